This design comes from an exercise in tuning for small area, a short achievable clock period and few clock cycles per item on the open sky130 flow, not from production work. RTL that was checked went through simulation tests only; none was proved equivalent to the original. The runs stand in the order in which they began. Some may have run side by side, so a run need not build on the results above it, and the first need not be the original design. Not every run is shown, and edits may drop behaviour that the tests do not exercise. Function not checked in runs 2, 3, 5, 6, 8, 9, 21 and 22: the RTL went through the layout flow alone. Power and IR drop assume default switching activity.

`design.v`:
```
package gdiff_pkg;
	localparam int MAX_WIDTH_DEF   = 32;
	localparam int AMOUNT_BITS_DEF = 16;
	localparam int CFG_INDEX_W = 2;
	localparam int CFG_DATA_W  = 16;
	localparam int GRID_W_BITS = 6;
	localparam int GRID_H_BITS = 16;
	localparam int RATE_BITS   = 16;
	localparam logic [GRID_W_BITS-1:0] GRID_WIDTH_RESET  = 6'd32;
	localparam logic [GRID_H_BITS-1:0] GRID_HEIGHT_RESET = 16'd32;
	localparam logic [RATE_BITS-1:0]   FLOW_RATE_RESET   = 16'd8;
	typedef enum logic [CFG_INDEX_W-1:0] {
		CFG_GRID_WIDTH  = 2'd0,
		CFG_GRID_HEIGHT = 2'd1,
		CFG_FLOW_RATE   = 2'd2
	} cfg_index_t;
	function automatic int dcol(input logic [1:0] k);
		case (k)
			2'd0:    dcol = -1;
			2'd1:    dcol = 1;
			default: dcol = 0;
		endcase
	endfunction
	function automatic int drow(input logic [1:0] k);
		case (k)
			2'd2:    drow = -1;
			2'd3:    drow = 1;
			default: drow = 0;
		endcase
	endfunction
	localparam logic [1:0] NBR_DOWN = 2'd3;
	typedef struct packed {
		logic busy;
		logic done;
	} div_stat_t;
endpackage
module gdiff_div #(
	parameter int WIDTH = gdiff_pkg::AMOUNT_BITS_DEF,
	parameter int DIV_W = gdiff_pkg::RATE_BITS
) (
	input  logic                  clk,
	input  logic                  arst_n,
	input  logic                  start,
	input  logic [WIDTH-1:0]      dividend,
	input  logic [DIV_W-1:0]      divisor,
	output gdiff_pkg::div_stat_t  stat,
	output logic [WIDTH-1:0]      quotient
);
	localparam int CNT_W = $clog2(WIDTH + 1);
	logic [CNT_W-1:0] cnt_q;
	logic             done_q;
	logic [WIDTH-1:0] num_q;
	logic [DIV_W-1:0] rem_q;
	logic [DIV_W-1:0] den_q;
	logic [DIV_W:0]   shifted;
	logic [DIV_W:0]   diff;
	logic             fits;
	assign shifted = {rem_q, num_q[WIDTH-1]};
	assign diff    = shifted - {1'b0, den_q};
	assign fits    = ~diff[DIV_W];
	always_ff @(posedge clk or negedge arst_n) begin
		if (!arst_n) begin
			cnt_q  <= '0;
			done_q <= 1'b0;
		end else if (start) begin
			cnt_q  <= CNT_W'(WIDTH);
			done_q <= 1'b0;
		end else if (cnt_q != '0) begin
			cnt_q  <= cnt_q - CNT_W'(1);
			done_q <= (cnt_q == CNT_W'(1));
		end else begin
			done_q <= 1'b0;
		end
	end
	always_ff @(posedge clk) begin
		if (start) begin
			num_q <= dividend;
			rem_q <= '0;
			den_q <= (divisor == '0) ? DIV_W'(1) : divisor;
		end else if (cnt_q != '0) begin
			num_q <= {num_q[WIDTH-2:0], fits};
			rem_q <= fits ? diff[DIV_W-1:0] : shifted[DIV_W-1:0];
		end
	end
	assign stat.busy = (cnt_q != '0);
	assign stat.done = done_q;
	assign quotient  = num_q;
endmodule
module gdiff_ram #(
	parameter int WIDTH = 16,
	parameter int DEPTH = 32
) (
	input  logic                     clk,
	input  logic                     we,
	input  logic [$clog2(DEPTH)-1:0] waddr,
	input  logic [WIDTH-1:0]         wdata,
	input  logic [$clog2(DEPTH)-1:0] raddr,
	output logic [WIDTH-1:0]         rdata
);
	logic [WIDTH-1:0] mem_q [DEPTH];
	always_ff @(posedge clk) begin
		if (we) begin
			mem_q[waddr] <= wdata;
		end
		rdata <= mem_q[raddr];
	end
endmodule
module grid_liquid_diffusion_step_unit #(
	parameter int MAX_WIDTH   = gdiff_pkg::MAX_WIDTH_DEF,
	parameter int AMOUNT_BITS = gdiff_pkg::AMOUNT_BITS_DEF,
	localparam int DATA_W     = ((AMOUNT_BITS + 7) / 8) * 8
) (
	input  logic                              clk,
	input  logic                              arst_n,
	input  logic                              s_axis_tvalid,
	output logic                              s_axis_tready,
	input  logic [DATA_W-1:0]                 s_axis_tdata,    
	output logic                              m_axis_tvalid,
	input  logic                              m_axis_tready,
	output logic [DATA_W-1:0]                 m_axis_tdata,    
	output logic                              m_axis_tlast,
	input  logic                              cfg_valid,
	output logic                              cfg_ready,
	input  logic [gdiff_pkg::CFG_INDEX_W-1:0] cfg_index,
	input  logic [gdiff_pkg::CFG_DATA_W-1:0]  cfg_data
);
	localparam int CW   = $clog2(MAX_WIDTH);
	localparam int SAW  = $clog2(2 * MAX_WIDTH);
	localparam int AW   = AMOUNT_BITS + 4;
	localparam int HB   = gdiff_pkg::GRID_H_BITS;
	localparam logic [2:0] LAST_STEP = 3'd4;
	typedef enum logic [2:0] {
		S_IDLE,
		S_DIV,
		S_RADDR,
		S_RDATA,
		S_OUT,
		S_WRITE
	} state_t;
	state_t state_q;
	logic [gdiff_pkg::GRID_W_BITS-1:0] width_q;
	logic [HB-1:0]                     height_q;
	logic [gdiff_pkg::RATE_BITS-1:0]   rate_q;
	logic [CW-1:0] col_q;
	logic [HB-1:0] row_q;
	logic [CW-1:0]          cur_col_q;
	logic [HB-1:0]          cur_row_q;
	logic                   flush_q;
	logic [2:0]             step_q;
	logic signed [AW-1:0]   acc_q;
	logic [AMOUNT_BITS-1:0] own_share_q;
	logic [AMOUNT_BITS-1:0] amount_q;
	logic [AMOUNT_BITS-1:0] share_q;
	logic                   m_valid_q;
	logic [AMOUNT_BITS-1:0] out_amount_q;
	logic                   out_last_q;
	logic [CW-1:0] w_last;
	logic [HB-1:0] h_last;
	logic          last_col;
	logic          last_cell;
	logic          out_free;
	logic          in_beat;
	gdiff_pkg::div_stat_t   div_stat;
	logic                   div_start;
	logic [AMOUNT_BITS-1:0] div_quot;
	logic [1:0]             nbr_k;
	logic signed [CW+1:0]   nbr_col;
	logic signed [HB+1:0]   nbr_row;
	logic                   nbr_inside;
	logic [AMOUNT_BITS-1:0] nbr_share;
	logic                   store_we;
	logic [SAW-1:0]         share_waddr;
	logic [SAW-1:0]         share_raddr;
	logic [AMOUNT_BITS-1:0] share_rdata;
	logic [AMOUNT_BITS-1:0] pend_rdata;
	logic [AMOUNT_BITS-1:0] clamped;
	function automatic logic [SAW-1:0] slot(input logic row_odd, input logic [CW-1:0] col);
		slot = SAW'(col) + (row_odd ? SAW'(MAX_WIDTH) : SAW'(0));
	endfunction
	always_comb begin
		if (width_q == '0) begin
			w_last = '0;
		end else if (int'(width_q) > MAX_WIDTH) begin
			w_last = CW'(MAX_WIDTH - 1);
		end else begin
			w_last = CW'(width_q - 6'd1);
		end
		h_last = (height_q == '0) ? '0 : height_q - HB'(1);
	end
	assign last_col  = (col_q == w_last);
	assign last_cell = last_col && (row_q == h_last);
	assign out_free  = !m_valid_q || m_axis_tready;
	assign cfg_ready     = (state_q == S_IDLE);
	assign s_axis_tready = (state_q == S_IDLE) && !cfg_valid;
	assign in_beat       = s_axis_tvalid && s_axis_tready;
	assign div_start     = in_beat;
	gdiff_div #(
		.WIDTH (AMOUNT_BITS),
		.DIV_W (gdiff_pkg::RATE_BITS)
	) u_div (
		.clk      (clk),
		.arst_n   (arst_n),
		.start    (div_start),
		.dividend (s_axis_tdata[AMOUNT_BITS-1:0]),
		.divisor  (rate_q),
		.stat     (div_stat),
		.quotient (div_quot)
	);
	assign nbr_k   = 2'(step_q - 3'd1);
	assign nbr_col = $signed({2'b00, cur_col_q}) + (CW + 2)'(gdiff_pkg::dcol(nbr_k));
	assign nbr_row = $signed({2'b00, cur_row_q}) + (HB + 2)'(gdiff_pkg::drow(nbr_k));
	assign nbr_inside = !nbr_col[CW+1] && (nbr_col[CW:0] <= {1'b0, w_last})
		&& !nbr_row[HB+1] && (nbr_row[HB:0] <= {1'b0, h_last});
	assign nbr_share = (nbr_k == gdiff_pkg::NBR_DOWN) ? share_q : share_rdata;
	assign share_raddr = (step_q == 3'd0) ? slot(cur_row_q[0], cur_col_q)
		: slot(nbr_row[0], nbr_col[CW-1:0]);
	assign share_waddr = slot(row_q[0], col_q);
	assign store_we    = (state_q == S_WRITE);
	gdiff_ram #(
		.WIDTH (AMOUNT_BITS),
		.DEPTH (2 * MAX_WIDTH)
	) u_share_rows (
		.clk   (clk),
		.we    (store_we),
		.waddr (share_waddr),
		.wdata (share_q),
		.raddr (share_raddr),
		.rdata (share_rdata)
	);
	gdiff_ram #(
		.WIDTH (AMOUNT_BITS),
		.DEPTH (MAX_WIDTH)
	) u_pending (
		.clk   (clk),
		.we    (store_we),
		.waddr (col_q),
		.wdata (amount_q),
		.raddr (cur_col_q),
		.rdata (pend_rdata)
	);
	always_comb begin
		if (acc_q[AW-1]) begin
			clamped = '0;
		end else if (|acc_q[AW-2:AMOUNT_BITS]) begin
			clamped = '1;
		end else begin
			clamped = acc_q[AMOUNT_BITS-1:0];
		end
	end
	always_ff @(posedge clk or negedge arst_n) begin
		if (!arst_n) begin
			state_q   <= S_IDLE;
			width_q   <= gdiff_pkg::GRID_WIDTH_RESET;
			height_q  <= gdiff_pkg::GRID_HEIGHT_RESET;
			rate_q    <= gdiff_pkg::FLOW_RATE_RESET;
			col_q     <= '0;
			row_q     <= '0;
			flush_q   <= 1'b0;
			step_q    <= '0;
			m_valid_q <= 1'b0;
		end else begin
			if ((state_q == S_OUT) && out_free) begin
				m_valid_q <= 1'b1;
			end else if (m_axis_tready) begin
				m_valid_q <= 1'b0;
			end
			case (state_q)
				S_IDLE: begin
					if (in_beat) begin
						state_q <= S_DIV;
					end
				end
				S_DIV: begin
					if (div_stat.done) begin
						if (row_q != '0) begin
							flush_q <= 1'b0;
							step_q  <= '0;
							state_q <= S_RADDR;
						end else begin
							state_q <= S_WRITE;
						end
					end
				end
				S_RADDR: begin
					state_q <= S_RDATA;
				end
				S_RDATA: begin
					if (step_q == LAST_STEP) begin
						state_q <= S_OUT;
					end else begin
						step_q  <= step_q + 3'd1;
						state_q <= S_RADDR;
					end
				end
				S_OUT: begin
					if (out_free) begin
						if (!flush_q) begin
							state_q <= S_WRITE;
						end else if (cur_col_q == w_last) begin
							col_q   <= '0;
							row_q   <= '0;
							flush_q <= 1'b0;
							state_q <= S_IDLE;
						end else begin
							step_q  <= '0;
							state_q <= S_RADDR;
						end
					end
				end
				S_WRITE: begin
					if (last_cell) begin
						flush_q <= 1'b1;
						step_q  <= '0;
						state_q <= S_RADDR;
					end else if (last_col) begin
						col_q   <= '0;
						row_q   <= row_q + HB'(1);
						state_q <= S_IDLE;
					end else begin
						col_q   <= col_q + CW'(1);
						state_q <= S_IDLE;
					end
				end
				default: begin
					state_q <= S_IDLE;
				end
			endcase
			if (cfg_valid && cfg_ready) begin
				case (cfg_index)
					gdiff_pkg::CFG_GRID_WIDTH: begin
						width_q <= cfg_data[gdiff_pkg::GRID_W_BITS-1:0];
						col_q   <= '0;
						row_q   <= '0;
					end
					gdiff_pkg::CFG_GRID_HEIGHT: begin
						height_q <= cfg_data[HB-1:0];
						col_q    <= '0;
						row_q    <= '0;
					end
					gdiff_pkg::CFG_FLOW_RATE: begin
						rate_q <= cfg_data[gdiff_pkg::RATE_BITS-1:0];
						col_q  <= '0;
						row_q  <= '0;
					end
					default: begin
					end
				endcase
			end
		end
	end
	always_ff @(posedge clk) begin
		case (state_q)
			S_IDLE: begin
				if (in_beat) begin
					amount_q <= s_axis_tdata[AMOUNT_BITS-1:0];
				end
			end
			S_DIV: begin
				if (div_stat.done) begin
					share_q   <= div_quot;
					cur_col_q <= col_q;
					cur_row_q <= row_q - HB'(1);
				end
			end
			S_RDATA: begin
				if (step_q == 3'd0) begin
					acc_q       <= $signed({4'b0000, pend_rdata});
					own_share_q <= share_rdata;
				end else if (nbr_inside) begin
					acc_q <= acc_q + $signed({4'b0000, nbr_share})
						- $signed({4'b0000, own_share_q});
				end
			end
			S_OUT: begin
				if (out_free) begin
					out_amount_q <= clamped;
					out_last_q   <= flush_q && (cur_col_q == w_last);
					cur_col_q    <= cur_col_q + CW'(1);
				end
			end
			S_WRITE: begin
				if (last_cell) begin
					cur_col_q <= '0;
					cur_row_q <= row_q;
				end
			end
			default: begin
			end
		endcase
	end
	assign m_axis_tvalid = m_valid_q;
	assign m_axis_tdata  = DATA_W'(out_amount_q);
	assign m_axis_tlast  = out_last_q;
endmodule
```
`run.sh`:
```
#!/bin/bash
# synth_recipe.tcl (not shown) runs the flow's synth.tcl, then flattens the netlist and writes it again
# the make line also repeats each setting of config.mk as NAME=value (left out here)
make -C /OpenROAD-flow-scripts/flow DESIGN_CONFIG=/design/flow/config.mk WORK_HOME=/design/flow/orfs CLKGATE_MAP_FILE= SYNTH_SCRIPT=/design/flow/synth_recipe.tcl finish
```
`config.mk`:
```
export PLATFORM = sky130hd
export DESIGN_NAME = grid_liquid_diffusion_step_unit
export DESIGN_NICKNAME = grid_liquid_diffusion_step_unit
export VERILOG_FILES = /design/flow/design.v
export SDC_FILE = /design/flow/constraint.sdc
export NUM_CORES = 4
export LEC_CHECK = 0
export CAP_MARGIN = 20
export CORE_MARGIN = 2
export CORE_UTILIZATION = 40
export SLEW_MARGIN = 20
```
`constraint.sdc`:
```
create_clock -name core_clock -period 7.0 [get_ports {clk}]
set_input_delay 1.4000 -clock core_clock [delete_from_list [all_inputs] [get_ports {clk}]]
set_output_delay 1.4000 -clock core_clock [all_outputs]
set_load 0.01 [all_outputs]
```
==> results of run 1 <==
==> Yosys cell counts, types with 5 or more instances <==
library cell               instances
sky130_fd_sc_hd__a211o_1           6
sky130_fd_sc_hd__a211oi_1         76
sky130_fd_sc_hd__a21o_1           10
sky130_fd_sc_hd__a21oi_1         143
sky130_fd_sc_hd__a22oi_1           5
sky130_fd_sc_hd__a31oi_1          37
sky130_fd_sc_hd__a32oi_1           5
sky130_fd_sc_hd__and2_1            5
sky130_fd_sc_hd__and3_1            8
sky130_fd_sc_hd__and4_1            5
sky130_fd_sc_hd__buf_1            58
sky130_fd_sc_hd__clkbuf_1        172
sky130_fd_sc_hd__dfrtp_1          70
sky130_fd_sc_hd__dfxtp_1          48
sky130_fd_sc_hd__edfxtp_1       1674
sky130_fd_sc_hd__fa_1             18
sky130_fd_sc_hd__ha_1             85
sky130_fd_sc_hd__inv_1           110
sky130_fd_sc_hd__mux2_2           40
sky130_fd_sc_hd__mux2i_1         150
sky130_fd_sc_hd__mux4_2          416
sky130_fd_sc_hd__nand2_1         216
sky130_fd_sc_hd__nand2b_1         21
sky130_fd_sc_hd__nand3_1          61
sky130_fd_sc_hd__nand4_1          12
sky130_fd_sc_hd__nor2_1          190
sky130_fd_sc_hd__nor2b_1          80
sky130_fd_sc_hd__nor3_1           50
sky130_fd_sc_hd__nor3b_1          10
sky130_fd_sc_hd__nor4_1           26
sky130_fd_sc_hd__nor4b_1           7
sky130_fd_sc_hd__o211ai_1         12
sky130_fd_sc_hd__o21a_1           19
sky130_fd_sc_hd__o21ai_0          71
sky130_fd_sc_hd__o22ai_1           7
sky130_fd_sc_hd__o31ai_1          11
sky130_fd_sc_hd__or2_2            10
sky130_fd_sc_hd__or3_1            21
sky130_fd_sc_hd__or4_1            18
sky130_fd_sc_hd__xnor2_1          51
sky130_fd_sc_hd__xor2_1           34
==> layer usage <==
metal	routed length [um]	global-route usage	vias to the layer above
li1	-	-	16932
met1	76700	0.261	20226
met2	86800	0.300	1186
met3	10200	0.0299	261
met4	5100	0.0588	2
met5	12	0	-
==> stage by stage <==
| stage | utilization | hold slack, ns | power (W) | cell area (um^2) | worst slack (ns) |
|---|---|---|---|---|---|
| floorplan | - | 0.408 | 0.0243 | 74700 | 0.500 |
| global placement | 0.425 | 0.436 | 0.0294 | 78800 | 1.69 |
| detailed placement | 0.425 | 0.440 | 0.0294 | 78800 | 1.64 |
| CTS | 0.457 | 0.328 | 0.0390 | 84700 | 1.53 |
| global route | 0.457 | 0.345 | 0.0405 | 84700 | 1.04 |
| finish | 0.457 | 0.398 | 0.0386 | 84700 | 1.47 |
==> final cells by class <==
type | instances | area (um^2)
Antenna cell | 3 | 7.51
Clock buffer | 242 | 4900
Fill cell | 15883 | 101000
Timing Repair Buffer | 207 | 1840
Multi-Input combinational cell | 2016 | 20400
Sequential cell | 1795 | 53100
Clock inverter | 92 | 967
Inverter | 113 | 424
Tap cell | 2480 | 3100
==> state kept, by name, indices dropped and copies added, names as in the netlist, 3 cells and up <==
signal	flops
u_share_rows.mem_q	1024
u_pending.mem_q	512
acc_q	20
amount_q	16
cur_row_q	16
height_q	16
out_amount_q	16
own_share_q	16
rate_q	16
row_q	16
share_q	16
u_div.den_q	16
u_div.num_q	16
u_div.rem_q	16
u_pending.rdata	16
u_share_rows.rdata	16
width_q	6
col_q	5
cur_col_q	5
u_div.cnt_q	5
state_q	3
step_q	3
==> worst max-delay path, delay by kind of cell, from the launching register on <==
kind | cells | cell delay [ns]
DFF | 1 | 0.41
adders and majority gates | 3 | 0.65
AOI/OAI and AO/OA | 9 | 2.30
buffers and inverters | 2 | 0.56
xor gates and xnor gates | 2 | 0.31
and+or+nand+nor | 3 | 0.90
==> cells in the final DEF (no fill, tap or decap), drive strengths merged, types with 28 or more instances in the layout <==
master,netlist,layout
a211oi,76,76
a21oi,143,143
a31oi,37,37
buf,66,150
clkbuf,172,242
clkdlybuf4s50,0,57
clkinv,2,67
dfrtp,70,70
dfxtp,48,48
edfxtp,1674,1674
ha,85,85
inv,111,118
mux2,40,40
mux2i,150,150
mux4,416,416
nand2,216,216
nand3,62,62
nor2,190,190
nor2b,80,80
nor3,50,50
nor4,28,28
o21ai,73,73
xnor2,51,51
xor2,34,34
==> path summary, 6_finish.rpt <==
| kind | endpoint | from | slack, ns | cells after the start |
|---|---|---|---|---|
| worst min-delay path | rate_q[11]$_DFFE_PN0P_ | arst_n | 0.40 | 1 |
| worst max register to register | acc_q[1]$_DFFE_PP_ | step_q[0]$_DFFE_PN0P_ | 1.47 | 19 |
| worst max-delay path | acc_q[1]$_DFFE_PP_ | step_q[0]$_DFFE_PN0P_ | 1.47 | 19 |
| worst min register to register | share_q[12]$_DFFE_PP_ | u_div.num_q[12]$_DFFE_PP_ | 0.46 | 0 |
| min in group core_clock | share_q[12]$_DFFE_PP_ | u_div.num_q[12]$_DFFE_PP_ | 0.46 | 0 |
| max in group asynchronous | step_q[1]$_DFFE_PN0P_ | arst_n | 5.44 | 2 |
==> kinds of logic after synthesis <==
group           count (synthesis)  share of synthesized area
buf+inv                       351                     0.0181
mux                           606                      0.152
flops                        1795                      0.711
fa+ha+maj                     105                     0.0193
simple gates                  763                     0.0506
compound gates                453                     0.0387
xor+xnor                       89                     0.0112
==> power groups by stage <==
| stage | clock network, W | registers, W | logic, W |
|---|---|---|---|
| global route | 0.0102 | 0.0131 | 0.0173 |
| CTS | 0.00978 | 0.0130 | 0.0162 |
| finish | 0.00958 | 0.0130 | 0.0160 |
| detailed placement | 0 | 0.0132 | 0.0162 |
| floorplan | 0 | 0.0129 | 0.0114 |
| global placement | 0 | 0.0132 | 0.0161 |
==> flow_summary_export.csv, run 1 <==
group,metric,value,unit
run_status,result_of_the_run,"no timing/DRC/antenna violations",
sta,timing.setup.tns,0,ns
detailed_routing,average_wire_per_cell_in_the_routed_design,25.7,um
floorplan,starting_density_of_the_core,0.403,
setup_path,setup.worst_path.start_class,"register",
setup_path,critical_path_arrival,5.97,ns
floorplan,die_width,436,um
detailed_routing,detailedRoute.firstPassIterationCount,5,
sta,finalCritPeriodShare,0.790,
cts,cts.repair.resized,0,
synthesis,synth-edff-count,1674,
detailed_routing,ant_nets,0,
synthesis,cell_count_after_synthesis,4162,
synthesis,ys_seq_elements,1795,
synthesis,synth_top_area_frac,0.673,
sta,worst-slew-pin-transition,1.13,ns
setup_path,timing_worst_setup_path_type,"register to register",
finish,syn_to_final_growth,13.5,%
pwr,power_density,455,nW/um^2
run,maxCapViolations,0,
synthesis,synth_fp_nets,4304,
setup_path,crit_path_max_fanout,45,
cts,tritoncts,"done",
pwr,vdd.ir_drop.worst,0.000754,V
floorplan,die-height,436,um
sta,maximum_operating_frequency,0.181,GHz
sta,final_period_minus_worst_setup_slack,5.53,ns
floorplan,fp-row-count,158,
setup_path,cp_common_cell,"sky130_fd_sc_hd__ha_1",
cts,clock_path_buffers,3,
pwr,sw_share,0.357,
placed_design,place.port_buffers,58,
synthesis,synth.yosys.seq_area_share,0.711,
cts,cts_hold_repair.buffers,0,
detailed_routing,wl,179000,um
sta,final_max_slew_viol_count,0,
synthesis,synthesis.area,74700,um^2
cts,clock_insertion_delay_worst_skew,0.82,ns
sta,final_hold_viol_count,0,
global_routing,grt_pass1_vias,38557,
synthesis,yosys_most_used_dff,"sky130_fd_sc_hd__edfxtp_1",
cts,clock_tree.root_cell,"sky130_fd_sc_hd__clkbuf_16",
synthesis,netlist-cell-type-count,83,
setup_path,critPathCaptureType,"register",
sta,grt_setup_unrepaired,"false",
min_path,min-delay-path-class,"primary input to asynchronous set/reset pin",
finish,fraction_of_final_layout_cells_sized_beyond_drive_strength_1,0.209,
synthesis,synth_area_per_cell,17.9,um^2
pwr,cellInternalPower,0.0248,W
setup_path,cp_slowest_stage_delay,0.56,ns
placed_design,hpwl,105000,um
finish,final_cells,6948,
placed_design,place.gp.congestion,0.832,
cts,tritoncts.num_buffers,181,
global_routing,pin_count_of_the_biggest_net_entering_global_routing,131,
cts,cts_max_level,4,
detailed_routing,viasPerCell,5.56,
global_routing,groute.usage.overall,0.186,
setup_path,path_cells,"ha_1 -> buf_4 -> xor2_1 -> ha_1 -> and3b_1 -> o21ai_0 -> a2111oi_0 -> o311ai_0 -> a21boi_0 -> a21oi_1 -> a31oi_1 -> xnor2_1 -> ha_1 -> a211o_1 -> nor4_1 -> a31oi_1 -> or4_1 -> o22ai_2 -> buf_4",
floorplan,core_region_area,185000,um^2
detailed_routing,drt_drc_violations_left,0,
global_routing,grt_antenna_before_repair,3,
pwr,net_switching_power,0.0138,W
setup_path,cpMaxStageDelayCell,"sky130_fd_sc_hd__o311ai_0",
sta,setup_viol,0,
detailed_routing,dr_total_vias,38607,
cts,number_of_sinks_handled_by_clock_tree_synthesis,1795,
synthesis,ffs_w_async_s_r_synth,0.0407,
cts,cts.repair_timing.setup_buffer_count,0,
synthesis,top_cells_by_area_synth,"sky130_fd_sc_hd__edfxtp_1 67%, sky130_fd_sc_hd__mux4_2 13%, sky130_fd_sc_hd__dfrtp_1 2.3%",
floorplan,die_area,190000,um^2
pwr,power.leakage,27.9,nW
cts,cts.clk_slew.worst_paths,0.06,ns
sta,maxSlewHeadroom,0.243,
synthesis,yosysWarningCount,4,
synthesis,largest_area_contributor_in_the_synthesized_netlist,"sky130_fd_sc_hd__edfxtp_1",
global_routing,grt_pass1_wl,263000,um
pwr,power_frac_seq,0.338,
sta,final_clock_skew,0.0727,ns
global_routing,grt_remaining_overflow,0,
floorplan,boundaryPins,59,
detailed_routing,drtIter0Drc,3811,
finish,design.final.nets,4456,
pwr,power.share.clock,0.248,
pwr,combPwrFrac,0.414,
placed_design,placed_cells_incl_taps,6609,
setup_path,crit_required,7.43,ns
Testbench counts, summed over its fixed seeds: cycles 193,928, items 6,464.
==> inputs of run 2 (changes only) <==
==> design.v (replaced) <==
package gdiff_pkg;
	localparam int MAX_WIDTH_DEF   = 32;
	localparam int AMOUNT_BITS_DEF = 16;
	localparam int CFG_INDEX_W = 2;
	localparam int CFG_DATA_W  = 16;
	localparam int GRID_W_BITS = 6;
	localparam int GRID_H_BITS = 16;
	localparam int RATE_BITS   = 16;
	localparam int OUT_SLOTS = 5;
	localparam int ZW = 18;
endpackage
module gdiff_div (
	input  logic        clk,
	input  logic        arst_n,
	input  logic        start,      
	input  logic [15:0] den,        
	output logic        hold,       
	output logic [15:0] m_lo,
	output logic [4:0]  shift       
);
	logic [4:0]  cnt_q;
	logic [15:0] rem_q;
	logic [15:0] num_q;
	logic [4:0]  l_q;
	logic [15:0] dm1;
	logic [15:0] smear;
	logic [4:0]  l_enc;
	logic [16:0] sh;
	logic [16:0] dif;
	logic        fits;
	assign dm1 = den - 16'd1;
	always_comb begin
		smear[15] = dm1[15];
		for (int i = 14; i >= 0; i--) begin
			smear[i] = smear[i+1] | dm1[i];
		end
		l_enc = '0;
		for (int i = 0; i < 16; i++) begin
			if (dm1[i]) begin
				l_enc = 5'(i + 1);
			end
		end
	end
	assign sh   = {rem_q, num_q[15]};
	assign dif  = sh - {1'b0, den};
	assign fits = !dif[16];
	always_ff @(posedge clk or negedge arst_n) begin
		if (!arst_n) begin
			cnt_q <= '0;
			num_q <= 16'd1;
			l_q   <= 5'd3;
		end else if (start) begin
			cnt_q <= 5'd17;
		end else if (cnt_q == 5'd17) begin
			cnt_q <= 5'd16;
			num_q <= den;
			l_q   <= l_enc;
		end else if (cnt_q != '0) begin
			cnt_q <= cnt_q - 5'd1;
			num_q <= {num_q[14:0], fits};
		end
	end
	always_ff @(posedge clk) begin
		if (cnt_q == 5'd17) begin
			rem_q <= ~dm1 & smear;
		end else begin
			rem_q <= fits ? dif[15:0] : sh[15:0];
		end
	end
	assign hold  = (cnt_q > 5'd2);
	assign m_lo  = num_q;
	assign shift = l_q;
endmodule
module gdiff_mul (
	input  logic [15:0] a,
	input  logic [15:0] m,
	output logic [32:0] s,
	output logic [32:0] c
);
	logic t1;
	logic t2;
	logic t3;
	logic t4;
	logic t5;
	logic t6;
	logic t7;
	logic t8;
	logic t9;
	logic t10;
	logic t11;
	logic t12;
	logic t13;
	logic t14;
	logic t15;
	logic t16;
	logic t17;
	logic t18;
	logic t19;
	logic t20;
	logic t21;
	logic t22;
	logic t23;
	logic t24;
	logic t25;
	logic t26;
	logic t27;
	logic t28;
	logic t29;
	logic t30;
	logic t31;
	logic t32;
	logic t33;
	logic t34;
	logic t35;
	logic t36;
	logic t37;
	logic t38;
	logic t39;
	logic t40;
	logic t41;
	logic t42;
	logic t43;
	logic t44;
	logic t45;
	logic t46;
	logic t47;
	logic t48;
	logic t49;
	logic t50;
	logic t51;
	logic t52;
	logic t53;
	logic t54;
	logic t55;
	logic t56;
	logic t57;
	logic t58;
	logic t59;
	logic t60;
	logic t61;
	logic t62;
	logic t63;
	logic t64;
	logic t65;
	logic t66;
	logic t67;
	logic t68;
	logic t69;
	logic t70;
	logic t71;
	logic t72;
	logic t73;
	logic t74;
	logic t75;
	logic t76;
	logic t77;
	logic t78;
	logic t79;
	logic t80;
	logic t81;
	logic t82;
	logic t83;
	logic t84;
	logic t85;
	logic t86;
	logic t87;
	logic t88;
	logic t89;
	logic t90;
	logic t91;
	logic t92;
	logic t93;
	logic t94;
	logic t95;
	logic t96;
	logic t97;
	logic t98;
	logic t99;
	logic t100;
	logic t101;
	logic t102;
	logic t103;
	logic t104;
	logic t105;
	logic t106;
	logic t107;
	logic t108;
	logic t109;
	logic t110;
	logic t111;
	logic t112;
	logic t113;
	logic t114;
	logic t115;
	logic t116;
	logic t117;
	logic t118;
	logic t119;
	logic t120;
	logic t121;
	logic t122;
	logic t123;
	logic t124;
	logic t125;
	logic t126;
	logic t127;
	logic t128;
	logic t129;
	logic t130;
	logic t131;
	logic t132;
	logic t133;
	logic t134;
	logic t135;
	logic t136;
	logic t137;
	logic t138;
	logic t139;
	logic t140;
	logic t141;
	logic t142;
	logic t143;
	logic t144;
	logic t145;
	logic t146;
	logic t147;
	logic t148;
	logic t149;
	logic t150;
	logic t151;
	logic t152;
	logic t153;
	logic t154;
	logic t155;
	logic t156;
	logic t157;
	logic t158;
	logic t159;
	logic t160;
	logic t161;
	logic t162;
	logic t163;
	logic t164;
	logic t165;
	logic t166;
	logic t167;
	logic t168;
	logic t169;
	logic t170;
	logic t171;
	logic t172;
	logic t173;
	logic t174;
	logic t175;
	logic t176;
	logic t177;
	logic t178;
	logic t179;
	logic t180;
	logic t181;
	logic t182;
	logic t183;
	logic t184;
	logic t185;
	logic t186;
	logic t187;
	logic t188;
	logic t189;
	logic t190;
	logic t191;
	logic t192;
	logic t193;
	logic t194;
	logic t195;
	logic t196;
	logic t197;
	logic t198;
	logic t199;
	logic t200;
	logic t201;
	logic t202;
	logic t203;
	logic t204;
	logic t205;
	logic t206;
	logic t207;
	logic t208;
	logic t209;
	logic t210;
	logic t211;
	logic t212;
	logic t213;
	logic t214;
	logic t215;
	logic t216;
	logic t217;
	logic t218;
	logic t219;
	logic t220;
	logic t221;
	logic t222;
	logic t223;
	logic t224;
	logic t225;
	logic t226;
	logic t227;
	logic t228;
	logic t229;
	logic t230;
	logic t231;
	logic t232;
	logic t233;
	logic t234;
	logic t235;
	logic t236;
	logic t237;
	logic t238;
	logic t239;
	logic t240;
	logic t241;
	logic t242;
	logic t243;
	logic t244;
	logic t245;
	logic t246;
	logic t247;
	logic t248;
	logic t249;
	logic t250;
	logic t251;
	logic t252;
	logic t253;
	logic t254;
	logic t255;
	logic t256;
	logic t257;
	logic t258;
	logic t259;
	logic t260;
	logic t261;
	logic t262;
	logic t263;
	logic t264;
	logic t265;
	logic t266;
	logic t267;
	logic t268;
	logic t269;
	logic t270;
	logic t271;
	logic t272;
	logic t273;
	logic t274;
	logic t275;
	logic t276;
	logic t277;
	logic t278;
	logic t279;
	logic t280;
	logic t281;
	logic t282;
	logic t283;
	logic t284;
	logic t285;
	logic t286;
	logic t287;
	logic t288;
	logic t289;
	logic t290;
	logic t291;
	logic t292;
	logic t293;
	logic t294;
	logic t295;
	logic t296;
	logic t297;
	logic t298;
	logic t299;
	logic t300;
	logic t301;
	logic t302;
	logic t303;
	logic t304;
	logic t305;
	logic t306;
	logic t307;
	logic t308;
	logic t309;
	logic t310;
	logic t311;
	logic t312;
	logic t313;
	logic t314;
	logic t315;
	logic t316;
	logic t317;
	logic t318;
	logic t319;
	logic t320;
	logic t321;
	logic t322;
	logic t323;
	logic t324;
	logic t325;
	logic t326;
	logic t327;
	logic t328;
	logic t329;
	logic t330;
	logic t331;
	logic t332;
	logic t333;
	logic t334;
	logic t335;
	logic t336;
	logic t337;
	logic t338;
	logic t339;
	logic t340;
	logic t341;
	logic t342;
	logic t343;
	logic t344;
	logic t345;
	logic t346;
	logic t347;
	logic t348;
	logic t349;
	logic t350;
	logic t351;
	logic t352;
	logic t353;
	logic t354;
	logic t355;
	logic t356;
	logic t357;
	logic t358;
	logic t359;
	logic t360;
	logic t361;
	logic t362;
	logic t363;
	logic t364;
	logic t365;
	logic t366;
	logic t367;
	logic t368;
	logic t369;
	logic t370;
	logic t371;
	logic t372;
	logic t373;
	logic t374;
	logic t375;
	logic t376;
	logic t377;
	logic t378;
	logic t379;
	logic t380;
	logic t381;
	logic t382;
	logic t383;
	logic t384;
	logic t385;
	logic t386;
	logic t387;
	logic t388;
	logic t389;
	logic t390;
	logic t391;
	logic t392;
	logic t393;
	logic t394;
	logic t395;
	logic t396;
	logic t397;
	logic t398;
	logic t399;
	logic t400;
	logic t401;
	logic t402;
	logic t403;
	logic t404;
	logic t405;
	logic t406;
	logic t407;
	logic t408;
	logic t409;
	logic t410;
	logic t411;
	logic t412;
	logic t413;
	logic t414;
	logic t415;
	logic t416;
	logic t417;
	logic t418;
	logic t419;
	logic t420;
	logic t421;
	logic t422;
	logic t423;
	logic t424;
	logic t425;
	logic t426;
	logic t427;
	logic t428;
	logic t429;
	logic t430;
	logic t431;
	logic t432;
	logic t433;
	logic t434;
	logic t435;
	logic t436;
	logic t437;
	logic t438;
	logic t439;
	logic t440;
	logic t441;
	logic t442;
	logic t443;
	logic t444;
	logic t445;
	logic t446;
	logic t447;
	logic t448;
	assign t1 = (a[13] & m[0]) ^ (a[12] & m[1]);
	assign t2 = (a[13] & m[0]) & (a[12] & m[1]);
	assign t3 = (a[14] & m[0]) ^ (a[13] & m[1]) ^ (a[12] & m[2]);
	assign t4 = ((a[14] & m[0]) & (a[13] & m[1])) | ((a[14] & m[0]) & (a[12] & m[2])) | ((a[13] & m[1]) & (a[12] & m[2]));
	assign t5 = (a[11] & m[3]) ^ (a[10] & m[4]);
	assign t6 = (a[11] & m[3]) & (a[10] & m[4]);
	assign t7 = (a[15] & m[0]) ^ (a[14] & m[1]) ^ (a[13] & m[2]);
	assign t8 = ((a[15] & m[0]) & (a[14] & m[1])) | ((a[15] & m[0]) & (a[13] & m[2])) | ((a[14] & m[1]) & (a[13] & m[2]));
	assign t9 = (a[12] & m[3]) ^ (a[11] & m[4]) ^ (a[10] & m[5]);
	assign t10 = ((a[12] & m[3]) & (a[11] & m[4])) | ((a[12] & m[3]) & (a[10] & m[5])) | ((a[11] & m[4]) & (a[10] & m[5]));
	assign t11 = (a[9] & m[6]) ^ (a[8] & m[7]);
	assign t12 = (a[9] & m[6]) & (a[8] & m[7]);
	assign t13 = (a[15] & m[1]) ^ (a[14] & m[2]) ^ (a[13] & m[3]);
	assign t14 = ((a[15] & m[1]) & (a[14] & m[2])) | ((a[15] & m[1]) & (a[13] & m[3])) | ((a[14] & m[2]) & (a[13] & m[3]));
	assign t15 = (a[12] & m[4]) ^ (a[11] & m[5]) ^ (a[10] & m[6]);
	assign t16 = ((a[12] & m[4]) & (a[11] & m[5])) | ((a[12] & m[4]) & (a[10] & m[6])) | ((a[11] & m[5]) & (a[10] & m[6]));
	assign t17 = (a[9] & m[7]) ^ (a[8] & m[8]) ^ (a[7] & m[9]);
	assign t18 = ((a[9] & m[7]) & (a[8] & m[8])) | ((a[9] & m[7]) & (a[7] & m[9])) | ((a[8] & m[8]) & (a[7] & m[9]));
	assign t19 = (a[15] & m[2]) ^ (a[14] & m[3]) ^ (a[13] & m[4]);
	assign t20 = ((a[15] & m[2]) & (a[14] & m[3])) | ((a[15] & m[2]) & (a[13] & m[4])) | ((a[14] & m[3]) & (a[13] & m[4]));
	assign t21 = (a[12] & m[5]) ^ (a[11] & m[6]) ^ (a[10] & m[7]);
	assign t22 = ((a[12] & m[5]) & (a[11] & m[6])) | ((a[12] & m[5]) & (a[10] & m[7])) | ((a[11] & m[6]) & (a[10] & m[7]));
	assign t23 = (a[9] & m[8]) ^ (a[8] & m[9]);
	assign t24 = (a[9] & m[8]) & (a[8] & m[9]);
	assign t25 = (a[15] & m[3]) ^ (a[14] & m[4]) ^ (a[13] & m[5]);
	assign t26 = ((a[15] & m[3]) & (a[14] & m[4])) | ((a[15] & m[3]) & (a[13] & m[5])) | ((a[14] & m[4]) & (a[13] & m[5]));
	assign t27 = (a[12] & m[6]) ^ (a[11] & m[7]) ^ (a[10] & m[8]);
	assign t28 = ((a[12] & m[6]) & (a[11] & m[7])) | ((a[12] & m[6]) & (a[10] & m[8])) | ((a[11] & m[7]) & (a[10] & m[8]));
	assign t29 = (a[15] & m[4]) ^ (a[14] & m[5]) ^ (a[13] & m[6]);
	assign t30 = ((a[15] & m[4]) & (a[14] & m[5])) | ((a[15] & m[4]) & (a[13] & m[6])) | ((a[14] & m[5]) & (a[13] & m[6]));
	assign t31 = (a[9] & m[0]) ^ (a[8] & m[1]);
	assign t32 = (a[9] & m[0]) & (a[8] & m[1]);
	assign t33 = (a[10] & m[0]) ^ (a[9] & m[1]) ^ (a[8] & m[2]);
	assign t34 = ((a[10] & m[0]) & (a[9] & m[1])) | ((a[10] & m[0]) & (a[8] & m[2])) | ((a[9] & m[1]) & (a[8] & m[2]));
	assign t35 = (a[7] & m[3]) ^ (a[6] & m[4]);
	assign t36 = (a[7] & m[3]) & (a[6] & m[4]);
	assign t37 = (a[11] & m[0]) ^ (a[10] & m[1]) ^ (a[9] & m[2]);
	assign t38 = ((a[11] & m[0]) & (a[10] & m[1])) | ((a[11] & m[0]) & (a[9] & m[2])) | ((a[10] & m[1]) & (a[9] & m[2]));
	assign t39 = (a[8] & m[3]) ^ (a[7] & m[4]) ^ (a[6] & m[5]);
	assign t40 = ((a[8] & m[3]) & (a[7] & m[4])) | ((a[8] & m[3]) & (a[6] & m[5])) | ((a[7] & m[4]) & (a[6] & m[5]));
	assign t41 = (a[5] & m[6]) ^ (a[4] & m[7]);
	assign t42 = (a[5] & m[6]) & (a[4] & m[7]);
	assign t43 = (a[12] & m[0]) ^ (a[11] & m[1]) ^ (a[10] & m[2]);
	assign t44 = ((a[12] & m[0]) & (a[11] & m[1])) | ((a[12] & m[0]) & (a[10] & m[2])) | ((a[11] & m[1]) & (a[10] & m[2]));
	assign t45 = (a[9] & m[3]) ^ (a[8] & m[4]) ^ (a[7] & m[5]);
	assign t46 = ((a[9] & m[3]) & (a[8] & m[4])) | ((a[9] & m[3]) & (a[7] & m[5])) | ((a[8] & m[4]) & (a[7] & m[5]));
	assign t47 = (a[6] & m[6]) ^ (a[5] & m[7]) ^ (a[4] & m[8]);
	assign t48 = ((a[6] & m[6]) & (a[5] & m[7])) | ((a[6] & m[6]) & (a[4] & m[8])) | ((a[5] & m[7]) & (a[4] & m[8]));
	assign t49 = (a[3] & m[9]) ^ (a[2] & m[10]);
	assign t50 = (a[3] & m[9]) & (a[2] & m[10]);
	assign t51 = t1 ^ (a[11] & m[2]) ^ (a[10] & m[3]);
	assign t52 = (t1 & (a[11] & m[2])) | (t1 & (a[10] & m[3])) | ((a[11] & m[2]) & (a[10] & m[3]));
	assign t53 = (a[9] & m[4]) ^ (a[8] & m[5]) ^ (a[7] & m[6]);
	assign t54 = ((a[9] & m[4]) & (a[8] & m[5])) | ((a[9] & m[4]) & (a[7] & m[6])) | ((a[8] & m[5]) & (a[7] & m[6]));
	assign t55 = (a[6] & m[7]) ^ (a[5] & m[8]) ^ (a[4] & m[9]);
	assign t56 = ((a[6] & m[7]) & (a[5] & m[8])) | ((a[6] & m[7]) & (a[4] & m[9])) | ((a[5] & m[8]) & (a[4] & m[9]));
	assign t57 = (a[3] & m[10]) ^ (a[2] & m[11]) ^ (a[1] & m[12]);
	assign t58 = ((a[3] & m[10]) & (a[2] & m[11])) | ((a[3] & m[10]) & (a[1] & m[12])) | ((a[2] & m[11]) & (a[1] & m[12]));
	assign t59 = t2 ^ t3 ^ t5;
	assign t60 = (t2 & t3) | (t2 & t5) | (t3 & t5);
	assign t61 = (a[9] & m[5]) ^ (a[8] & m[6]) ^ (a[7] & m[7]);
	assign t62 = ((a[9] & m[5]) & (a[8] & m[6])) | ((a[9] & m[5]) & (a[7] & m[7])) | ((a[8] & m[6]) & (a[7] & m[7]));
	assign t63 = (a[6] & m[8]) ^ (a[5] & m[9]) ^ (a[4] & m[10]);
	assign t64 = ((a[6] & m[8]) & (a[5] & m[9])) | ((a[6] & m[8]) & (a[4] & m[10])) | ((a[5] & m[9]) & (a[4] & m[10]));
	assign t65 = (a[3] & m[11]) ^ (a[2] & m[12]) ^ (a[1] & m[13]);
	assign t66 = ((a[3] & m[11]) & (a[2] & m[12])) | ((a[3] & m[11]) & (a[1] & m[13])) | ((a[2] & m[12]) & (a[1] & m[13]));
	assign t67 = t4 ^ t6 ^ t7;
	assign t68 = (t4 & t6) | (t4 & t7) | (t6 & t7);
	assign t69 = t9 ^ t11 ^ (a[7] & m[8]);
	assign t70 = (t9 & t11) | (t9 & (a[7] & m[8])) | (t11 & (a[7] & m[8]));
	assign t71 = (a[6] & m[9]) ^ (a[5] & m[10]) ^ (a[4] & m[11]);
	assign t72 = ((a[6] & m[9]) & (a[5] & m[10])) | ((a[6] & m[9]) & (a[4] & m[11])) | ((a[5] & m[10]) & (a[4] & m[11]));
	assign t73 = (a[3] & m[12]) ^ (a[2] & m[13]) ^ (a[1] & m[14]);
	assign t74 = ((a[3] & m[12]) & (a[2] & m[13])) | ((a[3] & m[12]) & (a[1] & m[14])) | ((a[2] & m[13]) & (a[1] & m[14]));
	assign t75 = t8 ^ t10 ^ t12;
	assign t76 = (t8 & t10) | (t8 & t12) | (t10 & t12);
	assign t77 = t13 ^ t15 ^ t17;
	assign t78 = (t13 & t15) | (t13 & t17) | (t15 & t17);
	assign t79 = (a[6] & m[10]) ^ (a[5] & m[11]) ^ (a[4] & m[12]);
	assign t80 = ((a[6] & m[10]) & (a[5] & m[11])) | ((a[6] & m[10]) & (a[4] & m[12])) | ((a[5] & m[11]) & (a[4] & m[12]));
	assign t81 = (a[3] & m[13]) ^ (a[2] & m[14]) ^ (a[1] & m[15]);
	assign t82 = ((a[3] & m[13]) & (a[2] & m[14])) | ((a[3] & m[13]) & (a[1] & m[15])) | ((a[2] & m[14]) & (a[1] & m[15]));
	assign t83 = t14 ^ t16 ^ t18;
	assign t84 = (t14 & t16) | (t14 & t18) | (t16 & t18);
	assign t85 = t19 ^ t21 ^ t23;
	assign t86 = (t19 & t21) | (t19 & t23) | (t21 & t23);
	assign t87 = (a[7] & m[10]) ^ (a[6] & m[11]) ^ (a[5] & m[12]);
	assign t88 = ((a[7] & m[10]) & (a[6] & m[11])) | ((a[7] & m[10]) & (a[5] & m[12])) | ((a[6] & m[11]) & (a[5] & m[12]));
	assign t89 = (a[4] & m[13]) ^ (a[3] & m[14]) ^ (a[2] & m[15]);
	assign t90 = ((a[4] & m[13]) & (a[3] & m[14])) | ((a[4] & m[13]) & (a[2] & m[15])) | ((a[3] & m[14]) & (a[2] & m[15]));
	assign t91 = t20 ^ t22 ^ t24;
	assign t92 = (t20 & t22) | (t20 & t24) | (t22 & t24);
	assign t93 = t25 ^ t27 ^ (a[9] & m[9]);
	assign t94 = (t25 & t27) | (t25 & (a[9] & m[9])) | (t27 & (a[9] & m[9]));
	assign t95 = (a[8] & m[10]) ^ (a[7] & m[11]) ^ (a[6] & m[12]);
	assign t96 = ((a[8] & m[10]) & (a[7] & m[11])) | ((a[8] & m[10]) & (a[6] & m[12])) | ((a[7] & m[11]) & (a[6] & m[12]));
	assign t97 = (a[5] & m[13]) ^ (a[4] & m[14]) ^ (a[3] & m[15]);
	assign t98 = ((a[5] & m[13]) & (a[4] & m[14])) | ((a[5] & m[13]) & (a[3] & m[15])) | ((a[4] & m[14]) & (a[3] & m[15]));
	assign t99 = t26 ^ t28 ^ t29;
	assign t100 = (t26 & t28) | (t26 & t29) | (t28 & t29);
	assign t101 = (a[12] & m[7]) ^ (a[11] & m[8]) ^ (a[10] & m[9]);
	assign t102 = ((a[12] & m[7]) & (a[11] & m[8])) | ((a[12] & m[7]) & (a[10] & m[9])) | ((a[11] & m[8]) & (a[10] & m[9]));
	assign t103 = (a[9] & m[10]) ^ (a[8] & m[11]) ^ (a[7] & m[12]);
	assign t104 = ((a[9] & m[10]) & (a[8] & m[11])) | ((a[9] & m[10]) & (a[7] & m[12])) | ((a[8] & m[11]) & (a[7] & m[12]));
	assign t105 = (a[6] & m[13]) ^ (a[5] & m[14]) ^ (a[4] & m[15]);
	assign t106 = ((a[6] & m[13]) & (a[5] & m[14])) | ((a[6] & m[13]) & (a[4] & m[15])) | ((a[5] & m[14]) & (a[4] & m[15]));
	assign t107 = t30 ^ (a[15] & m[5]) ^ (a[14] & m[6]);
	assign t108 = (t30 & (a[15] & m[5])) | (t30 & (a[14] & m[6])) | ((a[15] & m[5]) & (a[14] & m[6]));
	assign t109 = (a[13] & m[7]) ^ (a[12] & m[8]) ^ (a[11] & m[9]);
	assign t110 = ((a[13] & m[7]) & (a[12] & m[8])) | ((a[13] & m[7]) & (a[11] & m[9])) | ((a[12] & m[8]) & (a[11] & m[9]));
	assign t111 = (a[10] & m[10]) ^ (a[9] & m[11]) ^ (a[8] & m[12]);
	assign t112 = ((a[10] & m[10]) & (a[9] & m[11])) | ((a[10] & m[10]) & (a[8] & m[12])) | ((a[9] & m[11]) & (a[8] & m[12]));
	assign t113 = (a[7] & m[13]) ^ (a[6] & m[14]) ^ (a[5] & m[15]);
	assign t114 = ((a[7] & m[13]) & (a[6] & m[14])) | ((a[7] & m[13]) & (a[5] & m[15])) | ((a[6] & m[14]) & (a[5] & m[15]));
	assign t115 = (a[15] & m[6]) ^ (a[14] & m[7]) ^ (a[13] & m[8]);
	assign t116 = ((a[15] & m[6]) & (a[14] & m[7])) | ((a[15] & m[6]) & (a[13] & m[8])) | ((a[14] & m[7]) & (a[13] & m[8]));
	assign t117 = (a[12] & m[9]) ^ (a[11] & m[10]) ^ (a[10] & m[11]);
	assign t118 = ((a[12] & m[9]) & (a[11] & m[10])) | ((a[12] & m[9]) & (a[10] & m[11])) | ((a[11] & m[10]) & (a[10] & m[11]));
	assign t119 = (a[9] & m[12]) ^ (a[8] & m[13]) ^ (a[7] & m[14]);
	assign t120 = ((a[9] & m[12]) & (a[8] & m[13])) | ((a[9] & m[12]) & (a[7] & m[14])) | ((a[8] & m[13]) & (a[7] & m[14]));
	assign t121 = (a[15] & m[7]) ^ (a[14] & m[8]) ^ (a[13] & m[9]);
	assign t122 = ((a[15] & m[7]) & (a[14] & m[8])) | ((a[15] & m[7]) & (a[13] & m[9])) | ((a[14] & m[8]) & (a[13] & m[9]));
	assign t123 = (a[12] & m[10]) ^ (a[11] & m[11]) ^ (a[10] & m[12]);
	assign t124 = ((a[12] & m[10]) & (a[11] & m[11])) | ((a[12] & m[10]) & (a[10] & m[12])) | ((a[11] & m[11]) & (a[10] & m[12]));
	assign t125 = (a[15] & m[8]) ^ (a[14] & m[9]) ^ (a[13] & m[10]);
	assign t126 = ((a[15] & m[8]) & (a[14] & m[9])) | ((a[15] & m[8]) & (a[13] & m[10])) | ((a[14] & m[9]) & (a[13] & m[10]));
	assign t127 = (a[6] & m[0]) ^ (a[5] & m[1]);
	assign t128 = (a[6] & m[0]) & (a[5] & m[1]);
	assign t129 = (a[7] & m[0]) ^ (a[6] & m[1]) ^ (a[5] & m[2]);
	assign t130 = ((a[7] & m[0]) & (a[6] & m[1])) | ((a[7] & m[0]) & (a[5] & m[2])) | ((a[6] & m[1]) & (a[5] & m[2]));
	assign t131 = (a[4] & m[3]) ^ (a[3] & m[4]);
	assign t132 = (a[4] & m[3]) & (a[3] & m[4]);
	assign t133 = (a[8] & m[0]) ^ (a[7] & m[1]) ^ (a[6] & m[2]);
	assign t134 = ((a[8] & m[0]) & (a[7] & m[1])) | ((a[8] & m[0]) & (a[6] & m[2])) | ((a[7] & m[1]) & (a[6] & m[2]));
	assign t135 = (a[5] & m[3]) ^ (a[4] & m[4]) ^ (a[3] & m[5]);
	assign t136 = ((a[5] & m[3]) & (a[4] & m[4])) | ((a[5] & m[3]) & (a[3] & m[5])) | ((a[4] & m[4]) & (a[3] & m[5]));
	assign t137 = (a[2] & m[6]) ^ (a[1] & m[7]);
	assign t138 = (a[2] & m[6]) & (a[1] & m[7]);
	assign t139 = t31 ^ (a[7] & m[2]) ^ (a[6] & m[3]);
	assign t140 = (t31 & (a[7] & m[2])) | (t31 & (a[6] & m[3])) | ((a[7] & m[2]) & (a[6] & m[3]));
	assign t141 = (a[5] & m[4]) ^ (a[4] & m[5]) ^ (a[3] & m[6]);
	assign t142 = ((a[5] & m[4]) & (a[4] & m[5])) | ((a[5] & m[4]) & (a[3] & m[6])) | ((a[4] & m[5]) & (a[3] & m[6]));
	assign t143 = (a[2] & m[7]) ^ (a[1] & m[8]) ^ (a[0] & m[9]);
	assign t144 = ((a[2] & m[7]) & (a[1] & m[8])) | ((a[2] & m[7]) & (a[0] & m[9])) | ((a[1] & m[8]) & (a[0] & m[9]));
	assign t145 = t32 ^ t33 ^ t35;
	assign t146 = (t32 & t33) | (t32 & t35) | (t33 & t35);
	assign t147 = (a[5] & m[5]) ^ (a[4] & m[6]) ^ (a[3] & m[7]);
	assign t148 = ((a[5] & m[5]) & (a[4] & m[6])) | ((a[5] & m[5]) & (a[3] & m[7])) | ((a[4] & m[6]) & (a[3] & m[7]));
	assign t149 = (a[2] & m[8]) ^ (a[1] & m[9]) ^ (a[0] & m[10]);
	assign t150 = ((a[2] & m[8]) & (a[1] & m[9])) | ((a[2] & m[8]) & (a[0] & m[10])) | ((a[1] & m[9]) & (a[0] & m[10]));
	assign t151 = t34 ^ t36 ^ t37;
	assign t152 = (t34 & t36) | (t34 & t37) | (t36 & t37);
	assign t153 = t39 ^ t41 ^ (a[3] & m[8]);
	assign t154 = (t39 & t41) | (t39 & (a[3] & m[8])) | (t41 & (a[3] & m[8]));
	assign t155 = (a[2] & m[9]) ^ (a[1] & m[10]) ^ (a[0] & m[11]);
	assign t156 = ((a[2] & m[9]) & (a[1] & m[10])) | ((a[2] & m[9]) & (a[0] & m[11])) | ((a[1] & m[10]) & (a[0] & m[11]));
	assign t157 = t38 ^ t40 ^ t42;
	assign t158 = (t38 & t40) | (t38 & t42) | (t40 & t42);
	assign t159 = t43 ^ t45 ^ t47;
	assign t160 = (t43 & t45) | (t43 & t47) | (t45 & t47);
	assign t161 = t49 ^ (a[1] & m[11]) ^ (a[0] & m[12]);
	assign t162 = (t49 & (a[1] & m[11])) | (t49 & (a[0] & m[12])) | ((a[1] & m[11]) & (a[0] & m[12]));
	assign t163 = t44 ^ t46 ^ t48;
	assign t164 = (t44 & t46) | (t44 & t48) | (t46 & t48);
	assign t165 = t50 ^ t51 ^ t53;
	assign t166 = (t50 & t51) | (t50 & t53) | (t51 & t53);
	assign t167 = t55 ^ t57 ^ (a[0] & m[13]);
	assign t168 = (t55 & t57) | (t55 & (a[0] & m[13])) | (t57 & (a[0] & m[13]));
	assign t169 = t52 ^ t54 ^ t56;
	assign t170 = (t52 & t54) | (t52 & t56) | (t54 & t56);
	assign t171 = t58 ^ t59 ^ t61;
	assign t172 = (t58 & t59) | (t58 & t61) | (t59 & t61);
	assign t173 = t63 ^ t65 ^ (a[0] & m[14]);
	assign t174 = (t63 & t65) | (t63 & (a[0] & m[14])) | (t65 & (a[0] & m[14]));
	assign t175 = t60 ^ t62 ^ t64;
	assign t176 = (t60 & t62) | (t60 & t64) | (t62 & t64);
	assign t177 = t66 ^ t67 ^ t69;
	assign t178 = (t66 & t67) | (t66 & t69) | (t67 & t69);
	assign t179 = t71 ^ t73 ^ (a[0] & m[15]);
	assign t180 = (t71 & t73) | (t71 & (a[0] & m[15])) | (t73 & (a[0] & m[15]));
	assign t181 = t68 ^ t70 ^ t72;
	assign t182 = (t68 & t70) | (t68 & t72) | (t70 & t72);
	assign t183 = t74 ^ t75 ^ t77;
	assign t184 = (t74 & t75) | (t74 & t77) | (t75 & t77);
	assign t185 = t79 ^ t81 ^ a[0];
	assign t186 = (t79 & t81) | (t79 & a[0]) | (t81 & a[0]);
	assign t187 = t76 ^ t78 ^ t80;
	assign t188 = (t76 & t78) | (t76 & t80) | (t78 & t80);
	assign t189 = t82 ^ t83 ^ t85;
	assign t190 = (t82 & t83) | (t82 & t85) | (t83 & t85);
	assign t191 = t87 ^ t89 ^ a[1];
	assign t192 = (t87 & t89) | (t87 & a[1]) | (t89 & a[1]);
	assign t193 = t84 ^ t86 ^ t88;
	assign t194 = (t84 & t86) | (t84 & t88) | (t86 & t88);
	assign t195 = t90 ^ t91 ^ t93;
	assign t196 = (t90 & t91) | (t90 & t93) | (t91 & t93);
	assign t197 = t95 ^ t97 ^ a[2];
	assign t198 = (t95 & t97) | (t95 & a[2]) | (t97 & a[2]);
	assign t199 = t92 ^ t94 ^ t96;
	assign t200 = (t92 & t94) | (t92 & t96) | (t94 & t96);
	assign t201 = t98 ^ t99 ^ t101;
	assign t202 = (t98 & t99) | (t98 & t101) | (t99 & t101);
	assign t203 = t103 ^ t105 ^ a[3];
	assign t204 = (t103 & t105) | (t103 & a[3]) | (t105 & a[3]);
	assign t205 = t100 ^ t102 ^ t104;
	assign t206 = (t100 & t102) | (t100 & t104) | (t102 & t104);
	assign t207 = t106 ^ t107 ^ t109;
	assign t208 = (t106 & t107) | (t106 & t109) | (t107 & t109);
	assign t209 = t111 ^ t113 ^ a[4];
	assign t210 = (t111 & t113) | (t111 & a[4]) | (t113 & a[4]);
	assign t211 = t108 ^ t110 ^ t112;
	assign t212 = (t108 & t110) | (t108 & t112) | (t110 & t112);
	assign t213 = t114 ^ t115 ^ t117;
	assign t214 = (t114 & t115) | (t114 & t117) | (t115 & t117);
	assign t215 = t119 ^ (a[6] & m[15]) ^ a[5];
	assign t216 = (t119 & (a[6] & m[15])) | (t119 & a[5]) | ((a[6] & m[15]) & a[5]);
	assign t217 = t116 ^ t118 ^ t120;
	assign t218 = (t116 & t118) | (t116 & t120) | (t118 & t120);
	assign t219 = t121 ^ t123 ^ (a[9] & m[13]);
	assign t220 = (t121 & t123) | (t121 & (a[9] & m[13])) | (t123 & (a[9] & m[13]));
	assign t221 = (a[8] & m[14]) ^ (a[7] & m[15]) ^ a[6];
	assign t222 = ((a[8] & m[14]) & (a[7] & m[15])) | ((a[8] & m[14]) & a[6]) | ((a[7] & m[15]) & a[6]);
	assign t223 = t122 ^ t124 ^ t125;
	assign t224 = (t122 & t124) | (t122 & t125) | (t124 & t125);
	assign t225 = (a[12] & m[11]) ^ (a[11] & m[12]) ^ (a[10] & m[13]);
	assign t226 = ((a[12] & m[11]) & (a[11] & m[12])) | ((a[12] & m[11]) & (a[10] & m[13])) | ((a[11] & m[12]) & (a[10] & m[13]));
	assign t227 = (a[9] & m[14]) ^ (a[8] & m[15]) ^ a[7];
	assign t228 = ((a[9] & m[14]) & (a[8] & m[15])) | ((a[9] & m[14]) & a[7]) | ((a[8] & m[15]) & a[7]);
	assign t229 = t126 ^ (a[15] & m[9]) ^ (a[14] & m[10]);
	assign t230 = (t126 & (a[15] & m[9])) | (t126 & (a[14] & m[10])) | ((a[15] & m[9]) & (a[14] & m[10]));
	assign t231 = (a[13] & m[11]) ^ (a[12] & m[12]) ^ (a[11] & m[13]);
	assign t232 = ((a[13] & m[11]) & (a[12] & m[12])) | ((a[13] & m[11]) & (a[11] & m[13])) | ((a[12] & m[12]) & (a[11] & m[13]));
	assign t233 = (a[10] & m[14]) ^ (a[9] & m[15]) ^ a[8];
	assign t234 = ((a[10] & m[14]) & (a[9] & m[15])) | ((a[10] & m[14]) & a[8]) | ((a[9] & m[15]) & a[8]);
	assign t235 = (a[15] & m[10]) ^ (a[14] & m[11]) ^ (a[13] & m[12]);
	assign t236 = ((a[15] & m[10]) & (a[14] & m[11])) | ((a[15] & m[10]) & (a[13] & m[12])) | ((a[14] & m[11]) & (a[13] & m[12]));
	assign t237 = (a[12] & m[13]) ^ (a[11] & m[14]) ^ (a[10] & m[15]);
	assign t238 = ((a[12] & m[13]) & (a[11] & m[14])) | ((a[12] & m[13]) & (a[10] & m[15])) | ((a[11] & m[14]) & (a[10] & m[15]));
	assign t239 = (a[15] & m[11]) ^ (a[14] & m[12]) ^ (a[13] & m[13]);
	assign t240 = ((a[15] & m[11]) & (a[14] & m[12])) | ((a[15] & m[11]) & (a[13] & m[13])) | ((a[14] & m[12]) & (a[13] & m[13]));
	assign t241 = (a[4] & m[0]) ^ (a[3] & m[1]);
	assign t242 = (a[4] & m[0]) & (a[3] & m[1]);
	assign t243 = (a[5] & m[0]) ^ (a[4] & m[1]) ^ (a[3] & m[2]);
	assign t244 = ((a[5] & m[0]) & (a[4] & m[1])) | ((a[5] & m[0]) & (a[3] & m[2])) | ((a[4] & m[1]) & (a[3] & m[2]));
	assign t245 = (a[2] & m[3]) ^ (a[1] & m[4]);
	assign t246 = (a[2] & m[3]) & (a[1] & m[4]);
	assign t247 = t127 ^ (a[4] & m[2]) ^ (a[3] & m[3]);
	assign t248 = (t127 & (a[4] & m[2])) | (t127 & (a[3] & m[3])) | ((a[4] & m[2]) & (a[3] & m[3]));
	assign t249 = (a[2] & m[4]) ^ (a[1] & m[5]) ^ (a[0] & m[6]);
	assign t250 = ((a[2] & m[4]) & (a[1] & m[5])) | ((a[2] & m[4]) & (a[0] & m[6])) | ((a[1] & m[5]) & (a[0] & m[6]));
	assign t251 = t128 ^ t129 ^ t131;
	assign t252 = (t128 & t129) | (t128 & t131) | (t129 & t131);
	assign t253 = (a[2] & m[5]) ^ (a[1] & m[6]) ^ (a[0] & m[7]);
	assign t254 = ((a[2] & m[5]) & (a[1] & m[6])) | ((a[2] & m[5]) & (a[0] & m[7])) | ((a[1] & m[6]) & (a[0] & m[7]));
	assign t255 = t130 ^ t132 ^ t133;
	assign t256 = (t130 & t132) | (t130 & t133) | (t132 & t133);
	assign t257 = t135 ^ t137 ^ (a[0] & m[8]);
	assign t258 = (t135 & t137) | (t135 & (a[0] & m[8])) | (t137 & (a[0] & m[8]));
	assign t259 = t134 ^ t136 ^ t138;
	assign t260 = (t134 & t136) | (t134 & t138) | (t136 & t138);
	assign t261 = t139 ^ t141 ^ t143;
	assign t262 = (t139 & t141) | (t139 & t143) | (t141 & t143);
	assign t263 = t140 ^ t142 ^ t144;
	assign t264 = (t140 & t142) | (t140 & t144) | (t142 & t144);
	assign t265 = t145 ^ t147 ^ t149;
	assign t266 = (t145 & t147) | (t145 & t149) | (t147 & t149);
	assign t267 = t146 ^ t148 ^ t150;
	assign t268 = (t146 & t148) | (t146 & t150) | (t148 & t150);
	assign t269 = t151 ^ t153 ^ t155;
	assign t270 = (t151 & t153) | (t151 & t155) | (t153 & t155);
	assign t271 = t152 ^ t154 ^ t156;
	assign t272 = (t152 & t154) | (t152 & t156) | (t154 & t156);
	assign t273 = t157 ^ t159 ^ t161;
	assign t274 = (t157 & t159) | (t157 & t161) | (t159 & t161);
	assign t275 = t158 ^ t160 ^ t162;
	assign t276 = (t158 & t160) | (t158 & t162) | (t160 & t162);
	assign t277 = t163 ^ t165 ^ t167;
	assign t278 = (t163 & t165) | (t163 & t167) | (t165 & t167);
	assign t279 = t164 ^ t166 ^ t168;
	assign t280 = (t164 & t166) | (t164 & t168) | (t166 & t168);
	assign t281 = t169 ^ t171 ^ t173;
	assign t282 = (t169 & t171) | (t169 & t173) | (t171 & t173);
	assign t283 = t170 ^ t172 ^ t174;
	assign t284 = (t170 & t172) | (t170 & t174) | (t172 & t174);
	assign t285 = t175 ^ t177 ^ t179;
	assign t286 = (t175 & t177) | (t175 & t179) | (t177 & t179);
	assign t287 = t176 ^ t178 ^ t180;
	assign t288 = (t176 & t178) | (t176 & t180) | (t178 & t180);
	assign t289 = t181 ^ t183 ^ t185;
	assign t290 = (t181 & t183) | (t181 & t185) | (t183 & t185);
	assign t291 = t182 ^ t184 ^ t186;
	assign t292 = (t182 & t184) | (t182 & t186) | (t184 & t186);
	assign t293 = t187 ^ t189 ^ t191;
	assign t294 = (t187 & t189) | (t187 & t191) | (t189 & t191);
	assign t295 = t188 ^ t190 ^ t192;
	assign t296 = (t188 & t190) | (t188 & t192) | (t190 & t192);
	assign t297 = t193 ^ t195 ^ t197;
	assign t298 = (t193 & t195) | (t193 & t197) | (t195 & t197);
	assign t299 = t194 ^ t196 ^ t198;
	assign t300 = (t194 & t196) | (t194 & t198) | (t196 & t198);
	assign t301 = t199 ^ t201 ^ t203;
	assign t302 = (t199 & t201) | (t199 & t203) | (t201 & t203);
	assign t303 = t200 ^ t202 ^ t204;
	assign t304 = (t200 & t202) | (t200 & t204) | (t202 & t204);
	assign t305 = t205 ^ t207 ^ t209;
	assign t306 = (t205 & t207) | (t205 & t209) | (t207 & t209);
	assign t307 = t206 ^ t208 ^ t210;
	assign t308 = (t206 & t208) | (t206 & t210) | (t208 & t210);
	assign t309 = t211 ^ t213 ^ t215;
	assign t310 = (t211 & t213) | (t211 & t215) | (t213 & t215);
	assign t311 = t212 ^ t214 ^ t216;
	assign t312 = (t212 & t214) | (t212 & t216) | (t214 & t216);
	assign t313 = t217 ^ t219 ^ t221;
	assign t314 = (t217 & t219) | (t217 & t221) | (t219 & t221);
	assign t315 = t218 ^ t220 ^ t222;
	assign t316 = (t218 & t220) | (t218 & t222) | (t220 & t222);
	assign t317 = t223 ^ t225 ^ t227;
	assign t318 = (t223 & t225) | (t223 & t227) | (t225 & t227);
	assign t319 = t224 ^ t226 ^ t228;
	assign t320 = (t224 & t226) | (t224 & t228) | (t226 & t228);
	assign t321 = t229 ^ t231 ^ t233;
	assign t322 = (t229 & t231) | (t229 & t233) | (t231 & t233);
	assign t323 = t230 ^ t232 ^ t234;
	assign t324 = (t230 & t232) | (t230 & t234) | (t232 & t234);
	assign t325 = t235 ^ t237 ^ a[9];
	assign t326 = (t235 & t237) | (t235 & a[9]) | (t237 & a[9]);
	assign t327 = t236 ^ t238 ^ t239;
	assign t328 = (t236 & t238) | (t236 & t239) | (t238 & t239);
	assign t329 = (a[12] & m[14]) ^ (a[11] & m[15]) ^ a[10];
	assign t330 = ((a[12] & m[14]) & (a[11] & m[15])) | ((a[12] & m[14]) & a[10]) | ((a[11] & m[15]) & a[10]);
	assign t331 = t240 ^ (a[15] & m[12]) ^ (a[14] & m[13]);
	assign t332 = (t240 & (a[15] & m[12])) | (t240 & (a[14] & m[13])) | ((a[15] & m[12]) & (a[14] & m[13]));
	assign t333 = (a[13] & m[14]) ^ (a[12] & m[15]) ^ a[11];
	assign t334 = ((a[13] & m[14]) & (a[12] & m[15])) | ((a[13] & m[14]) & a[11]) | ((a[12] & m[15]) & a[11]);
	assign t335 = (a[15] & m[13]) ^ (a[14] & m[14]) ^ (a[13] & m[15]);
	assign t336 = ((a[15] & m[13]) & (a[14] & m[14])) | ((a[15] & m[13]) & (a[13] & m[15])) | ((a[14] & m[14]) & (a[13] & m[15]));
	assign t337 = (a[3] & m[0]) ^ (a[2] & m[1]);
	assign t338 = (a[3] & m[0]) & (a[2] & m[1]);
	assign t339 = t241 ^ (a[2] & m[2]) ^ (a[1] & m[3]);
	assign t340 = (t241 & (a[2] & m[2])) | (t241 & (a[1] & m[3])) | ((a[2] & m[2]) & (a[1] & m[3]));
	assign t341 = t242 ^ t243 ^ t245;
	assign t342 = (t242 & t243) | (t242 & t245) | (t243 & t245);
	assign t343 = t244 ^ t246 ^ t247;
	assign t344 = (t244 & t246) | (t244 & t247) | (t246 & t247);
	assign t345 = t248 ^ t250 ^ t251;
	assign t346 = (t248 & t250) | (t248 & t251) | (t250 & t251);
	assign t347 = t252 ^ t254 ^ t255;
	assign t348 = (t252 & t254) | (t252 & t255) | (t254 & t255);
	assign t349 = t256 ^ t258 ^ t259;
	assign t350 = (t256 & t258) | (t256 & t259) | (t258 & t259);
	assign t351 = t260 ^ t262 ^ t263;
	assign t352 = (t260 & t262) | (t260 & t263) | (t262 & t263);
	assign t353 = t264 ^ t266 ^ t267;
	assign t354 = (t264 & t266) | (t264 & t267) | (t266 & t267);
	assign t355 = t268 ^ t270 ^ t271;
	assign t356 = (t268 & t270) | (t268 & t271) | (t270 & t271);
	assign t357 = t272 ^ t274 ^ t275;
	assign t358 = (t272 & t274) | (t272 & t275) | (t274 & t275);
	assign t359 = t276 ^ t278 ^ t279;
	assign t360 = (t276 & t278) | (t276 & t279) | (t278 & t279);
	assign t361 = t280 ^ t282 ^ t283;
	assign t362 = (t280 & t282) | (t280 & t283) | (t282 & t283);
	assign t363 = t284 ^ t286 ^ t287;
	assign t364 = (t284 & t286) | (t284 & t287) | (t286 & t287);
	assign t365 = t288 ^ t290 ^ t291;
	assign t366 = (t288 & t290) | (t288 & t291) | (t290 & t291);
	assign t367 = t292 ^ t294 ^ t295;
	assign t368 = (t292 & t294) | (t292 & t295) | (t294 & t295);
	assign t369 = t296 ^ t298 ^ t299;
	assign t370 = (t296 & t298) | (t296 & t299) | (t298 & t299);
	assign t371 = t300 ^ t302 ^ t303;
	assign t372 = (t300 & t302) | (t300 & t303) | (t302 & t303);
	assign t373 = t304 ^ t306 ^ t307;
	assign t374 = (t304 & t306) | (t304 & t307) | (t306 & t307);
	assign t375 = t308 ^ t310 ^ t311;
	assign t376 = (t308 & t310) | (t308 & t311) | (t310 & t311);
	assign t377 = t312 ^ t314 ^ t315;
	assign t378 = (t312 & t314) | (t312 & t315) | (t314 & t315);
	assign t379 = t316 ^ t318 ^ t319;
	assign t380 = (t316 & t318) | (t316 & t319) | (t318 & t319);
	assign t381 = t320 ^ t322 ^ t323;
	assign t382 = (t320 & t322) | (t320 & t323) | (t322 & t323);
	assign t383 = t324 ^ t326 ^ t327;
	assign t384 = (t324 & t326) | (t324 & t327) | (t326 & t327);
	assign t385 = t328 ^ t330 ^ t331;
	assign t386 = (t328 & t330) | (t328 & t331) | (t330 & t331);
	assign t387 = t332 ^ t334 ^ t335;
	assign t388 = (t332 & t334) | (t332 & t335) | (t334 & t335);
	assign t389 = t336 ^ (a[15] & m[14]) ^ (a[14] & m[15]);
	assign t390 = (t336 & (a[15] & m[14])) | (t336 & (a[14] & m[15])) | ((a[15] & m[14]) & (a[14] & m[15]));
	assign t391 = (a[2] & m[0]) ^ (a[1] & m[1]);
	assign t392 = (a[2] & m[0]) & (a[1] & m[1]);
	assign t393 = t337 ^ (a[1] & m[2]) ^ (a[0] & m[3]);
	assign t394 = (t337 & (a[1] & m[2])) | (t337 & (a[0] & m[3])) | ((a[1] & m[2]) & (a[0] & m[3]));
	assign t395 = t338 ^ t339 ^ (a[0] & m[4]);
	assign t396 = (t338 & t339) | (t338 & (a[0] & m[4])) | (t339 & (a[0] & m[4]));
	assign t397 = t340 ^ t341 ^ (a[0] & m[5]);
	assign t398 = (t340 & t341) | (t340 & (a[0] & m[5])) | (t341 & (a[0] & m[5]));
	assign t399 = t342 ^ t343 ^ t249;
	assign t400 = (t342 & t343) | (t342 & t249) | (t343 & t249);
	assign t401 = t344 ^ t345 ^ t253;
	assign t402 = (t344 & t345) | (t344 & t253) | (t345 & t253);
	assign t403 = t346 ^ t347 ^ t257;
	assign t404 = (t346 & t347) | (t346 & t257) | (t347 & t257);
	assign t405 = t348 ^ t349 ^ t261;
	assign t406 = (t348 & t349) | (t348 & t261) | (t349 & t261);
	assign t407 = t350 ^ t351 ^ t265;
	assign t408 = (t350 & t351) | (t350 & t265) | (t351 & t265);
	assign t409 = t352 ^ t353 ^ t269;
	assign t410 = (t352 & t353) | (t352 & t269) | (t353 & t269);
	assign t411 = t354 ^ t355 ^ t273;
	assign t412 = (t354 & t355) | (t354 & t273) | (t355 & t273);
	assign t413 = t356 ^ t357 ^ t277;
	assign t414 = (t356 & t357) | (t356 & t277) | (t357 & t277);
	assign t415 = t358 ^ t359 ^ t281;
	assign t416 = (t358 & t359) | (t358 & t281) | (t359 & t281);
	assign t417 = t360 ^ t361 ^ t285;
	assign t418 = (t360 & t361) | (t360 & t285) | (t361 & t285);
	assign t419 = t362 ^ t363 ^ t289;
	assign t420 = (t362 & t363) | (t362 & t289) | (t363 & t289);
	assign t421 = t364 ^ t365 ^ t293;
	assign t422 = (t364 & t365) | (t364 & t293) | (t365 & t293);
	assign t423 = t366 ^ t367 ^ t297;
	assign t424 = (t366 & t367) | (t366 & t297) | (t367 & t297);
	assign t425 = t368 ^ t369 ^ t301;
	assign t426 = (t368 & t369) | (t368 & t301) | (t369 & t301);
	assign t427 = t370 ^ t371 ^ t305;
	assign t428 = (t370 & t371) | (t370 & t305) | (t371 & t305);
	assign t429 = t372 ^ t373 ^ t309;
	assign t430 = (t372 & t373) | (t372 & t309) | (t373 & t309);
	assign t431 = t374 ^ t375 ^ t313;
	assign t432 = (t374 & t375) | (t374 & t313) | (t375 & t313);
	assign t433 = t376 ^ t377 ^ t317;
	assign t434 = (t376 & t377) | (t376 & t317) | (t377 & t317);
	assign t435 = t378 ^ t379 ^ t321;
	assign t436 = (t378 & t379) | (t378 & t321) | (t379 & t321);
	assign t437 = t380 ^ t381 ^ t325;
	assign t438 = (t380 & t381) | (t380 & t325) | (t381 & t325);
	assign t439 = t382 ^ t383 ^ t329;
	assign t440 = (t382 & t383) | (t382 & t329) | (t383 & t329);
	assign t441 = t384 ^ t385 ^ t333;
	assign t442 = (t384 & t385) | (t384 & t333) | (t385 & t333);
	assign t443 = t386 ^ t387 ^ a[12];
	assign t444 = (t386 & t387) | (t386 & a[12]) | (t387 & a[12]);
	assign t445 = t388 ^ t389 ^ a[13];
	assign t446 = (t388 & t389) | (t388 & a[13]) | (t389 & a[13]);
	assign t447 = t390 ^ (a[15] & m[15]) ^ a[14];
	assign t448 = (t390 & (a[15] & m[15])) | (t390 & a[14]) | ((a[15] & m[15]) & a[14]);
	assign s[0] = (a[0] & m[0]);
	assign c[0] = '0;
	assign s[1] = (a[1] & m[0]);
	assign c[1] = (a[0] & m[1]);
	assign s[2] = t391;
	assign c[2] = (a[0] & m[2]);
	assign s[3] = t392;
	assign c[3] = t393;
	assign s[4] = t394;
	assign c[4] = t395;
	assign s[5] = t396;
	assign c[5] = t397;
	assign s[6] = t398;
	assign c[6] = t399;
	assign s[7] = t400;
	assign c[7] = t401;
	assign s[8] = t402;
	assign c[8] = t403;
	assign s[9] = t404;
	assign c[9] = t405;
	assign s[10] = t406;
	assign c[10] = t407;
	assign s[11] = t408;
	assign c[11] = t409;
	assign s[12] = t410;
	assign c[12] = t411;
	assign s[13] = t412;
	assign c[13] = t413;
	assign s[14] = t414;
	assign c[14] = t415;
	assign s[15] = t416;
	assign c[15] = t417;
	assign s[16] = t418;
	assign c[16] = t419;
	assign s[17] = t420;
	assign c[17] = t421;
	assign s[18] = t422;
	assign c[18] = t423;
	assign s[19] = t424;
	assign c[19] = t425;
	assign s[20] = t426;
	assign c[20] = t427;
	assign s[21] = t428;
	assign c[21] = t429;
	assign s[22] = t430;
	assign c[22] = t431;
	assign s[23] = t432;
	assign c[23] = t433;
	assign s[24] = t434;
	assign c[24] = t435;
	assign s[25] = t436;
	assign c[25] = t437;
	assign s[26] = t438;
	assign c[26] = t439;
	assign s[27] = t440;
	assign c[27] = t441;
	assign s[28] = t442;
	assign c[28] = t443;
	assign s[29] = t444;
	assign c[29] = t445;
	assign s[30] = t446;
	assign c[30] = t447;
	assign s[31] = t448;
	assign c[31] = a[15];
	assign s[32] = '0;
	assign c[32] = '0;
endmodule
module gdiff_ram #(
	parameter int WIDTH = 16,
	parameter int DEPTH = 32,
	parameter int LAG   = 0
) (
	input  logic             clk,
	input  logic             we,
	input  logic [WIDTH-1:0] wdata,
	output logic [WIDTH-1:0] head,
	output logic [WIDTH-1:0] next
);
	logic [WIDTH-1:0] ring_q [DEPTH];
	always_ff @(posedge clk) begin
		for (int p = 0; p < DEPTH; p++) begin
			if (p == DEPTH - 1 - LAG) begin
				ring_q[p] <= we ? wdata : ring_q[(p + 1) % DEPTH];
			end else begin
				ring_q[p] <= ring_q[(p + 1) % DEPTH];
			end
		end
	end
	assign head = ring_q[0];
	assign next = ring_q[1];
endmodule
module grid_liquid_diffusion_step_unit #(
	parameter int MAX_WIDTH   = gdiff_pkg::MAX_WIDTH_DEF,
	parameter int AMOUNT_BITS = gdiff_pkg::AMOUNT_BITS_DEF,
	localparam int DATA_W     = ((AMOUNT_BITS + 7) / 8) * 8
) (
	input  logic                              clk,
	input  logic                              arst_n,
	input  logic                              s_axis_tvalid,
	output logic                              s_axis_tready,
	input  logic [DATA_W-1:0]                 s_axis_tdata,    
	output logic                              m_axis_tvalid,
	input  logic                              m_axis_tready,
	output logic [DATA_W-1:0]                 m_axis_tdata,    
	output logic                              m_axis_tlast,
	input  logic                              cfg_valid,
	output logic                              cfg_ready,
	input  logic [gdiff_pkg::CFG_INDEX_W-1:0] cfg_index,
	input  logic [gdiff_pkg::CFG_DATA_W-1:0]  cfg_data
);
	localparam int AB = AMOUNT_BITS;
	localparam int CW = $clog2(MAX_WIDTH);
	localparam int HB = gdiff_pkg::GRID_H_BITS;
	localparam int D  = gdiff_pkg::OUT_SLOTS;
	localparam int NB = D - 1;
	localparam int PB = (NB > 1) ? $clog2(NB) : 1;
	localparam int RW = $clog2(D + 1);
	localparam int ZW = gdiff_pkg::ZW;
	localparam int SW = ZW + 2;
	localparam logic signed [SW-1:0] ZMAX = SW'(65535);
	localparam logic signed [SW-1:0] ZMIN = -SW'(131072);
	logic [CW-1:0] wl_q, wl_n;
	logic [HB-1:0] hl_q, hl_n;
	logic [AB-1:0] den_q, den_n;
	logic [CW-1:0] col_q, col_n;
	logic [HB-1:0] row_q, row_n;
	logic          top_q, top_n;
	logic          bot_q, bot_n;
	logic [CW-1:0] pa_q, pa_n;
	logic          fpend_q, fpend_n;
	logic [CW-1:0] fcol_q, fcol_n;
	logic          cfg_wait_q, cfg_wait_n;
	logic [RW-1:0] resv_q, resv_n;
	logic          tready_q, tready_n;
	logic          cready_q, cready_n;
	logic          res_ok;
	logic          fiss;
	logic          start_free;
	logic          acc;
	logic          cfg_take;
	logic          rate_take;
	logic          produce;
	logic          pop;
	logic [CW-1:0] tok_col;
	logic          v0_q;
	logic          rc_hold;
	logic [15:0]   m_lo;
	logic [4:0]    l_sh;
	assign res_ok     = (resv_q < RW'(D));
	assign fiss       = fpend_q && (pa_q == fcol_q) && res_ok;
	assign start_free = top_q && (col_q == '0) && !fpend_q;
	assign acc        = s_axis_tvalid && tready_q;
	assign cfg_take   = cfg_valid && cready_q;
	assign rate_take  = cfg_take && (cfg_index == 2'd2);
	assign produce    = fiss || (acc && !top_q);
	assign tok_col    = start_free ? '0 : pa_q;
	assign s_axis_tready = tready_q;
	assign cfg_ready     = cready_q;
	always_comb begin
		wl_n       = wl_q;
		hl_n       = hl_q;
		den_n      = den_q;
		col_n      = col_q;
		row_n      = row_q;
		top_n      = top_q;
		bot_n      = bot_q;
		fpend_n    = fpend_q;
		fcol_n     = fcol_q;
		cfg_wait_n = cfg_valid && !cready_q;
		resv_n     = resv_q + RW'(produce) - RW'(pop);
		pa_n       = (acc && start_free) ? CW'(1) : pa_q + CW'(1);
		if (fiss) begin
			fcol_n = fcol_q + CW'(1);
			if (fcol_q == wl_q) begin
				fpend_n = 1'b0;
			end
		end
		if (acc) begin
			if (col_q == wl_q) begin
				col_n = '0;
				if (bot_q) begin
					row_n   = '0;
					top_n   = 1'b1;
					bot_n   = (hl_q == '0);
					fpend_n = 1'b1;
					fcol_n  = '0;
				end else begin
					row_n = row_q + HB'(1);
					top_n = 1'b0;
					bot_n = ((row_q + HB'(1)) == hl_q);
				end
			end else begin
				col_n = col_q + CW'(1);
			end
		end
		if (cfg_take) begin
			case (cfg_index)
				2'd0: begin
					if (cfg_data[5:0] == 6'd0) begin
						wl_n = '0;
					end else if (cfg_data[5:0] > 6'(MAX_WIDTH)) begin
						wl_n = CW'(MAX_WIDTH - 1);
					end else begin
						wl_n = CW'(cfg_data[5:0] - 6'd1);
					end
					col_n = '0;
					row_n = '0;
					top_n = 1'b1;
					bot_n = (hl_q == '0);
				end
				2'd1: begin
					hl_n  = (cfg_data == '0) ? '0 : cfg_data - HB'(1);
					col_n = '0;
					row_n = '0;
					top_n = 1'b1;
					bot_n = (cfg_data[HB-1:1] == '0);
				end
				2'd2: begin
					den_n = (cfg_data == '0) ? AB'(1) : cfg_data;
					col_n = '0;
					row_n = '0;
					top_n = 1'b1;
					bot_n = (hl_q == '0);
				end
				default: begin
				end
			endcase
		end
	end
	logic res_ok_n;
	logic fiss_n;
	logic rc_wait_n;
	always_comb begin
		res_ok_n  = (resv_n < RW'(D));
		fiss_n    = fpend_n && (pa_n == fcol_n) && res_ok_n;
		rc_wait_n = rate_take || rc_hold;
		tready_n  = !cfg_wait_n && !rc_wait_n
			&& ((top_n && (col_n == '0) && !fpend_n)
			|| ((pa_n == col_n) && (top_n ? (!fpend_n || (col_n < fcol_n) || fiss_n)
				: res_ok_n)));
		cready_n  = !tready_n && !fpend_n;
	end
	always_ff @(posedge clk or negedge arst_n) begin
		if (!arst_n) begin
			wl_q       <= CW'(MAX_WIDTH - 1);
			hl_q       <= HB'(31);
			den_q      <= AB'(8);
			col_q      <= '0;
			row_q      <= '0;
			top_q      <= 1'b1;
			bot_q      <= 1'b0;
			pa_q       <= '0;
			fpend_q    <= 1'b0;
			fcol_q     <= '0;
			cfg_wait_q <= 1'b0;
			resv_q     <= '0;
			tready_q   <= 1'b0;
			cready_q   <= 1'b0;
		end else begin
			wl_q       <= wl_n;
			hl_q       <= hl_n;
			den_q      <= den_n;
			col_q      <= col_n;
			row_q      <= row_n;
			top_q      <= top_n;
			bot_q      <= bot_n;
			pa_q       <= pa_n;
			fpend_q    <= fpend_n;
			fcol_q     <= fcol_n;
			cfg_wait_q <= cfg_wait_n;
			resv_q     <= resv_n;
			tready_q   <= tready_n;
			cready_q   <= cready_n;
		end
	end
	gdiff_div u_recip (
		.clk    (clk),
		.arst_n (arst_n),
		.start  (rate_take),
		.den    (den_q),
		.hold   (rc_hold),
		.m_lo   (m_lo),
		.shift  (l_sh)
	);
	logic          f0_q;
	logic [AB-1:0] a0_q;
	logic          lm0_q, rm0_q, top0_q, bot0_q;
	always_ff @(posedge clk or negedge arst_n) begin
		if (!arst_n) begin
			v0_q <= 1'b0;
			f0_q <= 1'b0;
		end else begin
			v0_q <= acc;
			f0_q <= fiss;
		end
	end
	always_ff @(posedge clk) begin
		a0_q   <= s_axis_tdata[AB-1:0];
		lm0_q  <= (tok_col == '0);
		rm0_q  <= (tok_col == wl_q);
		top0_q <= top_q;
		bot0_q <= bot_q;
	end
	logic [32:0]   ms, mc;
	logic          v1_q, f1_q;
	logic [AB-1:0] a1_q;
	logic [32:0]   ms1_q, mc1_q;
	logic          lm1_q, rm1_q, top1_q, bot1_q;
	gdiff_mul u_mul (
		.a (a0_q),
		.m (m_lo),
		.s (ms),
		.c (mc)
	);
	always_ff @(posedge clk or negedge arst_n) begin
		if (!arst_n) begin
			v1_q <= 1'b0;
			f1_q <= 1'b0;
		end else begin
			v1_q <= v0_q;
			f1_q <= f0_q;
		end
	end
	always_ff @(posedge clk) begin
		a1_q   <= a0_q;
		ms1_q  <= ms;
		mc1_q  <= mc;
		lm1_q  <= lm0_q;
		rm1_q  <= rm0_q;
		top1_q <= top0_q;
		bot1_q <= bot0_q;
	end
	logic [32:0]   prod;
	logic [16:0]   t16;        
	logic [AB-1:0] share;
	assign prod  = ms1_q + mc1_q;
	assign t16   = prod[32:16];
	assign share = AB'(t16 >> l_sh);
	logic          v_r, f_r;
	logic [AB-1:0] s_r;
	logic [ZW-1:0] base_r;     
	logic [2:0]    k_r;        
	logic          rm_r, top_r;
	logic [AB-1:0] prev_s_q;
	logic [AB-1:0] s_next;
	logic [AB-1:0] left_e;
	logic [AB-1:0] up_m, left_m;
	assign left_e = v_r ? s_r : prev_s_q;
	assign up_m   = top1_q ? '0 : s_next;
	assign left_m = lm1_q ? '0 : left_e;
	always_ff @(posedge clk or negedge arst_n) begin
		if (!arst_n) begin
			v_r <= 1'b0;
			f_r <= 1'b0;
		end else begin
			v_r <= v1_q;
			f_r <= f1_q;
		end
	end
	always_ff @(posedge clk) begin
		s_r    <= share;
		base_r <= {2'b00, a1_q} + {2'b00, up_m} + {2'b00, left_m};
		k_r    <= 3'(!top1_q) + 3'(!bot1_q) + 3'(!lm1_q) + 3'(!rm1_q);
		rm_r   <= rm1_q;
		top_r  <= top1_q;
		if (v_r) begin
			prev_s_q <= s_r;
		end
	end
	logic [ZW-1:0] z_head;
	logic [ZW-1:0] z_next_unused;
	logic [AB-1:0] s_head_unused;
	logic signed [SW-1:0] sum;
	logic signed [SW-1:0] zsum;
	logic [ZW-1:0] z_new;
	logic [AB-1:0] res;
	logic          res_v;
	logic          res_l;
	logic [AB-1:0] right_m, down_m;
	logic [AB+1:0] ks0, ks1, ks2;
	logic                 v_e;
	logic signed [SW-1:0] zsum_e;
	gdiff_ram #(
		.WIDTH (ZW),
		.DEPTH (MAX_WIDTH),
		.LAG   (1)
	) u_zring (
		.clk   (clk),
		.we    (v_e),
		.wdata (z_new),
		.head  (z_head),
		.next  (z_next_unused)
	);
	gdiff_ram #(
		.WIDTH (AB),
		.DEPTH (MAX_WIDTH),
		.LAG   (0)
	) u_sring (
		.clk   (clk),
		.we    (v_r),
		.wdata (s_r),
		.head  (s_head_unused),
		.next  (s_next)
	);
	assign right_m = rm_r ? '0 : s_next;
	assign down_m  = f_r ? '0 : s_r;
	assign sum     = $signed(SW'($signed(z_head))) + $signed(SW'(right_m)) + $signed(SW'(down_m));
	always_comb begin
		if (sum[SW-1]) begin
			res = '0;
		end else if (|sum[SW-2:AB]) begin
			res = '1;
		end else begin
			res = sum[AB-1:0];
		end
	end
	assign ks0  = k_r[0] ? {2'b00, s_r} : '0;
	assign ks1  = k_r[1] ? {1'b0, s_r, 1'b0} : '0;
	assign ks2  = k_r[2] ? {s_r, 2'b00} : '0;
	assign zsum = $signed(SW'(base_r)) - $signed(SW'(ks0)) - $signed(SW'(ks1))
		- $signed(SW'(ks2));
	always_ff @(posedge clk or negedge arst_n) begin
		if (!arst_n) begin
			v_e <= 1'b0;
		end else begin
			v_e <= v_r;
		end
	end
	always_ff @(posedge clk) begin
		zsum_e <= zsum;
	end
	always_comb begin
		if (zsum_e > ZMAX) begin
			z_new = ZW'(ZMAX);
		end else if (zsum_e < ZMIN) begin
			z_new = ZW'(ZMIN);
		end else begin
			z_new = zsum_e[ZW-1:0];
		end
	end
	assign res_v = f_r || (v_r && !top_r);
	assign res_l = f_r && rm_r;
	logic          m_valid_q;
	logic [AB-1:0] m_data_q;
	logic          m_last_q;
	logic [AB:0]   buf_q [NB];
	logic [PB-1:0] rd_q, wr_q;
	logic [RW-1:0] cnt_q;
	logic          load_out;
	logic          to_buf;
	logic          from_buf;
	assign pop      = m_valid_q && m_axis_tready;
	assign load_out = !m_valid_q || pop;
	assign from_buf = load_out && (cnt_q != '0);
	assign to_buf   = res_v && !(load_out && (cnt_q == '0));
	always_ff @(posedge clk or negedge arst_n) begin
		if (!arst_n) begin
			m_valid_q <= 1'b0;
			rd_q      <= '0;
			wr_q      <= '0;
			cnt_q     <= '0;
		end else begin
			if (load_out) begin
				m_valid_q <= (cnt_q != '0) || res_v;
			end
			if (from_buf) begin
				rd_q <= (rd_q == PB'(NB - 1)) ? '0 : rd_q + PB'(1);
			end
			if (to_buf) begin
				wr_q <= (wr_q == PB'(NB - 1)) ? '0 : wr_q + PB'(1);
			end
			cnt_q <= cnt_q + RW'(to_buf) - RW'(from_buf);
		end
	end
	always_ff @(posedge clk) begin
		if (load_out) begin
			if (cnt_q != '0) begin
				{m_last_q, m_data_q} <= buf_q[rd_q];
			end else begin
				{m_last_q, m_data_q} <= {res_l, res};
			end
		end
		if (to_buf) begin
			buf_q[wr_q] <= {res_l, res};
		end
	end
	assign m_axis_tvalid = m_valid_q;
	assign m_axis_tdata  = DATA_W'(m_data_q);
	assign m_axis_tlast  = m_last_q;
endmodule
--- a/config.mk
+++ b/config.mk
@@ -8,4 +8,5 @@
 export CAP_MARGIN = 20
 export CORE_MARGIN = 2
 export CORE_UTILIZATION = 40
+export SETUP_SLACK_MARGIN = 4.0
 export SLEW_MARGIN = 20
==> flow_summary_export.csv, run 2 <==
group,metric,value,unit
run_status,result_of_the_run,"no timing/DRC/antenna violations",
placed_design,hpwl,62600,um
sta,setup_viol,0,
detailed_routing,detailedRoute.firstPassIterationCount,6,
setup_path,crit_path_max_fanout,5,
finish,design.final.nets,4910,
floorplan,boundaryPins,59,
synthesis,netlist-cell-type-count,93,
synthesis,synth-edff-count,85,
sta,final_max_slew_viol_count,0,
finish,layout_top_registers,"u_zring.ring_q (576), u_sring.ring_q (512), buf_q (68)",
synthesis,main_combinational_cell_family_by_area_after_synthesis,"adder cells",
cts,cts.clk_slew.worst_paths,0.07,ns
setup_path,setup.worst_path.start_class,"register",
setup_path,crit_required,7.63,ns
finish,regMostFlops,"u_zring.ring_q",
sta,final_clock_skew,0.0578,ns
global_routing,grt_pass1_wl,161000,um
synthesis,top_cells_by_area_synth,"sky130_fd_sc_hd__dfxtp_1 50%, sky130_fd_sc_hd__fa_1 10%, sky130_fd_sc_hd__dfrtp_1 5.0%",
placed_design,place.port_buffers,58,
min_path,holdPathStages,0,
placed_design,placed_cells_incl_taps,5764,
synthesis,synth_area_per_cell,12.2,um^2
detailed_routing,dr_total_vias,29105,
global_routing,grt_pass1_vias,29630,
synthesis,cell_count_after_synthesis,4146,
sta,worst-slew-pin-transition,1.13,ns
floorplan,die_width,360,um
global_routing,groute.usage.overall,0.156,
sta,final_hold_viol_count,0,
floorplan,die-height,360,um
sta,grt_setup_unrepaired,"true",
cts,tritoncts,"done",
setup_path,worstRegToRegCells,19,
synthesis,synthSimpleGateAreaFrac,0.0955,
setup_path,reg2reg_setup_slack,2.69,ns
cts,clock_insertion_delay_worst_skew,0.78,ns
synthesis,post_synth_mux_area_share,0.0201,
setup_path,timing.rr.end,"zsum_e[18]$_DFF_P_",
cts,number_of_sinks_handled_by_clock_tree_synthesis,1466,
placed_design,place.gp.congestion,0.849,
synthesis,synth_top_area_frac,0.499,
min_path,hold_path.startpoint,"u_sring.ring_q[17][2]$_DFF_P_",
global_routing,grt_antenna_before_repair,0,
detailed_routing,ant_nets,0,
finish,fraction_of_final_layout_cells_sized_beyond_drive_strength_1,0.220,
min_path,min-delay-path-class,"register to register",
cts,clock_path_buffers,3,
setup_path,critical_path.reg2reg.startpoint,"k_r[0]$_DFF_P_",
synthesis,synth.cells.most_frequent,"1264 x sky130_fd_sc_hd__dfxtp_1, 434 x sky130_fd_sc_hd__inv_1, 335 x sky130_fd_sc_hd__nand2_1",
min_path,holdPathEnd,"u_sring.ring_q[16][2]$_DFF_P_",
floorplan,die_area,130000,um^2
synthesis,post-synth-top-count-cell,"sky130_fd_sc_hd__dfxtp_1",
sta,maximum_operating_frequency,0.232,GHz
synthesis,synth_xor_xnor_area_share,0.0280,
finish,syn_to_final_growth,22.6,%
floorplan,starting_density_of_the_core,0.403,
sta,finalCritPeriodShare,0.616,
synthesis,yosys.area_share.adder,0.142,
synthesis,synth_fp_nets,4602,
detailed_routing,viasPerCell,4.68,
floorplan,core_region_area,126000,um^2
detailed_routing,drtIter0Drc,1708,
cts,tritoncts.num_buffers,141,
setup_path,timing_worst_setup_path_type,"register to register",
finish,most_used_cells_in_the_layout_excluding_fill_and_tap_cells,"1247 x sky130_fd_sc_hd__dfxtp_1, 370 x sky130_fd_sc_hd__inv_1, 301 x sky130_fd_sc_hd__nand2_1, 174 x sky130_fd_sc_hd__fa_1, 173 x sky130_fd_sc_hd__and2_1",
synthesis,synthesis.area,50700,um^2
sta,timing.setup.tns,0,ns
setup_path,critPathCaptureType,"register",
cts,cts_max_level,4,
run,maxCapViolations,0,
synthesis,ffs_w_async_s_r_synth,0.0798,
setup_path,critical_path_arrival,4.95,ns
cts,clock_tree.root_cell,"sky130_fd_sc_hd__clkbuf_16",
synthesis,yosysWarningCount,6,
sta,final_period_minus_worst_setup_slack,4.31,ns
synthesis,largest_area_contributor_in_the_synthesized_netlist,"sky130_fd_sc_hd__dfxtp_1",
detailed_routing,drt_drc_violations_left,0,
synthesis,yosys_most_used_dff,"sky130_fd_sc_hd__dfxtp_1",
synthesis,fraction_of_the_mapped_netlist_area_in_compound_gates,0.0656,
detailed_routing,average_wire_per_cell_in_the_routed_design,16.1,um
global_routing,pin_count_of_the_biggest_net_entering_global_routing,63,
detailed_routing,wl,100000,um
synthesis,ys_seq_elements,1466,
sta,maxSlewHeadroom,0.248,
synthesis,synth.yosys.seq_area_share,0.608,
floorplan,fp-row-count,130,
finish,layout.cells.most_common,"sky130_fd_sc_hd__dfxtp_1",
global_routing,grt_remaining_overflow,0,
finish,final_cells,6223,
finish,largest_register_ffs,576,
==> run 2: cell types whose count changed after synthesis, sizes merged, moves of 69 or more <==
cell | before | now
dfxtp | 48 | 1264
clkbuf | 172 | 97
nand2 | 216 | 335
fa | 18 | 263
mux2i | 150 | 25
inv | 111 | 434
o21ai | 73 | 173
mux4 | 416 | 22
ha | 85 | 154
edfxtp | 1674 | 85
and2 | 5 | 203
==> run 2: worst max-delay path: stages, from the launching register on <==
cell	delay, ns
sky130_fd_sc_hd__dfxtp_4	0.41
sky130_fd_sc_hd__buf_4	0.14
sky130_fd_sc_hd__nand2_1	0.08
sky130_fd_sc_hd__ha_4	0.25
sky130_fd_sc_hd__a21boi_2	0.16
sky130_fd_sc_hd__o21ai_2	0.15
sky130_fd_sc_hd__a21oi_2	0.08
sky130_fd_sc_hd__a41o_1	0.26
sky130_fd_sc_hd__o41a_1	0.38
sky130_fd_sc_hd__a21o_1	0.21
sky130_fd_sc_hd__a21oi_2	0.14
sky130_fd_sc_hd__xnor2_1	0.14
sky130_fd_sc_hd__fa_1	0.48
sky130_fd_sc_hd__ha_4	0.32
sky130_fd_sc_hd__nand3_4	0.07
sky130_fd_sc_hd__a2111oi_4	0.22
sky130_fd_sc_hd__nor3_2	0.10
sky130_fd_sc_hd__o41ai_2	0.32
sky130_fd_sc_hd__a21oi_1	0.13
sky130_fd_sc_hd__xnor2_1	0.14
==> run 2: logic make-up (layout without fill, tap and decap cells) <==
kind of cell,Yosys count,in the layout
flip-flops,1466,1466
AND/OR/NAND/NOR,974,974
buffers and inverters,543,966
AO/OA/AOI/OAI,512,514
adder cells (fa/ha/maj),419,419
XOR/XNOR,161,161
multiplexers,71,71
other,0,2
==> run 2: final cells by class <==
cell class | count | area (um^2)
tap | 1650 | 2060
inverter | 437 | 1650
clock buffer | 193 | 4060
multi-input combinational | 2139 | 19900
sequential | 1466 | 30900
timing repair buffer | 269 | 2510
fill | 10847 | 63600
clock inverter | 67 | 987
antenna | 2 | 5.00
==> run 2: worst max path at each step <==
stage          slack (ns)            endpoint           start
2_1_floorplan        2.90  zsum_e[18]$_DFF_P_  k_r[0]$_DFF_P_
3_3_place_gp         2.37  zsum_e[18]$_DFF_P_  k_r[0]$_DFF_P_
3_5_place_dp         2.39  zsum_e[18]$_DFF_P_  k_r[0]$_DFF_P_
4_1_cts              2.68  zsum_e[18]$_DFF_P_  k_r[0]$_DFF_P_
5_1_grt              2.45  zsum_e[18]$_DFF_P_  k_r[0]$_DFF_P_
6_report             2.69  zsum_e[18]$_DFF_P_  k_r[0]$_DFF_P_
==> run 2: per-stage QoR <==
stage | util | instance area (um^2) | hold slack [ns] | setup slack [ns]
floorplan | - | 51500 | 0.310 | 2.90
global placement | 0.426 | 53600 | 0.310 | 2.37
detailed placement | 0.426 | 53600 | 0.312 | 2.39
CTS | 0.484 | 60900 | 0.303 | 2.68
global route | 0.494 | 62100 | 0.307 | 2.45
finish | 0.494 | 62100 | 0.297 | 2.69
==> run 2: repair_timing <==
item,4_1_cts,5_1_grt
pin swaps,135,123
hold buffers,0,0
cloned,3,1
endpoints found under the setup margin,260,196
resized for setup,312,208
setup buffers,142,51
==> run 2: routing by layer <==
layer	GRT usage	vias to the layer above	part of all wire
li1	-	14071	-
met1	0.212	14327	0.47
met2	0.248	526	0.46
met3	0.0297	181	0.039
met4	0.0539	0	0.026
met5	0	-	0
Power of run 2 is not shown: the default activity estimate is doubtful for this run.
==> inputs of run 3 (changes only) <==
--- a/config.mk
+++ b/config.mk
@@ -8,5 +8,5 @@
 export CAP_MARGIN = 20
 export CORE_MARGIN = 2
 export CORE_UTILIZATION = 40
-export SETUP_SLACK_MARGIN = 4.0
+export SETUP_SLACK_MARGIN = 3.0
 export SLEW_MARGIN = 20
==> flow_summary_export.csv, run 3 <==
group,metric,value,unit
sta,final_clock_skew,0.0382,ns
sta,final_max_slew_viol_count,0,
floorplan,die_width,360,um
floorplan,core_region_area,126000,um^2
finish,design.final.nets,4799,
detailed_routing,wl,95000,um
synthesis,top_cells_by_area_synth,"sky130_fd_sc_hd__dfxtp_1 50%, sky130_fd_sc_hd__fa_1 10%, sky130_fd_sc_hd__dfrtp_1 5.0%",
sta,grt_setup_unrepaired,"true",
finish,final_cells,6110,
synthesis,synthesis.area,50700,um^2
cts,cts_max_level,4,
cts,number_of_sinks_handled_by_clock_tree_synthesis,1466,
detailed_routing,dr_total_vias,28398,
setup_path,cp_slowest_stage_delay,0.48,ns
synthesis,yosysWarningCount,6,
global_routing,grt_remaining_overflow,0,
cts,tritoncts,"done",
setup_path,critical_path_arrival,4.98,ns
detailed_routing,average_wire_per_cell_in_the_routed_design,15.5,um
synthesis,synth-edff-count,85,
sta,maximum_operating_frequency,0.229,GHz
finish,antenna-diode-count,0,
setup_path,critPathCaptureType,"register",
finish,most_used_cells_in_the_layout_excluding_fill_and_tap_cells,"1251 x sky130_fd_sc_hd__dfxtp_1, 431 x sky130_fd_sc_hd__inv_1, 331 x sky130_fd_sc_hd__nand2_1, 251 x sky130_fd_sc_hd__fa_1, 199 x sky130_fd_sc_hd__and2_1",
global_routing,grt_pass1_vias,28998,
setup_path,path_cells,"buf_4 -> buf_6 -> nand2_2 -> ha_4 -> a21boi_1 -> o21ai_1 -> a21oi_2 -> a41o_1 -> o41a_1 -> a21o_1 -> a21oi_2 -> xnor2_1 -> fa_1 -> ha_4 -> nand3_4 -> a2111oi_4 -> nor3_2 -> o41ai_2 -> a21oi_1 -> xnor2_1",
placed_design,place.gp.congestion,0.842,
setup_path,crit_path_max_fanout,6,
finish,multiInputGateArea,18400,um^2
global_routing,groute.usage.overall,0.149,
global_routing,pin_count_of_the_biggest_net_entering_global_routing,49,
finish,largest_register_ffs,576,
synthesis,yosys_most_used_dff,"sky130_fd_sc_hd__dfxtp_1",
cts,clock_path_buffers,3,
sta,setup_viol,0,
sta,timing.setup.tns,0,ns
synthesis,synth.cells.most_frequent,"1264 x sky130_fd_sc_hd__dfxtp_1, 434 x sky130_fd_sc_hd__inv_1, 335 x sky130_fd_sc_hd__nand2_1",
setup_path,crit_required,7.62,ns
global_routing,grt_pass1_wl,155000,um
floorplan,boundaryPins,59,
setup_path,worstRegToRegCells,20,
cts,tritoncts.num_buffers,143,
synthesis,post-synth-top-count-cell,"sky130_fd_sc_hd__dfxtp_1",
sta,finalWorstSetupSlack,2.63,ns
finish,fraction_of_final_layout_cells_sized_beyond_drive_strength_1,0.122,
sta,worst-slew-pin-transition,1.02,ns
finish,regMostFlops,"u_zring.ring_q",
detailed_routing,drtIter0Drc,1636,
synthesis,synth_area_per_cell,12.2,um^2
global_routing,grt_antenna_before_repair,5,
detailed_routing,drt_drc_violations_left,0,
placed_design,detailedPlace.worstSlack,2.32,ns
synthesis,largest_area_contributor_in_the_synthesized_netlist,"sky130_fd_sc_hd__dfxtp_1",
min_path,min-delay-path-class,"register to register",
cts,clock_tree.root_cell,"sky130_fd_sc_hd__clkbuf_16",
floorplan,fp-row-count,130,
synthesis,synth.yosys.seq_area_share,0.608,
synthesis,ys_seq_elements,1466,
synthesis,synth_fp_nets,4602,
synthesis,cell_count_after_synthesis,4146,
floorplan,die_area,130000,um^2
finish,layout_top_registers,"u_zring.ring_q (576), u_sring.ring_q (512), buf_q (68)",
placed_design,place.port_buffers,58,
synthesis,synth_top_area_frac,0.499,
cts,cts.clk_slew.worst_paths,0.07,ns
finish,regArea,30900,um^2
run,maxCapViolations,0,
setup_path,setup.worst_path.start_class,"register",
min_path,holdPathStages,0,
finish,layout.cells.most_common,"sky130_fd_sc_hd__dfxtp_1",
run_status,result_of_the_run,"no timing/DRC/antenna violations",
detailed_routing,ant_nets,0,
detailed_routing,viasPerCell,4.65,
cts,clock_insertion_delay_worst_skew,0.74,ns
sta,finalCritPeriodShare,0.624,
detailed_routing,detailedRoute.firstPassIterationCount,7,
placed_design,placed_cells_incl_taps,5768,
finish,fillerInstances,11200,
finish,syn_to_final_growth,17.0,%
floorplan,die-height,360,um
sta,final_hold_viol_count,0,
finish,layout.core_utilization,0.472,
sta,final_period_minus_worst_setup_slack,4.37,ns
sta,maxSlewHeadroom,0.320,
floorplan,starting_density_of_the_core,0.403,
setup_path,cpMaxStageDelayCell,"sky130_fd_sc_hd__fa_1",
synthesis,netlist-cell-type-count,93,
placed_design,hpwl,62600,um
setup_path,timing_worst_setup_path_type,"register to register",
cts,cts_hold_repair.buffers,0,
synthesis,ffs_w_async_s_r_synth,0.0798,
run 3: cell counts after synthesis:
Identical to the previous run, type by type.
run 3: path summary, 6_finish.rpt:
kind / slack (ns) / start / end
worst max register to register: 2.63 / k_r[0]$_DFF_P_ / zsum_e[18]$_DFF_P_
worst min register to register: 0.30 / u_sring.ring_q[20][3]$_DFF_P_ / u_sring.ring_q[19][3]$_DFF_P_
min in group asynchronous: 0.55 / arst_n / row_q[6]$_DFF_PN0_
worst min-delay path: 0.30 / u_sring.ring_q[20][3]$_DFF_P_ / u_sring.ring_q[19][3]$_DFF_P_
worst max-delay path: 2.63 / k_r[0]$_DFF_P_ / zsum_e[18]$_DFF_P_
max in group asynchronous: 5.39 / arst_n / v_r$_DFF_PN0_
run 3: final cells by class:
cell class                 instances  share of cell area
clock inverter                    66              0.0138
multi-input combinational       2137               0.310
clock buffer                     196              0.0694
timing repair buffer             158              0.0231
inverter                         437              0.0277
tap                             1650              0.0348
sequential                      1466               0.521
run 3: logic make-up (layout without fill, tap and decap cells):
kind of cell | after synthesis | count (layout) | share of synthesized area
DFF | 1466 | 1466 | 0.608
xor gates and xnor gates | 161 | 161 | 0.0280
AOI/OAI and AO/OA | 512 | 512 | 0.0656
buffers and inverters | 543 | 857 | 0.0404
and+or+nand+nor | 974 | 974 | 0.0955
adders and majority gates | 419 | 419 | 0.142
muxes | 71 | 71 | 0.0201
run 3: metal layers:
metal,vias to the layer above,part of all wire,global-route usage
li1,13842,-,-
met4,2,0.028,0.0503
met2,535,0.45,0.236
met1,13835,0.48,0.204
met3,184,0.043,0.0287
met5,-,0.00013,0
run 3: stage by stage:
| step | cell area, um^2 | hold WS, ns |
|---|---|---|
| 2_1_floorplan | 50700 | 0.310 |
| 3_3_place_gp | 53100 | 0.310 |
| 3_5_place_dp | 53100 | 0.312 |
| 4_1_cts | 58600 | 0.292 |
| 5_1_grt | 59300 | 0.315 |
| 6_report | 59300 | 0.302 |
run 3: critical path, delay by kind of cell, from the launching register on:
family | cells | cell delay [ns]
AOI/OAI and AO/OA | 10 | 2.08
adders and majority gates | 3 | 1.03
DFF | 1 | 0.39
xor gates and xnor gates | 2 | 0.28
and+or+nand+nor | 3 | 0.24
buffers and inverters | 2 | 0.23
run 3: timing repair:
action	4_1_cts	5_1_grt
pin swaps	26	66
resized for setup	86	71
setup buffers	28	51
endpoints found under the setup margin	122	121
cloned	1	0
hold endpoints to repair	0	0
Power of run 3 is not shown: the default activity estimate is doubtful for this run.
==> inputs of run 4 (changes only) <==
--- a/design.v
+++ b/design.v
@@ -1048,8 +1048,9 @@
 	input  logic             clk,
 	input  logic             we,
 	input  logic [WIDTH-1:0] wdata,
-	output logic [WIDTH-1:0] head,
-	output logic [WIDTH-1:0] next
+	output logic [WIDTH-1:0] tap0,
+	output logic [WIDTH-1:0] tap1,
+	output logic [WIDTH-1:0] tap2
 );
 	logic [WIDTH-1:0] ring_q [DEPTH];
 	always_ff @(posedge clk) begin
@@ -1061,8 +1062,9 @@
 			end
 		end
 	end
-	assign head = ring_q[0];
-	assign next = ring_q[1];
+	assign tap0 = ring_q[0];
+	assign tap1 = ring_q[1];
+	assign tap2 = ring_q[2];
 endmodule
 module grid_liquid_diffusion_step_unit #(
 	parameter int MAX_WIDTH   = gdiff_pkg::MAX_WIDTH_DEF,
@@ -1089,17 +1091,16 @@
 	localparam int D  = gdiff_pkg::OUT_SLOTS;
 	localparam int NB = D - 1;
 	localparam int PB = (NB > 1) ? $clog2(NB) : 1;
-	localparam int RW = $clog2(D + 1);
+	localparam int RW = $clog2(D + 2);
 	localparam int ZW = gdiff_pkg::ZW;
 	localparam int SW = ZW + 2;
-	localparam logic signed [SW-1:0] ZMAX = SW'(65535);
-	localparam logic signed [SW-1:0] ZMIN = -SW'(131072);
 	logic [CW-1:0] wl_q, wl_n;
 	logic [HB-1:0] hl_q, hl_n;
 	logic [AB-1:0] den_q, den_n;
 	logic [CW-1:0] col_q, col_n;
 	logic [HB-1:0] row_q, row_n;
 	logic          top_q, top_n;
+	logic          sec_q, sec_n;
 	logic          bot_q, bot_n;
 	logic [CW-1:0] pa_q, pa_n;
 	logic          fpend_q, fpend_n;
@@ -1108,7 +1109,6 @@
 	logic [RW-1:0] resv_q, resv_n;
 	logic          tready_q, tready_n;
 	logic          cready_q, cready_n;
-	logic          res_ok;
 	logic          fiss;
 	logic          start_free;
 	logic          acc;
@@ -1117,12 +1117,10 @@
 	logic          produce;
 	logic          pop;
 	logic [CW-1:0] tok_col;
-	logic          v0_q;
 	logic          rc_hold;
 	logic [15:0]   m_lo;
 	logic [4:0]    l_sh;
-	assign res_ok     = (resv_q < RW'(D));
-	assign fiss       = fpend_q && (pa_q == fcol_q) && res_ok;
+	assign fiss       = fpend_q && (pa_q == fcol_q) && (resv_q < RW'(D));
 	assign start_free = top_q && (col_q == '0) && !fpend_q;
 	assign acc        = s_axis_tvalid && tready_q;
 	assign cfg_take   = cfg_valid && cready_q;
@@ -1131,6 +1129,38 @@
 	assign tok_col    = start_free ? '0 : pa_q;
 	assign s_axis_tready = tready_q;
 	assign cfg_ready     = cready_q;
+	logic          fpend_nf;
+	logic [CW-1:0] fcol_nf;
+	assign fpend_nf = fpend_q && !(fiss && (fcol_q == wl_q));
+	assign fcol_nf  = fiss ? fcol_q + CW'(1) : fcol_q;
+	logic [CW-1:0] col_a;
+	logic [HB-1:0] row_a;
+	logic          top_a, sec_a, bot_a, fend_a;
+	logic [CW-1:0] pa_a;
+	always_comb begin
+		col_a  = col_q + CW'(1);
+		row_a  = row_q;
+		top_a  = top_q;
+		sec_a  = sec_q;
+		bot_a  = bot_q;
+		fend_a = 1'b0;
+		if (col_q == wl_q) begin
+			col_a = '0;
+			if (bot_q) begin
+				row_a  = '0;
+				top_a  = 1'b1;
+				sec_a  = 1'b0;
+				bot_a  = (hl_q == '0);
+				fend_a = 1'b1;
+			end else begin
+				row_a = row_q + HB'(1);
+				top_a = 1'b0;
+				sec_a = top_q;
+				bot_a = ((row_q + HB'(1)) == hl_q);
+			end
+		end
+		pa_a = start_free ? CW'(1) : pa_q + CW'(1);
+	end
 	always_comb begin
 		wl_n       = wl_q;
 		hl_n       = hl_q;
@@ -1138,37 +1168,31 @@
 		col_n      = col_q;
 		row_n      = row_q;
 		top_n      = top_q;
+		sec_n      = sec_q;
 		bot_n      = bot_q;
-		fpend_n    = fpend_q;
-		fcol_n     = fcol_q;
+		fpend_n    = fpend_nf;
+		fcol_n     = fcol_nf;
 		cfg_wait_n = cfg_valid && !cready_q;
 		resv_n     = resv_q + RW'(produce) - RW'(pop);
-		pa_n       = (acc && start_free) ? CW'(1) : pa_q + CW'(1);
-		if (fiss) begin
-			fcol_n = fcol_q + CW'(1);
-			if (fcol_q == wl_q) begin
-				fpend_n = 1'b0;
-			end
-		end
+		pa_n       = pa_q + CW'(1);
 		if (acc) begin
-			if (col_q == wl_q) begin
-				col_n = '0;
-				if (bot_q) begin
-					row_n   = '0;
-					top_n   = 1'b1;
-					bot_n   = (hl_q == '0);
-					fpend_n = 1'b1;
-					fcol_n  = '0;
-				end else begin
-					row_n = row_q + HB'(1);
-					top_n = 1'b0;
-					bot_n = ((row_q + HB'(1)) == hl_q);
-				end
-			end else begin
-				col_n = col_q + CW'(1);
+			col_n = col_a;
+			row_n = row_a;
+			top_n = top_a;
+			sec_n = sec_a;
+			bot_n = bot_a;
+			pa_n  = pa_a;
+			if (fend_a) begin
+				fpend_n = 1'b1;
+				fcol_n  = '0;
 			end
 		end
-		if (cfg_take) begin
+		if (cfg_take && (cfg_index != 2'd3)) begin
+			col_n = '0;
+			row_n = '0;
+			top_n = 1'b1;
+			sec_n = 1'b0;
+			bot_n = (hl_q == '0);
 			case (cfg_index)
 				2'd0: begin
 					if (cfg_data[5:0] == 6'd0) begin
@@ -1178,42 +1202,50 @@
 					end else begin
 						wl_n = CW'(cfg_data[5:0] - 6'd1);
 					end
-					col_n = '0;
-					row_n = '0;
-					top_n = 1'b1;
-					bot_n = (hl_q == '0);
 				end
 				2'd1: begin
 					hl_n  = (cfg_data == '0) ? '0 : cfg_data - HB'(1);
-					col_n = '0;
-					row_n = '0;
-					top_n = 1'b1;
 					bot_n = (cfg_data[HB-1:1] == '0);
 				end
-				2'd2: begin
-					den_n = (cfg_data == '0) ? AB'(1) : cfg_data;
-					col_n = '0;
-					row_n = '0;
-					top_n = 1'b1;
-					bot_n = (hl_q == '0);
-				end
 				default: begin
+					den_n = (cfg_data == '0) ? AB'(1) : cfg_data;
 				end
 			endcase
 		end
 	end
-	logic res_ok_n;
-	logic fiss_n;
-	logic rc_wait_n;
+	function automatic logic can_take(input logic top, input logic [CW-1:0] col,
+			input logic [CW-1:0] pa, input logic fpend, input logic [CW-1:0] fcol,
+			input logic slot);
+		can_take = (top && (col == '0) && !fpend)
+			|| ((pa == col) && (top ? (!fpend || (col < fcol) || ((pa == fcol) && slot))
+				: slot));
+	endfunction
+	logic [RW-1:0] r_base;
+	logic          slot_n0, slot_a0;
+	logic          t_n0, t_n1, t_a0, t_a1;
+	logic          slot_n, slot_a;
+	logic          t_sel;
 	always_comb begin
-		res_ok_n  = (resv_n < RW'(D));
-		fiss_n    = fpend_n && (pa_n == fcol_n) && res_ok_n;
-		rc_wait_n = rate_take || rc_hold;
-		tready_n  = !cfg_wait_n && !rc_wait_n
-			&& ((top_n && (col_n == '0) && !fpend_n)
-			|| ((pa_n == col_n) && (top_n ? (!fpend_n || (col_n < fcol_n) || fiss_n)
-				: res_ok_n)));
-		cready_n  = !tready_n && !fpend_n;
+		r_base  = resv_q + RW'(fiss);
+		slot_n0 = (r_base < RW'(D));
+		slot_a0 = top_q ? slot_n0 : (r_base < RW'(D - 1));
+		t_n0    = can_take(top_q, col_q, pa_q + CW'(1), fpend_nf, fcol_nf, 1'b0);
+		t_n1    = can_take(top_q, col_q, pa_q + CW'(1), fpend_nf, fcol_nf, 1'b1);
+		t_a0    = can_take(top_a, col_a, pa_a, fend_a || fpend_nf, fend_a ? '0 : fcol_nf,
+			1'b0);
+		t_a1    = can_take(top_a, col_a, pa_a, fend_a || fpend_nf, fend_a ? '0 : fcol_nf,
+			1'b1);
+		slot_n  = pop || slot_n0;
+		slot_a  = top_q ? slot_n : (pop ? slot_n0 : slot_a0);
+		if (cfg_take) begin
+			t_sel = (cfg_index == 2'd3) ? (slot_n ? t_n1 : t_n0) : 1'b1;
+		end else if (acc) begin
+			t_sel = slot_a ? t_a1 : t_a0;
+		end else begin
+			t_sel = slot_n ? t_n1 : t_n0;
+		end
+		tready_n = t_sel && !cfg_wait_n && !rate_take && !rc_hold;
+		cready_n = !tready_n && !(acc ? (fend_a || fpend_nf) : fpend_nf);
 	end
 	always_ff @(posedge clk or negedge arst_n) begin
 		if (!arst_n) begin
@@ -1223,6 +1255,7 @@
 			col_q      <= '0;
 			row_q      <= '0;
 			top_q      <= 1'b1;
+			sec_q      <= 1'b0;
 			bot_q      <= 1'b0;
 			pa_q       <= '0;
 			fpend_q    <= 1'b0;
@@ -1238,6 +1271,7 @@
 			col_q      <= col_n;
 			row_q      <= row_n;
 			top_q      <= top_n;
+			sec_q      <= sec_n;
 			bot_q      <= bot_n;
 			pa_q       <= pa_n;
 			fpend_q    <= fpend_n;
@@ -1257,9 +1291,14 @@
 		.m_lo   (m_lo),
 		.shift  (l_sh)
 	);
-	logic          f0_q;
+	logic          v0_q, f0_q;
 	logic [AB-1:0] a0_q;
-	logic          lm0_q, rm0_q, top0_q, bot0_q;
+	logic          lm0_q, rm0_q, top0_q;
+	logic [2:0]    k0_q;
+	logic          lm_t, rm_t, uptop_t;
+	assign lm_t    = (tok_col == '0);
+	assign rm_t    = (tok_col == wl_q);
+	assign uptop_t = fiss ? (hl_q == '0) : sec_q;
 	always_ff @(posedge clk or negedge arst_n) begin
 		if (!arst_n) begin
 			v0_q <= 1'b0;
@@ -1271,16 +1310,19 @@
 	end
 	always_ff @(posedge clk) begin
 		a0_q   <= s_axis_tdata[AB-1:0];
-		lm0_q  <= (tok_col == '0);
-		rm0_q  <= (tok_col == wl_q);
+		lm0_q  <= lm_t;
+		rm0_q  <= rm_t;
 		top0_q <= top_q;
-		bot0_q <= bot_q;
+		k0_q   <= 3'(!fiss) + 3'(!uptop_t) + 3'(!lm_t) + 3'(!rm_t);
 	end
 	logic [32:0]   ms, mc;
 	logic          v1_q, f1_q;
 	logic [AB-1:0] a1_q;
 	logic [32:0]   ms1_q, mc1_q;
-	logic          lm1_q, rm1_q, top1_q, bot1_q;
+	logic [ZW-1:0] ks1_q;
+	logic          lm1_q, rm1_q, top1_q;
+	logic [AB-1:0] s_tap1, s_tap2;
+	logic [ZW-1:0] z_tap1;
 	gdiff_mul u_mul (
 		.a (a0_q),
 		.m (m_lo),
@@ -1300,29 +1342,28 @@
 		a1_q   <= a0_q;
 		ms1_q  <= ms;
 		mc1_q  <= mc;
+		ks1_q  <= (k0_q[0] ? ZW'(s_tap2) : '0) + (k0_q[1] ? ZW'({s_tap2, 1'b0}) : '0)
+			+ (k0_q[2] ? ZW'({s_tap2, 2'b00}) : '0);
 		lm1_q  <= lm0_q;
 		rm1_q  <= rm0_q;
 		top1_q <= top0_q;
-		bot1_q <= bot0_q;
 	end
 	logic [32:0]   prod;
-	logic [16:0]   t16;        
+	logic [16:0]   t16;
 	logic [AB-1:0] share;
-	assign prod  = ms1_q + mc1_q;
-	assign t16   = prod[32:16];
-	assign share = AB'(t16 >> l_sh);
 	logic          v_r, f_r;
 	logic [AB-1:0] s_r;
-	logic [ZW-1:0] base_r;     
-	logic [2:0]    k_r;        
+	logic [ZW-1:0] base_r;
+	logic signed [SW-1:0] pre_r;
 	logic          rm_r, top_r;
 	logic [AB-1:0] prev_s_q;
-	logic [AB-1:0] s_next;
-	logic [AB-1:0] left_e;
-	logic [AB-1:0] up_m, left_m;
-	assign left_e = v_r ? s_r : prev_s_q;
-	assign up_m   = top1_q ? '0 : s_next;
-	assign left_m = lm1_q ? '0 : left_e;
+	logic [AB-1:0] left_m, up_m, right_m;
+	assign prod    = ms1_q + mc1_q;
+	assign t16     = prod[32:16];
+	assign share   = AB'(t16 >> l_sh);
+	assign left_m  = lm1_q ? '0 : (v_r ? s_r : prev_s_q);
+	assign up_m    = top1_q ? '0 : s_tap1;
+	assign right_m = rm1_q ? '0 : s_tap2;
 	always_ff @(posedge clk or negedge arst_n) begin
 		if (!arst_n) begin
 			v_r <= 1'b0;
@@ -1334,37 +1375,31 @@
 	end
 	always_ff @(posedge clk) begin
 		s_r    <= share;
-		base_r <= {2'b00, a1_q} + {2'b00, up_m} + {2'b00, left_m};
-		k_r    <= 3'(!top1_q) + 3'(!bot1_q) + 3'(!lm1_q) + 3'(!rm1_q);
+		base_r <= ZW'(a1_q) + ZW'(up_m) + ZW'(left_m);
+		pre_r  <= $signed(SW'(z_tap1)) + $signed(SW'(right_m)) - $signed(SW'(ks1_q));
 		rm_r   <= rm1_q;
 		top_r  <= top1_q;
 		if (v_r) begin
 			prev_s_q <= s_r;
 		end
 	end
-	logic [ZW-1:0] z_head;
-	logic [ZW-1:0] z_next_unused;
-	logic [AB-1:0] s_head_unused;
+	logic [AB-1:0] s_tap0_unused;
+	logic [ZW-1:0] z_tap0_unused, z_tap2_unused;
 	logic signed [SW-1:0] sum;
-	logic signed [SW-1:0] zsum;
-	logic [ZW-1:0] z_new;
 	logic [AB-1:0] res;
 	logic          res_v;
 	logic          res_l;
-	logic [AB-1:0] right_m, down_m;
-	logic [AB+1:0] ks0, ks1, ks2;
-	logic                 v_e;
-	logic signed [SW-1:0] zsum_e;
 	gdiff_ram #(
 		.WIDTH (ZW),
 		.DEPTH (MAX_WIDTH),
-		.LAG   (1)
+		.LAG   (0)
 	) u_zring (
 		.clk   (clk),
-		.we    (v_e),
-		.wdata (z_new),
-		.head  (z_head),
-		.next  (z_next_unused)
+		.we    (v_r),
+		.wdata (base_r),
+		.tap0  (z_tap0_unused),
+		.tap1  (z_tap1),
+		.tap2  (z_tap2_unused)
 	);
 	gdiff_ram #(
 		.WIDTH (AB),
@@ -1374,12 +1409,11 @@
 		.clk   (clk),
 		.we    (v_r),
 		.wdata (s_r),
-		.head  (s_head_unused),
-		.next  (s_next)
+		.tap0  (s_tap0_unused),
+		.tap1  (s_tap1),
+		.tap2  (s_tap2)
 	);
-	assign right_m = rm_r ? '0 : s_next;
-	assign down_m  = f_r ? '0 : s_r;
-	assign sum     = $signed(SW'($signed(z_head))) + $signed(SW'(right_m)) + $signed(SW'(down_m));
+	assign sum = pre_r + $signed(SW'(f_r ? '0 : s_r));
 	always_comb begin
 		if (sum[SW-1]) begin
 			res = '0;
@@ -1389,30 +1423,6 @@
 			res = sum[AB-1:0];
 		end
 	end
-	assign ks0  = k_r[0] ? {2'b00, s_r} : '0;
-	assign ks1  = k_r[1] ? {1'b0, s_r, 1'b0} : '0;
-	assign ks2  = k_r[2] ? {s_r, 2'b00} : '0;
-	assign zsum = $signed(SW'(base_r)) - $signed(SW'(ks0)) - $signed(SW'(ks1))
-		- $signed(SW'(ks2));
-	always_ff @(posedge clk or negedge arst_n) begin
-		if (!arst_n) begin
-			v_e <= 1'b0;
-		end else begin
-			v_e <= v_r;
-		end
-	end
-	always_ff @(posedge clk) begin
-		zsum_e <= zsum;
-	end
-	always_comb begin
-		if (zsum_e > ZMAX) begin
-			z_new = ZW'(ZMAX);
-		end else if (zsum_e < ZMIN) begin
-			z_new = ZW'(ZMIN);
-		end else begin
-			z_new = zsum_e[ZW-1:0];
-		end
-	end
 	assign res_v = f_r || (v_r && !top_r);
 	assign res_l = f_r && rm_r;
 	logic          m_valid_q;
--- a/config.mk
+++ b/config.mk
@@ -8,5 +8,5 @@
 export CAP_MARGIN = 20
 export CORE_MARGIN = 2
 export CORE_UTILIZATION = 40
-export SETUP_SLACK_MARGIN = 3.0
+export SETUP_SLACK_MARGIN = 4.5
 export SLEW_MARGIN = 20
==> flow_summary_export.csv, run 4 <==
group,metric,value,unit
synthesis,fraction_of_the_mapped_netlist_area_in_compound_gates,0.0725,
synthesis,synth.cells.most_frequent,"1296 x sky130_fd_sc_hd__dfxtp_1, 443 x sky130_fd_sc_hd__inv_1, 382 x sky130_fd_sc_hd__nand2_1",
finish,layout.cells.most_common,"sky130_fd_sc_hd__dfxtp_1",
finish,syn_to_final_growth,26.6,%
synthesis,synth-edff-count,85,
finish,most_used_cells_in_the_layout_excluding_fill_and_tap_cells,"1257 x sky130_fd_sc_hd__dfxtp_1, 365 x sky130_fd_sc_hd__inv_1, 343 x sky130_fd_sc_hd__nand2_1, 227 x sky130_fd_sc_hd__buf_4, 165 x sky130_fd_sc_hd__and2_1",
global_routing,groute.usage.overall,0.166,
sta,final_hold_viol_count,0,
sta,timing.setup.tns,0,ns
finish,layout_top_registers,"u_zring.ring_q (576), u_sring.ring_q (512), buf_q (68)",
floorplan,fp-row-count,133,
sta,worst-slew-pin-transition,0.889,ns
finish,design.final.nets,5338,
placed_design,dpl_cell_area,56300,um^2
finish,regMostFlops,"u_zring.ring_q",
sta,maxSlewHeadroom,0.407,
sta,final_max_slew_viol_count,0,
synthesis,yosys_most_used_dff,"sky130_fd_sc_hd__dfxtp_1",
sta,hold_ws,0.309,ns
sta,final_period_minus_worst_setup_slack,3.80,ns
setup_path,timing.rr.end,"mc1_q[17]$_DFF_P_",
detailed_routing,average_wire_per_cell_in_the_routed_design,16.8,um
floorplan,boundaryPins,59,
cts,clock_path_buffers,3,
min_path,holdPathStages,0,
synthesis,synth_fp_nets,4931,
finish,fillerInstances,11217,
synthesis,yosysWarningCount,6,
synthesis,cell_count_after_synthesis,4466,
cts,cts_max_level,4,
synthesis,top_cells_by_area_synth,"sky130_fd_sc_hd__dfxtp_1 49%, sky130_fd_sc_hd__fa_1 9.9%, sky130_fd_sc_hd__dfrtp_1 4.8%",
placed_design,hpwl,73500,um
sta,finalCritPeriodShare,0.543,
synthesis,netlist-cell-type-count,99,
detailed_routing,drtIter0Drc,1907,
cts,clock_insertion_delay_worst_skew,0.77,ns
synthesis,largest_area_contributor_in_the_synthesized_netlist,"sky130_fd_sc_hd__dfxtp_1",
floorplan,die_area,135000,um^2
setup_path,critical_path_arrival,4.43,ns
synthesis,post-synth-top-count-cell,"sky130_fd_sc_hd__dfxtp_1",
detailed_routing,wl,113000,um
cts,clock_tree.root_cell,"sky130_fd_sc_hd__clkbuf_16",
detailed_routing,ant_nets,0,
cts,cts.clk_slew.worst_paths,0.06,ns
synthesis,ys_seq_elements,1498,
run,maxCapViolations,0,
synthesis,synthesis.area,52800,um^2
floorplan,core_region_area,131000,um^2
min_path,min-delay-path-class,"register to register",
detailed_routing,drt_drc_violations_left,0,
finish,fraction_of_final_layout_cells_sized_beyond_drive_strength_1,0.275,
global_routing,grt_remaining_overflow,0,
sta,maximum_operating_frequency,0.263,GHz
synthesis,synth_area_per_cell,11.8,um^2
synthesis,yosys.area_share.adder,0.139,
setup_path,crit_required,7.63,ns
detailed_routing,viasPerCell,4.78,
finish,multiInputGateArea,22500,um^2
setup_path,critPathCaptureType,"register",
setup_path,worstRegToRegCells,11,
floorplan,starting_density_of_the_core,0.402,
cts,tritoncts.num_buffers,145,
synthesis,synth_xor_xnor_area_share,0.0268,
placed_design,place.port_buffers,58,
finish,largest_register_ffs,576,
setup_path,setup.worst_path.start_class,"register",
sta,setup_viol,0,
finish,postLayoutCellArea,66900,um^2
global_routing,grt_antenna_before_repair,7,
min_path,hold_path.startpoint,"u_sring.ring_q[23][6]$_DFF_P_",
synthesis,post_synth_mux_area_share,0.0172,
synthesis,ffs_w_async_s_r_synth,0.0781,
finish,regArea,31600,um^2
global_routing,grt_pass1_wl,178000,um
cts,tritoncts,"done",
cts,number_of_sinks_handled_by_clock_tree_synthesis,1498,
global_routing,grt_pass1_vias,32605,
setup_path,critical_path.reg2reg.startpoint,"u_recip.num_q[4]$_DFFE_PN0P_",
global_routing,pin_count_of_the_biggest_net_entering_global_routing,50,
synthesis,synth.yosys.seq_area_share,0.595,
cts,cts_hold_repair.buffers,0,
floorplan,die-height,367,um
synthesis,synth_top_area_frac,0.491,
floorplan,die_width,367,um
sta,grt_setup_unrepaired,"true",
setup_path,reg2reg_setup_slack,3.20,ns
placed_design,place.gp.congestion,0.848,
detailed_routing,dr_total_vias,32242,
setup_path,timing_worst_setup_path_type,"register to register",
detailed_routing,detailedRoute.firstPassIterationCount,6,
sta,final_clock_skew,0.0387,ns
synthesis,main_combinational_cell_family_by_area_after_synthesis,"adder cells",
min_path,holdPathEnd,"u_sring.ring_q[22][6]$_DFF_P_",
synthesis,synthSimpleGateAreaFrac,0.108,
setup_path,crit_path_max_fanout,4,
run_status,result_of_the_run,"no timing/DRC/antenna violations",
run 4: cell count changes after synthesis, sizes merged, moves of 13 or more:
cell,change
a21oi,+24
buf,+13
dfxtp,+32
nand2,+47
nand3,+18
nor2,+60
nor2b,+29
o21a,-21
o21ai,+21
run 4: worst max-delay path: stages, from the launching register on:
cell and delay [ns]:
sky130_fd_sc_hd__dfrtp_4 0.50, sky130_fd_sc_hd__and2_4 0.15, sky130_fd_sc_hd__fa_1 0.53, sky130_fd_sc_hd__inv_1 0.05
sky130_fd_sc_hd__fa_1 0.52, sky130_fd_sc_hd__inv_1 0.06, sky130_fd_sc_hd__fa_2 0.52, sky130_fd_sc_hd__inv_2 0.04
sky130_fd_sc_hd__fa_2 0.33, sky130_fd_sc_hd__fa_1 0.50, sky130_fd_sc_hd__inv_1 0.05, sky130_fd_sc_hd__fa_1 0.42
run 4: worst max-delay path by stage:
| stage | slack [ns] | cells past startpoint | to | from |
|---|---|---|---|---|
| after floorplan | 3.30 | 12 | mc1_q[17]$_DFF_P_ | u_recip.num_q[9]$_DFFE_PN0P_ |
| after global placement | 2.95 | 10 | mc1_q[18]$_DFF_P_ | u_recip.num_q[2]$_DFFE_PN0P_ |
| after detailed placement | 2.88 | 10 | mc1_q[17]$_DFF_P_ | u_recip.num_q[3]$_DFFE_PN0P_ |
| after CTS | 3.19 | 11 | mc1_q[17]$_DFF_P_ | u_recip.num_q[9]$_DFFE_PN0P_ |
| after global routing | 3.10 | 11 | mc1_q[17]$_DFF_P_ | u_recip.num_q[4]$_DFFE_PN0P_ |
| final | 3.20 | 11 | mc1_q[17]$_DFF_P_ | u_recip.num_q[4]$_DFFE_PN0P_ |
run 4: final cells by class:
class | count | share of cell area
well taps | 1755 | 0.0328
diodes | 1 | 0.0000374
repair inverters | 1 | 0.0000748
multi-input cells | 2397 | 0.337
flip-flops and latches | 1498 | 0.473
clock inverters | 69 | 0.0167
inverters | 443 | 0.0255
clock buffers | 197 | 0.0617
repair buffers | 387 | 0.0538
run 4: routing by layer:
metal / GRT usage / up-vias / share of wire / routed length [um]
li1: - / 15433 / - / -
met1: 0.222 / 15776 / 0.45 / 51400
met2: 0.271 / 817 / 0.47 / 53100
met3: 0.0304 / 216 / 0.050 / 5690
met4: 0.0567 / 0 / 0.029 / 3300
met5: 0 / - / 0 / 0
run 4: repair_timing:
action / 4_1_cts / 5_1_grt
setup buffers: 212 / 95
resized for setup: 520 / 287
endpoints found under the setup margin: 351 / 258
cloned: 3 / 4
pin swaps: 213 / 199
run 4: logic make-up (layout without fill, tap and decap cells):
kind of cell / Yosys count / after routing
flip-flops: 1498 / 1498
AND/OR/NAND/NOR: 1147 / 1148
AO/OA/AOI/OAI: 601 / 601
buffers and inverters: 572 / 1097
adder cells (fa/ha/maj): 429 / 429
XOR/XNOR: 155 / 155
multiplexers: 64 / 64
other: 0 / 1
run 4: per-stage QoR:
step	worst slack [ns]	instances	utilization
2_1_floorplan	3.30	4466	-
3_3_place_gp	2.95	6165	0.429
3_5_place_dp	2.88	6167	0.429
4_1_cts	3.19	6648	0.495
5_1_grt	3.10	6747	0.510
6_report	3.20	6748	0.510
Testbench counts for the RTL of run 4, summed over its fixed seeds: cycles 6,872, items 6,464.
Power of run 4 is not shown: the default activity estimate is doubtful for this run.
==> inputs of run 5 (changes only) <==
==> design.v (replaced) <==
package gdiff_pkg;
	localparam int MAX_WIDTH_DEF   = 32;
	localparam int AMOUNT_BITS_DEF = 16;
	localparam int CFG_INDEX_W = 2;
	localparam int CFG_DATA_W  = 16;
	localparam int GRID_W_BITS = 6;
	localparam int GRID_H_BITS = 16;
	localparam int RATE_BITS   = 16;
	localparam int OUT_SLOTS = 5;
	localparam int ZW = 18;
endpackage
module gdiff_div (
	input  logic        clk,
	input  logic        arst_n,
	input  logic        start,      
	input  logic [15:0] den,        
	output logic        hold,       
	output logic [15:0] m_lo,
	output logic [4:0]  shift       
);
	logic [4:0]  cnt_q;
	logic [15:0] rem_q;
	logic [15:0] num_q;
	logic [4:0]  l_q;
	logic [15:0] dm1;
	logic [15:0] smear;
	logic [4:0]  l_enc;
	logic [16:0] sh;
	logic [16:0] dif;
	logic        fits;
	assign dm1 = den - 16'd1;
	always_comb begin
		smear[15] = dm1[15];
		for (int i = 14; i >= 0; i--) begin
			smear[i] = smear[i+1] | dm1[i];
		end
		l_enc = '0;
		for (int i = 0; i < 16; i++) begin
			if (dm1[i]) begin
				l_enc = 5'(i + 1);
			end
		end
	end
	assign sh = {rem_q, num_q[15]};
	gdiff_add #(
		.W (17)
	) u_sub (
		.a    (sh),
		.b    (~{1'b0, den}),
		.cin  (1'b1),
		.sum  (dif),
		.cout (fits)
	);
	always_ff @(posedge clk or negedge arst_n) begin
		if (!arst_n) begin
			cnt_q <= '0;
			num_q <= 16'd1;
			l_q   <= 5'd3;
		end else if (start) begin
			cnt_q <= 5'd17;
		end else if (cnt_q == 5'd17) begin
			cnt_q <= 5'd16;
			num_q <= den;
			l_q   <= l_enc;
		end else if (cnt_q != '0) begin
			cnt_q <= cnt_q - 5'd1;
			num_q <= {num_q[14:0], fits};
		end
	end
	always_ff @(posedge clk) begin
		if (cnt_q == 5'd17) begin
			rem_q <= ~dm1 & smear;
		end else begin
			rem_q <= fits ? dif[15:0] : sh[15:0];
		end
	end
	assign hold  = (cnt_q > 5'd2);
	assign m_lo  = num_q;
	assign shift = l_q;
endmodule
module gdiff_mul (
	input  logic [15:0] a,
	input  logic [15:0] m,
	output logic [34:0] s,
	output logic [34:0] c
);
	logic [8:0] one, two, neg;
	logic t1, t2, t3, t4, t5, t6, t7, t8, t9, t10, t11, t12, t13, t14, t15, t16;
	logic t17, t18, t19, t20, t21, t22, t23, t24, t25, t26, t27, t28, t29, t30, t31, t32;
	logic t33, t34, t35, t36, t37, t38, t39, t40, t41, t42, t43, t44, t45, t46, t47, t48;
	logic t49, t50, t51, t52, t53, t54, t55, t56, t57, t58, t59, t60, t61, t62, t63, t64;
	logic t65, t66, t67, t68, t69, t70, t71, t72, t73, t74, t75, t76, t77, t78, t79, t80;
	logic t81, t82, t83, t84, t85, t86, t87, t88, t89, t90, t91, t92, t93, t94, t95, t96;
	logic t97, t98, t99, t100, t101, t102, t103, t104, t105, t106, t107, t108, t109, t110, t111, t112;
	logic t113, t114, t115, t116, t117, t118, t119, t120, t121, t122, t123, t124, t125, t126, t127, t128;
	logic t129, t130, t131, t132, t133, t134, t135, t136, t137, t138, t139, t140, t141, t142, t143, t144;
	logic t145, t146, t147, t148, t149, t150, t151, t152, t153, t154, t155, t156, t157, t158, t159, t160;
	logic t161, t162, t163, t164, t165, t166, t167, t168, t169, t170, t171, t172, t173, t174, t175, t176;
	logic t177, t178, t179, t180, t181, t182, t183, t184, t185, t186, t187, t188, t189, t190, t191, t192;
	logic t193, t194, t195, t196, t197, t198, t199, t200, t201, t202, t203, t204, t205, t206, t207, t208;
	logic t209, t210, t211, t212, t213, t214, t215, t216, t217, t218, t219, t220, t221, t222, t223, t224;
	logic t225, t226, t227, t228, t229, t230, t231, t232, t233, t234, t235, t236, t237, t238, t239, t240;
	logic t241, t242, t243, t244, t245, t246, t247, t248, t249, t250, t251, t252, t253, t254, t255, t256;
	logic t257, t258, t259, t260, t261, t262, t263, t264, t265, t266, t267, t268, t269, t270, t271, t272;
	logic t273, t274, t275, t276, t277, t278, t279, t280, t281, t282, t283, t284, t285, t286, t287, t288;
	logic t289, t290, t291, t292, t293, t294, t295, t296, t297, t298, t299, t300, t301, t302, t303, t304;
	logic t305, t306, t307, t308, t309, t310, t311, t312, t313, t314, t315, t316, t317, t318, t319, t320;
	logic t321, t322, t323, t324, t325, t326, t327, t328, t329, t330, t331, t332, t333, t334, t335, t336;
	logic t337, t338, t339, t340, t341, t342, t343, t344, t345, t346, t347, t348, t349, t350, t351, t352;
	logic t353, t354, t355, t356, t357, t358, t359, t360, t361, t362, t363, t364, t365, t366, t367, t368;
	logic t369, t370, t371, t372, t373, t374, t375, t376, t377, t378, t379, t380, t381, t382, t383, t384;
	logic t385, t386, t387, t388, t389, t390, t391, t392, t393, t394, t395, t396, t397, t398, t399, t400;
	logic t401, t402, t403, t404, t405, t406, t407, t408, t409, t410, t411, t412, t413, t414, t415, t416;
	logic t417, t418, t419, t420, t421, t422, t423, t424, t425, t426, t427, t428, t429;
	assign one[0] = m[0] ^ 1'b0;
	assign two[0] = (m[1] & ~m[0] & ~1'b0) | (~m[1] & m[0] & 1'b0);
	assign neg[0] = m[1] & ~(m[0] & 1'b0);
	assign t1 = ((one[0] & a[0]) | (two[0] & 1'b0)) ^ neg[0];
	assign t2 = ((one[0] & a[1]) | (two[0] & a[0])) ^ neg[0];
	assign t3 = ((one[0] & a[2]) | (two[0] & a[1])) ^ neg[0];
	assign t4 = ((one[0] & a[3]) | (two[0] & a[2])) ^ neg[0];
	assign t5 = ((one[0] & a[4]) | (two[0] & a[3])) ^ neg[0];
	assign t6 = ((one[0] & a[5]) | (two[0] & a[4])) ^ neg[0];
	assign t7 = ((one[0] & a[6]) | (two[0] & a[5])) ^ neg[0];
	assign t8 = ((one[0] & a[7]) | (two[0] & a[6])) ^ neg[0];
	assign t9 = ((one[0] & a[8]) | (two[0] & a[7])) ^ neg[0];
	assign t10 = ((one[0] & a[9]) | (two[0] & a[8])) ^ neg[0];
	assign t11 = ((one[0] & a[10]) | (two[0] & a[9])) ^ neg[0];
	assign t12 = ((one[0] & a[11]) | (two[0] & a[10])) ^ neg[0];
	assign t13 = ((one[0] & a[12]) | (two[0] & a[11])) ^ neg[0];
	assign t14 = ((one[0] & a[13]) | (two[0] & a[12])) ^ neg[0];
	assign t15 = ((one[0] & a[14]) | (two[0] & a[13])) ^ neg[0];
	assign t16 = ((one[0] & a[15]) | (two[0] & a[14])) ^ neg[0];
	assign t17 = ((one[0] & 1'b0) | (two[0] & a[15])) ^ neg[0];
	assign t18 = ~neg[0];
	assign one[1] = m[2] ^ m[1];
	assign two[1] = (m[3] & ~m[2] & ~m[1]) | (~m[3] & m[2] & m[1]);
	assign neg[1] = m[3] & ~(m[2] & m[1]);
	assign t19 = ((one[1] & a[0]) | (two[1] & 1'b0)) ^ neg[1];
	assign t20 = ((one[1] & a[1]) | (two[1] & a[0])) ^ neg[1];
	assign t21 = ((one[1] & a[2]) | (two[1] & a[1])) ^ neg[1];
	assign t22 = ((one[1] & a[3]) | (two[1] & a[2])) ^ neg[1];
	assign t23 = ((one[1] & a[4]) | (two[1] & a[3])) ^ neg[1];
	assign t24 = ((one[1] & a[5]) | (two[1] & a[4])) ^ neg[1];
	assign t25 = ((one[1] & a[6]) | (two[1] & a[5])) ^ neg[1];
	assign t26 = ((one[1] & a[7]) | (two[1] & a[6])) ^ neg[1];
	assign t27 = ((one[1] & a[8]) | (two[1] & a[7])) ^ neg[1];
	assign t28 = ((one[1] & a[9]) | (two[1] & a[8])) ^ neg[1];
	assign t29 = ((one[1] & a[10]) | (two[1] & a[9])) ^ neg[1];
	assign t30 = ((one[1] & a[11]) | (two[1] & a[10])) ^ neg[1];
	assign t31 = ((one[1] & a[12]) | (two[1] & a[11])) ^ neg[1];
	assign t32 = ((one[1] & a[13]) | (two[1] & a[12])) ^ neg[1];
	assign t33 = ((one[1] & a[14]) | (two[1] & a[13])) ^ neg[1];
	assign t34 = ((one[1] & a[15]) | (two[1] & a[14])) ^ neg[1];
	assign t35 = ((one[1] & 1'b0) | (two[1] & a[15])) ^ neg[1];
	assign t36 = ~neg[1];
	assign one[2] = m[4] ^ m[3];
	assign two[2] = (m[5] & ~m[4] & ~m[3]) | (~m[5] & m[4] & m[3]);
	assign neg[2] = m[5] & ~(m[4] & m[3]);
	assign t37 = ((one[2] & a[0]) | (two[2] & 1'b0)) ^ neg[2];
	assign t38 = ((one[2] & a[1]) | (two[2] & a[0])) ^ neg[2];
	assign t39 = ((one[2] & a[2]) | (two[2] & a[1])) ^ neg[2];
	assign t40 = ((one[2] & a[3]) | (two[2] & a[2])) ^ neg[2];
	assign t41 = ((one[2] & a[4]) | (two[2] & a[3])) ^ neg[2];
	assign t42 = ((one[2] & a[5]) | (two[2] & a[4])) ^ neg[2];
	assign t43 = ((one[2] & a[6]) | (two[2] & a[5])) ^ neg[2];
	assign t44 = ((one[2] & a[7]) | (two[2] & a[6])) ^ neg[2];
	assign t45 = ((one[2] & a[8]) | (two[2] & a[7])) ^ neg[2];
	assign t46 = ((one[2] & a[9]) | (two[2] & a[8])) ^ neg[2];
	assign t47 = ((one[2] & a[10]) | (two[2] & a[9])) ^ neg[2];
	assign t48 = ((one[2] & a[11]) | (two[2] & a[10])) ^ neg[2];
	assign t49 = ((one[2] & a[12]) | (two[2] & a[11])) ^ neg[2];
	assign t50 = ((one[2] & a[13]) | (two[2] & a[12])) ^ neg[2];
	assign t51 = ((one[2] & a[14]) | (two[2] & a[13])) ^ neg[2];
	assign t52 = ((one[2] & a[15]) | (two[2] & a[14])) ^ neg[2];
	assign t53 = ((one[2] & 1'b0) | (two[2] & a[15])) ^ neg[2];
	assign t54 = ~neg[2];
	assign one[3] = m[6] ^ m[5];
	assign two[3] = (m[7] & ~m[6] & ~m[5]) | (~m[7] & m[6] & m[5]);
	assign neg[3] = m[7] & ~(m[6] & m[5]);
	assign t55 = ((one[3] & a[0]) | (two[3] & 1'b0)) ^ neg[3];
	assign t56 = ((one[3] & a[1]) | (two[3] & a[0])) ^ neg[3];
	assign t57 = ((one[3] & a[2]) | (two[3] & a[1])) ^ neg[3];
	assign t58 = ((one[3] & a[3]) | (two[3] & a[2])) ^ neg[3];
	assign t59 = ((one[3] & a[4]) | (two[3] & a[3])) ^ neg[3];
	assign t60 = ((one[3] & a[5]) | (two[3] & a[4])) ^ neg[3];
	assign t61 = ((one[3] & a[6]) | (two[3] & a[5])) ^ neg[3];
	assign t62 = ((one[3] & a[7]) | (two[3] & a[6])) ^ neg[3];
	assign t63 = ((one[3] & a[8]) | (two[3] & a[7])) ^ neg[3];
	assign t64 = ((one[3] & a[9]) | (two[3] & a[8])) ^ neg[3];
	assign t65 = ((one[3] & a[10]) | (two[3] & a[9])) ^ neg[3];
	assign t66 = ((one[3] & a[11]) | (two[3] & a[10])) ^ neg[3];
	assign t67 = ((one[3] & a[12]) | (two[3] & a[11])) ^ neg[3];
	assign t68 = ((one[3] & a[13]) | (two[3] & a[12])) ^ neg[3];
	assign t69 = ((one[3] & a[14]) | (two[3] & a[13])) ^ neg[3];
	assign t70 = ((one[3] & a[15]) | (two[3] & a[14])) ^ neg[3];
	assign t71 = ((one[3] & 1'b0) | (two[3] & a[15])) ^ neg[3];
	assign t72 = ~neg[3];
	assign one[4] = m[8] ^ m[7];
	assign two[4] = (m[9] & ~m[8] & ~m[7]) | (~m[9] & m[8] & m[7]);
	assign neg[4] = m[9] & ~(m[8] & m[7]);
	assign t73 = ((one[4] & a[0]) | (two[4] & 1'b0)) ^ neg[4];
	assign t74 = ((one[4] & a[1]) | (two[4] & a[0])) ^ neg[4];
	assign t75 = ((one[4] & a[2]) | (two[4] & a[1])) ^ neg[4];
	assign t76 = ((one[4] & a[3]) | (two[4] & a[2])) ^ neg[4];
	assign t77 = ((one[4] & a[4]) | (two[4] & a[3])) ^ neg[4];
	assign t78 = ((one[4] & a[5]) | (two[4] & a[4])) ^ neg[4];
	assign t79 = ((one[4] & a[6]) | (two[4] & a[5])) ^ neg[4];
	assign t80 = ((one[4] & a[7]) | (two[4] & a[6])) ^ neg[4];
	assign t81 = ((one[4] & a[8]) | (two[4] & a[7])) ^ neg[4];
	assign t82 = ((one[4] & a[9]) | (two[4] & a[8])) ^ neg[4];
	assign t83 = ((one[4] & a[10]) | (two[4] & a[9])) ^ neg[4];
	assign t84 = ((one[4] & a[11]) | (two[4] & a[10])) ^ neg[4];
	assign t85 = ((one[4] & a[12]) | (two[4] & a[11])) ^ neg[4];
	assign t86 = ((one[4] & a[13]) | (two[4] & a[12])) ^ neg[4];
	assign t87 = ((one[4] & a[14]) | (two[4] & a[13])) ^ neg[4];
	assign t88 = ((one[4] & a[15]) | (two[4] & a[14])) ^ neg[4];
	assign t89 = ((one[4] & 1'b0) | (two[4] & a[15])) ^ neg[4];
	assign t90 = ~neg[4];
	assign one[5] = m[10] ^ m[9];
	assign two[5] = (m[11] & ~m[10] & ~m[9]) | (~m[11] & m[10] & m[9]);
	assign neg[5] = m[11] & ~(m[10] & m[9]);
	assign t91 = ((one[5] & a[0]) | (two[5] & 1'b0)) ^ neg[5];
	assign t92 = ((one[5] & a[1]) | (two[5] & a[0])) ^ neg[5];
	assign t93 = ((one[5] & a[2]) | (two[5] & a[1])) ^ neg[5];
	assign t94 = ((one[5] & a[3]) | (two[5] & a[2])) ^ neg[5];
	assign t95 = ((one[5] & a[4]) | (two[5] & a[3])) ^ neg[5];
	assign t96 = ((one[5] & a[5]) | (two[5] & a[4])) ^ neg[5];
	assign t97 = ((one[5] & a[6]) | (two[5] & a[5])) ^ neg[5];
	assign t98 = ((one[5] & a[7]) | (two[5] & a[6])) ^ neg[5];
	assign t99 = ((one[5] & a[8]) | (two[5] & a[7])) ^ neg[5];
	assign t100 = ((one[5] & a[9]) | (two[5] & a[8])) ^ neg[5];
	assign t101 = ((one[5] & a[10]) | (two[5] & a[9])) ^ neg[5];
	assign t102 = ((one[5] & a[11]) | (two[5] & a[10])) ^ neg[5];
	assign t103 = ((one[5] & a[12]) | (two[5] & a[11])) ^ neg[5];
	assign t104 = ((one[5] & a[13]) | (two[5] & a[12])) ^ neg[5];
	assign t105 = ((one[5] & a[14]) | (two[5] & a[13])) ^ neg[5];
	assign t106 = ((one[5] & a[15]) | (two[5] & a[14])) ^ neg[5];
	assign t107 = ((one[5] & 1'b0) | (two[5] & a[15])) ^ neg[5];
	assign t108 = ~neg[5];
	assign one[6] = m[12] ^ m[11];
	assign two[6] = (m[13] & ~m[12] & ~m[11]) | (~m[13] & m[12] & m[11]);
	assign neg[6] = m[13] & ~(m[12] & m[11]);
	assign t109 = ((one[6] & a[0]) | (two[6] & 1'b0)) ^ neg[6];
	assign t110 = ((one[6] & a[1]) | (two[6] & a[0])) ^ neg[6];
	assign t111 = ((one[6] & a[2]) | (two[6] & a[1])) ^ neg[6];
	assign t112 = ((one[6] & a[3]) | (two[6] & a[2])) ^ neg[6];
	assign t113 = ((one[6] & a[4]) | (two[6] & a[3])) ^ neg[6];
	assign t114 = ((one[6] & a[5]) | (two[6] & a[4])) ^ neg[6];
	assign t115 = ((one[6] & a[6]) | (two[6] & a[5])) ^ neg[6];
	assign t116 = ((one[6] & a[7]) | (two[6] & a[6])) ^ neg[6];
	assign t117 = ((one[6] & a[8]) | (two[6] & a[7])) ^ neg[6];
	assign t118 = ((one[6] & a[9]) | (two[6] & a[8])) ^ neg[6];
	assign t119 = ((one[6] & a[10]) | (two[6] & a[9])) ^ neg[6];
	assign t120 = ((one[6] & a[11]) | (two[6] & a[10])) ^ neg[6];
	assign t121 = ((one[6] & a[12]) | (two[6] & a[11])) ^ neg[6];
	assign t122 = ((one[6] & a[13]) | (two[6] & a[12])) ^ neg[6];
	assign t123 = ((one[6] & a[14]) | (two[6] & a[13])) ^ neg[6];
	assign t124 = ((one[6] & a[15]) | (two[6] & a[14])) ^ neg[6];
	assign t125 = ((one[6] & 1'b0) | (two[6] & a[15])) ^ neg[6];
	assign t126 = ~neg[6];
	assign one[7] = m[14] ^ m[13];
	assign two[7] = (m[15] & ~m[14] & ~m[13]) | (~m[15] & m[14] & m[13]);
	assign neg[7] = m[15] & ~(m[14] & m[13]);
	assign t127 = ((one[7] & a[0]) | (two[7] & 1'b0)) ^ neg[7];
	assign t128 = ((one[7] & a[1]) | (two[7] & a[0])) ^ neg[7];
	assign t129 = ((one[7] & a[2]) | (two[7] & a[1])) ^ neg[7];
	assign t130 = ((one[7] & a[3]) | (two[7] & a[2])) ^ neg[7];
	assign t131 = ((one[7] & a[4]) | (two[7] & a[3])) ^ neg[7];
	assign t132 = ((one[7] & a[5]) | (two[7] & a[4])) ^ neg[7];
	assign t133 = ((one[7] & a[6]) | (two[7] & a[5])) ^ neg[7];
	assign t134 = ((one[7] & a[7]) | (two[7] & a[6])) ^ neg[7];
	assign t135 = ((one[7] & a[8]) | (two[7] & a[7])) ^ neg[7];
	assign t136 = ((one[7] & a[9]) | (two[7] & a[8])) ^ neg[7];
	assign t137 = ((one[7] & a[10]) | (two[7] & a[9])) ^ neg[7];
	assign t138 = ((one[7] & a[11]) | (two[7] & a[10])) ^ neg[7];
	assign t139 = ((one[7] & a[12]) | (two[7] & a[11])) ^ neg[7];
	assign t140 = ((one[7] & a[13]) | (two[7] & a[12])) ^ neg[7];
	assign t141 = ((one[7] & a[14]) | (two[7] & a[13])) ^ neg[7];
	assign t142 = ((one[7] & a[15]) | (two[7] & a[14])) ^ neg[7];
	assign t143 = ((one[7] & 1'b0) | (two[7] & a[15])) ^ neg[7];
	assign t144 = ~neg[7];
	assign one[8] = 1'b1 ^ m[15];
	assign two[8] = (1'b0 & ~1'b1 & ~m[15]) | (~1'b0 & 1'b1 & m[15]);
	assign neg[8] = 1'b0 & ~(1'b1 & m[15]);
	assign t145 = ((one[8] & a[0]) | (two[8] & 1'b0)) ^ neg[8];
	assign t146 = ((one[8] & a[1]) | (two[8] & a[0])) ^ neg[8];
	assign t147 = ((one[8] & a[2]) | (two[8] & a[1])) ^ neg[8];
	assign t148 = ((one[8] & a[3]) | (two[8] & a[2])) ^ neg[8];
	assign t149 = ((one[8] & a[4]) | (two[8] & a[3])) ^ neg[8];
	assign t150 = ((one[8] & a[5]) | (two[8] & a[4])) ^ neg[8];
	assign t151 = ((one[8] & a[6]) | (two[8] & a[5])) ^ neg[8];
	assign t152 = ((one[8] & a[7]) | (two[8] & a[6])) ^ neg[8];
	assign t153 = ((one[8] & a[8]) | (two[8] & a[7])) ^ neg[8];
	assign t154 = ((one[8] & a[9]) | (two[8] & a[8])) ^ neg[8];
	assign t155 = ((one[8] & a[10]) | (two[8] & a[9])) ^ neg[8];
	assign t156 = ((one[8] & a[11]) | (two[8] & a[10])) ^ neg[8];
	assign t157 = ((one[8] & a[12]) | (two[8] & a[11])) ^ neg[8];
	assign t158 = ((one[8] & a[13]) | (two[8] & a[12])) ^ neg[8];
	assign t159 = ((one[8] & a[14]) | (two[8] & a[13])) ^ neg[8];
	assign t160 = ((one[8] & a[15]) | (two[8] & a[14])) ^ neg[8];
	assign t161 = ((one[8] & 1'b0) | (two[8] & a[15])) ^ neg[8];
	assign t162 = ~t18;
	assign t163 = ~t35;
	assign t164 = t11 ^ t27;
	assign t165 = t11 & t27;
	assign t166 = t12 ^ t28;
	assign t167 = t12 & t28;
	assign t168 = t13 ^ t29 ^ t45;
	assign t169 = (t13 & t29) | (t13 & t45) | (t29 & t45);
	assign t170 = t61 ^ t77;
	assign t171 = t61 & t77;
	assign t172 = t14 ^ t30 ^ t46;
	assign t173 = (t14 & t30) | (t14 & t46) | (t30 & t46);
	assign t174 = t62 ^ t78;
	assign t175 = t62 & t78;
	assign t176 = t15 ^ t31 ^ t47;
	assign t177 = (t15 & t31) | (t15 & t47) | (t31 & t47);
	assign t178 = t63 ^ t79 ^ t95;
	assign t179 = (t63 & t79) | (t63 & t95) | (t79 & t95);
	assign t180 = t111 ^ t127;
	assign t181 = t111 & t127;
	assign t182 = t16 ^ t32 ^ t48;
	assign t183 = (t16 & t32) | (t16 & t48) | (t32 & t48);
	assign t184 = t64 ^ t80 ^ t96;
	assign t185 = (t64 & t80) | (t64 & t96) | (t80 & t96);
	assign t186 = t112 ^ t128;
	assign t187 = t112 & t128;
	assign t188 = t17 ^ t33 ^ t49;
	assign t189 = (t17 & t33) | (t17 & t49) | (t33 & t49);
	assign t190 = t65 ^ t81 ^ t97;
	assign t191 = (t65 & t81) | (t65 & t97) | (t81 & t97);
	assign t192 = t113 ^ t129 ^ t145;
	assign t193 = (t113 & t129) | (t113 & t145) | (t129 & t145);
	assign t194 = t34 ^ t50 ^ t66;
	assign t195 = (t34 & t50) | (t34 & t66) | (t50 & t66);
	assign t196 = t82 ^ t98 ^ t114;
	assign t197 = (t82 & t98) | (t82 & t114) | (t98 & t114);
	assign t198 = t130 ^ t146 ^ t162;
	assign t199 = (t130 & t146) | (t130 & t162) | (t146 & t162);
	assign t200 = t51 ^ t67 ^ t83;
	assign t201 = (t51 & t67) | (t51 & t83) | (t67 & t83);
	assign t202 = t99 ^ t115 ^ t131;
	assign t203 = (t99 & t115) | (t99 & t131) | (t115 & t131);
	assign t204 = t147 ^ t18 ^ t163;
	assign t205 = (t147 & t18) | (t147 & t163) | (t18 & t163);
	assign t206 = t36 ^ t52 ^ t68;
	assign t207 = (t36 & t52) | (t36 & t68) | (t52 & t68);
	assign t208 = t84 ^ t100 ^ t116;
	assign t209 = (t84 & t100) | (t84 & t116) | (t100 & t116);
	assign t210 = t132 ^ t148 ^ t35;
	assign t211 = (t132 & t148) | (t132 & t35) | (t148 & t35);
	assign t212 = t53 ^ t69 ^ t85;
	assign t213 = (t53 & t69) | (t53 & t85) | (t69 & t85);
	assign t214 = t101 ^ t117 ^ t133;
	assign t215 = (t101 & t117) | (t101 & t133) | (t117 & t133);
	assign t216 = t149 ^ 1'b1;
	assign t217 = t149 & 1'b1;
	assign t218 = t54 ^ t70 ^ t86;
	assign t219 = (t54 & t70) | (t54 & t86) | (t70 & t86);
	assign t220 = t102 ^ t118 ^ t134;
	assign t221 = (t102 & t118) | (t102 & t134) | (t118 & t134);
	assign t222 = t71 ^ t87 ^ t103;
	assign t223 = (t71 & t87) | (t71 & t103) | (t87 & t103);
	assign t224 = t119 ^ t135;
	assign t225 = t119 & t135;
	assign t226 = t72 ^ t88 ^ t104;
	assign t227 = (t72 & t88) | (t72 & t104) | (t88 & t104);
	assign t228 = t89 ^ t105;
	assign t229 = t89 & t105;
	assign t230 = t7 ^ t23;
	assign t231 = t7 & t23;
	assign t232 = t8 ^ t24;
	assign t233 = t8 & t24;
	assign t234 = t9 ^ t25 ^ t41;
	assign t235 = (t9 & t25) | (t9 & t41) | (t25 & t41);
	assign t236 = t57 ^ t73;
	assign t237 = t57 & t73;
	assign t238 = t10 ^ t26 ^ t42;
	assign t239 = (t10 & t26) | (t10 & t42) | (t26 & t42);
	assign t240 = t58 ^ t74;
	assign t241 = t58 & t74;
	assign t242 = t164 ^ t43 ^ t59;
	assign t243 = (t164 & t43) | (t164 & t59) | (t43 & t59);
	assign t244 = t75 ^ t91 ^ neg[5];
	assign t245 = (t75 & t91) | (t75 & neg[5]) | (t91 & neg[5]);
	assign t246 = t165 ^ t166 ^ t44;
	assign t247 = (t165 & t166) | (t165 & t44) | (t166 & t44);
	assign t248 = t60 ^ t76 ^ t92;
	assign t249 = (t60 & t76) | (t60 & t92) | (t76 & t92);
	assign t250 = t167 ^ t168 ^ t170;
	assign t251 = (t167 & t168) | (t167 & t170) | (t168 & t170);
	assign t252 = t93 ^ t109 ^ neg[6];
	assign t253 = (t93 & t109) | (t93 & neg[6]) | (t109 & neg[6]);
	assign t254 = t169 ^ t171 ^ t172;
	assign t255 = (t169 & t171) | (t169 & t172) | (t171 & t172);
	assign t256 = t174 ^ t94 ^ t110;
	assign t257 = (t174 & t94) | (t174 & t110) | (t94 & t110);
	assign t258 = t173 ^ t175 ^ t176;
	assign t259 = (t173 & t175) | (t173 & t176) | (t175 & t176);
	assign t260 = t178 ^ t180 ^ neg[7];
	assign t261 = (t178 & t180) | (t178 & neg[7]) | (t180 & neg[7]);
	assign t262 = t177 ^ t179 ^ t181;
	assign t263 = (t177 & t179) | (t177 & t181) | (t179 & t181);
	assign t264 = t182 ^ t184 ^ t186;
	assign t265 = (t182 & t184) | (t182 & t186) | (t184 & t186);
	assign t266 = t183 ^ t185 ^ t187;
	assign t267 = (t183 & t185) | (t183 & t187) | (t185 & t187);
	assign t268 = t188 ^ t190 ^ t192;
	assign t269 = (t188 & t190) | (t188 & t192) | (t190 & t192);
	assign t270 = t189 ^ t191 ^ t193;
	assign t271 = (t189 & t191) | (t189 & t193) | (t191 & t193);
	assign t272 = t194 ^ t196 ^ t198;
	assign t273 = (t194 & t196) | (t194 & t198) | (t196 & t198);
	assign t274 = t195 ^ t197 ^ t199;
	assign t275 = (t195 & t197) | (t195 & t199) | (t197 & t199);
	assign t276 = t200 ^ t202 ^ t204;
	assign t277 = (t200 & t202) | (t200 & t204) | (t202 & t204);
	assign t278 = t201 ^ t203 ^ t205;
	assign t279 = (t201 & t203) | (t201 & t205) | (t203 & t205);
	assign t280 = t206 ^ t208 ^ t210;
	assign t281 = (t206 & t208) | (t206 & t210) | (t208 & t210);
	assign t282 = t207 ^ t209 ^ t211;
	assign t283 = (t207 & t209) | (t207 & t211) | (t209 & t211);
	assign t284 = t212 ^ t214 ^ t216;
	assign t285 = (t212 & t214) | (t212 & t216) | (t214 & t216);
	assign t286 = t213 ^ t215 ^ t217;
	assign t287 = (t213 & t215) | (t213 & t217) | (t215 & t217);
	assign t288 = t218 ^ t220 ^ t150;
	assign t289 = (t218 & t220) | (t218 & t150) | (t220 & t150);
	assign t290 = t219 ^ t221 ^ t222;
	assign t291 = (t219 & t221) | (t219 & t222) | (t221 & t222);
	assign t292 = t224 ^ t151 ^ 1'b1;
	assign t293 = (t224 & t151) | (t224 & 1'b1) | (t151 & 1'b1);
	assign t294 = t223 ^ t225 ^ t226;
	assign t295 = (t223 & t225) | (t223 & t226) | (t225 & t226);
	assign t296 = t120 ^ t136 ^ t152;
	assign t297 = (t120 & t136) | (t120 & t152) | (t136 & t152);
	assign t298 = t227 ^ t228 ^ t121;
	assign t299 = (t227 & t228) | (t227 & t121) | (t228 & t121);
	assign t300 = t137 ^ t153 ^ 1'b1;
	assign t301 = (t137 & t153) | (t137 & 1'b1) | (t153 & 1'b1);
	assign t302 = t229 ^ t90 ^ t106;
	assign t303 = (t229 & t90) | (t229 & t106) | (t90 & t106);
	assign t304 = t122 ^ t138 ^ t154;
	assign t305 = (t122 & t138) | (t122 & t154) | (t138 & t154);
	assign t306 = t107 ^ t123 ^ t139;
	assign t307 = (t107 & t123) | (t107 & t139) | (t123 & t139);
	assign t308 = t155 ^ 1'b1;
	assign t309 = t155 & 1'b1;
	assign t310 = t108 ^ t124 ^ t140;
	assign t311 = (t108 & t124) | (t108 & t140) | (t124 & t140);
	assign t312 = t125 ^ t141;
	assign t313 = t125 & t141;
	assign t314 = t5 ^ t21;
	assign t315 = t5 & t21;
	assign t316 = t6 ^ t22;
	assign t317 = t6 & t22;
	assign t318 = t230 ^ t39 ^ t55;
	assign t319 = (t230 & t39) | (t230 & t55) | (t39 & t55);
	assign t320 = t231 ^ t232 ^ t40;
	assign t321 = (t231 & t232) | (t231 & t40) | (t232 & t40);
	assign t322 = t233 ^ t234 ^ t236;
	assign t323 = (t233 & t234) | (t233 & t236) | (t234 & t236);
	assign t324 = t235 ^ t237 ^ t238;
	assign t325 = (t235 & t237) | (t235 & t238) | (t237 & t238);
	assign t326 = t239 ^ t241 ^ t242;
	assign t327 = (t239 & t241) | (t239 & t242) | (t241 & t242);
	assign t328 = t243 ^ t245 ^ t246;
	assign t329 = (t243 & t245) | (t243 & t246) | (t245 & t246);
	assign t330 = t247 ^ t249 ^ t250;
	assign t331 = (t247 & t249) | (t247 & t250) | (t249 & t250);
	assign t332 = t251 ^ t253 ^ t254;
	assign t333 = (t251 & t253) | (t251 & t254) | (t253 & t254);
	assign t334 = t255 ^ t257 ^ t258;
	assign t335 = (t255 & t257) | (t255 & t258) | (t257 & t258);
	assign t336 = t259 ^ t261 ^ t262;
	assign t337 = (t259 & t261) | (t259 & t262) | (t261 & t262);
	assign t338 = t263 ^ t265 ^ t266;
	assign t339 = (t263 & t265) | (t263 & t266) | (t265 & t266);
	assign t340 = t267 ^ t269 ^ t270;
	assign t341 = (t267 & t269) | (t267 & t270) | (t269 & t270);
	assign t342 = t271 ^ t273 ^ t274;
	assign t343 = (t271 & t273) | (t271 & t274) | (t273 & t274);
	assign t344 = t275 ^ t277 ^ t278;
	assign t345 = (t275 & t277) | (t275 & t278) | (t277 & t278);
	assign t346 = t279 ^ t281 ^ t282;
	assign t347 = (t279 & t281) | (t279 & t282) | (t281 & t282);
	assign t348 = t283 ^ t285 ^ t286;
	assign t349 = (t283 & t285) | (t283 & t286) | (t285 & t286);
	assign t350 = t287 ^ t289 ^ t290;
	assign t351 = (t287 & t289) | (t287 & t290) | (t289 & t290);
	assign t352 = t291 ^ t293 ^ t294;
	assign t353 = (t291 & t293) | (t291 & t294) | (t293 & t294);
	assign t354 = t295 ^ t297 ^ t298;
	assign t355 = (t295 & t297) | (t295 & t298) | (t297 & t298);
	assign t356 = t299 ^ t301 ^ t302;
	assign t357 = (t299 & t301) | (t299 & t302) | (t301 & t302);
	assign t358 = t303 ^ t305 ^ t306;
	assign t359 = (t303 & t305) | (t303 & t306) | (t305 & t306);
	assign t360 = t307 ^ t309 ^ t310;
	assign t361 = (t307 & t309) | (t307 & t310) | (t309 & t310);
	assign t362 = t311 ^ t312 ^ t157;
	assign t363 = (t311 & t312) | (t311 & t157) | (t312 & t157);
	assign t364 = t313 ^ t126 ^ t142;
	assign t365 = (t313 & t126) | (t313 & t142) | (t126 & t142);
	assign t366 = t143 ^ t159;
	assign t367 = t143 & t159;
	assign t368 = t3 ^ t19;
	assign t369 = t3 & t19;
	assign t370 = t4 ^ t20;
	assign t371 = t4 & t20;
	assign t372 = t314 ^ t37 ^ neg[2];
	assign t373 = (t314 & t37) | (t314 & neg[2]) | (t37 & neg[2]);
	assign t374 = t315 ^ t316 ^ t38;
	assign t375 = (t315 & t316) | (t315 & t38) | (t316 & t38);
	assign t376 = t317 ^ t318 ^ neg[3];
	assign t377 = (t317 & t318) | (t317 & neg[3]) | (t318 & neg[3]);
	assign t378 = t319 ^ t320 ^ t56;
	assign t379 = (t319 & t320) | (t319 & t56) | (t320 & t56);
	assign t380 = t321 ^ t322 ^ neg[4];
	assign t381 = (t321 & t322) | (t321 & neg[4]) | (t322 & neg[4]);
	assign t382 = t323 ^ t324 ^ t240;
	assign t383 = (t323 & t324) | (t323 & t240) | (t324 & t240);
	assign t384 = t325 ^ t326 ^ t244;
	assign t385 = (t325 & t326) | (t325 & t244) | (t326 & t244);
	assign t386 = t327 ^ t328 ^ t248;
	assign t387 = (t327 & t328) | (t327 & t248) | (t328 & t248);
	assign t388 = t329 ^ t330 ^ t252;
	assign t389 = (t329 & t330) | (t329 & t252) | (t330 & t252);
	assign t390 = t331 ^ t332 ^ t256;
	assign t391 = (t331 & t332) | (t331 & t256) | (t332 & t256);
	assign t392 = t333 ^ t334 ^ t260;
	assign t393 = (t333 & t334) | (t333 & t260) | (t334 & t260);
	assign t394 = t335 ^ t336 ^ t264;
	assign t395 = (t335 & t336) | (t335 & t264) | (t336 & t264);
	assign t396 = t337 ^ t338 ^ t268;
	assign t397 = (t337 & t338) | (t337 & t268) | (t338 & t268);
	assign t398 = t339 ^ t340 ^ t272;
	assign t399 = (t339 & t340) | (t339 & t272) | (t340 & t272);
	assign t400 = t341 ^ t342 ^ t276;
	assign t401 = (t341 & t342) | (t341 & t276) | (t342 & t276);
	assign t402 = t343 ^ t344 ^ t280;
	assign t403 = (t343 & t344) | (t343 & t280) | (t344 & t280);
	assign t404 = t345 ^ t346 ^ t284;
	assign t405 = (t345 & t346) | (t345 & t284) | (t346 & t284);
	assign t406 = t347 ^ t348 ^ t288;
	assign t407 = (t347 & t348) | (t347 & t288) | (t348 & t288);
	assign t408 = t349 ^ t350 ^ t292;
	assign t409 = (t349 & t350) | (t349 & t292) | (t350 & t292);
	assign t410 = t351 ^ t352 ^ t296;
	assign t411 = (t351 & t352) | (t351 & t296) | (t352 & t296);
	assign t412 = t353 ^ t354 ^ t300;
	assign t413 = (t353 & t354) | (t353 & t300) | (t354 & t300);
	assign t414 = t355 ^ t356 ^ t304;
	assign t415 = (t355 & t356) | (t355 & t304) | (t356 & t304);
	assign t416 = t357 ^ t358 ^ t308;
	assign t417 = (t357 & t358) | (t357 & t308) | (t358 & t308);
	assign t418 = t359 ^ t360 ^ t156;
	assign t419 = (t359 & t360) | (t359 & t156) | (t360 & t156);
	assign t420 = t361 ^ t362 ^ 1'b1;
	assign t421 = (t361 & t362) | (t361 & 1'b1) | (t362 & 1'b1);
	assign t422 = t363 ^ t364 ^ t158;
	assign t423 = (t363 & t364) | (t363 & t158) | (t364 & t158);
	assign t424 = t365 ^ t366 ^ 1'b1;
	assign t425 = (t365 & t366) | (t365 & 1'b1) | (t366 & 1'b1);
	assign t426 = t367 ^ t144 ^ t160;
	assign t427 = (t367 & t144) | (t367 & t160) | (t144 & t160);
	assign t428 = t161 ^ 1'b1;
	assign t429 = t161 & 1'b1;
	assign s[0] = t1;
	assign c[0] = neg[0];
	assign s[1] = t2;
	assign c[1] = '0;
	assign s[2] = t368;
	assign c[2] = neg[1];
	assign s[3] = t369;
	assign c[3] = t370;
	assign s[4] = t371;
	assign c[4] = t372;
	assign s[5] = t373;
	assign c[5] = t374;
	assign s[6] = t375;
	assign c[6] = t376;
	assign s[7] = t377;
	assign c[7] = t378;
	assign s[8] = t379;
	assign c[8] = t380;
	assign s[9] = t381;
	assign c[9] = t382;
	assign s[10] = t383;
	assign c[10] = t384;
	assign s[11] = t385;
	assign c[11] = t386;
	assign s[12] = t387;
	assign c[12] = t388;
	assign s[13] = t389;
	assign c[13] = t390;
	assign s[14] = t391;
	assign c[14] = t392;
	assign s[15] = t393;
	assign c[15] = t394;
	assign s[16] = t395;
	assign c[16] = t396;
	assign s[17] = t397;
	assign c[17] = t398;
	assign s[18] = t399;
	assign c[18] = t400;
	assign s[19] = t401;
	assign c[19] = t402;
	assign s[20] = t403;
	assign c[20] = t404;
	assign s[21] = t405;
	assign c[21] = t406;
	assign s[22] = t407;
	assign c[22] = t408;
	assign s[23] = t409;
	assign c[23] = t410;
	assign s[24] = t411;
	assign c[24] = t412;
	assign s[25] = t413;
	assign c[25] = t414;
	assign s[26] = t415;
	assign c[26] = t416;
	assign s[27] = t417;
	assign c[27] = t418;
	assign s[28] = t419;
	assign c[28] = t420;
	assign s[29] = t421;
	assign c[29] = t422;
	assign s[30] = t423;
	assign c[30] = t424;
	assign s[31] = t425;
	assign c[31] = t426;
	assign s[32] = t427;
	assign c[32] = t428;
	assign s[33] = t429;
	assign c[33] = 1'b1;
	assign s[34] = 1'b1;
	assign c[34] = '0;
endmodule
module gdiff_ram #(
	parameter int WIDTH = 16,
	parameter int DEPTH = 32,
	parameter int LAG   = 0
) (
	input  logic             clk,
	input  logic             we,
	input  logic [WIDTH-1:0] wdata,
	output logic [WIDTH-1:0] tap0,
	output logic [WIDTH-1:0] tap1,
	output logic [WIDTH-1:0] tap2,
	output logic [WIDTH-1:0] tap3
);
	logic [WIDTH-1:0] ring_q [DEPTH];
	always_ff @(posedge clk) begin
		for (int p = 0; p < DEPTH; p++) begin
			if (p == DEPTH - 1 - LAG) begin
				ring_q[p] <= we ? wdata : ring_q[(p + 1) % DEPTH];
			end else begin
				ring_q[p] <= ring_q[(p + 1) % DEPTH];
			end
		end
	end
	assign tap0 = ring_q[0];
	assign tap1 = ring_q[1];
	assign tap2 = ring_q[2];
	assign tap3 = ring_q[3];
endmodule
module gdiff_add #(
	parameter int W = 16
) (
	input  logic [W-1:0] a,
	input  logic [W-1:0] b,
	input  logic         cin,
	output logic [W-1:0] sum,
	output logic         cout
);
	localparam int N = W + 1;        
	localparam int L = $clog2(N);
	logic [N-1:0] g [L+1];
	logic [N-1:0] p [L+1];
	assign g[0] = {a & b, cin};
	assign p[0] = {a ^ b, 1'b0};
	for (genvar l = 0; l < L; l++) begin : g_lvl
		for (genvar i = 0; i < N; i++) begin : g_bit
			if (((i >> l) & 1) == 1) begin : g_op
				localparam int J = ((i >> l) << l) - 1;
				assign g[l+1][i] = g[l][i] | (p[l][i] & g[l][J]);
				assign p[l+1][i] = p[l][i] & p[l][J];
			end else begin : g_pass
				assign g[l+1][i] = g[l][i];
				assign p[l+1][i] = p[l][i];
			end
		end
	end
	assign sum  = p[0][N-1:1] ^ g[L][N-2:0];
	assign cout = g[L][N-1];
endmodule
module grid_liquid_diffusion_step_unit #(
	parameter int MAX_WIDTH   = gdiff_pkg::MAX_WIDTH_DEF,
	parameter int AMOUNT_BITS = gdiff_pkg::AMOUNT_BITS_DEF,
	localparam int DATA_W     = ((AMOUNT_BITS + 7) / 8) * 8
) (
	input  logic                              clk,
	input  logic                              arst_n,
	input  logic                              s_axis_tvalid,
	output logic                              s_axis_tready,
	input  logic [DATA_W-1:0]                 s_axis_tdata,    
	output logic                              m_axis_tvalid,
	input  logic                              m_axis_tready,
	output logic [DATA_W-1:0]                 m_axis_tdata,    
	output logic                              m_axis_tlast,
	input  logic                              cfg_valid,
	output logic                              cfg_ready,
	input  logic [gdiff_pkg::CFG_INDEX_W-1:0] cfg_index,
	input  logic [gdiff_pkg::CFG_DATA_W-1:0]  cfg_data
);
	localparam int AB = AMOUNT_BITS;
	localparam int CW = $clog2(MAX_WIDTH);
	localparam int HB = gdiff_pkg::GRID_H_BITS;
	localparam int D  = gdiff_pkg::OUT_SLOTS;
	localparam int NB = D - 1;
	localparam int PB = (NB > 1) ? $clog2(NB) : 1;
	localparam int RW = $clog2(D + 2);
	localparam int ZW = gdiff_pkg::ZW;
	localparam int SW = ZW + 2;
	logic [CW-1:0] wl_q, wl_n;
	logic [HB-1:0] hl_q, hl_n;
	logic [AB-1:0] den_q, den_n;
	logic [CW-1:0] col_q, col_n;
	logic [HB-1:0] row_q, row_n;
	logic          top_q, top_n;
	logic          sec_q, sec_n;
	logic          bot_q, bot_n;
	logic [CW-1:0] pa_q, pa_n;
	logic          fpend_q, fpend_n;
	logic [CW-1:0] fcol_q, fcol_n;
	logic          cfg_wait_q, cfg_wait_n;
	logic [RW-1:0] resv_q, resv_n;
	logic          tready_q, tready_n;
	logic          cready_q, cready_n;
	logic          fiss;
	logic          start_free;
	logic          acc;
	logic          cfg_take;
	logic          rate_take;
	logic          produce;
	logic          pop;
	logic [CW-1:0] tok_col;
	logic          rc_hold;
	logic [15:0]   m_lo;
	logic [4:0]    l_sh;
	assign fiss       = fpend_q && (pa_q == fcol_q) && (resv_q < RW'(D));
	assign start_free = top_q && (col_q == '0) && !fpend_q;
	assign acc        = s_axis_tvalid && tready_q;
	assign cfg_take   = cfg_valid && cready_q;
	assign rate_take  = cfg_take && (cfg_index == 2'd2);
	assign produce    = fiss || (acc && !top_q);
	assign tok_col    = start_free ? '0 : pa_q;
	assign s_axis_tready = tready_q;
	assign cfg_ready     = cready_q;
	logic          fpend_nf;
	logic [CW-1:0] fcol_nf;
	assign fpend_nf = fpend_q && !(fiss && (fcol_q == wl_q));
	assign fcol_nf  = fiss ? fcol_q + CW'(1) : fcol_q;
	logic [CW-1:0] col_a;
	logic [HB-1:0] row_a;
	logic          top_a, sec_a, bot_a, fend_a;
	logic [CW-1:0] pa_a;
	always_comb begin
		col_a  = col_q + CW'(1);
		row_a  = row_q;
		top_a  = top_q;
		sec_a  = sec_q;
		bot_a  = bot_q;
		fend_a = 1'b0;
		if (col_q == wl_q) begin
			col_a = '0;
			if (bot_q) begin
				row_a  = '0;
				top_a  = 1'b1;
				sec_a  = 1'b0;
				bot_a  = (hl_q == '0);
				fend_a = 1'b1;
			end else begin
				row_a = row_q + HB'(1);
				top_a = 1'b0;
				sec_a = top_q;
				bot_a = ((row_q + HB'(1)) == hl_q);
			end
		end
		pa_a = start_free ? CW'(1) : pa_q + CW'(1);
	end
	always_comb begin
		wl_n       = wl_q;
		hl_n       = hl_q;
		den_n      = den_q;
		col_n      = col_q;
		row_n      = row_q;
		top_n      = top_q;
		sec_n      = sec_q;
		bot_n      = bot_q;
		fpend_n    = fpend_nf;
		fcol_n     = fcol_nf;
		cfg_wait_n = cfg_valid && !cready_q;
		resv_n     = resv_q + RW'(produce) - RW'(pop);
		pa_n       = pa_q + CW'(1);
		if (acc) begin
			col_n = col_a;
			row_n = row_a;
			top_n = top_a;
			sec_n = sec_a;
			bot_n = bot_a;
			pa_n  = pa_a;
			if (fend_a) begin
				fpend_n = 1'b1;
				fcol_n  = '0;
			end
		end
		if (cfg_take && (cfg_index != 2'd3)) begin
			col_n = '0;
			row_n = '0;
			top_n = 1'b1;
			sec_n = 1'b0;
			bot_n = (hl_q == '0);
			case (cfg_index)
				2'd0: begin
					if (cfg_data[5:0] == 6'd0) begin
						wl_n = '0;
					end else if (cfg_data[5:0] > 6'(MAX_WIDTH)) begin
						wl_n = CW'(MAX_WIDTH - 1);
					end else begin
						wl_n = CW'(cfg_data[5:0] - 6'd1);
					end
				end
				2'd1: begin
					hl_n  = (cfg_data == '0) ? '0 : cfg_data - HB'(1);
					bot_n = (cfg_data[HB-1:1] == '0);
				end
				default: begin
					den_n = (cfg_data == '0) ? AB'(1) : cfg_data;
				end
			endcase
		end
	end
	function automatic logic can_take(input logic top, input logic [CW-1:0] col,
			input logic [CW-1:0] pa, input logic fpend, input logic [CW-1:0] fcol,
			input logic slot);
		can_take = (top && (col == '0) && !fpend)
			|| ((pa == col) && (top ? (!fpend || (col < fcol) || ((pa == fcol) && slot))
				: slot));
	endfunction
	logic [RW-1:0] r_base;
	logic          slot_n0, slot_a0;
	logic          t_n0, t_n1, t_a0, t_a1;
	logic          slot_n, slot_a;
	logic          t_sel;
	always_comb begin
		r_base  = resv_q + RW'(fiss);
		slot_n0 = (r_base < RW'(D));
		slot_a0 = top_q ? slot_n0 : (r_base < RW'(D - 1));
		t_n0    = can_take(top_q, col_q, pa_q + CW'(1), fpend_nf, fcol_nf, 1'b0);
		t_n1    = can_take(top_q, col_q, pa_q + CW'(1), fpend_nf, fcol_nf, 1'b1);
		t_a0    = can_take(top_a, col_a, pa_a, fend_a || fpend_nf, fend_a ? '0 : fcol_nf,
			1'b0);
		t_a1    = can_take(top_a, col_a, pa_a, fend_a || fpend_nf, fend_a ? '0 : fcol_nf,
			1'b1);
		slot_n  = pop || slot_n0;
		slot_a  = top_q ? slot_n : (pop ? slot_n0 : slot_a0);
		if (cfg_take) begin
			t_sel = (cfg_index == 2'd3) ? (slot_n ? t_n1 : t_n0) : 1'b1;
		end else if (acc) begin
			t_sel = slot_a ? t_a1 : t_a0;
		end else begin
			t_sel = slot_n ? t_n1 : t_n0;
		end
		tready_n = t_sel && !cfg_wait_n && !rate_take && !rc_hold;
		cready_n = !tready_n && !(acc ? (fend_a || fpend_nf) : fpend_nf);
	end
	always_ff @(posedge clk or negedge arst_n) begin
		if (!arst_n) begin
			wl_q       <= CW'(MAX_WIDTH - 1);
			hl_q       <= HB'(31);
			den_q      <= AB'(8);
			col_q      <= '0;
			row_q      <= '0;
			top_q      <= 1'b1;
			sec_q      <= 1'b0;
			bot_q      <= 1'b0;
			pa_q       <= '0;
			fpend_q    <= 1'b0;
			fcol_q     <= '0;
			cfg_wait_q <= 1'b0;
			resv_q     <= '0;
			tready_q   <= 1'b0;
			cready_q   <= 1'b0;
		end else begin
			wl_q       <= wl_n;
			hl_q       <= hl_n;
			den_q      <= den_n;
			col_q      <= col_n;
			row_q      <= row_n;
			top_q      <= top_n;
			sec_q      <= sec_n;
			bot_q      <= bot_n;
			pa_q       <= pa_n;
			fpend_q    <= fpend_n;
			fcol_q     <= fcol_n;
			cfg_wait_q <= cfg_wait_n;
			resv_q     <= resv_n;
			tready_q   <= tready_n;
			cready_q   <= cready_n;
		end
	end
	gdiff_div u_recip (
		.clk    (clk),
		.arst_n (arst_n),
		.start  (rate_take),
		.den    (den_q),
		.hold   (rc_hold),
		.m_lo   (m_lo),
		.shift  (l_sh)
	);
	logic          v0_q, f0_q;
	logic [AB-1:0] a0_q;
	logic          lm0_q, rm0_q, top0_q;
	logic [2:0]    k0_q;
	logic          lm_t, rm_t, uptop_t;
	assign lm_t    = (tok_col == '0);
	assign rm_t    = (tok_col == wl_q);
	assign uptop_t = fiss ? (hl_q == '0) : sec_q;
	always_ff @(posedge clk or negedge arst_n) begin
		if (!arst_n) begin
			v0_q <= 1'b0;
			f0_q <= 1'b0;
		end else begin
			v0_q <= acc;
			f0_q <= fiss;
		end
	end
	always_ff @(posedge clk) begin
		a0_q   <= s_axis_tdata[AB-1:0];
		lm0_q  <= lm_t;
		rm0_q  <= rm_t;
		top0_q <= top_q;
		k0_q   <= 3'(!fiss) + 3'(!uptop_t) + 3'(!lm_t) + 3'(!rm_t);
	end
	logic [34:0]   ms, mc;
	logic          v1_q, f1_q;
	logic [34:0]   ms1_q, mc1_q;
	logic [AB:0]   au1_q;
	logic [ZW:0]   zr1_q;
	logic [ZW-1:0] ks1_q;
	logic          lm1_q, rm1_q, top1_q;
	logic [AB-1:0] s_tap0_unused, s_tap1_unused, s_tap2, s_tap3;
	logic [ZW-1:0] z_tap0_unused, z_tap1_unused, z_tap2, z_tap3_unused;
	logic [AB:0]   au;
	logic [AB-1:0] up_m0, right_m0;
	logic [ZW:0]   zr;
	logic [ZW-1:0] s3x;
	logic [ZW-1:0] ks;
	gdiff_mul u_mul (
		.a (a0_q),
		.m (m_lo),
		.s (ms),
		.c (mc)
	);
	assign up_m0    = top0_q ? '0 : s_tap2;
	assign right_m0 = rm0_q ? '0 : s_tap3;
	gdiff_add #(
		.W (AB + 1)
	) u_add_au (
		.a    ({1'b0, a0_q}),
		.b    ({1'b0, up_m0}),
		.cin  (1'b0),
		.sum  (au),
		.cout ()
	);
	gdiff_add #(
		.W (ZW + 1)
	) u_add_zr (
		.a    ({1'b0, z_tap2}),
		.b    ({3'b000, right_m0}),
		.cin  (1'b0),
		.sum  (zr),
		.cout ()
	);
	gdiff_add #(
		.W (ZW)
	) u_add_s3 (
		.a    ({2'b00, s_tap2}),
		.b    ({1'b0, s_tap2, 1'b0}),
		.cin  (1'b0),
		.sum  (s3x),
		.cout ()
	);
	always_comb begin
		case (k0_q)
			3'd0:    ks = '0;
			3'd1:    ks = ZW'(s_tap2);
			3'd2:    ks = ZW'({s_tap2, 1'b0});
			3'd3:    ks = s3x;
			default: ks = ZW'({s_tap2, 2'b00});
		endcase
	end
	always_ff @(posedge clk or negedge arst_n) begin
		if (!arst_n) begin
			v1_q <= 1'b0;
			f1_q <= 1'b0;
		end else begin
			v1_q <= v0_q;
			f1_q <= f0_q;
		end
	end
	always_ff @(posedge clk) begin
		ms1_q  <= ms;
		mc1_q  <= mc;
		au1_q  <= au;
		zr1_q  <= zr;
		ks1_q  <= ks;
		lm1_q  <= lm0_q;
		rm1_q  <= rm0_q;
		top1_q <= top0_q;
	end
	logic [34:0]   prod;
	logic [16:0]   t16;
	logic [AB-1:0] share;
	logic          v_r, f_r;
	logic [AB-1:0] s_r;
	logic [ZW-1:0] base_r;
	logic signed [SW-1:0] pre_r;
	logic          rm_r, top_r;
	logic [AB-1:0] prev_s_q;
	logic [AB-1:0] left_m;
	logic [ZW-1:0] base;
	logic [SW-1:0] pre;
	gdiff_add #(
		.W (35)
	) u_add_prod (
		.a    (ms1_q),
		.b    (mc1_q),
		.cin  (1'b0),
		.sum  (prod),
		.cout ()
	);
	assign t16    = prod[32:16];
	assign share  = AB'(t16 >> l_sh);
	assign left_m = lm1_q ? '0 : (v_r ? s_r : prev_s_q);
	gdiff_add #(
		.W (ZW)
	) u_add_base (
		.a    ({1'b0, au1_q}),
		.b    ({2'b00, left_m}),
		.cin  (1'b0),
		.sum  (base),
		.cout ()
	);
	gdiff_add #(
		.W (SW)
	) u_add_pre (
		.a    ({1'b0, zr1_q}),
		.b    (~{2'b00, ks1_q}),
		.cin  (1'b1),
		.sum  (pre),
		.cout ()
	);
	always_ff @(posedge clk or negedge arst_n) begin
		if (!arst_n) begin
			v_r <= 1'b0;
			f_r <= 1'b0;
		end else begin
			v_r <= v1_q;
			f_r <= f1_q;
		end
	end
	always_ff @(posedge clk) begin
		s_r    <= share;
		base_r <= base;
		pre_r  <= $signed(pre);
		rm_r   <= rm1_q;
		top_r  <= top1_q;
		if (v_r) begin
			prev_s_q <= s_r;
		end
	end
	logic [SW-1:0] sum;
	logic [AB-1:0] down_m;
	logic [AB-1:0] res;
	logic          res_v;
	logic          res_l;
	gdiff_ram #(
		.WIDTH (ZW),
		.DEPTH (MAX_WIDTH),
		.LAG   (0)
	) u_zring (
		.clk   (clk),
		.we    (v_r),
		.wdata (base_r),
		.tap0  (z_tap0_unused),
		.tap1  (z_tap1_unused),
		.tap2  (z_tap2),
		.tap3  (z_tap3_unused)
	);
	gdiff_ram #(
		.WIDTH (AB),
		.DEPTH (MAX_WIDTH),
		.LAG   (0)
	) u_sring (
		.clk   (clk),
		.we    (v_r),
		.wdata (s_r),
		.tap0  (s_tap0_unused),
		.tap1  (s_tap1_unused),
		.tap2  (s_tap2),
		.tap3  (s_tap3)
	);
	assign down_m = f_r ? '0 : s_r;
	gdiff_add #(
		.W (SW)
	) u_add_sum (
		.a    (pre_r),
		.b    ({4'b0000, down_m}),
		.cin  (1'b0),
		.sum  (sum),
		.cout ()
	);
	always_comb begin
		if (sum[SW-1]) begin
			res = '0;
		end else if (|sum[SW-2:AB]) begin
			res = '1;
		end else begin
			res = sum[AB-1:0];
		end
	end
	assign res_v = f_r || (v_r && !top_r);
	assign res_l = f_r && rm_r;
	logic          m_valid_q;
	logic [AB-1:0] m_data_q;
	logic          m_last_q;
	logic [AB:0]   buf_q [NB];
	logic [PB-1:0] rd_q, wr_q;
	logic [RW-1:0] cnt_q;
	logic          load_out;
	logic          to_buf;
	logic          from_buf;
	assign pop      = m_valid_q && m_axis_tready;
	assign load_out = !m_valid_q || pop;
	assign from_buf = load_out && (cnt_q != '0);
	assign to_buf   = res_v && !(load_out && (cnt_q == '0));
	always_ff @(posedge clk or negedge arst_n) begin
		if (!arst_n) begin
			m_valid_q <= 1'b0;
			rd_q      <= '0;
			wr_q      <= '0;
			cnt_q     <= '0;
		end else begin
			if (load_out) begin
				m_valid_q <= (cnt_q != '0) || res_v;
			end
			if (from_buf) begin
				rd_q <= (rd_q == PB'(NB - 1)) ? '0 : rd_q + PB'(1);
			end
			if (to_buf) begin
				wr_q <= (wr_q == PB'(NB - 1)) ? '0 : wr_q + PB'(1);
			end
			cnt_q <= cnt_q + RW'(to_buf) - RW'(from_buf);
		end
	end
	always_ff @(posedge clk) begin
		if (load_out) begin
			if (cnt_q != '0) begin
				{m_last_q, m_data_q} <= buf_q[rd_q];
			end else begin
				{m_last_q, m_data_q} <= {res_l, res};
			end
		end
		if (to_buf) begin
			buf_q[wr_q] <= {res_l, res};
		end
	end
	assign m_axis_tvalid = m_valid_q;
	assign m_axis_tdata  = DATA_W'(m_data_q);
	assign m_axis_tlast  = m_last_q;
endmodule
--- a/config.mk
+++ b/config.mk
@@ -8,5 +8,5 @@
 export CAP_MARGIN = 20
 export CORE_MARGIN = 2
 export CORE_UTILIZATION = 40
-export SETUP_SLACK_MARGIN = 4.5
+export SETUP_SLACK_MARGIN = 4.0
 export SLEW_MARGIN = 20
==> flow_summary_export.csv, run 5 <==
group,metric,value,unit
run_status,result_of_the_run,"no timing/DRC/antenna violations",
finish,most_used_cells_in_the_layout_excluding_fill_and_tap_cells,"1302 x sky130_fd_sc_hd__dfxtp_1, 252 x sky130_fd_sc_hd__inv_1, 236 x sky130_fd_sc_hd__nand2_1, 205 x sky130_fd_sc_hd__buf_4, 198 x sky130_fd_sc_hd__xnor2_1",
sta,setup_viol,0,
cts,tritoncts,"done",
synthesis,synth_area_per_cell,12.1,um^2
synthesis,synth.cells.most_frequent,"1320 x sky130_fd_sc_hd__dfxtp_1, 294 x sky130_fd_sc_hd__inv_1, 258 x sky130_fd_sc_hd__nand2_1",
finish,fraction_of_final_layout_cells_sized_beyond_drive_strength_1,0.235,
synthesis,post-synth-top-count-cell,"sky130_fd_sc_hd__dfxtp_1",
synthesis,yosys_most_used_dff,"sky130_fd_sc_hd__dfxtp_1",
finish,regMostFlops,"u_zring.ring_q",
cts,number_of_sinks_handled_by_clock_tree_synthesis,1522,
sta,finalCritPeriodShare,0.576,
sta,final_clock_skew,0.0563,ns
setup_path,setup.worst_path.start_class,"register",
setup_path,critPathCaptureType,"register",
setup_path,crit_required,7.54,ns
setup_path,path_cells,"nand2b_4 -> inv_2 -> ha_4 -> a21o_1 -> a21o_1 -> a2111o_1 -> a2111oi_4 -> or2_1 -> o21ai_2 -> a21oi_2 -> nor2b_1 -> nor2_1 -> fa_2 -> buf_12 -> xnor2_4 -> nor2_4 -> o21ai_1 -> mux2_4 -> mux2_4",
sta,final_max_slew_viol_count,0,
synthesis,synth_fp_nets,4628,
placed_design,detailedPlace.worstSlack,2.38,ns
cts,cts.clk_slew.worst_paths,0.06,ns
floorplan,boundaryPins,59,
detailed_routing,drt_drc_violations_left,0,
placed_design,place.port_buffers,58,
synthesis,cell_count_after_synthesis,4253,
sta,worst-slew-pin-transition,0.964,ns
finish,syn_to_final_growth,23.3,%
synthesis,synth.yosys.seq_area_share,0.622,
detailed_routing,ant_nets,0,
synthesis,netlist-cell-type-count,95,
finish,fillerInstances,10991,
finish,regArea,32000,um^2
run,maxCapViolations,0,
sta,finalWorstSetupSlack,2.96,ns
synthesis,synthesis.area,51300,um^2
detailed_routing,viasPerCell,4.77,
synthesis,top_cells_by_area_synth,"sky130_fd_sc_hd__dfxtp_1 51%, sky130_fd_sc_hd__fa_1 5.1%, sky130_fd_sc_hd__dfrtp_1 5.0%",
sta,timing.setup.tns,0,ns
floorplan,core_region_area,128000,um^2
global_routing,grt_pass1_vias,30176,
setup_path,critical_path_arrival,4.57,ns
synthesis,ffs_w_async_s_r_synth,0.0769,
detailed_routing,dr_total_vias,30299,
synthesis,synth-edff-count,85,
floorplan,die-height,362,um
synthesis,synth_top_area_frac,0.515,
floorplan,starting_density_of_the_core,0.403,
global_routing,grt_pass1_wl,165000,um
synthesis,ys_seq_elements,1522,
detailed_routing,wl,104000,um
cts,tritoncts.num_buffers,138,
finish,antenna-diode-count,0,
detailed_routing,average_wire_per_cell_in_the_routed_design,16.4,um
sta,grt_setup_unrepaired,"true",
synthesis,largest_area_contributor_in_the_synthesized_netlist,"sky130_fd_sc_hd__dfxtp_1",
floorplan,die_width,362,um
placed_design,place.gp.congestion,0.845,
global_routing,pin_count_of_the_biggest_net_entering_global_routing,68,
placed_design,hpwl,66300,um
global_routing,grt_antenna_before_repair,4,
sta,maximum_operating_frequency,0.248,GHz
setup_path,reg2reg_setup_slack,2.96,ns
cts,clock_insertion_delay_worst_skew,0.78,ns
setup_path,cp_slowest_stage_delay,0.44,ns
min_path,min-delay-path-class,"register to register",
detailed_routing,drtIter0Drc,1605,
floorplan,die_area,131000,um^2
sta,maxSlewHeadroom,0.357,
finish,largest_register_ffs,576,
floorplan,fp-row-count,131,
global_routing,groute.usage.overall,0.158,
setup_path,cpMaxStageDelayCell,"sky130_fd_sc_hd__dfrtp_2",
synthesis,yosysWarningCount,21,
finish,design.final.nets,4947,
global_routing,grt_remaining_overflow,0,
detailed_routing,detailedRoute.firstPassIterationCount,5,
cts,clock_tree.root_cell,"sky130_fd_sc_hd__clkbuf_16",
cts,cts_hold_repair.buffers,0,
sta,final_period_minus_worst_setup_slack,4.04,ns
cts,clock_path_buffers,3,
setup_path,timing_worst_setup_path_type,"register to register",
finish,layout_top_registers,"u_zring.ring_q (576), u_sring.ring_q (512), buf_q (68)",
finish,multiInputGateArea,19900,um^2
setup_path,crit_path_max_fanout,5,
sta,final_hold_viol_count,0,
cts,cts_max_level,4,
finish,layout.cells.most_common,"sky130_fd_sc_hd__dfxtp_1",
[run 5: what timing repair did]
item / in CTS / in global routing
setup buffers: 206 / 60
endpoints found under the setup margin: 253 / 214
pin swaps: 161 / 108
resized for setup: 358 / 219
gates cloned: 6 / 0
[run 5: path summary, 6_finish.rpt]
kind | start | cells after the start | endpoint
max in group asynchronous | arst_n | 2 | row_q[0]$_DFFE_PN0P_
min in group asynchronous | arst_n | 1 | den_q[8]$_DFFE_PN0P_
setup reg to reg | f_r$_DFF_PN0_ | 19 | m_data_q[11]$_DFFE_PP_
hold reg to reg | u_zring.ring_q[1][10]$_DFF_P_ | 0 | u_zring.ring_q[0][10]$_DFF_P_
setup / recovery | f_r$_DFF_PN0_ | 19 | m_data_q[11]$_DFFE_PP_
hold / removal | u_zring.ring_q[1][10]$_DFF_P_ | 0 | u_zring.ring_q[0][10]$_DFF_P_
[run 5: cell families (layout without fill, tap and decap cells)]
group / after synthesis / count (layout) / share of synthesized area
and+or+nand+nor: 844 / 845 / 0.0796
adders and majority gates: 341 / 341 / 0.102
muxes: 103 / 103 / 0.0254
DFF: 1522 / 1522 / 0.622
AOI/OAI and AO/OA: 662 / 662 / 0.0843
xor gates and xnor gates: 300 / 300 / 0.0512
buffers and inverters: 481 / 911 / 0.0356
[run 5: cell type report]
class | instances | share of cell area
Clock buffer | 197 | 0.0617
Tap cell | 1662 | 0.0328
Inverter | 299 | 0.0185
Sequential cell | 1522 | 0.506
Multi-Input combinational cell | 2251 | 0.315
Clock inverter | 55 | 0.0121
Timing Repair Buffer | 360 | 0.0543
[run 5: routing by layer]
layer / vias to the layer above / global-route usage / share of wire
met2: 621 / 0.248 / 0.45
li1: 14868 / - / -
met4: 0 / 0.0549 / 0.024
met1: 14623 / 0.220 / 0.48
met5: - / 0 / 0
met3: 187 / 0.0285 / 0.042
[run 5: per-stage QoR]
stage | hold slack [ns] | instance area (um^2) | std cells | util
4_1_cts | 0.300 | 61900 | 6286 | 0.485
2_1_floorplan | 0.310 | 52200 | 4253 | -
5_1_grt | 0.311 | 63300 | 6346 | 0.497
6_report | 0.307 | 63300 | 6346 | 0.497
3_3_place_gp | 0.310 | 54100 | 5821 | 0.424
3_5_place_dp | 0.312 | 54100 | 5822 | 0.424
[run 5: critical path, delay by kind of cell, from the launching register on]
family          cells  cell delay, ns
fa+ha+maj           2            0.46
xor+xnor            1            0.08
simple gates        5            0.65
flops               1            0.44
buf+inv             2            0.19
mux                 2            0.54
compound gates      7            1.40
Power of run 5 is not shown: default switching activity piles up to over one toggle a cycle in this logic, so the estimate is an artifact.
==> inputs of run 6 (changes only) <==
--- a/config.mk
+++ b/config.mk
@@ -8,5 +8,5 @@
 export CAP_MARGIN = 20
 export CORE_MARGIN = 2
 export CORE_UTILIZATION = 40
-export SETUP_SLACK_MARGIN = 4.0
+export SETUP_SLACK_MARGIN = 4.5
 export SLEW_MARGIN = 20
==> flow_summary_export.csv, run 6 <==
group,metric,value,unit
finish,design.final.nets,5018,
setup_path,timing_worst_setup_path_type,"register to register",
sta,maxSlewHeadroom,0.247,
setup_path,crit_path_max_fanout,4,
placed_design,place.port_buffers,58,
min_path,holdPathStages,0,
finish,fraction_of_final_layout_cells_sized_beyond_drive_strength_1,0.279,
synthesis,synth_fp_nets,4628,
detailed_routing,average_wire_per_cell_in_the_routed_design,16.5,um
setup_path,path_cells,"nand2b_4 -> inv_2 -> ha_4 -> a21o_1 -> a21o_1 -> a2111o_1 -> a2111oi_4 -> or2_1 -> o21ai_2 -> a21oi_2 -> nor2b_1 -> nor2_2 -> fa_2 -> xnor2_4 -> nor2_2 -> a21oi_1 -> mux2_4 -> mux2_4",
placed_design,place.gp.congestion,0.833,
synthesis,ffs_w_async_s_r_synth,0.0769,
floorplan,core_region_area,128000,um^2
setup_path,crit_path_start,"f_r$_DFF_PN0_",
floorplan,starting_density_of_the_core,0.403,
synthesis,ys_seq_elements,1522,
synthesis,netlist-cell-type-count,95,
global_routing,grt_pass1_vias,30210,
setup_path,cp_slowest_stage_delay,0.43,ns
cts,cts_max_level,4,
synthesis,synthesis.area,51300,um^2
setup_path,timing.critical_path.depth,18,
cts,cts.clk_slew.worst_paths,0.06,ns
sta,worst-slew-pin-transition,1.13,ns
global_routing,grt_antenna_before_repair,8,
setup_path,worstRegToRegCells,18,
synthesis,largest_area_contributor_in_the_synthesized_netlist,"sky130_fd_sc_hd__dfxtp_1",
sta,setup_viol,0,
cts,clock_insertion_delay_worst_skew,0.77,ns
setup_path,crit_required,7.50,ns
sta,final_max_slew_viol_count,0,
setup_path,setup.worst_path.start_class,"register",
detailed_routing,ant_nets,0,
floorplan,die_area,131000,um^2
cts,tritoncts,"done",
setup_path,worst_path_dominant_cell_family,"compound AO/OA/AOI/OAI gates",
detailed_routing,viasPerCell,4.80,
setup_path,critPathCaptureType,"register",
floorplan,fp-row-count,131,
finish,syn_to_final_growth,26.5,%
sta,final_period_minus_worst_setup_slack,3.95,ns
finish,regMostFlops,"u_zring.ring_q",
setup_path,crit_buf_inv,1,
detailed_routing,dr_total_vias,30825,
floorplan,boundaryPins,59,
synthesis,synth-edff-count,85,
sta,maximum_operating_frequency,0.253,GHz
sta,grt_setup_unrepaired,"true",
setup_path,reg2reg_setup_slack,3.05,ns
finish,largest_register_ffs,576,
setup_path,critical_path.reg2reg.startpoint,"f_r$_DFF_PN0_",
synthesis,synth_area_per_cell,12.1,um^2
sta,timing.setup.tns,0,ns
cts,cts_hold_repair.buffers,0,
synthesis,top_cells_by_area_synth,"sky130_fd_sc_hd__dfxtp_1 51%, sky130_fd_sc_hd__fa_1 5.1%, sky130_fd_sc_hd__dfrtp_1 5.0%",
finish,most_used_cells_in_the_layout_excluding_fill_and_tap_cells,"1300 x sky130_fd_sc_hd__dfxtp_1, 247 x sky130_fd_sc_hd__buf_4, 231 x sky130_fd_sc_hd__inv_1, 231 x sky130_fd_sc_hd__nand2_1, 187 x sky130_fd_sc_hd__xnor2_1",
cts,clock_path_buffers,3,
global_routing,pin_count_of_the_biggest_net_entering_global_routing,52,
min_path,min-delay-path-class,"register to register",
run_status,result_of_the_run,"no timing/DRC/antenna violations",
detailed_routing,detailedRoute.firstPassIterationCount,6,
detailed_routing,wl,106000,um
sta,final_clock_skew,0.0384,ns
floorplan,die-height,362,um
global_routing,groute.usage.overall,0.161,
setup_path,crit_end,"m_data_q[11]$_DFFE_PP_",
global_routing,grt_pass1_wl,166000,um
finish,layout.cells.most_common,"sky130_fd_sc_hd__dfxtp_1",
synthesis,yosys_most_used_dff,"sky130_fd_sc_hd__dfxtp_1",
cts,clock_tree.root_cell,"sky130_fd_sc_hd__clkbuf_16",
synthesis,synth_top_area_frac,0.515,
cts,number_of_sinks_handled_by_clock_tree_synthesis,1522,
synthesis,cell_count_after_synthesis,4253,
setup_path,cpMaxStageDelayCell,"sky130_fd_sc_hd__dfrtp_2",
global_routing,grt_remaining_overflow,0,
detailed_routing,drt_drc_violations_left,0,
finish,fillerInstances,10982,
setup_path,critical_path_arrival,4.45,ns
setup_path,timing.rr.end,"m_data_q[11]$_DFFE_PP_",
run,maxCapViolations,0,
cts,tritoncts.num_buffers,142,
placed_design,hpwl,66700,um
synthesis,yosysWarningCount,21,
finish,layout_top_registers,"u_zring.ring_q (576), u_sring.ring_q (512), buf_q (68)",
detailed_routing,drtIter0Drc,1810,
sta,final_hold_viol_count,0,
floorplan,die_width,362,um
synthesis,post-synth-top-count-cell,"sky130_fd_sc_hd__dfxtp_1",
sta,finalCritPeriodShare,0.564,
synthesis,synth.yosys.seq_area_share,0.622,
synthesis,synth.cells.most_frequent,"1320 x sky130_fd_sc_hd__dfxtp_1, 294 x sky130_fd_sc_hd__inv_1, 258 x sky130_fd_sc_hd__nand2_1",
[run 6: through the flow]
step                instances  hold slack (ns)   util  instance area [um^2]  setup WS (ns)
floorplan                4253            0.310      -                 52900           3.16
global route             6424            0.295  0.509                 64900           2.86
CTS                      6318            0.295  0.495                 63100           3.00
finish                   6425            0.301  0.509                 64900           3.05
detailed placement       5821            0.312  0.428                 54600           2.61
global placement         5821            0.310  0.428                 54600           2.69
[run 6: cells by family (layout without fill, tap and decap cells)]
group,after synthesis,in the layout,synth area share
xor gates and xnor gates,300,300,0.0512
and+or+nand+nor,844,847,0.0796
muxes,103,103,0.0254
DFF,1522,1522,0.622
other,0,1,0
buffers and inverters,481,987,0.0356
adders and majority gates,341,341,0.102
AOI/OAI and AO/OA,662,662,0.0843
[run 6: layout make-up]
cell class              instances  area (um^2)  share of cell area
diodes                          1         2.50           0.0000385
repair buffers                425         4000              0.0616
clock buffers                 200         4100              0.0631
inverters                     299         1190              0.0184
well taps                    1662         2080              0.0320
multi-input cells            2253        20600               0.317
clock inverters                63          933              0.0144
flip-flops and latches       1522        32000               0.493
[run 6: how the worst min path moves through the flow]
stage,from,end
floorplan,lm0_q$_DFF_P_,lm1_q$_DFF_P_
global placement,u_sring.ring_q[7][9]$_DFF_P_,u_sring.ring_q[6][9]$_DFF_P_
detailed placement,u_sring.ring_q[4][3]$_DFF_P_,u_sring.ring_q[3][3]$_DFF_P_
CTS,u_sring.ring_q[1][5]$_DFF_P_,u_sring.ring_q[0][5]$_DFF_P_
global route,u_sring.ring_q[1][5]$_DFF_P_,u_sring.ring_q[0][5]$_DFF_P_
finish,u_sring.ring_q[1][5]$_DFF_P_,u_sring.ring_q[0][5]$_DFF_P_
[run 6: layer usage]
layer	GRT usage	vias to the layer above	routed length (um)
met2	0.247	704	47800
li1	-	15021	-
met3	0.0331	227	5560
met1	0.222	14871	49600
met4	0.0657	2	3350
met5	0	-	13
[run 6: what timing repair did]
action                     CTS  global route
pin swaps                  214           185
setup buffers              225           106
setup endpoints to repair  366           273
hold endpoints to repair     0             0
cloned                       9             0
resized for setup          483           261
[run 6: worst register-to-register path, cell delays in order, from the launching register on]
cell,delay (ns)
sky130_fd_sc_hd__dfrtp_2,0.43
sky130_fd_sc_hd__nand2b_4,0.16
sky130_fd_sc_hd__inv_2,0.06
sky130_fd_sc_hd__ha_4,0.19
sky130_fd_sc_hd__a21o_1,0.16
sky130_fd_sc_hd__a21o_1,0.17
sky130_fd_sc_hd__a2111o_1,0.41
sky130_fd_sc_hd__a2111oi_4,0.33
sky130_fd_sc_hd__or2_1,0.19
sky130_fd_sc_hd__o21ai_2,0.08
sky130_fd_sc_hd__a21oi_2,0.15
sky130_fd_sc_hd__nor2b_1,0.07
sky130_fd_sc_hd__nor2_2,0.14
sky130_fd_sc_hd__fa_2,0.29
sky130_fd_sc_hd__xnor2_4,0.10
sky130_fd_sc_hd__nor2_2,0.11
sky130_fd_sc_hd__a21oi_1,0.08
sky130_fd_sc_hd__mux2_4,0.28
sky130_fd_sc_hd__mux2_4,0.27
Power of run 6 is left out for the same reason.
==> inputs of run 7 (changes only) <==
==> design.v: back to that of run 4 <==
--- a/config.mk
+++ b/config.mk
@@ -8,5 +8,5 @@
 export CAP_MARGIN = 20
 export CORE_MARGIN = 2
 export CORE_UTILIZATION = 40
-export SETUP_SLACK_MARGIN = 4.5
+export SETUP_SLACK_MARGIN = 4.0
 export SLEW_MARGIN = 20
==> flow_summary_export.csv, run 7 <==
group,metric,value,unit
cts,clock_path_buffers,3,
finish,fraction_of_final_layout_cells_sized_beyond_drive_strength_1,0.217,
sta,maxSlewHeadroom,0.297,
sta,final_clock_skew,0.0359,ns
synthesis,ys_seq_elements,1498,
sta,setup_viol,0,
synthesis,largest_area_contributor_in_the_synthesized_netlist,"sky130_fd_sc_hd__dfxtp_1",
setup_path,crit_required,7.62,ns
detailed_routing,drt_drc_violations_left,0,
synthesis,synth_fp_nets,4931,
finish,layout_top_registers,"u_zring.ring_q (576), u_sring.ring_q (512), buf_q (68)",
floorplan,starting_density_of_the_core,0.402,
global_routing,pin_count_of_the_biggest_net_entering_global_routing,61,
finish,most_used_cells_in_the_layout_excluding_fill_and_tap_cells,"1267 x sky130_fd_sc_hd__dfxtp_1, 385 x sky130_fd_sc_hd__inv_1, 349 x sky130_fd_sc_hd__nand2_1, 184 x sky130_fd_sc_hd__and2_1, 176 x sky130_fd_sc_hd__fa_1",
floorplan,die_area,135000,um^2
placed_design,place.gp.congestion,0.849,
cts,cts.clk_slew.worst_paths,0.06,ns
global_routing,groute.usage.overall,0.164,
floorplan,boundaryPins,59,
finish,regArea,31600,um^2
run_status,result_of_the_run,"no timing/DRC/antenna violations",
detailed_routing,drtIter0Drc,1989,
sta,final_hold_viol_count,0,
synthesis,netlist-cell-type-count,99,
finish,design.final.nets,5234,
cts,number_of_sinks_handled_by_clock_tree_synthesis,1498,
finish,regMostFlops,"u_zring.ring_q",
synthesis,yosysWarningCount,6,
global_routing,grt_antenna_before_repair,7,
finish,fillerInstances,11445,
detailed_routing,average_wire_per_cell_in_the_routed_design,16.6,um
detailed_routing,viasPerCell,4.75,
synthesis,synth_top_area_frac,0.491,
min_path,min-delay-path-class,"register to register",
setup_path,crit_path_max_fanout,18,
placed_design,hpwl,71100,um
sta,hold_ws,0.299,ns
finish,layout.core_utilization,0.493,
sta,final_max_slew_viol_count,0,
cts,cts_hold_repair.buffers,0,
sta,worst-slew-pin-transition,1.05,ns
floorplan,die-height,367,um
setup_path,timing_worst_setup_path_type,"register to register",
sta,grt_setup_unrepaired,"true",
cts,clock_insertion_delay_worst_skew,0.76,ns
floorplan,die_width,367,um
detailed_routing,dr_total_vias,31519,
cts,clock_tree.root_cell,"sky130_fd_sc_hd__clkbuf_16",
synthesis,synth.cells.most_frequent,"1296 x sky130_fd_sc_hd__dfxtp_1, 443 x sky130_fd_sc_hd__inv_1, 382 x sky130_fd_sc_hd__nand2_1",
sta,maximum_operating_frequency,0.262,GHz
global_routing,grt_pass1_wl,176000,um
global_routing,grt_remaining_overflow,0,
synthesis,ffs_w_async_s_r_synth,0.0781,
synthesis,synth-edff-count,85,
synthesis,synthesis.area,52800,um^2
setup_path,setup.worst_path.start_class,"register",
synthesis,top_cells_by_area_synth,"sky130_fd_sc_hd__dfxtp_1 49%, sky130_fd_sc_hd__fa_1 9.9%, sky130_fd_sc_hd__dfrtp_1 4.8%",
cts,tritoncts.num_buffers,142,
finish,largest_register_ffs,576,
global_routing,grt_pass1_vias,32197,
setup_path,critical_path_arrival,4.43,ns
cts,cts_max_level,4,
synthesis,post-synth-top-count-cell,"sky130_fd_sc_hd__dfxtp_1",
synthesis,synth.yosys.seq_area_share,0.595,
sta,final_period_minus_worst_setup_slack,3.81,ns
synthesis,cell_count_after_synthesis,4466,
finish,layout.cells.most_common,"sky130_fd_sc_hd__dfxtp_1",
finish,antenna-diode-count,0,
placed_design,place.port_buffers,58,
setup_path,critPathCaptureType,"register",
synthesis,synth_area_per_cell,11.8,um^2
floorplan,fp-row-count,133,
detailed_routing,ant_nets,0,
finish,syn_to_final_growth,22.5,%
sta,finalCritPeriodShare,0.545,
cts,tritoncts,"done",
sta,timing.setup.tns,0,ns
detailed_routing,detailedRoute.firstPassIterationCount,6,
synthesis,yosys_most_used_dff,"sky130_fd_sc_hd__dfxtp_1",
floorplan,core_region_area,131000,um^2
run,maxCapViolations,0,
placed_design,detailedPlace.worstSlack,2.81,ns
detailed_routing,wl,110000,um
sta,finalWorstSetupSlack,3.19,ns
finish,multiInputGateArea,21600,um^2
-- run 7: cell types whose count changed after synthesis, sizes merged, moves of 25 or more --
cell,previous run,this run
fa,132,262
xnor2,237,109
mux2,50,25
nand2,259,382
inv,297,443
and2,24,202
clkbuf,155,107
ha,204,164
a22oi,124,4
-- run 7: worst paths after layout --
check	cells after the start	end	slack [ns]	start
worst max-delay path	11	mc1_q[17]$_DFF_P_	3.19	a0_q[8]$_DFF_P_
worst min-delay path	0	u_sring.ring_q[17][6]$_DFF_P_	0.30	u_sring.ring_q[18][6]$_DFF_P_
worst max register to register	11	mc1_q[17]$_DFF_P_	3.19	a0_q[8]$_DFF_P_
worst min register to register	0	u_sring.ring_q[17][6]$_DFF_P_	0.30	u_sring.ring_q[18][6]$_DFF_P_
max in group asynchronous	2	u_recip.num_q[4]$_DFFE_PN0P_	4.71	arst_n
min in group asynchronous	1	row_q[5]$_DFFE_PN0P_	0.70	arst_n
-- run 7: per-layer routing --
metal / share of wire / GRT usage
met5: 0 / 0
met4: 0.025 / 0.0541
met3: 0.042 / 0.0284
met2: 0.46 / 0.260
met1: 0.47 / 0.226
-- run 7: repair_timing --
action / in CTS / in global routing
pin swaps: 162 / 134
setup endpoints to repair: 301 / 188
cloned: 2 / 1
gates resized for setup: 393 / 228
setup buffers: 161 / 50
-- run 7: area by class of cell --
class,count,share of cell area
clock buffer,208,0.0641
clock inverter,54,0.0127
inverter,443,0.0259
multi-input combinational,2397,0.334
sequential,1498,0.488
tap,1755,0.0339
timing repair buffer,286,0.0408
timing repair inverter,1,0.0000774
-- run 7: through the flow --
step | cell area (um^2) | cells
2_1_floorplan | 53500 | 4466
3_3_place_gp | 55600 | 6166
3_5_place_dp | 55600 | 6166
4_1_cts | 63200 | 6591
5_1_grt | 64700 | 6642
6_report | 64700 | 6642
-- run 7: kinds of logic (layout without fill, tap and decap cells) --
kind of cell,Yosys count,count (layout),share of synthesized area
XOR/XNOR,155,155,0.0268
AND/OR/NAND/NOR,1147,1148,0.108
buffers and inverters,572,992,0.0415
multiplexers,64,64,0.0172
flip-flops,1498,1498,0.595
AO/OA/AOI/OAI,601,601,0.0725
adder cells (fa/ha/maj),429,429,0.139
-- run 7: worst max-delay path, cell delays in order (launching register included) --
cell and delay [ns]:
sky130_fd_sc_hd__dfxtp_2 0.45, sky130_fd_sc_hd__and2_1 0.24, sky130_fd_sc_hd__fa_1 0.51, sky130_fd_sc_hd__inv_1 0.05
sky130_fd_sc_hd__fa_1 0.50, sky130_fd_sc_hd__inv_2 0.04, sky130_fd_sc_hd__fa_2 0.33, sky130_fd_sc_hd__fa_1 0.50
sky130_fd_sc_hd__inv_1 0.05, sky130_fd_sc_hd__fa_1 0.50, sky130_fd_sc_hd__inv_1 0.05, sky130_fd_sc_hd__fa_1 0.44
Testbench counts for the RTL of run 7, summed over its fixed seeds: cycles 6,872, items 6,464.
Power of run 7 is not shown: the default activity estimate is doubtful for this run.
==> inputs of run 8 (changes only) <==
==> design.v: back to that of run 5 <==
--- a/config.mk
+++ b/config.mk
@@ -5,6 +5,7 @@
 export SDC_FILE = /design/flow/constraint.sdc
 export NUM_CORES = 4
 export LEC_CHECK = 0
+export ABC_CLOCK_PERIOD_IN_PS = 2000
 export CAP_MARGIN = 20
 export CORE_MARGIN = 2
 export CORE_UTILIZATION = 40
==> flow_summary_export.csv, run 8 <==
group,metric,value,unit
global_routing,grt_pass1_vias,30176,
sta,final_clock_skew,0.0563,ns
setup_path,timing_worst_setup_path_type,"register to register",
setup_path,crit_required,7.54,ns
sta,worst-slew-pin-transition,0.964,ns
setup_path,critPathCaptureType,"register",
synthesis,yosysWarningCount,21,
sta,timing.setup.tns,0,ns
floorplan,boundaryPins,59,
finish,most_used_cells_in_the_layout_excluding_fill_and_tap_cells,"1302 x sky130_fd_sc_hd__dfxtp_1, 252 x sky130_fd_sc_hd__inv_1, 236 x sky130_fd_sc_hd__nand2_1, 205 x sky130_fd_sc_hd__buf_4, 198 x sky130_fd_sc_hd__xnor2_1",
finish,regMostFlops,"u_zring.ring_q",
synthesis,largest_area_contributor_in_the_synthesized_netlist,"sky130_fd_sc_hd__dfxtp_1",
finish,fraction_of_final_layout_cells_sized_beyond_drive_strength_1,0.235,
global_routing,groute.usage.overall,0.158,
run_status,result_of_the_run,"no timing/DRC/antenna violations",
finish,largest_register_ffs,576,
finish,layout_top_registers,"u_zring.ring_q (576), u_sring.ring_q (512), buf_q (68)",
finish,antenna-diode-count,0,
cts,clock_path_buffers,3,
setup_path,cpMaxStageDelayCell,"sky130_fd_sc_hd__dfrtp_2",
synthesis,synth-edff-count,85,
cts,clock_tree.root_cell,"sky130_fd_sc_hd__clkbuf_16",
synthesis,ffs_w_async_s_r_synth,0.0769,
sta,grt_setup_unrepaired,"true",
sta,setup_viol,0,
setup_path,worst_path_dominant_cell_family,"compound AO/OA/AOI/OAI gates",
floorplan,die-height,362,um
global_routing,grt_antenna_before_repair,4,
synthesis,synthesis.area,51300,um^2
synthesis,main_combinational_cell_family_by_area_after_synthesis,"adder cells",
detailed_routing,average_wire_per_cell_in_the_routed_design,16.4,um
synthesis,post-synth-top-count-cell,"sky130_fd_sc_hd__dfxtp_1",
cts,cts_hold_repair.buffers,0,
floorplan,starting_density_of_the_core,0.403,
synthesis,synth_top_area_frac,0.515,
synthesis,yosys_most_used_dff,"sky130_fd_sc_hd__dfxtp_1",
global_routing,pin_count_of_the_biggest_net_entering_global_routing,68,
finish,multiInputGateArea,19900,um^2
cts,tritoncts,"done",
sta,final_period_minus_worst_setup_slack,4.04,ns
placed_design,place.gp.congestion,0.845,
synthesis,synth_xor_xnor_area_share,0.0512,
setup_path,crit_path_max_fanout,5,
run,maxCapViolations,0,
synthesis,top_cells_by_area_synth,"sky130_fd_sc_hd__dfxtp_1 51%, sky130_fd_sc_hd__fa_1 5.1%, sky130_fd_sc_hd__dfrtp_1 5.0%",
synthesis,synth.yosys.seq_area_share,0.622,
floorplan,die_area,131000,um^2
setup_path,path_cells,"nand2b_4 -> inv_2 -> ha_4 -> a21o_1 -> a21o_1 -> a2111o_1 -> a2111oi_4 -> or2_1 -> o21ai_2 -> a21oi_2 -> nor2b_1 -> nor2_1 -> fa_2 -> buf_12 -> xnor2_4 -> nor2_4 -> o21ai_1 -> mux2_4 -> mux2_4",
synthesis,cell_count_after_synthesis,4253,
detailed_routing,drtIter0Drc,1605,
synthesis,synth_fp_nets,4628,
placed_design,place.port_buffers,58,
detailed_routing,ant_nets,0,
detailed_routing,dr_total_vias,30299,
finish,layout.core_utilization,0.497,
detailed_routing,viasPerCell,4.77,
finish,fillerInstances,10991,
floorplan,die_width,362,um
setup_path,setup.worst_path.start_class,"register",
sta,final_max_slew_viol_count,0,
finish,design.final.nets,4947,
global_routing,grt_remaining_overflow,0,
synthesis,fraction_of_the_mapped_netlist_area_in_compound_gates,0.0843,
cts,number_of_sinks_handled_by_clock_tree_synthesis,1522,
placed_design,hpwl,66300,um
synthesis,post_synth_mux_area_share,0.0254,
synthesis,ys_seq_elements,1522,
cts,cts_max_level,4,
synthesis,synth_area_per_cell,12.1,um^2
floorplan,core_region_area,128000,um^2
finish,layout.cells.most_common,"sky130_fd_sc_hd__dfxtp_1",
setup_path,crit_buf_inv,2,
detailed_routing,detailedRoute.firstPassIterationCount,5,
sta,finalCritPeriodShare,0.576,
cts,tritoncts.num_buffers,138,
min_path,min-delay-path-class,"register to register",
finish,syn_to_final_growth,23.3,%
synthesis,synth.cells.most_frequent,"1320 x sky130_fd_sc_hd__dfxtp_1, 294 x sky130_fd_sc_hd__inv_1, 258 x sky130_fd_sc_hd__nand2_1",
sta,maxSlewHeadroom,0.357,
sta,finalWorstSetupSlack,2.96,ns
sta,maximum_operating_frequency,0.248,GHz
cts,cts.clk_slew.worst_paths,0.06,ns
detailed_routing,drt_drc_violations_left,0,
global_routing,grt_pass1_wl,165000,um
setup_path,critical_path_arrival,4.57,ns
synthesis,synthSimpleGateAreaFrac,0.0796,
synthesis,yosys.area_share.adder,0.102,
sta,final_hold_viol_count,0,
floorplan,fp-row-count,131,
finish,regArea,32000,um^2
setup_path,cp_slowest_stage_delay,0.44,ns
detailed_routing,wl,104000,um
placed_design,detailedPlace.worstSlack,2.38,ns
cts,clock_insertion_delay_worst_skew,0.78,ns
synthesis,netlist-cell-type-count,95,
==> run 8: stage by stage <==
step	hold WS (ns)	cell area [um^2]	std cells
after detailed placement	0.312	54100	5822
final	0.307	63300	6346
after global placement	0.310	54100	5821
after CTS	0.300	61900	6286
after floorplan	0.310	52200	4253
after global routing	0.311	63300	6346
==> run 8: path summary, 6_finish.rpt <==
check | end | depth (start not counted) | slack [ns] | startpoint
worst min-delay path | u_zring.ring_q[0][10]$_DFF_P_ | 0 | 0.31 | u_zring.ring_q[1][10]$_DFF_P_
worst min register to register | u_zring.ring_q[0][10]$_DFF_P_ | 0 | 0.31 | u_zring.ring_q[1][10]$_DFF_P_
worst max register to register | m_data_q[11]$_DFFE_PP_ | 19 | 2.96 | f_r$_DFF_PN0_
max in group asynchronous | row_q[0]$_DFFE_PN0P_ | 2 | 5.14 | arst_n
worst max-delay path | m_data_q[11]$_DFFE_PP_ | 19 | 2.96 | f_r$_DFF_PN0_
min in group asynchronous | den_q[8]$_DFFE_PN0P_ | 1 | 0.66 | arst_n
==> run 8: cell families (layout without fill, tap and decap cells) <==
kind of cell / Yosys count / after routing
AOI/OAI and AO/OA: 662 / 662
buffers and inverters: 481 / 911
muxes: 103 / 103
adders and majority gates: 341 / 341
xor gates and xnor gates: 300 / 300
DFF: 1522 / 1522
and+or+nand+nor: 844 / 845
==> run 8: what timing repair did <==
action                     in CTS  in global routing
setup buffers                 206                 60
gates resized for setup       358                219
pin swaps                     161                108
setup endpoints to repair     253                214
cloned                          6                  0
==> run 8: cell type report <==
| type | instances | area share |
|---|---|---|
| Clock inverter | 55 | 0.0121 |
| Inverter | 299 | 0.0185 |
| Timing Repair Buffer | 360 | 0.0543 |
| Multi-Input combinational cell | 2251 | 0.315 |
| Tap cell | 1662 | 0.0328 |
| Clock buffer | 197 | 0.0617 |
| Sequential cell | 1522 | 0.506 |
==> run 8: routing by layer <==
| metal | track usage | wire (um) | share of wire |
|---|---|---|---|
| met2 | 0.248 | 47100 | 0.45 |
| met3 | 0.0285 | 4320 | 0.042 |
| met4 | 0.0549 | 2550 | 0.024 |
| met5 | 0 | 0 | 0 |
| met1 | 0.220 | 50000 | 0.48 |
Power of run 8 is left out: the tool's default activity adds up to more than one toggle a clock period on the data nets, which glitch-free logic cannot reach.
==> inputs of run 9 (changes only) <==
--- a/design.v
+++ b/design.v
@@ -676,26 +676,7 @@
 	output logic [W-1:0] sum,
 	output logic         cout
 );
-	localparam int N = W + 1;        
-	localparam int L = $clog2(N);
-	logic [N-1:0] g [L+1];
-	logic [N-1:0] p [L+1];
-	assign g[0] = {a & b, cin};
-	assign p[0] = {a ^ b, 1'b0};
-	for (genvar l = 0; l < L; l++) begin : g_lvl
-		for (genvar i = 0; i < N; i++) begin : g_bit
-			if (((i >> l) & 1) == 1) begin : g_op
-				localparam int J = ((i >> l) << l) - 1;
-				assign g[l+1][i] = g[l][i] | (p[l][i] & g[l][J]);
-				assign p[l+1][i] = p[l][i] & p[l][J];
-			end else begin : g_pass
-				assign g[l+1][i] = g[l][i];
-				assign p[l+1][i] = p[l][i];
-			end
-		end
-	end
-	assign sum  = p[0][N-1:1] ^ g[L][N-2:0];
-	assign cout = g[L][N-1];
+	assign {cout, sum} = {1'b0, a} + {1'b0, b} + (W + 1)'(cin);
 endmodule
 module grid_liquid_diffusion_step_unit #(
 	parameter int MAX_WIDTH   = gdiff_pkg::MAX_WIDTH_DEF,
--- a/config.mk
+++ b/config.mk
@@ -5,7 +5,6 @@
 export SDC_FILE = /design/flow/constraint.sdc
 export NUM_CORES = 4
 export LEC_CHECK = 0
-export ABC_CLOCK_PERIOD_IN_PS = 2000
 export CAP_MARGIN = 20
 export CORE_MARGIN = 2
 export CORE_UTILIZATION = 40
==> flow_summary_export.csv, run 9 <==
group,metric,value,unit
finish,layout_top_registers,"u_zring.ring_q (576), u_sring.ring_q (512), buf_q (68)",
synthesis,synthSimpleGateAreaFrac,0.0790,
floorplan,die-height,365,um
synthesis,synth.yosys.seq_area_share,0.614,
setup_path,cpMaxStageDelayCell,"sky130_fd_sc_hd__o41a_1",
sta,final_max_slew_viol_count,0,
floorplan,starting_density_of_the_core,0.402,
global_routing,grt_antenna_before_repair,2,
placed_design,hpwl,71100,um
synthesis,synth.cells.most_frequent,"1320 x sky130_fd_sc_hd__dfxtp_1, 288 x sky130_fd_sc_hd__inv_1, 271 x sky130_fd_sc_hd__nand2_1",
finish,design.final.nets,5122,
global_routing,grt.met1_usage,0.227,
setup_path,setup.worst_path.start_class,"register",
global_routing,met2_use_gr,0.267,
floorplan,die_area,133000,um^2
global_routing,pin_count_of_the_biggest_net_entering_global_routing,66,
detailed_routing,wl,111000,um
synthesis,synth_xor_xnor_area_share,0.0533,
floorplan,boundaryPins,59,
sta,grt_setup_unrepaired,"true",
cts,cts_hold_repair.buffers,0,
cts,cts.clk_slew.worst_paths,0.06,ns
detailed_routing,drt_drc_violations_left,0,
sta,setup_viol,0,
global_routing,grt_remaining_overflow,0,
global_routing,grt_pass1_wl,175000,um
cts,cts_max_level,4,
finish,most_used_cells_in_the_layout_excluding_fill_and_tap_cells,"1300 x sky130_fd_sc_hd__dfxtp_1, 254 x sky130_fd_sc_hd__nand2_1, 240 x sky130_fd_sc_hd__inv_1, 233 x sky130_fd_sc_hd__buf_4, 202 x sky130_fd_sc_hd__xnor2_1",
synthesis,ys_seq_elements,1522,
detailed_routing,detailedRoute.firstPassIterationCount,5,
cts,clock_insertion_delay_worst_skew,0.75,ns
setup_path,critical_path_arrival,4.15,ns
floorplan,core_region_area,129000,um^2
global_routing,groute.usage.overall,0.166,
sta,worst-slew-pin-transition,1.05,ns
synthesis,largest_area_contributor_in_the_synthesized_netlist,"sky130_fd_sc_hd__dfxtp_1",
synthesis,fraction_of_the_mapped_netlist_area_in_compound_gates,0.0972,
floorplan,fp-row-count,132,
finish,fraction_of_final_layout_cells_sized_beyond_drive_strength_1,0.252,
detailed_routing,drtIter0Drc,2024,
setup_path,path_cells,"nor2b_2 -> ha_2 -> inv_2 -> fa_2 -> nor2b_1 -> o31a_1 -> o41ai_2 -> o21ai_1 -> o41a_1 -> a31oi_4 -> o21ai_4 -> nor3_4 -> buf_6 -> a31o_4 -> buf_12 -> a21oi_4 -> mux2_2",
sta,maxSlewHeadroom,0.301,
synthesis,ffs_w_async_s_r_synth,0.0769,
finish,multiInputGateArea,21300,um^2
floorplan,die_width,365,um
detailed_routing,dr_total_vias,32243,
synthesis,synth_fp_nets,4758,
global_routing,grt_pass1_vias,32229,
synthesis,yosys.area_share.adder,0.0935,
run_status,result_of_the_run,"no timing/DRC/antenna violations",
setup_path,cp_slowest_stage_delay,0.39,ns
sta,maximum_operating_frequency,0.274,GHz
synthesis,synth_top_area_frac,0.508,
finish,syn_to_final_growth,25.5,%
synthesis,cell_count_after_synthesis,4401,
setup_path,crit_required,7.50,ns
setup_path,timing_worst_setup_path_type,"register to register",
placed_design,place.gp.congestion,0.849,
synthesis,yosysWarningCount,6,
cts,clock_path_buffers,3,
placed_design,place.port_buffers,58,
detailed_routing,viasPerCell,4.87,
finish,regArea,32000,um^2
sta,timing.setup.tns,0,ns
cts,tritoncts,"done",
finish,layout.cells.most_common,"sky130_fd_sc_hd__dfxtp_1",
synthesis,post_synth_mux_area_share,0.0290,
synthesis,synthesis.area,52000,um^2
synthesis,main_combinational_cell_family_by_area_after_synthesis,"compound AO/OA/AOI/OAI gates",
finish,fillerInstances,11117,
min_path,min-delay-path-class,"register to register",
synthesis,post-synth-top-count-cell,"sky130_fd_sc_hd__dfxtp_1",
finish,largest_register_ffs,576,
detailed_routing,ant_nets,0,
cts,number_of_sinks_handled_by_clock_tree_synthesis,1522,
cts,tritoncts.num_buffers,142,
run,maxCapViolations,0,
synthesis,top_cells_by_area_synth,"sky130_fd_sc_hd__dfxtp_1 51%, sky130_fd_sc_hd__ha_1 5.0%, sky130_fd_sc_hd__dfrtp_1 4.9%",
setup_path,critPathCaptureType,"register",
synthesis,synth-edff-count,85,
sta,final_hold_viol_count,0,
global_routing,grtUsageMet3,0.0271,
sta,final_clock_skew,0.0424,ns
detailed_routing,average_wire_per_cell_in_the_routed_design,16.8,um
sta,final_period_minus_worst_setup_slack,3.65,ns
cts,clock_tree.root_cell,"sky130_fd_sc_hd__clkbuf_16",
synthesis,synth_area_per_cell,11.8,um^2
global_routing,globalRoute.busiestLayer,"met2",
sta,finalCritPeriodShare,0.522,
setup_path,crit_path_max_fanout,3,
finish,regMostFlops,"u_zring.ring_q",
synthesis,netlist-cell-type-count,84,
synthesis,yosys_most_used_dff,"sky130_fd_sc_hd__dfxtp_1",
[run 9: changes by cell type after synthesis, sizes merged, moves of 10 or more]
cell / change
a21oi: +52
a22o: +14
buf: -11
fa: -21
nand2: +13
nand2b: -17
nor2b: +10
nor3: +11
o21ai: +22
o31ai: +12
[run 9: worst max-delay path, delay by kind of cell, from the launching register on]
kind	cells	cell delay, ns
AO/OA/AOI/OAI	8	1.62
adder cells (fa/ha/maj)	2	0.39
buffers and inverters	3	0.31
flip-flops	1	0.38
multiplexers	1	0.27
AND/OR/NAND/NOR	3	0.42
[run 9: through the flow]
| step | instances | worst slack [ns] | hold WS, ns | area (um^2) | util |
|---|---|---|---|---|---|
| after floorplan | 4401 | 3.54 | 0.310 | 53000 | - |
| after global placement | 6054 | 2.36 | 0.310 | 55000 | 0.426 |
| after detailed placement | 6054 | 2.24 | 0.312 | 55000 | 0.426 |
| after CTS | 6533 | 3.36 | 0.290 | 63500 | 0.491 |
| after global routing | 6623 | 3.20 | 0.297 | 65300 | 0.505 |
| final | 6626 | 3.35 | 0.290 | 65300 | 0.505 |
[run 9: cell type report]
class,instances,share of cell area
antenna,3,0.000115
clock buffer,194,0.0615
clock inverter,66,0.0147
inverter,292,0.0174
multi-input combinational,2412,0.326
sequential,1522,0.490
tap,1742,0.0334
timing repair buffer,395,0.0569
[run 9: what timing repair did]
action	CTS	global route
gates cloned	5	2
setup buffers	214	88
gates resized for setup	442	258
hold endpoints to repair	0	0
endpoints found under the setup margin	292	295
pin swaps	196	185
[run 9: kinds of logic (layout without fill, tap and decap cells)]
logic type	Yosys count	in the layout
adder cells (fa/ha/maj)	323	323
AND/OR/NAND/NOR	866	867
other	0	3
AO/OA/AOI/OAI	785	787
flip-flops	1522	1522
XOR/XNOR	315	315
buffers and inverters	470	947
multiplexers	120	120
[run 9: path summary, 6_finish.rpt]
kind	startpoint	depth (start not counted)	slack [ns]	to
max	s_r[0]$_DFF_P_	17	3.35	m_data_q[2]$_DFFE_PP_
min	u_zring.ring_q[19][8]$_DFF_P_	0	0.29	u_zring.ring_q[18][8]$_DFF_P_
max reg2reg	s_r[0]$_DFF_P_	17	3.35	m_data_q[2]$_DFFE_PP_
min reg2reg	u_zring.ring_q[19][8]$_DFF_P_	0	0.29	u_zring.ring_q[18][8]$_DFF_P_
max in group asynchronous	arst_n	2	4.89	f_r$_DFF_PN0_
min in group asynchronous	arst_n	1	0.77	den_q[6]$_DFFE_PN0P_
[run 9: per-layer routing]
metal,wire length (um),share of wire,up-vias
li1,-,-,15666
met1,52200,0.47,15592
met2,51000,0.46,785
met3,5180,0.047,200
met4,2780,0.025,0
met5,0,0,-
Power of run 9 is left out for the same reason.
==> inputs of run 10 (changes only) <==
==> design.v: back to that of run 4 <==
--- a/config.mk
+++ b/config.mk
@@ -8,5 +8,7 @@
 export CAP_MARGIN = 20
 export CORE_MARGIN = 2
 export CORE_UTILIZATION = 40
+export CTS_BUF_LIST = sky130_fd_sc_hd__clkbuf_8
+export CTS_CLUSTER_SIZE = 30
 export SETUP_SLACK_MARGIN = 4.0
 export SLEW_MARGIN = 20
==> flow_summary_export.csv, run 10 <==
group,metric,value,unit
setup_path,worstRegToRegCells,11,
detailed_routing,drt_drc_violations_left,0,
synthesis,post-synth-top-count-cell,"sky130_fd_sc_hd__dfxtp_1",
setup_path,critical_path_arrival,4.58,ns
global_routing,pin_count_of_the_biggest_net_entering_global_routing,61,
detailed_routing,viasPerCell,4.71,
global_routing,grt_remaining_overflow,0,
cts,clock_path_buffers,3,
synthesis,synth.cells.most_frequent,"1296 x sky130_fd_sc_hd__dfxtp_1, 443 x sky130_fd_sc_hd__inv_1, 382 x sky130_fd_sc_hd__nand2_1",
finish,largest_register_ffs,576,
cts,tritoncts.num_buffers,218,
synthesis,synth_fp_nets,4931,
finish,fraction_of_final_layout_cells_sized_beyond_drive_strength_1,0.245,
sta,maximum_operating_frequency,0.263,GHz
global_routing,groute.usage.overall,0.165,
placed_design,placed_cells_incl_taps,6166,
setup_path,crit_required,7.77,ns
setup_path,critPathCaptureType,"register",
sta,final_period_minus_worst_setup_slack,3.81,ns
synthesis,top_cells_by_area_synth,"sky130_fd_sc_hd__dfxtp_1 49%, sky130_fd_sc_hd__fa_1 9.9%, sky130_fd_sc_hd__dfrtp_1 4.8%",
setup_path,timing.rr.end,"mc1_q[17]$_DFF_P_",
placed_design,hpwl,71100,um
setup_path,critical_path.reg2reg.startpoint,"u_recip.num_q[4]$_DFFE_PN0P_",
synthesis,synth.yosys.seq_area_share,0.595,
sta,final_max_slew_viol_count,0,
synthesis,ys_seq_elements,1498,
synthesis,ffs_w_async_s_r_synth,0.0781,
detailed_routing,wl,112000,um
floorplan,boundaryPins,59,
floorplan,die-height,367,um
cts,tritoncts,"done",
synthesis,synthesis.area,52800,um^2
setup_path,timing_worst_setup_path_type,"register to register",
cts,cts_max_level,4,
placed_design,place.port_buffers,58,
detailed_routing,detailedRoute.firstPassIterationCount,6,
sta,grt_setup_unrepaired,"true",
synthesis,largest_area_contributor_in_the_synthesized_netlist,"sky130_fd_sc_hd__dfxtp_1",
sta,timing.setup.tns,0,ns
sta,setup_viol,0,
sta,maxSlewHeadroom,0.303,
global_routing,grt_pass1_vias,32896,
finish,layout_top_registers,"u_zring.ring_q (576), u_sring.ring_q (512), buf_q (68)",
detailed_routing,average_wire_per_cell_in_the_routed_design,16.5,um
synthesis,synth_top_area_frac,0.491,
finish,design.final.nets,5324,
detailed_routing,drtIter0Drc,1773,
cts,clock_tree.root_cell,"sky130_fd_sc_hd__clkbuf_8",
cts,cts.clk_slew.worst_paths,0.07,ns
synthesis,cell_count_after_synthesis,4466,
setup_path,reg2reg_setup_slack,3.19,ns
cts,number_of_sinks_handled_by_clock_tree_synthesis,1498,
finish,syn_to_final_growth,22.5,%
floorplan,die_area,135000,um^2
floorplan,die_width,367,um
synthesis,synth_area_per_cell,11.8,um^2
global_routing,grt_pass1_wl,178000,um
run,maxCapViolations,0,
finish,regMostFlops,"u_zring.ring_q",
floorplan,core_region_area,131000,um^2
setup_path,setup.worst_path.start_class,"register",
placed_design,place.gp.congestion,0.849,
finish,layout.cells.most_common,"sky130_fd_sc_hd__dfxtp_1",
synthesis,yosysWarningCount,6,
synthesis,synth-edff-count,85,
setup_path,crit_path_start,"u_recip.num_q[4]$_DFFE_PN0P_",
global_routing,grt_antenna_before_repair,8,
sta,final_clock_skew,0.0508,ns
sta,worst-slew-pin-transition,1.05,ns
detailed_routing,dr_total_vias,32031,
run_status,result_of_the_run,"no timing/DRC/antenna violations",
floorplan,starting_density_of_the_core,0.402,
finish,final_cells,6807,
detailed_routing,ant_nets,0,
synthesis,yosys_most_used_dff,"sky130_fd_sc_hd__dfxtp_1",
setup_path,crit_path_max_fanout,5,
finish,most_used_cells_in_the_layout_excluding_fill_and_tap_cells,"1267 x sky130_fd_sc_hd__dfxtp_1, 432 x sky130_fd_sc_hd__inv_1, 352 x sky130_fd_sc_hd__nand2_1, 289 x sky130_fd_sc_hd__clkbuf_8, 178 x sky130_fd_sc_hd__and2_1",
min_path,min-delay-path-class,"register to register",
sta,finalCritPeriodShare,0.544,
sta,final_hold_viol_count,0,
synthesis,netlist-cell-type-count,99,
setup_path,crit_end,"mc1_q[17]$_DFF_P_",
floorplan,fp-row-count,133,
cts,clock_insertion_delay_worst_skew,0.91,ns
[run 10: cell types whose count changed after synthesis, moves of 27 or more]
| cell | delta |
|---|---|
| sky130_fd_sc_hd__and2_1 | +185 |
| sky130_fd_sc_hd__inv_1 | +155 |
| sky130_fd_sc_hd__fa_1 | +151 |
| sky130_fd_sc_hd__xnor2_1 | -136 |
| sky130_fd_sc_hd__a22oi_1 | -114 |
| sky130_fd_sc_hd__nand2_1 | +111 |
| sky130_fd_sc_hd__o21ai_0 | -65 |
| sky130_fd_sc_hd__clkbuf_1 | -56 |
| sky130_fd_sc_hd__o21ai_1 | +44 |
| sky130_fd_sc_hd__ha_1 | -43 |
| sky130_fd_sc_hd__mux2_2 | -32 |
| sky130_fd_sc_hd__a21oi_1 | -30 |
| sky130_fd_sc_hd__nor2b_1 | -27 |
| sky130_fd_sc_hd__xor2_1 | -27 |
[run 10: layout make-up]
class / instances / area (um^2)
antenna: 1 / 2.50
sequential: 1498 / 31600
multi-input combinational: 2397 / 21500
clock buffer: 289 / 3980
timing repair buffer: 300 / 2780
tap: 1755 / 2200
clock inverter: 123 / 937
fill: 11521 / 66600
inverter: 443 / 1670
timing repair inverter: 1 / 5.00
[run 10: worst max-delay path, stage by stage (launching register included)]
cell                      delay [ns]
sky130_fd_sc_hd__dfrtp_4        0.52
sky130_fd_sc_hd__and2_4         0.16
sky130_fd_sc_hd__fa_1           0.54
sky130_fd_sc_hd__inv_2          0.04
sky130_fd_sc_hd__fa_1           0.53
sky130_fd_sc_hd__inv_2          0.04
sky130_fd_sc_hd__fa_2           0.52
sky130_fd_sc_hd__inv_2          0.04
sky130_fd_sc_hd__fa_2           0.35
sky130_fd_sc_hd__fa_1           0.49
sky130_fd_sc_hd__inv_1          0.05
sky130_fd_sc_hd__fa_1           0.42
[run 10: worst min path at each step]
| stage | startpoint | to | slack [ns] | cells past startpoint |
|---|---|---|---|---|
| finish | u_zring.ring_q[11][5]$_DFF_P_ | u_zring.ring_q[10][5]$_DFF_P_ | 0.30 | 0 |
| global route | u_zring.ring_q[11][5]$_DFF_P_ | u_zring.ring_q[10][5]$_DFF_P_ | 0.30 | 0 |
| CTS | u_zring.ring_q[31][8]$_DFF_P_ | u_zring.ring_q[30][8]$_DFF_P_ | 0.31 | 0 |
| detailed placement | u_sring.ring_q[13][2]$_DFF_P_ | u_sring.ring_q[12][2]$_DFF_P_ | 0.31 | 0 |
| global placement | u_zring.ring_q[20][7]$_DFF_P_ | u_zring.ring_q[19][7]$_DFF_P_ | 0.31 | 0 |
| floorplan | lm0_q$_DFF_P_ | lm1_q$_DFF_P_ | 0.31 | 0 |
[run 10: per-layer routing]
layer  track usage  part of all wire  vias to the layer above
met4        0.0602             0.025                        0
met2         0.262              0.46                      719
met5             0                 0                        -
met3        0.0303             0.048                      198
li1              -                 -                    15460
met1         0.225              0.46                    15654
[run 10: logic make-up (layout without fill, tap and decap cells)]
family | Yosys count | after routing | share of synthesized area
fa+ha+maj | 429 | 429 | 0.139
other cells | 0 | 1 | 0
simple gates | 1147 | 1148 | 0.108
buf+inv | 572 | 1156 | 0.0415
mux | 64 | 64 | 0.0172
compound gates | 601 | 601 | 0.0725
flops | 1498 | 1498 | 0.595
xor+xnor | 155 | 155 | 0.0268
[run 10: repair_timing]
item                                    4_1_cts  5_1_grt
resized for setup                           423      248
endpoints found under the setup margin      312      200
setup buffers                               158       66
pin swaps                                   157      146
cloned                                        3        1
hold buffers                                  0        0
[run 10: metrics by stage]
| step | setup slack [ns] | hold WS (ns) | cell area [um^2] | utilization |
|---|---|---|---|---|
| finish | 3.19 | 0.300 | 64700 | 0.493 |
| global route | 3.12 | 0.302 | 64700 | 0.493 |
| CTS | 3.20 | 0.308 | 63100 | 0.481 |
| detailed placement | 2.81 | 0.312 | 55600 | 0.424 |
| global placement | 2.90 | 0.309 | 55600 | 0.424 |
| floorplan | 3.30 | 0.310 | 53500 | - |
Testbench counts for the RTL of run 10, summed over its fixed seeds: cycles 6,872, items 6,464.
Power of run 10 is not shown: the default activity estimate is doubtful for this run.
==> inputs of run 11 (changes only) <==
==> design.v (replaced) <==
package gdiff_pkg;
	localparam int MAX_WIDTH_DEF   = 32;
	localparam int AMOUNT_BITS_DEF = 16;
	localparam int CFG_INDEX_W = 2;
	localparam int CFG_DATA_W  = 16;
	localparam int GRID_W_BITS = 6;
	localparam int GRID_H_BITS = 16;
	localparam int RATE_BITS   = 16;
	localparam int OUT_SLOTS = 6;
	localparam int ZW = 18;
endpackage
module gdiff_div (
	input  logic        clk,
	input  logic        arst_n,
	input  logic        start,      
	input  logic [15:0] den,        
	output logic        hold,       
	output logic [8:0]  one,        
	output logic [8:0]  two,
	output logic [8:0]  neg,
	output logic [4:0]  shift       
);
	logic [4:0]  cnt_q;
	logic [15:0] rem_q;
	logic [15:0] num_q;
	logic [4:0]  l_q;
	logic [15:0] dm1;
	logic [15:0] smear;
	logic [4:0]  l_enc;
	logic [16:0] sh;
	logic [16:0] dif;
	logic        fits;
	assign dm1 = den - 16'd1;
	always_comb begin
		smear[15] = dm1[15];
		for (int i = 14; i >= 0; i--) begin
			smear[i] = smear[i+1] | dm1[i];
		end
		l_enc = '0;
		for (int i = 0; i < 16; i++) begin
			if (dm1[i]) begin
				l_enc = 5'(i + 1);
			end
		end
	end
	assign sh = {rem_q, num_q[15]};
	gdiff_add #(
		.W (17)
	) u_sub (
		.a    (sh),
		.b    (~{1'b0, den}),
		.cin  (1'b1),
		.sum  (dif),
		.cout (fits)
	);
	always_ff @(posedge clk or negedge arst_n) begin
		if (!arst_n) begin
			cnt_q <= '0;
			num_q <= 16'd1;
			l_q   <= 5'd3;
		end else if (start) begin
			cnt_q <= 5'd17;
		end else if (cnt_q == 5'd17) begin
			cnt_q <= 5'd16;
			num_q <= den;
			l_q   <= l_enc;
		end else if (cnt_q != '0) begin
			cnt_q <= cnt_q - 5'd1;
			num_q <= {num_q[14:0], fits};
		end
	end
	always_ff @(posedge clk) begin
		if (cnt_q == 5'd17) begin
			rem_q <= ~dm1 & smear;
		end else begin
			rem_q <= fits ? dif[15:0] : sh[15:0];
		end
	end
	logic [18:0] mb;
	assign mb = {2'b01, num_q, 1'b0};
	always_ff @(posedge clk) begin
		for (int i = 0; i < 9; i++) begin
			one[i] <= mb[2*i+1] ^ mb[2*i];
			two[i] <= (mb[2*i+2] & !mb[2*i+1] & !mb[2*i]) | (!mb[2*i+2] & mb[2*i+1] & mb[2*i]);
			neg[i] <= mb[2*i+2] & !(mb[2*i+1] & mb[2*i]);
		end
	end
	assign hold  = (cnt_q != '0);
	assign shift = l_q;
endmodule
module gdiff_mul (
	input  logic [15:0] a,
	input  logic [8:0]  one,
	input  logic [8:0]  two,
	input  logic [8:0]  neg,
	output logic [34:0] s,
	output logic [34:0] c
);
	logic t1, t2, t3, t4, t5, t6, t7, t8, t9, t10, t11, t12, t13, t14, t15, t16;
	logic t17, t18, t19, t20, t21, t22, t23, t24, t25, t26, t27, t28, t29, t30, t31, t32;
	logic t33, t34, t35, t36, t37, t38, t39, t40, t41, t42, t43, t44, t45, t46, t47, t48;
	logic t49, t50, t51, t52, t53, t54, t55, t56, t57, t58, t59, t60, t61, t62, t63, t64;
	logic t65, t66, t67, t68, t69, t70, t71, t72, t73, t74, t75, t76, t77, t78, t79, t80;
	logic t81, t82, t83, t84, t85, t86, t87, t88, t89, t90, t91, t92, t93, t94, t95, t96;
	logic t97, t98, t99, t100, t101, t102, t103, t104, t105, t106, t107, t108, t109, t110, t111, t112;
	logic t113, t114, t115, t116, t117, t118, t119, t120, t121, t122, t123, t124, t125, t126, t127, t128;
	logic t129, t130, t131, t132, t133, t134, t135, t136, t137, t138, t139, t140, t141, t142, t143, t144;
	logic t145, t146, t147, t148, t149, t150, t151, t152, t153, t154, t155, t156, t157, t158, t159, t160;
	logic t161, t162, t163, t164, t165, t166, t167, t168, t169, t170, t171, t172, t173, t174, t175, t176;
	logic t177, t178, t179, t180, t181, t182, t183, t184, t185, t186, t187, t188, t189, t190, t191, t192;
	logic t193, t194, t195, t196, t197, t198, t199, t200, t201, t202, t203, t204, t205, t206, t207, t208;
	logic t209, t210, t211, t212, t213, t214, t215, t216, t217, t218, t219, t220, t221, t222, t223, t224;
	logic t225, t226, t227, t228, t229, t230, t231, t232, t233, t234, t235, t236, t237, t238, t239, t240;
	logic t241, t242, t243, t244, t245, t246, t247, t248, t249, t250, t251, t252, t253, t254, t255, t256;
	logic t257, t258, t259, t260, t261, t262, t263, t264, t265, t266, t267, t268, t269, t270, t271, t272;
	logic t273, t274, t275, t276, t277, t278, t279, t280, t281, t282, t283, t284, t285, t286, t287, t288;
	logic t289, t290, t291, t292, t293, t294, t295, t296, t297, t298, t299, t300, t301, t302, t303, t304;
	logic t305, t306, t307, t308, t309, t310, t311, t312, t313, t314, t315, t316, t317, t318, t319, t320;
	logic t321, t322, t323, t324, t325, t326, t327, t328, t329, t330, t331, t332, t333, t334, t335, t336;
	logic t337, t338, t339, t340, t341, t342, t343, t344, t345, t346, t347, t348, t349, t350, t351, t352;
	logic t353, t354, t355, t356, t357, t358, t359, t360, t361, t362, t363, t364, t365, t366, t367, t368;
	logic t369, t370, t371, t372, t373, t374, t375, t376, t377, t378, t379, t380, t381, t382, t383, t384;
	logic t385, t386, t387, t388, t389, t390, t391, t392, t393, t394, t395, t396, t397, t398, t399, t400;
	logic t401, t402, t403, t404, t405, t406, t407, t408, t409, t410, t411, t412, t413, t414, t415, t416;
	logic t417, t418, t419, t420, t421, t422, t423, t424, t425, t426, t427, t428, t429;
	assign t1 = ((one[0] & a[0]) | (two[0] & 1'b0)) ^ neg[0];
	assign t2 = ((one[0] & a[1]) | (two[0] & a[0])) ^ neg[0];
	assign t3 = ((one[0] & a[2]) | (two[0] & a[1])) ^ neg[0];
	assign t4 = ((one[0] & a[3]) | (two[0] & a[2])) ^ neg[0];
	assign t5 = ((one[0] & a[4]) | (two[0] & a[3])) ^ neg[0];
	assign t6 = ((one[0] & a[5]) | (two[0] & a[4])) ^ neg[0];
	assign t7 = ((one[0] & a[6]) | (two[0] & a[5])) ^ neg[0];
	assign t8 = ((one[0] & a[7]) | (two[0] & a[6])) ^ neg[0];
	assign t9 = ((one[0] & a[8]) | (two[0] & a[7])) ^ neg[0];
	assign t10 = ((one[0] & a[9]) | (two[0] & a[8])) ^ neg[0];
	assign t11 = ((one[0] & a[10]) | (two[0] & a[9])) ^ neg[0];
	assign t12 = ((one[0] & a[11]) | (two[0] & a[10])) ^ neg[0];
	assign t13 = ((one[0] & a[12]) | (two[0] & a[11])) ^ neg[0];
	assign t14 = ((one[0] & a[13]) | (two[0] & a[12])) ^ neg[0];
	assign t15 = ((one[0] & a[14]) | (two[0] & a[13])) ^ neg[0];
	assign t16 = ((one[0] & a[15]) | (two[0] & a[14])) ^ neg[0];
	assign t17 = ((one[0] & 1'b0) | (two[0] & a[15])) ^ neg[0];
	assign t18 = ~neg[0];
	assign t19 = ((one[1] & a[0]) | (two[1] & 1'b0)) ^ neg[1];
	assign t20 = ((one[1] & a[1]) | (two[1] & a[0])) ^ neg[1];
	assign t21 = ((one[1] & a[2]) | (two[1] & a[1])) ^ neg[1];
	assign t22 = ((one[1] & a[3]) | (two[1] & a[2])) ^ neg[1];
	assign t23 = ((one[1] & a[4]) | (two[1] & a[3])) ^ neg[1];
	assign t24 = ((one[1] & a[5]) | (two[1] & a[4])) ^ neg[1];
	assign t25 = ((one[1] & a[6]) | (two[1] & a[5])) ^ neg[1];
	assign t26 = ((one[1] & a[7]) | (two[1] & a[6])) ^ neg[1];
	assign t27 = ((one[1] & a[8]) | (two[1] & a[7])) ^ neg[1];
	assign t28 = ((one[1] & a[9]) | (two[1] & a[8])) ^ neg[1];
	assign t29 = ((one[1] & a[10]) | (two[1] & a[9])) ^ neg[1];
	assign t30 = ((one[1] & a[11]) | (two[1] & a[10])) ^ neg[1];
	assign t31 = ((one[1] & a[12]) | (two[1] & a[11])) ^ neg[1];
	assign t32 = ((one[1] & a[13]) | (two[1] & a[12])) ^ neg[1];
	assign t33 = ((one[1] & a[14]) | (two[1] & a[13])) ^ neg[1];
	assign t34 = ((one[1] & a[15]) | (two[1] & a[14])) ^ neg[1];
	assign t35 = ((one[1] & 1'b0) | (two[1] & a[15])) ^ neg[1];
	assign t36 = ~neg[1];
	assign t37 = ((one[2] & a[0]) | (two[2] & 1'b0)) ^ neg[2];
	assign t38 = ((one[2] & a[1]) | (two[2] & a[0])) ^ neg[2];
	assign t39 = ((one[2] & a[2]) | (two[2] & a[1])) ^ neg[2];
	assign t40 = ((one[2] & a[3]) | (two[2] & a[2])) ^ neg[2];
	assign t41 = ((one[2] & a[4]) | (two[2] & a[3])) ^ neg[2];
	assign t42 = ((one[2] & a[5]) | (two[2] & a[4])) ^ neg[2];
	assign t43 = ((one[2] & a[6]) | (two[2] & a[5])) ^ neg[2];
	assign t44 = ((one[2] & a[7]) | (two[2] & a[6])) ^ neg[2];
	assign t45 = ((one[2] & a[8]) | (two[2] & a[7])) ^ neg[2];
	assign t46 = ((one[2] & a[9]) | (two[2] & a[8])) ^ neg[2];
	assign t47 = ((one[2] & a[10]) | (two[2] & a[9])) ^ neg[2];
	assign t48 = ((one[2] & a[11]) | (two[2] & a[10])) ^ neg[2];
	assign t49 = ((one[2] & a[12]) | (two[2] & a[11])) ^ neg[2];
	assign t50 = ((one[2] & a[13]) | (two[2] & a[12])) ^ neg[2];
	assign t51 = ((one[2] & a[14]) | (two[2] & a[13])) ^ neg[2];
	assign t52 = ((one[2] & a[15]) | (two[2] & a[14])) ^ neg[2];
	assign t53 = ((one[2] & 1'b0) | (two[2] & a[15])) ^ neg[2];
	assign t54 = ~neg[2];
	assign t55 = ((one[3] & a[0]) | (two[3] & 1'b0)) ^ neg[3];
	assign t56 = ((one[3] & a[1]) | (two[3] & a[0])) ^ neg[3];
	assign t57 = ((one[3] & a[2]) | (two[3] & a[1])) ^ neg[3];
	assign t58 = ((one[3] & a[3]) | (two[3] & a[2])) ^ neg[3];
	assign t59 = ((one[3] & a[4]) | (two[3] & a[3])) ^ neg[3];
	assign t60 = ((one[3] & a[5]) | (two[3] & a[4])) ^ neg[3];
	assign t61 = ((one[3] & a[6]) | (two[3] & a[5])) ^ neg[3];
	assign t62 = ((one[3] & a[7]) | (two[3] & a[6])) ^ neg[3];
	assign t63 = ((one[3] & a[8]) | (two[3] & a[7])) ^ neg[3];
	assign t64 = ((one[3] & a[9]) | (two[3] & a[8])) ^ neg[3];
	assign t65 = ((one[3] & a[10]) | (two[3] & a[9])) ^ neg[3];
	assign t66 = ((one[3] & a[11]) | (two[3] & a[10])) ^ neg[3];
	assign t67 = ((one[3] & a[12]) | (two[3] & a[11])) ^ neg[3];
	assign t68 = ((one[3] & a[13]) | (two[3] & a[12])) ^ neg[3];
	assign t69 = ((one[3] & a[14]) | (two[3] & a[13])) ^ neg[3];
	assign t70 = ((one[3] & a[15]) | (two[3] & a[14])) ^ neg[3];
	assign t71 = ((one[3] & 1'b0) | (two[3] & a[15])) ^ neg[3];
	assign t72 = ~neg[3];
	assign t73 = ((one[4] & a[0]) | (two[4] & 1'b0)) ^ neg[4];
	assign t74 = ((one[4] & a[1]) | (two[4] & a[0])) ^ neg[4];
	assign t75 = ((one[4] & a[2]) | (two[4] & a[1])) ^ neg[4];
	assign t76 = ((one[4] & a[3]) | (two[4] & a[2])) ^ neg[4];
	assign t77 = ((one[4] & a[4]) | (two[4] & a[3])) ^ neg[4];
	assign t78 = ((one[4] & a[5]) | (two[4] & a[4])) ^ neg[4];
	assign t79 = ((one[4] & a[6]) | (two[4] & a[5])) ^ neg[4];
	assign t80 = ((one[4] & a[7]) | (two[4] & a[6])) ^ neg[4];
	assign t81 = ((one[4] & a[8]) | (two[4] & a[7])) ^ neg[4];
	assign t82 = ((one[4] & a[9]) | (two[4] & a[8])) ^ neg[4];
	assign t83 = ((one[4] & a[10]) | (two[4] & a[9])) ^ neg[4];
	assign t84 = ((one[4] & a[11]) | (two[4] & a[10])) ^ neg[4];
	assign t85 = ((one[4] & a[12]) | (two[4] & a[11])) ^ neg[4];
	assign t86 = ((one[4] & a[13]) | (two[4] & a[12])) ^ neg[4];
	assign t87 = ((one[4] & a[14]) | (two[4] & a[13])) ^ neg[4];
	assign t88 = ((one[4] & a[15]) | (two[4] & a[14])) ^ neg[4];
	assign t89 = ((one[4] & 1'b0) | (two[4] & a[15])) ^ neg[4];
	assign t90 = ~neg[4];
	assign t91 = ((one[5] & a[0]) | (two[5] & 1'b0)) ^ neg[5];
	assign t92 = ((one[5] & a[1]) | (two[5] & a[0])) ^ neg[5];
	assign t93 = ((one[5] & a[2]) | (two[5] & a[1])) ^ neg[5];
	assign t94 = ((one[5] & a[3]) | (two[5] & a[2])) ^ neg[5];
	assign t95 = ((one[5] & a[4]) | (two[5] & a[3])) ^ neg[5];
	assign t96 = ((one[5] & a[5]) | (two[5] & a[4])) ^ neg[5];
	assign t97 = ((one[5] & a[6]) | (two[5] & a[5])) ^ neg[5];
	assign t98 = ((one[5] & a[7]) | (two[5] & a[6])) ^ neg[5];
	assign t99 = ((one[5] & a[8]) | (two[5] & a[7])) ^ neg[5];
	assign t100 = ((one[5] & a[9]) | (two[5] & a[8])) ^ neg[5];
	assign t101 = ((one[5] & a[10]) | (two[5] & a[9])) ^ neg[5];
	assign t102 = ((one[5] & a[11]) | (two[5] & a[10])) ^ neg[5];
	assign t103 = ((one[5] & a[12]) | (two[5] & a[11])) ^ neg[5];
	assign t104 = ((one[5] & a[13]) | (two[5] & a[12])) ^ neg[5];
	assign t105 = ((one[5] & a[14]) | (two[5] & a[13])) ^ neg[5];
	assign t106 = ((one[5] & a[15]) | (two[5] & a[14])) ^ neg[5];
	assign t107 = ((one[5] & 1'b0) | (two[5] & a[15])) ^ neg[5];
	assign t108 = ~neg[5];
	assign t109 = ((one[6] & a[0]) | (two[6] & 1'b0)) ^ neg[6];
	assign t110 = ((one[6] & a[1]) | (two[6] & a[0])) ^ neg[6];
	assign t111 = ((one[6] & a[2]) | (two[6] & a[1])) ^ neg[6];
	assign t112 = ((one[6] & a[3]) | (two[6] & a[2])) ^ neg[6];
	assign t113 = ((one[6] & a[4]) | (two[6] & a[3])) ^ neg[6];
	assign t114 = ((one[6] & a[5]) | (two[6] & a[4])) ^ neg[6];
	assign t115 = ((one[6] & a[6]) | (two[6] & a[5])) ^ neg[6];
	assign t116 = ((one[6] & a[7]) | (two[6] & a[6])) ^ neg[6];
	assign t117 = ((one[6] & a[8]) | (two[6] & a[7])) ^ neg[6];
	assign t118 = ((one[6] & a[9]) | (two[6] & a[8])) ^ neg[6];
	assign t119 = ((one[6] & a[10]) | (two[6] & a[9])) ^ neg[6];
	assign t120 = ((one[6] & a[11]) | (two[6] & a[10])) ^ neg[6];
	assign t121 = ((one[6] & a[12]) | (two[6] & a[11])) ^ neg[6];
	assign t122 = ((one[6] & a[13]) | (two[6] & a[12])) ^ neg[6];
	assign t123 = ((one[6] & a[14]) | (two[6] & a[13])) ^ neg[6];
	assign t124 = ((one[6] & a[15]) | (two[6] & a[14])) ^ neg[6];
	assign t125 = ((one[6] & 1'b0) | (two[6] & a[15])) ^ neg[6];
	assign t126 = ~neg[6];
	assign t127 = ((one[7] & a[0]) | (two[7] & 1'b0)) ^ neg[7];
	assign t128 = ((one[7] & a[1]) | (two[7] & a[0])) ^ neg[7];
	assign t129 = ((one[7] & a[2]) | (two[7] & a[1])) ^ neg[7];
	assign t130 = ((one[7] & a[3]) | (two[7] & a[2])) ^ neg[7];
	assign t131 = ((one[7] & a[4]) | (two[7] & a[3])) ^ neg[7];
	assign t132 = ((one[7] & a[5]) | (two[7] & a[4])) ^ neg[7];
	assign t133 = ((one[7] & a[6]) | (two[7] & a[5])) ^ neg[7];
	assign t134 = ((one[7] & a[7]) | (two[7] & a[6])) ^ neg[7];
	assign t135 = ((one[7] & a[8]) | (two[7] & a[7])) ^ neg[7];
	assign t136 = ((one[7] & a[9]) | (two[7] & a[8])) ^ neg[7];
	assign t137 = ((one[7] & a[10]) | (two[7] & a[9])) ^ neg[7];
	assign t138 = ((one[7] & a[11]) | (two[7] & a[10])) ^ neg[7];
	assign t139 = ((one[7] & a[12]) | (two[7] & a[11])) ^ neg[7];
	assign t140 = ((one[7] & a[13]) | (two[7] & a[12])) ^ neg[7];
	assign t141 = ((one[7] & a[14]) | (two[7] & a[13])) ^ neg[7];
	assign t142 = ((one[7] & a[15]) | (two[7] & a[14])) ^ neg[7];
	assign t143 = ((one[7] & 1'b0) | (two[7] & a[15])) ^ neg[7];
	assign t144 = ~neg[7];
	assign t145 = ((one[8] & a[0]) | (two[8] & 1'b0)) ^ neg[8];
	assign t146 = ((one[8] & a[1]) | (two[8] & a[0])) ^ neg[8];
	assign t147 = ((one[8] & a[2]) | (two[8] & a[1])) ^ neg[8];
	assign t148 = ((one[8] & a[3]) | (two[8] & a[2])) ^ neg[8];
	assign t149 = ((one[8] & a[4]) | (two[8] & a[3])) ^ neg[8];
	assign t150 = ((one[8] & a[5]) | (two[8] & a[4])) ^ neg[8];
	assign t151 = ((one[8] & a[6]) | (two[8] & a[5])) ^ neg[8];
	assign t152 = ((one[8] & a[7]) | (two[8] & a[6])) ^ neg[8];
	assign t153 = ((one[8] & a[8]) | (two[8] & a[7])) ^ neg[8];
	assign t154 = ((one[8] & a[9]) | (two[8] & a[8])) ^ neg[8];
	assign t155 = ((one[8] & a[10]) | (two[8] & a[9])) ^ neg[8];
	assign t156 = ((one[8] & a[11]) | (two[8] & a[10])) ^ neg[8];
	assign t157 = ((one[8] & a[12]) | (two[8] & a[11])) ^ neg[8];
	assign t158 = ((one[8] & a[13]) | (two[8] & a[12])) ^ neg[8];
	assign t159 = ((one[8] & a[14]) | (two[8] & a[13])) ^ neg[8];
	assign t160 = ((one[8] & a[15]) | (two[8] & a[14])) ^ neg[8];
	assign t161 = ((one[8] & 1'b0) | (two[8] & a[15])) ^ neg[8];
	assign t162 = ~t18;
	assign t163 = ~t35;
	assign t164 = t11 ^ t27;
	assign t165 = t11 & t27;
	assign t166 = t12 ^ t28;
	assign t167 = t12 & t28;
	assign t168 = t13 ^ t29 ^ t45;
	assign t169 = (t13 & t29) | (t13 & t45) | (t29 & t45);
	assign t170 = t61 ^ t77;
	assign t171 = t61 & t77;
	assign t172 = t14 ^ t30 ^ t46;
	assign t173 = (t14 & t30) | (t14 & t46) | (t30 & t46);
	assign t174 = t62 ^ t78;
	assign t175 = t62 & t78;
	assign t176 = t15 ^ t31 ^ t47;
	assign t177 = (t15 & t31) | (t15 & t47) | (t31 & t47);
	assign t178 = t63 ^ t79 ^ t95;
	assign t179 = (t63 & t79) | (t63 & t95) | (t79 & t95);
	assign t180 = t111 ^ t127;
	assign t181 = t111 & t127;
	assign t182 = t16 ^ t32 ^ t48;
	assign t183 = (t16 & t32) | (t16 & t48) | (t32 & t48);
	assign t184 = t64 ^ t80 ^ t96;
	assign t185 = (t64 & t80) | (t64 & t96) | (t80 & t96);
	assign t186 = t112 ^ t128;
	assign t187 = t112 & t128;
	assign t188 = t17 ^ t33 ^ t49;
	assign t189 = (t17 & t33) | (t17 & t49) | (t33 & t49);
	assign t190 = t65 ^ t81 ^ t97;
	assign t191 = (t65 & t81) | (t65 & t97) | (t81 & t97);
	assign t192 = t113 ^ t129 ^ t145;
	assign t193 = (t113 & t129) | (t113 & t145) | (t129 & t145);
	assign t194 = t34 ^ t50 ^ t66;
	assign t195 = (t34 & t50) | (t34 & t66) | (t50 & t66);
	assign t196 = t82 ^ t98 ^ t114;
	assign t197 = (t82 & t98) | (t82 & t114) | (t98 & t114);
	assign t198 = t130 ^ t146 ^ t162;
	assign t199 = (t130 & t146) | (t130 & t162) | (t146 & t162);
	assign t200 = t51 ^ t67 ^ t83;
	assign t201 = (t51 & t67) | (t51 & t83) | (t67 & t83);
	assign t202 = t99 ^ t115 ^ t131;
	assign t203 = (t99 & t115) | (t99 & t131) | (t115 & t131);
	assign t204 = t147 ^ t18 ^ t163;
	assign t205 = (t147 & t18) | (t147 & t163) | (t18 & t163);
	assign t206 = t36 ^ t52 ^ t68;
	assign t207 = (t36 & t52) | (t36 & t68) | (t52 & t68);
	assign t208 = t84 ^ t100 ^ t116;
	assign t209 = (t84 & t100) | (t84 & t116) | (t100 & t116);
	assign t210 = t132 ^ t148 ^ t35;
	assign t211 = (t132 & t148) | (t132 & t35) | (t148 & t35);
	assign t212 = t53 ^ t69 ^ t85;
	assign t213 = (t53 & t69) | (t53 & t85) | (t69 & t85);
	assign t214 = t101 ^ t117 ^ t133;
	assign t215 = (t101 & t117) | (t101 & t133) | (t117 & t133);
	assign t216 = t149 ^ 1'b1;
	assign t217 = t149 & 1'b1;
	assign t218 = t54 ^ t70 ^ t86;
	assign t219 = (t54 & t70) | (t54 & t86) | (t70 & t86);
	assign t220 = t102 ^ t118 ^ t134;
	assign t221 = (t102 & t118) | (t102 & t134) | (t118 & t134);
	assign t222 = t71 ^ t87 ^ t103;
	assign t223 = (t71 & t87) | (t71 & t103) | (t87 & t103);
	assign t224 = t119 ^ t135;
	assign t225 = t119 & t135;
	assign t226 = t72 ^ t88 ^ t104;
	assign t227 = (t72 & t88) | (t72 & t104) | (t88 & t104);
	assign t228 = t89 ^ t105;
	assign t229 = t89 & t105;
	assign t230 = t7 ^ t23;
	assign t231 = t7 & t23;
	assign t232 = t8 ^ t24;
	assign t233 = t8 & t24;
	assign t234 = t9 ^ t25 ^ t41;
	assign t235 = (t9 & t25) | (t9 & t41) | (t25 & t41);
	assign t236 = t57 ^ t73;
	assign t237 = t57 & t73;
	assign t238 = t10 ^ t26 ^ t42;
	assign t239 = (t10 & t26) | (t10 & t42) | (t26 & t42);
	assign t240 = t58 ^ t74;
	assign t241 = t58 & t74;
	assign t242 = t164 ^ t43 ^ t59;
	assign t243 = (t164 & t43) | (t164 & t59) | (t43 & t59);
	assign t244 = t75 ^ t91 ^ neg[5];
	assign t245 = (t75 & t91) | (t75 & neg[5]) | (t91 & neg[5]);
	assign t246 = t165 ^ t166 ^ t44;
	assign t247 = (t165 & t166) | (t165 & t44) | (t166 & t44);
	assign t248 = t60 ^ t76 ^ t92;
	assign t249 = (t60 & t76) | (t60 & t92) | (t76 & t92);
	assign t250 = t167 ^ t168 ^ t170;
	assign t251 = (t167 & t168) | (t167 & t170) | (t168 & t170);
	assign t252 = t93 ^ t109 ^ neg[6];
	assign t253 = (t93 & t109) | (t93 & neg[6]) | (t109 & neg[6]);
	assign t254 = t169 ^ t171 ^ t172;
	assign t255 = (t169 & t171) | (t169 & t172) | (t171 & t172);
	assign t256 = t174 ^ t94 ^ t110;
	assign t257 = (t174 & t94) | (t174 & t110) | (t94 & t110);
	assign t258 = t173 ^ t175 ^ t176;
	assign t259 = (t173 & t175) | (t173 & t176) | (t175 & t176);
	assign t260 = t178 ^ t180 ^ neg[7];
	assign t261 = (t178 & t180) | (t178 & neg[7]) | (t180 & neg[7]);
	assign t262 = t177 ^ t179 ^ t181;
	assign t263 = (t177 & t179) | (t177 & t181) | (t179 & t181);
	assign t264 = t182 ^ t184 ^ t186;
	assign t265 = (t182 & t184) | (t182 & t186) | (t184 & t186);
	assign t266 = t183 ^ t185 ^ t187;
	assign t267 = (t183 & t185) | (t183 & t187) | (t185 & t187);
	assign t268 = t188 ^ t190 ^ t192;
	assign t269 = (t188 & t190) | (t188 & t192) | (t190 & t192);
	assign t270 = t189 ^ t191 ^ t193;
	assign t271 = (t189 & t191) | (t189 & t193) | (t191 & t193);
	assign t272 = t194 ^ t196 ^ t198;
	assign t273 = (t194 & t196) | (t194 & t198) | (t196 & t198);
	assign t274 = t195 ^ t197 ^ t199;
	assign t275 = (t195 & t197) | (t195 & t199) | (t197 & t199);
	assign t276 = t200 ^ t202 ^ t204;
	assign t277 = (t200 & t202) | (t200 & t204) | (t202 & t204);
	assign t278 = t201 ^ t203 ^ t205;
	assign t279 = (t201 & t203) | (t201 & t205) | (t203 & t205);
	assign t280 = t206 ^ t208 ^ t210;
	assign t281 = (t206 & t208) | (t206 & t210) | (t208 & t210);
	assign t282 = t207 ^ t209 ^ t211;
	assign t283 = (t207 & t209) | (t207 & t211) | (t209 & t211);
	assign t284 = t212 ^ t214 ^ t216;
	assign t285 = (t212 & t214) | (t212 & t216) | (t214 & t216);
	assign t286 = t213 ^ t215 ^ t217;
	assign t287 = (t213 & t215) | (t213 & t217) | (t215 & t217);
	assign t288 = t218 ^ t220 ^ t150;
	assign t289 = (t218 & t220) | (t218 & t150) | (t220 & t150);
	assign t290 = t219 ^ t221 ^ t222;
	assign t291 = (t219 & t221) | (t219 & t222) | (t221 & t222);
	assign t292 = t224 ^ t151 ^ 1'b1;
	assign t293 = (t224 & t151) | (t224 & 1'b1) | (t151 & 1'b1);
	assign t294 = t223 ^ t225 ^ t226;
	assign t295 = (t223 & t225) | (t223 & t226) | (t225 & t226);
	assign t296 = t120 ^ t136 ^ t152;
	assign t297 = (t120 & t136) | (t120 & t152) | (t136 & t152);
	assign t298 = t227 ^ t228 ^ t121;
	assign t299 = (t227 & t228) | (t227 & t121) | (t228 & t121);
	assign t300 = t137 ^ t153 ^ 1'b1;
	assign t301 = (t137 & t153) | (t137 & 1'b1) | (t153 & 1'b1);
	assign t302 = t229 ^ t90 ^ t106;
	assign t303 = (t229 & t90) | (t229 & t106) | (t90 & t106);
	assign t304 = t122 ^ t138 ^ t154;
	assign t305 = (t122 & t138) | (t122 & t154) | (t138 & t154);
	assign t306 = t107 ^ t123 ^ t139;
	assign t307 = (t107 & t123) | (t107 & t139) | (t123 & t139);
	assign t308 = t155 ^ 1'b1;
	assign t309 = t155 & 1'b1;
	assign t310 = t108 ^ t124 ^ t140;
	assign t311 = (t108 & t124) | (t108 & t140) | (t124 & t140);
	assign t312 = t125 ^ t141;
	assign t313 = t125 & t141;
	assign t314 = t5 ^ t21;
	assign t315 = t5 & t21;
	assign t316 = t6 ^ t22;
	assign t317 = t6 & t22;
	assign t318 = t230 ^ t39 ^ t55;
	assign t319 = (t230 & t39) | (t230 & t55) | (t39 & t55);
	assign t320 = t231 ^ t232 ^ t40;
	assign t321 = (t231 & t232) | (t231 & t40) | (t232 & t40);
	assign t322 = t233 ^ t234 ^ t236;
	assign t323 = (t233 & t234) | (t233 & t236) | (t234 & t236);
	assign t324 = t235 ^ t237 ^ t238;
	assign t325 = (t235 & t237) | (t235 & t238) | (t237 & t238);
	assign t326 = t239 ^ t241 ^ t242;
	assign t327 = (t239 & t241) | (t239 & t242) | (t241 & t242);
	assign t328 = t243 ^ t245 ^ t246;
	assign t329 = (t243 & t245) | (t243 & t246) | (t245 & t246);
	assign t330 = t247 ^ t249 ^ t250;
	assign t331 = (t247 & t249) | (t247 & t250) | (t249 & t250);
	assign t332 = t251 ^ t253 ^ t254;
	assign t333 = (t251 & t253) | (t251 & t254) | (t253 & t254);
	assign t334 = t255 ^ t257 ^ t258;
	assign t335 = (t255 & t257) | (t255 & t258) | (t257 & t258);
	assign t336 = t259 ^ t261 ^ t262;
	assign t337 = (t259 & t261) | (t259 & t262) | (t261 & t262);
	assign t338 = t263 ^ t265 ^ t266;
	assign t339 = (t263 & t265) | (t263 & t266) | (t265 & t266);
	assign t340 = t267 ^ t269 ^ t270;
	assign t341 = (t267 & t269) | (t267 & t270) | (t269 & t270);
	assign t342 = t271 ^ t273 ^ t274;
	assign t343 = (t271 & t273) | (t271 & t274) | (t273 & t274);
	assign t344 = t275 ^ t277 ^ t278;
	assign t345 = (t275 & t277) | (t275 & t278) | (t277 & t278);
	assign t346 = t279 ^ t281 ^ t282;
	assign t347 = (t279 & t281) | (t279 & t282) | (t281 & t282);
	assign t348 = t283 ^ t285 ^ t286;
	assign t349 = (t283 & t285) | (t283 & t286) | (t285 & t286);
	assign t350 = t287 ^ t289 ^ t290;
	assign t351 = (t287 & t289) | (t287 & t290) | (t289 & t290);
	assign t352 = t291 ^ t293 ^ t294;
	assign t353 = (t291 & t293) | (t291 & t294) | (t293 & t294);
	assign t354 = t295 ^ t297 ^ t298;
	assign t355 = (t295 & t297) | (t295 & t298) | (t297 & t298);
	assign t356 = t299 ^ t301 ^ t302;
	assign t357 = (t299 & t301) | (t299 & t302) | (t301 & t302);
	assign t358 = t303 ^ t305 ^ t306;
	assign t359 = (t303 & t305) | (t303 & t306) | (t305 & t306);
	assign t360 = t307 ^ t309 ^ t310;
	assign t361 = (t307 & t309) | (t307 & t310) | (t309 & t310);
	assign t362 = t311 ^ t312 ^ t157;
	assign t363 = (t311 & t312) | (t311 & t157) | (t312 & t157);
	assign t364 = t313 ^ t126 ^ t142;
	assign t365 = (t313 & t126) | (t313 & t142) | (t126 & t142);
	assign t366 = t143 ^ t159;
	assign t367 = t143 & t159;
	assign t368 = t3 ^ t19;
	assign t369 = t3 & t19;
	assign t370 = t4 ^ t20;
	assign t371 = t4 & t20;
	assign t372 = t314 ^ t37 ^ neg[2];
	assign t373 = (t314 & t37) | (t314 & neg[2]) | (t37 & neg[2]);
	assign t374 = t315 ^ t316 ^ t38;
	assign t375 = (t315 & t316) | (t315 & t38) | (t316 & t38);
	assign t376 = t317 ^ t318 ^ neg[3];
	assign t377 = (t317 & t318) | (t317 & neg[3]) | (t318 & neg[3]);
	assign t378 = t319 ^ t320 ^ t56;
	assign t379 = (t319 & t320) | (t319 & t56) | (t320 & t56);
	assign t380 = t321 ^ t322 ^ neg[4];
	assign t381 = (t321 & t322) | (t321 & neg[4]) | (t322 & neg[4]);
	assign t382 = t323 ^ t324 ^ t240;
	assign t383 = (t323 & t324) | (t323 & t240) | (t324 & t240);
	assign t384 = t325 ^ t326 ^ t244;
	assign t385 = (t325 & t326) | (t325 & t244) | (t326 & t244);
	assign t386 = t327 ^ t328 ^ t248;
	assign t387 = (t327 & t328) | (t327 & t248) | (t328 & t248);
	assign t388 = t329 ^ t330 ^ t252;
	assign t389 = (t329 & t330) | (t329 & t252) | (t330 & t252);
	assign t390 = t331 ^ t332 ^ t256;
	assign t391 = (t331 & t332) | (t331 & t256) | (t332 & t256);
	assign t392 = t333 ^ t334 ^ t260;
	assign t393 = (t333 & t334) | (t333 & t260) | (t334 & t260);
	assign t394 = t335 ^ t336 ^ t264;
	assign t395 = (t335 & t336) | (t335 & t264) | (t336 & t264);
	assign t396 = t337 ^ t338 ^ t268;
	assign t397 = (t337 & t338) | (t337 & t268) | (t338 & t268);
	assign t398 = t339 ^ t340 ^ t272;
	assign t399 = (t339 & t340) | (t339 & t272) | (t340 & t272);
	assign t400 = t341 ^ t342 ^ t276;
	assign t401 = (t341 & t342) | (t341 & t276) | (t342 & t276);
	assign t402 = t343 ^ t344 ^ t280;
	assign t403 = (t343 & t344) | (t343 & t280) | (t344 & t280);
	assign t404 = t345 ^ t346 ^ t284;
	assign t405 = (t345 & t346) | (t345 & t284) | (t346 & t284);
	assign t406 = t347 ^ t348 ^ t288;
	assign t407 = (t347 & t348) | (t347 & t288) | (t348 & t288);
	assign t408 = t349 ^ t350 ^ t292;
	assign t409 = (t349 & t350) | (t349 & t292) | (t350 & t292);
	assign t410 = t351 ^ t352 ^ t296;
	assign t411 = (t351 & t352) | (t351 & t296) | (t352 & t296);
	assign t412 = t353 ^ t354 ^ t300;
	assign t413 = (t353 & t354) | (t353 & t300) | (t354 & t300);
	assign t414 = t355 ^ t356 ^ t304;
	assign t415 = (t355 & t356) | (t355 & t304) | (t356 & t304);
	assign t416 = t357 ^ t358 ^ t308;
	assign t417 = (t357 & t358) | (t357 & t308) | (t358 & t308);
	assign t418 = t359 ^ t360 ^ t156;
	assign t419 = (t359 & t360) | (t359 & t156) | (t360 & t156);
	assign t420 = t361 ^ t362 ^ 1'b1;
	assign t421 = (t361 & t362) | (t361 & 1'b1) | (t362 & 1'b1);
	assign t422 = t363 ^ t364 ^ t158;
	assign t423 = (t363 & t364) | (t363 & t158) | (t364 & t158);
	assign t424 = t365 ^ t366 ^ 1'b1;
	assign t425 = (t365 & t366) | (t365 & 1'b1) | (t366 & 1'b1);
	assign t426 = t367 ^ t144 ^ t160;
	assign t427 = (t367 & t144) | (t367 & t160) | (t144 & t160);
	assign t428 = t161 ^ 1'b1;
	assign t429 = t161 & 1'b1;
	assign s[0] = t1;
	assign c[0] = neg[0];
	assign s[1] = t2;
	assign c[1] = '0;
	assign s[2] = t368;
	assign c[2] = neg[1];
	assign s[3] = t369;
	assign c[3] = t370;
	assign s[4] = t371;
	assign c[4] = t372;
	assign s[5] = t373;
	assign c[5] = t374;
	assign s[6] = t375;
	assign c[6] = t376;
	assign s[7] = t377;
	assign c[7] = t378;
	assign s[8] = t379;
	assign c[8] = t380;
	assign s[9] = t381;
	assign c[9] = t382;
	assign s[10] = t383;
	assign c[10] = t384;
	assign s[11] = t385;
	assign c[11] = t386;
	assign s[12] = t387;
	assign c[12] = t388;
	assign s[13] = t389;
	assign c[13] = t390;
	assign s[14] = t391;
	assign c[14] = t392;
	assign s[15] = t393;
	assign c[15] = t394;
	assign s[16] = t395;
	assign c[16] = t396;
	assign s[17] = t397;
	assign c[17] = t398;
	assign s[18] = t399;
	assign c[18] = t400;
	assign s[19] = t401;
	assign c[19] = t402;
	assign s[20] = t403;
	assign c[20] = t404;
	assign s[21] = t405;
	assign c[21] = t406;
	assign s[22] = t407;
	assign c[22] = t408;
	assign s[23] = t409;
	assign c[23] = t410;
	assign s[24] = t411;
	assign c[24] = t412;
	assign s[25] = t413;
	assign c[25] = t414;
	assign s[26] = t415;
	assign c[26] = t416;
	assign s[27] = t417;
	assign c[27] = t418;
	assign s[28] = t419;
	assign c[28] = t420;
	assign s[29] = t421;
	assign c[29] = t422;
	assign s[30] = t423;
	assign c[30] = t424;
	assign s[31] = t425;
	assign c[31] = t426;
	assign s[32] = t427;
	assign c[32] = t428;
	assign s[33] = t429;
	assign c[33] = 1'b1;
	assign s[34] = 1'b1;
	assign c[34] = '0;
endmodule
module gdiff_ram #(
	parameter int WIDTH = 16,
	parameter int DEPTH = 32,
	parameter int LAG   = 0
) (
	input  logic             clk,
	input  logic             we,
	input  logic [WIDTH-1:0] wdata,
	output logic [WIDTH-1:0] tap0,
	output logic [WIDTH-1:0] tap1,
	output logic [WIDTH-1:0] tap2,
	output logic [WIDTH-1:0] tap3
);
	logic [WIDTH-1:0] ring_q [DEPTH];
	always_ff @(posedge clk) begin
		for (int p = 0; p < DEPTH; p++) begin
			if (p == DEPTH - 1 - LAG) begin
				ring_q[p] <= we ? wdata : ring_q[(p + 1) % DEPTH];
			end else begin
				ring_q[p] <= ring_q[(p + 1) % DEPTH];
			end
		end
	end
	assign tap0 = ring_q[0];
	assign tap1 = ring_q[1];
	assign tap2 = ring_q[2];
	assign tap3 = ring_q[3];
endmodule
module gdiff_add #(
	parameter int W = 16
) (
	input  logic [W-1:0] a,
	input  logic [W-1:0] b,
	input  logic         cin,
	output logic [W-1:0] sum,
	output logic         cout
);
	assign {cout, sum} = {1'b0, a} + {1'b0, b} + (W + 1)'(cin);
endmodule
module grid_liquid_diffusion_step_unit #(
	parameter int MAX_WIDTH   = gdiff_pkg::MAX_WIDTH_DEF,
	parameter int AMOUNT_BITS = gdiff_pkg::AMOUNT_BITS_DEF,
	localparam int DATA_W     = ((AMOUNT_BITS + 7) / 8) * 8
) (
	input  logic                              clk,
	input  logic                              arst_n,
	input  logic                              s_axis_tvalid,
	output logic                              s_axis_tready,
	input  logic [DATA_W-1:0]                 s_axis_tdata,    
	output logic                              m_axis_tvalid,
	input  logic                              m_axis_tready,
	output logic [DATA_W-1:0]                 m_axis_tdata,    
	output logic                              m_axis_tlast,
	input  logic                              cfg_valid,
	output logic                              cfg_ready,
	input  logic [gdiff_pkg::CFG_INDEX_W-1:0] cfg_index,
	input  logic [gdiff_pkg::CFG_DATA_W-1:0]  cfg_data
);
	localparam int AB = AMOUNT_BITS;
	localparam int CW = $clog2(MAX_WIDTH);
	localparam int HB = gdiff_pkg::GRID_H_BITS;
	localparam int D  = gdiff_pkg::OUT_SLOTS;
	localparam int NB = D - 1;
	localparam int PB = (NB > 1) ? $clog2(NB) : 1;
	localparam int RW = $clog2(D + 2);
	localparam int ZW = gdiff_pkg::ZW;
	localparam int SW = ZW + 2;
	logic [CW-1:0] wl_q, wl_n;
	logic [HB-1:0] hl_q, hl_n;
	logic [AB-1:0] den_q, den_n;
	logic [CW-1:0] col_q, col_n;
	logic [HB-1:0] row_q, row_n;
	logic          top_q, top_n;
	logic          sec_q, sec_n;
	logic          bot_q, bot_n;
	logic [CW-1:0] pa_q, pa_n;
	logic          fpend_q, fpend_n;
	logic [CW-1:0] fcol_q, fcol_n;
	logic          cfg_wait_n;
	logic [RW-1:0] resv_q, resv_n;
	logic          tready_q, tready_n;
	logic          cready_q, cready_n;
	logic          lt_d0, lt_d1, lt_d2;
	logic          fiss;
	logic          start_free;
	logic          acc;
	logic          cfg_take;
	logic          rate_take;
	logic          produce;
	logic          pop;
	logic [CW-1:0] tok_col;
	logic          rc_hold;
	logic [8:0]    b_one, b_two, b_neg;
	logic [4:0]    l_sh;
	assign lt_d0      = (resv_q < RW'(D));
	assign lt_d1      = (resv_q < RW'(D - 1));
	assign lt_d2      = (resv_q < RW'(D - 2));
	assign fiss       = fpend_q && (pa_q == fcol_q) && lt_d0;
	assign start_free = top_q && (col_q == '0) && !fpend_q;
	assign acc        = s_axis_tvalid && tready_q;
	assign cfg_take   = cfg_valid && cready_q;
	assign rate_take  = cfg_take && (cfg_index == 2'd2);
	assign produce    = fiss || (acc && !top_q);
	assign tok_col    = start_free ? '0 : pa_q;
	assign s_axis_tready = tready_q;
	assign cfg_ready     = cready_q;
	logic          fpend_nf;
	logic [CW-1:0] fcol_nf;
	assign fpend_nf = fpend_q && !(fiss && (fcol_q == wl_q));
	assign fcol_nf  = fiss ? fcol_q + CW'(1) : fcol_q;
	logic [CW-1:0] col_a;
	logic [HB-1:0] row_a;
	logic          top_a, sec_a, bot_a, fend_a;
	logic [CW-1:0] pa_a;
	logic [CW-1:0] pa_1;
	always_comb begin
		col_a  = col_q + CW'(1);
		row_a  = row_q;
		top_a  = top_q;
		sec_a  = sec_q;
		bot_a  = bot_q;
		fend_a = 1'b0;
		if (col_q == wl_q) begin
			col_a = '0;
			if (bot_q) begin
				row_a  = '0;
				top_a  = 1'b1;
				sec_a  = 1'b0;
				bot_a  = (hl_q == '0);
				fend_a = 1'b1;
			end else begin
				row_a = row_q + HB'(1);
				top_a = 1'b0;
				sec_a = top_q;
				bot_a = ((row_q + HB'(1)) == hl_q);
			end
		end
		pa_1 = pa_q + CW'(1);
		pa_a = start_free ? CW'(1) : pa_1;
	end
	always_comb begin
		wl_n       = wl_q;
		hl_n       = hl_q;
		den_n      = den_q;
		col_n      = col_q;
		row_n      = row_q;
		top_n      = top_q;
		sec_n      = sec_q;
		bot_n      = bot_q;
		fpend_n    = fpend_nf;
		fcol_n     = fcol_nf;
		resv_n     = resv_q + RW'(produce) - RW'(pop);
		pa_n       = pa_1;
		if (acc) begin
			col_n = col_a;
			row_n = row_a;
			top_n = top_a;
			sec_n = sec_a;
			bot_n = bot_a;
			pa_n  = pa_a;
			if (fend_a) begin
				fpend_n = 1'b1;
				fcol_n  = '0;
			end
		end
		if (cfg_take && (cfg_index != 2'd3)) begin
			col_n = '0;
			row_n = '0;
			top_n = 1'b1;
			sec_n = 1'b0;
			bot_n = (hl_q == '0);
			case (cfg_index)
				2'd0: begin
					if (cfg_data[5:0] == 6'd0) begin
						wl_n = '0;
					end else if (cfg_data[5:0] > 6'(MAX_WIDTH)) begin
						wl_n = CW'(MAX_WIDTH - 1);
					end else begin
						wl_n = CW'(cfg_data[5:0] - 6'd1);
					end
				end
				2'd1: begin
					hl_n  = (cfg_data == '0) ? '0 : cfg_data - HB'(1);
					bot_n = (cfg_data[HB-1:1] == '0);
				end
				default: begin
					den_n = (cfg_data == '0) ? AB'(1) : cfg_data;
				end
			endcase
		end
	end
	function automatic logic can_take(input logic top, input logic [CW-1:0] col,
			input logic [CW-1:0] pa, input logic fpend, input logic [CW-1:0] fcol,
			input logic slot);
		can_take = (top && (col == '0) && !fpend)
			|| ((pa == col) && (top ? (!fpend || (col < fcol) || ((pa == fcol) && slot))
				: slot));
	endfunction
	logic slot_n0, slot_a0;
	logic t_n0, t_n1, t_a0, t_a1;
	logic slot_n, slot_a;
	logic t_sel;
	always_comb begin
		slot_n0 = fiss ? lt_d1 : lt_d0;
		slot_a0 = top_q ? slot_n0 : (fiss ? lt_d2 : lt_d1);
		t_n0    = can_take(top_q, col_q, pa_1, fpend_nf, fcol_nf, 1'b0);
		t_n1    = can_take(top_q, col_q, pa_1, fpend_nf, fcol_nf, 1'b1);
		t_a0    = can_take(top_a, col_a, pa_a, fend_a || fpend_nf, fend_a ? '0 : fcol_nf,
			1'b0);
		t_a1    = can_take(top_a, col_a, pa_a, fend_a || fpend_nf, fend_a ? '0 : fcol_nf,
			1'b1);
		slot_n  = pop || slot_n0;
		slot_a  = top_q ? slot_n : (pop ? slot_n0 : slot_a0);
		if (cfg_take) begin
			t_sel = (cfg_index == 2'd3) ? (slot_n ? t_n1 : t_n0) : 1'b1;
		end else if (acc) begin
			t_sel = slot_a ? t_a1 : t_a0;
		end else begin
			t_sel = slot_n ? t_n1 : t_n0;
		end
		cfg_wait_n = cfg_valid && !cready_q;
		tready_n = t_sel && !cfg_wait_n && !rate_take && !rc_hold;
		cready_n = cfg_wait_n && !(acc ? (fend_a || fpend_nf) : fpend_nf);
	end
	always_ff @(posedge clk or negedge arst_n) begin
		if (!arst_n) begin
			wl_q     <= CW'(MAX_WIDTH - 1);
			hl_q     <= HB'(31);
			den_q    <= AB'(8);
			col_q    <= '0;
			row_q    <= '0;
			top_q    <= 1'b1;
			sec_q    <= 1'b0;
			bot_q    <= 1'b0;
			pa_q     <= '0;
			fpend_q  <= 1'b0;
			fcol_q   <= '0;
			resv_q   <= '0;
			tready_q <= 1'b0;
			cready_q <= 1'b0;
		end else begin
			wl_q     <= wl_n;
			hl_q     <= hl_n;
			den_q    <= den_n;
			col_q    <= col_n;
			row_q    <= row_n;
			top_q    <= top_n;
			sec_q    <= sec_n;
			bot_q    <= bot_n;
			pa_q     <= pa_n;
			fpend_q  <= fpend_n;
			fcol_q   <= fcol_n;
			resv_q   <= resv_n;
			tready_q <= tready_n;
			cready_q <= cready_n;
		end
	end
	gdiff_div u_recip (
		.clk    (clk),
		.arst_n (arst_n),
		.start  (rate_take),
		.den    (den_q),
		.hold   (rc_hold),
		.one    (b_one),
		.two    (b_two),
		.neg    (b_neg),
		.shift  (l_sh)
	);
	logic          v0_q, f0_q;
	logic [AB-1:0] a0_q;
	logic [34:0]   ms0_q, mc0_q;
	logic          lm0_q, rm0_q, top0_q;
	logic [2:0]    k0_q;
	logic          lm_t, rm_t, uptop_t;
	logic [34:0]   ms, mc;
	assign lm_t    = (tok_col == '0);
	assign rm_t    = (tok_col == wl_q);
	assign uptop_t = fiss ? (hl_q == '0) : sec_q;
	gdiff_mul u_mul (
		.a   (s_axis_tdata[AB-1:0]),
		.one (b_one),
		.two (b_two),
		.neg (b_neg),
		.s   (ms),
		.c   (mc)
	);
	always_ff @(posedge clk or negedge arst_n) begin
		if (!arst_n) begin
			v0_q <= 1'b0;
			f0_q <= 1'b0;
		end else begin
			v0_q <= acc;
			f0_q <= fiss;
		end
	end
	always_ff @(posedge clk) begin
		a0_q   <= s_axis_tdata[AB-1:0];
		ms0_q  <= ms;
		mc0_q  <= mc;
		lm0_q  <= lm_t;
		rm0_q  <= rm_t;
		top0_q <= top_q;
		k0_q   <= 3'(!fiss) + 3'(!uptop_t) + 3'(!lm_t) + 3'(!rm_t);
	end
	logic          v1_q, f1_q;
	logic [16:0]   t1_q;
	logic [AB:0]   au1_q;
	logic [ZW:0]   zr1_q;
	logic [ZW-1:0] ks1_q;
	logic          lm1_q, rm1_q, top1_q;
	logic [AB-1:0] s_tap0_unused, s_tap1_unused, s_tap2, s_tap3;
	logic [ZW-1:0] z_tap0_unused, z_tap1_unused, z_tap2, z_tap3_unused;
	logic [34:0]   prod;
	logic [AB:0]   au;
	logic [AB-1:0] up_m0, right_m0;
	logic [ZW:0]   zr;
	logic [ZW-1:0] s3x;
	logic [ZW-1:0] ks;
	gdiff_add #(
		.W (35)
	) u_add_prod (
		.a    (ms0_q),
		.b    (mc0_q),
		.cin  (1'b0),
		.sum  (prod),
		.cout ()
	);
	assign up_m0    = top0_q ? '0 : s_tap2;
	assign right_m0 = rm0_q ? '0 : s_tap3;
	gdiff_add #(
		.W (AB + 1)
	) u_add_au (
		.a    ({1'b0, a0_q}),
		.b    ({1'b0, up_m0}),
		.cin  (1'b0),
		.sum  (au),
		.cout ()
	);
	gdiff_add #(
		.W (ZW + 1)
	) u_add_zr (
		.a    ({1'b0, z_tap2}),
		.b    ({3'b000, right_m0}),
		.cin  (1'b0),
		.sum  (zr),
		.cout ()
	);
	gdiff_add #(
		.W (ZW)
	) u_add_s3 (
		.a    ({2'b00, s_tap2}),
		.b    ({1'b0, s_tap2, 1'b0}),
		.cin  (1'b0),
		.sum  (s3x),
		.cout ()
	);
	always_comb begin
		case (k0_q)
			3'd0:    ks = '0;
			3'd1:    ks = {2'b00, s_tap2};
			3'd2:    ks = {1'b0, s_tap2, 1'b0};
			3'd3:    ks = s3x;
			default: ks = {s_tap2, 2'b00};
		endcase
	end
	always_ff @(posedge clk or negedge arst_n) begin
		if (!arst_n) begin
			v1_q <= 1'b0;
			f1_q <= 1'b0;
		end else begin
			v1_q <= v0_q;
			f1_q <= f0_q;
		end
	end
	always_ff @(posedge clk) begin
		t1_q   <= prod[32:16];
		au1_q  <= au;
		zr1_q  <= zr;
		ks1_q  <= ks;
		lm1_q  <= lm0_q;
		rm1_q  <= rm0_q;
		top1_q <= top0_q;
	end
	logic          v_r, f_r;
	logic [AB-1:0] s_r;
	logic [ZW-1:0] base_r;
	logic [SW-1:0] pre_r;
	logic          rm_r, top_r;
	logic [AB-1:0] prev_s_q;
	logic [AB-1:0] left_m;
	logic [ZW-1:0] base;
	logic [SW-1:0] pre;
	assign left_m = lm1_q ? '0 : (v_r ? s_r : prev_s_q);
	gdiff_add #(
		.W (ZW)
	) u_add_base (
		.a    ({1'b0, au1_q}),
		.b    ({2'b00, left_m}),
		.cin  (1'b0),
		.sum  (base),
		.cout ()
	);
	gdiff_add #(
		.W (SW)
	) u_add_pre (
		.a    ({1'b0, zr1_q}),
		.b    (~{2'b00, ks1_q}),
		.cin  (1'b1),
		.sum  (pre),
		.cout ()
	);
	always_ff @(posedge clk or negedge arst_n) begin
		if (!arst_n) begin
			v_r <= 1'b0;
			f_r <= 1'b0;
		end else begin
			v_r <= v1_q;
			f_r <= f1_q;
		end
	end
	always_ff @(posedge clk) begin
		s_r    <= AB'(t1_q >> l_sh);
		base_r <= base;
		pre_r  <= pre;
		rm_r   <= rm1_q;
		top_r  <= top1_q;
		if (v_r) begin
			prev_s_q <= s_r;
		end
	end
	logic [AB-1:0] down_m;
	logic [SW-1:0] sum;
	logic          o_v_q, o_l_q;
	logic [SW-1:0] o_sum_q;
	gdiff_ram #(
		.WIDTH (ZW),
		.DEPTH (MAX_WIDTH),
		.LAG   (0)
	) u_zring (
		.clk   (clk),
		.we    (v_r),
		.wdata (base_r),
		.tap0  (z_tap0_unused),
		.tap1  (z_tap1_unused),
		.tap2  (z_tap2),
		.tap3  (z_tap3_unused)
	);
	gdiff_ram #(
		.WIDTH (AB),
		.DEPTH (MAX_WIDTH),
		.LAG   (0)
	) u_sring (
		.clk   (clk),
		.we    (v_r),
		.wdata (s_r),
		.tap0  (s_tap0_unused),
		.tap1  (s_tap1_unused),
		.tap2  (s_tap2),
		.tap3  (s_tap3)
	);
	assign down_m = f_r ? '0 : s_r;
	gdiff_add #(
		.W (SW)
	) u_add_sum (
		.a    (pre_r),
		.b    ({4'b0000, down_m}),
		.cin  (1'b0),
		.sum  (sum),
		.cout ()
	);
	always_ff @(posedge clk or negedge arst_n) begin
		if (!arst_n) begin
			o_v_q <= 1'b0;
		end else begin
			o_v_q <= f_r || (v_r && !top_r);
		end
	end
	always_ff @(posedge clk) begin
		o_sum_q <= sum;
		o_l_q   <= f_r && rm_r;
	end
	logic [AB-1:0] res;
	logic          m_valid_q;
	logic [AB-1:0] m_data_q;
	logic          m_last_q;
	logic [AB:0]   buf_q [NB];
	logic [PB-1:0] rd_q, wr_q;
	logic [RW-1:0] cnt_q;
	logic          load_out;
	logic          to_buf;
	logic          from_buf;
	always_comb begin
		if (o_sum_q[SW-1]) begin
			res = '0;
		end else if (|o_sum_q[SW-2:AB]) begin
			res = '1;
		end else begin
			res = o_sum_q[AB-1:0];
		end
	end
	assign pop      = m_valid_q && m_axis_tready;
	assign load_out = !m_valid_q || pop;
	assign from_buf = load_out && (cnt_q != '0);
	assign to_buf   = o_v_q && !(load_out && (cnt_q == '0));
	always_ff @(posedge clk or negedge arst_n) begin
		if (!arst_n) begin
			m_valid_q <= 1'b0;
			rd_q      <= '0;
			wr_q      <= '0;
			cnt_q     <= '0;
		end else begin
			if (load_out) begin
				m_valid_q <= (cnt_q != '0) || o_v_q;
			end
			if (from_buf) begin
				rd_q <= (rd_q == PB'(NB - 1)) ? '0 : rd_q + PB'(1);
			end
			if (to_buf) begin
				wr_q <= (wr_q == PB'(NB - 1)) ? '0 : wr_q + PB'(1);
			end
			cnt_q <= cnt_q + RW'(to_buf) - RW'(from_buf);
		end
	end
	always_ff @(posedge clk) begin
		if (load_out) begin
			if (cnt_q != '0) begin
				{m_last_q, m_data_q} <= buf_q[rd_q];
			end else begin
				{m_last_q, m_data_q} <= {o_l_q, res};
			end
		end
		if (to_buf) begin
			buf_q[wr_q] <= {o_l_q, res};
		end
	end
	assign m_axis_tvalid = m_valid_q;
	assign m_axis_tdata  = DATA_W'(m_data_q);
	assign m_axis_tlast  = m_last_q;
endmodule
--- a/config.mk
+++ b/config.mk
@@ -8,7 +8,5 @@
 export CAP_MARGIN = 20
 export CORE_MARGIN = 2
 export CORE_UTILIZATION = 40
-export CTS_BUF_LIST = sky130_fd_sc_hd__clkbuf_8
-export CTS_CLUSTER_SIZE = 30
-export SETUP_SLACK_MARGIN = 4.0
+export SETUP_SLACK_MARGIN = 4.5
 export SLEW_MARGIN = 20
==> flow_summary_export.csv, run 11 <==
group,metric,value,unit
run_status,result_of_the_run,"no timing/DRC/antenna violations",
setup_path,critical_path_arrival,4.14,ns
detailed_routing,wl,116000,um
min_path,holdPathEnd,"u_sring.ring_q[3][1]$_DFF_P_",
synthesis,largest_area_contributor_in_the_synthesized_netlist,"sky130_fd_sc_hd__dfxtp_1",
finish,largest_register_ffs,576,
finish,design.final.nets,5247,
finish,antenna-diode-count,0,
sta,grt_setup_unrepaired,"true",
synthesis,synth_fp_nets,4880,
detailed_routing,viasPerCell,4.83,
synthesis,yosysWarningCount,6,
cts,number_of_sinks_handled_by_clock_tree_synthesis,1606,
run,maxCapViolations,0,
synthesis,synth-edff-count,102,
finish,most_used_cells_in_the_layout_excluding_fill_and_tap_cells,"1351 x sky130_fd_sc_hd__dfxtp_1, 252 x sky130_fd_sc_hd__buf_4, 251 x sky130_fd_sc_hd__nor2_1, 246 x sky130_fd_sc_hd__nand2_1, 225 x sky130_fd_sc_hd__xnor2_1",
cts,tritoncts,"done",
sta,final_clock_skew,0.0507,ns
sta,worst-slew-pin-transition,1.04,ns
setup_path,reg2reg_setup_slack,3.68,ns
floorplan,die-height,372,um
finish,fraction_of_final_layout_cells_sized_beyond_drive_strength_1,0.266,
floorplan,starting_density_of_the_core,0.402,
setup_path,timing_worst_setup_path_type,"primary input to register",
sta,setup_viol,0,
detailed_routing,drt_drc_violations_left,0,
cts,cts.clk_slew.worst_paths,0.06,ns
min_path,min-delay-path-class,"register to register",
finish,layout.cells.most_common,"sky130_fd_sc_hd__dfxtp_1",
detailed_routing,dr_total_vias,32887,
min_path,hold_path.startpoint,"u_sring.ring_q[4][1]$_DFF_P_",
cts,clock_tree.root_cell,"sky130_fd_sc_hd__clkbuf_16",
global_routing,grt_pass1_wl,183000,um
finish,regMostFlops,"u_zring.ring_q",
setup_path,critical_path.reg2reg.startpoint,"u_recip.neg[5]$_DFF_P_",
sta,timing.setup.tns,0,ns
floorplan,die_area,139000,um^2
floorplan,fp-row-count,135,
min_path,holdPathStages,0,
detailed_routing,drtIter0Drc,1774,
finish,syn_to_final_growth,25.0,%
global_routing,grt_antenna_before_repair,7,
sta,final_period_minus_worst_setup_slack,3.44,ns
placed_design,hpwl,72000,um
sta,finalCritPeriodShare,0.491,
sta,maxSlewHeadroom,0.308,
sta,maximum_operating_frequency,0.291,GHz
synthesis,synthesis.area,54300,um^2
sta,final_hold_viol_count,0,
global_routing,grt_remaining_overflow,0,
synthesis,synth_top_area_frac,0.510,
synthesis,synth_area_per_cell,12.0,um^2
global_routing,pin_count_of_the_biggest_net_entering_global_routing,65,
setup_path,crit_required,7.71,ns
global_routing,groute.usage.overall,0.167,
setup_path,timing.rr.end,"mc0_q[23]$_DFF_P_",
synthesis,synth.cells.most_frequent,"1384 x sky130_fd_sc_hd__dfxtp_1, 284 x sky130_fd_sc_hd__inv_1, 272 x sky130_fd_sc_hd__nor2_1",
cts,cts_max_level,4,
synthesis,ffs_w_async_s_r_synth,0.0747,
setup_path,worstRegToRegCells,9,
synthesis,post-synth-top-count-cell,"sky130_fd_sc_hd__dfxtp_1",
synthesis,ys_seq_elements,1606,
floorplan,core_region_area,135000,um^2
cts,tritoncts.num_buffers,153,
finish,layout_top_registers,"u_zring.ring_q (576), u_sring.ring_q (512), buf_q (85)",
floorplan,die_width,372,um
synthesis,synth.yosys.seq_area_share,0.622,
cts,clock_path_buffers,3,
cts,clock_insertion_delay_worst_skew,0.79,ns
synthesis,top_cells_by_area_synth,"sky130_fd_sc_hd__dfxtp_1 51%, sky130_fd_sc_hd__edfxtp_1 5.6%, sky130_fd_sc_hd__dfrtp_1 4.8%",
placed_design,place.gp.congestion,0.841,
placed_design,place.port_buffers,58,
global_routing,grt_pass1_vias,33120,
detailed_routing,average_wire_per_cell_in_the_routed_design,17.0,um
sta,final_max_slew_viol_count,0,
setup_path,critPathCaptureType,"register",
setup_path,crit_path_max_fanout,5,
synthesis,netlist-cell-type-count,113,
synthesis,yosys_most_used_dff,"sky130_fd_sc_hd__dfxtp_1",
finish,layout.core_utilization,0.502,
setup_path,setup.worst_path.start_class,"primary input",
detailed_routing,ant_nets,0,
detailed_routing,detailedRoute.firstPassIterationCount,7,
synthesis,cell_count_after_synthesis,4527,
floorplan,boundaryPins,59,
## run 11: changes by cell type in the layout (fill, tap and decap cells not counted), moves of 36 or more
cell / delta
sky130_fd_sc_hd__clkbuf_8: -257
sky130_fd_sc_hd__inv_1: -209
sky130_fd_sc_hd__and2_1: -165
sky130_fd_sc_hd__clkbuf_16: +156
sky130_fd_sc_hd__xnor2_1: +128
sky130_fd_sc_hd__fa_1: -125
sky130_fd_sc_hd__nand2_1: -106
sky130_fd_sc_hd__nor2_1: +92
sky130_fd_sc_hd__buf_4: +85
sky130_fd_sc_hd__dfxtp_1: +84
sky130_fd_sc_hd__a22oi_2: +68
sky130_fd_sc_hd__a22oi_1: +65
sky130_fd_sc_hd__ha_1: +38
sky130_fd_sc_hd__clkdlybuf4s50_1: -36
## run 11: worst max path at each step
stage                          start                 to  slack (ns)  depth (start not counted)
floorplan           s_axis_tdata[14]  mc0_q[23]$_DFF_P_        2.95                         11
global placement    s_axis_tdata[12]  mc0_q[14]$_DFF_P_        1.81                          9
detailed placement  s_axis_tdata[12]  mc0_q[21]$_DFF_P_        1.73                         10
CTS                 s_axis_tdata[11]  mc0_q[13]$_DFF_P_        3.63                         10
global route        s_axis_tdata[15]  mc0_q[23]$_DFF_P_        3.55                         12
finish              s_axis_tdata[15]  mc0_q[23]$_DFF_P_        3.56                         12
## run 11: cells by family after synthesis
| logic type | Yosys count | share of synthesized area |
|---|---|---|
| AND/OR/NAND/NOR | 908 | 0.0812 |
| flip-flops | 1606 | 0.622 |
| adder cells (fa/ha/maj) | 319 | 0.0886 |
| XOR/XNOR | 321 | 0.0523 |
| multiplexers | 110 | 0.0257 |
| AO/OA/AOI/OAI | 783 | 0.0943 |
| buffers and inverters | 480 | 0.0352 |
## run 11: stage by stage
step / hold slack (ns) / std cells / setup WS, ns / instance area (um^2)
final: 0.297 / 6803 / 3.56 / 67800
after global routing: 0.306 / 6803 / 3.55 / 67800
after CTS: 0.286 / 6720 / 3.63 / 66000
after detailed placement: 0.312 / 6212 / 1.73 / 57300
after global placement: 0.310 / 6212 / 1.81 / 57300
after floorplan: 0.310 / 4527 / 2.95 / 55600
## run 11: critical path: stages
cell                      delay [ns]
sky130_fd_sc_hd__buf_12         0.10
sky130_fd_sc_hd__buf_12         0.13
sky130_fd_sc_hd__buf_12         0.12
sky130_fd_sc_hd__a22oi_2        0.19
sky130_fd_sc_hd__xnor2_2        0.09
sky130_fd_sc_hd__fa_2           0.53
sky130_fd_sc_hd__inv_2          0.04
sky130_fd_sc_hd__fa_1           0.46
sky130_fd_sc_hd__inv_1          0.05
sky130_fd_sc_hd__fa_1           0.49
sky130_fd_sc_hd__inv_2          0.04
sky130_fd_sc_hd__fa_2           0.51
## run 11: per-layer routing
| layer | global-route usage | wire, um | share of wire | vias to the layer above |
|---|---|---|---|---|
| li1 | - | - | - | 16014 |
| met1 | 0.219 | 52500 | 0.45 | 15937 |
| met2 | 0.274 | 55000 | 0.47 | 700 |
| met4 | 0.0664 | 3510 | 0.030 | 0 |
| met5 | 0 | 0 | 0 | - |
| met3 | 0.0286 | 4850 | 0.042 | 236 |
## run 11: what timing repair did
item,4_1_cts,5_1_grt
setup buffers,218,83
pin swaps,271,208
endpoints found under the setup margin,258,221
gates resized for setup,632,271
cloned,7,0
hold buffers,0,0
## run 11: final cells by class
type	count	area [um^2]
flip-flops and latches	1606	33900
clock buffers	220	4470
inverters	291	1160
multi-input cells	2441	21300
clock inverters	63	931
fillers	11666	67300
well taps	1781	2230
repair buffers	401	3820
Testbench counts for the RTL of run 11, summed over its fixed seeds: cycles 6,896, items 6,464.
Power of run 11 is not shown: the default activity estimate is doubtful for this run.
==> inputs of run 12 (changes only) <==
--- a/config.mk
+++ b/config.mk
@@ -8,5 +8,5 @@
 export CAP_MARGIN = 20
 export CORE_MARGIN = 2
 export CORE_UTILIZATION = 40
-export SETUP_SLACK_MARGIN = 4.5
+export SETUP_SLACK_MARGIN = 4.0
 export SLEW_MARGIN = 20
==> flow_summary_export.csv, run 12 <==
group,metric,value,unit
cts,number_of_sinks_handled_by_clock_tree_synthesis,1606,
setup_path,timing_worst_setup_path_type,"primary input to register",
placed_design,place.port_buffers,58,
sta,final_period_minus_worst_setup_slack,3.40,ns
global_routing,grt_pass1_vias,31692,
sta,hold_ws,0.292,ns
synthesis,synth-edff-count,102,
detailed_routing,viasPerCell,4.83,
synthesis,synth_fp_nets,4880,
detailed_routing,detailedRoute.firstPassIterationCount,6,
sta,worst-slew-pin-transition,1.10,ns
synthesis,post_synth_mux_area_share,0.0257,
sta,finalWorstSetupSlack,3.60,ns
floorplan,die-height,372,um
sta,timing.setup.tns,0,ns
cts,clock_path_buffers,3,
setup_path,cpMaxStageDelayCell,"sky130_fd_sc_hd__fa_2",
synthesis,cell_count_after_synthesis,4527,
setup_path,crit_required,7.70,ns
synthesis,synth.cells.most_frequent,"1384 x sky130_fd_sc_hd__dfxtp_1, 284 x sky130_fd_sc_hd__inv_1, 272 x sky130_fd_sc_hd__nor2_1",
sta,maximum_operating_frequency,0.294,GHz
detailed_routing,average_wire_per_cell_in_the_routed_design,16.7,um
synthesis,synthesis.area,54300,um^2
synthesis,synth_area_per_cell,12.0,um^2
synthesis,synth_top_area_frac,0.510,
synthesis,main_combinational_cell_family_by_area_after_synthesis,"compound AO/OA/AOI/OAI gates",
finish,design.final.nets,5037,
finish,layout.cells.most_common,"sky130_fd_sc_hd__dfxtp_1",
sta,setup_viol,0,
global_routing,groute.usage.overall,0.159,
placed_design,hpwl,70800,um
placed_design,detailedPlace.worstSlack,1.61,ns
floorplan,boundaryPins,59,
synthesis,synthSimpleGateAreaFrac,0.0812,
synthesis,yosys.area_share.adder,0.0886,
min_path,min-delay-path-class,"register to register",
synthesis,yosysWarningCount,6,
setup_path,critPathCaptureType,"register",
finish,layout_top_registers,"u_zring.ring_q (576), u_sring.ring_q (512), buf_q (85)",
placed_design,place.gp.congestion,0.838,
global_routing,grt_remaining_overflow,0,
setup_path,crit_buf_inv,4,
synthesis,ys_seq_elements,1606,
synthesis,yosys_most_used_dff,"sky130_fd_sc_hd__dfxtp_1",
global_routing,grt_antenna_before_repair,4,
finish,syn_to_final_growth,18.9,%
setup_path,setup.worst_path.start_class,"primary input",
synthesis,synth.yosys.seq_area_share,0.622,
cts,tritoncts,"done",
sta,final_clock_skew,0.0537,ns
synthesis,post-synth-top-count-cell,"sky130_fd_sc_hd__dfxtp_1",
setup_path,worst_path_dominant_cell_family,"adder cells",
floorplan,starting_density_of_the_core,0.402,
detailed_routing,wl,110000,um
global_routing,grt_pass1_wl,173000,um
detailed_routing,ant_nets,0,
finish,postLayoutCellArea,64500,um^2
sta,final_hold_viol_count,0,
cts,cts_max_level,4,
synthesis,netlist-cell-type-count,113,
cts,cts_hold_repair.buffers,0,
finish,most_used_cells_in_the_layout_excluding_fill_and_tap_cells,"1360 x sky130_fd_sc_hd__dfxtp_1, 267 x sky130_fd_sc_hd__nor2_1, 255 x sky130_fd_sc_hd__nand2_1, 243 x sky130_fd_sc_hd__inv_1, 234 x sky130_fd_sc_hd__xnor2_1",
global_routing,pin_count_of_the_biggest_net_entering_global_routing,73,
cts,tritoncts.num_buffers,152,
cts,clock_insertion_delay_worst_skew,0.79,ns
sta,maxSlewHeadroom,0.266,
floorplan,die_area,139000,um^2
setup_path,critical_path_arrival,4.10,ns
synthesis,largest_area_contributor_in_the_synthesized_netlist,"sky130_fd_sc_hd__dfxtp_1",
finish,fraction_of_final_layout_cells_sized_beyond_drive_strength_1,0.180,
setup_path,path_cells,"buf_12 -> buf_16 -> a22oi_2 -> xnor2_2 -> fa_2 -> fa_1 -> inv_1 -> fa_1 -> inv_1 -> fa_2",
detailed_routing,drtIter0Drc,1845,
synthesis,top_cells_by_area_synth,"sky130_fd_sc_hd__dfxtp_1 51%, sky130_fd_sc_hd__edfxtp_1 5.6%, sky130_fd_sc_hd__dfrtp_1 4.8%",
detailed_routing,drt_drc_violations_left,0,
placed_design,dpl_cell_area,56900,um^2
setup_path,reg2reg_setup_slack,3.74,ns
detailed_routing,dr_total_vias,31861,
setup_path,crit_path_max_fanout,5,
sta,finalCritPeriodShare,0.486,
synthesis,synth_xor_xnor_area_share,0.0523,
synthesis,ffs_w_async_s_r_synth,0.0747,
synthesis,fraction_of_the_mapped_netlist_area_in_compound_gates,0.0943,
setup_path,cp_slowest_stage_delay,0.52,ns
sta,final_max_slew_viol_count,0,
finish,largest_register_ffs,576,
sta,grt_setup_unrepaired,"true",
floorplan,die_width,372,um
floorplan,core_region_area,135000,um^2
floorplan,fp-row-count,135,
finish,regMostFlops,"u_zring.ring_q",
cts,clock_tree.root_cell,"sky130_fd_sc_hd__clkbuf_16",
finish,fillerInstances,11997,
run_status,result_of_the_run,"no timing/DRC/antenna violations",
run,maxCapViolations,0,
cts,cts.clk_slew.worst_paths,0.06,ns
[run 12: cell counts after synthesis]
Identical to the previous run, type by type.
[run 12: final timing paths]
path	end	from	depth (start not counted)
setup / recovery	mc0_q[14]$_DFF_P_	s_axis_tdata[14]	10
hold / removal	u_zring.ring_q[6][15]$_DFF_P_	u_zring.ring_q[7][15]$_DFF_P_	0
setup reg to reg	mc0_q[23]$_DFF_P_	u_recip.one[4]$_DFF_P_	9
hold reg to reg	u_zring.ring_q[6][15]$_DFF_P_	u_zring.ring_q[7][15]$_DFF_P_	0
max in group asynchronous	den_q[8]$_DFFE_PN0P_	arst_n	2
min in group asynchronous	cnt_q[2]$_DFF_PN0_	arst_n	1
[run 12: cell type report]
type,instances,area (um^2),area share
Multi-Input combinational cell,2441,19900,0.309
Clock buffer,207,4390,0.0680
Clock inverter,75,947,0.0147
Tap cell,1781,2230,0.0345
Timing Repair Buffer,192,2030,0.0315
Sequential cell,1606,33900,0.525
Antenna cell,3,7.51,0.000116
Inverter,291,1120,0.0174
[run 12: kinds of logic (layout without fill, tap and decap cells)]
kind of cell | Yosys count | after routing
adders and majority gates | 319 | 319
xor gates and xnor gates | 321 | 321
and+or+nand+nor | 908 | 908
other | 0 | 3
AOI/OAI and AO/OA | 783 | 783
muxes | 110 | 110
DFF | 1606 | 1606
buffers and inverters | 480 | 765
[run 12: layer usage]
layer | part of all wire | global-route usage | vias up
met5 | 0 | 0 | -
met4 | 0.026 | 0.0571 | 0
met3 | 0.046 | 0.0310 | 214
met2 | 0.47 | 0.259 | 673
met1 | 0.46 | 0.209 | 15376
li1 | - | - | 15598
[run 12: what timing repair did]
item                                    in CTS  in global routing
setup buffers                               54                 46
pin swaps                                  103                110
resized for setup                          335                165
gates cloned                                 7                  0
endpoints found under the setup margin     197                117
[run 12: stage by stage]
step / instances / utilization
final: 6596 / 0.478
after global routing: 6593 / 0.477
after CTS: 6547 / 0.470
after detailed placement: 6204 / 0.421
after global placement: 6204 / 0.421
after floorplan: 4527 / -
Power of run 12 is not shown: the default activity estimate is doubtful for this run.
==> inputs of run 13 (changes only) <==
--- a/config.mk
+++ b/config.mk
@@ -8,5 +8,7 @@
 export CAP_MARGIN = 20
 export CORE_MARGIN = 2
 export CORE_UTILIZATION = 40
+export CTS_CLUSTER_DIAMETER = 100
+export CTS_CLUSTER_SIZE = 24
 export SETUP_SLACK_MARGIN = 4.0
 export SLEW_MARGIN = 20
==> flow_summary_export.csv, run 13 <==
group,metric,value,unit
run_status,result_of_the_run,"no timing/DRC/antenna violations",
min_path,min-delay-path-class,"register to register",
synthesis,main_combinational_cell_family_by_area_after_synthesis,"compound AO/OA/AOI/OAI gates",
detailed_routing,drtIter0Drc,1904,
global_routing,groute.usage.overall,0.155,
sta,final_max_slew_viol_count,0,
setup_path,cp_slowest_stage_delay,0.55,ns
synthesis,top_cells_by_area_synth,"sky130_fd_sc_hd__dfxtp_1 51%, sky130_fd_sc_hd__edfxtp_1 5.6%, sky130_fd_sc_hd__dfrtp_1 4.8%",
finish,regArea,33900,um^2
sta,timing.setup.tns,0,ns
synthesis,ys_seq_elements,1606,
synthesis,post_synth_mux_area_share,0.0257,
setup_path,reg2reg_setup_slack,3.70,ns
detailed_routing,drt_drc_violations_left,0,
synthesis,netlist-cell-type-count,113,
cts,cts_max_level,3,
sta,setup_viol,0,
global_routing,pin_count_of_the_biggest_net_entering_global_routing,73,
setup_path,setup.worst_path.start_class,"primary input",
setup_path,cp_common_cell,"sky130_fd_sc_hd__fa_2",
setup_path,cpMaxStageDelayCell,"sky130_fd_sc_hd__fa_2",
sta,finalCritPeriodShare,0.499,
synthesis,largest_area_contributor_in_the_synthesized_netlist,"sky130_fd_sc_hd__dfxtp_1",
finish,most_used_cells_in_the_layout_excluding_fill_and_tap_cells,"1360 x sky130_fd_sc_hd__dfxtp_1, 267 x sky130_fd_sc_hd__nor2_1, 253 x sky130_fd_sc_hd__nand2_1, 248 x sky130_fd_sc_hd__inv_1, 230 x sky130_fd_sc_hd__xnor2_1",
finish,multiInputGateArea,20000,um^2
finish,fraction_of_final_layout_cells_sized_beyond_drive_strength_1,0.160,
setup_path,path_cells,"buf_12 -> buf_12 -> buf_12 -> a22oi_2 -> xor2_2 -> fa_2 -> fa_2 -> fa_2 -> inv_2 -> fa_2",
sta,hold_ws,0.312,ns
synthesis,synth_top_area_frac,0.510,
global_routing,grt_pass1_wl,170000,um
synthesis,synth-edff-count,102,
detailed_routing,wl,109000,um
sta,maxSlewHeadroom,0.268,
detailed_routing,average_wire_per_cell_in_the_routed_design,16.8,um
floorplan,fp-row-count,135,
synthesis,synth.cells.most_frequent,"1384 x sky130_fd_sc_hd__dfxtp_1, 284 x sky130_fd_sc_hd__inv_1, 272 x sky130_fd_sc_hd__nor2_1",
synthesis,fraction_of_the_mapped_netlist_area_in_compound_gates,0.0943,
synthesis,synthSimpleGateAreaFrac,0.0812,
setup_path,crit_path_max_fanout,5,
synthesis,synth_fp_nets,4880,
setup_path,crit_required,7.64,ns
setup_path,timing_worst_setup_path_type,"primary input to register",
synthesis,yosysWarningCount,6,
cts,clock_tree.root_cell,"sky130_fd_sc_hd__clkbuf_16",
detailed_routing,dr_total_vias,31540,
sta,worst-slew-pin-transition,1.10,ns
synthesis,synth.yosys.seq_area_share,0.622,
cts,cts.clk_slew.worst_paths,0.09,ns
synthesis,ffs_w_async_s_r_synth,0.0747,
placed_design,place.gp.congestion,0.838,
floorplan,boundaryPins,59,
min_path,holdPathStages,0,
sta,final_period_minus_worst_setup_slack,3.49,ns
placed_design,place.port_buffers,58,
detailed_routing,ant_nets,0,
synthesis,post-synth-top-count-cell,"sky130_fd_sc_hd__dfxtp_1",
sta,final_hold_viol_count,0,
cts,clock_path_buffers,3,
cts,clock_insertion_delay_worst_skew,0.69,ns
global_routing,grt_antenna_before_repair,4,
detailed_routing,detailedRoute.firstPassIterationCount,5,
sta,grt_setup_unrepaired,"true",
placed_design,dpl_cell_area,56900,um^2
cts,number_of_sinks_handled_by_clock_tree_synthesis,1606,
finish,syn_to_final_growth,14.2,%
synthesis,synthesis.area,54300,um^2
run,maxCapViolations,0,
floorplan,core_region_area,135000,um^2
finish,largest_register_ffs,576,
finish,layout.cells.most_common,"sky130_fd_sc_hd__dfxtp_1",
sta,final_clock_skew,0.0222,ns
floorplan,die-height,372,um
global_routing,grt_remaining_overflow,0,
cts,tritoncts,"done",
synthesis,synth_area_per_cell,12.0,um^2
setup_path,critical_path_arrival,4.13,ns
synthesis,cell_count_after_synthesis,4527,
cts,tritoncts.num_buffers,78,
floorplan,die_width,372,um
finish,fillerInstances,12215,
synthesis,yosys_most_used_dff,"sky130_fd_sc_hd__dfxtp_1",
floorplan,starting_density_of_the_core,0.402,
sta,maximum_operating_frequency,0.286,GHz
setup_path,critPathCaptureType,"register",
setup_path,worstRegToRegCells,8,
finish,layout_top_registers,"u_zring.ring_q (576), u_sring.ring_q (512), buf_q (85)",
floorplan,die_area,139000,um^2
finish,design.final.nets,5009,
placed_design,hpwl,70800,um
synthesis,yosys.area_share.adder,0.0886,
global_routing,grt_pass1_vias,30937,
synthesis,synth_xor_xnor_area_share,0.0523,
finish,postLayoutCellArea,62000,um^2
detailed_routing,viasPerCell,4.87,
finish,regMostFlops,"u_zring.ring_q",
==> run 13: cell counts after synthesis <==
Identical to the previous run, type by type.
==> run 13: cell families (layout without fill, tap and decap cells) <==
group,after synthesis,in the layout
mux,110,110
compound gates,783,783
flops,1606,1606
xor+xnor,321,321
fa+ha+maj,319,319
other cells,0,2
simple gates,908,908
buf+inv,480,642
==> run 13: path summary, 6_finish.rpt <==
check	endpoint	start
min in group asynchronous	m_valid_q$_DFFE_PN0P_	arst_n
worst min register to register	u_sring.ring_q[9][4]$_DFF_P_	u_sring.ring_q[10][4]$_DFF_P_
worst max register to register	mc0_q[13]$_DFF_P_	u_recip.one[2]$_DFF_P_
max in group asynchronous	den_q[9]$_DFFE_PN0P_	arst_n
worst max-delay path	mc0_q[18]$_DFF_P_	s_axis_tdata[13]
worst min-delay path	u_sring.ring_q[9][4]$_DFF_P_	u_sring.ring_q[10][4]$_DFF_P_
==> run 13: worst max-delay path: cells and delay by family <==
kind / cells / cell delay, ns
AO/OA/AOI/OAI: 1 / 0.23
XOR/XNOR: 1 / 0.21
adder cells (fa/ha/maj): 4 / 1.87
buffers and inverters: 4 / 0.42
==> run 13: routing by layer <==
metal / track usage / up-vias / share of wire
met2: 0.258 / 563 / 0.47
met1: 0.208 / 15351 / 0.47
li1: - / 15436 / -
met3: 0.0221 / 190 / 0.035
met5: 0 / - / 0
met4: 0.0474 / 0 / 0.028
==> run 13: final cells by class <==
class,count,area share
Inverter,291,0.0181
Antenna cell,2,0.0000807
Clock inverter,11,0.00357
Timing Repair Buffer,238,0.0401
Tap cell,1781,0.0359
Clock buffer,102,0.0336
Multi-Input combinational cell,2441,0.322
Sequential cell,1606,0.546
==> run 13: per-stage QoR <==
step                std cells  utilization  setup WS (ns)
finish                   6472        0.459           3.51
detailed placement       6204        0.421           1.61
global route             6470        0.459           3.49
CTS                      6408        0.450           3.60
floorplan                4527            -           2.95
global placement         6204        0.421           1.78
==> run 13: repair_timing <==
item / in CTS / in global routing
setup buffers: 84 / 62
pin swaps: 127 / 91
cloned: 7 / 0
endpoints found under the setup margin: 196 / 120
gates resized for setup: 352 / 177
hold buffers: 0 / 0
Power of run 13 is not shown: the default activity estimate is doubtful for this run.
==> inputs of run 14 (changes only) <==
--- a/config.mk
+++ b/config.mk
@@ -9,6 +9,6 @@
 export CORE_MARGIN = 2
 export CORE_UTILIZATION = 40
 export CTS_CLUSTER_DIAMETER = 100
-export CTS_CLUSTER_SIZE = 24
+export CTS_CLUSTER_SIZE = 30
 export SETUP_SLACK_MARGIN = 4.0
 export SLEW_MARGIN = 20
==> flow_summary_export.csv, run 14 <==
group,metric,value,unit
floorplan,die_area,139000,um^2
sta,maxSlewHeadroom,0.271,
setup_path,critPathCaptureType,"register",
finish,antenna-diode-count,0,
cts,cts_hold_repair.buffers,0,
floorplan,fp-row-count,135,
finish,syn_to_final_growth,13.2,%
floorplan,die_width,372,um
detailed_routing,viasPerCell,4.88,
floorplan,die-height,372,um
global_routing,grt_pass1_vias,30845,
synthesis,netlist-cell-type-count,113,
sta,hold_ws,0.322,ns
sta,final_clock_skew,0.0285,ns
finish,layout.core_utilization,0.455,
synthesis,yosysWarningCount,6,
finish,regMostFlops,"u_zring.ring_q",
cts,clock_tree.root_cell,"sky130_fd_sc_hd__clkbuf_16",
floorplan,core_region_area,135000,um^2
cts,tritoncts,"done",
setup_path,setup.worst_path.start_class,"primary input",
global_routing,grt_pass1_wl,170000,um
cts,cts.clk_slew.worst_paths,0.12,ns
setup_path,critical_path.reg2reg.startpoint,"u_recip.one[2]$_DFF_P_",
sta,final_period_minus_worst_setup_slack,3.44,ns
finish,layout_top_registers,"u_zring.ring_q (576), u_sring.ring_q (512), buf_q (85)",
finish,largest_register_ffs,576,
run_status,result_of_the_run,"no timing/DRC/antenna violations",
synthesis,synth_top_area_frac,0.510,
detailed_routing,wl,108000,um
sta,timing.setup.tns,0,ns
finish,design.final.nets,4979,
detailed_routing,dr_total_vias,31424,
detailed_routing,detailedRoute.firstPassIterationCount,6,
synthesis,ffs_w_async_s_r_synth,0.0747,
cts,clock_path_buffers,3,
cts,number_of_sinks_handled_by_clock_tree_synthesis,1606,
floorplan,boundaryPins,59,
synthesis,post-synth-top-count-cell,"sky130_fd_sc_hd__dfxtp_1",
global_routing,grt_remaining_overflow,0,
synthesis,synth_area_per_cell,12.0,um^2
floorplan,starting_density_of_the_core,0.402,
setup_path,reg2reg_setup_slack,3.74,ns
sta,grt_setup_unrepaired,"true",
synthesis,synthesis.area,54300,um^2
setup_path,timing.rr.end,"mc0_q[14]$_DFF_P_",
cts,cts_max_level,3,
finish,fillerInstances,12260,
detailed_routing,ant_nets,0,
placed_design,place.port_buffers,58,
detailed_routing,average_wire_per_cell_in_the_routed_design,16.8,um
synthesis,cell_count_after_synthesis,4527,
placed_design,place.gp.congestion,0.838,
finish,fraction_of_final_layout_cells_sized_beyond_drive_strength_1,0.154,
setup_path,worstRegToRegCells,8,
global_routing,pin_count_of_the_biggest_net_entering_global_routing,73,
synthesis,ys_seq_elements,1606,
setup_path,crit_required,7.63,ns
detailed_routing,drt_drc_violations_left,0,
setup_path,critical_path_arrival,4.07,ns
synthesis,largest_area_contributor_in_the_synthesized_netlist,"sky130_fd_sc_hd__dfxtp_1",
synthesis,synth_fp_nets,4880,
run,maxCapViolations,0,
synthesis,yosys_most_used_dff,"sky130_fd_sc_hd__dfxtp_1",
synthesis,synth-edff-count,102,
synthesis,synth.cells.most_frequent,"1384 x sky130_fd_sc_hd__dfxtp_1, 284 x sky130_fd_sc_hd__inv_1, 272 x sky130_fd_sc_hd__nor2_1",
placed_design,hpwl,70800,um
sta,final_hold_viol_count,0,
synthesis,top_cells_by_area_synth,"sky130_fd_sc_hd__dfxtp_1 51%, sky130_fd_sc_hd__edfxtp_1 5.6%, sky130_fd_sc_hd__dfrtp_1 4.8%",
setup_path,crit_path_max_fanout,5,
global_routing,groute.usage.overall,0.154,
finish,most_used_cells_in_the_layout_excluding_fill_and_tap_cells,"1360 x sky130_fd_sc_hd__dfxtp_1, 268 x sky130_fd_sc_hd__nor2_1, 254 x sky130_fd_sc_hd__nand2_1, 251 x sky130_fd_sc_hd__inv_1, 226 x sky130_fd_sc_hd__xnor2_1",
cts,clock_insertion_delay_worst_skew,0.69,ns
min_path,hold_path.startpoint,"u_zring.ring_q[30][8]$_DFF_P_",
min_path,min-delay-path-class,"register to register",
detailed_routing,drtIter0Drc,1915,
cts,tritoncts.num_buffers,66,
sta,final_max_slew_viol_count,0,
sta,setup_viol,0,
synthesis,synth.yosys.seq_area_share,0.622,
sta,maximum_operating_frequency,0.291,GHz
finish,layout.cells.most_common,"sky130_fd_sc_hd__dfxtp_1",
sta,finalCritPeriodShare,0.491,
setup_path,timing_worst_setup_path_type,"primary input to register",
global_routing,grt_antenna_before_repair,4,
min_path,holdPathEnd,"u_zring.ring_q[29][8]$_DFF_P_",
min_path,holdPathStages,0,
sta,worst-slew-pin-transition,1.09,ns
==> run 14: cell counts after synthesis <==
No cell type changed its count.
==> run 14: cell type report <==
| class | instances | area, um^2 | area share |
|---|---|---|---|
| Inverter | 291 | 1120 | 0.0182 |
| Clock buffer | 84 | 1800 | 0.0294 |
| Multi-Input combinational cell | 2441 | 19900 | 0.324 |
| Sequential cell | 1606 | 33900 | 0.551 |
| Timing Repair Buffer | 220 | 2320 | 0.0377 |
| Clock inverter | 14 | 225 | 0.00366 |
| Tap cell | 1781 | 2230 | 0.0363 |
==> run 14: critical path, cell delays in order <==
cell,delay (ns)
sky130_fd_sc_hd__buf_12,0.12
sky130_fd_sc_hd__buf_12,0.14
sky130_fd_sc_hd__a22oi_2,0.18
sky130_fd_sc_hd__xnor2_1,0.16
sky130_fd_sc_hd__fa_2,0.47
sky130_fd_sc_hd__fa_1,0.50
sky130_fd_sc_hd__inv_1,0.05
sky130_fd_sc_hd__fa_1,0.47
sky130_fd_sc_hd__inv_1,0.05
sky130_fd_sc_hd__fa_2,0.51
==> run 14: through the flow <==
stage / area, um^2 / cells / setup slack [ns]
after global placement: 56900 / 6204 / 1.78
final: 61500 / 6437 / 3.56
after floorplan: 55100 / 4527 / 2.95
after detailed placement: 56900 / 6204 / 1.61
after CTS: 60500 / 6391 / 3.60
after global routing: 61500 / 6437 / 3.51
==> run 14: metal layers <==
layer	routed length [um]	GRT usage	share of wire
met5	0	0	0
met4	2750	0.0436	0.025
met3	4280	0.0225	0.040
met2	50700	0.257	0.47
met1	50500	0.208	0.47
==> run 14: cell families after synthesis <==
group           count (synthesis)  synth area share
mux                           110            0.0257
xor+xnor                      321            0.0523
simple gates                  908            0.0812
compound gates                783            0.0943
flops                        1606             0.622
fa+ha+maj                     319            0.0886
buf+inv                       480            0.0352
==> run 14: worst max-delay path by stage <==
stage / from / to / slack, ns / cells after the start
floorplan: s_axis_tdata[14] / mc0_q[23]$_DFF_P_ / 2.95 / 11
global placement: s_axis_tdata[9] / mc0_q[13]$_DFF_P_ / 1.78 / 9
detailed placement: s_axis_tdata[9] / mc0_q[13]$_DFF_P_ / 1.61 / 9
CTS: s_axis_tdata[14] / mc0_q[22]$_DFF_P_ / 3.60 / 10
global route: s_axis_tdata[11] / mc0_q[22]$_DFF_P_ / 3.51 / 10
finish: s_axis_tdata[14] / mc0_q[14]$_DFF_P_ / 3.56 / 10
==> run 14: what timing repair did <==
item / CTS / global route
setup buffers: 82 / 45
pin swaps: 118 / 107
gates resized for setup: 333 / 167
endpoints found under the setup margin: 191 / 129
gates cloned: 7 / 1
Power of run 14 is not shown: the default activity estimate is doubtful for this run.
==> inputs of run 15 (changes only) <==
--- a/design.v
+++ b/design.v
@@ -6,7 +6,7 @@
 	localparam int GRID_W_BITS = 6;
 	localparam int GRID_H_BITS = 16;
 	localparam int RATE_BITS   = 16;
-	localparam int OUT_SLOTS = 6;
+	localparam int OUT_SLOTS = 7;
 	localparam int ZW = 18;
 endpackage
 module gdiff_div (
@@ -85,7 +85,7 @@
 			neg[i] <= mb[2*i+2] & !(mb[2*i+1] & mb[2*i]);
 		end
 	end
-	assign hold  = (cnt_q != '0);
+	assign hold  = (cnt_q > 5'd1);
 	assign shift = l_q;
 endmodule
 module gdiff_mul (
@@ -891,18 +891,38 @@
 		.neg    (b_neg),
 		.shift  (l_sh)
 	);
+	logic          vt_q, ft_q;
+	logic [AB-1:0] at_q;
+	logic          lmt_q, rmt_q, topt_q;
+	logic [2:0]    kt_q;
+	logic          lm_t, rm_t, uptop_t;
+	assign lm_t    = (tok_col == '0);
+	assign rm_t    = (tok_col == wl_q);
+	assign uptop_t = fiss ? (hl_q == '0) : sec_q;
+	always_ff @(posedge clk or negedge arst_n) begin
+		if (!arst_n) begin
+			vt_q <= 1'b0;
+			ft_q <= 1'b0;
+		end else begin
+			vt_q <= acc;
+			ft_q <= fiss;
+		end
+	end
+	always_ff @(posedge clk) begin
+		at_q   <= s_axis_tdata[AB-1:0];
+		lmt_q  <= lm_t;
+		rmt_q  <= rm_t;
+		topt_q <= top_q;
+		kt_q   <= 3'(!fiss) + 3'(!uptop_t) + 3'(!lm_t) + 3'(!rm_t);
+	end
 	logic          v0_q, f0_q;
 	logic [AB-1:0] a0_q;
 	logic [34:0]   ms0_q, mc0_q;
 	logic          lm0_q, rm0_q, top0_q;
 	logic [2:0]    k0_q;
-	logic          lm_t, rm_t, uptop_t;
 	logic [34:0]   ms, mc;
-	assign lm_t    = (tok_col == '0);
-	assign rm_t    = (tok_col == wl_q);
-	assign uptop_t = fiss ? (hl_q == '0) : sec_q;
 	gdiff_mul u_mul (
-		.a   (s_axis_tdata[AB-1:0]),
+		.a   (at_q),
 		.one (b_one),
 		.two (b_two),
 		.neg (b_neg),
@@ -914,18 +934,18 @@
 			v0_q <= 1'b0;
 			f0_q <= 1'b0;
 		end else begin
-			v0_q <= acc;
-			f0_q <= fiss;
+			v0_q <= vt_q;
+			f0_q <= ft_q;
 		end
 	end
 	always_ff @(posedge clk) begin
-		a0_q   <= s_axis_tdata[AB-1:0];
+		a0_q   <= at_q;
 		ms0_q  <= ms;
 		mc0_q  <= mc;
-		lm0_q  <= lm_t;
-		rm0_q  <= rm_t;
-		top0_q <= top_q;
-		k0_q   <= 3'(!fiss) + 3'(!uptop_t) + 3'(!lm_t) + 3'(!rm_t);
+		lm0_q  <= lmt_q;
+		rm0_q  <= rmt_q;
+		top0_q <= topt_q;
+		k0_q   <= kt_q;
 	end
 	logic          v1_q, f1_q;
 	logic [16:0]   t1_q;
--- a/config.mk
+++ b/config.mk
@@ -10,5 +10,5 @@
 export CORE_UTILIZATION = 40
 export CTS_CLUSTER_DIAMETER = 100
 export CTS_CLUSTER_SIZE = 30
-export SETUP_SLACK_MARGIN = 4.0
+export SETUP_SLACK_MARGIN = 3.5
 export SLEW_MARGIN = 20
==> flow_summary_export.csv, run 15 <==
group,metric,value,unit
finish,layout.core_utilization,0.439,
sta,final_hold_viol_count,0,
cts,clock_tree.root_cell,"sky130_fd_sc_hd__clkbuf_16",
setup_path,reg2reg_setup_slack,3.63,ns
synthesis,yosysWarningCount,6,
synthesis,cell_count_after_synthesis,4527,
setup_path,crit_end,"ks1_q[11]$_DFF_P_",
synthesis,ffs_w_async_s_r_synth,0.0752,
synthesis,post-synth-top-count-cell,"sky130_fd_sc_hd__dfxtp_1",
floorplan,die_area,140000,um^2
floorplan,starting_density_of_the_core,0.404,
cts,tritoncts,"done",
placed_design,place.port_buffers,58,
pwr,power_density,458,nW/um^2
detailed_routing,drtIter0Drc,1667,
min_path,hold_path.startpoint,"u_zring.ring_q[13][17]$_DFF_P_",
floorplan,die_width,374,um
detailed_routing,average_wire_per_cell_in_the_routed_design,16.3,um
finish,layout.cells.most_common,"sky130_fd_sc_hd__dfxtp_1",
cts,clock_insertion_delay_worst_skew,0.69,ns
sta,setup_viol,0,
floorplan,core_region_area,136000,um^2
detailed_routing,dr_total_vias,30673,
finish,design.final.nets,4879,
placed_design,place.gp.congestion,0.867,
synthesis,top_cells_by_area_synth,"sky130_fd_sc_hd__dfxtp_1 51%, sky130_fd_sc_hd__edfxtp_1 6.5%, sky130_fd_sc_hd__dfrtp_1 5.0%",
synthesis,synth-edff-count,119,
global_routing,grt_pass1_wl,163000,um
synthesis,synth.yosys.seq_area_share,0.636,
run,maxCapViolations,0,
global_routing,grt_remaining_overflow,0,
floorplan,fp-row-count,135,
run_status,result_of_the_run,"no timing/DRC/antenna violations",
sta,maximum_operating_frequency,0.296,GHz
global_routing,pin_count_of_the_biggest_net_entering_global_routing,50,
setup_path,setup.worst_path.start_class,"register",
setup_path,crit_path_max_fanout,8,
sta,maxSlewHeadroom,0.314,
sta,timing.setup.tns,0,ns
cts,cts_max_level,3,
pwr,power.leakage,24.1,nW
global_routing,grt_antenna_before_repair,18,
synthesis,largest_area_contributor_in_the_synthesized_netlist,"sky130_fd_sc_hd__dfxtp_1",
cts,number_of_sinks_handled_by_clock_tree_synthesis,1649,
finish,layout_top_registers,"u_zring.ring_q (576), u_sring.ring_q (512), buf_q (102)",
setup_path,crit_required,7.55,ns
finish,largest_register_ffs,576,
sta,worst-slew-pin-transition,1.03,ns
synthesis,synth_fp_nets,4880,
cts,cts_hold_repair.buffers,0,
detailed_routing,wl,103000,um
detailed_routing,ant_nets,0,
setup_path,critical_path_arrival,3.92,ns
finish,fraction_of_final_layout_cells_sized_beyond_drive_strength_1,0.0648,
synthesis,synth_top_area_frac,0.514,
cts,cts.clk_slew.worst_paths,0.12,ns
sta,finalCritPeriodShare,0.482,
detailed_routing,drt_drc_violations_left,0,
synthesis,synth.cells.most_frequent,"1406 x sky130_fd_sc_hd__dfxtp_1, 278 x sky130_fd_sc_hd__inv_1, 277 x sky130_fd_sc_hd__nand2_1",
sta,grt_setup_unrepaired,"true",
min_path,min-delay-path-class,"register to register",
finish,regMostFlops,"u_zring.ring_q",
setup_path,crit_path_start,"u_sring.ring_q[2][1]$_DFF_P_",
setup_path,worstRegToRegCells,11,
finish,syn_to_final_growth,8.62,%
synthesis,yosys_most_used_dff,"sky130_fd_sc_hd__dfxtp_1",
setup_path,timing_worst_setup_path_type,"register to register",
floorplan,die-height,374,um
synthesis,synthesis.area,54800,um^2
detailed_routing,detailedRoute.firstPassIterationCount,6,
sta,final_period_minus_worst_setup_slack,3.37,ns
synthesis,netlist-cell-type-count,82,
detailed_routing,viasPerCell,4.84,
sta,final_max_slew_viol_count,0,
synthesis,ys_seq_elements,1649,
global_routing,grt_pass1_vias,30046,
cts,clock_path_buffers,3,
setup_path,critPathCaptureType,"register",
synthesis,synth_area_per_cell,12.1,um^2
cts,tritoncts.num_buffers,67,
setup_path,critical_path.reg2reg.startpoint,"u_sring.ring_q[2][1]$_DFF_P_",
pwr,vdd.ir_drop.worst,0.000442,V
placed_design,hpwl,71200,um
sta,final_clock_skew,0.0315,ns
global_routing,groute.usage.overall,0.146,
finish,most_used_cells_in_the_layout_excluding_fill_and_tap_cells,"1386 x sky130_fd_sc_hd__dfxtp_1, 277 x sky130_fd_sc_hd__inv_1, 277 x sky130_fd_sc_hd__nand2_1, 273 x sky130_fd_sc_hd__xnor2_1, 255 x sky130_fd_sc_hd__nor2_1",
floorplan,boundaryPins,59,
setup_path,timing.rr.end,"ks1_q[11]$_DFF_P_",
[run 15: cell types whose count changed after synthesis, moves of 11 or more]
cell	change
sky130_fd_sc_hd__o21ai_0	+45
sky130_fd_sc_hd__a21oi_1	-29
sky130_fd_sc_hd__dfxtp_1	+22
sky130_fd_sc_hd__xnor2_1	+18
sky130_fd_sc_hd__edfxtp_1	+17
sky130_fd_sc_hd__nand2_1	+17
sky130_fd_sc_hd__nor2_1	-15
sky130_fd_sc_hd__buf_2	-12
sky130_fd_sc_hd__clkbuf_1	+11
[run 15: timing repair]
| item | in CTS | in global routing |
|---|---|---|
| pin swaps | 0 | 13 |
| endpoints found under the setup margin | 64 | 91 |
| cloned | 0 | 1 |
| setup buffers | 1 | 14 |
| gates resized for setup | 25 | 47 |
[run 15: routing by layer]
metal	up-vias	track usage	part of all wire
met5	-	0	0.00021
met1	14736	0.196	0.46
met3	184	0.0241	0.046
met2	618	0.240	0.46
met4	4	0.0464	0.027
li1	15131	-	-
[run 15: logic make-up after synthesis]
group | Yosys count | synth area share
compound gates | 750 | 0.0872
xor+xnor | 337 | 0.0542
fa+ha+maj | 318 | 0.0877
buf+inv | 463 | 0.0322
flops | 1649 | 0.636
mux | 114 | 0.0264
simple gates | 896 | 0.0763
[run 15: cell type report]
type / instances / area [um^2]
Fill cell: 12503 / 76100
Sequential cell: 1649 / 34900
Multi-Input combinational cell: 2415 / 18300
Tap cell: 1781 / 2230
Clock buffer: 84 / 1750
Inverter: 284 / 1070
Timing Repair Buffer: 109 / 1030
Clock inverter: 13 / 186
Antenna cell: 5 / 12.5
[run 15: how the worst min path moves through the flow]
stage	cells past startpoint	to
after floorplan	0	k0_q[0]$_DFF_P_
after global placement	0	u_sring.ring_q[20][10]$_DFF_P_
after detailed placement	0	u_sring.ring_q[3][11]$_DFF_P_
after CTS	0	u_zring.ring_q[12][17]$_DFF_P_
after global routing	0	u_zring.ring_q[12][17]$_DFF_P_
final	0	u_zring.ring_q[12][17]$_DFF_P_
[run 15: worst max-delay path, cell delays in order (launching register included)]
cell	delay (ns)
sky130_fd_sc_hd__dfxtp_1	0.47
sky130_fd_sc_hd__ha_1	0.31
sky130_fd_sc_hd__fa_1	0.47
sky130_fd_sc_hd__a21o_1	0.17
sky130_fd_sc_hd__a21o_1	0.21
sky130_fd_sc_hd__a2111oi_1	0.58
sky130_fd_sc_hd__nor3_1	0.17
sky130_fd_sc_hd__nor3_1	0.24
sky130_fd_sc_hd__xnor2_1	0.09
sky130_fd_sc_hd__mux2_2	0.26
sky130_fd_sc_hd__a22oi_1	0.13
sky130_fd_sc_hd__o21ai_0	0.12
[run 15: report_power, final]
part / total, W / switching, W / internal [W]
Sequential: 0.0116 / 0.000909 / 0.0107
Clock: 0.00462 / 0.00278 / 0.00184
Combinational: 0.0110 / 0.00607 / 0.00494
[run 15: metrics by stage]
stage / total power, W / hold slack [ns] / setup WS (ns) / cells / instance area (um^2)
floorplan: 0.0199 / 0.310 / 3.47 / 4527 / 54800
global placement: 0.0225 / 0.310 / 2.48 / 6222 / 57200
detailed placement: 0.0229 / 0.312 / 2.80 / 6222 / 57200
CTS: 0.0276 / 0.310 / 3.50 / 6320 / 59200
global route: 0.0299 / 0.324 / 3.40 / 6335 / 59500
finish: 0.0273 / 0.316 / 3.63 / 6340 / 59500
Testbench counts for the RTL of run 15, summed over its fixed seeds: cycles 6,896, items 6,464.
==> inputs of run 16 (changes only) <==
--- a/config.mk
+++ b/config.mk
@@ -10,5 +10,5 @@
 export CORE_UTILIZATION = 40
 export CTS_CLUSTER_DIAMETER = 100
 export CTS_CLUSTER_SIZE = 30
-export SETUP_SLACK_MARGIN = 3.5
+export SETUP_SLACK_MARGIN = 4.5
 export SLEW_MARGIN = 20
==> flow_summary_export.csv, run 16 <==
group,metric,value,unit
finish,syn_to_final_growth,19.6,%
global_routing,grt_antenna_before_repair,7,
cts,cts.clk_slew.worst_paths,0.12,ns
sta,finalWorstSetupSlack,3.90,ns
pwr,combPwrFrac,0.456,
pwr,vdd.ir_drop.worst,0.000413,V
cts,tritoncts.num_buffers,66,
global_routing,globalRoute.busiestLayer,"met2",
setup_path,critPathCaptureType,"register",
detailed_routing,drtIter0Drc,1973,
cts,number_of_sinks_handled_by_clock_tree_synthesis,1649,
setup_path,cpMaxStageDelayCell,"sky130_fd_sc_hd__fa_2",
finish,largest_register_ffs,576,
pwr,cellInternalPower,0.0190,W
pwr,sw_share,0.364,
synthesis,synth.cells.most_frequent,"1406 x sky130_fd_sc_hd__dfxtp_1, 278 x sky130_fd_sc_hd__inv_1, 277 x sky130_fd_sc_hd__nand2_1",
floorplan,fp-row-count,135,
global_routing,met2_use_gr,0.259,
global_routing,grt_remaining_overflow,0,
min_path,hold_path.startpoint,"u_zring.ring_q[10][15]$_DFF_P_",
detailed_routing,ant_nets,0,
finish,layout.cells.most_common,"sky130_fd_sc_hd__dfxtp_1",
sta,finalCritPeriodShare,0.442,
detailed_routing,average_wire_per_cell_in_the_routed_design,16.9,um
detailed_routing,viasPerCell,4.85,
cts,tritoncts,"done",
cts,clock_tree.root_cell,"sky130_fd_sc_hd__clkbuf_16",
run,maxCapViolations,0,
cts,cts_max_level,3,
placed_design,place.gp.congestion,0.830,
setup_path,setup.worst_path.start_class,"register",
cts,clock_insertion_delay_worst_skew,0.72,ns
synthesis,synth-edff-count,119,
min_path,min-delay-path-class,"register to register",
synthesis,synthesis.area,54800,um^2
synthesis,synth_top_area_frac,0.514,
synthesis,synth_area_per_cell,12.1,um^2
finish,fillerInstances,11884,
global_routing,groute.usage.overall,0.158,
setup_path,timing_worst_setup_path_type,"register to register",
run_status,result_of_the_run,"no timing/DRC/antenna violations",
pwr,power.leakage,26.6,nW
synthesis,yosys_most_used_dff,"sky130_fd_sc_hd__dfxtp_1",
synthesis,largest_area_contributor_in_the_synthesized_netlist,"sky130_fd_sc_hd__dfxtp_1",
floorplan,boundaryPins,59,
pwr,power_frac_seq,0.390,
detailed_routing,dr_total_vias,32331,
sta,worst-slew-pin-transition,1.01,ns
setup_path,cp_slowest_stage_delay,0.52,ns
min_path,holdPathStages,0,
global_routing,grt_pass1_vias,31773,
sta,final_hold_viol_count,0,
sta,hold_ws,0.318,ns
sta,setup_viol,0,
floorplan,die_area,140000,um^2
placed_design,place.port_buffers,58,
setup_path,path_cells,"buf_12 -> a22oi_2 -> xnor2_2 -> fa_2 -> fa_1 -> inv_1 -> fa_1 -> inv_1 -> fa_2",
sta,grt_setup_unrepaired,"true",
setup_path,timing.critical_path.depth,9,
finish,most_used_cells_in_the_layout_excluding_fill_and_tap_cells,"1348 x sky130_fd_sc_hd__dfxtp_1, 263 x sky130_fd_sc_hd__nand2_1, 258 x sky130_fd_sc_hd__buf_4, 236 x sky130_fd_sc_hd__xnor2_1, 234 x sky130_fd_sc_hd__nor2_1",
cts,clock_path_buffers,3,
placed_design,dpl_cell_area,57900,um^2
floorplan,die_width,374,um
setup_path,crit_path_start,"at_q[14]$_DFF_P_",
finish,fraction_of_final_layout_cells_sized_beyond_drive_strength_1,0.240,
setup_path,worst_path_dominant_cell_family,"adder cells",
pwr,post-layout-total-power,0.0299,W
detailed_routing,wl,113000,um
synthesis,yosysWarningCount,6,
global_routing,grt.met1_usage,0.218,
floorplan,core_region_area,136000,um^2
finish,postLayoutCellArea,65500,um^2
global_routing,pin_count_of_the_biggest_net_entering_global_routing,67,
synthesis,synth.yosys.seq_area_share,0.636,
setup_path,critical_path.reg2reg.startpoint,"at_q[14]$_DFF_P_",
pwr,net_switching_power,0.0109,W
placed_design,detailedPlace.worstSlack,2.98,ns
cts,cts_hold_repair.buffers,0,
synthesis,netlist-cell-type-count,82,
synthesis,ys_seq_elements,1649,
synthesis,top_cells_by_area_synth,"sky130_fd_sc_hd__dfxtp_1 51%, sky130_fd_sc_hd__edfxtp_1 6.5%, sky130_fd_sc_hd__dfrtp_1 5.0%",
synthesis,cell_count_after_synthesis,4527,
floorplan,starting_density_of_the_core,0.404,
setup_path,critical_path_arrival,3.75,ns
floorplan,die-height,374,um
finish,layout_top_registers,"u_zring.ring_q (576), u_sring.ring_q (512), buf_q (102)",
sta,final_max_slew_viol_count,0,
sta,final_clock_skew,0.0243,ns
global_routing,grtUsageMet3,0.0244,
setup_path,crit_path_max_fanout,5,
synthesis,synth_fp_nets,4880,
sta,maxSlewHeadroom,0.329,
synthesis,ffs_w_async_s_r_synth,0.0752,
setup_path,worstRegToRegCells,9,
sta,maximum_operating_frequency,0.323,GHz
global_routing,grt_pass1_wl,176000,um
sta,final_period_minus_worst_setup_slack,3.10,ns
pwr,power.share.clock,0.154,
synthesis,post-synth-top-count-cell,"sky130_fd_sc_hd__dfxtp_1",
placed_design,hpwl,72100,um
detailed_routing,drt_drc_violations_left,0,
finish,regMostFlops,"u_zring.ring_q",
finish,design.final.nets,5203,
setup_path,crit_required,7.65,ns
detailed_routing,detailedRoute.firstPassIterationCount,5,
setup_path,crit_buf_inv,3,
pwr,power_density,457,nW/um^2
sta,timing.setup.tns,0,ns
==> run 16: cell counts after synthesis <==
No cell type changed its count.
==> run 16: cells by family (layout without fill, tap and decap cells) <==
kind of cell    after synthesis  in the layout  synth area share
flops                      1649           1649             0.636
simple gates                896            896            0.0763
compound gates              750            750            0.0872
buf+inv                     463            815            0.0322
xor+xnor                    337            337            0.0542
fa+ha+maj                   318            318            0.0877
mux                         114            114            0.0264
other cells                   0              1                 0
==> run 16: power by group through the flow <==
stage                     Sequential [W]  Combinational [W]  Clock [W]
after floorplan                   0.0113            0.00910          0
after global placement            0.0119             0.0111          0
after detailed placement          0.0119             0.0115          0
after CTS                         0.0117             0.0128    0.00479
after global routing              0.0118             0.0156    0.00510
final                             0.0117             0.0137    0.00460
==> run 16: layer usage <==
metal / up-vias / wire length (um)
met4: 0 / 2870
met2: 631 / 52700
met3: 181 / 4620
met1: 15729 / 52700
met5: - / 0
li1: 15790 / -
==> run 16: path summary, 6_finish.rpt <==
check	end	slack, ns
hold reg to reg	u_zring.ring_q[9][15]$_DFF_P_	0.32
setup reg to reg	mc0_q[14]$_DFF_P_	3.90
min in group asynchronous	hl_q[7]$_DFFE_PN0P_	0.52
setup / recovery	mc0_q[14]$_DFF_P_	3.90
hold / removal	u_zring.ring_q[9][15]$_DFF_P_	0.32
max in group asynchronous	den_q[0]$_DFFE_PN0P_	5.27
==> run 16: through the flow <==
| stage | util | cells |
|---|---|---|
| detailed placement | 0.427 | 6213 |
| global placement | 0.427 | 6213 |
| floorplan | - | 4527 |
| finish | 0.483 | 6661 |
| global route | 0.483 | 6660 |
| CTS | 0.468 | 6561 |
==> run 16: final cells by class <==
| type | instances | area (um^2) | share of cell area |
|---|---|---|---|
| timing repair buffer | 434 | 4160 | 0.0634 |
| sequential | 1649 | 35000 | 0.535 |
| inverter | 284 | 1120 | 0.0171 |
| tap | 1781 | 2230 | 0.0340 |
| multi-input combinational | 2415 | 21000 | 0.321 |
| antenna | 1 | 2.50 | 0.0000382 |
| clock buffer | 84 | 1720 | 0.0262 |
| clock inverter | 13 | 205 | 0.00313 |
==> run 16: timing repair <==
item / in CTS / in global routing
cloned: 5 / 1
pin swaps: 251 / 243
endpoints found under the hold margin: 0 / 0
endpoints found under the setup margin: 307 / 218
gates resized for setup: 541 / 298
setup buffers: 246 / 98
==> inputs of run 17 (changes only) <==
--- a/config.mk
+++ b/config.mk
@@ -10,5 +10,5 @@
 export CORE_UTILIZATION = 40
 export CTS_CLUSTER_DIAMETER = 100
 export CTS_CLUSTER_SIZE = 30
-export SETUP_SLACK_MARGIN = 4.5
+export SETUP_SLACK_MARGIN = 5.0
 export SLEW_MARGIN = 20
==> flow_summary_export.csv, run 17 <==
group,metric,value,unit
pwr,power.leakage,27.3,nW
min_path,holdPathStages,0,
setup_path,cp_common_cell,"sky130_fd_sc_hd__ha_4",
synthesis,yosys.area_share.adder,0.0877,
detailed_routing,viasPerCell,4.89,
synthesis,synth.cells.most_frequent,"1406 x sky130_fd_sc_hd__dfxtp_1, 278 x sky130_fd_sc_hd__inv_1, 277 x sky130_fd_sc_hd__nand2_1",
synthesis,cell_count_after_synthesis,4527,
finish,postLayoutCellArea,67500,um^2
synthesis,yosys_most_used_dff,"sky130_fd_sc_hd__dfxtp_1",
placed_design,place.port_buffers,58,
global_routing,grt_pass1_wl,178000,um
finish,regMostFlops,"u_zring.ring_q",
synthesis,largest_area_contributor_in_the_synthesized_netlist,"sky130_fd_sc_hd__dfxtp_1",
sta,hold_ws,0.318,ns
cts,clock_tree.root_cell,"sky130_fd_sc_hd__clkbuf_16",
min_path,hold_path.startpoint,"u_sring.ring_q[13][8]$_DFF_P_",
run_status,result_of_the_run,"no timing/DRC/antenna violations",
sta,timing.setup.tns,0,ns
synthesis,synth_xor_xnor_area_share,0.0542,
sta,finalCritPeriodShare,0.448,
cts,number_of_sinks_handled_by_clock_tree_synthesis,1649,
min_path,holdPathEnd,"u_sring.ring_q[12][8]$_DFF_P_",
cts,cts_max_level,3,
setup_path,path_cells,"inv_2 -> ha_4 -> and3_4 -> nor4_4 -> and2_4 -> nand4_1 -> xor2_2 -> buf_4 -> or2_4 -> ha_4 -> nand2_1 -> o21ai_1 -> a221oi_1 -> o32a_1",
setup_path,critical_path.reg2reg.startpoint,"resv_q[3]$_DFF_PN0_",
synthesis,synth-edff-count,119,
detailed_routing,route.met2.wl,54400,um
finish,syn_to_final_growth,23.2,%
detailed_routing,drt_drc_violations_left,0,
floorplan,die_area,140000,um^2
synthesis,synthSimpleGateAreaFrac,0.0763,
synthesis,main_combinational_cell_family_by_area_after_synthesis,"adder cells",
floorplan,die_width,374,um
global_routing,grt_remaining_overflow,0,
setup_path,crit_path_max_fanout,7,
floorplan,die-height,374,um
sta,final_max_slew_viol_count,0,
cts,clock_path_buffers,3,
setup_path,crit_required,7.61,ns
synthesis,synthesis.area,54800,um^2
detailed_routing,detailedRoute.firstPassIterationCount,5,
placed_design,place.gp.congestion,0.838,
finish,largest_register_ffs,576,
synthesis,yosysWarningCount,6,
detailed_routing,wl,116000,um
pwr,combPwrFrac,0.464,
finish,final_cells,6738,
synthesis,ys_seq_elements,1649,
synthesis,synth_top_area_frac,0.514,
sta,grt_setup_unrepaired,"true",
synthesis,synth_area_per_cell,12.1,um^2
cts,cts.clk_slew.worst_paths,0.12,ns
setup_path,timing.rr.end,"tready_q$_DFF_PN0_",
setup_path,reg2reg_setup_slack,3.86,ns
sta,worst-slew-pin-transition,0.950,ns
setup_path,worstRegToRegCells,14,
detailed_routing,ant_nets,0,
run,maxCapViolations,0,
finish,fraction_of_final_layout_cells_sized_beyond_drive_strength_1,0.285,
floorplan,boundaryPins,59,
placed_design,dpl_cell_area,58400,um^2
synthesis,post-synth-top-count-cell,"sky130_fd_sc_hd__dfxtp_1",
detailed_routing,wl_met3,4980,um
placed_design,hpwl,71300,um
setup_path,cp_slowest_stage_delay,0.40,ns
cts,clock_insertion_delay_worst_skew,0.71,ns
sta,final_clock_skew,0.0368,ns
detailed_routing,drtIter0Drc,2106,
global_routing,grt_antenna_before_repair,7,
setup_path,cpMaxStageDelayCell,"sky130_fd_sc_hd__dfrtp_1",
finish,most_used_cells_in_the_layout_excluding_fill_and_tap_cells,"1345 x sky130_fd_sc_hd__dfxtp_1, 282 x sky130_fd_sc_hd__buf_4, 257 x sky130_fd_sc_hd__nand2_1, 233 x sky130_fd_sc_hd__xnor2_1, 211 x sky130_fd_sc_hd__nor2_1",
finish,layout.cells.most_common,"sky130_fd_sc_hd__dfxtp_1",
synthesis,synth_fp_nets,4880,
finish,design.final.nets,5274,
synthesis,fraction_of_the_mapped_netlist_area_in_compound_gates,0.0872,
finish,layout_top_registers,"u_zring.ring_q (576), u_sring.ring_q (512), buf_q (102)",
setup_path,setup.worst_path.start_class,"register",
placed_design,placed_cells_incl_taps,6210,
sta,final_hold_viol_count,0,
detailed_routing,average_wire_per_cell_in_the_routed_design,17.2,um
synthesis,ffs_w_async_s_r_synth,0.0752,
synthesis,post_synth_mux_area_share,0.0264,
cts,tritoncts.num_buffers,67,
global_routing,grt_pass1_vias,32224,
cts,tritoncts,"done",
floorplan,core_region_area,136000,um^2
pwr,vdd.ir_drop.worst,0.000419,V
detailed_routing,top_routing_layer_in_use,"met4",
min_path,min-delay-path-class,"register to register",
sta,setup_viol,0,
sta,maxSlewHeadroom,0.362,
sta,final_period_minus_worst_setup_slack,3.14,ns
floorplan,fp-row-count,135,
pwr,cellInternalPower,0.0195,W
setup_path,critical_path_arrival,3.75,ns
pwr,net_switching_power,0.0112,W
floorplan,starting_density_of_the_core,0.404,
global_routing,groute.usage.overall,0.160,
setup_path,critPathCaptureType,"register",
pwr,sw_share,0.365,
pwr,power_frac_seq,0.381,
detailed_routing,detail_route.wirelength.met1,53200,um
setup_path,timing_worst_setup_path_type,"register to register",
sta,maximum_operating_frequency,0.319,GHz
synthesis,top_cells_by_area_synth,"sky130_fd_sc_hd__dfxtp_1 51%, sky130_fd_sc_hd__edfxtp_1 6.5%, sky130_fd_sc_hd__dfrtp_1 5.0%",
pwr,power.share.clock,0.155,
global_routing,pin_count_of_the_biggest_net_entering_global_routing,64,
pwr,power_density,455,nW/um^2
synthesis,synth.yosys.seq_area_share,0.636,
synthesis,netlist-cell-type-count,82,
detailed_routing,dr_total_vias,32942,
## run 17: cell counts after synthesis
No cell type changed its count.
## run 17: area by class of cell
type	count	area (um^2)
fill	11668	68200
sequential	1649	35100
multi-input combinational	2420	22000
timing repair buffer	499	4950
tap	1781	2230
clock buffer	86	1790
inverter	284	1140
clock inverter	13	246
antenna	6	15.0
## run 17: layer usage
metal,GRT usage,up-vias
met2,0.265,735
li1,-,15957
met1,0.217,16040
met5,0,-
met3,0.0236,210
met4,0.0452,0
## run 17: worst max-delay path by stage
stage | startpoint | endpoint | cells after the start
2_1_floorplan | at_q[9]$_DFF_P_ | mc0_q[14]$_DFF_P_ | 10
3_3_place_gp | m_axis_tready | resv_q[1]$_DFF_PN0_ | 8
3_5_place_dp | m_axis_tready | buf_q[0][3]$_DFFE_PP_ | 7
4_1_cts | at_q[12]$_DFF_P_ | mc0_q[17]$_DFF_P_ | 9
5_1_grt | resv_q[3]$_DFF_PN0_ | tready_q$_DFF_PN0_ | 14
6_report | resv_q[3]$_DFF_PN0_ | tready_q$_DFF_PN0_ | 14
## run 17: power by group through the flow
stage                     clock network (W)  registers (W)  logic, W
after CTS                           0.00494         0.0117    0.0133
after global placement                    0         0.0119    0.0113
final                               0.00476         0.0117    0.0143
after global routing                0.00525         0.0118    0.0161
after detailed placement                  0         0.0119    0.0116
after floorplan                           0         0.0113   0.00931
## run 17: what timing repair did
action                     CTS  global route
setup buffers              301           105
cloned                      10             7
pin swaps                  268           252
gates resized for setup    682           387
setup endpoints to repair  481           342
hold buffers                 0             0
## run 17: stage by stage
step / util / worst slack [ns] / power (W)
floorplan: - / 4.03 / 0.0206
global placement: 0.430 / 3.06 / 0.0232
detailed placement: 0.430 / 3.03 / 0.0235
CTS: 0.479 / 3.98 / 0.0299
global route: 0.497 / 3.74 / 0.0332
finish: 0.498 / 3.86 / 0.0307
## run 17: worst max-delay path, delay by kind of cell, from the launching register on
family / cells / cell delay (ns)
DFF: 1 / 0.40
adders and majority gates: 2 / 0.42
AOI/OAI and AO/OA: 3 / 0.59
and+or+nand+nor: 6 / 1.16
xor gates and xnor gates: 1 / 0.23
buffers and inverters: 2 / 0.22
## run 17: cell families (layout without fill, tap and decap cells)
kind of cell,Yosys count,after routing
multiplexers,114,114
flip-flops,1649,1649
adder cells (fa/ha/maj),318,318
AND/OR/NAND/NOR,896,901
buffers and inverters,463,882
other,0,6
XOR/XNOR,337,337
AO/OA/AOI/OAI,750,750
==> inputs of run 18 (changes only) <==
--- a/config.mk
+++ b/config.mk
@@ -10,5 +10,5 @@
 export CORE_UTILIZATION = 40
 export CTS_CLUSTER_DIAMETER = 100
 export CTS_CLUSTER_SIZE = 30
-export SETUP_SLACK_MARGIN = 5.0
+export SETUP_SLACK_MARGIN = 4.0
 export SLEW_MARGIN = 20
==> flow_summary_export.csv, run 18 <==
group,metric,value,unit
run_status,result_of_the_run,"no timing/DRC/antenna violations",
cts,cts_hold_repair.buffers,0,
setup_path,reg2reg_setup_slack,3.90,ns
pwr,net_switching_power,0.0103,W
global_routing,grt_pass1_vias,30788,
sta,final_hold_viol_count,0,
pwr,power_density,458,nW/um^2
cts,cts_max_level,3,
floorplan,starting_density_of_the_core,0.404,
synthesis,synthesis.area,54800,um^2
floorplan,boundaryPins,59,
cts,clock_tree.root_cell,"sky130_fd_sc_hd__clkbuf_16",
sta,maximum_operating_frequency,0.323,GHz
pwr,power_frac_seq,0.407,
setup_path,crit_required,7.59,ns
finish,fillerInstances,12293,
finish,multiInputGateArea,19400,um^2
synthesis,yosys_most_used_dff,"sky130_fd_sc_hd__dfxtp_1",
synthesis,synth-edff-count,119,
pwr,sw_share,0.360,
detailed_routing,wl,109000,um
sta,worst-slew-pin-transition,1.04,ns
pwr,cellInternalPower,0.0182,W
detailed_routing,drtIter0Drc,1922,
floorplan,fp-row-count,135,
finish,largest_register_ffs,576,
setup_path,critical_path_arrival,3.68,ns
synthesis,synth_top_area_frac,0.514,
sta,maxSlewHeadroom,0.301,
finish,fraction_of_final_layout_cells_sized_beyond_drive_strength_1,0.144,
synthesis,synth_fp_nets,4880,
synthesis,post-synth-top-count-cell,"sky130_fd_sc_hd__dfxtp_1",
pwr,combPwrFrac,0.430,
floorplan,core_region_area,136000,um^2
synthesis,cell_count_after_synthesis,4527,
placed_design,place.gp.congestion,0.831,
floorplan,die_width,374,um
setup_path,timing_worst_setup_path_type,"register to register",
detailed_routing,drt_drc_violations_left,0,
min_path,holdPathEnd,"u_zring.ring_q[25][5]$_DFF_P_",
detailed_routing,viasPerCell,4.87,
cts,clock_path_buffers,3,
setup_path,setup.worst_path.start_class,"register",
finish,layout_top_registers,"u_zring.ring_q (576), u_sring.ring_q (512), buf_q (102)",
min_path,min-delay-path-class,"register to register",
synthesis,top_cells_by_area_synth,"sky130_fd_sc_hd__dfxtp_1 51%, sky130_fd_sc_hd__edfxtp_1 6.5%, sky130_fd_sc_hd__dfrtp_1 5.0%",
detailed_routing,average_wire_per_cell_in_the_routed_design,16.8,um
detailed_routing,detailedRoute.firstPassIterationCount,5,
setup_path,critPathCaptureType,"register",
sta,hold_ws,0.312,ns
sta,final_period_minus_worst_setup_slack,3.10,ns
sta,finalCritPeriodShare,0.442,
sta,grt_setup_unrepaired,"true",
min_path,holdPathStages,0,
run,maxCapViolations,0,
cts,cts.clk_slew.worst_paths,0.10,ns
floorplan,die-height,374,um
global_routing,groute.usage.overall,0.150,
finish,syn_to_final_growth,13.4,%
synthesis,netlist-cell-type-count,82,
detailed_routing,ant_nets,0,
global_routing,grt_antenna_before_repair,14,
setup_path,worstRegToRegCells,14,
floorplan,die_area,140000,um^2
cts,tritoncts.num_buffers,66,
synthesis,synth_area_per_cell,12.1,um^2
finish,design.final.nets,5037,
pwr,vdd.ir_drop.worst,0.000386,V
synthesis,synth.cells.most_frequent,"1406 x sky130_fd_sc_hd__dfxtp_1, 278 x sky130_fd_sc_hd__inv_1, 277 x sky130_fd_sc_hd__nand2_1",
finish,regMostFlops,"u_zring.ring_q",
global_routing,pin_count_of_the_biggest_net_entering_global_routing,66,
pwr,power.share.clock,0.162,
placed_design,hpwl,71200,um
setup_path,timing.rr.end,"tready_q$_DFF_PN0_",
finish,layout.cells.most_common,"sky130_fd_sc_hd__dfxtp_1",
global_routing,grt_pass1_wl,168000,um
sta,final_max_slew_viol_count,0,
setup_path,critical_path.reg2reg.startpoint,"resv_q[3]$_DFF_PN0_",
sta,final_clock_skew,0.0453,ns
synthesis,ffs_w_async_s_r_synth,0.0752,
cts,tritoncts,"done",
detailed_routing,dr_total_vias,31639,
synthesis,synth.yosys.seq_area_share,0.636,
cts,clock_insertion_delay_worst_skew,0.69,ns
placed_design,place.port_buffers,58,
synthesis,largest_area_contributor_in_the_synthesized_netlist,"sky130_fd_sc_hd__dfxtp_1",
min_path,hold_path.startpoint,"u_zring.ring_q[26][5]$_DFF_P_",
finish,regArea,35000,um^2
synthesis,ys_seq_elements,1649,
cts,number_of_sinks_handled_by_clock_tree_synthesis,1649,
sta,timing.setup.tns,0,ns
global_routing,grt_remaining_overflow,0,
sta,setup_viol,0,
setup_path,crit_path_max_fanout,5,
pwr,power.leakage,25.3,nW
synthesis,yosysWarningCount,6,
finish,most_used_cells_in_the_layout_excluding_fill_and_tap_cells,"1359 x sky130_fd_sc_hd__dfxtp_1, 273 x sky130_fd_sc_hd__nand2_1, 262 x sky130_fd_sc_hd__inv_1, 256 x sky130_fd_sc_hd__xnor2_1, 244 x sky130_fd_sc_hd__nor2_1",
## run 18: layer usage
metal	wire, um	track usage
met4	3540	0.0503
met5	28	0
met1	50000	0.201
met2	50700	0.247
met3	4550	0.0217
## run 18: cells by family (layout without fill, tap and decap cells)
kind of cell | after synthesis | in the layout | synth area share
AOI/OAI and AO/OA | 750 | 750 | 0.0872
xor gates and xnor gates | 337 | 337 | 0.0542
adders and majority gates | 318 | 318 | 0.0877
buffers and inverters | 463 | 650 | 0.0322
DFF | 1649 | 1649 | 0.636
muxes | 114 | 114 | 0.0264
other | 0 | 1 | 0
and+or+nand+nor | 896 | 896 | 0.0763
## run 18: worst max-delay path: stages, from the launching register on
cell and delay, ns:
sky130_fd_sc_hd__dfrtp_1 0.39, sky130_fd_sc_hd__buf_4 0.13, sky130_fd_sc_hd__or2b_1 0.25, sky130_fd_sc_hd__nor4_4 0.29, sky130_fd_sc_hd__and2_4 0.24, sky130_fd_sc_hd__nand2_2 0.10
sky130_fd_sc_hd__xnor2_4 0.20, sky130_fd_sc_hd__inv_1 0.08, sky130_fd_sc_hd__ha_1 0.30, sky130_fd_sc_hd__o221ai_1 0.09, sky130_fd_sc_hd__a21oi_1 0.09, sky130_fd_sc_hd__nor2_1 0.17
sky130_fd_sc_hd__o21ai_1 0.10, sky130_fd_sc_hd__a2111oi_2 0.37, sky130_fd_sc_hd__o32a_1 0.22
## run 18: stage by stage
| stage | setup WS [ns] | util | total power [W] | instance area (um^2) | instances |
|---|---|---|---|---|---|
| 2_1_floorplan | 4.00 | - | 0.0200 | 55000 | 4527 |
| 3_3_place_gp | 2.97 | 0.421 | 0.0225 | 57100 | 6210 |
| 3_5_place_dp | 2.89 | 0.421 | 0.0229 | 57200 | 6211 |
| 4_1_cts | 3.86 | 0.446 | 0.0280 | 60500 | 6402 |
| 5_1_grt | 3.77 | 0.458 | 0.0310 | 62100 | 6495 |
| 6_report | 3.90 | 0.458 | 0.0285 | 62100 | 6496 |
## run 18: final cells by class
class | instances | share of cell area
clock buffers | 86 | 0.0281
inverters | 284 | 0.0176
clock inverters | 12 | 0.00302
well taps | 1781 | 0.0359
repair buffers | 268 | 0.0397
multi-input cells | 2415 | 0.312
flip-flops and latches | 1649 | 0.563
diodes | 1 | 0.0000403
## run 18: repair_timing
item / in CTS / in global routing
pin swaps: 60 / 120
setup endpoints to repair: 227 / 101
setup buffers: 93 / 93
resized for setup: 233 / 213
cloned: 0 / 0
## run 18: worst max-delay path by stage
stage | from | to | slack [ns] | cells past startpoint
floorplan | u_recip.two[0]$_DFF_P_ | mc0_q[13]$_DFF_P_ | 4.00 | 10
global placement | cfg_data[10] | hl_q[9]$_DFFE_PN0P_ | 2.97 | 6
detailed placement | cfg_data[10] | hl_q[9]$_DFFE_PN0P_ | 2.89 | 6
CTS | v_r$_DFF_PN0_ | base_r[16]$_DFF_P_ | 3.86 | 15
global route | resv_q[3]$_DFF_PN0_ | tready_q$_DFF_PN0_ | 3.77 | 13
finish | resv_q[3]$_DFF_PN0_ | tready_q$_DFF_PN0_ | 3.90 | 14
## run 18: power by group through the flow
stage | clock network (W) | registers [W] | logic (W)
after CTS | 0.00480 | 0.0116 | 0.0116
after floorplan | 0 | 0.0113 | 0.00872
final | 0.00462 | 0.0116 | 0.0123
after global routing | 0.00514 | 0.0117 | 0.0142
after global placement | 0 | 0.0119 | 0.0106
after detailed placement | 0 | 0.0119 | 0.0111
==> inputs of run 19 (changes only) <==
--- a/config.mk
+++ b/config.mk
@@ -9,6 +9,6 @@
 export CORE_MARGIN = 2
 export CORE_UTILIZATION = 40
 export CTS_CLUSTER_DIAMETER = 100
-export CTS_CLUSTER_SIZE = 30
-export SETUP_SLACK_MARGIN = 4.0
+export CTS_CLUSTER_SIZE = 28
+export SETUP_SLACK_MARGIN = 3.75
 export SLEW_MARGIN = 20
==> flow_summary_export.csv, run 19 <==
group,metric,value,unit
detailed_routing,viasPerCell,4.83,
setup_path,path_cells,"a22oi_1 -> xnor2_1 -> fa_1 -> inv_1 -> fa_1 -> fa_1 -> inv_1 -> fa_1",
synthesis,ffs_w_async_s_r_synth,0.0752,
sta,grt_setup_unrepaired,"true",
global_routing,grt_pass1_wl,166000,um
placed_design,hpwl,71200,um
setup_path,setup.worst_path.start_class,"register",
floorplan,die_width,374,um
synthesis,post-synth-top-count-cell,"sky130_fd_sc_hd__dfxtp_1",
setup_path,worst_path_dominant_cell_family,"adder cells",
finish,largest_register_ffs,576,
finish,layout.cells.most_common,"sky130_fd_sc_hd__dfxtp_1",
sta,maximum_operating_frequency,0.315,GHz
synthesis,synth-edff-count,119,
global_routing,groute.usage.overall,0.148,
setup_path,critPathCaptureType,"register",
finish,most_used_cells_in_the_layout_excluding_fill_and_tap_cells,"1371 x sky130_fd_sc_hd__dfxtp_1, 277 x sky130_fd_sc_hd__inv_1, 275 x sky130_fd_sc_hd__nand2_1, 272 x sky130_fd_sc_hd__xnor2_1, 247 x sky130_fd_sc_hd__nor2_1",
sta,final_max_slew_viol_count,0,
sta,timing.setup.tns,0,ns
pwr,combPwrFrac,0.406,
setup_path,cp_slowest_stage_delay,0.64,ns
synthesis,fraction_of_the_mapped_netlist_area_in_compound_gates,0.0872,
setup_path,crit_buf_inv,2,
floorplan,fp-row-count,135,
global_routing,grt_remaining_overflow,0,
synthesis,synth_area_per_cell,12.1,um^2
finish,syn_to_final_growth,10.2,%
detailed_routing,ant_nets,0,
finish,final_cells,6387,
sta,maxSlewHeadroom,0.288,
synthesis,synthesis.area,54800,um^2
synthesis,top_cells_by_area_synth,"sky130_fd_sc_hd__dfxtp_1 51%, sky130_fd_sc_hd__edfxtp_1 6.5%, sky130_fd_sc_hd__dfrtp_1 5.0%",
pwr,vdd.ir_drop.worst,0.000344,V
detailed_routing,dr_total_vias,30851,
synthesis,synth.yosys.seq_area_share,0.636,
finish,layout_top_registers,"u_zring.ring_q (576), u_sring.ring_q (512), buf_q (102)",
sta,worst-slew-pin-transition,1.06,ns
setup_path,timing_worst_setup_path_type,"register to register",
cts,clock_path_buffers,3,
run,maxCapViolations,0,
cts,cts_max_level,3,
synthesis,largest_area_contributor_in_the_synthesized_netlist,"sky130_fd_sc_hd__dfxtp_1",
detailed_routing,drt_drc_violations_left,0,
synthesis,yosys_most_used_dff,"sky130_fd_sc_hd__dfxtp_1",
finish,design.final.nets,4927,
setup_path,crit_path_max_fanout,16,
sta,hold_ws,0.314,ns
floorplan,core_region_area,136000,um^2
min_path,min-delay-path-class,"register to register",
pwr,cellInternalPower,0.0179,W
synthesis,ys_seq_elements,1649,
synthesis,cell_count_after_synthesis,4527,
placed_design,place.gp.congestion,0.867,
synthesis,synth.cells.most_frequent,"1406 x sky130_fd_sc_hd__dfxtp_1, 278 x sky130_fd_sc_hd__inv_1, 277 x sky130_fd_sc_hd__nand2_1",
run_status,result_of_the_run,"no timing/DRC/antenna violations",
cts,clock_tree.root_cell,"sky130_fd_sc_hd__clkbuf_16",
sta,final_period_minus_worst_setup_slack,3.17,ns
synthesis,main_combinational_cell_family_by_area_after_synthesis,"adder cells",
synthesis,yosysWarningCount,6,
sta,finalCritPeriodShare,0.453,
cts,tritoncts.num_buffers,71,
global_routing,pin_count_of_the_biggest_net_entering_global_routing,67,
synthesis,post_synth_mux_area_share,0.0264,
synthesis,synth_fp_nets,4880,
setup_path,cp_common_cell,"sky130_fd_sc_hd__fa_1",
cts,tritoncts,"done",
detailed_routing,wl,104000,um
cts,number_of_sinks_handled_by_clock_tree_synthesis,1649,
sta,final_clock_skew,0.0252,ns
floorplan,starting_density_of_the_core,0.404,
cts,cts.clk_slew.worst_paths,0.11,ns
cts,clock_insertion_delay_worst_skew,0.69,ns
setup_path,critical_path_arrival,3.74,ns
floorplan,die-height,374,um
placed_design,placed_cells_incl_taps,6210,
setup_path,crit_required,7.57,ns
global_routing,grt_antenna_before_repair,12,
sta,final_hold_viol_count,0,
detailed_routing,average_wire_per_cell_in_the_routed_design,16.3,um
pwr,power.leakage,24.5,nW
pwr,net_switching_power,0.00990,W
detailed_routing,drtIter0Drc,1855,
finish,regMostFlops,"u_zring.ring_q",
detailed_routing,detailedRoute.firstPassIterationCount,6,
synthesis,netlist-cell-type-count,82,
setup_path,cpMaxStageDelayCell,"sky130_fd_sc_hd__dfxtp_2",
pwr,power.share.clock,0.173,
placed_design,place.port_buffers,58,
pwr,sw_share,0.356,
global_routing,grt_pass1_vias,30454,
finish,fraction_of_final_layout_cells_sized_beyond_drive_strength_1,0.0869,
synthesis,synth_xor_xnor_area_share,0.0542,
synthesis,synthSimpleGateAreaFrac,0.0763,
finish,layout.core_utilization,0.445,
pwr,power_frac_seq,0.421,
floorplan,die_area,140000,um^2
synthesis,synth_top_area_frac,0.514,
synthesis,yosys.area_share.adder,0.0877,
floorplan,boundaryPins,59,
sta,setup_viol,0,
pwr,power_density,460,nW/um^2
cts,cts_hold_repair.buffers,0,
run 19: cell counts after synthesis:
No cell type changed its count.
run 19: layer usage:
metal / track usage / vias up / wire length (um)
li1: - / 15211 / -
met1: 0.200 / 14828 / 48100
met2: 0.243 / 629 / 48500
met3: 0.0229 / 181 / 4680
met4: 0.0473 / 2 / 2880
met5: 0 / - / 13
run 19: cell families after synthesis:
kind of cell | Yosys count
AO/OA/AOI/OAI | 750
flip-flops | 1649
multiplexers | 114
AND/OR/NAND/NOR | 896
adder cells (fa/ha/maj) | 318
buffers and inverters | 463
XOR/XNOR | 337
run 19: worst reg2reg max path, cell delays in order, from the launching register on:
cell                      delay, ns
sky130_fd_sc_hd__dfxtp_2       0.64
sky130_fd_sc_hd__a22oi_1       0.20
sky130_fd_sc_hd__xnor2_1       0.17
sky130_fd_sc_hd__fa_1          0.49
sky130_fd_sc_hd__inv_1         0.05
sky130_fd_sc_hd__fa_1          0.43
sky130_fd_sc_hd__fa_1          0.56
sky130_fd_sc_hd__inv_1         0.06
sky130_fd_sc_hd__fa_1          0.45
run 19: what timing repair did:
item / in CTS / in global routing
pin swaps: 15 / 39
gates resized for setup: 88 / 84
setup buffers: 39 / 31
setup endpoints to repair: 159 / 168
cloned: 1 / 1
run 19: power groups by stage:
stage / combinational [W] / sequential, W / clock [W]
after floorplan: 0.00864 / 0.0113 / 0
after global placement: 0.0106 / 0.0119 / 0
after detailed placement: 0.0110 / 0.0119 / 0
after CTS: 0.0113 / 0.0117 / 0.00501
after global routing: 0.0133 / 0.0118 / 0.00532
final: 0.0113 / 0.0117 / 0.00481
run 19: path summary, 6_finish.rpt:
path / slack [ns] / cells past startpoint / endpoint / start
hold / removal: 0.31 / 0 / u_sring.ring_q[3][4]$_DFF_P_ / u_sring.ring_q[4][4]$_DFF_P_
hold reg to reg: 0.31 / 0 / u_sring.ring_q[3][4]$_DFF_P_ / u_sring.ring_q[4][4]$_DFF_P_
max in group asynchronous: 4.88 / 2 / den_q[5]$_DFFE_PN0P_ / arst_n
setup reg to reg: 3.83 / 8 / mc0_q[13]$_DFF_P_ / u_recip.two[2]$_DFF_P_
setup / recovery: 3.83 / 8 / mc0_q[13]$_DFF_P_ / u_recip.two[2]$_DFF_P_
min in group asynchronous: 0.66 / 1 / cnt_q[1]$_DFF_PN0_ / arst_n
run 19: through the flow:
stage / setup WS, ns / total power (W) / instance area, um^2
global placement: 2.87 / 0.0225 / 57100
CTS: 3.75 / 0.0280 / 59800
detailed placement: 2.76 / 0.0229 / 57100
floorplan: 3.73 / 0.0199 / 54800
finish: 3.83 / 0.0278 / 60400
global route: 3.61 / 0.0304 / 60400
run 19: final cells by class:
type | count | area [um^2]
clock inverters | 11 | 180
repair buffers | 153 | 1400
well taps | 1781 | 2230
inverters | 284 | 1070
flip-flops and latches | 1649 | 35000
diodes | 4 | 10.0
clock buffers | 90 | 1910
multi-input cells | 2415 | 18600
fillers | 12413 | 75300
==> inputs of run 20 (changes only) <==
--- a/design.v
+++ b/design.v
@@ -729,6 +729,9 @@
 	assign tok_col    = start_free ? '0 : pa_q;
 	assign s_axis_tready = tready_q;
 	assign cfg_ready     = cready_q;
+	logic [RW-1:0] resv_inc, resv_dec;
+	assign resv_inc = resv_q + RW'(1);
+	assign resv_dec = resv_q - RW'(1);
 	logic          fpend_nf;
 	logic [CW-1:0] fcol_nf;
 	assign fpend_nf = fpend_q && !(fiss && (fcol_q == wl_q));
@@ -774,7 +777,7 @@
 		bot_n      = bot_q;
 		fpend_n    = fpend_nf;
 		fcol_n     = fcol_nf;
-		resv_n     = resv_q + RW'(produce) - RW'(pop);
+		resv_n     = produce ? (pop ? resv_q : resv_inc) : (pop ? resv_dec : resv_q);
 		pa_n       = pa_1;
 		if (acc) begin
 			col_n = col_a;
@@ -814,26 +817,34 @@
 			endcase
 		end
 	end
-	function automatic logic can_take(input logic top, input logic [CW-1:0] col,
-			input logic [CW-1:0] pa, input logic fpend, input logic [CW-1:0] fcol,
-			input logic slot);
-		can_take = (top && (col == '0) && !fpend)
-			|| ((pa == col) && (top ? (!fpend || (col < fcol) || ((pa == fcol) && slot))
-				: slot));
-	endfunction
+	logic col0, wrap, pc_n, cf_lt, cf_le, cf_lt1, pf_n, pa_last;
+	logic cflt_n, pf_nn, cflt_a, pf_a;
 	logic slot_n0, slot_a0;
 	logic t_n0, t_n1, t_a0, t_a1;
 	logic slot_n, slot_a;
 	logic t_sel;
 	always_comb begin
+		col0    = (col_q == '0);
+		wrap    = (col_q == wl_q);
+		pc_n    = (pa_1 == col_q);
+		cf_lt   = (col_q < fcol_q);
+		cf_le   = (col_q <= fcol_q);
+		cf_lt1  = ({1'b0, col_q} + 6'd1 < {1'b0, fcol_q});
+		pf_n    = (pa_1 == fcol_q);
+		pa_last = (pa_q == CW'(MAX_WIDTH - 1));
+		cflt_n  = fiss ? cf_le : cf_lt;
+		pf_nn   = fiss || pf_n;
+		cflt_a  = fiss ? cf_lt : cf_lt1;
+		pf_a    = fiss || pf_n;
+		t_n0    = (top_q && col0 && !fpend_nf)
+			|| (pc_n && (top_q ? (!fpend_nf || cflt_n) : 1'b0));
+		t_n1    = (top_q && col0 && !fpend_nf)
+			|| (pc_n && (top_q ? (!fpend_nf || cflt_n || pf_nn) : 1'b1));
+		t_a0    = wrap ? 1'b0 : (top_q ? (!fpend_nf || cflt_a) : 1'b0);
+		t_a1    = wrap ? (pa_last && !start_free)
+			: (top_q ? (!fpend_nf || cflt_a || pf_a) : 1'b1);
 		slot_n0 = fiss ? lt_d1 : lt_d0;
 		slot_a0 = top_q ? slot_n0 : (fiss ? lt_d2 : lt_d1);
-		t_n0    = can_take(top_q, col_q, pa_1, fpend_nf, fcol_nf, 1'b0);
-		t_n1    = can_take(top_q, col_q, pa_1, fpend_nf, fcol_nf, 1'b1);
-		t_a0    = can_take(top_a, col_a, pa_a, fend_a || fpend_nf, fend_a ? '0 : fcol_nf,
-			1'b0);
-		t_a1    = can_take(top_a, col_a, pa_a, fend_a || fpend_nf, fend_a ? '0 : fcol_nf,
-			1'b1);
 		slot_n  = pop || slot_n0;
 		slot_a  = top_q ? slot_n : (pop ? slot_n0 : slot_a0);
 		if (cfg_take) begin
--- a/config.mk
+++ b/config.mk
@@ -10,5 +10,5 @@
 export CORE_UTILIZATION = 40
 export CTS_CLUSTER_DIAMETER = 100
 export CTS_CLUSTER_SIZE = 28
-export SETUP_SLACK_MARGIN = 3.75
+export SETUP_SLACK_MARGIN = 4.0
 export SLEW_MARGIN = 20
==> flow_summary_export.csv, run 20 <==
group,metric,value,unit
global_routing,pin_count_of_the_biggest_net_entering_global_routing,83,
detailed_routing,wl,108000,um
sta,timing.setup.tns,0,ns
sta,final_max_slew_viol_count,0,
sta,final_clock_skew,0.0355,ns
setup_path,reg2reg_setup_slack,3.91,ns
finish,layout.cells.most_common,"sky130_fd_sc_hd__dfxtp_1",
sta,setup_viol,0,
synthesis,post-synth-top-count-cell,"sky130_fd_sc_hd__dfxtp_1",
floorplan,boundaryPins,59,
detailed_routing,drtIter0Drc,1794,
floorplan,die-height,374,um
floorplan,starting_density_of_the_core,0.404,
floorplan,core_region_area,136000,um^2
synthesis,synth_fp_nets,4872,
synthesis,synth_top_area_frac,0.514,
setup_path,critical_path_arrival,3.68,ns
detailed_routing,ant_nets,0,
cts,cts_max_level,3,
detailed_routing,drt_drc_violations_left,0,
finish,design.final.nets,5012,
global_routing,grt_remaining_overflow,0,
run,maxCapViolations,0,
synthesis,netlist-cell-type-count,80,
cts,tritoncts.num_buffers,71,
floorplan,die_width,374,um
global_routing,grt_antenna_before_repair,11,
sta,final_period_minus_worst_setup_slack,3.09,ns
detailed_routing,top_routing_layer_in_use,"met4",
synthesis,ffs_w_async_s_r_synth,0.0752,
sta,finalWorstSetupSlack,3.91,ns
cts,clock_insertion_delay_worst_skew,0.71,ns
detailed_routing,viasPerCell,4.83,
detailed_routing,route.met2.wl,50400,um
detailed_routing,detailedRoute.firstPassIterationCount,6,
placed_design,hpwl,70600,um
synthesis,synth.yosys.seq_area_share,0.636,
sta,worst-slew-pin-transition,1.04,ns
placed_design,place.gp.congestion,0.816,
min_path,min-delay-path-class,"register to register",
setup_path,crit_path_max_fanout,4,
sta,grt_setup_unrepaired,"true",
cts,tritoncts,"done",
cts,cts.clk_slew.worst_paths,0.11,ns
floorplan,die_area,140000,um^2
sta,hold_ws,0.316,ns
finish,largest_register_ffs,576,
synthesis,yosys_most_used_dff,"sky130_fd_sc_hd__dfxtp_1",
cts,clock_tree.root_cell,"sky130_fd_sc_hd__clkbuf_16",
finish,fraction_of_final_layout_cells_sized_beyond_drive_strength_1,0.130,
synthesis,top_cells_by_area_synth,"sky130_fd_sc_hd__dfxtp_1 51%, sky130_fd_sc_hd__edfxtp_1 6.5%, sky130_fd_sc_hd__dfrtp_1 5.0%",
synthesis,synthesis.area,54800,um^2
detailed_routing,detail_route.wirelength.met1,50100,um
synthesis,yosysWarningCount,6,
synthesis,ys_seq_elements,1649,
sta,maximum_operating_frequency,0.324,GHz
synthesis,synth_area_per_cell,12.1,um^2
detailed_routing,wl_met3,4260,um
sta,maxSlewHeadroom,0.306,
placed_design,place.port_buffers,58,
cts,clock_path_buffers,3,
sta,final_hold_viol_count,0,
synthesis,synth-edff-count,119,
finish,regMostFlops,"u_zring.ring_q",
setup_path,crit_required,7.59,ns
setup_path,critPathCaptureType,"register",
global_routing,grt_pass1_wl,169000,um
cts,number_of_sinks_handled_by_clock_tree_synthesis,1649,
setup_path,timing_worst_setup_path_type,"register to register",
finish,most_used_cells_in_the_layout_excluding_fill_and_tap_cells,"1368 x sky130_fd_sc_hd__dfxtp_1, 276 x sky130_fd_sc_hd__nand2_1, 269 x sky130_fd_sc_hd__inv_1, 253 x sky130_fd_sc_hd__xnor2_1, 240 x sky130_fd_sc_hd__nor2_1",
detailed_routing,average_wire_per_cell_in_the_routed_design,16.6,um
placed_design,detailedPlace.worstSlack,2.63,ns
global_routing,grt_pass1_vias,30694,
detailed_routing,dr_total_vias,31255,
setup_path,setup.worst_path.start_class,"register",
finish,syn_to_final_growth,13.1,%
run_status,result_of_the_run,"no timing/DRC/antenna violations",
finish,antenna-diode-count,0,
synthesis,synth.cells.most_frequent,"1406 x sky130_fd_sc_hd__dfxtp_1, 286 x sky130_fd_sc_hd__nand2_1, 279 x sky130_fd_sc_hd__inv_1",
synthesis,cell_count_after_synthesis,4518,
global_routing,groute.usage.overall,0.151,
sta,finalCritPeriodShare,0.442,
floorplan,fp-row-count,135,
finish,layout_top_registers,"u_zring.ring_q (576), u_sring.ring_q (512), buf_q (102)",
synthesis,largest_area_contributor_in_the_synthesized_netlist,"sky130_fd_sc_hd__dfxtp_1",
## run 20: cell count changes after synthesis, sizes merged, moves of 10 or more
cell | before | now
o21a | 16 | 40
nand2b | 27 | 16
and3 | 26 | 36
o211ai | 13 | 25
o21ai | 228 | 218
a21oi | 141 | 125
## run 20: stage by stage
step / std cells / instance area (um^2) / util
after floorplan: 4518 / 55100 / -
after global placement: 6206 / 57300 / 0.422
after detailed placement: 6206 / 57300 / 0.422
after CTS: 6393 / 60600 / 0.446
after global routing: 6470 / 62000 / 0.457
final: 6470 / 62000 / 0.457
## run 20: per-layer routing
| layer | GRT usage | vias up |
|---|---|---|
| met1 | 0.204 | 15064 |
| met4 | 0.0442 | 0 |
| li1 | - | 15418 |
| met2 | 0.250 | 595 |
| met3 | 0.0223 | 178 |
| met5 | 0 | - |
## run 20: cells by family (layout without fill, tap and decap cells)
group | count (synthesis) | after routing | synth area share
xor+xnor | 331 | 331 | 0.0529
compound gates | 755 | 756 | 0.0892
fa+ha+maj | 317 | 317 | 0.0876
simple gates | 896 | 896 | 0.0770
flops | 1649 | 1649 | 0.636
buf+inv | 463 | 633 | 0.0319
mux | 107 | 107 | 0.0250
## run 20: critical path, stage by stage (launching register included)
cell                       delay, ns
sky130_fd_sc_hd__dfrtp_4        0.55
sky130_fd_sc_hd__buf_6          0.14
sky130_fd_sc_hd__mux2i_1        0.12
sky130_fd_sc_hd__or2_4          0.26
sky130_fd_sc_hd__inv_2          0.06
sky130_fd_sc_hd__ha_4           0.18
sky130_fd_sc_hd__a21o_1         0.17
sky130_fd_sc_hd__a21oi_2        0.20
sky130_fd_sc_hd__o21ai_2        0.08
sky130_fd_sc_hd__a21o_1         0.21
sky130_fd_sc_hd__a31oi_4        0.16
sky130_fd_sc_hd__o21ai_2        0.08
sky130_fd_sc_hd__or4_4          0.46
sky130_fd_sc_hd__a311oi_2       0.25
sky130_fd_sc_hd__nor3b_1        0.07
## run 20: final timing paths
path	from	endpoint	cells past startpoint
worst max-delay path	v_r$_DFF_PN0_	base_r[17]$_DFF_P_	14
worst min-delay path	u_sring.ring_q[1][13]$_DFF_P_	u_sring.ring_q[0][13]$_DFF_P_	0
worst max register to register	v_r$_DFF_PN0_	base_r[17]$_DFF_P_	14
worst min register to register	u_sring.ring_q[1][13]$_DFF_P_	u_sring.ring_q[0][13]$_DFF_P_	0
max in group asynchronous	arst_n	f_r$_DFF_PN0_	2
min in group asynchronous	arst_n	den_q[0]$_DFFE_PN0P_	1
## run 20: cell type report
class	count	area, um^2
inverters	283	1090
well taps	1781	2230
flip-flops and latches	1649	35000
multi-input cells	2407	19300
fillers	12213	73700
clock buffers	93	1900
repair buffers	246	2270
clock inverters	11	203
## run 20: repair_timing
| item | 4_1_cts | 5_1_grt |
|---|---|---|
| pin swaps | 29 | 91 |
| hold buffers | 0 | 0 |
| resized for setup | 184 | 180 |
| gates cloned | 1 | 1 |
| setup buffers | 82 | 76 |
| hold endpoints to repair | 0 | 0 |
| setup endpoints to repair | 159 | 110 |
Testbench counts for the RTL of run 20, summed over its fixed seeds: cycles 6,896, items 6,464.
Power of run 20 is not shown: the default activity estimate is doubtful for this run.
==> inputs of run 21 (changes only) <==
--- a/design.v
+++ b/design.v
@@ -691,10 +691,10 @@
 	localparam int ZW = gdiff_pkg::ZW;
 	localparam int SW = ZW + 2;
 	logic [CW-1:0] wl_q, wl_n;
-	logic [HB-1:0] hl_q, hl_n;
+	logic [HB-1:0] ht_q, ht_n;
 	logic [AB-1:0] den_q, den_n;
 	logic [CW-1:0] col_q, col_n;
-	logic [HB-1:0] row_q, row_n;
+	logic [HB-1:0] rl_q, rl_n;
 	logic          top_q, top_n;
 	logic          sec_q, sec_n;
 	logic          bot_q, bot_n;
@@ -737,13 +737,13 @@
 	assign fpend_nf = fpend_q && !(fiss && (fcol_q == wl_q));
 	assign fcol_nf  = fiss ? fcol_q + CW'(1) : fcol_q;
 	logic [CW-1:0] col_a;
-	logic [HB-1:0] row_a;
+	logic [HB-1:0] rl_a;
 	logic          top_a, sec_a, bot_a, fend_a;
 	logic [CW-1:0] pa_a;
 	logic [CW-1:0] pa_1;
 	always_comb begin
 		col_a  = col_q + CW'(1);
-		row_a  = row_q;
+		rl_a   = rl_q;
 		top_a  = top_q;
 		sec_a  = sec_q;
 		bot_a  = bot_q;
@@ -751,16 +751,16 @@
 		if (col_q == wl_q) begin
 			col_a = '0;
 			if (bot_q) begin
-				row_a  = '0;
+				rl_a   = ht_q;
 				top_a  = 1'b1;
 				sec_a  = 1'b0;
-				bot_a  = (hl_q == '0);
+				bot_a  = (ht_q == HB'(1));
 				fend_a = 1'b1;
 			end else begin
-				row_a = row_q + HB'(1);
+				rl_a  = rl_q - HB'(1);
 				top_a = 1'b0;
 				sec_a = top_q;
-				bot_a = ((row_q + HB'(1)) == hl_q);
+				bot_a = (rl_q == HB'(2));
 			end
 		end
 		pa_1 = pa_q + CW'(1);
@@ -768,10 +768,10 @@
 	end
 	always_comb begin
 		wl_n       = wl_q;
-		hl_n       = hl_q;
+		ht_n       = ht_q;
 		den_n      = den_q;
 		col_n      = col_q;
-		row_n      = row_q;
+		rl_n       = rl_q;
 		top_n      = top_q;
 		sec_n      = sec_q;
 		bot_n      = bot_q;
@@ -781,7 +781,7 @@
 		pa_n       = pa_1;
 		if (acc) begin
 			col_n = col_a;
-			row_n = row_a;
+			rl_n  = rl_a;
 			top_n = top_a;
 			sec_n = sec_a;
 			bot_n = bot_a;
@@ -793,10 +793,10 @@
 		end
 		if (cfg_take && (cfg_index != 2'd3)) begin
 			col_n = '0;
-			row_n = '0;
+			rl_n  = ht_q;
 			top_n = 1'b1;
 			sec_n = 1'b0;
-			bot_n = (hl_q == '0);
+			bot_n = (ht_q == HB'(1));
 			case (cfg_index)
 				2'd0: begin
 					if (cfg_data[5:0] == 6'd0) begin
@@ -808,7 +808,8 @@
 					end
 				end
 				2'd1: begin
-					hl_n  = (cfg_data == '0) ? '0 : cfg_data - HB'(1);
+					ht_n  = (cfg_data == '0) ? HB'(1) : cfg_data;
+					rl_n  = ht_n;
 					bot_n = (cfg_data[HB-1:1] == '0);
 				end
 				default: begin
@@ -861,10 +862,10 @@
 	always_ff @(posedge clk or negedge arst_n) begin
 		if (!arst_n) begin
 			wl_q     <= CW'(MAX_WIDTH - 1);
-			hl_q     <= HB'(31);
+			ht_q     <= HB'(32);
 			den_q    <= AB'(8);
 			col_q    <= '0;
-			row_q    <= '0;
+			rl_q     <= HB'(32);
 			top_q    <= 1'b1;
 			sec_q    <= 1'b0;
 			bot_q    <= 1'b0;
@@ -876,10 +877,10 @@
 			cready_q <= 1'b0;
 		end else begin
 			wl_q     <= wl_n;
-			hl_q     <= hl_n;
+			ht_q     <= ht_n;
 			den_q    <= den_n;
 			col_q    <= col_n;
-			row_q    <= row_n;
+			rl_q     <= rl_n;
 			top_q    <= top_n;
 			sec_q    <= sec_n;
 			bot_q    <= bot_n;
@@ -909,7 +910,7 @@
 	logic          lm_t, rm_t, uptop_t;
 	assign lm_t    = (tok_col == '0);
 	assign rm_t    = (tok_col == wl_q);
-	assign uptop_t = fiss ? (hl_q == '0) : sec_q;
+	assign uptop_t = fiss ? (ht_q == HB'(1)) : sec_q;
 	always_ff @(posedge clk or negedge arst_n) begin
 		if (!arst_n) begin
 			vt_q <= 1'b0;
@@ -1043,20 +1044,32 @@
 	logic [SW-1:0] pre_r;
 	logic          rm_r, top_r;
 	logic [AB-1:0] prev_s_q;
-	logic [AB-1:0] left_m;
 	logic [ZW-1:0] base;
 	logic [SW-1:0] pre;
-	assign left_m = lm1_q ? '0 : (v_r ? s_r : prev_s_q);
+	logic [ZW-1:0] base_s, base_p;
+	logic [AB-1:0] left_s, left_p;
+	assign left_s = lm1_q ? '0 : s_r;
+	assign left_p = lm1_q ? '0 : prev_s_q;
 	gdiff_add #(
 		.W (ZW)
-	) u_add_base (
+	) u_add_base_s (
 		.a    ({1'b0, au1_q}),
-		.b    ({2'b00, left_m}),
+		.b    ({2'b00, left_s}),
 		.cin  (1'b0),
-		.sum  (base),
+		.sum  (base_s),
 		.cout ()
 	);
 	gdiff_add #(
+		.W (ZW)
+	) u_add_base_p (
+		.a    ({1'b0, au1_q}),
+		.b    ({2'b00, left_p}),
+		.cin  (1'b0),
+		.sum  (base_p),
+		.cout ()
+	);
+	assign base = v_r ? base_s : base_p;
+	gdiff_add #(
 		.W (SW)
 	) u_add_pre (
 		.a    ({1'b0, zr1_q}),
--- a/config.mk
+++ b/config.mk
@@ -10,5 +10,5 @@
 export CORE_UTILIZATION = 40
 export CTS_CLUSTER_DIAMETER = 100
 export CTS_CLUSTER_SIZE = 28
-export SETUP_SLACK_MARGIN = 4.0
+export SETUP_SLACK_MARGIN = 3.75
 export SLEW_MARGIN = 20
==> flow_summary_export.csv, run 21 <==
group,metric,value,unit
placed_design,dpl_cell_area,57000,um^2
sta,final_clock_skew,0.0350,ns
finish,most_used_cells_in_the_layout_excluding_fill_and_tap_cells,"1358 x sky130_fd_sc_hd__dfxtp_1, 263 x sky130_fd_sc_hd__inv_1, 260 x sky130_fd_sc_hd__nand2_1, 251 x sky130_fd_sc_hd__xnor2_1, 242 x sky130_fd_sc_hd__nor2_1",
global_routing,pin_count_of_the_biggest_net_entering_global_routing,92,
placed_design,placed_cells_incl_taps,6150,
synthesis,post-synth-top-count-cell,"sky130_fd_sc_hd__dfxtp_1",
detailed_routing,average_wire_per_cell_in_the_routed_design,16.5,um
setup_path,timing_worst_setup_path_type,"register to register",
pwr,vdd.ir_drop.worst,0.000315,V
synthesis,ffs_w_async_s_r_synth,0.0752,
detailed_routing,ant_nets,0,
cts,clock_path_buffers,3,
cts,cts_hold_repair.buffers,0,
finish,regMostFlops,"u_zring.ring_q",
finish,final_cells,6312,
cts,number_of_sinks_handled_by_clock_tree_synthesis,1649,
placed_design,hpwl,70900,um
global_routing,grt_pass1_wl,165000,um
detailed_routing,top_routing_layer_in_use,"met4",
synthesis,synth-edff-count,135,
detailed_routing,viasPerCell,4.81,
pwr,power_density,423,nW/um^2
sta,final_hold_viol_count,0,
setup_path,crit_required,7.64,ns
pwr,power.leakage,24.6,nW
finish,fraction_of_final_layout_cells_sized_beyond_drive_strength_1,0.0890,
detailed_routing,detail_route.wirelength.met1,49100,um
finish,layout_top_registers,"u_zring.ring_q (576), u_sring.ring_q (512), buf_q (102)",
detailed_routing,drt_drc_violations_left,0,
run_status,result_of_the_run,"no timing/DRC/antenna violations",
synthesis,synth.yosys.seq_area_share,0.641,
synthesis,synth_fp_nets,4818,
floorplan,starting_density_of_the_core,0.403,
floorplan,boundaryPins,59,
sta,maximum_operating_frequency,0.314,GHz
synthesis,cell_count_after_synthesis,4462,
setup_path,timing.rr.end,"base_r[16]$_DFF_P_",
sta,final_max_slew_viol_count,0,
synthesis,netlist-cell-type-count,90,
synthesis,yosys_most_used_dff,"sky130_fd_sc_hd__dfxtp_1",
pwr,post-layout-total-power,0.0255,W
cts,tritoncts,"done",
setup_path,critical_path_arrival,3.83,ns
setup_path,critPathCaptureType,"register",
finish,layout.core_utilization,0.445,
detailed_routing,wl_met3,4020,um
placed_design,place.port_buffers,58,
cts,clock_insertion_delay_worst_skew,0.70,ns
setup_path,reg2reg_setup_slack,3.81,ns
global_routing,grt_pass1_vias,29996,
sta,worst-slew-pin-transition,0.936,ns
synthesis,synthesis.area,54600,um^2
floorplan,die_width,373,um
sta,grt_setup_unrepaired,"true",
finish,design.final.nets,4854,
synthesis,yosysWarningCount,6,
global_routing,groute.usage.overall,0.148,
cts,cts_max_level,3,
finish,layout.cells.most_common,"sky130_fd_sc_hd__dfxtp_1",
finish,postLayoutCellArea,60200,um^2
run,maxCapViolations,0,
sta,setup_viol,0,
finish,syn_to_final_growth,10.3,%
detailed_routing,route.met2.wl,47800,um
detailed_routing,drtIter0Drc,1769,
cts,clock_tree.root_cell,"sky130_fd_sc_hd__clkbuf_16",
synthesis,synth.cells.most_frequent,"1390 x sky130_fd_sc_hd__dfxtp_1, 268 x sky130_fd_sc_hd__inv_1, 263 x sky130_fd_sc_hd__nand2_1",
floorplan,die_area,139000,um^2
detailed_routing,detailedRoute.firstPassIterationCount,5,
setup_path,crit_path_max_fanout,7,
sta,maxSlewHeadroom,0.375,
sta,final_period_minus_worst_setup_slack,3.19,ns
cts,cts.clk_slew.worst_paths,0.11,ns
synthesis,ys_seq_elements,1649,
setup_path,worstRegToRegCells,14,
synthesis,top_cells_by_area_synth,"sky130_fd_sc_hd__dfxtp_1 51%, sky130_fd_sc_hd__edfxtp_1 7.4%, sky130_fd_sc_hd__dfrtp_1 5.1%",
synthesis,largest_area_contributor_in_the_synthesized_netlist,"sky130_fd_sc_hd__dfxtp_1",
placed_design,place.gp.congestion,0.867,
setup_path,setup.worst_path.start_class,"register",
floorplan,die-height,373,um
sta,timing.setup.tns,0,ns
min_path,min-delay-path-class,"register to register",
min_path,holdPathStages,0,
floorplan,core_region_area,135000,um^2
min_path,hold_path.startpoint,"u_zring.ring_q[22][9]$_DFF_P_",
floorplan,fp-row-count,135,
global_routing,grt_antenna_before_repair,9,
min_path,holdPathEnd,"u_zring.ring_q[21][9]$_DFF_P_",
global_routing,grt_remaining_overflow,0,
detailed_routing,dr_total_vias,30367,
setup_path,critical_path.reg2reg.startpoint,"v_r$_DFF_PN0_",
detailed_routing,wl,104000,um
finish,largest_register_ffs,576,
cts,tritoncts.num_buffers,72,
synthesis,synth_area_per_cell,12.2,um^2
sta,finalCritPeriodShare,0.456,
synthesis,synth_top_area_frac,0.510,
==> run 21: power by group <==
part	internal, W	leakage (nW)	switching, W
Combinational	0.00420	9.50	0.00511
Sequential	0.0105	14.0	0.000774
Clock	0.00205	1.06	0.00287
Total	0.0167	24.6	0.00876
==> run 21: layout make-up <==
type	count	area, um^2
sequential	1649	35100
antenna	2	5.00
tap	1781	2230
multi-input combinational	2361	18300
inverter	274	1040
clock buffer	90	1890
clock inverter	15	338
fill	12476	75200
timing repair buffer	140	1330
==> run 21: kinds of logic after synthesis <==
kind of cell               share of synthesized area
DFF                                            0.641
and+or+nand+nor                               0.0739
AOI/OAI and AO/OA                             0.0896
buffers and inverters                         0.0315
adders and majority gates                     0.0888
xor gates and xnor gates                      0.0480
muxes                                         0.0272
==> run 21: worst max-delay path by stage <==
stage,start,endpoint,slack (ns),depth (start not counted)
2_1_floorplan,m_axis_tready,buf_q[0][0]$_DFFE_PP_,3.73,6
4_1_cts,top0_q$_DFF_P_,au1_q[15]$_DFF_P_,3.55,13
3_3_place_gp,cfg_index[0],u_recip.num_q[0]$_DFFE_PN1P_,2.54,7
5_1_grt,v_r$_DFF_PN0_,base_r[16]$_DFF_P_,3.65,14
6_report,v_r$_DFF_PN0_,base_r[16]$_DFF_P_,3.81,14
3_5_place_dp,cfg_index[0],u_recip.num_q[0]$_DFFE_PN1P_,2.52,7
==> run 21: per-stage QoR <==
stage	setup WS [ns]	hold WS, ns
global route	3.65	0.320
floorplan	3.73	0.310
detailed placement	2.52	0.312
finish	3.81	0.305
CTS	3.55	0.316
global placement	2.54	0.310
==> run 21: layer usage <==
layer	vias up	GRT usage
li1	15074	-
met1	14571	0.202
met2	558	0.240
met3	164	0.0213
met4	0	0.0493
met5	-	0
==> run 21: what timing repair did <==
| item | CTS | global route |
|---|---|---|
| setup buffers | 19 | 34 |
| cloned | 1 | 1 |
| setup endpoints to repair | 178 | 99 |
| pin swaps | 9 | 37 |
| resized for setup | 78 | 88 |
==> run 21: worst max-delay path, stage by stage (launching register included) <==
cell,delay (ns)
sky130_fd_sc_hd__dfrtp_4,0.52
sky130_fd_sc_hd__nand2b_4,0.15
sky130_fd_sc_hd__a21oi_1,0.07
sky130_fd_sc_hd__ha_2,0.20
sky130_fd_sc_hd__fa_2,0.38
sky130_fd_sc_hd__a21o_1,0.18
sky130_fd_sc_hd__a21oi_2,0.17
sky130_fd_sc_hd__o21bai_1,0.08
sky130_fd_sc_hd__a21o_1,0.18
sky130_fd_sc_hd__a21oi_2,0.16
sky130_fd_sc_hd__o21ai_2,0.10
sky130_fd_sc_hd__o41ai_4,0.44
sky130_fd_sc_hd__o2111ai_1,0.18
sky130_fd_sc_hd__a21oi_1,0.20
sky130_fd_sc_hd__xnor2_1,0.13
==> inputs of run 22 (changes only) <==
--- a/config.mk
+++ b/config.mk
@@ -10,5 +10,5 @@
 export CORE_UTILIZATION = 40
 export CTS_CLUSTER_DIAMETER = 100
 export CTS_CLUSTER_SIZE = 28
-export SETUP_SLACK_MARGIN = 3.75
+export SETUP_SLACK_MARGIN = 4.0
 export SLEW_MARGIN = 20
==> flow_summary_export.csv, run 22 <==
group,metric,value,unit
synthesis,ffs_w_async_s_r_synth,0.0752,
floorplan,die-height,373,um
cts,clock_tree.root_cell,"sky130_fd_sc_hd__clkbuf_16",
pwr,power.leakage,25.5,nW
detailed_routing,detailedRoute.firstPassIterationCount,6,
detailed_routing,drtIter0Drc,1960,
finish,postLayoutCellArea,62200,um^2
sta,maxSlewHeadroom,0.298,
placed_design,dpl_cell_area,57100,um^2
global_routing,groute.usage.overall,0.154,
finish,layout.cells.most_common,"sky130_fd_sc_hd__dfxtp_1",
finish,fraction_of_final_layout_cells_sized_beyond_drive_strength_1,0.145,
finish,layout.core_utilization,0.459,
cts,cts.clk_slew.worst_paths,0.11,ns
synthesis,synth_area_per_cell,12.2,um^2
finish,fillerInstances,12299,
sta,timing.setup.tns,0,ns
placed_design,placed_cells_incl_taps,6147,
floorplan,die_area,139000,um^2
sta,final_max_slew_viol_count,0,
global_routing,grtUsageMet3,0.0233,
run,maxCapViolations,0,
synthesis,synth_top_area_frac,0.510,
global_routing,globalRoute.busiestLayer,"met2",
synthesis,synth.yosys.seq_area_share,0.641,
synthesis,yosys_most_used_dff,"sky130_fd_sc_hd__dfxtp_1",
setup_path,reg2reg_setup_slack,3.93,ns
global_routing,grt_pass1_vias,30639,
floorplan,die_width,373,um
placed_design,hpwl,71800,um
sta,final_hold_viol_count,0,
synthesis,post-synth-top-count-cell,"sky130_fd_sc_hd__dfxtp_1",
global_routing,grt_remaining_overflow,0,
detailed_routing,viasPerCell,4.86,
synthesis,synth.cells.most_frequent,"1390 x sky130_fd_sc_hd__dfxtp_1, 268 x sky130_fd_sc_hd__inv_1, 263 x sky130_fd_sc_hd__nand2_1",
finish,syn_to_final_growth,13.9,%
detailed_routing,average_wire_per_cell_in_the_routed_design,17.1,um
pwr,power_density,422,nW/um^2
finish,final_cells,6449,
floorplan,boundaryPins,59,
sta,final_clock_skew,0.0405,ns
floorplan,fp-row-count,135,
sta,final_period_minus_worst_setup_slack,3.07,ns
global_routing,pin_count_of_the_biggest_net_entering_global_routing,75,
setup_path,critPathCaptureType,"register",
synthesis,synth_fp_nets,4818,
setup_path,timing_worst_setup_path_type,"register to register",
finish,design.final.nets,4986,
global_routing,grt.met1_usage,0.209,
global_routing,grt_pass1_wl,171000,um
setup_path,critical_path_arrival,3.72,ns
detailed_routing,dr_total_vias,31333,
placed_design,place.port_buffers,58,
finish,most_used_cells_in_the_layout_excluding_fill_and_tap_cells,"1349 x sky130_fd_sc_hd__dfxtp_1, 258 x sky130_fd_sc_hd__inv_1, 257 x sky130_fd_sc_hd__nand2_1, 239 x sky130_fd_sc_hd__nor2_1, 231 x sky130_fd_sc_hd__xnor2_1",
cts,number_of_sinks_handled_by_clock_tree_synthesis,1649,
run_status,result_of_the_run,"no timing/DRC/antenna violations",
synthesis,yosysWarningCount,6,
finish,layout_top_registers,"u_zring.ring_q (576), u_sring.ring_q (512), buf_q (102)",
sta,maximum_operating_frequency,0.326,GHz
synthesis,synthesis.area,54600,um^2
placed_design,place.gp.congestion,0.861,
detailed_routing,wl,110000,um
setup_path,setup.worst_path.start_class,"register",
synthesis,netlist-cell-type-count,90,
finish,regMostFlops,"u_zring.ring_q",
cts,tritoncts,"done",
synthesis,top_cells_by_area_synth,"sky130_fd_sc_hd__dfxtp_1 51%, sky130_fd_sc_hd__edfxtp_1 7.4%, sky130_fd_sc_hd__dfrtp_1 5.1%",
synthesis,largest_area_contributor_in_the_synthesized_netlist,"sky130_fd_sc_hd__dfxtp_1",
min_path,min-delay-path-class,"register to register",
global_routing,grt_antenna_before_repair,5,
cts,cts_hold_repair.buffers,0,
cts,cts_max_level,3,
sta,finalCritPeriodShare,0.439,
synthesis,ys_seq_elements,1649,
sta,setup_viol,0,
synthesis,synth-edff-count,135,
synthesis,cell_count_after_synthesis,4462,
setup_path,crit_required,7.65,ns
sta,grt_setup_unrepaired,"true",
sta,worst-slew-pin-transition,1.05,ns
detailed_routing,ant_nets,0,
global_routing,met2_use_gr,0.251,
cts,tritoncts.num_buffers,71,
pwr,vdd.ir_drop.worst,0.000392,V
floorplan,starting_density_of_the_core,0.403,
cts,clock_path_buffers,3,
detailed_routing,drt_drc_violations_left,0,
setup_path,crit_path_max_fanout,7,
cts,clock_insertion_delay_worst_skew,0.72,ns
finish,largest_register_ffs,576,
floorplan,core_region_area,135000,um^2
==> run 22: cell types whose count changed in the layout (fill, tap and decap cells not counted), sizes merged, moves of 3 or more <==
cell,before,now
dlygate4sd2,1,20
clkinv,12,9
buf,82,212
clkbuf,91,98
clkdlybuf4s50,55,34
inv,275,280
==> run 22: area by class of cell <==
cell class,count,area (um^2),share of cell area
diodes,1,2.50,0.0000402
clock buffers,94,1860,0.0300
clock inverters,16,245,0.00394
inverters,274,1050,0.0169
multi-input cells,2361,19100,0.306
flip-flops and latches,1649,35200,0.565
well taps,1781,2230,0.0358
repair buffers,273,2590,0.0417
==> run 22: cell families after synthesis <==
logic type	synth area share
flops	0.641
simple gates	0.0739
compound gates	0.0896
buf+inv	0.0315
fa+ha+maj	0.0888
xor+xnor	0.0480
mux	0.0272
==> run 22: metrics by stage <==
| step | hold slack (ns) | power (W) | worst slack [ns] |
|---|---|---|---|
| 2_1_floorplan | 0.310 | 0.0183 | 3.86 |
| 6_report | 0.313 | 0.0262 | 3.93 |
| 5_1_grt | 0.318 | 0.0285 | 3.77 |
| 4_1_cts | 0.311 | 0.0261 | 3.88 |
| 3_3_place_gp | 0.310 | 0.0206 | 2.54 |
| 3_5_place_dp | 0.312 | 0.0210 | 2.54 |
==> run 22: timing repair <==
action | in CTS | in global routing
gates resized for setup | 222 | 186
cloned | 3 | 2
endpoints found under the setup margin | 188 | 158
pin swaps | 43 | 115
setup buffers | 101 | 85
==> run 22: path summary, 6_finish.rpt <==
| check | to | depth (start not counted) | from |
|---|---|---|---|
| max in group asynchronous | m_valid_q$_DFFE_PN0P_ | 2 | arst_n |
| min in group asynchronous | ht_q[6]$_DFFE_PN0P_ | 1 | arst_n |
| setup / recovery | base_r[16]$_DFF_P_ | 15 | v_r$_DFF_PN0_ |
| hold / removal | u_zring.ring_q[4][4]$_DFF_P_ | 0 | u_zring.ring_q[5][4]$_DFF_P_ |
| hold reg to reg | u_zring.ring_q[4][4]$_DFF_P_ | 0 | u_zring.ring_q[5][4]$_DFF_P_ |
| setup reg to reg | base_r[16]$_DFF_P_ | 15 | v_r$_DFF_PN0_ |
==> run 22: metal layers <==
| metal | vias to the layer above | part of all wire |
|---|---|---|
| met1 | 15158 | 0.47 |
| li1 | 15337 | - |
| met4 | 0 | 0.032 |
| met2 | 643 | 0.46 |
| met3 | 195 | 0.041 |
| met5 | - | 0 |
==> run 22: critical path, cell delays in order (launching register included) <==
cell                        delay, ns
sky130_fd_sc_hd__dfrtp_4         0.51
sky130_fd_sc_hd__buf_6           0.13
sky130_fd_sc_hd__nand2b_4        0.11
sky130_fd_sc_hd__a21oi_2         0.06
sky130_fd_sc_hd__ha_2            0.19
sky130_fd_sc_hd__fa_2            0.36
sky130_fd_sc_hd__a21o_1          0.20
sky130_fd_sc_hd__a21oi_2         0.14
sky130_fd_sc_hd__o21bai_1        0.08
sky130_fd_sc_hd__a21o_1          0.19
sky130_fd_sc_hd__a21oi_2         0.17
sky130_fd_sc_hd__o21ai_2         0.10
sky130_fd_sc_hd__o41ai_4         0.31
sky130_fd_sc_hd__o2111ai_1       0.16
sky130_fd_sc_hd__a21oi_1         0.17
sky130_fd_sc_hd__xnor2_1         0.13
==> run 22: report_power, final <==
part | internal, W | total [W] | switching [W]
Sequential | 0.0105 | 0.0112 | 0.000700
Combinational | 0.00463 | 0.0102 | 0.00554
Clock | 0.00196 | 0.00484 | 0.00288
==> inputs of run 23 (changes only) <==
==> design.v: back to that of run 20 <==
--- a/config.mk
+++ b/config.mk
@@ -7,8 +7,9 @@
 export LEC_CHECK = 0
 export CAP_MARGIN = 20
 export CORE_MARGIN = 2
-export CORE_UTILIZATION = 40
+export CORE_UTILIZATION = 55
 export CTS_CLUSTER_DIAMETER = 100
 export CTS_CLUSTER_SIZE = 28
-export SETUP_SLACK_MARGIN = 4.0
+export PLACE_DENSITY = 0.7
+export SETUP_SLACK_MARGIN = 3.75
 export SLEW_MARGIN = 20
==> flow_summary_export.csv, run 23 <==
group,metric,value,unit
run_status,result_of_the_run,"no timing/DRC/antenna violations",
cts,cts_max_level,3,
setup_path,timing_worst_setup_path_type,"primary input to register",
detailed_routing,wl,101000,um
cts,tritoncts.num_buffers,69,
setup_path,setup.worst_path.start_class,"primary input",
synthesis,synth_area_per_cell,12.1,um^2
finish,layout_top_registers,"u_zring.ring_q (576), u_sring.ring_q (512), buf_q (102)",
synthesis,largest_area_contributor_in_the_synthesized_netlist,"sky130_fd_sc_hd__dfxtp_1",
global_routing,grt_antenna_before_repair,7,
cts,clock_insertion_delay_worst_skew,0.67,ns
sta,setup_viol,0,
synthesis,synth_top_area_frac,0.514,
finish,final_cells,5841,
finish,regMostFlops,"u_zring.ring_q",
sta,final_clock_skew,0.0315,ns
detailed_routing,drtIter0Drc,2204,
synthesis,yosys_most_used_dff,"sky130_fd_sc_hd__dfxtp_1",
setup_path,critPathCaptureType,"register",
run,maxCapViolations,0,
synthesis,post-synth-top-count-cell,"sky130_fd_sc_hd__dfxtp_1",
finish,most_used_cells_in_the_layout_excluding_fill_and_tap_cells,"1373 x sky130_fd_sc_hd__dfxtp_1, 284 x sky130_fd_sc_hd__nand2_1, 278 x sky130_fd_sc_hd__inv_1, 267 x sky130_fd_sc_hd__xnor2_1, 244 x sky130_fd_sc_hd__nor2_1",
synthesis,ffs_w_async_s_r_synth,0.0752,
global_routing,grt_remaining_overflow,0,
cts,clock_tree.root_cell,"sky130_fd_sc_hd__clkbuf_16",
setup_path,path_cells,"clkdlybuf4s50_1 -> or4_1 -> nor4_2 -> nand2_1 -> nor4_2 -> a21oi_1 -> o31ai_1 -> a41o_1",
finish,fraction_of_final_layout_cells_sized_beyond_drive_strength_1,0.0727,
setup_path,cpMaxStageDelayCell,"sky130_fd_sc_hd__or4_1",
synthesis,synth.yosys.seq_area_share,0.636,
sta,timing.setup.tns,0,ns
setup_path,cp_common_cell,"sky130_fd_sc_hd__nor4_2",
synthesis,synthesis.area,54800,um^2
synthesis,netlist-cell-type-count,80,
detailed_routing,detailedRoute.firstPassIterationCount,6,
floorplan,die-height,320,um
floorplan,boundaryPins,59,
setup_path,cp_slowest_stage_delay,0.63,ns
floorplan,fp-row-count,115,
global_routing,grt_pass1_vias,30116,
placed_design,placed_cells_incl_taps,5709,
finish,fillerInstances,7792,
synthesis,yosysWarningCount,6,
sta,worst-slew-pin-transition,0.997,ns
setup_path,crit_path_max_fanout,6,
synthesis,synth.cells.most_frequent,"1406 x sky130_fd_sc_hd__dfxtp_1, 286 x sky130_fd_sc_hd__nand2_1, 279 x sky130_fd_sc_hd__inv_1",
placed_design,hpwl,68800,um
detailed_routing,viasPerCell,5.25,
sta,final_max_slew_viol_count,0,
detailed_routing,dr_total_vias,30694,
detailed_routing,ant_nets,0,
setup_path,crit_buf_inv,1,
placed_design,place.gp.congestion,0.862,
cts,cts_hold_repair.buffers,0,
detailed_routing,average_wire_per_cell_in_the_routed_design,17.3,um
cts,number_of_sinks_handled_by_clock_tree_synthesis,1649,
sta,final_hold_viol_count,0,
setup_path,critical_path_arrival,3.76,ns
sta,maxSlewHeadroom,0.335,
synthesis,synth-edff-count,119,
floorplan,core_region_area,98600,um^2
setup_path,reg2reg_setup_slack,3.85,ns
placed_design,place.port_buffers,58,
setup_path,crit_required,7.60,ns
min_path,min-delay-path-class,"register to register",
sta,finalCritPeriodShare,0.452,
synthesis,ys_seq_elements,1649,
sta,maximum_operating_frequency,0.316,GHz
global_routing,groute.usage.overall,0.197,
cts,tritoncts,"done",
floorplan,starting_density_of_the_core,0.556,
floorplan,die_area,102000,um^2
synthesis,cell_count_after_synthesis,4518,
finish,design.final.nets,4878,
global_routing,grt_pass1_wl,161000,um
cts,cts.clk_slew.worst_paths,0.10,ns
setup_path,worst_path_dominant_cell_family,"simple AND/OR/NAND/NOR gates",
finish,layout.cells.most_common,"sky130_fd_sc_hd__dfxtp_1",
synthesis,top_cells_by_area_synth,"sky130_fd_sc_hd__dfxtp_1 51%, sky130_fd_sc_hd__edfxtp_1 6.5%, sky130_fd_sc_hd__dfrtp_1 5.0%",
finish,largest_register_ffs,576,
global_routing,pin_count_of_the_biggest_net_entering_global_routing,78,
synthesis,synth_fp_nets,4872,
sta,grt_setup_unrepaired,"true",
sta,final_period_minus_worst_setup_slack,3.16,ns
cts,clock_path_buffers,3,
detailed_routing,drt_drc_violations_left,0,
finish,syn_to_final_growth,8.09,%
floorplan,die_width,320,um
[run 23: path summary, 6_finish.rpt]
| check | depth (start not counted) | start | endpoint |
|---|---|---|---|
| max | 8 | cfg_data[6] | bot_q$_DFFE_PN0P_ |
| min | 0 | u_sring.ring_q[15][3]$_DFF_P_ | u_sring.ring_q[14][3]$_DFF_P_ |
| max reg2reg | 8 | at_q[12]$_DFF_P_ | mc0_q[12]$_DFF_P_ |
| min reg2reg | 0 | u_sring.ring_q[15][3]$_DFF_P_ | u_sring.ring_q[14][3]$_DFF_P_ |
| max in group asynchronous | 2 | arst_n | den_q[1]$_DFFE_PN0P_ |
| min in group asynchronous | 1 | arst_n | u_recip.num_q[6]$_DFFE_PN0P_ |
[run 23: repair_timing]
action / CTS / global route
setup buffers: 13 / 17
resized for setup: 70 / 64
setup endpoints to repair: 148 / 93
pin swaps: 5 / 12
gates cloned: 0 / 1
[run 23: kinds of logic (layout without fill, tap and decap cells)]
kind of cell / Yosys count / in the layout / synth area share
AO/OA/AOI/OAI: 755 / 755 / 0.0892
XOR/XNOR: 331 / 331 / 0.0529
adder cells (fa/ha/maj): 317 / 317 / 0.0876
buffers and inverters: 463 / 497 / 0.0319
flip-flops: 1649 / 1649 / 0.636
multiplexers: 107 / 107 / 0.0250
other: 0 / 2 / 0
AND/OR/NAND/NOR: 896 / 896 / 0.0770
[run 23: area by class of cell]
class,instances,area (um^2),area share
sequential,1649,34900,0.590
multi-input combinational,2406,18500,0.313
clock buffer,89,1810,0.0306
tap,1287,1610,0.0272
timing repair buffer,115,1100,0.0186
inverter,283,1070,0.0182
clock inverter,10,139,0.00235
antenna,2,5.00,0.0000846
[run 23: worst reg2reg max path, cell delays in order (launching register included)]
cell	delay [ns]
sky130_fd_sc_hd__dfxtp_4	0.56
sky130_fd_sc_hd__a22oi_1	0.18
sky130_fd_sc_hd__xnor2_1	0.19
sky130_fd_sc_hd__fa_1	0.57
sky130_fd_sc_hd__inv_1	0.06
sky130_fd_sc_hd__fa_1	0.49
sky130_fd_sc_hd__fa_1	0.49
sky130_fd_sc_hd__inv_1	0.05
sky130_fd_sc_hd__fa_1	0.45
[run 23: metrics by stage]
stage | util | area [um^2] | hold slack, ns | setup WS (ns)
5_1_grt | 0.600 | 59200 | 0.316 | 3.72
2_1_floorplan | - | 54800 | 0.310 | 3.75
4_1_cts | 0.597 | 58800 | 0.315 | 3.72
3_3_place_gp | 0.574 | 56500 | 0.310 | 2.53
6_report | 0.601 | 59200 | 0.313 | 3.84
3_5_place_dp | 0.574 | 56500 | 0.312 | 2.40
[run 23: per-layer routing]
| metal | vias to the layer above | GRT usage | wire [um] |
|---|---|---|---|
| met5 | - | 0 | 0 |
| met4 | 0 | 0.0543 | 2560 |
| met3 | 146 | 0.0243 | 4220 |
| met2 | 656 | 0.336 | 48400 |
| met1 | 14773 | 0.265 | 45800 |
| li1 | 15119 | - | - |
Testbench counts for the RTL of run 23, summed over its fixed seeds: cycles 6,896, items 6,464.
Power of run 23 is not shown: the default activity estimate is doubtful for this run.
==> inputs of run 24 (changes only) <==
--- a/config.mk
+++ b/config.mk
@@ -7,9 +7,8 @@
 export LEC_CHECK = 0
 export CAP_MARGIN = 20
 export CORE_MARGIN = 2
-export CORE_UTILIZATION = 55
+export CORE_UTILIZATION = 50
 export CTS_CLUSTER_DIAMETER = 100
 export CTS_CLUSTER_SIZE = 28
-export PLACE_DENSITY = 0.7
 export SETUP_SLACK_MARGIN = 3.75
 export SLEW_MARGIN = 20
==> flow_summary_export.csv, run 24 <==
group,metric,value,unit
detailed_routing,drt_drc_violations_left,0,
cts,cts_max_level,3,
setup_path,crit_buf_inv,2,
run,maxCapViolations,0,
finish,most_used_cells_in_the_layout_excluding_fill_and_tap_cells,"1373 x sky130_fd_sc_hd__dfxtp_1, 283 x sky130_fd_sc_hd__nand2_1, 278 x sky130_fd_sc_hd__inv_1, 267 x sky130_fd_sc_hd__xnor2_1, 244 x sky130_fd_sc_hd__nor2_1",
min_path,holdPathEnd,"u_zring.ring_q[6][6]$_DFF_P_",
floorplan,die-height,335,um
synthesis,synth_xor_xnor_area_share,0.0529,
synthesis,largest_area_contributor_in_the_synthesized_netlist,"sky130_fd_sc_hd__dfxtp_1",
sta,maximum_operating_frequency,0.312,GHz
sta,worst-slew-pin-transition,1.02,ns
finish,final_cells,5977,
floorplan,core_region_area,109000,um^2
setup_path,reg2reg_setup_slack,3.80,ns
run_status,result_of_the_run,"no timing/DRC/antenna violations",
synthesis,fraction_of_the_mapped_netlist_area_in_compound_gates,0.0892,
global_routing,grt_pass1_wl,161000,um
synthesis,synth_fp_nets,4872,
setup_path,worst_path_dominant_cell_family,"compound AO/OA/AOI/OAI gates",
detailed_routing,ant_nets,0,
sta,final_clock_skew,0.0407,ns
finish,largest_register_ffs,576,
sta,final_hold_viol_count,0,
cts,number_of_sinks_handled_by_clock_tree_synthesis,1649,
finish,layout.core_utilization,0.548,
detailed_routing,drtIter0Drc,1870,
setup_path,cp_common_cell,"sky130_fd_sc_hd__a21o_1",
setup_path,cp_slowest_stage_delay,0.44,ns
cts,tritoncts.num_buffers,72,
global_routing,grt_antenna_before_repair,10,
synthesis,yosysWarningCount,6,
placed_design,place.port_buffers,58,
synthesis,netlist-cell-type-count,80,
floorplan,die_width,335,um
sta,maxSlewHeadroom,0.322,
cts,clock_insertion_delay_worst_skew,0.69,ns
floorplan,fp-row-count,121,
cts,cts_hold_repair.buffers,0,
sta,timing.setup.tns,0,ns
finish,layout_top_registers,"u_zring.ring_q (576), u_sring.ring_q (512), buf_q (102)",
cts,clock_path_buffers,3,
finish,design.final.nets,4881,
detailed_routing,viasPerCell,5.07,
synthesis,post-synth-top-count-cell,"sky130_fd_sc_hd__dfxtp_1",
global_routing,grt_pass1_vias,29621,
setup_path,worstRegToRegCells,14,
finish,regMostFlops,"u_zring.ring_q",
placed_design,placed_cells_incl_taps,5836,
sta,grt_setup_unrepaired,"true",
setup_path,crit_path_max_fanout,17,
global_routing,groute.usage.overall,0.181,
setup_path,critical_path.reg2reg.startpoint,"v_r$_DFF_PN0_",
min_path,min-delay-path-class,"register to register",
synthesis,synth.yosys.seq_area_share,0.636,
placed_design,hpwl,69100,um
global_routing,pin_count_of_the_biggest_net_entering_global_routing,83,
sta,final_max_slew_viol_count,0,
synthesis,yosys_most_used_dff,"sky130_fd_sc_hd__dfxtp_1",
sta,final_period_minus_worst_setup_slack,3.20,ns
synthesis,synth_top_area_frac,0.514,
finish,layout.cells.most_common,"sky130_fd_sc_hd__dfxtp_1",
synthesis,synth.cells.most_frequent,"1406 x sky130_fd_sc_hd__dfxtp_1, 286 x sky130_fd_sc_hd__nand2_1, 279 x sky130_fd_sc_hd__inv_1",
cts,tritoncts,"done",
cts,clock_tree.root_cell,"sky130_fd_sc_hd__clkbuf_16",
sta,hold_ws,0.311,ns
detailed_routing,detailedRoute.firstPassIterationCount,5,
synthesis,top_cells_by_area_synth,"sky130_fd_sc_hd__dfxtp_1 51%, sky130_fd_sc_hd__edfxtp_1 6.5%, sky130_fd_sc_hd__dfrtp_1 5.0%",
synthesis,ffs_w_async_s_r_synth,0.0752,
floorplan,die_area,112000,um^2
synthesis,post_synth_mux_area_share,0.0250,
floorplan,starting_density_of_the_core,0.504,
floorplan,boundaryPins,59,
setup_path,path_cells,"buf_12 -> mux2i_2 -> or2_4 -> inv_1 -> ha_1 -> a21o_1 -> a21oi_2 -> o21ai_2 -> a21o_1 -> a31oi_4 -> o21ai_4 -> or4_4 -> a311oi_2 -> nor3b_1",
setup_path,setup.worst_path.start_class,"register",
min_path,holdPathStages,0,
setup_path,crit_required,7.56,ns
finish,fraction_of_final_layout_cells_sized_beyond_drive_strength_1,0.0750,
global_routing,grt_remaining_overflow,0,
setup_path,critical_path_arrival,3.76,ns
synthesis,synthesis.area,54800,um^2
finish,syn_to_final_growth,8.82,%
detailed_routing,wl,101000,um
synthesis,synth-edff-count,119,
detailed_routing,dr_total_vias,30326,
sta,finalCritPeriodShare,0.457,
min_path,hold_path.startpoint,"u_zring.ring_q[7][6]$_DFF_P_",
placed_design,place.gp.congestion,0.838,
synthesis,cell_count_after_synthesis,4518,
synthesis,ys_seq_elements,1649,
synthesis,yosys.area_share.adder,0.0876,
setup_path,cpMaxStageDelayCell,"sky130_fd_sc_hd__dfrtp_2",
setup_path,critPathCaptureType,"register",
setup_path,timing.rr.end,"base_r[17]$_DFF_P_",
detailed_routing,average_wire_per_cell_in_the_routed_design,16.9,um
synthesis,synthSimpleGateAreaFrac,0.0770,
synthesis,synth_area_per_cell,12.1,um^2
synthesis,main_combinational_cell_family_by_area_after_synthesis,"compound AO/OA/AOI/OAI gates",
setup_path,timing_worst_setup_path_type,"register to register",
sta,setup_viol,0,
cts,cts.clk_slew.worst_paths,0.10,ns
[run 24: metal layers]
layer,global-route usage,vias up,wire length [um]
met5,0,-,0
met4,0.0592,0,2730
met3,0.0219,151,4000
met2,0.296,521,46700
met1,0.250,14515,47800
li1,-,15139,-
[run 24: kinds of logic after synthesis]
logic type               count (synthesis)
flip-flops                            1649
AND/OR/NAND/NOR                        896
AO/OA/AOI/OAI                          755
buffers and inverters                  463
XOR/XNOR                               331
adder cells (fa/ha/maj)                317
multiplexers                           107
[run 24: cell type report]
class / instances / area (um^2)
repair buffers: 115 / 1090
well taps: 1414 / 1770
fillers: 9262 / 49100
clock inverters: 19 / 327
multi-input cells: 2406 / 18500
flip-flops and latches: 1649 / 34900
inverters: 283 / 1070
clock buffers: 90 / 1880
diodes: 1 / 2.50
[run 24: stage by stage]
| stage | cell area (um^2) | setup WS, ns |
|---|---|---|
| after CTS | 59200 | 3.68 |
| after global routing | 59600 | 3.69 |
| after floorplan | 54800 | 3.75 |
| after detailed placement | 56700 | 2.40 |
| final | 59600 | 3.80 |
| after global placement | 56700 | 2.51 |
[run 24: worst max path at each step]
stage	start	end	slack [ns]	cells after the start
after floorplan	at_q[11]$_DFF_P_	mc0_q[13]$_DFF_P_	3.75	10
after global placement	cfg_valid	bot_q$_DFFE_PN0P_	2.51	7
after detailed placement	cfg_valid	bot_q$_DFFE_PN0P_	2.40	7
after CTS	v_r$_DFF_PN0_	base_r[17]$_DFF_P_	3.68	14
after global routing	v_r$_DFF_PN0_	base_r[17]$_DFF_P_	3.69	14
final	v_r$_DFF_PN0_	base_r[17]$_DFF_P_	3.80	14
[run 24: timing repair]
action / 4_1_cts / 5_1_grt
setup buffers: 13 / 16
setup endpoints to repair: 114 / 121
hold endpoints to repair: 0 / 0
cloned: 1 / 1
pin swaps: 4 / 12
gates resized for setup: 67 / 57
Power of run 24 is not shown: the default activity estimate is doubtful for this run.
==> inputs of run 25 (changes only) <==
--- a/config.mk
+++ b/config.mk
@@ -7,7 +7,7 @@
 export LEC_CHECK = 0
 export CAP_MARGIN = 20
 export CORE_MARGIN = 2
-export CORE_UTILIZATION = 50
+export CORE_UTILIZATION = 40
 export CTS_CLUSTER_DIAMETER = 100
 export CTS_CLUSTER_SIZE = 28
 export SETUP_SLACK_MARGIN = 3.75
==> flow_summary_export.csv, run 25 <==
group,metric,value,unit
finish,final_cells,6328,
sta,final_period_minus_worst_setup_slack,3.18,ns
finish,antenna-diode-count,0,
cts,clock_path_buffers,3,
cts,tritoncts.num_buffers,70,
detailed_routing,dr_total_vias,30406,
placed_design,place.gp.congestion,0.847,
setup_path,critical_path_arrival,3.76,ns
detailed_routing,ant_nets,0,
sta,timing.setup.tns,0,ns
finish,design.final.nets,4870,
sta,maxSlewHeadroom,0.305,
synthesis,synth_area_per_cell,12.1,um^2
sta,grt_setup_unrepaired,"true",
global_routing,globalRoute.busiestLayer,"met2",
synthesis,largest_area_contributor_in_the_synthesized_netlist,"sky130_fd_sc_hd__dfxtp_1",
synthesis,post-synth-top-count-cell,"sky130_fd_sc_hd__dfxtp_1",
floorplan,die-height,374,um
placed_design,placed_cells_incl_taps,6201,
synthesis,cell_count_after_synthesis,4518,
finish,postLayoutCellArea,59800,um^2
synthesis,synth.yosys.seq_area_share,0.636,
floorplan,boundaryPins,59,
finish,fraction_of_final_layout_cells_sized_beyond_drive_strength_1,0.0728,
synthesis,ys_seq_elements,1649,
global_routing,grt_pass1_wl,161000,um
global_routing,pin_count_of_the_biggest_net_entering_global_routing,94,
detailed_routing,average_wire_per_cell_in_the_routed_design,16.1,um
sta,worst-slew-pin-transition,1.04,ns
global_routing,grt_remaining_overflow,0,
cts,clock_insertion_delay_worst_skew,0.69,ns
detailed_routing,viasPerCell,4.80,
synthesis,ffs_w_async_s_r_synth,0.0752,
setup_path,setup.worst_path.start_class,"primary input",
placed_design,hpwl,70700,um
global_routing,grtUsageMet3,0.0194,
detailed_routing,wl,102000,um
finish,layout.cells.most_common,"sky130_fd_sc_hd__dfxtp_1",
finish,layout_top_registers,"u_zring.ring_q (576), u_sring.ring_q (512), buf_q (102)",
floorplan,fp-row-count,135,
synthesis,top_cells_by_area_synth,"sky130_fd_sc_hd__dfxtp_1 51%, sky130_fd_sc_hd__edfxtp_1 6.5%, sky130_fd_sc_hd__dfrtp_1 5.0%",
cts,tritoncts,"done",
cts,cts_hold_repair.buffers,0,
synthesis,synth_fp_nets,4872,
global_routing,grt_pass1_vias,29791,
placed_design,place.port_buffers,58,
synthesis,netlist-cell-type-count,80,
global_routing,met2_use_gr,0.237,
sta,final_clock_skew,0.0402,ns
setup_path,crit_required,7.58,ns
sta,final_max_slew_viol_count,0,
sta,setup_viol,0,
detailed_routing,detailedRoute.firstPassIterationCount,5,
synthesis,synthesis.area,54800,um^2
finish,layout.core_utilization,0.441,
cts,cts_max_level,3,
setup_path,path_cells,"clkdlybuf4s50_1 -> nand2_1 -> clkinv_1 -> a21o_1 -> inv_1 -> ha_1 -> a21o_1 -> a21oi_1 -> nor2_1 -> a21oi_1 -> xnor2_1",
cts,number_of_sinks_handled_by_clock_tree_synthesis,1649,
synthesis,synth_top_area_frac,0.514,
floorplan,starting_density_of_the_core,0.404,
placed_design,dpl_cell_area,57200,um^2
synthesis,synth-edff-count,119,
run,maxCapViolations,0,
synthesis,yosys_most_used_dff,"sky130_fd_sc_hd__dfxtp_1",
sta,finalCritPeriodShare,0.454,
finish,regMostFlops,"u_zring.ring_q",
min_path,min-delay-path-class,"register to register",
global_routing,groute.usage.overall,0.143,
setup_path,timing_worst_setup_path_type,"primary input to register",
floorplan,die_area,140000,um^2
synthesis,synth.cells.most_frequent,"1406 x sky130_fd_sc_hd__dfxtp_1, 286 x sky130_fd_sc_hd__nand2_1, 279 x sky130_fd_sc_hd__inv_1",
finish,largest_register_ffs,576,
cts,clock_tree.root_cell,"sky130_fd_sc_hd__clkbuf_16",
sta,final_hold_viol_count,0,
setup_path,cpMaxStageDelayCell,"sky130_fd_sc_hd__clkdlybuf4s50_1",
run_status,result_of_the_run,"no timing/DRC/antenna violations",
floorplan,core_region_area,136000,um^2
detailed_routing,drtIter0Drc,1706,
cts,cts.clk_slew.worst_paths,0.10,ns
finish,most_used_cells_in_the_layout_excluding_fill_and_tap_cells,"1373 x sky130_fd_sc_hd__dfxtp_1, 283 x sky130_fd_sc_hd__nand2_1, 277 x sky130_fd_sc_hd__inv_1, 266 x sky130_fd_sc_hd__xnor2_1, 242 x sky130_fd_sc_hd__nor2_1",
global_routing,grt.met1_usage,0.194,
finish,syn_to_final_growth,9.20,%
detailed_routing,drt_drc_violations_left,0,
setup_path,critPathCaptureType,"register",
sta,maximum_operating_frequency,0.315,GHz
setup_path,cp_slowest_stage_delay,0.40,ns
synthesis,yosysWarningCount,6,
global_routing,grt_antenna_before_repair,7,
setup_path,crit_path_max_fanout,10,
floorplan,die_width,374,um
[run 25: layout make-up]
type                    instances  area, um^2
fillers                     12358       75800
well taps                    1781        2230
clock buffers                  92        1860
inverters                     283        1070
flip-flops and latches       1649       34900
repair buffers                105         972
clock inverters                11         161
multi-input cells            2407       18600
[run 25: stage by stage]
step / hold WS, ns / worst slack (ns)
6_report: 0.324 / 3.82
3_5_place_dp: 0.312 / 2.37
2_1_floorplan: 0.310 / 3.75
5_1_grt: 0.325 / 3.68
3_3_place_gp: 0.310 / 2.48
4_1_cts: 0.319 / 3.74
[run 25: path summary, 6_finish.rpt]
check                           cells past startpoint  slack [ns]                    startpoint                      endpoint
worst max-delay path                               11        3.82                 s_axis_tvalid         resv_q[3]$_DFFE_PN0P_
min in group asynchronous                           1        0.83                        arst_n          hl_q[12]$_DFFE_PN0P_
worst min-delay path                                0        0.32  u_sring.ring_q[7][7]$_DFF_P_  u_sring.ring_q[6][7]$_DFF_P_
max in group asynchronous                           2        5.05                        arst_n                 v_r$_DFF_PN0_
worst min register to register                      0        0.32  u_sring.ring_q[7][7]$_DFF_P_  u_sring.ring_q[6][7]$_DFF_P_
worst max register to register                      8        3.86        u_recip.two[2]$_DFF_P_             mc0_q[14]$_DFF_P_
[run 25: logic make-up after synthesis]
| kind of cell | Yosys count | synth area share |
|---|---|---|
| DFF | 1649 | 0.636 |
| and+or+nand+nor | 896 | 0.0770 |
| AOI/OAI and AO/OA | 755 | 0.0892 |
| buffers and inverters | 463 | 0.0319 |
| xor gates and xnor gates | 331 | 0.0529 |
| adders and majority gates | 317 | 0.0876 |
| muxes | 107 | 0.0250 |
[run 25: critical path, delay by kind of cell]
kind,cells,cell delay (ns)
simple gates,2,0.27
fa+ha+maj,1,0.23
compound gates,4,0.86
xor+xnor,1,0.13
buf+inv,3,0.88
[run 25: what timing repair did]
action / in CTS / in global routing
pin swaps: 5 / 16
gates resized for setup: 78 / 64
setup buffers: 10 / 13
setup endpoints to repair: 125 / 100
cloned: 0 / 1
[run 25: per-layer routing]
| layer | vias to the layer above | wire [um] |
|---|---|---|
| li1 | 15134 | - |
| met1 | 14534 | 47800 |
| met2 | 555 | 46800 |
| met3 | 183 | 4040 |
| met4 | 0 | 3150 |
| met5 | - | 0 |
Power of run 25 is not shown: the default activity estimate is doubtful for this run.
==> inputs of run 26 (changes only) <==
--- a/config.mk
+++ b/config.mk
@@ -10,5 +10,5 @@
 export CORE_UTILIZATION = 40
 export CTS_CLUSTER_DIAMETER = 100
 export CTS_CLUSTER_SIZE = 28
-export SETUP_SLACK_MARGIN = 3.75
+export SETUP_SLACK_MARGIN = 3.9
 export SLEW_MARGIN = 20
==> flow_summary_export.csv, run 26 <==
group,metric,value,unit
global_routing,grt_antenna_before_repair,13,
synthesis,yosysWarningCount,6,
global_routing,groute.usage.overall,0.148,
floorplan,die_width,374,um
placed_design,hpwl,70800,um
floorplan,die-height,374,um
synthesis,synth_area_per_cell,12.1,um^2
synthesis,synth.yosys.seq_area_share,0.636,
setup_path,critical_path.reg2reg.startpoint,"v_r$_DFF_PN0_",
global_routing,met2_use_gr,0.246,
cts,cts.clk_slew.worst_paths,0.11,ns
sta,final_max_slew_viol_count,0,
cts,clock_path_buffers,3,
detailed_routing,ant_nets,0,
finish,regMostFlops,"u_zring.ring_q",
cts,number_of_sinks_handled_by_clock_tree_synthesis,1649,
finish,fraction_of_final_layout_cells_sized_beyond_drive_strength_1,0.0991,
synthesis,largest_area_contributor_in_the_synthesized_netlist,"sky130_fd_sc_hd__dfxtp_1",
run_status,result_of_the_run,"no timing/DRC/antenna violations",
sta,maxSlewHeadroom,0.340,
placed_design,place.gp.congestion,0.838,
synthesis,ys_seq_elements,1649,
synthesis,post-synth-top-count-cell,"sky130_fd_sc_hd__dfxtp_1",
setup_path,crit_end,"base_r[17]$_DFF_P_",
setup_path,crit_path_max_fanout,9,
synthesis,cell_count_after_synthesis,4518,
sta,maximum_operating_frequency,0.321,GHz
setup_path,crit_path_start,"v_r$_DFF_PN0_",
synthesis,ffs_w_async_s_r_synth,0.0752,
sta,final_clock_skew,0.0320,ns
synthesis,top_cells_by_area_synth,"sky130_fd_sc_hd__dfxtp_1 51%, sky130_fd_sc_hd__edfxtp_1 6.5%, sky130_fd_sc_hd__dfrtp_1 5.0%",
setup_path,timing.rr.end,"base_r[17]$_DFF_P_",
min_path,hold_path.startpoint,"u_sring.ring_q[17][3]$_DFF_P_",
finish,most_used_cells_in_the_layout_excluding_fill_and_tap_cells,"1374 x sky130_fd_sc_hd__dfxtp_1, 279 x sky130_fd_sc_hd__nand2_1, 278 x sky130_fd_sc_hd__inv_1, 263 x sky130_fd_sc_hd__xnor2_1, 240 x sky130_fd_sc_hd__nor2_1",
sta,timing.setup.tns,0,ns
finish,largest_register_ffs,576,
detailed_routing,viasPerCell,4.82,
detailed_routing,wl,106000,um
global_routing,grt_remaining_overflow,0,
synthesis,netlist-cell-type-count,80,
floorplan,starting_density_of_the_core,0.404,
setup_path,crit_required,7.59,ns
setup_path,setup.worst_path.start_class,"register",
synthesis,synth.cells.most_frequent,"1406 x sky130_fd_sc_hd__dfxtp_1, 286 x sky130_fd_sc_hd__nand2_1, 279 x sky130_fd_sc_hd__inv_1",
cts,clock_insertion_delay_worst_skew,0.70,ns
global_routing,pin_count_of_the_biggest_net_entering_global_routing,86,
finish,layout_top_registers,"u_zring.ring_q (576), u_sring.ring_q (512), buf_q (102)",
min_path,holdPathStages,0,
min_path,min-delay-path-class,"register to register",
sta,grt_setup_unrepaired,"true",
finish,layout.cells.most_common,"sky130_fd_sc_hd__dfxtp_1",
detailed_routing,average_wire_per_cell_in_the_routed_design,16.5,um
floorplan,fp-row-count,135,
synthesis,synthesis.area,54800,um^2
floorplan,boundaryPins,59,
detailed_routing,detailedRoute.firstPassIterationCount,5,
global_routing,grt.met1_usage,0.201,
cts,cts_max_level,3,
global_routing,globalRoute.busiestLayer,"met2",
run,maxCapViolations,0,
setup_path,timing_worst_setup_path_type,"register to register",
cts,tritoncts.num_buffers,71,
detailed_routing,drtIter0Drc,1922,
detailed_routing,drt_drc_violations_left,0,
synthesis,yosys_most_used_dff,"sky130_fd_sc_hd__dfxtp_1",
sta,final_period_minus_worst_setup_slack,3.11,ns
synthesis,synth_top_area_frac,0.514,
cts,clock_tree.root_cell,"sky130_fd_sc_hd__clkbuf_16",
sta,finalCritPeriodShare,0.445,
sta,worst-slew-pin-transition,0.983,ns
finish,design.final.nets,4947,
setup_path,worstRegToRegCells,14,
placed_design,place.port_buffers,58,
sta,final_hold_viol_count,0,
setup_path,reg2reg_setup_slack,3.89,ns
setup_path,critical_path_arrival,3.70,ns
synthesis,synth-edff-count,119,
cts,tritoncts,"done",
global_routing,grt_pass1_vias,30581,
setup_path,critPathCaptureType,"register",
synthesis,synth_fp_nets,4872,
global_routing,grtUsageMet3,0.0209,
floorplan,die_area,140000,um^2
finish,syn_to_final_growth,11.3,%
floorplan,core_region_area,136000,um^2
detailed_routing,dr_total_vias,30872,
sta,setup_viol,0,
global_routing,grt_pass1_wl,167000,um
==> run 26: critical path, cell delays in order (launching register included) <==
cell and delay [ns]:
sky130_fd_sc_hd__dfrtp_2 0.44, sky130_fd_sc_hd__buf_12 0.15, sky130_fd_sc_hd__mux2i_4 0.18, sky130_fd_sc_hd__or2_4 0.25
sky130_fd_sc_hd__inv_1 0.06, sky130_fd_sc_hd__ha_1 0.22, sky130_fd_sc_hd__a21o_1 0.19, sky130_fd_sc_hd__a21oi_2 0.18
sky130_fd_sc_hd__o21ai_2 0.07, sky130_fd_sc_hd__a21o_1 0.18, sky130_fd_sc_hd__a31oi_4 0.23, sky130_fd_sc_hd__o21ai_2 0.10
sky130_fd_sc_hd__or4_4 0.44, sky130_fd_sc_hd__a311oi_2 0.25, sky130_fd_sc_hd__nor3b_2 0.07
==> run 26: cell type report <==
class,instances,area [um^2]
multi-input combinational,2406,18800
timing repair buffer,182,1700
inverter,283,1080
antenna,2,5.00
sequential,1649,35000
fill,12387,74700
tap,1781,2230
clock inverter,15,267
clock buffer,88,1860
==> run 26: kinds of logic (layout without fill, tap and decap cells) <==
logic type	count (synthesis)	after routing	share of synthesized area
buf+inv	463	568	0.0319
mux	107	107	0.0250
xor+xnor	331	331	0.0529
fa+ha+maj	317	317	0.0876
compound gates	755	755	0.0892
simple gates	896	896	0.0770
other cells	0	2	0
flops	1649	1649	0.636
==> run 26: worst min-delay path by stage <==
stage / end / slack [ns]
after floorplan: k0_q[0]$_DFF_P_ / 0.31
after global placement: u_zring.ring_q[13][1]$_DFF_P_ / 0.31
after detailed placement: u_sring.ring_q[30][0]$_DFF_P_ / 0.31
after CTS: u_sring.ring_q[7][4]$_DFF_P_ / 0.31
after global routing: u_sring.ring_q[27][4]$_DFF_P_ / 0.32
final: u_sring.ring_q[16][3]$_DFF_P_ / 0.31
==> run 26: repair_timing <==
item                                    in CTS  in global routing
resized for setup                          109                126
setup buffers                               27                 63
endpoints found under the setup margin     144                101
pin swaps                                   12                 25
hold buffers                                 0                  0
cloned                                       1                  1
==> run 26: through the flow <==
step                      setup WS, ns  instances  hold WS (ns)  utilization  area [um^2]
after global routing              3.72       6404         0.320        0.449        60900
final                             3.89       6406         0.312        0.449        60900
after floorplan                   3.90       4518         0.310            -        54900
after detailed placement          2.48       6209         0.312        0.422        57200
after global placement            2.60       6209         0.310        0.422        57200
after CTS                         3.80       6340         0.314        0.442        59900
==> run 26: per-layer routing <==
metal  routed length (um)  share of wire  vias to the layer above
met1                49600           0.47                    14862
met2                49100           0.46                      564
met5                   31        0.00029                        -
li1                     -              -                    15261
met4                 2850          0.027                        6
met3                 4090          0.039                      179
Power of run 26 is not shown: the default activity estimate is doubtful for this run.
==> inputs of run 27 (changes only) <==
--- a/config.mk
+++ b/config.mk
@@ -8,7 +8,7 @@
 export CAP_MARGIN = 20
 export CORE_MARGIN = 2
 export CORE_UTILIZATION = 40
-export CTS_CLUSTER_DIAMETER = 100
-export CTS_CLUSTER_SIZE = 28
-export SETUP_SLACK_MARGIN = 3.9
+export CTS_CLUSTER_DIAMETER = 90
+export CTS_CLUSTER_SIZE = 30
+export SETUP_SLACK_MARGIN = 3.75
 export SLEW_MARGIN = 20
==> flow_summary_export.csv, run 27 <==
group,metric,value,unit
synthesis,synth_fp_nets,4872,
setup_path,crit_path_start,"v_r$_DFF_PN0_",
run,maxCapViolations,0,
setup_path,cpMaxStageDelayCell,"sky130_fd_sc_hd__dfrtp_4",
setup_path,crit_required,7.57,ns
synthesis,yosys.area_share.adder,0.0876,
cts,cts_max_level,3,
synthesis,yosys_most_used_dff,"sky130_fd_sc_hd__dfxtp_1",
floorplan,boundaryPins,59,
finish,layout_top_registers,"u_zring.ring_q (576), u_sring.ring_q (512), buf_q (102)",
setup_path,critPathCaptureType,"register",
setup_path,critical_path_arrival,3.76,ns
setup_path,worst_path_dominant_cell_family,"compound AO/OA/AOI/OAI gates",
sta,timing.setup.tns,0,ns
detailed_routing,wl,102000,um
synthesis,synth.yosys.seq_area_share,0.636,
detailed_routing,detailedRoute.firstPassIterationCount,5,
sta,final_period_minus_worst_setup_slack,3.19,ns
setup_path,timing_worst_setup_path_type,"register to register",
setup_path,crit_path_max_fanout,6,
finish,layout.cells.most_common,"sky130_fd_sc_hd__dfxtp_1",
floorplan,die-height,374,um
sta,final_max_slew_viol_count,0,
cts,tritoncts.num_buffers,70,
sta,setup_viol,0,
synthesis,largest_area_contributor_in_the_synthesized_netlist,"sky130_fd_sc_hd__dfxtp_1",
detailed_routing,viasPerCell,4.78,
sta,grt_setup_unrepaired,"true",
finish,fraction_of_final_layout_cells_sized_beyond_drive_strength_1,0.0749,
placed_design,place.port_buffers,58,
global_routing,grt_pass1_vias,29842,
setup_path,cp_common_cell,"sky130_fd_sc_hd__a21o_1",
synthesis,synth_top_area_frac,0.514,
synthesis,synth_xor_xnor_area_share,0.0529,
synthesis,yosysWarningCount,6,
finish,design.final.nets,4871,
min_path,hold_path.startpoint,"u_sring.ring_q[27][12]$_DFF_P_",
synthesis,synth-edff-count,119,
setup_path,path_cells,"mux2i_1 -> or2_2 -> inv_1 -> ha_1 -> a21o_1 -> a21oi_2 -> o21ai_1 -> a21o_1 -> a31oi_4 -> o21ai_2 -> or4_4 -> a311oi_2 -> nor3b_1",
placed_design,place.gp.congestion,0.847,
setup_path,crit_buf_inv,1,
finish,final_cells,6336,
setup_path,critical_path.reg2reg.startpoint,"v_r$_DFF_PN0_",
synthesis,netlist-cell-type-count,80,
global_routing,grt_remaining_overflow,0,
cts,tritoncts,"done",
synthesis,cell_count_after_synthesis,4518,
cts,cts.clk_slew.worst_paths,0.10,ns
detailed_routing,dr_total_vias,30305,
setup_path,cp_slowest_stage_delay,0.56,ns
synthesis,main_combinational_cell_family_by_area_after_synthesis,"compound AO/OA/AOI/OAI gates",
global_routing,pin_count_of_the_biggest_net_entering_global_routing,94,
sta,maxSlewHeadroom,0.303,
sta,finalCritPeriodShare,0.455,
placed_design,placed_cells_incl_taps,6201,
detailed_routing,drt_drc_violations_left,0,
sta,worst-slew-pin-transition,1.05,ns
synthesis,synthSimpleGateAreaFrac,0.0770,
synthesis,ffs_w_async_s_r_synth,0.0752,
placed_design,hpwl,70700,um
synthesis,synthesis.area,54800,um^2
cts,clock_path_buffers,3,
synthesis,fraction_of_the_mapped_netlist_area_in_compound_gates,0.0892,
finish,regMostFlops,"u_zring.ring_q",
global_routing,grt_antenna_before_repair,7,
detailed_routing,drtIter0Drc,1706,
synthesis,synth_area_per_cell,12.1,um^2
synthesis,post_synth_mux_area_share,0.0250,
finish,largest_register_ffs,576,
sta,final_hold_viol_count,0,
synthesis,synth.cells.most_frequent,"1406 x sky130_fd_sc_hd__dfxtp_1, 286 x sky130_fd_sc_hd__nand2_1, 279 x sky130_fd_sc_hd__inv_1",
synthesis,post-synth-top-count-cell,"sky130_fd_sc_hd__dfxtp_1",
floorplan,die_area,140000,um^2
cts,clock_insertion_delay_worst_skew,0.68,ns
detailed_routing,ant_nets,0,
finish,syn_to_final_growth,9.51,%
detailed_routing,average_wire_per_cell_in_the_routed_design,16.0,um
global_routing,groute.usage.overall,0.144,
finish,fillerInstances,12376,
floorplan,fp-row-count,135,
floorplan,die_width,374,um
sta,maximum_operating_frequency,0.314,GHz
synthesis,ys_seq_elements,1649,
min_path,min-delay-path-class,"register to register",
cts,number_of_sinks_handled_by_clock_tree_synthesis,1649,
sta,final_clock_skew,0.0349,ns
finish,layout.core_utilization,0.442,
floorplan,core_region_area,136000,um^2
setup_path,setup.worst_path.start_class,"register",
synthesis,top_cells_by_area_synth,"sky130_fd_sc_hd__dfxtp_1 51%, sky130_fd_sc_hd__edfxtp_1 6.5%, sky130_fd_sc_hd__dfrtp_1 5.0%",
floorplan,starting_density_of_the_core,0.404,
global_routing,grt_pass1_wl,162000,um
run_status,result_of_the_run,"no timing/DRC/antenna violations",
finish,most_used_cells_in_the_layout_excluding_fill_and_tap_cells,"1373 x sky130_fd_sc_hd__dfxtp_1, 282 x sky130_fd_sc_hd__nand2_1, 277 x sky130_fd_sc_hd__inv_1, 267 x sky130_fd_sc_hd__xnor2_1, 242 x sky130_fd_sc_hd__nor2_1",
cts,clock_tree.root_cell,"sky130_fd_sc_hd__clkbuf_16",
==> run 27: cell counts after synthesis <==
Identical to the previous run, type by type.
==> run 27: path summary, 6_finish.rpt <==
| check | slack, ns | cells after the start | endpoint |
|---|---|---|---|
| worst max-delay path | 3.81 | 13 | base_r[17]$_DFF_P_ |
| worst min-delay path | 0.32 | 0 | u_sring.ring_q[26][12]$_DFF_P_ |
| worst max register to register | 3.81 | 13 | base_r[17]$_DFF_P_ |
| worst min register to register | 0.32 | 0 | u_sring.ring_q[26][12]$_DFF_P_ |
| max in group asynchronous | 5.05 | 2 | rd_q[0]$_DFFE_PN0P_ |
| min in group asynchronous | 0.81 | 1 | hl_q[12]$_DFFE_PN0P_ |
==> run 27: worst reg2reg max path: stages, from the launching register on <==
cell	delay (ns)
sky130_fd_sc_hd__dfrtp_4	0.56
sky130_fd_sc_hd__mux2i_1	0.16
sky130_fd_sc_hd__or2_2	0.33
sky130_fd_sc_hd__inv_1	0.07
sky130_fd_sc_hd__ha_1	0.22
sky130_fd_sc_hd__a21o_1	0.19
sky130_fd_sc_hd__a21oi_2	0.15
sky130_fd_sc_hd__o21ai_1	0.10
sky130_fd_sc_hd__a21o_1	0.23
sky130_fd_sc_hd__a31oi_4	0.19
sky130_fd_sc_hd__o21ai_2	0.12
sky130_fd_sc_hd__or4_4	0.45
sky130_fd_sc_hd__a311oi_2	0.25
sky130_fd_sc_hd__nor3b_1	0.08
==> run 27: cell families after synthesis <==
logic type | count (synthesis)
AO/OA/AOI/OAI | 755
XOR/XNOR | 331
adder cells (fa/ha/maj) | 317
buffers and inverters | 463
flip-flops | 1649
multiplexers | 107
AND/OR/NAND/NOR | 896
==> run 27: final cells by class <==
cell class,count,area [um^2],share of cell area
Antenna cell,3,7.51,0.000125
Tap cell,1781,2230,0.0372
Timing Repair Buffer,106,988,0.0165
Inverter,283,1070,0.0179
Multi-Input combinational cell,2407,18600,0.310
Clock inverter,19,305,0.00509
Clock buffer,88,1860,0.0310
Sequential cell,1649,34900,0.583
==> run 27: stage by stage <==
step / hold slack (ns) / setup slack (ns) / cell area, um^2
finish: 0.322 / 3.81 / 60000
global route: 0.325 / 3.66 / 60000
CTS: 0.321 / 3.69 / 59600
detailed placement: 0.312 / 2.37 / 57200
global placement: 0.310 / 2.48 / 57100
floorplan: 0.310 / 3.75 / 54800
==> run 27: metal layers <==
metal  GRT usage  part of all wire  up-vias
met5           0                 0        -
met4      0.0420             0.026        0
met3      0.0182             0.033      151
met2       0.238              0.46      487
met1       0.196              0.48    14520
li1            -                 -    15147
==> run 27: repair_timing <==
| item | CTS | global route |
|---|---|---|
| setup buffers | 10 | 14 |
| pin swaps | 4 | 15 |
| setup endpoints to repair | 122 | 100 |
| resized for setup | 79 | 62 |
| hold buffers | 0 | 0 |
| gates cloned | 0 | 1 |
Power of run 27 is not shown: the default activity estimate is doubtful for this run.
==> inputs of run 28 (changes only) <==
--- a/design.v
+++ b/design.v
@@ -856,7 +856,7 @@
 		end
 		cfg_wait_n = cfg_valid && !cready_q;
 		tready_n = t_sel && !cfg_wait_n && !rate_take && !rc_hold;
-		cready_n = cfg_wait_n && !(acc ? (fend_a || fpend_nf) : fpend_nf);
+		cready_n = cfg_wait_n && !acc && !fpend_nf;
 	end
 	always_ff @(posedge clk or negedge arst_n) begin
 		if (!arst_n) begin
@@ -1185,7 +1185,7 @@
 				{m_last_q, m_data_q} <= {o_l_q, res};
 			end
 		end
-		if (to_buf) begin
+		if (o_v_q) begin
 			buf_q[wr_q] <= {o_l_q, res};
 		end
 	end
--- a/config.mk
+++ b/config.mk
@@ -8,7 +8,7 @@
 export CAP_MARGIN = 20
 export CORE_MARGIN = 2
 export CORE_UTILIZATION = 40
-export CTS_CLUSTER_DIAMETER = 90
-export CTS_CLUSTER_SIZE = 30
-export SETUP_SLACK_MARGIN = 3.75
+export CTS_CLUSTER_DIAMETER = 100
+export CTS_CLUSTER_SIZE = 28
+export SETUP_SLACK_MARGIN = 3.9
 export SLEW_MARGIN = 20
==> flow_summary_export.csv, run 28 <==
group,metric,value,unit
setup_path,timing_worst_setup_path_type,"register to register",
floorplan,die_area,140000,um^2
global_routing,grt_antenna_before_repair,19,
setup_path,crit_required,7.58,ns
floorplan,fp-row-count,135,
cts,cts.clk_slew.worst_paths,0.10,ns
cts,clock_tree.root_cell,"sky130_fd_sc_hd__clkbuf_16",
detailed_routing,drtIter0Drc,2082,
setup_path,crit_path_start,"v_r$_DFF_PN0_",
detailed_routing,ant_nets,0,
synthesis,post-synth-top-count-cell,"sky130_fd_sc_hd__dfxtp_1",
detailed_routing,viasPerCell,4.83,
placed_design,place.gp.congestion,0.861,
cts,clock_path_buffers,3,
sta,final_max_slew_viol_count,0,
detailed_routing,detailedRoute.firstPassIterationCount,5,
floorplan,die_width,374,um
synthesis,top_cells_by_area_synth,"sky130_fd_sc_hd__dfxtp_1 51%, sky130_fd_sc_hd__edfxtp_1 6.5%, sky130_fd_sc_hd__dfrtp_1 5.0%",
cts,clock_insertion_delay_worst_skew,0.70,ns
cts,cts_max_level,3,
run_status,result_of_the_run,"no timing/DRC/antenna violations",
global_routing,grt_pass1_vias,30492,
sta,maxSlewHeadroom,0.296,
detailed_routing,drt_drc_violations_left,0,
synthesis,synth_top_area_frac,0.514,
floorplan,core_region_area,136000,um^2
finish,layout_top_registers,"u_zring.ring_q (576), u_sring.ring_q (512), buf_q (102)",
placed_design,hpwl,71900,um
synthesis,synth-edff-count,119,
floorplan,boundaryPins,59,
synthesis,synth.yosys.seq_area_share,0.636,
floorplan,die-height,374,um
finish,fraction_of_final_layout_cells_sized_beyond_drive_strength_1,0.0939,
synthesis,largest_area_contributor_in_the_synthesized_netlist,"sky130_fd_sc_hd__dfxtp_1",
finish,most_used_cells_in_the_layout_excluding_fill_and_tap_cells,"1371 x sky130_fd_sc_hd__dfxtp_1, 283 x sky130_fd_sc_hd__nand2_1, 280 x sky130_fd_sc_hd__inv_1, 251 x sky130_fd_sc_hd__xnor2_1, 243 x sky130_fd_sc_hd__nor2_1",
cts,tritoncts,"done",
cts,cts_hold_repair.buffers,0,
placed_design,placed_cells_incl_taps,6224,
run,maxCapViolations,0,
finish,layout.core_utilization,0.448,
global_routing,groute.usage.overall,0.150,
synthesis,synth.cells.most_frequent,"1406 x sky130_fd_sc_hd__dfxtp_1, 289 x sky130_fd_sc_hd__nand2_1, 283 x sky130_fd_sc_hd__inv_1",
setup_path,crit_path_max_fanout,6,
synthesis,synth_area_per_cell,12.1,um^2
sta,worst-slew-pin-transition,1.06,ns
global_routing,grt_pass1_wl,167000,um
finish,syn_to_final_growth,10.8,%
finish,final_cells,6416,
finish,layout.cells.most_common,"sky130_fd_sc_hd__dfxtp_1",
setup_path,critical_path_arrival,3.79,ns
finish,largest_register_ffs,576,
synthesis,netlist-cell-type-count,79,
sta,maximum_operating_frequency,0.312,GHz
placed_design,place.port_buffers,58,
floorplan,starting_density_of_the_core,0.404,
detailed_routing,wl,106000,um
synthesis,ys_seq_elements,1649,
synthesis,yosysWarningCount,6,
finish,design.final.nets,4957,
global_routing,grt_remaining_overflow,0,
global_routing,pin_count_of_the_biggest_net_entering_global_routing,79,
synthesis,yosys_most_used_dff,"sky130_fd_sc_hd__dfxtp_1",
detailed_routing,average_wire_per_cell_in_the_routed_design,16.6,um
cts,tritoncts.num_buffers,71,
sta,grt_setup_unrepaired,"true",
sta,final_clock_skew,0.0346,ns
sta,final_hold_viol_count,0,
synthesis,cell_count_after_synthesis,4537,
setup_path,setup.worst_path.start_class,"register",
sta,timing.setup.tns,0,ns
min_path,hold_path.startpoint,"u_sring.ring_q[7][7]$_DFF_P_",
sta,final_period_minus_worst_setup_slack,3.21,ns
detailed_routing,dr_total_vias,31011,
sta,finalCritPeriodShare,0.458,
synthesis,ffs_w_async_s_r_synth,0.0752,
synthesis,synthesis.area,54800,um^2
cts,number_of_sinks_handled_by_clock_tree_synthesis,1649,
min_path,min-delay-path-class,"register to register",
synthesis,synth_fp_nets,4891,
finish,regMostFlops,"u_zring.ring_q",
setup_path,critical_path.reg2reg.startpoint,"v_r$_DFF_PN0_",
setup_path,critPathCaptureType,"register",
sta,setup_viol,0,
==> run 28: cell types whose count changed after synthesis, sizes merged, moves of 6 or more <==
cell / before / now
xnor2: 268 / 256
o211ai: 25 / 14
nand3: 59 / 51
a21o: 34 / 28
a21oi: 125 / 131
==> run 28: layer usage <==
| metal | vias to the layer above | wire, um | global-route usage |
|---|---|---|---|
| met4 | 4 | 2690 | 0.0409 |
| met1 | 14889 | 49700 | 0.203 |
| met3 | 152 | 4450 | 0.0230 |
| met5 | - | 15 | 0 |
| li1 | 15346 | - | - |
| met2 | 620 | 49400 | 0.250 |
==> run 28: cells by family (layout without fill, tap and decap cells) <==
| group | count (synthesis) | in the layout | synth area share |
|---|---|---|---|
| buffers and inverters | 464 | 561 | 0.0319 |
| AOI/OAI and AO/OA | 761 | 761 | 0.0898 |
| other | 0 | 1 | 0 |
| DFF | 1649 | 1649 | 0.636 |
| muxes | 102 | 102 | 0.0241 |
| adders and majority gates | 319 | 319 | 0.0879 |
| and+or+nand+nor | 920 | 920 | 0.0788 |
| xor gates and xnor gates | 322 | 322 | 0.0515 |
==> run 28: final timing paths <==
check	endpoint	slack, ns	depth (start not counted)
setup / recovery	base_r[17]$_DFF_P_	3.79	12
hold / removal	u_sring.ring_q[6][7]$_DFF_P_	0.31	0
setup reg to reg	base_r[17]$_DFF_P_	3.79	12
hold reg to reg	u_sring.ring_q[6][7]$_DFF_P_	0.31	0
max in group asynchronous	f_r$_DFF_PN0_	4.97	2
min in group asynchronous	hl_q[10]$_DFFE_PN0P_	0.76	1
==> run 28: final cells by class <==
cell class              instances  area, um^2
well taps                    1781        2230
diodes                          1        2.50
fillers                     12391       74900
clock buffers                  90        1870
flip-flops and latches       1649       35000
clock inverters                14         201
multi-input cells            2424       18800
repair buffers                171        1590
inverters                     286        1090
==> run 28: what timing repair did <==
action | in CTS | in global routing
resized for setup | 106 | 124
endpoints found under the setup margin | 112 | 83
setup buffers | 53 | 32
gates cloned | 1 | 0
pin swaps | 21 | 34
hold endpoints to repair | 0 | 0
==> run 28: through the flow <==
| stage | area [um^2] | hold slack, ns | setup slack (ns) |
|---|---|---|---|
| 2_1_floorplan | 54900 | 0.310 | 3.90 |
| 6_report | 60700 | 0.313 | 3.79 |
| 3_5_place_dp | 57200 | 0.312 | 2.98 |
| 3_3_place_gp | 57200 | 0.310 | 3.06 |
| 5_1_grt | 60700 | 0.312 | 3.62 |
| 4_1_cts | 60000 | 0.306 | 3.84 |
==> run 28: worst max-delay path, cell delays in order (launching register included) <==
cell and delay, ns:
sky130_fd_sc_hd__dfrtp_4 0.53, sky130_fd_sc_hd__buf_12 0.15, sky130_fd_sc_hd__o21ai_4 0.17, sky130_fd_sc_hd__nor2b_2 0.26, sky130_fd_sc_hd__ha_4 0.24, sky130_fd_sc_hd__a2111oi_4 0.39
sky130_fd_sc_hd__inv_1 0.10, sky130_fd_sc_hd__a21o_1 0.19, sky130_fd_sc_hd__a31oi_4 0.21, sky130_fd_sc_hd__o21ai_2 0.10, sky130_fd_sc_hd__or4_4 0.43, sky130_fd_sc_hd__a311oi_2 0.24
sky130_fd_sc_hd__nor3b_1 0.08
Testbench counts for the RTL of run 28, summed over its fixed seeds: cycles 6,896, items 6,464.
Power of run 28 is not shown: the default activity estimate is doubtful for this run.
==> inputs of run 29 (changes only) <==
--- a/config.mk
+++ b/config.mk
@@ -10,5 +10,5 @@
 export CORE_UTILIZATION = 40
 export CTS_CLUSTER_DIAMETER = 100
 export CTS_CLUSTER_SIZE = 28
-export SETUP_SLACK_MARGIN = 3.9
+export SETUP_SLACK_MARGIN = 3.75
 export SLEW_MARGIN = 20
==> flow_summary_export.csv, run 29 <==
group,metric,value,unit
synthesis,synthSimpleGateAreaFrac,0.0788,
global_routing,grt_pass1_vias,30079,
synthesis,synth_fp_nets,4891,
synthesis,synth.cells.most_frequent,"1406 x sky130_fd_sc_hd__dfxtp_1, 289 x sky130_fd_sc_hd__nand2_1, 283 x sky130_fd_sc_hd__inv_1",
finish,regMostFlops,"u_zring.ring_q",
setup_path,critical_path.reg2reg.startpoint,"v_r$_DFF_PN0_",
synthesis,synth_xor_xnor_area_share,0.0515,
cts,number_of_sinks_handled_by_clock_tree_synthesis,1649,
floorplan,fp-row-count,135,
finish,layout_top_registers,"u_zring.ring_q (576), u_sring.ring_q (512), buf_q (102)",
setup_path,critPathCaptureType,"register",
sta,final_hold_viol_count,0,
setup_path,crit_path_max_fanout,28,
finish,largest_register_ffs,576,
global_routing,grt_pass1_wl,164000,um
cts,tritoncts.num_buffers,70,
setup_path,worstRegToRegCells,14,
synthesis,yosys_most_used_dff,"sky130_fd_sc_hd__dfxtp_1",
setup_path,timing.rr.end,"base_r[17]$_DFF_P_",
synthesis,post_synth_mux_area_share,0.0241,
global_routing,grt.met1_usage,0.199,
detailed_routing,drtIter0Drc,1765,
detailed_routing,drt_drc_violations_left,0,
finish,syn_to_final_growth,8.92,%
global_routing,grtUsageMet3,0.0200,
global_routing,met2_use_gr,0.245,
synthesis,yosys.area_share.adder,0.0879,
sta,finalCritPeriodShare,0.451,
sta,worst-slew-pin-transition,1.07,ns
finish,layout.cells.most_common,"sky130_fd_sc_hd__dfxtp_1",
global_routing,globalRoute.busiestLayer,"met2",
cts,clock_insertion_delay_worst_skew,0.70,ns
cts,clock_tree.root_cell,"sky130_fd_sc_hd__clkbuf_16",
sta,timing.setup.tns,0,ns
finish,most_used_cells_in_the_layout_excluding_fill_and_tap_cells,"1370 x sky130_fd_sc_hd__dfxtp_1, 287 x sky130_fd_sc_hd__nand2_1, 282 x sky130_fd_sc_hd__inv_1, 256 x sky130_fd_sc_hd__xnor2_1, 245 x sky130_fd_sc_hd__nor2_1",
cts,cts.clk_slew.worst_paths,0.10,ns
setup_path,critical_path_arrival,3.73,ns
setup_path,timing_worst_setup_path_type,"register to register",
synthesis,synth.yosys.seq_area_share,0.636,
run_status,result_of_the_run,"no timing/DRC/antenna violations",
global_routing,groute.usage.overall,0.147,
min_path,min-delay-path-class,"register to register",
floorplan,die_width,374,um
synthesis,synth_area_per_cell,12.1,um^2
detailed_routing,detailedRoute.firstPassIterationCount,5,
floorplan,die-height,374,um
synthesis,top_cells_by_area_synth,"sky130_fd_sc_hd__dfxtp_1 51%, sky130_fd_sc_hd__edfxtp_1 6.5%, sky130_fd_sc_hd__dfrtp_1 5.0%",
run,maxCapViolations,0,
synthesis,synthesis.area,54800,um^2
cts,clock_path_buffers,3,
cts,cts_max_level,3,
detailed_routing,viasPerCell,4.80,
global_routing,pin_count_of_the_biggest_net_entering_global_routing,87,
sta,final_clock_skew,0.0255,ns
finish,layout.core_utilization,0.440,
synthesis,synth-edff-count,119,
synthesis,largest_area_contributor_in_the_synthesized_netlist,"sky130_fd_sc_hd__dfxtp_1",
detailed_routing,average_wire_per_cell_in_the_routed_design,16.2,um
placed_design,place.port_buffers,58,
sta,setup_viol,0,
sta,maxSlewHeadroom,0.288,
floorplan,starting_density_of_the_core,0.404,
synthesis,ffs_w_async_s_r_synth,0.0752,
detailed_routing,dr_total_vias,30454,
min_path,holdPathStages,0,
global_routing,grt_remaining_overflow,0,
setup_path,setup.worst_path.start_class,"register",
detailed_routing,ant_nets,0,
synthesis,netlist-cell-type-count,79,
detailed_routing,wl,103000,um
cts,tritoncts,"done",
sta,grt_setup_unrepaired,"true",
synthesis,yosysWarningCount,6,
synthesis,synth_top_area_frac,0.514,
sta,hold_ws,0.325,ns
finish,fillerInstances,12528,
setup_path,reg2reg_setup_slack,3.84,ns
floorplan,boundaryPins,59,
finish,fraction_of_final_layout_cells_sized_beyond_drive_strength_1,0.0660,
min_path,holdPathEnd,"u_zring.ring_q[4][13]$_DFF_P_",
synthesis,ys_seq_elements,1649,
floorplan,core_region_area,136000,um^2
synthesis,post-synth-top-count-cell,"sky130_fd_sc_hd__dfxtp_1",
placed_design,hpwl,71600,um
finish,design.final.nets,4883,
min_path,hold_path.startpoint,"u_zring.ring_q[5][13]$_DFF_P_",
global_routing,grt_antenna_before_repair,8,
placed_design,place.gp.congestion,0.857,
sta,maximum_operating_frequency,0.317,GHz
synthesis,cell_count_after_synthesis,4537,
setup_path,crit_required,7.58,ns
synthesis,main_combinational_cell_family_by_area_after_synthesis,"compound AO/OA/AOI/OAI gates",
floorplan,die_area,140000,um^2
sta,final_period_minus_worst_setup_slack,3.16,ns
sta,final_max_slew_viol_count,0,
synthesis,fraction_of_the_mapped_netlist_area_in_compound_gates,0.0898,
[run 29: cell counts after synthesis]
No cell type changed its count.
[run 29: area by class of cell]
class / count / area (um^2) / area share
Sequential cell: 1649 / 34900 / 0.586
Multi-Input combinational cell: 2424 / 18400 / 0.309
Tap cell: 1781 / 2230 / 0.0373
Clock buffer: 92 / 1880 / 0.0315
Inverter: 286 / 1080 / 0.0181
Timing Repair Buffer: 98 / 923 / 0.0155
Clock inverter: 11 / 168 / 0.00281
Antenna cell: 2 / 5.00 / 0.0000839
[run 29: what timing repair did]
action	in CTS	in global routing
hold buffers	0	0
pin swaps	4	7
setup buffers	5	11
gates resized for setup	63	55
cloned	1	0
setup endpoints to repair	76	74
[run 29: cell families after synthesis]
logic type                 count (synthesis)
muxes                                    102
adders and majority gates                319
buffers and inverters                    464
and+or+nand+nor                          920
xor gates and xnor gates                 322
AOI/OAI and AO/OA                        761
DFF                                     1649
[run 29: worst max-delay path by stage]
stage | depth (start not counted) | endpoint | startpoint | slack, ns
6_report | 14 | base_r[17]$_DFF_P_ | v_r$_DFF_PN0_ | 3.84
5_1_grt | 9 | u_recip.rem_q[0]$_DFF_P_ | den_q[4]$_DFFE_PN0P_ | 3.67
4_1_cts | 14 | base_r[17]$_DFF_P_ | v_r$_DFF_PN0_ | 3.72
3_5_place_dp | 14 | base_r[17]$_DFF_P_ | v_r$_DFF_PN0_ | 2.94
3_3_place_gp | 12 | base_r[17]$_DFF_P_ | v_r$_DFF_PN0_ | 3.00
2_1_floorplan | 10 | mc0_q[13]$_DFF_P_ | at_q[11]$_DFF_P_ | 3.75
[run 29: through the flow]
| step | setup WS, ns | cell area [um^2] | instances |
|---|---|---|---|
| 2_1_floorplan | 3.75 | 54800 | 4537 |
| 3_3_place_gp | 3.00 | 57200 | 6221 |
| 3_5_place_dp | 2.94 | 57200 | 6221 |
| 4_1_cts | 3.72 | 59400 | 6330 |
| 5_1_grt | 3.67 | 59700 | 6341 |
| 6_report | 3.84 | 59700 | 6343 |
[run 29: worst max-delay path: stages, from the launching register on]
cell and delay (ns):
sky130_fd_sc_hd__dfrtp_2 0.42, sky130_fd_sc_hd__buf_12 0.19, sky130_fd_sc_hd__mux2i_1 0.24, sky130_fd_sc_hd__or2_4 0.16, sky130_fd_sc_hd__inv_1 0.04, sky130_fd_sc_hd__ha_1 0.27, sky130_fd_sc_hd__a21o_1 0.19, sky130_fd_sc_hd__a21oi_2 0.16
sky130_fd_sc_hd__o21ai_1 0.10, sky130_fd_sc_hd__a21o_1 0.22, sky130_fd_sc_hd__a31oi_4 0.18, sky130_fd_sc_hd__o21ai_2 0.12, sky130_fd_sc_hd__or4_4 0.46, sky130_fd_sc_hd__a311oi_2 0.23, sky130_fd_sc_hd__nor3b_1 0.08
[run 29: routing by layer]
metal,wire length [um],vias up
met1,48500,14585
met3,3940,136
met2,47800,546
met4,2430,0
li1,-,15187
met5,0,-
Power of run 29 is not shown: the default activity estimate is doubtful for this run.
==> inputs of run 30 (changes only) <==
--- a/config.mk
+++ b/config.mk
@@ -10,5 +10,5 @@
 export CORE_UTILIZATION = 40
 export CTS_CLUSTER_DIAMETER = 100
 export CTS_CLUSTER_SIZE = 28
-export SETUP_SLACK_MARGIN = 3.75
+export SETUP_SLACK_MARGIN = 3.8
 export SLEW_MARGIN = 20
==> flow_summary_export.csv, run 30 <==
group,metric,value,unit
cts,cts.clk_slew.worst_paths,0.10,ns
finish,layout_top_registers,"u_zring.ring_q (576), u_sring.ring_q (512), buf_q (102)",
run,maxCapViolations,0,
sta,finalCritPeriodShare,0.457,
cts,clock_path_buffers,3,
global_routing,grtUsageMet3,0.0224,
finish,largest_register_ffs,576,
global_routing,met2_use_gr,0.243,
sta,hold_ws,0.318,ns
sta,timing.setup.tns,0,ns
synthesis,synth.cells.most_frequent,"1406 x sky130_fd_sc_hd__dfxtp_1, 289 x sky130_fd_sc_hd__nand2_1, 283 x sky130_fd_sc_hd__inv_1",
cts,clock_tree.root_cell,"sky130_fd_sc_hd__clkbuf_16",
detailed_routing,detailedRoute.firstPassIterationCount,5,
floorplan,starting_density_of_the_core,0.404,
sta,worst-slew-pin-transition,1.03,ns
floorplan,boundaryPins,59,
floorplan,die_area,140000,um^2
placed_design,hpwl,72100,um
setup_path,timing_worst_setup_path_type,"register to register",
floorplan,core_region_area,136000,um^2
setup_path,worstRegToRegCells,14,
finish,layout.cells.most_common,"sky130_fd_sc_hd__dfxtp_1",
global_routing,globalRoute.busiestLayer,"met2",
synthesis,cell_count_after_synthesis,4537,
setup_path,critical_path_arrival,3.76,ns
finish,most_used_cells_in_the_layout_excluding_fill_and_tap_cells,"1367 x sky130_fd_sc_hd__dfxtp_1, 285 x sky130_fd_sc_hd__nand2_1, 281 x sky130_fd_sc_hd__inv_1, 254 x sky130_fd_sc_hd__xnor2_1, 243 x sky130_fd_sc_hd__nor2_1",
cts,clock_insertion_delay_worst_skew,0.69,ns
synthesis,post-synth-top-count-cell,"sky130_fd_sc_hd__dfxtp_1",
detailed_routing,drtIter0Drc,2079,
synthesis,synth_area_per_cell,12.1,um^2
synthesis,netlist-cell-type-count,79,
detailed_routing,wl,105000,um
synthesis,synth_top_area_frac,0.514,
sta,maxSlewHeadroom,0.315,
placed_design,place.port_buffers,58,
detailed_routing,dr_total_vias,30742,
setup_path,crit_path_max_fanout,7,
synthesis,yosys_most_used_dff,"sky130_fd_sc_hd__dfxtp_1",
run_status,result_of_the_run,"no timing/DRC/antenna violations",
detailed_routing,ant_nets,0,
floorplan,fp-row-count,135,
global_routing,groute.usage.overall,0.148,
global_routing,grt_remaining_overflow,0,
finish,regMostFlops,"u_zring.ring_q",
global_routing,grt.met1_usage,0.201,
synthesis,ys_seq_elements,1649,
global_routing,grt_antenna_before_repair,12,
sta,final_max_slew_viol_count,0,
cts,cts_max_level,3,
synthesis,synth.yosys.seq_area_share,0.636,
synthesis,top_cells_by_area_synth,"sky130_fd_sc_hd__dfxtp_1 51%, sky130_fd_sc_hd__edfxtp_1 6.5%, sky130_fd_sc_hd__dfrtp_1 5.0%",
finish,fraction_of_final_layout_cells_sized_beyond_drive_strength_1,0.0786,
detailed_routing,average_wire_per_cell_in_the_routed_design,16.5,um
sta,setup_viol,0,
floorplan,die-height,374,um
cts,tritoncts,"done",
detailed_routing,drt_drc_violations_left,0,
cts,number_of_sinks_handled_by_clock_tree_synthesis,1649,
finish,design.final.nets,4916,
finish,syn_to_final_growth,9.90,%
global_routing,grt_pass1_vias,30033,
placed_design,place.gp.congestion,0.862,
synthesis,ffs_w_async_s_r_synth,0.0752,
sta,final_hold_viol_count,0,
setup_path,critPathCaptureType,"register",
min_path,min-delay-path-class,"register to register",
detailed_routing,viasPerCell,4.82,
sta,maximum_operating_frequency,0.313,GHz
synthesis,yosysWarningCount,6,
sta,final_clock_skew,0.0307,ns
cts,tritoncts.num_buffers,71,
min_path,holdPathStages,0,
synthesis,largest_area_contributor_in_the_synthesized_netlist,"sky130_fd_sc_hd__dfxtp_1",
synthesis,synth_fp_nets,4891,
global_routing,grt_pass1_wl,165000,um
setup_path,setup.worst_path.start_class,"register",
global_routing,pin_count_of_the_biggest_net_entering_global_routing,75,
setup_path,crit_required,7.56,ns
synthesis,synthesis.area,54800,um^2
sta,final_period_minus_worst_setup_slack,3.20,ns
sta,grt_setup_unrepaired,"true",
synthesis,synth-edff-count,119,
floorplan,die_width,374,um
==> run 30: cell types whose count changed in the layout (fill, tap and decap cells not counted), sizes merged <==
cell,previous run,this run
inv,290,291
diode,2,7
buf,40,72
bufbuf,1,0
clkinvlp,2,1
bufinv,0,3
==> run 30: kinds of logic (layout without fill, tap and decap cells) <==
| family | count (synthesis) | in the layout | share of synthesized area |
|---|---|---|---|
| compound gates | 761 | 761 | 0.0898 |
| xor+xnor | 322 | 322 | 0.0515 |
| fa+ha+maj | 319 | 319 | 0.0879 |
| buf+inv | 464 | 521 | 0.0319 |
| flops | 1649 | 1649 | 0.636 |
| mux | 102 | 102 | 0.0241 |
| other cells | 0 | 7 | 0 |
| simple gates | 920 | 920 | 0.0788 |
==> run 30: path summary, 6_finish.rpt <==
| path | slack, ns | end | start |
|---|---|---|---|
| setup / recovery | 3.80 | base_r[17]$_DFF_P_ | v_r$_DFF_PN0_ |
| hold reg to reg | 0.32 | u_zring.ring_q[20][14]$_DFF_P_ | u_zring.ring_q[21][14]$_DFF_P_ |
| hold / removal | 0.32 | u_zring.ring_q[20][14]$_DFF_P_ | u_zring.ring_q[21][14]$_DFF_P_ |
| min in group asynchronous | 0.65 | rd_q[1]$_DFFE_PN0P_ | arst_n |
| setup reg to reg | 3.80 | base_r[17]$_DFF_P_ | v_r$_DFF_PN0_ |
| max in group asynchronous | 4.81 | den_q[1]$_DFFE_PN0P_ | arst_n |
==> run 30: metal layers <==
layer  share of wire  vias to the layer above
met3           0.044                      159
met1            0.47                    14725
li1                -                    15252
met5         0.00023                        -
met2            0.46                      602
met4           0.026                        4
==> run 30: cell type report <==
cell class              instances  area (um^2)
inverters                     286         1080
well taps                    1781         2230
fillers                     12480        75400
repair buffers                130         1210
diodes                          7         17.5
multi-input cells            2424        18500
clock inverters                14          262
clock buffers                  91         1890
flip-flops and latches       1649        35000
==> run 30: through the flow <==
step | instance area, um^2 | setup slack [ns] | utilization | std cells
finish | 60200 | 3.80 | 0.444 | 6382
floorplan | 54800 | 3.81 | - | 4537
detailed placement | 57200 | 3.02 | 0.422 | 6223
global placement | 57200 | 3.05 | 0.422 | 6223
global route | 60200 | 3.69 | 0.444 | 6375
CTS | 59600 | 3.77 | 0.439 | 6335
==> run 30: what timing repair did <==
item	4_1_cts	5_1_grt
cloned	0	1
setup endpoints to repair	90	81
pin swaps	5	20
hold buffers	0	0
gates resized for setup	85	74
setup buffers	7	37
==> run 30: worst max-delay path, stage by stage (launching register included) <==
cell	delay, ns
sky130_fd_sc_hd__dfrtp_4	0.55
sky130_fd_sc_hd__buf_6	0.15
sky130_fd_sc_hd__buf_12	0.13
sky130_fd_sc_hd__nand2_4	0.05
sky130_fd_sc_hd__o21ai_2	0.05
sky130_fd_sc_hd__nor2b_1	0.13
sky130_fd_sc_hd__ha_2	0.21
sky130_fd_sc_hd__a2111oi_4	0.32
sky130_fd_sc_hd__inv_1	0.11
sky130_fd_sc_hd__a21o_1	0.19
sky130_fd_sc_hd__a31oi_4	0.25
sky130_fd_sc_hd__o21ai_4	0.08
sky130_fd_sc_hd__or4_4	0.51
sky130_fd_sc_hd__a311oi_2	0.28
sky130_fd_sc_hd__nor3b_1	0.08
Power of run 30 is not shown: the default activity estimate is doubtful for this run.
==> inputs of run 31 (changes only) <==
--- a/config.mk
+++ b/config.mk
@@ -5,10 +5,11 @@
 export SDC_FILE = /design/flow/constraint.sdc
 export NUM_CORES = 4
 export LEC_CHECK = 0
+export ABC_AREA = 1
 export CAP_MARGIN = 20
 export CORE_MARGIN = 2
 export CORE_UTILIZATION = 40
 export CTS_CLUSTER_DIAMETER = 100
 export CTS_CLUSTER_SIZE = 28
-export SETUP_SLACK_MARGIN = 3.8
+export SETUP_SLACK_MARGIN = 3.75
 export SLEW_MARGIN = 20
==> flow_summary_export.csv, run 31 <==
group,metric,value,unit
sta,final_hold_viol_count,0,
sta,timing.setup.tns,0,ns
setup_path,timing_worst_setup_path_type,"register to register",
setup_path,crit_required,7.61,ns
cts,number_of_sinks_handled_by_clock_tree_synthesis,1649,
cts,cts.clk_slew.worst_paths,0.11,ns
pwr,vdd.ir_drop.worst,0.000600,V
cts,cts_max_level,3,
setup_path,crit_end,"mc0_q[13]$_DFF_P_",
cts,clock_insertion_delay_worst_skew,0.72,ns
detailed_routing,average_wire_per_cell_in_the_routed_design,16.2,um
synthesis,synth.yosys.seq_area_share,0.631,
synthesis,yosys_most_used_dff,"sky130_fd_sc_hd__dfxtp_1",
sta,maxSlewHeadroom,0.311,
sta,final_clock_skew,0.0192,ns
detailed_routing,viasPerCell,4.77,
pwr,net_switching_power,0.0106,W
sta,grt_setup_unrepaired,"true",
detailed_routing,drtIter0Drc,2132,
placed_design,hpwl,79200,um
finish,multiInputGateArea,17900,um^2
setup_path,critical_path.reg2reg.startpoint,"u_recip.one[1]$_DFF_P_",
sta,final_max_slew_viol_count,0,
run,maxCapViolations,0,
finish,final_cells,7037,
finish,postLayoutCellArea,61000,um^2
global_routing,pin_count_of_the_biggest_net_entering_global_routing,81,
placed_design,place.port_buffers,58,
setup_path,path_cells,"clkinvlp_4 -> o22ai_2 -> xor2_1 -> fa_1 -> fa_1 -> inv_1 -> fa_1 -> inv_1 -> fa_1",
global_routing,grt_antenna_before_repair,0,
finish,layout_top_registers,"u_zring.ring_q (576), u_sring.ring_q (512), buf_q (102)",
finish,design.final.nets,5564,
detailed_routing,dr_total_vias,33566,
pwr,combPwrFrac,0.411,
floorplan,boundaryPins,59,
detailed_routing,drt_drc_violations_left,0,
floorplan,die_area,141000,um^2
sta,final_period_minus_worst_setup_slack,3.19,ns
finish,antenna-diode-count,0,
synthesis,synth_top_area_frac,0.510,
synthesis,yosysWarningCount,6,
global_routing,grt_pass1_wl,178000,um
detailed_routing,detailedRoute.firstPassIterationCount,6,
pwr,power.share.clock,0.179,
pwr,post-layout-total-power,0.0279,W
sta,worst-slew-pin-transition,1.03,ns
min_path,min-delay-path-class,"register to register",
detailed_routing,ant_nets,0,
setup_path,cp_slowest_stage_delay,0.50,ns
finish,fillerInstances,12818,
finish,fraction_of_final_layout_cells_sized_beyond_drive_strength_1,0.0671,
finish,largest_register_ffs,576,
pwr,sw_share,0.380,
synthesis,ffs_w_async_s_r_synth,0.0752,
cts,tritoncts.num_buffers,73,
synthesis,ys_seq_elements,1649,
setup_path,crit_path_start,"u_recip.one[1]$_DFF_P_",
sta,finalCritPeriodShare,0.456,
setup_path,setup.worst_path.start_class,"register",
floorplan,core_region_area,137000,um^2
finish,regArea,34900,um^2
floorplan,starting_density_of_the_core,0.402,
global_routing,grt_remaining_overflow,0,
finish,syn_to_final_growth,10.6,%
setup_path,cpMaxStageDelayCell,"sky130_fd_sc_hd__fa_1",
setup_path,critPathCaptureType,"register",
detailed_routing,wl,114000,um
floorplan,fp-row-count,136,
cts,clock_tree.root_cell,"sky130_fd_sc_hd__clkbuf_16",
synthesis,synth-edff-count,119,
placed_design,dpl_cell_area,57700,um^2
synthesis,synthesis.area,55200,um^2
pwr,power.leakage,26.5,nW
placed_design,placed_cells_incl_taps,6860,
synthesis,largest_area_contributor_in_the_synthesized_netlist,"sky130_fd_sc_hd__dfxtp_1",
setup_path,timing.rr.end,"mc0_q[13]$_DFF_P_",
finish,regMostFlops,"u_zring.ring_q",
synthesis,synth_fp_nets,5467,
pwr,cellInternalPower,0.0173,W
pwr,power_density,457,nW/um^2
cts,tritoncts,"done",
synthesis,post-synth-top-count-cell,"sky130_fd_sc_hd__dfxtp_1",
setup_path,critical_path_arrival,3.80,ns
synthesis,top_cells_by_area_synth,"sky130_fd_sc_hd__dfxtp_1 51%, sky130_fd_sc_hd__edfxtp_1 6.5%, sky130_fd_sc_hd__nand2_1 5.1%",
pwr,power_frac_seq,0.410,
setup_path,worstRegToRegCells,9,
setup_path,crit_path_max_fanout,7,
sta,setup_viol,0,
finish,layout.cells.most_common,"sky130_fd_sc_hd__dfxtp_1",
setup_path,reg2reg_setup_slack,3.81,ns
synthesis,netlist-cell-type-count,73,
placed_design,place.gp.congestion,0.894,
min_path,holdPathStages,0,
global_routing,grt_pass1_vias,32732,
setup_path,cp_common_cell,"sky130_fd_sc_hd__fa_1",
synthesis,synth_area_per_cell,10.8,um^2
run_status,result_of_the_run,"no timing/DRC/antenna violations",
finish,layout.core_utilization,0.445,
sta,maximum_operating_frequency,0.314,GHz
synthesis,cell_count_after_synthesis,5113,
synthesis,synth.cells.most_frequent,"1406 x sky130_fd_sc_hd__dfxtp_1, 743 x sky130_fd_sc_hd__nand2_1, 556 x sky130_fd_sc_hd__inv_1",
global_routing,groute.usage.overall,0.159,
cts,cts_hold_repair.buffers,0,
floorplan,die-height,375,um
finish,most_used_cells_in_the_layout_excluding_fill_and_tap_cells,"1380 x sky130_fd_sc_hd__dfxtp_1, 740 x sky130_fd_sc_hd__nand2_1, 536 x sky130_fd_sc_hd__inv_1, 308 x sky130_fd_sc_hd__nor2_1, 245 x sky130_fd_sc_hd__o21ai_0",
floorplan,die_width,375,um
cts,clock_path_buffers,3,
==> run 31: cell count changes after synthesis, moves of 88 or more <==
cell / before / now
sky130_fd_sc_hd__nand3_1: 51 / 139
sky130_fd_sc_hd__nor2b_1: 90 / 0
sky130_fd_sc_hd__a22oi_1: 141 / 13
sky130_fd_sc_hd__o22ai_1: 6 / 171
sky130_fd_sc_hd__xor2_1: 66 / 243
sky130_fd_sc_hd__inv_1: 283 / 556
sky130_fd_sc_hd__a21oi_1: 131 / 237
sky130_fd_sc_hd__nand2_1: 289 / 743
sky130_fd_sc_hd__xnor2_1: 256 / 49
==> run 31: logic make-up (layout without fill, tap and decap cells) <==
logic type	Yosys count	in the layout	synth area share
xor+xnor	294	294	0.0471
buf+inv	711	841	0.0488
flops	1649	1649	0.631
mux	6	6	0.00120
fa+ha+maj	316	316	0.0867
compound gates	816	816	0.0854
simple gates	1321	1321	0.0994
==> run 31: final cells by class <==
type,instances,area share
clock inverter,21,0.00599
timing repair inverter,7,0.000738
inverter,592,0.0389
clock buffer,87,0.0311
tap,1794,0.0368
sequential,1649,0.572
multi-input combinational,2753,0.294
timing repair buffer,134,0.0207
==> run 31: power by group through the flow <==
stage | Combinational [W] | Sequential (W) | Clock, W
after floorplan | 0.00816 | 0.0113 | 0
after global placement | 0.0108 | 0.0116 | 0
after detailed placement | 0.0111 | 0.0116 | 0
after CTS | 0.0114 | 0.0114 | 0.00521
after global routing | 0.0132 | 0.0115 | 0.00554
final | 0.0115 | 0.0114 | 0.00501
==> run 31: per-layer routing <==
metal / vias to the layer above / track usage / routed length, um
met2: 763 / 0.260 / 51800
met4: 0 / 0.0461 / 3300
met1: 15877 / 0.217 / 53100
met3: 200 / 0.0243 / 5590
met5: - / 0 / 0
li1: 16726 / - / -
==> run 31: repair_timing <==
item	in CTS	in global routing
endpoints found under the hold margin	0	0
setup endpoints to repair	56	54
setup buffers	38	22
gates resized for setup	63	91
gates cloned	2	6
pin swaps	1	25
==> run 31: per-stage QoR <==
step	worst slack, ns	hold WS (ns)
finish	3.81	0.316
global route	3.70	0.319
CTS	3.75	0.311
detailed placement	2.92	0.312
global placement	3.02	0.310
floorplan	3.77	0.310
==> run 31: how the worst min path moves through the flow <==
stage | end | slack, ns | from
after floorplan | k0_q[0]$_DFF_P_ | 0.31 | kt_q[0]$_DFF_P_
after global placement | u_sring.ring_q[0][5]$_DFF_P_ | 0.31 | u_sring.ring_q[1][5]$_DFF_P_
after detailed placement | u_sring.ring_q[0][12]$_DFF_P_ | 0.31 | u_sring.ring_q[1][12]$_DFF_P_
after CTS | u_sring.ring_q[14][12]$_DFF_P_ | 0.31 | u_sring.ring_q[15][12]$_DFF_P_
after global routing | u_sring.ring_q[9][8]$_DFF_P_ | 0.32 | u_sring.ring_q[10][8]$_DFF_P_
final | u_sring.ring_q[7][1]$_DFF_P_ | 0.32 | u_sring.ring_q[8][1]$_DFF_P_
==> run 31: worst max-delay path: cells and delay by family (launching register included) <==
| family | cells | cell delay (ns) |
|---|---|---|
| AO/OA/AOI/OAI | 1 | 0.26 |
| XOR/XNOR | 1 | 0.21 |
| adder cells (fa/ha/maj) | 4 | 1.88 |
| buffers and inverters | 3 | 0.36 |
| flip-flops | 1 | 0.36 |
==> inputs of run 32 (changes only) <==
--- a/config.mk
+++ b/config.mk
@@ -5,11 +5,10 @@
 export SDC_FILE = /design/flow/constraint.sdc
 export NUM_CORES = 4
 export LEC_CHECK = 0
-export ABC_AREA = 1
 export CAP_MARGIN = 20
 export CORE_MARGIN = 2
 export CORE_UTILIZATION = 40
 export CTS_CLUSTER_DIAMETER = 100
 export CTS_CLUSTER_SIZE = 28
-export SETUP_SLACK_MARGIN = 3.75
+export SETUP_SLACK_MARGIN = 3.6
 export SLEW_MARGIN = 20
==> flow_summary_export.csv, run 32 <==
group,metric,value,unit
run_status,result_of_the_run,"no timing/DRC/antenna violations",
floorplan,boundaryPins,59,
floorplan,die_width,374,um
synthesis,synth_fp_nets,4891,
global_routing,groute.usage.overall,0.146,
setup_path,critPathCaptureType,"register",
floorplan,core_region_area,136000,um^2
placed_design,place.gp.congestion,0.854,
floorplan,starting_density_of_the_core,0.404,
synthesis,netlist-cell-type-count,79,
sta,worst-slew-pin-transition,1.10,ns
global_routing,grt_pass1_wl,163000,um
sta,maxSlewHeadroom,0.265,
synthesis,synth.cells.most_frequent,"1406 x sky130_fd_sc_hd__dfxtp_1, 289 x sky130_fd_sc_hd__nand2_1, 283 x sky130_fd_sc_hd__inv_1",
placed_design,hpwl,70800,um
run,maxCapViolations,0,
detailed_routing,drtIter0Drc,1933,
sta,grt_setup_unrepaired,"true",
finish,design.final.nets,4873,
sta,final_clock_skew,0.0545,ns
cts,clock_path_buffers,3,
sta,final_period_minus_worst_setup_slack,3.29,ns
finish,syn_to_final_growth,8.57,%
cts,clock_insertion_delay_worst_skew,0.72,ns
global_routing,grt_antenna_before_repair,12,
cts,cts_max_level,3,
floorplan,die_area,140000,um^2
synthesis,synth-edff-count,119,
synthesis,post-synth-top-count-cell,"sky130_fd_sc_hd__dfxtp_1",
synthesis,synthesis.area,54800,um^2
cts,clock_tree.root_cell,"sky130_fd_sc_hd__clkbuf_16",
detailed_routing,drt_drc_violations_left,0,
cts,number_of_sinks_handled_by_clock_tree_synthesis,1649,
floorplan,die-height,374,um
sta,final_hold_viol_count,0,
detailed_routing,viasPerCell,4.82,
floorplan,fp-row-count,135,
sta,finalCritPeriodShare,0.470,
finish,regMostFlops,"u_zring.ring_q",
synthesis,synth_area_per_cell,12.1,um^2
sta,maximum_operating_frequency,0.304,GHz
sta,timing.setup.tns,0,ns
synthesis,yosys_most_used_dff,"sky130_fd_sc_hd__dfxtp_1",
global_routing,grt_remaining_overflow,0,
min_path,min-delay-path-class,"register to register",
synthesis,ffs_w_async_s_r_synth,0.0752,
detailed_routing,ant_nets,0,
detailed_routing,dr_total_vias,30518,
synthesis,top_cells_by_area_synth,"sky130_fd_sc_hd__dfxtp_1 51%, sky130_fd_sc_hd__edfxtp_1 6.5%, sky130_fd_sc_hd__dfrtp_1 5.0%",
finish,largest_register_ffs,576,
placed_design,place.port_buffers,58,
detailed_routing,wl,102000,um
synthesis,synth_top_area_frac,0.514,
setup_path,critical_path_arrival,3.86,ns
synthesis,ys_seq_elements,1649,
cts,tritoncts.num_buffers,70,
detailed_routing,average_wire_per_cell_in_the_routed_design,16.2,um
synthesis,cell_count_after_synthesis,4537,
global_routing,pin_count_of_the_biggest_net_entering_global_routing,86,
synthesis,largest_area_contributor_in_the_synthesized_netlist,"sky130_fd_sc_hd__dfxtp_1",
synthesis,synth.yosys.seq_area_share,0.636,
cts,cts.clk_slew.worst_paths,0.10,ns
setup_path,crit_path_max_fanout,17,
finish,layout.cells.most_common,"sky130_fd_sc_hd__dfxtp_1",
synthesis,yosysWarningCount,6,
sta,setup_viol,0,
detailed_routing,detailedRoute.firstPassIterationCount,6,
finish,most_used_cells_in_the_layout_excluding_fill_and_tap_cells,"1371 x sky130_fd_sc_hd__dfxtp_1, 287 x sky130_fd_sc_hd__nand2_1, 282 x sky130_fd_sc_hd__inv_1, 255 x sky130_fd_sc_hd__xnor2_1, 247 x sky130_fd_sc_hd__nor2_1",
cts,tritoncts,"done",
setup_path,crit_required,7.57,ns
finish,fraction_of_final_layout_cells_sized_beyond_drive_strength_1,0.0609,
global_routing,grt_pass1_vias,30102,
setup_path,timing_worst_setup_path_type,"register to register",
sta,final_max_slew_viol_count,0,
setup_path,setup.worst_path.start_class,"register",
finish,layout_top_registers,"u_zring.ring_q (576), u_sring.ring_q (512), buf_q (102)",
## run 32: changes by cell type in the layout (fill, tap and decap cells not counted), sizes merged, moves of 42 or more
cell,delta
xnor2,+206
nand2,-461
inv,-273
buf,-47
a22oi,+128
a21oi,-107
xor2,-177
nor2b,+90
o21ai,-42
nor2,-71
nand3,-92
o22ai,-165
## run 32: routing by layer
| metal | vias up | global-route usage | share of wire |
|---|---|---|---|
| li1 | 15184 | - | - |
| met1 | 14616 | 0.197 | 0.47 |
| met2 | 579 | 0.242 | 0.47 |
| met3 | 139 | 0.0218 | 0.042 |
| met4 | 0 | 0.0406 | 0.022 |
| met5 | - | 0 | 0 |
## run 32: area by class of cell
| type | instances | area, um^2 |
|---|---|---|
| Fill cell | 12444 | 76200 |
| Sequential cell | 1649 | 34900 |
| Multi-Input combinational cell | 2424 | 18400 |
| Tap cell | 1781 | 2230 |
| Clock buffer | 91 | 1860 |
| Inverter | 286 | 1080 |
| Timing Repair Buffer | 88 | 862 |
| Clock inverter | 10 | 164 |
| Antenna cell | 3 | 7.51 |
## run 32: cell families after synthesis
logic type               synth area share
AO/OA/AOI/OAI                      0.0898
AND/OR/NAND/NOR                    0.0788
adder cells (fa/ha/maj)            0.0879
flip-flops                          0.636
buffers and inverters              0.0319
multiplexers                       0.0241
XOR/XNOR                           0.0515
## run 32: worst paths after layout
path,start,to,slack [ns],cells past startpoint
max,v_r$_DFF_PN0_,base_r[17]$_DFF_P_,3.71,14
min,u_sring.ring_q[24][11]$_DFF_P_,u_sring.ring_q[23][11]$_DFF_P_,0.31,0
max reg2reg,v_r$_DFF_PN0_,base_r[17]$_DFF_P_,3.71,14
min reg2reg,u_sring.ring_q[24][11]$_DFF_P_,u_sring.ring_q[23][11]$_DFF_P_,0.31,0
max in group asynchronous,arst_n,resv_q[3]$_DFFE_PN0P_,5.08,2
min in group asynchronous,arst_n,row_q[6]$_DFFE_PN0P_,0.80,1
## run 32: timing repair
| item | in CTS | in global routing |
|---|---|---|
| endpoints found under the setup margin | 59 | 82 |
| setup buffers | 2 | 7 |
| pin swaps | 1 | 7 |
| gates cloned | 1 | 1 |
| hold buffers | 0 | 0 |
| gates resized for setup | 35 | 45 |
| endpoints found under the hold margin | 0 | 0 |
## run 32: critical path, stage by stage (launching register included)
cell                       delay [ns]
sky130_fd_sc_hd__dfrtp_2         0.44
sky130_fd_sc_hd__buf_12          0.15
sky130_fd_sc_hd__mux2i_1         0.12
sky130_fd_sc_hd__or2_2           0.32
sky130_fd_sc_hd__inv_1           0.06
sky130_fd_sc_hd__ha_1            0.22
sky130_fd_sc_hd__a21o_1          0.19
sky130_fd_sc_hd__a21oi_2         0.18
sky130_fd_sc_hd__o21ai_0         0.13
sky130_fd_sc_hd__a21o_1          0.23
sky130_fd_sc_hd__a31oi_4         0.24
sky130_fd_sc_hd__o21ai_2         0.12
sky130_fd_sc_hd__or4_4           0.44
sky130_fd_sc_hd__a311oi_1        0.27
sky130_fd_sc_hd__nor3b_1         0.08
## run 32: stage by stage
stage	instance area, um^2	instances	hold WS [ns]	util	setup WS (ns)
2_1_floorplan	54800	4537	0.310	-	3.62
3_3_place_gp	57100	6217	0.310	0.421	2.92
3_5_place_dp	57100	6217	0.312	0.421	2.91
4_1_cts	59300	6321	0.299	0.437	3.50
5_1_grt	59500	6330	0.313	0.438	3.51
6_report	59500	6332	0.310	0.438	3.71
Power of run 32 is not shown: the default activity estimate is doubtful for this run.

[separate check: timing with driven ports]
No port has a modelled driver above. Below, the same layouts with a new extraction and two added sets of constraints.
Step 1, drivers: a clkbuf_16 drives clk and a buf_2 each remaining input, both assumed.
Step 2 times the ports against the registers' clock, not the clock port: input delays grow and output delays shrink by t, the midpoint of the rising clock arrivals with the driver on.
a / b / c = ideal / step 1 / step 2; a / b = the first two.
run | shift t [ns] | setup WS [ns] | worst data-port slew with drivers (ns) | pins driven straight from the clock port
run 1 | 0.869 | 1.468 / 1.468 / 1.468 | 0.09 | 1
run 2 | 0.824 | 2.689 / 2.689 / 2.689 | 0.05 | 1
run 3 | 0.790 | 2.632 / 2.632 / 2.618 | 0.05 | 1
run 4 | 0.826 | 3.202 / 3.203 / 3.203 | 0.06 | 1
run 5 | 0.833 | 2.965 / 2.965 / 2.965 | 0.05 | 1
run 6 | 0.828 | 3.051 / 3.051 / 3.051 | 0.03 | 1
run 7 | 0.819 | 3.187 / 3.187 / 3.187 | 0.08 | 1
run 8 | 0.833 | 2.965 / 2.965 / 2.965 | 0.05 | 1
run 9 | 0.807 | 3.349 / 3.349 / 3.349 | 0.04 | 1
run 10 | 0.955 | 3.191 / 3.191 / 3.191 | 0.08 | 1
run 11 | 0.842 | 3.564 / 3.573 / 2.731 | 0.10 | 1
run 12 | 0.835 | 3.595 / 3.603 / 2.768 | 0.11 | 1
run 13 | 0.754 | 3.506 / 3.504 / 2.750 | 0.11 | 1
run 14 | 0.746 | 3.563 / 3.566 / 2.820 | 0.11 | 1
run 15 | 0.743 | 3.627 / 3.627 / 3.003 | 0.06 | 1
run 16 | 0.768 | 3.904 / 3.904 / 3.479 | 0.06 | 1
run 17 | 0.760 | 3.861 / 3.861 / 3.675 | 0.08 | 1
run 18 | 0.740 | 3.903 / 3.903 / 3.197 | 0.06 | 1
run 19 | 0.747 | 3.826 / 3.826 / 3.245 | 0.07 | 1
run 20 | 0.762 | 3.909 / 3.909 / 3.370 | 0.06 | 1
run 21 | 0.762 | 3.811 / 3.811 / 3.172 | 0.06 | 1
run 22 | 0.772 | 3.929 / 3.929 / 3.261 | 0.08 | 1
run 23 | 0.720 | 3.839 / 3.813 / 3.164 | 0.06 | 1
run 24 | 0.736 | 3.799 / 3.799 / 3.192 | 0.05 | 1
run 25 | 0.738 | 3.822 / 3.853 / 3.132 | 0.07 | 1
run 26 | 0.756 | 3.887 / 3.887 / 3.309 | 0.07 | 1
run 27 | 0.738 | 3.812 / 3.812 / 3.145 | 0.06 | 1
run 28 | 0.755 | 3.792 / 3.792 / 3.338 | 0.09 | 1
run 29 | 0.756 | 3.841 / 3.840 / 3.228 | 0.07 | 1
run 30 | 0.740 | 3.801 / 3.801 / 3.249 | 0.08 | 1
run 31 | 0.776 | 3.811 / 3.808 / 3.161 | 0.07 | 1
run 32 | 0.763 | 3.711 / 3.711 / 3.029 | 0.09 | 1
After both steps every run listed still meets setup and hold. For run 11, which loses most, drivers alone change the setup slack by +0.009 ns; drivers and shift together by -0.833 ns.
